Background: an optimization exercise with open tools, aiming at small area and few clock cycles. Do not read the settings as production practice.
Function was checked by simulation only, so behaviour that the tests miss may differ from the original.
Runs are listed by start time; runs that overlapped did not see each other's results, and the first one shown may already differ from the original design.
The series may have gaps, and a smaller design here may also do less where the tests do not look.

<file path="flow/constraint.sdc">
create_clock -name core_clock -period 12.0 [get_ports {ap_clk}]
set_input_delay 2.4000 -clock core_clock [delete_from_list [all_inputs] [get_ports {ap_clk}]]
set_output_delay 2.4000 -clock core_clock [all_outputs]
set_load 0.01 [all_outputs]
</file>
<file path="flow/config.mk">
export PLATFORM = sky130hd
export DESIGN_NAME = pw_conv_top
export DESIGN_NICKNAME = pw_conv_top
export VERILOG_FILES = /design/flow/design.v
export SDC_FILE = /design/flow/constraint.sdc
export NUM_CORES = 4
export LEC_CHECK = 0
export CAP_MARGIN = 20
export CORE_MARGIN = 2
export CORE_UTILIZATION = 40
export SLEW_MARGIN = 20
</file>
<file path="flow/design.v">
    localparam int PARAM_W     = 128;
    localparam int PIXEL_W     = 64;
    localparam int LANES       = 8;
    localparam int PARAM_BYTES = PARAM_W / 8;
    localparam int PIXEL_BYTES = PIXEL_W / 8;
    localparam int SIZE_W      = 32;
    localparam int LANE_W      = 8;
    localparam int BIAS_LANE_W = 16;
    localparam int WT_W        = LANES * LANE_W;
    localparam int MEM_DEPTH     = 16;
    localparam int MEM_AW        = 4;
    localparam int PARAM_IDX_LSB = 4;
    localparam int PIXEL_IDX_LSB = 3;
    localparam int RESET_CYCLES = 8;
    localparam int RST_CNT_W    = 3;
    localparam int QM_W    = 16;
    localparam int QN_W    = 5;
    localparam int ACC_W   = 17;
    localparam int SCALE_W = ACC_W + QM_W + 1;
    localparam int Q_MAX   = 127;
    localparam int Q_MIN   = -128;
    localparam logic [2:0] ST_IDLE         = 3'd0;
    localparam logic [2:0] ST_RESET        = 3'd1;
    localparam logic [2:0] ST_LOAD_WEIGHTS = 3'd2;
    localparam logic [2:0] ST_LOAD_BIAS    = 3'd3;
    localparam logic [2:0] ST_START        = 3'd4;
    localparam logic [2:0] ST_PROCESS      = 3'd5;
    localparam logic [2:0] ST_DONE         = 3'd6;
`timescale 1ns/1ns
module kernel_fsm (
    input  logic          ap_clk,
    input  logic          areset,
    input  logic          ap_start,
    input  logic          wt_loaded,
    input  logic          bias_loaded,
    input  logic          out_last_seen,
    output logic [2:0]    state,
    output logic          datapath_rst,
    output logic          ap_idle,
    output logic          ap_done
);
    localparam int PARAM_W     = 128;
    localparam int PIXEL_W     = 64;
    localparam int LANES       = 8;
    localparam int PARAM_BYTES = PARAM_W / 8;
    localparam int PIXEL_BYTES = PIXEL_W / 8;
    localparam int SIZE_W      = 32;
    localparam int LANE_W      = 8;
    localparam int BIAS_LANE_W = 16;
    localparam int WT_W        = LANES * LANE_W;
    localparam int MEM_DEPTH     = 16;
    localparam int MEM_AW        = 4;
    localparam int PARAM_IDX_LSB = 4;
    localparam int PIXEL_IDX_LSB = 3;
    localparam int RESET_CYCLES = 8;
    localparam int RST_CNT_W    = 3;
    localparam int QM_W    = 16;
    localparam int QN_W    = 5;
    localparam int ACC_W   = 17;
    localparam int SCALE_W = ACC_W + QM_W + 1;
    localparam int Q_MAX   = 127;
    localparam int Q_MIN   = -128;
    localparam logic [2:0] ST_IDLE         = 3'd0;
    localparam logic [2:0] ST_RESET        = 3'd1;
    localparam logic [2:0] ST_LOAD_WEIGHTS = 3'd2;
    localparam logic [2:0] ST_LOAD_BIAS    = 3'd3;
    localparam logic [2:0] ST_START        = 3'd4;
    localparam logic [2:0] ST_PROCESS      = 3'd5;
    localparam logic [2:0] ST_DONE         = 3'd6;
    logic [2:0]           state_next;
    logic                 ap_start_r;
    logic                 start_pulse;
    logic [RST_CNT_W-1:0] rst_cnt;
    logic                 rst_last;
    always_ff @(posedge ap_clk) begin
        if (areset) begin
            ap_start_r <= 1'b0;
        end else begin
            ap_start_r <= ap_start;
        end
    end
    assign start_pulse = ap_start & ~ap_start_r;
    always_ff @(posedge ap_clk) begin
        if (areset) begin
            rst_cnt <= '0;
        end else if (state == ST_RESET) begin
            rst_cnt <= rst_cnt + 1'b1;
        end else begin
            rst_cnt <= '0;
        end
    end
    assign rst_last = (rst_cnt == RST_CNT_W'(RESET_CYCLES - 1));
    always_ff @(posedge ap_clk) begin
        if (areset) begin
            datapath_rst <= 1'b1;
        end else begin
            datapath_rst <= (state_next == ST_RESET);
        end
    end
    always_ff @(posedge ap_clk) begin
        if (areset) begin
            state <= ST_IDLE;
        end else begin
            state <= state_next;
        end
    end
    always_comb begin
        state_next = state;
        case (state)
            ST_IDLE: begin
                if (start_pulse) begin
                    state_next = ST_RESET;
                end
            end
            ST_RESET: begin
                if (rst_last) begin
                    state_next = ST_LOAD_WEIGHTS;
                end
            end
            ST_LOAD_WEIGHTS: begin
                if (wt_loaded) begin
                    state_next = ST_LOAD_BIAS;
                end
            end
            ST_LOAD_BIAS: begin
                if (bias_loaded) begin
                    state_next = ST_START;
                end
            end
            ST_START: state_next = ST_PROCESS;
            ST_PROCESS: begin
                if (out_last_seen) begin
                    state_next = ST_DONE;
                end
            end
            ST_DONE: state_next = ST_IDLE;
            default: state_next = ST_IDLE;
        endcase
    end
    always_ff @(posedge ap_clk) begin
        if (areset) begin
            ap_idle <= 1'b1;
            ap_done <= 1'b0;
        end else begin
            ap_done <= (state == ST_DONE);
            if (state == ST_DONE) begin
                ap_idle <= 1'b1;
            end else if ((state == ST_IDLE) && start_pulse) begin
                ap_idle <= 1'b0;
            end
        end
    end
endmodule
`timescale 1ns/1ns
module stream_intake (
    input  logic               ap_clk,
    input  logic               areset,
    input  logic               datapath_rst,
    input  logic [2:0]         state,
    input  logic [31:0]        num_weights,
    input  logic [31:0]        num_bias,
    input  logic [31:0]        num_pixels,
    input  logic [127:0]       param_data,
    input  logic               param_valid,
    input  logic [63:0]        pixel_data,
    input  logic               pixel_valid,
    output logic               param_ready,
    output logic               pixel_ready,
    output logic               wt_loaded,
    output logic               bias_loaded,
    output logic               wr_wt_we,
    output logic               wr_bias_we,
    output logic [3:0]         wr_index,
    output logic [127:0]       wr_data,
    output logic               pix_valid,
    output logic [63:0]        pix_data,
    output logic [3:0]         pix_index,
    output logic               pix_last
);
    localparam int PARAM_W     = 128;
    localparam int PIXEL_W     = 64;
    localparam int LANES       = 8;
    localparam int PARAM_BYTES = PARAM_W / 8;
    localparam int PIXEL_BYTES = PIXEL_W / 8;
    localparam int SIZE_W      = 32;
    localparam int LANE_W      = 8;
    localparam int BIAS_LANE_W = 16;
    localparam int WT_W        = LANES * LANE_W;
    localparam int MEM_DEPTH     = 16;
    localparam int MEM_AW        = 4;
    localparam int PARAM_IDX_LSB = 4;
    localparam int PIXEL_IDX_LSB = 3;
    localparam int RESET_CYCLES = 8;
    localparam int RST_CNT_W    = 3;
    localparam int QM_W    = 16;
    localparam int QN_W    = 5;
    localparam int ACC_W   = 17;
    localparam int SCALE_W = ACC_W + QM_W + 1;
    localparam int Q_MAX   = 127;
    localparam int Q_MIN   = -128;
    localparam logic [2:0] ST_IDLE         = 3'd0;
    localparam logic [2:0] ST_RESET        = 3'd1;
    localparam logic [2:0] ST_LOAD_WEIGHTS = 3'd2;
    localparam logic [2:0] ST_LOAD_BIAS    = 3'd3;
    localparam logic [2:0] ST_START        = 3'd4;
    localparam logic [2:0] ST_PROCESS      = 3'd5;
    localparam logic [2:0] ST_DONE         = 3'd6;
    logic [SIZE_W-1:0] wt_bytes;
    logic [SIZE_W-1:0] bias_bytes;
    logic [SIZE_W-1:0] px_bytes;
    logic              param_fire;
    logic              pixel_fire;
    assign param_ready = ((state == ST_LOAD_WEIGHTS) && (wt_bytes < num_weights)) ||
                         ((state == ST_LOAD_BIAS) && (bias_bytes < num_bias));
    assign pixel_ready = (state == ST_PROCESS) && (px_bytes < num_pixels);
    assign param_fire = param_valid & param_ready;
    assign pixel_fire = pixel_valid & pixel_ready;
    always_ff @(posedge ap_clk) begin
        if (areset || datapath_rst) begin
            wt_bytes   <= '0;
            bias_bytes <= '0;
            px_bytes   <= '0;
        end else begin
            if (wr_wt_we) begin
                wt_bytes <= wt_bytes + SIZE_W'(PARAM_BYTES);
            end
            if (wr_bias_we) begin
                bias_bytes <= bias_bytes + SIZE_W'(PARAM_BYTES);
            end
            if (pixel_fire) begin
                px_bytes <= px_bytes + SIZE_W'(PIXEL_BYTES);
            end
        end
    end
    always_ff @(posedge ap_clk) begin
        if (areset || datapath_rst) begin
            wt_loaded   <= 1'b0;
            bias_loaded <= 1'b0;
        end else begin
            if ((state == ST_LOAD_WEIGHTS) && (wt_bytes >= num_weights)) begin
                wt_loaded <= 1'b1;
            end
            if ((state == ST_LOAD_BIAS) && (bias_bytes >= num_bias)) begin
                bias_loaded <= 1'b1;
            end
        end
    end
    assign wr_wt_we   = param_fire && (state == ST_LOAD_WEIGHTS);
    assign wr_bias_we = param_fire && (state == ST_LOAD_BIAS);
    assign wr_index   = (state == ST_LOAD_BIAS) ? bias_bytes[PARAM_IDX_LSB +: MEM_AW] :
                                                  wt_bytes[PARAM_IDX_LSB +: MEM_AW];
    assign wr_data    = param_data;
    assign pix_valid = pixel_fire;
    assign pix_data  = pixel_data;
    assign pix_index = px_bytes[PIXEL_IDX_LSB +: MEM_AW];
    assign pix_last  = pixel_fire && ((px_bytes + SIZE_W'(PIXEL_BYTES)) >= num_pixels);
endmodule
`timescale 1ns/1ns
module pointwise_engine (
    input  logic               ap_clk,
    input  logic               datapath_rst,
    input  logic [15:0]        cfg_quant_m,
    input  logic [4:0]         cfg_quant_n,
    input  logic               cfg_use_relu,
    input  logic               wr_wt_we,
    input  logic               wr_bias_we,
    input  logic [3:0]         wr_index,
    input  logic [127:0]       wr_data,
    input  logic               pix_valid,
    input  logic [63:0]        pix_data,
    input  logic [3:0]         pix_index,
    input  logic               pix_last,
    output logic [63:0]        out_data,
    output logic               out_valid,
    output logic               out_last
);
    localparam int PARAM_W     = 128;
    localparam int PIXEL_W     = 64;
    localparam int LANES       = 8;
    localparam int PARAM_BYTES = PARAM_W / 8;
    localparam int PIXEL_BYTES = PIXEL_W / 8;
    localparam int SIZE_W      = 32;
    localparam int LANE_W      = 8;
    localparam int BIAS_LANE_W = 16;
    localparam int WT_W        = LANES * LANE_W;
    localparam int MEM_DEPTH     = 16;
    localparam int MEM_AW        = 4;
    localparam int PARAM_IDX_LSB = 4;
    localparam int PIXEL_IDX_LSB = 3;
    localparam int RESET_CYCLES = 8;
    localparam int RST_CNT_W    = 3;
    localparam int QM_W    = 16;
    localparam int QN_W    = 5;
    localparam int ACC_W   = 17;
    localparam int SCALE_W = ACC_W + QM_W + 1;
    localparam int Q_MAX   = 127;
    localparam int Q_MIN   = -128;
    localparam logic [2:0] ST_IDLE         = 3'd0;
    localparam logic [2:0] ST_RESET        = 3'd1;
    localparam logic [2:0] ST_LOAD_WEIGHTS = 3'd2;
    localparam logic [2:0] ST_LOAD_BIAS    = 3'd3;
    localparam logic [2:0] ST_START        = 3'd4;
    localparam logic [2:0] ST_PROCESS      = 3'd5;
    localparam logic [2:0] ST_DONE         = 3'd6;
    logic [WT_W-1:0]           wt_mem   [MEM_DEPTH];
    logic [PARAM_W-1:0]        bias_mem [MEM_DEPTH];
    logic                      s1_valid;
    logic                      s1_last;
    logic [PIXEL_W-1:0]        s1_pix;
    logic [WT_W-1:0]           s1_wt;
    logic [PARAM_W-1:0]        s1_bias;
    logic                      s2_valid;
    logic                      s2_last;
    logic signed [ACC_W-1:0]   acc_next [LANES];
    logic signed [ACC_W-1:0]   s2_acc   [LANES];
    logic signed [SCALE_W-1:0] scaled   [LANES];
    logic signed [SCALE_W-1:0] shifted  [LANES];
    logic [PIXEL_W-1:0]        quant_next;
    always_ff @(posedge ap_clk) begin
        if (wr_wt_we) begin
            wt_mem[wr_index] <= wr_data[WT_W-1:0];
        end
        if (wr_bias_we) begin
            bias_mem[wr_index] <= wr_data;
        end
    end
    always_ff @(posedge ap_clk) begin
        if (datapath_rst) begin
            s1_valid  <= 1'b0;
            s1_last   <= 1'b0;
            s2_valid  <= 1'b0;
            s2_last   <= 1'b0;
            out_valid <= 1'b0;
            out_last  <= 1'b0;
        end else begin
            s1_valid  <= pix_valid;
            s1_last   <= pix_valid & pix_last;
            s2_valid  <= s1_valid;
            s2_last   <= s1_last;
            out_valid <= s2_valid;
            out_last  <= s2_last;
        end
    end
    always_ff @(posedge ap_clk) begin
        s1_pix  <= pix_data;
        s1_wt   <= wt_mem[pix_index];
        s1_bias <= bias_mem[pix_index];
    end
    always_comb begin
        for (int i = 0; i < LANES; i++) begin
            acc_next[i] = $signed(s1_pix[i*LANE_W +: LANE_W]) *
                          $signed(s1_wt[i*LANE_W +: LANE_W]) +
                          $signed(s1_bias[i*BIAS_LANE_W +: BIAS_LANE_W]);
        end
    end
    always_ff @(posedge ap_clk) begin
        for (int i = 0; i < LANES; i++) begin
            s2_acc[i] <= acc_next[i];
        end
    end
    always_comb begin
        for (int i = 0; i < LANES; i++) begin
            scaled[i]  = s2_acc[i] * $signed({1'b0, cfg_quant_m});
            shifted[i] = scaled[i] >>> cfg_quant_n;
            if (cfg_use_relu && (shifted[i] < 0)) begin
                shifted[i] = '0;
            end
            if (shifted[i] > Q_MAX) begin
                quant_next[i*LANE_W +: LANE_W] = LANE_W'(Q_MAX);
            end else if (shifted[i] < Q_MIN) begin
                quant_next[i*LANE_W +: LANE_W] = LANE_W'(Q_MIN);
            end else begin
                quant_next[i*LANE_W +: LANE_W] = shifted[i][LANE_W-1:0];
            end
        end
    end
    always_ff @(posedge ap_clk) begin
        out_data <= quant_next;
    end
endmodule
`timescale 1ns/1ns
module pw_conv_top (
    input  logic               ap_clk,
    input  logic               areset,
    input  logic               ap_start,
    input  logic [31:0]        num_weights,
    input  logic [31:0]        num_bias,
    input  logic [31:0]        num_pixels,
    input  logic [15:0]        cfg_quant_m,
    input  logic [4:0]         cfg_quant_n,
    input  logic               cfg_use_relu,
    input  logic [127:0]       param_data,
    input  logic               param_valid,
    input  logic [63:0]        pixel_data,
    input  logic               pixel_valid,
    output logic               ap_idle,
    output logic               ap_done,
    output logic               param_ready,
    output logic               pixel_ready,
    output logic [63:0]        out_data,
    output logic               out_valid,
    output logic               out_last
);
    localparam int PARAM_W     = 128;
    localparam int PIXEL_W     = 64;
    localparam int LANES       = 8;
    localparam int PARAM_BYTES = PARAM_W / 8;
    localparam int PIXEL_BYTES = PIXEL_W / 8;
    localparam int SIZE_W      = 32;
    localparam int LANE_W      = 8;
    localparam int BIAS_LANE_W = 16;
    localparam int WT_W        = LANES * LANE_W;
    localparam int MEM_DEPTH     = 16;
    localparam int MEM_AW        = 4;
    localparam int PARAM_IDX_LSB = 4;
    localparam int PIXEL_IDX_LSB = 3;
    localparam int RESET_CYCLES = 8;
    localparam int RST_CNT_W    = 3;
    localparam int QM_W    = 16;
    localparam int QN_W    = 5;
    localparam int ACC_W   = 17;
    localparam int SCALE_W = ACC_W + QM_W + 1;
    localparam int Q_MAX   = 127;
    localparam int Q_MIN   = -128;
    localparam logic [2:0] ST_IDLE         = 3'd0;
    localparam logic [2:0] ST_RESET        = 3'd1;
    localparam logic [2:0] ST_LOAD_WEIGHTS = 3'd2;
    localparam logic [2:0] ST_LOAD_BIAS    = 3'd3;
    localparam logic [2:0] ST_START        = 3'd4;
    localparam logic [2:0] ST_PROCESS      = 3'd5;
    localparam logic [2:0] ST_DONE         = 3'd6;
    logic [2:0]    state;
    logic          datapath_rst;
    logic          wt_loaded;
    logic          bias_loaded;
    logic               wr_wt_we;
    logic               wr_bias_we;
    logic [MEM_AW-1:0]  wr_index;
    logic [PARAM_W-1:0] wr_data;
    logic               pix_valid;
    logic [PIXEL_W-1:0] pix_data;
    logic [MEM_AW-1:0]  pix_index;
    logic               pix_last;
    kernel_fsm u_kernel_fsm (
        .ap_clk        (ap_clk),
        .areset        (areset),
        .ap_start      (ap_start),
        .wt_loaded     (wt_loaded),
        .bias_loaded   (bias_loaded),
        .out_last_seen (out_last),
        .state         (state),
        .datapath_rst  (datapath_rst),
        .ap_idle       (ap_idle),
        .ap_done       (ap_done)
    );
    stream_intake u_stream_intake (
        .ap_clk       (ap_clk),
        .areset       (areset),
        .datapath_rst (datapath_rst),
        .state        (state),
        .num_weights  (num_weights),
        .num_bias     (num_bias),
        .num_pixels   (num_pixels),
        .param_data   (param_data),
        .param_valid  (param_valid),
        .pixel_data   (pixel_data),
        .pixel_valid  (pixel_valid),
        .param_ready  (param_ready),
        .pixel_ready  (pixel_ready),
        .wt_loaded    (wt_loaded),
        .bias_loaded  (bias_loaded),
        .wr_wt_we     (wr_wt_we),
        .wr_bias_we   (wr_bias_we),
        .wr_index     (wr_index),
        .wr_data      (wr_data),
        .pix_valid    (pix_valid),
        .pix_data     (pix_data),
        .pix_index    (pix_index),
        .pix_last     (pix_last)
    );
    pointwise_engine u_pointwise_engine (
        .ap_clk       (ap_clk),
        .datapath_rst (datapath_rst),
        .cfg_quant_m  (cfg_quant_m),
        .cfg_quant_n  (cfg_quant_n),
        .cfg_use_relu (cfg_use_relu),
        .wr_wt_we     (wr_wt_we),
        .wr_bias_we   (wr_bias_we),
        .wr_index     (wr_index),
        .wr_data      (wr_data),
        .pix_valid    (pix_valid),
        .pix_data     (pix_data),
        .pix_index    (pix_index),
        .pix_last     (pix_last),
        .out_data     (out_data),
        .out_valid    (out_valid),
        .out_last     (out_last)
    );
endmodule
</file>
<file path="flow/run.sh">
#!/bin/bash
# synth_recipe.tcl (not shown) runs the flow's synth.tcl, then flattens the netlist and writes it again
# the make line also repeats each setting of config.mk as NAME=value (left out here)
make -C /OpenROAD-flow-scripts/flow DESIGN_CONFIG=/design/flow/config.mk WORK_HOME=/design/flow/orfs CLKGATE_MAP_FILE= SYNTH_SCRIPT=/design/flow/synth_recipe.tcl finish
</file>
==> results of run 1 <==
-- stage by stage --
stage                     hold WS, ns  instance area [µm²]
after global placement          0.421               274000
after CTS                       0.432               286000
after global routing            0.463               286000
after floorplan                 0.407               259000
final                           0.429               286000
after detailed placement        0.424               274000
-- sequential cells by signal, summed over array words and instances, names as in the netlist, 3 cells and up --
register / count
u_kernel_fsm.state: 3
u_kernel_fsm.rst_cnt: 3
u_pointwise_engine.s1_wt: 64
u_pointwise_engine.s2_acc: 136
u_stream_intake.bias_bytes: 28
u_pointwise_engine.wt_mem: 1024
u_pointwise_engine.bias_mem: 2048
u_pointwise_engine.out_data: 64
u_pointwise_engine.s1_bias: 128
u_stream_intake.wt_bytes: 28
u_stream_intake.px_bytes: 29
u_pointwise_engine.s1_pix: 64
-- worst max-delay path, delay by kind of cell --
| family | cells | cell delay [ns] |
|---|---|---|
| buffers and inverters | 8 | 1.46 |
| adders and majority gates | 7 | 3.47 |
| and+or+nand+nor | 6 | 1.30 |
| AOI/OAI and AO/OA | 8 | 2.87 |
-- how the worst max path moves through the flow --
stage                               from                                           to  slack [ns]
after global routing      cfg_quant_m[3]   u_pointwise_engine.out_data[58]$_SDFF_PN1_        0.63
after detailed placement  cfg_quant_m[3]   u_pointwise_engine.out_data[61]$_SDFF_PN1_        0.32
after CTS                 cfg_quant_m[3]   u_pointwise_engine.out_data[61]$_SDFF_PN1_        1.36
final                     cfg_quant_m[3]   u_pointwise_engine.out_data[61]$_SDFF_PN1_        1.25
after floorplan              num_bias[5]  u_pointwise_engine.bias_mem[0][0]$_DFFE_PP_        1.25
after global placement    cfg_quant_m[3]   u_pointwise_engine.out_data[62]$_SDFF_PN1_        0.44
-- logic make-up after synthesis --
group                      synth area share, %
buffers and inverters                     5.38
xor gates and xnor gates                  1.58
muxes                                     9.80
adders and majority gates                 27.4
AOI/OAI and AO/OA                         6.77
DFF                                       40.0
and+or+nand+nor                           9.10
-- layer usage --
layer / track usage [%] / vias to the layer above
li1: - / 71800
met1: 33.1 / 87200
met2: 38.2 / 6444
met3: 4.05 / 1189
met4: 6.31 / 52
met5: 0 / -
-- cells in the final DEF, fill, tap and decap left out, drive strengths merged, types with 48 or more instances in the layout --
cell / n
o21bai: 77
a31oi: 81
inv: 2640
ha: 1127
xor2: 143
clkbuf: 500
a21oi: 625
a211oi: 194
mux2: 75
fa: 2840
edfxtp: 3072
o21ai: 452
buf: 487
nand3: 192
clkinv: 135
nor2: 707
clkdlybuf4s50: 325
mux4: 1007
nor2b: 59
nand2: 2332
nor3: 172
a21o: 180
nand4: 101
and3: 97
xnor2: 314
a221oi: 78
nor4: 48
mux2i: 184
or3: 58
o21a: 96
and2: 960
o211ai: 100
nand2b: 114
o22ai: 79
dfxtp: 559
-- cell type report --
| type | instances | area [µm²] |
|---|---|---|
| Clock inverter | 179 | 1970 |
| Multi-Input combinational cell | 13300 | 142000 |
| Fill cell | 58600 | 359000 |
| Clock buffer | 499 | 10300 |
| Tap cell | 8613 | 10800 |
| Inverter | 2625 | 9870 |
| Timing Repair Buffer | 813 | 7480 |
| Antenna cell | 41 | 103 |
| Sequential cell | 3631 | 103000 |
==> impl_metrics.ini, run 1 <==
[timing]
setup_viol = 0
timing.final.hold_violations = 0
setup_slack_ns = 1.25
tns_ns = 0
final-max-slew-violation-count = 0
clock_skew_ns = 0.0714
rsz0062_at_grt = no
relSlewSlack_pct = 20.5
period_needed_ns = 10.75
post-route-period-util_pct = 89.6
worst_pin_slew_ns = 1.19
max_freq_mhz = 93.0

[setup_path]
r2r_end = u_pointwise_engine.out_data[10]$_SDFF_PN1_
start_kind = primary input
worst-r2r-cell-count = 25
rrSetupSlack_ns = 2.31
cpMostUsedCell = fa_1
end_kind = flip-flop
slowest_delay_ns = 0.85
critPathKind = in2reg
path_max_fanout = 33
cp.required_ns = 12.90
r2r-start = u_pointwise_engine.s2_acc[1][16]$_DFF_P_
worst-endpoint-arrival_ns = 11.66
slowest_stage = a2111oi_0

[detailed_routing]
via_count = 167000
drt_iter0_drc = 16200
met1_length_um = 332000
postRouteAntennaNets = 0
wl_per_cell_um = 26.4
wl_um = 783000
wl_met3_um = 60700
drc = 0
dr.pass1.iters = 8
viasPerCell = 5.62
met2_length_um = 367000
highest_layer = met5

[floorplanning]
die_w_um = 808
coreArea_mm2 = 0.645
dieHeight_um = 808
io_pins = 385
row_count = 295
start_util_pct = 40.1
dieArea_mm2 = 0.654

[clock_network]
cts_buffers = 364
ctsHoldBuffers = 0
cts_buffer_depth = 4
cts_tree = done
htree_levels = 5
post_cts.repair.setup_buffers = 0
cts_root_buf = clkbuf_16
cts.clk_slew.worst_paths_ns = 0.05
clk_latency_ns = 1.01
cts.sink_count = 3631
ctsResizeCount = 0

[yosys]
synth_top_area_cell = edfxtp_1
synth_top_cells_by_area = edfxtp_1 (36%), fa_1 (22%), mux4_2 (8.8%)
synth_common_cells = edfxtp_1 (3072), fa_1 (2840), inv_1 (2622), nand2_1 (2332), ha_1 (1127)
syn-instance-count = 20600
synth.top_cell.area_share_pct = 35.6
yosysUniqueCellTypes = 113
ys_seq_elements = 3631
seq_area_frac_synth_pct = 40.0
synthFlopType = edfxtp_1
synthArstFlopShare_pct = 0
synth_fp_nets = 24900
synth-edff-count = 3072
synth_most_common_cell = edfxtp_1
yosysWarnings = 7
syn_avg_cell_area_um2 = 12.6
syn_area_mm2 = 0.259

[min_path]
holdPathStages = 1
holdPathEnd = u_kernel_fsm.rst_cnt[0]$_SDFF_PP0_
min_from = u_kernel_fsm.rst_cnt[0]$_SDFF_PP0_
min_path_type = reg2reg

[flow_run]
cap_violations = 0

[placement]
place_hpwl_um = 556000
pre_cts_slack_ns = 0.316
place.gp.congestion = 0.950
port_buffers = 384
dp.cells = 28900

[cells_and_area]
final_util_pct = 44.3
final_cells = 29700
drive_above_1_share_pct = 11.0
layout.nets = 25000
area_growth_pct = 10.4

[run_status]
status = complete, no violations

[global_routing]
antenna_found_initial = 110
grt_max_degree = 130
track_usage_pct = 23.6
grt_first_pass_wirelength_um = 1160000
grt_pass1_vias = 172000
grt.overflow.total = 0
Testbench counts, summed over its fixed seeds: cycles 20,083.
Power of run 1 is not shown: default switching activity piles up to over one toggle a cycle in this logic, so the estimate is an artifact.
==> run 2: changes to the inputs <==
==> flow/design.v (replaced) <==
    localparam int PARAM_W     = 128;
    localparam int PIXEL_W     = 64;
    localparam int LANES       = 8;
    localparam int PARAM_BYTES = PARAM_W / 8;
    localparam int PIXEL_BYTES = PIXEL_W / 8;
    localparam int SIZE_W      = 32;
    localparam int LANE_W      = 8;
    localparam int BIAS_LANE_W = 16;
    localparam int WT_W        = LANES * LANE_W;
    localparam int MEM_DEPTH     = 16;
    localparam int MEM_AW        = 4;
    localparam int PARAM_IDX_LSB = 4;
    localparam int PIXEL_IDX_LSB = 3;
    localparam int RESET_CYCLES = 8;
    localparam int RST_CNT_W    = 3;
    localparam int QM_W    = 16;
    localparam int QN_W    = 5;
    localparam int ACC_W   = 17;
    localparam int SCALE_W = ACC_W + QM_W + 1;
    localparam int Q_MAX   = 127;
    localparam int Q_MIN   = -128;
    localparam logic [2:0] ST_IDLE         = 3'd0;
    localparam logic [2:0] ST_RESET        = 3'd1;
    localparam logic [2:0] ST_LOAD_WEIGHTS = 3'd2;
    localparam logic [2:0] ST_LOAD_BIAS    = 3'd3;
    localparam logic [2:0] ST_START        = 3'd4;
    localparam logic [2:0] ST_PROCESS      = 3'd5;
    localparam logic [2:0] ST_DONE         = 3'd6;
`timescale 1ns/1ns
module pw_mac (
    input  logic [7:0]  p,
    input  logic [7:0]  w,
    input  logic [15:0] b,
    output logic [16:0] acc
);
    logic t1;
    logic t2;
    logic t3;
    logic t4;
    logic t5;
    logic t6;
    logic t7;
    logic t8;
    logic t9;
    logic t10;
    logic t11;
    logic t12;
    logic t13;
    logic t14;
    logic t15;
    logic t16;
    logic t17;
    logic t18;
    logic t19;
    logic t20;
    logic t21;
    logic t22;
    logic t23;
    logic t24;
    logic t25;
    logic t26;
    logic t27;
    logic t28;
    logic t29;
    logic t30;
    logic t31;
    logic t32;
    logic t33;
    logic t34;
    logic t35;
    logic t36;
    logic t37;
    logic t38;
    logic t39;
    logic t40;
    logic t41;
    logic t42;
    logic t43;
    logic t44;
    logic t45;
    logic t46;
    logic t47;
    logic t48;
    logic t49;
    logic t50;
    logic t51;
    logic t52;
    logic t53;
    logic t54;
    logic t55;
    logic t56;
    logic t57;
    logic t58;
    logic t59;
    logic t60;
    logic t61;
    logic t62;
    logic t63;
    logic t64;
    logic t65;
    logic t66;
    logic t67;
    logic t68;
    logic t69;
    logic t70;
    logic t71;
    logic t72;
    logic t73;
    logic t74;
    logic t75;
    logic t76;
    logic t77;
    logic t78;
    logic t79;
    logic t80;
    logic t81;
    logic t82;
    logic t83;
    logic t84;
    logic t85;
    logic t86;
    logic t87;
    logic t88;
    logic t89;
    logic t90;
    logic t91;
    logic t92;
    logic t93;
    logic t94;
    logic t95;
    logic t96;
    logic t97;
    logic t98;
    logic t99;
    logic t100;
    logic t101;
    logic t102;
    logic t103;
    logic t104;
    logic t105;
    logic t106;
    logic t107;
    logic t108;
    logic t109;
    logic t110;
    logic t111;
    logic t112;
    logic [16:0] ra, rb;
    assign t1 = (p[0] & w[5]) ^ (p[1] & w[4]);
    assign t2 = (p[0] & w[5]) & (p[1] & w[4]);
    assign t3 = (p[0] & w[6]) ^ (p[1] & w[5]) ^ (p[2] & w[4]);
    assign t4 = ((p[0] & w[6]) & (p[1] & w[5])) | ((p[0] & w[6]) & (p[2] & w[4])) | ((p[1] & w[5]) & (p[2] & w[4]));
    assign t5 = (p[3] & w[3]) ^ (p[4] & w[2]);
    assign t6 = (p[3] & w[3]) & (p[4] & w[2]);
    assign t7 = ~(p[0] & w[7]) ^ (p[1] & w[6]) ^ (p[2] & w[5]);
    assign t8 = (~(p[0] & w[7]) & (p[1] & w[6])) | (~(p[0] & w[7]) & (p[2] & w[5])) | ((p[1] & w[6]) & (p[2] & w[5]));
    assign t9 = (p[3] & w[4]) ^ (p[4] & w[3]) ^ (p[5] & w[2]);
    assign t10 = ((p[3] & w[4]) & (p[4] & w[3])) | ((p[3] & w[4]) & (p[5] & w[2])) | ((p[4] & w[3]) & (p[5] & w[2]));
    assign t11 = (p[6] & w[1]) ^ ~(p[7] & w[0]);
    assign t12 = (p[6] & w[1]) & ~(p[7] & w[0]);
    assign t13 = ~(p[1] & w[7]) ^ (p[2] & w[6]) ^ (p[3] & w[5]);
    assign t14 = (~(p[1] & w[7]) & (p[2] & w[6])) | (~(p[1] & w[7]) & (p[3] & w[5])) | ((p[2] & w[6]) & (p[3] & w[5]));
    assign t15 = (p[4] & w[4]) ^ (p[5] & w[3]) ^ (p[6] & w[2]);
    assign t16 = ((p[4] & w[4]) & (p[5] & w[3])) | ((p[4] & w[4]) & (p[6] & w[2])) | ((p[5] & w[3]) & (p[6] & w[2]));
    assign t17 = ~(p[7] & w[1]) ^ b[8] ^ 1'b1;
    assign t18 = (~(p[7] & w[1]) & b[8]) | (~(p[7] & w[1]) & 1'b1) | (b[8] & 1'b1);
    assign t19 = ~(p[2] & w[7]) ^ (p[3] & w[6]) ^ (p[4] & w[5]);
    assign t20 = (~(p[2] & w[7]) & (p[3] & w[6])) | (~(p[2] & w[7]) & (p[4] & w[5])) | ((p[3] & w[6]) & (p[4] & w[5]));
    assign t21 = (p[5] & w[4]) ^ (p[6] & w[3]) ^ ~(p[7] & w[2]);
    assign t22 = ((p[5] & w[4]) & (p[6] & w[3])) | ((p[5] & w[4]) & ~(p[7] & w[2])) | ((p[6] & w[3]) & ~(p[7] & w[2]));
    assign t23 = ~(p[3] & w[7]) ^ (p[4] & w[6]) ^ (p[5] & w[5]);
    assign t24 = (~(p[3] & w[7]) & (p[4] & w[6])) | (~(p[3] & w[7]) & (p[5] & w[5])) | ((p[4] & w[6]) & (p[5] & w[5]));
    assign t25 = (p[0] & w[3]) ^ (p[1] & w[2]);
    assign t26 = (p[0] & w[3]) & (p[1] & w[2]);
    assign t27 = (p[0] & w[4]) ^ (p[1] & w[3]) ^ (p[2] & w[2]);
    assign t28 = ((p[0] & w[4]) & (p[1] & w[3])) | ((p[0] & w[4]) & (p[2] & w[2])) | ((p[1] & w[3]) & (p[2] & w[2]));
    assign t29 = (p[3] & w[1]) ^ (p[4] & w[0]);
    assign t30 = (p[3] & w[1]) & (p[4] & w[0]);
    assign t31 = t1 ^ (p[2] & w[3]) ^ (p[3] & w[2]);
    assign t32 = (t1 & (p[2] & w[3])) | (t1 & (p[3] & w[2])) | ((p[2] & w[3]) & (p[3] & w[2]));
    assign t33 = (p[4] & w[1]) ^ (p[5] & w[0]) ^ b[5];
    assign t34 = ((p[4] & w[1]) & (p[5] & w[0])) | ((p[4] & w[1]) & b[5]) | ((p[5] & w[0]) & b[5]);
    assign t35 = t3 ^ t5 ^ (p[5] & w[1]);
    assign t36 = (t3 & t5) | (t3 & (p[5] & w[1])) | (t5 & (p[5] & w[1]));
    assign t37 = (p[6] & w[0]) ^ b[6] ^ t2;
    assign t38 = ((p[6] & w[0]) & b[6]) | ((p[6] & w[0]) & t2) | (b[6] & t2);
    assign t39 = t7 ^ t9 ^ t11;
    assign t40 = (t7 & t9) | (t7 & t11) | (t9 & t11);
    assign t41 = b[7] ^ t4 ^ t6;
    assign t42 = (b[7] & t4) | (b[7] & t6) | (t4 & t6);
    assign t43 = t13 ^ t15 ^ t17;
    assign t44 = (t13 & t15) | (t13 & t17) | (t15 & t17);
    assign t45 = t8 ^ t10 ^ t12;
    assign t46 = (t8 & t10) | (t8 & t12) | (t10 & t12);
    assign t47 = t19 ^ t21 ^ b[9];
    assign t48 = (t19 & t21) | (t19 & b[9]) | (t21 & b[9]);
    assign t49 = t14 ^ t16 ^ t18;
    assign t50 = (t14 & t16) | (t14 & t18) | (t16 & t18);
    assign t51 = t23 ^ (p[6] & w[4]) ^ ~(p[7] & w[3]);
    assign t52 = (t23 & (p[6] & w[4])) | (t23 & ~(p[7] & w[3])) | ((p[6] & w[4]) & ~(p[7] & w[3]));
    assign t53 = b[10] ^ t20 ^ t22;
    assign t54 = (b[10] & t20) | (b[10] & t22) | (t20 & t22);
    assign t55 = ~(p[4] & w[7]) ^ (p[5] & w[6]) ^ (p[6] & w[5]);
    assign t56 = (~(p[4] & w[7]) & (p[5] & w[6])) | (~(p[4] & w[7]) & (p[6] & w[5])) | ((p[5] & w[6]) & (p[6] & w[5]));
    assign t57 = ~(p[7] & w[4]) ^ b[11] ^ t24;
    assign t58 = (~(p[7] & w[4]) & b[11]) | (~(p[7] & w[4]) & t24) | (b[11] & t24);
    assign t59 = ~(p[5] & w[7]) ^ (p[6] & w[6]) ^ ~(p[7] & w[5]);
    assign t60 = (~(p[5] & w[7]) & (p[6] & w[6])) | (~(p[5] & w[7]) & ~(p[7] & w[5])) | ((p[6] & w[6]) & ~(p[7] & w[5]));
    assign t61 = (p[0] & w[2]) ^ (p[1] & w[1]);
    assign t62 = (p[0] & w[2]) & (p[1] & w[1]);
    assign t63 = t25 ^ (p[2] & w[1]) ^ (p[3] & w[0]);
    assign t64 = (t25 & (p[2] & w[1])) | (t25 & (p[3] & w[0])) | ((p[2] & w[1]) & (p[3] & w[0]));
    assign t65 = t27 ^ t29 ^ b[4];
    assign t66 = (t27 & t29) | (t27 & b[4]) | (t29 & b[4]);
    assign t67 = t31 ^ t33 ^ t28;
    assign t68 = (t31 & t33) | (t31 & t28) | (t33 & t28);
    assign t69 = t35 ^ t37 ^ t32;
    assign t70 = (t35 & t37) | (t35 & t32) | (t37 & t32);
    assign t71 = t39 ^ t41 ^ t36;
    assign t72 = (t39 & t41) | (t39 & t36) | (t41 & t36);
    assign t73 = t43 ^ t45 ^ t40;
    assign t74 = (t43 & t45) | (t43 & t40) | (t45 & t40);
    assign t75 = t47 ^ t49 ^ t44;
    assign t76 = (t47 & t49) | (t47 & t44) | (t49 & t44);
    assign t77 = t51 ^ t53 ^ t48;
    assign t78 = (t51 & t53) | (t51 & t48) | (t53 & t48);
    assign t79 = t55 ^ t57 ^ t52;
    assign t80 = (t55 & t57) | (t55 & t52) | (t57 & t52);
    assign t81 = t59 ^ b[12] ^ t56;
    assign t82 = (t59 & b[12]) | (t59 & t56) | (b[12] & t56);
    assign t83 = ~(p[6] & w[7]) ^ ~(p[7] & w[6]) ^ b[13];
    assign t84 = (~(p[6] & w[7]) & ~(p[7] & w[6])) | (~(p[6] & w[7]) & b[13]) | (~(p[7] & w[6]) & b[13]);
    assign t85 = (p[0] & w[1]) ^ (p[1] & w[0]);
    assign t86 = (p[0] & w[1]) & (p[1] & w[0]);
    assign t87 = t61 ^ (p[2] & w[0]) ^ b[2];
    assign t88 = (t61 & (p[2] & w[0])) | (t61 & b[2]) | ((p[2] & w[0]) & b[2]);
    assign t89 = t63 ^ b[3] ^ t62;
    assign t90 = (t63 & b[3]) | (t63 & t62) | (b[3] & t62);
    assign t91 = t65 ^ t26 ^ t64;
    assign t92 = (t65 & t26) | (t65 & t64) | (t26 & t64);
    assign t93 = t67 ^ t30 ^ t66;
    assign t94 = (t67 & t30) | (t67 & t66) | (t30 & t66);
    assign t95 = t69 ^ t34 ^ t68;
    assign t96 = (t69 & t34) | (t69 & t68) | (t34 & t68);
    assign t97 = t71 ^ t38 ^ t70;
    assign t98 = (t71 & t38) | (t71 & t70) | (t38 & t70);
    assign t99 = t73 ^ t42 ^ t72;
    assign t100 = (t73 & t42) | (t73 & t72) | (t42 & t72);
    assign t101 = t75 ^ t46 ^ t74;
    assign t102 = (t75 & t46) | (t75 & t74) | (t46 & t74);
    assign t103 = t77 ^ t50 ^ t76;
    assign t104 = (t77 & t50) | (t77 & t76) | (t50 & t76);
    assign t105 = t79 ^ t54 ^ t78;
    assign t106 = (t79 & t54) | (t79 & t78) | (t54 & t78);
    assign t107 = t81 ^ t58 ^ t80;
    assign t108 = (t81 & t58) | (t81 & t80) | (t58 & t80);
    assign t109 = t83 ^ t60 ^ t82;
    assign t110 = (t83 & t60) | (t83 & t82) | (t60 & t82);
    assign t111 = (p[7] & w[7]) ^ b[14] ^ t84;
    assign t112 = ((p[7] & w[7]) & b[14]) | ((p[7] & w[7]) & t84) | (b[14] & t84);
    assign ra = {1'b1, ~b[15], t111, t109, t107, t105, t103, t101, t99, t97, t95, t93, t91, t89, t87, t85, (p[0] & w[0])};
    assign rb = {1'b0, t112, t110, t108, t106, t104, t102, t100, t98, t96, t94, t92, t90, t88, t86, b[1], b[0]};
    assign acc = ra + rb;
endmodule
module pw_mul (
    input  logic [16:0] acc,
    input  logic [8:0]  one,
    input  logic [8:0]  two,
    input  logic [7:0]  neg,
    output logic [32:0] prod
);
    logic [17:0] ae;
    assign ae = {acc[16], acc};
    logic [17:0] sel0;
    assign sel0 = ({18{one[0]}} & ae | {18{two[0]}} & {ae[16:0], 1'b0}) ^ {18{neg[0]}};
    logic [17:0] sel1;
    assign sel1 = ({18{one[1]}} & ae | {18{two[1]}} & {ae[16:0], 1'b0}) ^ {18{neg[1]}};
    logic [17:0] sel2;
    assign sel2 = ({18{one[2]}} & ae | {18{two[2]}} & {ae[16:0], 1'b0}) ^ {18{neg[2]}};
    logic [17:0] sel3;
    assign sel3 = ({18{one[3]}} & ae | {18{two[3]}} & {ae[16:0], 1'b0}) ^ {18{neg[3]}};
    logic [17:0] sel4;
    assign sel4 = ({18{one[4]}} & ae | {18{two[4]}} & {ae[16:0], 1'b0}) ^ {18{neg[4]}};
    logic [17:0] sel5;
    assign sel5 = ({18{one[5]}} & ae | {18{two[5]}} & {ae[16:0], 1'b0}) ^ {18{neg[5]}};
    logic [17:0] sel6;
    assign sel6 = ({18{one[6]}} & ae | {18{two[6]}} & {ae[16:0], 1'b0}) ^ {18{neg[6]}};
    logic [17:0] sel7;
    assign sel7 = ({18{one[7]}} & ae | {18{two[7]}} & {ae[16:0], 1'b0}) ^ {18{neg[7]}};
    logic [17:0] sel8;
    assign sel8 = {18{one[8]}} & ae;
    logic u1;
    logic u2;
    logic u3;
    logic u4;
    logic u5;
    logic u6;
    logic u7;
    logic u8;
    logic u9;
    logic u10;
    logic u11;
    logic u12;
    logic u13;
    logic u14;
    logic u15;
    logic u16;
    logic u17;
    logic u18;
    logic u19;
    logic u20;
    logic u21;
    logic u22;
    logic u23;
    logic u24;
    logic u25;
    logic u26;
    logic u27;
    logic u28;
    logic u29;
    logic u30;
    logic u31;
    logic u32;
    logic u33;
    logic u34;
    logic u35;
    logic u36;
    logic u37;
    logic u38;
    logic u39;
    logic u40;
    logic u41;
    logic u42;
    logic u43;
    logic u44;
    logic u45;
    logic u46;
    logic u47;
    logic u48;
    logic u49;
    logic u50;
    logic u51;
    logic u52;
    logic u53;
    logic u54;
    logic u55;
    logic u56;
    logic u57;
    logic u58;
    logic u59;
    logic u60;
    logic u61;
    logic u62;
    logic u63;
    logic u64;
    logic u65;
    logic u66;
    logic u67;
    logic u68;
    logic u69;
    logic u70;
    logic u71;
    logic u72;
    logic u73;
    logic u74;
    logic u75;
    logic u76;
    logic u77;
    logic u78;
    logic u79;
    logic u80;
    logic u81;
    logic u82;
    logic u83;
    logic u84;
    logic u85;
    logic u86;
    logic u87;
    logic u88;
    logic u89;
    logic u90;
    logic u91;
    logic u92;
    logic u93;
    logic u94;
    logic u95;
    logic u96;
    logic u97;
    logic u98;
    logic u99;
    logic u100;
    logic u101;
    logic u102;
    logic u103;
    logic u104;
    logic u105;
    logic u106;
    logic u107;
    logic u108;
    logic u109;
    logic u110;
    logic u111;
    logic u112;
    logic u113;
    logic u114;
    logic u115;
    logic u116;
    logic u117;
    logic u118;
    logic u119;
    logic u120;
    logic u121;
    logic u122;
    logic u123;
    logic u124;
    logic u125;
    logic u126;
    logic u127;
    logic u128;
    logic u129;
    logic u130;
    logic u131;
    logic u132;
    logic u133;
    logic u134;
    logic u135;
    logic u136;
    logic u137;
    logic u138;
    logic u139;
    logic u140;
    logic u141;
    logic u142;
    logic u143;
    logic u144;
    logic u145;
    logic u146;
    logic u147;
    logic u148;
    logic u149;
    logic u150;
    logic u151;
    logic u152;
    logic u153;
    logic u154;
    logic u155;
    logic u156;
    logic u157;
    logic u158;
    logic u159;
    logic u160;
    logic u161;
    logic u162;
    logic u163;
    logic u164;
    logic u165;
    logic u166;
    logic u167;
    logic u168;
    logic u169;
    logic u170;
    logic u171;
    logic u172;
    logic u173;
    logic u174;
    logic u175;
    logic u176;
    logic u177;
    logic u178;
    logic u179;
    logic u180;
    logic u181;
    logic u182;
    logic u183;
    logic u184;
    logic u185;
    logic u186;
    logic u187;
    logic u188;
    logic u189;
    logic u190;
    logic u191;
    logic u192;
    logic u193;
    logic u194;
    logic u195;
    logic u196;
    logic u197;
    logic u198;
    logic u199;
    logic u200;
    logic u201;
    logic u202;
    logic u203;
    logic u204;
    logic u205;
    logic u206;
    logic u207;
    logic u208;
    logic u209;
    logic u210;
    logic u211;
    logic u212;
    logic u213;
    logic u214;
    logic u215;
    logic u216;
    logic u217;
    logic u218;
    logic u219;
    logic u220;
    logic u221;
    logic u222;
    logic u223;
    logic u224;
    logic u225;
    logic u226;
    logic u227;
    logic u228;
    logic u229;
    logic u230;
    logic u231;
    logic u232;
    logic u233;
    logic u234;
    logic u235;
    logic u236;
    logic u237;
    logic u238;
    logic u239;
    logic u240;
    logic u241;
    logic u242;
    logic u243;
    logic u244;
    logic u245;
    logic u246;
    logic u247;
    logic u248;
    logic u249;
    logic u250;
    logic u251;
    logic u252;
    logic u253;
    logic u254;
    logic u255;
    logic u256;
    logic u257;
    logic u258;
    logic u259;
    logic u260;
    logic u261;
    logic u262;
    logic u263;
    logic u264;
    logic u265;
    logic u266;
    logic u267;
    logic u268;
    logic u269;
    logic u270;
    logic u271;
    logic u272;
    logic u273;
    logic u274;
    logic u275;
    logic u276;
    logic u277;
    logic u278;
    logic u279;
    logic u280;
    logic u281;
    logic u282;
    logic [32:0] ra, rb;
    assign u1 = ~sel0[17] ^ sel1[16];
    assign u2 = ~sel0[17] & sel1[16];
    assign u3 = sel1[17] ^ sel2[15];
    assign u4 = sel1[17] & sel2[15];
    assign u5 = sel0[10] ^ sel1[8];
    assign u6 = sel0[10] & sel1[8];
    assign u7 = sel0[11] ^ sel1[9];
    assign u8 = sel0[11] & sel1[9];
    assign u9 = sel0[12] ^ sel1[10] ^ sel2[8];
    assign u10 = (sel0[12] & sel1[10]) | (sel0[12] & sel2[8]) | (sel1[10] & sel2[8]);
    assign u11 = sel3[6] ^ sel4[4];
    assign u12 = sel3[6] & sel4[4];
    assign u13 = sel0[13] ^ sel1[11] ^ sel2[9];
    assign u14 = (sel0[13] & sel1[11]) | (sel0[13] & sel2[9]) | (sel1[11] & sel2[9]);
    assign u15 = sel3[7] ^ sel4[5];
    assign u16 = sel3[7] & sel4[5];
    assign u17 = sel0[14] ^ sel1[12] ^ sel2[10];
    assign u18 = (sel0[14] & sel1[12]) | (sel0[14] & sel2[10]) | (sel1[12] & sel2[10]);
    assign u19 = sel3[8] ^ sel4[6] ^ sel5[4];
    assign u20 = (sel3[8] & sel4[6]) | (sel3[8] & sel5[4]) | (sel4[6] & sel5[4]);
    assign u21 = sel6[2] ^ sel7[0];
    assign u22 = sel6[2] & sel7[0];
    assign u23 = sel0[15] ^ sel1[13] ^ sel2[11];
    assign u24 = (sel0[15] & sel1[13]) | (sel0[15] & sel2[11]) | (sel1[13] & sel2[11]);
    assign u25 = sel3[9] ^ sel4[7] ^ sel5[5];
    assign u26 = (sel3[9] & sel4[7]) | (sel3[9] & sel5[5]) | (sel4[7] & sel5[5]);
    assign u27 = sel6[3] ^ sel7[1];
    assign u28 = sel6[3] & sel7[1];
    assign u29 = sel0[16] ^ sel1[14] ^ sel2[12];
    assign u30 = (sel0[16] & sel1[14]) | (sel0[16] & sel2[12]) | (sel1[14] & sel2[12]);
    assign u31 = sel3[10] ^ sel4[8] ^ sel5[6];
    assign u32 = (sel3[10] & sel4[8]) | (sel3[10] & sel5[6]) | (sel4[8] & sel5[6]);
    assign u33 = sel6[4] ^ sel7[2] ^ sel8[0];
    assign u34 = (sel6[4] & sel7[2]) | (sel6[4] & sel8[0]) | (sel7[2] & sel8[0]);
    assign u35 = sel0[17] ^ sel1[15] ^ sel2[13];
    assign u36 = (sel0[17] & sel1[15]) | (sel0[17] & sel2[13]) | (sel1[15] & sel2[13]);
    assign u37 = sel3[11] ^ sel4[9] ^ sel5[7];
    assign u38 = (sel3[11] & sel4[9]) | (sel3[11] & sel5[7]) | (sel4[9] & sel5[7]);
    assign u39 = sel6[5] ^ sel7[3] ^ sel8[1];
    assign u40 = (sel6[5] & sel7[3]) | (sel6[5] & sel8[1]) | (sel7[3] & sel8[1]);
    assign u41 = u1 ^ sel2[14] ^ sel3[12];
    assign u42 = (u1 & sel2[14]) | (u1 & sel3[12]) | (sel2[14] & sel3[12]);
    assign u43 = sel4[10] ^ sel5[8] ^ sel6[6];
    assign u44 = (sel4[10] & sel5[8]) | (sel4[10] & sel6[6]) | (sel5[8] & sel6[6]);
    assign u45 = sel7[4] ^ sel8[2] ^ 1'b1;
    assign u46 = (sel7[4] & sel8[2]) | (sel7[4] & 1'b1) | (sel8[2] & 1'b1);
    assign u47 = u3 ^ sel3[13] ^ sel4[11];
    assign u48 = (u3 & sel3[13]) | (u3 & sel4[11]) | (sel3[13] & sel4[11]);
    assign u49 = sel5[9] ^ sel6[7] ^ sel7[5];
    assign u50 = (sel5[9] & sel6[7]) | (sel5[9] & sel7[5]) | (sel6[7] & sel7[5]);
    assign u51 = sel8[3] ^ 1'b1 ^ u2;
    assign u52 = (sel8[3] & 1'b1) | (sel8[3] & u2) | (1'b1 & u2);
    assign u53 = ~sel1[17] ^ sel2[16] ^ sel3[14];
    assign u54 = (~sel1[17] & sel2[16]) | (~sel1[17] & sel3[14]) | (sel2[16] & sel3[14]);
    assign u55 = sel4[12] ^ sel5[10] ^ sel6[8];
    assign u56 = (sel4[12] & sel5[10]) | (sel4[12] & sel6[8]) | (sel5[10] & sel6[8]);
    assign u57 = sel7[6] ^ sel8[4] ^ u4;
    assign u58 = (sel7[6] & sel8[4]) | (sel7[6] & u4) | (sel8[4] & u4);
    assign u59 = sel2[17] ^ sel3[15] ^ sel4[13];
    assign u60 = (sel2[17] & sel3[15]) | (sel2[17] & sel4[13]) | (sel3[15] & sel4[13]);
    assign u61 = sel5[11] ^ sel6[9] ^ sel7[7];
    assign u62 = (sel5[11] & sel6[9]) | (sel5[11] & sel7[7]) | (sel6[9] & sel7[7]);
    assign u63 = sel8[5] ^ 1'b1;
    assign u64 = sel8[5] & 1'b1;
    assign u65 = ~sel2[17] ^ sel3[16] ^ sel4[14];
    assign u66 = (~sel2[17] & sel3[16]) | (~sel2[17] & sel4[14]) | (sel3[16] & sel4[14]);
    assign u67 = sel5[12] ^ sel6[10] ^ sel7[8];
    assign u68 = (sel5[12] & sel6[10]) | (sel5[12] & sel7[8]) | (sel6[10] & sel7[8]);
    assign u69 = sel3[17] ^ sel4[15] ^ sel5[13];
    assign u70 = (sel3[17] & sel4[15]) | (sel3[17] & sel5[13]) | (sel4[15] & sel5[13]);
    assign u71 = sel6[11] ^ sel7[9];
    assign u72 = sel6[11] & sel7[9];
    assign u73 = ~sel3[17] ^ sel4[16] ^ sel5[14];
    assign u74 = (~sel3[17] & sel4[16]) | (~sel3[17] & sel5[14]) | (sel4[16] & sel5[14]);
    assign u75 = sel4[17] ^ sel5[15];
    assign u76 = sel4[17] & sel5[15];
    assign u77 = sel0[6] ^ sel1[4];
    assign u78 = sel0[6] & sel1[4];
    assign u79 = sel0[7] ^ sel1[5];
    assign u80 = sel0[7] & sel1[5];
    assign u81 = sel0[8] ^ sel1[6] ^ sel2[4];
    assign u82 = (sel0[8] & sel1[6]) | (sel0[8] & sel2[4]) | (sel1[6] & sel2[4]);
    assign u83 = sel3[2] ^ sel4[0];
    assign u84 = sel3[2] & sel4[0];
    assign u85 = sel0[9] ^ sel1[7] ^ sel2[5];
    assign u86 = (sel0[9] & sel1[7]) | (sel0[9] & sel2[5]) | (sel1[7] & sel2[5]);
    assign u87 = sel3[3] ^ sel4[1];
    assign u88 = sel3[3] & sel4[1];
    assign u89 = u5 ^ sel2[6] ^ sel3[4];
    assign u90 = (u5 & sel2[6]) | (u5 & sel3[4]) | (sel2[6] & sel3[4]);
    assign u91 = sel4[2] ^ sel5[0] ^ neg[5];
    assign u92 = (sel4[2] & sel5[0]) | (sel4[2] & neg[5]) | (sel5[0] & neg[5]);
    assign u93 = u7 ^ sel2[7] ^ sel3[5];
    assign u94 = (u7 & sel2[7]) | (u7 & sel3[5]) | (sel2[7] & sel3[5]);
    assign u95 = sel4[3] ^ sel5[1] ^ u6;
    assign u96 = (sel4[3] & sel5[1]) | (sel4[3] & u6) | (sel5[1] & u6);
    assign u97 = u9 ^ u11 ^ sel5[2];
    assign u98 = (u9 & u11) | (u9 & sel5[2]) | (u11 & sel5[2]);
    assign u99 = sel6[0] ^ neg[6] ^ u8;
    assign u100 = (sel6[0] & neg[6]) | (sel6[0] & u8) | (neg[6] & u8);
    assign u101 = u13 ^ u15 ^ sel5[3];
    assign u102 = (u13 & u15) | (u13 & sel5[3]) | (u15 & sel5[3]);
    assign u103 = sel6[1] ^ u10 ^ u12;
    assign u104 = (sel6[1] & u10) | (sel6[1] & u12) | (u10 & u12);
    assign u105 = u17 ^ u19 ^ u21;
    assign u106 = (u17 & u19) | (u17 & u21) | (u19 & u21);
    assign u107 = neg[7] ^ u14 ^ u16;
    assign u108 = (neg[7] & u14) | (neg[7] & u16) | (u14 & u16);
    assign u109 = u23 ^ u25 ^ u27;
    assign u110 = (u23 & u25) | (u23 & u27) | (u25 & u27);
    assign u111 = u18 ^ u20 ^ u22;
    assign u112 = (u18 & u20) | (u18 & u22) | (u20 & u22);
    assign u113 = u29 ^ u31 ^ u33;
    assign u114 = (u29 & u31) | (u29 & u33) | (u31 & u33);
    assign u115 = u24 ^ u26 ^ u28;
    assign u116 = (u24 & u26) | (u24 & u28) | (u26 & u28);
    assign u117 = u35 ^ u37 ^ u39;
    assign u118 = (u35 & u37) | (u35 & u39) | (u37 & u39);
    assign u119 = u30 ^ u32 ^ u34;
    assign u120 = (u30 & u32) | (u30 & u34) | (u32 & u34);
    assign u121 = u41 ^ u43 ^ u45;
    assign u122 = (u41 & u43) | (u41 & u45) | (u43 & u45);
    assign u123 = u36 ^ u38 ^ u40;
    assign u124 = (u36 & u38) | (u36 & u40) | (u38 & u40);
    assign u125 = u47 ^ u49 ^ u51;
    assign u126 = (u47 & u49) | (u47 & u51) | (u49 & u51);
    assign u127 = u42 ^ u44 ^ u46;
    assign u128 = (u42 & u44) | (u42 & u46) | (u44 & u46);
    assign u129 = u53 ^ u55 ^ u57;
    assign u130 = (u53 & u55) | (u53 & u57) | (u55 & u57);
    assign u131 = u48 ^ u50 ^ u52;
    assign u132 = (u48 & u50) | (u48 & u52) | (u50 & u52);
    assign u133 = u59 ^ u61 ^ u63;
    assign u134 = (u59 & u61) | (u59 & u63) | (u61 & u63);
    assign u135 = u54 ^ u56 ^ u58;
    assign u136 = (u54 & u56) | (u54 & u58) | (u56 & u58);
    assign u137 = u65 ^ u67 ^ sel8[6];
    assign u138 = (u65 & u67) | (u65 & sel8[6]) | (u67 & sel8[6]);
    assign u139 = u60 ^ u62 ^ u64;
    assign u140 = (u60 & u62) | (u60 & u64) | (u62 & u64);
    assign u141 = u69 ^ u71 ^ sel8[7];
    assign u142 = (u69 & u71) | (u69 & sel8[7]) | (u71 & sel8[7]);
    assign u143 = 1'b1 ^ u66 ^ u68;
    assign u144 = (1'b1 & u66) | (1'b1 & u68) | (u66 & u68);
    assign u145 = u73 ^ sel6[12] ^ sel7[10];
    assign u146 = (u73 & sel6[12]) | (u73 & sel7[10]) | (sel6[12] & sel7[10]);
    assign u147 = sel8[8] ^ u70 ^ u72;
    assign u148 = (sel8[8] & u70) | (sel8[8] & u72) | (u70 & u72);
    assign u149 = u75 ^ sel6[13] ^ sel7[11];
    assign u150 = (u75 & sel6[13]) | (u75 & sel7[11]) | (sel6[13] & sel7[11]);
    assign u151 = sel8[9] ^ 1'b1 ^ u74;
    assign u152 = (sel8[9] & 1'b1) | (sel8[9] & u74) | (1'b1 & u74);
    assign u153 = ~sel4[17] ^ sel5[16] ^ sel6[14];
    assign u154 = (~sel4[17] & sel5[16]) | (~sel4[17] & sel6[14]) | (sel5[16] & sel6[14]);
    assign u155 = sel7[12] ^ sel8[10] ^ u76;
    assign u156 = (sel7[12] & sel8[10]) | (sel7[12] & u76) | (sel8[10] & u76);
    assign u157 = sel5[17] ^ sel6[15] ^ sel7[13];
    assign u158 = (sel5[17] & sel6[15]) | (sel5[17] & sel7[13]) | (sel6[15] & sel7[13]);
    assign u159 = sel8[11] ^ 1'b1;
    assign u160 = sel8[11] & 1'b1;
    assign u161 = ~sel5[17] ^ sel6[16] ^ sel7[14];
    assign u162 = (~sel5[17] & sel6[16]) | (~sel5[17] & sel7[14]) | (sel6[16] & sel7[14]);
    assign u163 = sel6[17] ^ sel7[15];
    assign u164 = sel6[17] & sel7[15];
    assign u165 = sel0[4] ^ sel1[2];
    assign u166 = sel0[4] & sel1[2];
    assign u167 = sel0[5] ^ sel1[3];
    assign u168 = sel0[5] & sel1[3];
    assign u169 = u77 ^ sel2[2] ^ sel3[0];
    assign u170 = (u77 & sel2[2]) | (u77 & sel3[0]) | (sel2[2] & sel3[0]);
    assign u171 = u79 ^ sel2[3] ^ sel3[1];
    assign u172 = (u79 & sel2[3]) | (u79 & sel3[1]) | (sel2[3] & sel3[1]);
    assign u173 = u81 ^ u83 ^ neg[4];
    assign u174 = (u81 & u83) | (u81 & neg[4]) | (u83 & neg[4]);
    assign u175 = u85 ^ u87 ^ u82;
    assign u176 = (u85 & u87) | (u85 & u82) | (u87 & u82);
    assign u177 = u89 ^ u91 ^ u86;
    assign u178 = (u89 & u91) | (u89 & u86) | (u91 & u86);
    assign u179 = u93 ^ u95 ^ u90;
    assign u180 = (u93 & u95) | (u93 & u90) | (u95 & u90);
    assign u181 = u97 ^ u99 ^ u94;
    assign u182 = (u97 & u99) | (u97 & u94) | (u99 & u94);
    assign u183 = u101 ^ u103 ^ u98;
    assign u184 = (u101 & u103) | (u101 & u98) | (u103 & u98);
    assign u185 = u105 ^ u107 ^ u102;
    assign u186 = (u105 & u107) | (u105 & u102) | (u107 & u102);
    assign u187 = u109 ^ u111 ^ u106;
    assign u188 = (u109 & u111) | (u109 & u106) | (u111 & u106);
    assign u189 = u113 ^ u115 ^ u110;
    assign u190 = (u113 & u115) | (u113 & u110) | (u115 & u110);
    assign u191 = u117 ^ u119 ^ u114;
    assign u192 = (u117 & u119) | (u117 & u114) | (u119 & u114);
    assign u193 = u121 ^ u123 ^ u118;
    assign u194 = (u121 & u123) | (u121 & u118) | (u123 & u118);
    assign u195 = u125 ^ u127 ^ u122;
    assign u196 = (u125 & u127) | (u125 & u122) | (u127 & u122);
    assign u197 = u129 ^ u131 ^ u126;
    assign u198 = (u129 & u131) | (u129 & u126) | (u131 & u126);
    assign u199 = u133 ^ u135 ^ u130;
    assign u200 = (u133 & u135) | (u133 & u130) | (u135 & u130);
    assign u201 = u137 ^ u139 ^ u134;
    assign u202 = (u137 & u139) | (u137 & u134) | (u139 & u134);
    assign u203 = u141 ^ u143 ^ u138;
    assign u204 = (u141 & u143) | (u141 & u138) | (u143 & u138);
    assign u205 = u145 ^ u147 ^ u142;
    assign u206 = (u145 & u147) | (u145 & u142) | (u147 & u142);
    assign u207 = u149 ^ u151 ^ u146;
    assign u208 = (u149 & u151) | (u149 & u146) | (u151 & u146);
    assign u209 = u153 ^ u155 ^ u150;
    assign u210 = (u153 & u155) | (u153 & u150) | (u155 & u150);
    assign u211 = u157 ^ u159 ^ u154;
    assign u212 = (u157 & u159) | (u157 & u154) | (u159 & u154);
    assign u213 = u161 ^ sel8[12] ^ u158;
    assign u214 = (u161 & sel8[12]) | (u161 & u158) | (sel8[12] & u158);
    assign u215 = u163 ^ sel8[13] ^ 1'b1;
    assign u216 = (u163 & sel8[13]) | (u163 & 1'b1) | (sel8[13] & 1'b1);
    assign u217 = ~sel6[17] ^ sel7[16] ^ sel8[14];
    assign u218 = (~sel6[17] & sel7[16]) | (~sel6[17] & sel8[14]) | (sel7[16] & sel8[14]);
    assign u219 = sel7[17] ^ sel8[15];
    assign u220 = sel7[17] & sel8[15];
    assign u221 = sel0[2] ^ sel1[0];
    assign u222 = sel0[2] & sel1[0];
    assign u223 = sel0[3] ^ sel1[1];
    assign u224 = sel0[3] & sel1[1];
    assign u225 = u165 ^ sel2[0] ^ neg[2];
    assign u226 = (u165 & sel2[0]) | (u165 & neg[2]) | (sel2[0] & neg[2]);
    assign u227 = u167 ^ sel2[1] ^ u166;
    assign u228 = (u167 & sel2[1]) | (u167 & u166) | (sel2[1] & u166);
    assign u229 = u169 ^ neg[3] ^ u168;
    assign u230 = (u169 & neg[3]) | (u169 & u168) | (neg[3] & u168);
    assign u231 = u171 ^ u78 ^ u170;
    assign u232 = (u171 & u78) | (u171 & u170) | (u78 & u170);
    assign u233 = u173 ^ u80 ^ u172;
    assign u234 = (u173 & u80) | (u173 & u172) | (u80 & u172);
    assign u235 = u175 ^ u84 ^ u174;
    assign u236 = (u175 & u84) | (u175 & u174) | (u84 & u174);
    assign u237 = u177 ^ u88 ^ u176;
    assign u238 = (u177 & u88) | (u177 & u176) | (u88 & u176);
    assign u239 = u179 ^ u92 ^ u178;
    assign u240 = (u179 & u92) | (u179 & u178) | (u92 & u178);
    assign u241 = u181 ^ u96 ^ u180;
    assign u242 = (u181 & u96) | (u181 & u180) | (u96 & u180);
    assign u243 = u183 ^ u100 ^ u182;
    assign u244 = (u183 & u100) | (u183 & u182) | (u100 & u182);
    assign u245 = u185 ^ u104 ^ u184;
    assign u246 = (u185 & u104) | (u185 & u184) | (u104 & u184);
    assign u247 = u187 ^ u108 ^ u186;
    assign u248 = (u187 & u108) | (u187 & u186) | (u108 & u186);
    assign u249 = u189 ^ u112 ^ u188;
    assign u250 = (u189 & u112) | (u189 & u188) | (u112 & u188);
    assign u251 = u191 ^ u116 ^ u190;
    assign u252 = (u191 & u116) | (u191 & u190) | (u116 & u190);
    assign u253 = u193 ^ u120 ^ u192;
    assign u254 = (u193 & u120) | (u193 & u192) | (u120 & u192);
    assign u255 = u195 ^ u124 ^ u194;
    assign u256 = (u195 & u124) | (u195 & u194) | (u124 & u194);
    assign u257 = u197 ^ u128 ^ u196;
    assign u258 = (u197 & u128) | (u197 & u196) | (u128 & u196);
    assign u259 = u199 ^ u132 ^ u198;
    assign u260 = (u199 & u132) | (u199 & u198) | (u132 & u198);
    assign u261 = u201 ^ u136 ^ u200;
    assign u262 = (u201 & u136) | (u201 & u200) | (u136 & u200);
    assign u263 = u203 ^ u140 ^ u202;
    assign u264 = (u203 & u140) | (u203 & u202) | (u140 & u202);
    assign u265 = u205 ^ u144 ^ u204;
    assign u266 = (u205 & u144) | (u205 & u204) | (u144 & u204);
    assign u267 = u207 ^ u148 ^ u206;
    assign u268 = (u207 & u148) | (u207 & u206) | (u148 & u206);
    assign u269 = u209 ^ u152 ^ u208;
    assign u270 = (u209 & u152) | (u209 & u208) | (u152 & u208);
    assign u271 = u211 ^ u156 ^ u210;
    assign u272 = (u211 & u156) | (u211 & u210) | (u156 & u210);
    assign u273 = u213 ^ u160 ^ u212;
    assign u274 = (u213 & u160) | (u213 & u212) | (u160 & u212);
    assign u275 = u215 ^ u162 ^ u214;
    assign u276 = (u215 & u162) | (u215 & u214) | (u162 & u214);
    assign u277 = u217 ^ u164 ^ u216;
    assign u278 = (u217 & u164) | (u217 & u216) | (u164 & u216);
    assign u279 = u219 ^ 1'b1 ^ u218;
    assign u280 = (u219 & 1'b1) | (u219 & u218) | (1'b1 & u218);
    assign u281 = ~sel7[17] ^ sel8[16] ^ u220;
    assign u282 = (~sel7[17] & sel8[16]) | (~sel7[17] & u220) | (sel8[16] & u220);
    assign ra = {u281, u279, u277, u275, u273, u271, u269, u267, u265, u263, u261, u259, u257, u255, u253, u251, u249, u247, u245, u243, u241, u239, u237, u235, u233, u231, u229, u227, u225, u223, u221, sel0[1], sel0[0]};
    assign rb = {u280, u278, u276, u274, u272, u270, u268, u266, u264, u262, u260, u258, u256, u254, u252, u250, u248, u246, u244, u242, u240, u238, u236, u234, u232, u230, u228, u226, u224, u222, neg[1], 1'b0, neg[0]};
    assign prod = ra + rb;
endmodule
module pw_requant (
    input  logic [16:0]        acc,
    input  logic [8:0]         one,
    input  logic [8:0]         two,
    input  logic [7:0]         neg,
    input  logic [4:0]         n,
    input  logic               relu,
    input  logic [31:7]        keep_mask,    
    output logic [7:0]         q
);
    logic [32:0] prod;
    logic [39:0] ext;
    logic [7:0]  sh8;
    logic        sgn;
    logic        ovf;
    pw_mul u_mul (
        .acc  (acc),
        .one  (one),
        .two  (two),
        .neg  (neg),
        .prod (prod)
    );
    assign sgn = prod[32];
    assign ext = {{7{sgn}}, prod};
    assign sh8 = ext[n +: 8];
    assign ovf = |((prod[31:7] ^ {25{sgn}}) & keep_mask);
    always_comb begin
        if (relu && sgn)  q = 8'h00;
        else if (ovf)     q = sgn ? 8'h80 : 8'h7f;
        else              q = sh8;
    end
endmodule
`timescale 1ns/1ns
module pw_conv_top (
    input  logic               ap_clk,
    input  logic               areset,
    input  logic               ap_start,
    input  logic [31:0]        num_weights,
    input  logic [31:0]        num_bias,
    input  logic [31:0]        num_pixels,
    input  logic [15:0]        cfg_quant_m,
    input  logic [4:0]         cfg_quant_n,
    input  logic               cfg_use_relu,
    input  logic [127:0]       param_data,
    input  logic               param_valid,
    input  logic [63:0]        pixel_data,
    input  logic               pixel_valid,
    output logic               ap_idle,
    output logic               ap_done,
    output logic               param_ready,
    output logic               pixel_ready,
    output logic [63:0]        out_data,
    output logic               out_valid,
    output logic               out_last
);
    localparam int PARAM_W     = 128;
    localparam int PIXEL_W     = 64;
    localparam int LANES       = 8;
    localparam int PARAM_BYTES = PARAM_W / 8;
    localparam int PIXEL_BYTES = PIXEL_W / 8;
    localparam int SIZE_W      = 32;
    localparam int LANE_W      = 8;
    localparam int BIAS_LANE_W = 16;
    localparam int WT_W        = LANES * LANE_W;
    localparam int MEM_DEPTH     = 16;
    localparam int MEM_AW        = 4;
    localparam int PARAM_IDX_LSB = 4;
    localparam int PIXEL_IDX_LSB = 3;
    localparam int RESET_CYCLES = 8;
    localparam int RST_CNT_W    = 3;
    localparam int QM_W    = 16;
    localparam int QN_W    = 5;
    localparam int ACC_W   = 17;
    localparam int SCALE_W = ACC_W + QM_W + 1;
    localparam int Q_MAX   = 127;
    localparam int Q_MIN   = -128;
    localparam logic [2:0] ST_IDLE         = 3'd0;
    localparam logic [2:0] ST_RESET        = 3'd1;
    localparam logic [2:0] ST_LOAD_WEIGHTS = 3'd2;
    localparam logic [2:0] ST_LOAD_BIAS    = 3'd3;
    localparam logic [2:0] ST_START        = 3'd4;
    localparam logic [2:0] ST_PROCESS      = 3'd5;
    localparam logic [2:0] ST_DONE         = 3'd6;
    logic        running;
    logic [3:0]  cur;
    logic [4:0]  wcnt, bcnt;
    logic [13:0] pcnt;
    logic        wfin, bfin, pfin;
    logic        start, active, full_load;
    logic [3:0]  nxt;
    logic [4:0]  wb, bb, wbase, bbase;
    logic [13:0] xb, pbase;
    logic        wph, bph, pph;
    logic        wwe, bwe, pfire;
    logic        w_ok, b_ok;
    logic [4:0]  wcnt_n, bcnt_n;
    logic [13:0] pcnt_n;
    assign wb = num_weights[8:4] + {4'd0, |num_weights[3:0]};
    assign bb = num_bias[8:4]    + {4'd0, |num_bias[3:0]};
    assign xb = num_pixels[16:3] + {13'd0, |num_pixels[2:0]};
    assign ap_done = running & wfin & bfin & pfin;
    assign ap_idle = ~running | ap_done;
    assign start   = ap_start & ap_idle;
    assign active  = start | (running & ~ap_done);
    assign full_load = (wb == 5'd16) && (bb == 5'd16);
    assign nxt       = (start && full_load) ? 4'd0 : cur + 4'd1;
    assign wbase = ap_done ? 5'd0  : wcnt;
    assign bbase = ap_done ? 5'd0  : bcnt;
    assign pbase = ap_done ? 14'd0 : pcnt;
    assign wph = active && (wbase < wb);
    assign bph = active && (wbase == wb) && (bbase < bb);
    assign pph = active && (pbase < xb);
    assign param_ready = (wph && (nxt == wbase[3:0])) || (bph && (nxt == bbase[3:0]));
    assign wwe = param_valid && wph && (nxt == wbase[3:0]);
    assign bwe = param_valid && bph && (nxt == bbase[3:0]);
    assign w_ok = (pbase >= {9'd0, wb}) || (pbase < {9'd0, wbase}) ||
                  ((pbase == {9'd0, wbase}) && wwe);
    assign b_ok = (pbase >= {9'd0, bb}) || (pbase < {9'd0, bbase}) ||
                  ((pbase == {9'd0, bbase}) && bwe);
    assign pixel_ready = pph && (nxt == pbase[3:0]) && w_ok && b_ok;
    assign pfire = pixel_valid && pixel_ready;
    assign wcnt_n = wbase + {4'd0, wwe};
    assign bcnt_n = bbase + {4'd0, bwe};
    assign pcnt_n = pbase + {13'd0, pfire};
    always_ff @(posedge ap_clk) begin
        if (areset) begin
            running <= 1'b0;
            cur     <= 4'd0;
            wcnt    <= '0;
            bcnt    <= '0;
            pcnt    <= '0;
            wfin    <= 1'b0;
            bfin    <= 1'b0;
            pfin    <= 1'b0;
        end else begin
            running <= active;
            cur     <= nxt;
            wcnt    <= active ? wcnt_n : 5'd0;
            bcnt    <= active ? bcnt_n : 5'd0;
            pcnt    <= active ? pcnt_n : 14'd0;
            wfin    <= active && (wcnt_n == wb);
            bfin    <= active && (bcnt_n == bb);
            pfin    <= active && (pcnt_n == xb);
        end
    end
    logic [63:0]  wring [16];
    logic [127:0] bring [16];
    logic [63:0]  w_in;
    logic [127:0] b_in;
    assign w_in = wwe ? param_data[63:0] : wring[15];
    assign b_in = bwe ? param_data       : bring[15];
    always_ff @(posedge ap_clk) begin
        wring[0] <= w_in;
        bring[0] <= b_in;
        for (int i = 1; i < 16; i++) begin
            wring[i] <= wring[i-1];
            bring[i] <= bring[i-1];
        end
    end
    logic [16:0]        acc_r [LANES];
    logic               v_r, l_r;
    logic [15:0]        m_r;
    logic [4:0]         n_r;
    logic               relu_r;
    logic [31:7]        keep_mask;
    logic [16:0]        acc_n [LANES];
    logic [8:0]         m_one, m_two;
    logic [7:0]         m_neg;
    logic [17:0]        mx;
    for (genvar g = 0; g < LANES; g++) begin : g_mac
        pw_mac u_mac (
            .p   (pixel_data[g*8 +: 8]),
            .w   (w_in[g*8 +: 8]),
            .b   (b_in[g*16 +: 16]),
            .acc (acc_n[g])
        );
    end
    always_comb begin
        mx = {1'b0, m_r, 1'b0};
        for (int k = 0; k < 9; k++) begin
            m_one[k] = mx[2*k+1] ^ mx[2*k];
            m_two[k] = (k < 8) ? ((mx[2*k+2] & ~mx[2*k+1] & ~mx[2*k]) |
                                  (~mx[2*k+2] & mx[2*k+1] & mx[2*k])) : 1'b0;
        end
        for (int k = 0; k < 8; k++) begin
            m_neg[k] = mx[2*k+2] & ~(mx[2*k+1] & mx[2*k]);
        end
    end
    always_ff @(posedge ap_clk) begin
        if (areset) begin
            v_r <= 1'b0;
        end else begin
            v_r <= pfire;
        end
        l_r    <= pcnt_n == xb;
        m_r    <= cfg_quant_m;
        n_r    <= cfg_quant_n;
        relu_r <= cfg_use_relu;
        for (int i = 0; i < LANES; i++) begin
            acc_r[i] <= acc_n[i];
        end
    end
    always_comb begin
        for (int b = 7; b < 32; b++) begin
            keep_mask[b] = (6'(b) >= {1'b0, n_r} + 6'd7);
        end
    end
    for (genvar g = 0; g < LANES; g++) begin : g_lane
        pw_requant u_rq (
            .acc       (acc_r[g]),
            .one       (m_one),
            .two       (m_two),
            .neg       (m_neg),
            .n         (n_r),
            .relu      (relu_r),
            .keep_mask (keep_mask),
            .q         (out_data[g*8 +: 8])
        );
    end
    assign out_valid = v_r;
    assign out_last  = l_r;
endmodule
==> run 2 against run 1 <==
Net effect: clock skew is 0.026 ns higher; still clean on timing, DRC and antenna; area after synthesis fell by 36%; maximum frequency decreased by 9.4%; via count decreased by 29%.
==> impl_metrics.ini, run 2 <==
[clock_network]
cts_buffers = 304
cts.sink_count = 3264
cts_root_buf = clkbuf_16
cts_tree = done
ctsHoldBuffers = 0
cts.clk_slew.worst_paths_ns = 0.09
cts_buffer_depth = 4
htree_levels = 5
clk_latency_ns = 0.99

[timing]
relSlewSlack_pct = 7.49
clock_skew_ns = 0.0979
tns_ns = 0
rsz0062_at_grt = yes
period_needed_ns = 11.87
worst_pin_slew_ns = 1.37
setup_viol = 0
max_freq_mhz = 84.3
timing.final.hold_violations = 0
post-route-period-util_pct = 98.9
final-max-slew-violation-count = 0

[min_path]
holdPathStages = 0
min_path_type = reg2reg
holdPathEnd = bring[1][80]$_DFF_P_
min_from = bring[0][80]$_DFF_P_

[setup_path]
path_max_fanout = 30
start_kind = flip-flop
worst-endpoint-arrival_ns = 9.47
r2r-start = running$_SDFF_PP0_
r2r_end = acc_r[4][14]$_DFF_P_
slowest_delay_ns = 0.58
rrSetupSlack_ns = 4.02
end_kind = output pin
cp_num_buf_inv = 6
critPathKind = reg2out
cp.required_ns = 9.60
cpMostUsedCell = fa_1
path_delay_family = compound AO/OA/AOI/OAI gates
worst-r2r-cell-count = 32
slowest_stage = xnor2_1

[global_routing]
track_usage_pct = 23.9
antenna_found_initial = 88
grt_pass1_vias = 117000
grt.overflow.total = 0
grt_max_degree = 160
grt_first_pass_wirelength_um = 760000

[yosys]
synthArstFlopShare_pct = 0
synth-simple-area-share_pct = 8.73
syn-instance-count = 16200
syn_avg_cell_area_um2 = 10.2
ys_seq_elements = 3264
synth_compound_area_share_pct = 13.4
synth_top_area_cell = dfxtp_1
syn_area_mm2 = 0.165
synth-edff-count = 0
synth-xor-area-share_pct = 8.59
synth_fp_nets = 18500
yosysWarnings = 9
synthFlopType = dfxtp_1
synth_top_cells_by_area = dfxtp_1 (40%), fa_1 (15%), xnor2_1 (5.8%)
yosysUniqueCellTypes = 138
synthAdderAreaFrac_pct = 20.7
synth_common_cells = dfxtp_1 (3264), inv_1 (1711), nand2_1 (1381), fa_1 (1248), xnor2_1 (1100)
seq_area_frac_synth_pct = 39.6
synth.top_cell.area_share_pct = 39.6
synth_most_common_cell = dfxtp_1
synth_comb_area_leader = adder cells
synthMuxAreaShare_pct = 2.63

[cells_and_area]
layout.nets = 18700
post-route-cell-area_mm2 = 0.188
final_cell_mix = dfxtp_1 (3249), inv_1 (1708), nand2_1 (1380)
final_util_pct = 45.6
top_regs = bring: 2048 flops, wring: 1024 flops, acc_r: 136 flops
final_cells = 22100
max_flop_register = bring
area_growth_pct = 13.8
final_common_cell = dfxtp_1
drive_above_1_share_pct = 9.16
largest_register_ff_count = 2048

[detailed_routing]
wl_um = 514000
viasPerCell = 5.36
wl_per_cell_um = 23.2
postRouteAntennaNets = 0
drt_iter0_drc = 11400
drc = 0
via_count = 118000
dr.pass1.iters = 6

[flow_run]
cap_violations = 0

[run_status]
status = complete, no violations

[placement]
dpl_cell_area_mm2 = 0.176
port_buffers = 323
dp.cells = 21500
place_hpwl_um = 374000
place.gp.congestion = 0.963

[floorplanning]
start_util_pct = 40.1
dieArea_mm2 = 0.418
dieHeight_um = 647
coreArea_mm2 = 0.412
row_count = 236
io_pins = 385
die_w_um = 647
==> run 2: changes by cell type in the layout (fill, tap and decap cells not counted), moves of 886 or more <==
cell and delta:
a22oi_1 +886, dfxtp_1 +2695, edfxtp_1 -3072, fa_1 -1592, inv_1 -912, mux4_2 -959, nand2_1 -946
==> run 2: worst reg2reg max path: cells and delay by family (launching register included) <==
| family | cells | cell delay (ns) |
|---|---|---|
| AOI/OAI and AO/OA | 6 | 1.31 |
| xor gates and xnor gates | 1 | 0.29 |
| adders and majority gates | 6 | 2.54 |
| buffers and inverters | 9 | 1.53 |
| DFF | 1 | 0.37 |
| and+or+nand+nor | 10 | 1.80 |
==> run 2: worst max-delay path by stage <==
| stage | end | slack (ns) | from | depth (start not counted) |
|---|---|---|---|---|
| 3_5_place_dp | out_data[19] | 0.47 | m_r[11]$_DFF_P_ | 27 |
| 5_1_grt | out_data[32] | -0.12 | m_r[1]$_DFF_P_ | 28 |
| 2_1_floorplan | out_data[48] | 1.29 | m_r[1]$_DFF_P_ | 29 |
| 3_3_place_gp | out_data[23] | 0.54 | m_r[11]$_DFF_P_ | 27 |
| 4_1_cts | out_data[21] | 0.004 | m_r[3]$_DFF_P_ | 27 |
| 6_report | out_data[30] | 0.13 | m_r[1]$_DFF_P_ | 27 |
==> run 2: cells by family (layout without fill, tap and decap cells) <==
| kind of cell | after synthesis | count (layout) |
|---|---|---|
| multiplexers | 366 | 366 |
| AO/OA/AOI/OAI | 3172 | 3172 |
| XOR/XNOR | 1589 | 1589 |
| flip-flops | 3264 | 3264 |
| AND/OR/NAND/NOR | 3078 | 3079 |
| adder cells (fa/ha/maj) | 1985 | 1985 |
| buffers and inverters | 2742 | 3172 |
| other | 0 | 20 |
==> run 2: layout make-up <==
class | count | area (µm²)
Antenna cell | 20 | 50.0
Clock buffer | 414 | 8640
Clock inverter | 135 | 1680
Fill cell | 38900 | 224000
Inverter | 1721 | 6510
Multi-Input combinational cell | 10200 | 90200
Sequential cell | 3264 | 65400
Tap cell | 5474 | 6850
Timing Repair Buffer | 901 | 8750
Timing Repair inverter | 1 | 11.3
==> run 2: what timing repair did <==
item / in CTS / in global routing
endpoints found under the hold margin: 0 / 0
pin swaps: 12 / 40
setup endpoints to repair: 64 / 64
setup buffers: 30 / 57
resized for setup: 29 / 159
gates cloned: 3 / 8
==> run 2: through the flow <==
step | hold WS [ns] | worst slack [ns]
2_1_floorplan | 0.310 | 1.29
3_3_place_gp | 0.310 | 0.543
3_5_place_dp | 0.312 | 0.465
4_1_cts | 0.240 | 0.00429
5_1_grt | 0.260 | -0.124
6_report | 0.254 | 0.132
==> run 2: layer usage <==
metal	routed length, µm	up-vias	GRT usage (%)	share of wire, %
met5	372	-	0	0.072
met2	215000	5233	35.4	42
met3	47300	1037	5.39	9.2
met4	20500	54	8.58	4.0
met1	231000	58000	34.0	45
li1	-	54100	-	-
Testbench counts for the RTL of run 2, summed over its fixed seeds: cycles 15,441.
Power of run 2 is left out for the same reason.
==> run 3: changes to the inputs <==
--- a/flow/design.v
+++ b/flow/design.v
@@ -35,2 +35,22 @@
 );
+    logic [8:0] px;
+    logic [3:0] one, two, neg;
+    logic [8:0] we;
+    assign px = {p, 1'b0};
+    assign we = {w[7], w};
+    always_comb begin
+        for (int k = 0; k < 4; k++) begin
+            one[k] = px[2*k+1] ^ px[2*k];
+            two[k] = (px[2*k+2] & ~px[2*k+1] & ~px[2*k]) | (~px[2*k+2] & px[2*k+1] & px[2*k]);
+            neg[k] = px[2*k+2] & ~(px[2*k+1] & px[2*k]);
+        end
+    end
+    logic [8:0] sel0;
+    assign sel0 = ({9{one[0]}} & we | {9{two[0]}} & {we[7:0], 1'b0}) ^ {9{neg[0]}};
+    logic [8:0] sel1;
+    assign sel1 = ({9{one[1]}} & we | {9{two[1]}} & {we[7:0], 1'b0}) ^ {9{neg[1]}};
+    logic [8:0] sel2;
+    assign sel2 = ({9{one[2]}} & we | {9{two[2]}} & {we[7:0], 1'b0}) ^ {9{neg[2]}};
+    logic [8:0] sel3;
+    assign sel3 = ({9{one[3]}} & we | {9{two[3]}} & {we[7:0], 1'b0}) ^ {9{neg[3]}};
     logic t1;
@@ -123,142 +143,301 @@
     logic t88;
-    logic t89;
-    logic t90;
-    logic t91;
-    logic t92;
-    logic t93;
-    logic t94;
-    logic t95;
-    logic t96;
-    logic t97;
-    logic t98;
-    logic t99;
-    logic t100;
-    logic t101;
-    logic t102;
-    logic t103;
-    logic t104;
-    logic t105;
-    logic t106;
-    logic t107;
-    logic t108;
-    logic t109;
-    logic t110;
-    logic t111;
-    logic t112;
-    logic [16:0] ra, rb;
-    assign t1 = (p[0] & w[5]) ^ (p[1] & w[4]);
-    assign t2 = (p[0] & w[5]) & (p[1] & w[4]);
-    assign t3 = (p[0] & w[6]) ^ (p[1] & w[5]) ^ (p[2] & w[4]);
-    assign t4 = ((p[0] & w[6]) & (p[1] & w[5])) | ((p[0] & w[6]) & (p[2] & w[4])) | ((p[1] & w[5]) & (p[2] & w[4]));
-    assign t5 = (p[3] & w[3]) ^ (p[4] & w[2]);
-    assign t6 = (p[3] & w[3]) & (p[4] & w[2]);
-    assign t7 = ~(p[0] & w[7]) ^ (p[1] & w[6]) ^ (p[2] & w[5]);
-    assign t8 = (~(p[0] & w[7]) & (p[1] & w[6])) | (~(p[0] & w[7]) & (p[2] & w[5])) | ((p[1] & w[6]) & (p[2] & w[5]));
-    assign t9 = (p[3] & w[4]) ^ (p[4] & w[3]) ^ (p[5] & w[2]);
-    assign t10 = ((p[3] & w[4]) & (p[4] & w[3])) | ((p[3] & w[4]) & (p[5] & w[2])) | ((p[4] & w[3]) & (p[5] & w[2]));
-    assign t11 = (p[6] & w[1]) ^ ~(p[7] & w[0]);
-    assign t12 = (p[6] & w[1]) & ~(p[7] & w[0]);
-    assign t13 = ~(p[1] & w[7]) ^ (p[2] & w[6]) ^ (p[3] & w[5]);
-    assign t14 = (~(p[1] & w[7]) & (p[2] & w[6])) | (~(p[1] & w[7]) & (p[3] & w[5])) | ((p[2] & w[6]) & (p[3] & w[5]));
-    assign t15 = (p[4] & w[4]) ^ (p[5] & w[3]) ^ (p[6] & w[2]);
-    assign t16 = ((p[4] & w[4]) & (p[5] & w[3])) | ((p[4] & w[4]) & (p[6] & w[2])) | ((p[5] & w[3]) & (p[6] & w[2]));
-    assign t17 = ~(p[7] & w[1]) ^ b[8] ^ 1'b1;
-    assign t18 = (~(p[7] & w[1]) & b[8]) | (~(p[7] & w[1]) & 1'b1) | (b[8] & 1'b1);
-    assign t19 = ~(p[2] & w[7]) ^ (p[3] & w[6]) ^ (p[4] & w[5]);
-    assign t20 = (~(p[2] & w[7]) & (p[3] & w[6])) | (~(p[2] & w[7]) & (p[4] & w[5])) | ((p[3] & w[6]) & (p[4] & w[5]));
-    assign t21 = (p[5] & w[4]) ^ (p[6] & w[3]) ^ ~(p[7] & w[2]);
-    assign t22 = ((p[5] & w[4]) & (p[6] & w[3])) | ((p[5] & w[4]) & ~(p[7] & w[2])) | ((p[6] & w[3]) & ~(p[7] & w[2]));
-    assign t23 = ~(p[3] & w[7]) ^ (p[4] & w[6]) ^ (p[5] & w[5]);
-    assign t24 = (~(p[3] & w[7]) & (p[4] & w[6])) | (~(p[3] & w[7]) & (p[5] & w[5])) | ((p[4] & w[6]) & (p[5] & w[5]));
-    assign t25 = (p[0] & w[3]) ^ (p[1] & w[2]);
-    assign t26 = (p[0] & w[3]) & (p[1] & w[2]);
-    assign t27 = (p[0] & w[4]) ^ (p[1] & w[3]) ^ (p[2] & w[2]);
-    assign t28 = ((p[0] & w[4]) & (p[1] & w[3])) | ((p[0] & w[4]) & (p[2] & w[2])) | ((p[1] & w[3]) & (p[2] & w[2]));
-    assign t29 = (p[3] & w[1]) ^ (p[4] & w[0]);
-    assign t30 = (p[3] & w[1]) & (p[4] & w[0]);
-    assign t31 = t1 ^ (p[2] & w[3]) ^ (p[3] & w[2]);
-    assign t32 = (t1 & (p[2] & w[3])) | (t1 & (p[3] & w[2])) | ((p[2] & w[3]) & (p[3] & w[2]));
-    assign t33 = (p[4] & w[1]) ^ (p[5] & w[0]) ^ b[5];
-    assign t34 = ((p[4] & w[1]) & (p[5] & w[0])) | ((p[4] & w[1]) & b[5]) | ((p[5] & w[0]) & b[5]);
-    assign t35 = t3 ^ t5 ^ (p[5] & w[1]);
-    assign t36 = (t3 & t5) | (t3 & (p[5] & w[1])) | (t5 & (p[5] & w[1]));
-    assign t37 = (p[6] & w[0]) ^ b[6] ^ t2;
-    assign t38 = ((p[6] & w[0]) & b[6]) | ((p[6] & w[0]) & t2) | (b[6] & t2);
-    assign t39 = t7 ^ t9 ^ t11;
-    assign t40 = (t7 & t9) | (t7 & t11) | (t9 & t11);
-    assign t41 = b[7] ^ t4 ^ t6;
-    assign t42 = (b[7] & t4) | (b[7] & t6) | (t4 & t6);
-    assign t43 = t13 ^ t15 ^ t17;
-    assign t44 = (t13 & t15) | (t13 & t17) | (t15 & t17);
-    assign t45 = t8 ^ t10 ^ t12;
-    assign t46 = (t8 & t10) | (t8 & t12) | (t10 & t12);
-    assign t47 = t19 ^ t21 ^ b[9];
-    assign t48 = (t19 & t21) | (t19 & b[9]) | (t21 & b[9]);
-    assign t49 = t14 ^ t16 ^ t18;
-    assign t50 = (t14 & t16) | (t14 & t18) | (t16 & t18);
-    assign t51 = t23 ^ (p[6] & w[4]) ^ ~(p[7] & w[3]);
-    assign t52 = (t23 & (p[6] & w[4])) | (t23 & ~(p[7] & w[3])) | ((p[6] & w[4]) & ~(p[7] & w[3]));
-    assign t53 = b[10] ^ t20 ^ t22;
-    assign t54 = (b[10] & t20) | (b[10] & t22) | (t20 & t22);
-    assign t55 = ~(p[4] & w[7]) ^ (p[5] & w[6]) ^ (p[6] & w[5]);
-    assign t56 = (~(p[4] & w[7]) & (p[5] & w[6])) | (~(p[4] & w[7]) & (p[6] & w[5])) | ((p[5] & w[6]) & (p[6] & w[5]));
-    assign t57 = ~(p[7] & w[4]) ^ b[11] ^ t24;
-    assign t58 = (~(p[7] & w[4]) & b[11]) | (~(p[7] & w[4]) & t24) | (b[11] & t24);
-    assign t59 = ~(p[5] & w[7]) ^ (p[6] & w[6]) ^ ~(p[7] & w[5]);
-    assign t60 = (~(p[5] & w[7]) & (p[6] & w[6])) | (~(p[5] & w[7]) & ~(p[7] & w[5])) | ((p[6] & w[6]) & ~(p[7] & w[5]));
-    assign t61 = (p[0] & w[2]) ^ (p[1] & w[1]);
-    assign t62 = (p[0] & w[2]) & (p[1] & w[1]);
-    assign t63 = t25 ^ (p[2] & w[1]) ^ (p[3] & w[0]);
-    assign t64 = (t25 & (p[2] & w[1])) | (t25 & (p[3] & w[0])) | ((p[2] & w[1]) & (p[3] & w[0]));
-    assign t65 = t27 ^ t29 ^ b[4];
-    assign t66 = (t27 & t29) | (t27 & b[4]) | (t29 & b[4]);
-    assign t67 = t31 ^ t33 ^ t28;
-    assign t68 = (t31 & t33) | (t31 & t28) | (t33 & t28);
-    assign t69 = t35 ^ t37 ^ t32;
-    assign t70 = (t35 & t37) | (t35 & t32) | (t37 & t32);
-    assign t71 = t39 ^ t41 ^ t36;
-    assign t72 = (t39 & t41) | (t39 & t36) | (t41 & t36);
-    assign t73 = t43 ^ t45 ^ t40;
-    assign t74 = (t43 & t45) | (t43 & t40) | (t45 & t40);
-    assign t75 = t47 ^ t49 ^ t44;
-    assign t76 = (t47 & t49) | (t47 & t44) | (t49 & t44);
-    assign t77 = t51 ^ t53 ^ t48;
-    assign t78 = (t51 & t53) | (t51 & t48) | (t53 & t48);
-    assign t79 = t55 ^ t57 ^ t52;
-    assign t80 = (t55 & t57) | (t55 & t52) | (t57 & t52);
-    assign t81 = t59 ^ b[12] ^ t56;
-    assign t82 = (t59 & b[12]) | (t59 & t56) | (b[12] & t56);
-    assign t83 = ~(p[6] & w[7]) ^ ~(p[7] & w[6]) ^ b[13];
-    assign t84 = (~(p[6] & w[7]) & ~(p[7] & w[6])) | (~(p[6] & w[7]) & b[13]) | (~(p[7] & w[6]) & b[13]);
-    assign t85 = (p[0] & w[1]) ^ (p[1] & w[0]);
-    assign t86 = (p[0] & w[1]) & (p[1] & w[0]);
-    assign t87 = t61 ^ (p[2] & w[0]) ^ b[2];
-    assign t88 = (t61 & (p[2] & w[0])) | (t61 & b[2]) | ((p[2] & w[0]) & b[2]);
-    assign t89 = t63 ^ b[3] ^ t62;
-    assign t90 = (t63 & b[3]) | (t63 & t62) | (b[3] & t62);
-    assign t91 = t65 ^ t26 ^ t64;
-    assign t92 = (t65 & t26) | (t65 & t64) | (t26 & t64);
-    assign t93 = t67 ^ t30 ^ t66;
-    assign t94 = (t67 & t30) | (t67 & t66) | (t30 & t66);
-    assign t95 = t69 ^ t34 ^ t68;
-    assign t96 = (t69 & t34) | (t69 & t68) | (t34 & t68);
-    assign t97 = t71 ^ t38 ^ t70;
-    assign t98 = (t71 & t38) | (t71 & t70) | (t38 & t70);
-    assign t99 = t73 ^ t42 ^ t72;
-    assign t100 = (t73 & t42) | (t73 & t72) | (t42 & t72);
-    assign t101 = t75 ^ t46 ^ t74;
-    assign t102 = (t75 & t46) | (t75 & t74) | (t46 & t74);
-    assign t103 = t77 ^ t50 ^ t76;
-    assign t104 = (t77 & t50) | (t77 & t76) | (t50 & t76);
-    assign t105 = t79 ^ t54 ^ t78;
-    assign t106 = (t79 & t54) | (t79 & t78) | (t54 & t78);
-    assign t107 = t81 ^ t58 ^ t80;
-    assign t108 = (t81 & t58) | (t81 & t80) | (t58 & t80);
-    assign t109 = t83 ^ t60 ^ t82;
-    assign t110 = (t83 & t60) | (t83 & t82) | (t60 & t82);
-    assign t111 = (p[7] & w[7]) ^ b[14] ^ t84;
-    assign t112 = ((p[7] & w[7]) & b[14]) | ((p[7] & w[7]) & t84) | (b[14] & t84);
-    assign ra = {1'b1, ~b[15], t111, t109, t107, t105, t103, t101, t99, t97, t95, t93, t91, t89, t87, t85, (p[0] & w[0])};
-    assign rb = {1'b0, t112, t110, t108, t106, t104, t102, t100, t98, t96, t94, t92, t90, t88, t86, b[1], b[0]};
-    assign acc = ra + rb;
+    logic yg0;
+    logic yg1;
+    logic yg2;
+    logic yg3;
+    logic yg4;
+    logic yg5;
+    logic yg6;
+    logic yg7;
+    logic yg8;
+    logic yg9;
+    logic yg10;
+    logic yg11;
+    logic yg12;
+    logic yg13;
+    logic yg14;
+    logic yg15;
+    logic yg16;
+    logic yp0;
+    logic yp1;
+    logic yp2;
+    logic yp3;
+    logic yp4;
+    logic yp5;
+    logic yp6;
+    logic yp7;
+    logic yp8;
+    logic yp9;
+    logic yp10;
+    logic yp11;
+    logic yp12;
+    logic yp13;
+    logic yp14;
+    logic yp15;
+    logic yp16;
+    logic yc1;
+    logic yc2;
+    logic yc3;
+    logic yG1;
+    logic yP1;
+    logic yG2;
+    logic yP2;
+    logic yG3;
+    logic yP3;
+    logic yG4;
+    logic yP4;
+    logic yG5;
+    logic yP5;
+    logic yG6;
+    logic yP6;
+    logic yG7;
+    logic yP7;
+    logic yG8;
+    logic yP8;
+    logic yG9;
+    logic yP9;
+    logic yG10;
+    logic yP10;
+    logic yG11;
+    logic yP11;
+    logic yG12;
+    logic yP12;
+    logic yG13;
+    logic yP13;
+    logic yG14;
+    logic yP14;
+    logic yG15;
+    logic yP15;
+    logic yG16;
+    logic yP16;
+    logic yG17;
+    logic yP17;
+    logic yG18;
+    logic yP18;
+    logic yG19;
+    logic yP19;
+    logic yk4;
+    logic yk5;
+    logic yk6;
+    logic yk7;
+    logic yk8;
+    logic yk9;
+    logic yk10;
+    logic yk11;
+    logic yk12;
+    logic yk13;
+    logic yk14;
+    logic yk15;
+    logic yk16;
+    logic ys0;
+    logic ys1;
+    logic ys2;
+    logic ys3;
+    logic ys4;
+    logic ys5;
+    logic ys6;
+    logic ys7;
+    logic ys8;
+    logic ys9;
+    logic ys10;
+    logic ys11;
+    logic ys12;
+    logic ys13;
+    logic ys14;
+    logic ys15;
+    logic ys16;
+    assign t1 = sel0[4] ^ sel1[2];
+    assign t2 = sel0[4] & sel1[2];
+    assign t3 = sel0[5] ^ sel1[3];
+    assign t4 = sel0[5] & sel1[3];
+    assign t5 = sel0[6] ^ sel1[4] ^ sel2[2];
+    assign t6 = (sel0[6] & sel1[4]) | (sel0[6] & sel2[2]) | (sel1[4] & sel2[2]);
+    assign t7 = sel3[0] ^ neg[3];
+    assign t8 = sel3[0] & neg[3];
+    assign t9 = sel0[7] ^ sel1[5] ^ sel2[3];
+    assign t10 = (sel0[7] & sel1[5]) | (sel0[7] & sel2[3]) | (sel1[5] & sel2[3]);
+    assign t11 = sel3[1] ^ b[7];
+    assign t12 = sel3[1] & b[7];
+    assign t13 = sel0[8] ^ sel1[6] ^ sel2[4];
+    assign t14 = (sel0[8] & sel1[6]) | (sel0[8] & sel2[4]) | (sel1[6] & sel2[4]);
+    assign t15 = sel3[2] ^ b[8];
+    assign t16 = sel3[2] & b[8];
+    assign t17 = ~sel0[8] ^ sel1[7] ^ sel2[5];
+    assign t18 = (~sel0[8] & sel1[7]) | (~sel0[8] & sel2[5]) | (sel1[7] & sel2[5]);
+    assign t19 = sel3[3] ^ b[9] ^ 1'b1;
+    assign t20 = (sel3[3] & b[9]) | (sel3[3] & 1'b1) | (b[9] & 1'b1);
+    assign t21 = sel1[8] ^ sel2[6] ^ sel3[4];
+    assign t22 = (sel1[8] & sel2[6]) | (sel1[8] & sel3[4]) | (sel2[6] & sel3[4]);
+    assign t23 = b[10] ^ 1'b1;
+    assign t24 = b[10] & 1'b1;
+    assign t25 = ~sel1[8] ^ sel2[7] ^ sel3[5];
+    assign t26 = (~sel1[8] & sel2[7]) | (~sel1[8] & sel3[5]) | (sel2[7] & sel3[5]);
+    assign t27 = sel2[8] ^ sel3[6];
+    assign t28 = sel2[8] & sel3[6];
+    assign t29 = sel0[2] ^ sel1[0];
+    assign t30 = sel0[2] & sel1[0];
+    assign t31 = sel0[3] ^ sel1[1];
+    assign t32 = sel0[3] & sel1[1];
+    assign t33 = t1 ^ sel2[0] ^ neg[2];
+    assign t34 = (t1 & sel2[0]) | (t1 & neg[2]) | (sel2[0] & neg[2]);
+    assign t35 = t3 ^ sel2[1] ^ b[5];
+    assign t36 = (t3 & sel2[1]) | (t3 & b[5]) | (sel2[1] & b[5]);
+    assign t37 = t5 ^ t7 ^ b[6];
+    assign t38 = (t5 & t7) | (t5 & b[6]) | (t7 & b[6]);
+    assign t39 = t9 ^ t11 ^ t6;
+    assign t40 = (t9 & t11) | (t9 & t6) | (t11 & t6);
+    assign t41 = t13 ^ t15 ^ t10;
+    assign t42 = (t13 & t15) | (t13 & t10) | (t15 & t10);
+    assign t43 = t17 ^ t19 ^ t14;
+    assign t44 = (t17 & t19) | (t17 & t14) | (t19 & t14);
+    assign t45 = t21 ^ t23 ^ t18;
+    assign t46 = (t21 & t23) | (t21 & t18) | (t23 & t18);
+    assign t47 = t25 ^ b[11] ^ t22;
+    assign t48 = (t25 & b[11]) | (t25 & t22) | (b[11] & t22);
+    assign t49 = t27 ^ b[12] ^ 1'b1;
+    assign t50 = (t27 & b[12]) | (t27 & 1'b1) | (b[12] & 1'b1);
+    assign t51 = ~sel2[8] ^ sel3[7] ^ b[13];
+    assign t52 = (~sel2[8] & sel3[7]) | (~sel2[8] & b[13]) | (sel3[7] & b[13]);
+    assign t53 = sel3[8] ^ b[14];
+    assign t54 = sel3[8] & b[14];
+    assign t55 = ~sel3[8] ^ ~b[15];
+    assign t56 = ~sel3[8] & ~b[15];
+    assign t57 = sel0[0] ^ neg[0];
+    assign t58 = sel0[0] & neg[0];
+    assign t59 = sel0[1] ^ b[1];
+    assign t60 = sel0[1] & b[1];
+    assign t61 = t29 ^ neg[1] ^ b[2];
+    assign t62 = (t29 & neg[1]) | (t29 & b[2]) | (neg[1] & b[2]);
+    assign t63 = t31 ^ b[3] ^ t30;
+    assign t64 = (t31 & b[3]) | (t31 & t30) | (b[3] & t30);
+    assign t65 = t33 ^ b[4] ^ t32;
+    assign t66 = (t33 & b[4]) | (t33 & t32) | (b[4] & t32);
+    assign t67 = t35 ^ t2 ^ t34;
+    assign t68 = (t35 & t2) | (t35 & t34) | (t2 & t34);
+    assign t69 = t37 ^ t4 ^ t36;
+    assign t70 = (t37 & t4) | (t37 & t36) | (t4 & t36);
+    assign t71 = t39 ^ t8 ^ t38;
+    assign t72 = (t39 & t8) | (t39 & t38) | (t8 & t38);
+    assign t73 = t41 ^ t12 ^ t40;
+    assign t74 = (t41 & t12) | (t41 & t40) | (t12 & t40);
+    assign t75 = t43 ^ t16 ^ t42;
+    assign t76 = (t43 & t16) | (t43 & t42) | (t16 & t42);
+    assign t77 = t45 ^ t20 ^ t44;
+    assign t78 = (t45 & t20) | (t45 & t44) | (t20 & t44);
+    assign t79 = t47 ^ t24 ^ t46;
+    assign t80 = (t47 & t24) | (t47 & t46) | (t24 & t46);
+    assign t81 = t49 ^ t26 ^ t48;
+    assign t82 = (t49 & t26) | (t49 & t48) | (t26 & t48);
+    assign t83 = t51 ^ t28 ^ t50;
+    assign t84 = (t51 & t28) | (t51 & t50) | (t28 & t50);
+    assign t85 = t53 ^ 1'b1 ^ t52;
+    assign t86 = (t53 & 1'b1) | (t53 & t52) | (1'b1 & t52);
+    assign t87 = t55 ^ 1'b1 ^ t54;
+    assign t88 = (t55 & 1'b1) | (t55 & t54) | (1'b1 & t54);
+    assign yg0 = t57 & b[0];
+    assign yp0 = t57 ^ b[0];
+    assign yg1 = t59 & t58;
+    assign yp1 = t59 ^ t58;
+    assign yg2 = t61 & t60;
+    assign yp2 = t61 ^ t60;
+    assign yg3 = t63 & t62;
+    assign yp3 = t63 ^ t62;
+    assign yg4 = t65 & t64;
+    assign yp4 = t65 ^ t64;
+    assign yg5 = t67 & t66;
+    assign yp5 = t67 ^ t66;
+    assign yg6 = t69 & t68;
+    assign yp6 = t69 ^ t68;
+    assign yg7 = t71 & t70;
+    assign yp7 = t71 ^ t70;
+    assign yg8 = t73 & t72;
+    assign yp8 = t73 ^ t72;
+    assign yg9 = t75 & t74;
+    assign yp9 = t75 ^ t74;
+    assign yg10 = t77 & t76;
+    assign yp10 = t77 ^ t76;
+    assign yg11 = t79 & t78;
+    assign yp11 = t79 ^ t78;
+    assign yg12 = t81 & t80;
+    assign yp12 = t81 ^ t80;
+    assign yg13 = t83 & t82;
+    assign yp13 = t83 ^ t82;
+    assign yg14 = t85 & t84;
+    assign yp14 = t85 ^ t84;
+    assign yg15 = t87 & t86;
+    assign yp15 = t87 ^ t86;
+    assign yg16 = t56 & t88;
+    assign yp16 = t56 ^ t88;
+    assign yc1 = yg1 | (yp1 & yg0);
+    assign yc2 = yg2 | (yp2 & yc1);
+    assign yc3 = yg3 | (yp3 & yc2);
+    assign yG1 = yg5 | (yp5 & yg4);
+    assign yP1 = yp5 & yp4;
+    assign yG2 = yg7 | (yp7 & yg6);
+    assign yP2 = yp7 & yp6;
+    assign yG3 = yg9 | (yp9 & yg8);
+    assign yP3 = yp9 & yp8;
+    assign yG4 = yg11 | (yp11 & yg10);
+    assign yP4 = yp11 & yp10;
+    assign yG5 = yg13 | (yp13 & yg12);
+    assign yP5 = yp13 & yp12;
+    assign yG6 = yg15 | (yp15 & yg14);
+    assign yP6 = yp15 & yp14;
+    assign yG7 = yG2 | (yP2 & yG1);
+    assign yP7 = yP2 & yP1;
+    assign yG8 = yG4 | (yP4 & yG3);
+    assign yP8 = yP4 & yP3;
+    assign yG9 = yG6 | (yP6 & yG5);
+    assign yP9 = yP6 & yP5;
+    assign yG10 = yG8 | (yP8 & yG7);
+    assign yP10 = yP8 & yP7;
+    assign yG11 = yG9 | (yP9 & yG10);
+    assign yP11 = yP9 & yP10;
+    assign yG12 = yG3 | (yP3 & yG7);
+    assign yP12 = yP3 & yP7;
+    assign yG13 = yG5 | (yP5 & yG10);
+    assign yP13 = yP5 & yP10;
+    assign yG14 = yg6 | (yp6 & yG1);
+    assign yP14 = yp6 & yP1;
+    assign yG15 = yg8 | (yp8 & yG7);
+    assign yP15 = yp8 & yP7;
+    assign yG16 = yg10 | (yp10 & yG12);
+    assign yP16 = yp10 & yP12;
+    assign yG17 = yg12 | (yp12 & yG10);
+    assign yP17 = yp12 & yP10;
+    assign yG18 = yg14 | (yp14 & yG13);
+    assign yP18 = yp14 & yP13;
+    assign yG19 = yg16 | (yp16 & yG11);
+    assign yP19 = yp16 & yP11;
+    assign yk4 = yg4 | (yp4 & yc3);
+    assign yk5 = yG1 | (yP1 & yc3);
+    assign yk6 = yG14 | (yP14 & yc3);
+    assign yk7 = yG7 | (yP7 & yc3);
+    assign yk8 = yG15 | (yP15 & yc3);
+    assign yk9 = yG12 | (yP12 & yc3);
+    assign yk10 = yG16 | (yP16 & yc3);
+    assign yk11 = yG10 | (yP10 & yc3);
+    assign yk12 = yG17 | (yP17 & yc3);
+    assign yk13 = yG13 | (yP13 & yc3);
+    assign yk14 = yG18 | (yP18 & yc3);
+    assign yk15 = yG11 | (yP11 & yc3);
+    assign yk16 = yG19 | (yP19 & yc3);
+    assign ys0 = yp0;
+    assign ys1 = yp1 ^ yg0;
+    assign ys2 = yp2 ^ yc1;
+    assign ys3 = yp3 ^ yc2;
+    assign ys4 = yp4 ^ yc3;
+    assign ys5 = yp5 ^ yk4;
+    assign ys6 = yp6 ^ yk5;
+    assign ys7 = yp7 ^ yk6;
+    assign ys8 = yp8 ^ yk7;
+    assign ys9 = yp9 ^ yk8;
+    assign ys10 = yp10 ^ yk9;
+    assign ys11 = yp11 ^ yk10;
+    assign ys12 = yp12 ^ yk11;
+    assign ys13 = yp13 ^ yk12;
+    assign ys14 = yp14 ^ yk13;
+    assign ys15 = yp15 ^ yk14;
+    assign ys16 = yp16 ^ yk15;
+    assign acc = {ys16, ys15, ys14, ys13, ys12, ys11, ys10, ys9, ys8, ys7, ys6, ys5, ys4, ys3, ys2, ys1, ys0};
 endmodule
@@ -573,3 +752,223 @@
     logic u282;
-    logic [32:0] ra, rb;
+    logic yg0;
+    logic yg1;
+    logic yg2;
+    logic yg3;
+    logic yg4;
+    logic yg5;
+    logic yg6;
+    logic yg7;
+    logic yg8;
+    logic yg9;
+    logic yg10;
+    logic yg11;
+    logic yg12;
+    logic yg13;
+    logic yg14;
+    logic yg15;
+    logic yg16;
+    logic yg17;
+    logic yg18;
+    logic yg19;
+    logic yg20;
+    logic yg21;
+    logic yg22;
+    logic yg23;
+    logic yg24;
+    logic yg25;
+    logic yg26;
+    logic yg27;
+    logic yg28;
+    logic yg29;
+    logic yg30;
+    logic yg31;
+    logic yg32;
+    logic yp0;
+    logic yp1;
+    logic yp2;
+    logic yp3;
+    logic yp4;
+    logic yp5;
+    logic yp6;
+    logic yp7;
+    logic yp8;
+    logic yp9;
+    logic yp10;
+    logic yp11;
+    logic yp12;
+    logic yp13;
+    logic yp14;
+    logic yp15;
+    logic yp16;
+    logic yp17;
+    logic yp18;
+    logic yp19;
+    logic yp20;
+    logic yp21;
+    logic yp22;
+    logic yp23;
+    logic yp24;
+    logic yp25;
+    logic yp26;
+    logic yp27;
+    logic yp28;
+    logic yp29;
+    logic yp30;
+    logic yp31;
+    logic yp32;
+    logic yc1;
+    logic yc2;
+    logic yc3;
+    logic yc4;
+    logic yc5;
+    logic yG1;
+    logic yP1;
+    logic yG2;
+    logic yP2;
+    logic yG3;
+    logic yP3;
+    logic yG4;
+    logic yP4;
+    logic yG5;
+    logic yP5;
+    logic yG6;
+    logic yP6;
+    logic yG7;
+    logic yP7;
+    logic yG8;
+    logic yP8;
+    logic yG9;
+    logic yP9;
+    logic yG10;
+    logic yP10;
+    logic yG11;
+    logic yP11;
+    logic yG12;
+    logic yP12;
+    logic yG13;
+    logic yP13;
+    logic yG14;
+    logic yP14;
+    logic yG15;
+    logic yP15;
+    logic yG16;
+    logic yP16;
+    logic yG17;
+    logic yP17;
+    logic yG18;
+    logic yP18;
+    logic yG19;
+    logic yP19;
+    logic yG20;
+    logic yP20;
+    logic yG21;
+    logic yP21;
+    logic yG22;
+    logic yP22;
+    logic yG23;
+    logic yP23;
+    logic yG24;
+    logic yP24;
+    logic yG25;
+    logic yP25;
+    logic yG26;
+    logic yP26;
+    logic yG27;
+    logic yP27;
+    logic yG28;
+    logic yP28;
+    logic yG29;
+    logic yP29;
+    logic yG30;
+    logic yP30;
+    logic yG31;
+    logic yP31;
+    logic yG32;
+    logic yP32;
+    logic yG33;
+    logic yP33;
+    logic yG34;
+    logic yP34;
+    logic yG35;
+    logic yP35;
+    logic yG36;
+    logic yP36;
+    logic yG37;
+    logic yP37;
+    logic yG38;
+    logic yP38;
+    logic yG39;
+    logic yP39;
+    logic yG40;
+    logic yP40;
+    logic yG41;
+    logic yP41;
+    logic yG42;
+    logic yP42;
+    logic yG43;
+    logic yP43;
+    logic yG44;
+    logic yP44;
+    logic yG45;
+    logic yP45;
+    logic yk6;
+    logic yk7;
+    logic yk8;
+    logic yk9;
+    logic yk10;
+    logic yk11;
+    logic yk12;
+    logic yk13;
+    logic yk14;
+    logic yk15;
+    logic yk16;
+    logic yk17;
+    logic yk18;
+    logic yk19;
+    logic yk20;
+    logic yk21;
+    logic yk22;
+    logic yk23;
+    logic yk24;
+    logic yk25;
+    logic yk26;
+    logic yk27;
+    logic yk28;
+    logic yk29;
+    logic yk30;
+    logic yk31;
+    logic yk32;
+    logic ys0;
+    logic ys1;
+    logic ys2;
+    logic ys3;
+    logic ys4;
+    logic ys5;
+    logic ys6;
+    logic ys7;
+    logic ys8;
+    logic ys9;
+    logic ys10;
+    logic ys11;
+    logic ys12;
+    logic ys13;
+    logic ys14;
+    logic ys15;
+    logic ys16;
+    logic ys17;
+    logic ys18;
+    logic ys19;
+    logic ys20;
+    logic ys21;
+    logic ys22;
+    logic ys23;
+    logic ys24;
+    logic ys25;
+    logic ys26;
+    logic ys27;
+    logic ys28;
+    logic ys29;
+    logic ys30;
+    logic ys31;
+    logic ys32;
     assign u1 = ~sel0[17] ^ sel1[16];
@@ -856,5 +1255,224 @@
     assign u282 = (~sel7[17] & sel8[16]) | (~sel7[17] & u220) | (sel8[16] & u220);
-    assign ra = {u281, u279, u277, u275, u273, u271, u269, u267, u265, u263, u261, u259, u257, u255, u253, u251, u249, u247, u245, u243, u241, u239, u237, u235, u233, u231, u229, u227, u225, u223, u221, sel0[1], sel0[0]};
-    assign rb = {u280, u278, u276, u274, u272, u270, u268, u266, u264, u262, u260, u258, u256, u254, u252, u250, u248, u246, u244, u242, u240, u238, u236, u234, u232, u230, u228, u226, u224, u222, neg[1], 1'b0, neg[0]};
-    assign prod = ra + rb;
+    assign yg0 = sel0[0] & neg[0];
+    assign yp0 = sel0[0] ^ neg[0];
+    assign yg1 = sel0[1] & 1'b0;
+    assign yp1 = sel0[1] ^ 1'b0;
+    assign yg2 = u221 & neg[1];
+    assign yp2 = u221 ^ neg[1];
+    assign yg3 = u223 & u222;
+    assign yp3 = u223 ^ u222;
+    assign yg4 = u225 & u224;
+    assign yp4 = u225 ^ u224;
+    assign yg5 = u227 & u226;
+    assign yp5 = u227 ^ u226;
+    assign yg6 = u229 & u228;
+    assign yp6 = u229 ^ u228;
+    assign yg7 = u231 & u230;
+    assign yp7 = u231 ^ u230;
+    assign yg8 = u233 & u232;
+    assign yp8 = u233 ^ u232;
+    assign yg9 = u235 & u234;
+    assign yp9 = u235 ^ u234;
+    assign yg10 = u237 & u236;
+    assign yp10 = u237 ^ u236;
+    assign yg11 = u239 & u238;
+    assign yp11 = u239 ^ u238;
+    assign yg12 = u241 & u240;
+    assign yp12 = u241 ^ u240;
+    assign yg13 = u243 & u242;
+    assign yp13 = u243 ^ u242;
+    assign yg14 = u245 & u244;
+    assign yp14 = u245 ^ u244;
+    assign yg15 = u247 & u246;
+    assign yp15 = u247 ^ u246;
+    assign yg16 = u249 & u248;
+    assign yp16 = u249 ^ u248;
+    assign yg17 = u251 & u250;
+    assign yp17 = u251 ^ u250;
+    assign yg18 = u253 & u252;
+    assign yp18 = u253 ^ u252;
+    assign yg19 = u255 & u254;
+    assign yp19 = u255 ^ u254;
+    assign yg20 = u257 & u256;
+    assign yp20 = u257 ^ u256;
+    assign yg21 = u259 & u258;
+    assign yp21 = u259 ^ u258;
+    assign yg22 = u261 & u260;
+    assign yp22 = u261 ^ u260;
+    assign yg23 = u263 & u262;
+    assign yp23 = u263 ^ u262;
+    assign yg24 = u265 & u264;
+    assign yp24 = u265 ^ u264;
+    assign yg25 = u267 & u266;
+    assign yp25 = u267 ^ u266;
+    assign yg26 = u269 & u268;
+    assign yp26 = u269 ^ u268;
+    assign yg27 = u271 & u270;
+    assign yp27 = u271 ^ u270;
+    assign yg28 = u273 & u272;
+    assign yp28 = u273 ^ u272;
+    assign yg29 = u275 & u274;
+    assign yp29 = u275 ^ u274;
+    assign yg30 = u277 & u276;
+    assign yp30 = u277 ^ u276;
+    assign yg31 = u279 & u278;
+    assign yp31 = u279 ^ u278;
+    assign yg32 = u281 & u280;
+    assign yp32 = u281 ^ u280;
+    assign yc1 = yg1 | (yp1 & yg0);
+    assign yc2 = yg2 | (yp2 & yc1);
+    assign yc3 = yg3 | (yp3 & yc2);
+    assign yc4 = yg4 | (yp4 & yc3);
+    assign yc5 = yg5 | (yp5 & yc4);
+    assign yG1 = yg7 | (yp7 & yg6);
+    assign yP1 = yp7 & yp6;
+    assign yG2 = yg9 | (yp9 & yg8);
+    assign yP2 = yp9 & yp8;
+    assign yG3 = yg11 | (yp11 & yg10);
+    assign yP3 = yp11 & yp10;
+    assign yG4 = yg13 | (yp13 & yg12);
+    assign yP4 = yp13 & yp12;
+    assign yG5 = yg15 | (yp15 & yg14);
+    assign yP5 = yp15 & yp14;
+    assign yG6 = yg17 | (yp17 & yg16);
+    assign yP6 = yp17 & yp16;
+    assign yG7 = yg19 | (yp19 & yg18);
+    assign yP7 = yp19 & yp18;
+    assign yG8 = yg21 | (yp21 & yg20);
+    assign yP8 = yp21 & yp20;
+    assign yG9 = yg23 | (yp23 & yg22);
+    assign yP9 = yp23 & yp22;
+    assign yG10 = yg25 | (yp25 & yg24);
+    assign yP10 = yp25 & yp24;
+    assign yG11 = yg27 | (yp27 & yg26);
+    assign yP11 = yp27 & yp26;
+    assign yG12 = yg29 | (yp29 & yg28);
+    assign yP12 = yp29 & yp28;
+    assign yG13 = yg31 | (yp31 & yg30);
+    assign yP13 = yp31 & yp30;
+    assign yG14 = yG2 | (yP2 & yG1);
+    assign yP14 = yP2 & yP1;
+    assign yG15 = yG4 | (yP4 & yG3);
+    assign yP15 = yP4 & yP3;
+    assign yG16 = yG6 | (yP6 & yG5);
+    assign yP16 = yP6 & yP5;
+    assign yG17 = yG8 | (yP8 & yG7);
+    assign yP17 = yP8 & yP7;
+    assign yG18 = yG10 | (yP10 & yG9);
+    assign yP18 = yP10 & yP9;
+    assign yG19 = yG12 | (yP12 & yG11);
+    assign yP19 = yP12 & yP11;
+    assign yG20 = yG15 | (yP15 & yG14);
+    assign yP20 = yP15 & yP14;
+    assign yG21 = yG17 | (yP17 & yG16);
+    assign yP21 = yP17 & yP16;
+    assign yG22 = yG19 | (yP19 & yG18);
+    assign yP22 = yP19 & yP18;
+    assign yG23 = yG21 | (yP21 & yG20);
+    assign yP23 = yP21 & yP20;
+    assign yG24 = yG22 | (yP22 & yG23);
+    assign yP24 = yP22 & yP23;
+    assign yG25 = yG16 | (yP16 & yG20);
+    assign yP25 = yP16 & yP20;
+    assign yG26 = yG18 | (yP18 & yG23);
+    assign yP26 = yP18 & yP23;
+    assign yG27 = yG3 | (yP3 & yG14);
+    assign yP27 = yP3 & yP14;
+    assign yG28 = yG5 | (yP5 & yG20);
+    assign yP28 = yP5 & yP20;
+    assign yG29 = yG7 | (yP7 & yG25);
+    assign yP29 = yP7 & yP25;
+    assign yG30 = yG9 | (yP9 & yG23);
+    assign yP30 = yP9 & yP23;
+    assign yG31 = yG11 | (yP11 & yG26);
+    assign yP31 = yP11 & yP26;
+    assign yG32 = yG13 | (yP13 & yG24);
+    assign yP32 = yP13 & yP24;
+    assign yG33 = yg8 | (yp8 & yG1);
+    assign yP33 = yp8 & yP1;
+    assign yG34 = yg10 | (yp10 & yG14);
+    assign yP34 = yp10 & yP14;
+    assign yG35 = yg12 | (yp12 & yG27);
+    assign yP35 = yp12 & yP27;
+    assign yG36 = yg14 | (yp14 & yG20);
+    assign yP36 = yp14 & yP20;
+    assign yG37 = yg16 | (yp16 & yG28);
+    assign yP37 = yp16 & yP28;
+    assign yG38 = yg18 | (yp18 & yG25);
+    assign yP38 = yp18 & yP25;
+    assign yG39 = yg20 | (yp20 & yG29);
+    assign yP39 = yp20 & yP29;
+    assign yG40 = yg22 | (yp22 & yG23);
+    assign yP40 = yp22 & yP23;
+    assign yG41 = yg24 | (yp24 & yG30);
+    assign yP41 = yp24 & yP30;
+    assign yG42 = yg26 | (yp26 & yG26);
+    assign yP42 = yp26 & yP26;
+    assign yG43 = yg28 | (yp28 & yG31);
+    assign yP43 = yp28 & yP31;
+    assign yG44 = yg30 | (yp30 & yG24);
+    assign yP44 = yp30 & yP24;
+    assign yG45 = yg32 | (yp32 & yG32);
+    assign yP45 = yp32 & yP32;
+    assign yk6 = yg6 | (yp6 & yc5);
+    assign yk7 = yG1 | (yP1 & yc5);
+    assign yk8 = yG33 | (yP33 & yc5);
+    assign yk9 = yG14 | (yP14 & yc5);
+    assign yk10 = yG34 | (yP34 & yc5);
+    assign yk11 = yG27 | (yP27 & yc5);
+    assign yk12 = yG35 | (yP35 & yc5);
+    assign yk13 = yG20 | (yP20 & yc5);
+    assign yk14 = yG36 | (yP36 & yc5);
+    assign yk15 = yG28 | (yP28 & yc5);
+    assign yk16 = yG37 | (yP37 & yc5);
+    assign yk17 = yG25 | (yP25 & yc5);
+    assign yk18 = yG38 | (yP38 & yc5);
+    assign yk19 = yG29 | (yP29 & yc5);
+    assign yk20 = yG39 | (yP39 & yc5);
+    assign yk21 = yG23 | (yP23 & yc5);
+    assign yk22 = yG40 | (yP40 & yc5);
+    assign yk23 = yG30 | (yP30 & yc5);
+    assign yk24 = yG41 | (yP41 & yc5);
+    assign yk25 = yG26 | (yP26 & yc5);
+    assign yk26 = yG42 | (yP42 & yc5);
+    assign yk27 = yG31 | (yP31 & yc5);
+    assign yk28 = yG43 | (yP43 & yc5);
+    assign yk29 = yG24 | (yP24 & yc5);
+    assign yk30 = yG44 | (yP44 & yc5);
+    assign yk31 = yG32 | (yP32 & yc5);
+    assign yk32 = yG45 | (yP45 & yc5);
+    assign ys0 = yp0;
+    assign ys1 = yp1 ^ yg0;
+    assign ys2 = yp2 ^ yc1;
+    assign ys3 = yp3 ^ yc2;
+    assign ys4 = yp4 ^ yc3;
+    assign ys5 = yp5 ^ yc4;
+    assign ys6 = yp6 ^ yc5;
+    assign ys7 = yp7 ^ yk6;
+    assign ys8 = yp8 ^ yk7;
+    assign ys9 = yp9 ^ yk8;
+    assign ys10 = yp10 ^ yk9;
+    assign ys11 = yp11 ^ yk10;
+    assign ys12 = yp12 ^ yk11;
+    assign ys13 = yp13 ^ yk12;
+    assign ys14 = yp14 ^ yk13;
+    assign ys15 = yp15 ^ yk14;
+    assign ys16 = yp16 ^ yk15;
+    assign ys17 = yp17 ^ yk16;
+    assign ys18 = yp18 ^ yk17;
+    assign ys19 = yp19 ^ yk18;
+    assign ys20 = yp20 ^ yk19;
+    assign ys21 = yp21 ^ yk20;
+    assign ys22 = yp22 ^ yk21;
+    assign ys23 = yp23 ^ yk22;
+    assign ys24 = yp24 ^ yk23;
+    assign ys25 = yp25 ^ yk24;
+    assign ys26 = yp26 ^ yk25;
+    assign ys27 = yp27 ^ yk26;
+    assign ys28 = yp28 ^ yk27;
+    assign ys29 = yp29 ^ yk28;
+    assign ys30 = yp30 ^ yk29;
+    assign ys31 = yp31 ^ yk30;
+    assign ys32 = yp32 ^ yk31;
+    assign prod = {ys32, ys31, ys30, ys29, ys28, ys27, ys26, ys25, ys24, ys23, ys22, ys21, ys20, ys19, ys18, ys17, ys16, ys15, ys14, ys13, ys12, ys11, ys10, ys9, ys8, ys7, ys6, ys5, ys4, ys3, ys2, ys1, ys0};
 endmodule
@@ -871,6 +1489,9 @@
     logic [32:0] prod;
-    logic [39:0] ext;
+    logic [22:0] r4;
+    logic [14:0] r3;
+    logic [10:0] r2;
+    logic [8:0]  r1;
     logic [7:0]  sh8;
     logic        sgn;
-    logic        ovf;
+    logic        ovf_pos, ovf_neg;
     pw_mul u_mul (
@@ -883,9 +1504,14 @@
     assign sgn = prod[32];
-    assign ext = {{7{sgn}}, prod};
-    assign sh8 = ext[n +: 8];
-    assign ovf = |((prod[31:7] ^ {25{sgn}}) & keep_mask);
     always_comb begin
-        if (relu && sgn)  q = 8'h00;
-        else if (ovf)     q = sgn ? 8'h80 : 8'h7f;
-        else              q = sh8;
+        for (int i = 0; i < 23; i++) r4[i] = n[4] ? ((i + 16 <= 32) ? prod[i+16] : sgn) : prod[i];
+        for (int i = 0; i < 15; i++) r3[i] = n[3] ? r4[i+8] : r4[i];
+        for (int i = 0; i < 11; i++) r2[i] = n[2] ? r3[i+4] : r3[i];
+        for (int i = 0; i < 9; i++)  r1[i] = n[1] ? r2[i+2] : r2[i];
+        for (int i = 0; i < 8; i++)  sh8[i] = n[0] ? r1[i+1] : r1[i];
+    end
+    assign ovf_pos = |(prod[31:7] & keep_mask);
+    assign ovf_neg = |(~prod[31:7] & keep_mask);
+    always_comb begin
+        if (sgn) q = relu ? 8'h00 : (ovf_neg ? 8'h80 : sh8);
+        else     q = ovf_pos ? 8'h7f : sh8;
     end
@@ -947,3 +1573,3 @@
     logic [13:0] pcnt;
-    logic        wfin, bfin, pfin;
+    logic        wfin, bfin, pfin, pfin_d;
     logic        start, active, full_load;
@@ -960,3 +1586,3 @@
     assign xb = num_pixels[16:3] + {13'd0, |num_pixels[2:0]};
-    assign ap_done = running & wfin & bfin & pfin;
+    assign ap_done = running & wfin & bfin & pfin_d;
     assign ap_idle = ~running | ap_done;
@@ -994,2 +1620,3 @@
             pfin    <= 1'b0;
+            pfin_d  <= 1'b0;
         end else begin
@@ -1003,2 +1630,3 @@
             pfin    <= active && (pcnt_n == xb);
+            pfin_d  <= pfin && !ap_done;
         end
@@ -1020,8 +1648,7 @@
     logic [16:0]        acc_r [LANES];
-    logic               v_r, l_r;
-    logic [15:0]        m_r;
-    logic [4:0]         n_r;
-    logic               relu_r;
-    logic [31:7]        keep_mask;
     logic [16:0]        acc_n [LANES];
+    logic [7:0]         q_n   [LANES];
+    logic               v1, l1, v2, l2;
+    logic [63:0]        out_r;
+    logic [31:7]        keep_mask;
     logic [8:0]         m_one, m_two;
@@ -1037,4 +1664,19 @@
     end
+    always_ff @(posedge ap_clk) begin
+        if (areset) begin
+            v1 <= 1'b0;
+            v2 <= 1'b0;
+        end else begin
+            v1 <= pfire;
+            v2 <= v1;
+        end
+        l1 <= pcnt_n == xb;
+        l2 <= l1;
+        for (int i = 0; i < LANES; i++) begin
+            acc_r[i] <= acc_n[i];
+            out_r[i*8 +: 8] <= q_n[i];
+        end
+    end
     always_comb begin
-        mx = {1'b0, m_r, 1'b0};
+        mx = {1'b0, cfg_quant_m, 1'b0};
         for (int k = 0; k < 9; k++) begin
@@ -1048,19 +1690,5 @@
     end
-    always_ff @(posedge ap_clk) begin
-        if (areset) begin
-            v_r <= 1'b0;
-        end else begin
-            v_r <= pfire;
-        end
-        l_r    <= pcnt_n == xb;
-        m_r    <= cfg_quant_m;
-        n_r    <= cfg_quant_n;
-        relu_r <= cfg_use_relu;
-        for (int i = 0; i < LANES; i++) begin
-            acc_r[i] <= acc_n[i];
-        end
-    end
     always_comb begin
         for (int b = 7; b < 32; b++) begin
-            keep_mask[b] = (6'(b) >= {1'b0, n_r} + 6'd7);
+            keep_mask[b] = (6'(b) >= {1'b0, cfg_quant_n} + 6'd7);
         end
@@ -1073,10 +1701,11 @@
             .neg       (m_neg),
-            .n         (n_r),
-            .relu      (relu_r),
+            .n         (cfg_quant_n),
+            .relu      (cfg_use_relu),
             .keep_mask (keep_mask),
-            .q         (out_data[g*8 +: 8])
+            .q         (q_n[g])
         );
     end
-    assign out_valid = v_r;
-    assign out_last  = l_r;
+    assign out_data  = out_r;
+    assign out_valid = v2;
+    assign out_last  = l2;
 endmodule
--- a/flow/config.mk
+++ b/flow/config.mk
@@ -9,3 +9,6 @@
 export CORE_MARGIN = 2
-export CORE_UTILIZATION = 40
+export CORE_UTILIZATION = 60
+export CTS_CLUSTER_DIAMETER = 60
+export CTS_CLUSTER_SIZE = 30
+export PLACE_DENSITY = 0.72
 export SLEW_MARGIN = 20
==> run 3 against run 2 <==
Net effect: sequential share of layout area up 3.7 points; cell area shrank 8.4%; critical endpoint is now out_r[34]$_DFF_P_; via count down 5.8%; highest routed layer unchanged; die area down 35%; utilization grew 19 points; area after synthesis shrank 3.4%; maximum frequency rose by 13%; global-route usage grew 9.9 points; first-iteration DRC count rose by 11%.
==> impl_metrics.ini, run 3 <==
[run_status]
status = complete, no violations

[floorplanning]
row_count = 189
coreArea_mm2 = 0.265
start_util_pct = 60.3
dieArea_mm2 = 0.270
die_w_um = 520
io_pins = 385
dieHeight_um = 520

[timing]
rsz0062_at_grt = no
worst_pin_slew_ns = 1.25
clock_skew_ns = 0.0828
relSlewSlack_pct = 16.3
period_needed_ns = 10.50
tns_ns = 0
final-max-slew-violation-count = 0
post-route-period-util_pct = 87.5
setup_viol = 0
timing.final.hold_violations = 0
max_freq_mhz = 95.2

[placement]
port_buffers = 323
place.gp.congestion = 1.02
place_hpwl_um = 331000

[cells_and_area]
layout.nets = 17200
final_common_cell = dfxtp_1
drive_above_1_share_pct = 5.55
max_flop_register = bring
nFillCells = 20800
largest_register_ff_count = 2048
top_regs = bring: 2048 flops, wring: 1024 flops, acc_r: 136 flops
final_cell_mix = dfxtp_1 (3309), inv_1 (1666), fa_1 (1152)
area_growth_pct = 7.91

[yosys]
syn_avg_cell_area_um2 = 10.5
synth_top_area_cell = dfxtp_1
synth_common_cells = dfxtp_1 (3309), inv_1 (1669), fa_1 (1152), a22oi_1 (1116), xor2_1 (848)
synth.top_cell.area_share_pct = 41.5
syn_area_mm2 = 0.160
ys_seq_elements = 3309
synth_top_cells_by_area = dfxtp_1 (41%), fa_1 (14%), ha_1 (5.9%)
syn-instance-count = 15200
yosysWarnings = 11
synth-edff-count = 0
synthFlopType = dfxtp_1
synth_most_common_cell = dfxtp_1
synthArstFlopShare_pct = 0
seq_area_frac_synth_pct = 41.5
yosysUniqueCellTypes = 136
synth_fp_nets = 17400

[setup_path]
critPathKind = in2reg
r2r-start = acc_r[3][16]$_DFF_P_
cp-startpoint = cfg_quant_m[14]
cpMostUsedCell = fa_1
cp.required_ns = 12.64
end_kind = flip-flop
path_max_fanout = 55
slowest_stage = ha_4
cp_num_buf_inv = 5
start_kind = primary input
worstPathCellList = clkdlybuf4s50_1 -> ha_4 -> buf_4 -> a22oi_1 -> xnor2_1 -> fa_1 -> inv_1 -> fa_1 -> inv_1 -> fa_1 -> fa_1 -> inv_1 -> ha_1 -> a21oi_1 -> o21ai_0 -> nor2_1 -> o211ai_1 -> a31oi_1 -> xor2_1 -> o22ai_1 -> nor4_1 -> nand3_1 -> o21ai_1 -> a31oi_1
worst-endpoint-arrival_ns = 11.14
slowest_delay_ns = 1.13
path_delay_family = adder cells

[clock_network]
cts.sink_count = 3309
cts.clk_slew.worst_paths_ns = 0.10
htree_levels = 4
ctsHoldBuffers = 0
post_cts.repair.setup_buffers = 0
ctsResizeCount = 0
cts_buffer_depth = 4
cts_buffers = 167
cts_tree = done
clk_latency_ns = 0.91
cts_root_buf = clkbuf_16

[global_routing]
grt_first_pass_wirelength_um = 695000
track_usage_pct = 33.8
grt.overflow.total = 0
grt_max_degree = 101
antenna_found_initial = 47
grt_pass1_vias = 109000

[detailed_routing]
drt_iter0_drc = 12600
wl_um = 465000
postRouteAntennaNets = 0
wl_per_cell_um = 25.0
viasPerCell = 6.00
via_count = 112000
dr.pass1.iters = 9
drc = 0

[min_path]
min_path_type = reg2reg
min_from = wring[4][5]$_DFF_P_

[flow_run]
cap_violations = 0
run 3: changes by cell type after synthesis, sizes merged, moves of 65 or more:
| cell | before | now |
|---|---|---|
| xor2 | 467 | 848 |
| nand2 | 1383 | 737 |
| and2 | 330 | 104 |
| nor2b | 140 | 68 |
| fa | 1248 | 1152 |
| a22oi | 930 | 1117 |
| xnor2 | 1105 | 835 |
| nand3 | 217 | 110 |
| a21oi | 520 | 585 |
| a21o | 162 | 93 |
| o21ai | 497 | 400 |
run 3: layout make-up:
class | count | area (µm²) | area share (%)
multi-input combinational | 9174 | 83400 | 48.4
sequential | 3309 | 66200 | 38.5
inverter | 1686 | 6340 | 3.68
timing repair buffer | 629 | 6000 | 3.48
tap | 3533 | 4420 | 2.57
clock buffer | 172 | 4250 | 2.47
clock inverter | 81 | 1520 | 0.884
antenna | 16 | 40.0 | 0.0232
run 3: path summary, 6_finish.rpt:
kind	to	slack, ns	cells after the start
worst max-delay path	out_r[34]$_DFF_P_	1.50	24
worst min-delay path	wring[5][5]$_DFF_P_	0.26	0
worst max register to register	out_r[24]$_DFF_P_	3.58	21
worst min register to register	wring[5][5]$_DFF_P_	0.26	0
run 3: logic make-up after synthesis:
family	count (synthesis)	share of synthesized area (%)
compound gates	3198	14.2
xor+xnor	1683	9.25
fa+ha+maj	1906	20.4
buf+inv	2690	6.43
flops	3309	41.5
mux	290	1.98
simple gates	2097	6.32
run 3: worst reg2reg max path, cell delays in order, from the launching register on:
cell and delay [ns]:
dfxtp_1 1.02, o21ai_0 0.28, xor2_1 0.30, ha_1 0.30, fa_1 0.48, inv_1 0.05
fa_1 0.40, fa_1 0.54, inv_1 0.05, fa_1 0.51, ha_1 0.40, a21o_1 0.21
a21oi_1 0.19, o211ai_2 0.18, a22oi_1 0.76, o21bai_1 0.23, xor2_1 0.36, o22ai_1 0.13
or4_1 0.46, o41ai_2 0.39, nand2_1 0.26, a31oi_1 0.68
run 3: per-stage QoR:
step	cell area, µm²	cells	hold WS, ns	utilization (%)	setup slack (ns)
after detailed placement	166000	18300	0.312	62.8	0.905
final	172000	18600	0.265	65.0	1.50
after CTS	172000	18600	0.256	65.0	1.71
after floorplan	160000	15200	0.310	-	2.33
after global routing	172000	18600	0.265	65.0	1.24
after global placement	166000	18300	0.310	62.8	0.959
run 3: routing by layer:
layer	vias to the layer above	track usage [%]	wire, µm
met3	1216	8.86	51900
met5	-	0	261
met4	42	12.9	20800
met2	6123	49.3	193000
li1	50100	-	-
met1	54200	48.0	198000
Testbench counts for the RTL of run 3, summed over its fixed seeds: cycles 15,701.
Power of run 3 is left out for the same reason.
==> run 4: too many edits to list; what changed since run 3 <==
flow/design.v: 1711 -> 1706 lines; modules unchanged: 0
  pw_fa: new, 4 lines
  pw_ha: new, 4 lines
  pw_mac: edited, 414 -> 375 lines
  pw_mul: edited, 1035 -> 1067 lines, shown in part
  pw_requant: edited, 40 -> 40 lines
  pw_conv_top: edited, 192 -> 186 lines
==> module pw_fa as of run 4 <==
module pw_fa (input logic a, input logic b, input logic c, output logic s, output logic co);
    assign s  = a ^ b ^ c;
    assign co = (a & b) | (a & c) | (b & c);
endmodule
==> module pw_ha as of run 4 <==
module pw_ha (input logic a, input logic b, output logic s, output logic co);
    assign s  = a ^ b;
    assign co = a & b;
endmodule
==> module pw_mac, changes in run 4 <==
@@ -219,86 +219,47 @@
     logic ys16;
-    assign t1 = sel0[4] ^ sel1[2];
-    assign t2 = sel0[4] & sel1[2];
-    assign t3 = sel0[5] ^ sel1[3];
-    assign t4 = sel0[5] & sel1[3];
-    assign t5 = sel0[6] ^ sel1[4] ^ sel2[2];
-    assign t6 = (sel0[6] & sel1[4]) | (sel0[6] & sel2[2]) | (sel1[4] & sel2[2]);
-    assign t7 = sel3[0] ^ neg[3];
-    assign t8 = sel3[0] & neg[3];
-    assign t9 = sel0[7] ^ sel1[5] ^ sel2[3];
-    assign t10 = (sel0[7] & sel1[5]) | (sel0[7] & sel2[3]) | (sel1[5] & sel2[3]);
-    assign t11 = sel3[1] ^ b[7];
-    assign t12 = sel3[1] & b[7];
-    assign t13 = sel0[8] ^ sel1[6] ^ sel2[4];
-    assign t14 = (sel0[8] & sel1[6]) | (sel0[8] & sel2[4]) | (sel1[6] & sel2[4]);
-    assign t15 = sel3[2] ^ b[8];
-    assign t16 = sel3[2] & b[8];
-    assign t17 = ~sel0[8] ^ sel1[7] ^ sel2[5];
-    assign t18 = (~sel0[8] & sel1[7]) | (~sel0[8] & sel2[5]) | (sel1[7] & sel2[5]);
+    pw_ha tha0 (.a(sel0[4]), .b(sel1[2]), .s(t1), .co(t2));
+    pw_ha tha1 (.a(sel0[5]), .b(sel1[3]), .s(t3), .co(t4));
+    pw_fa tfa0 (.a(sel0[6]), .b(sel1[4]), .c(sel2[2]), .s(t5), .co(t6));
+    pw_ha tha2 (.a(sel3[0]), .b(neg[3]), .s(t7), .co(t8));
+    pw_fa tfa1 (.a(sel0[7]), .b(sel1[5]), .c(sel2[3]), .s(t9), .co(t10));
+    pw_ha tha3 (.a(sel3[1]), .b(b[7]), .s(t11), .co(t12));
+    pw_fa tfa2 (.a(sel0[8]), .b(sel1[6]), .c(sel2[4]), .s(t13), .co(t14));
+    pw_ha tha4 (.a(sel3[2]), .b(b[8]), .s(t15), .co(t16));
+    pw_fa tfa3 (.a(~sel0[8]), .b(sel1[7]), .c(sel2[5]), .s(t17), .co(t18));
     assign t19 = sel3[3] ^ b[9] ^ 1'b1;
     assign t20 = (sel3[3] & b[9]) | (sel3[3] & 1'b1) | (b[9] & 1'b1);
-    assign t21 = sel1[8] ^ sel2[6] ^ sel3[4];
-    assign t22 = (sel1[8] & sel2[6]) | (sel1[8] & sel3[4]) | (sel2[6] & sel3[4]);
+    pw_fa tfa5 (.a(sel1[8]), .b(sel2[6]), .c(sel3[4]), .s(t21), .co(t22));
     assign t23 = b[10] ^ 1'b1;
     assign t24 = b[10] & 1'b1;
-    assign t25 = ~sel1[8] ^ sel2[7] ^ sel3[5];
-    assign t26 = (~sel1[8] & sel2[7]) | (~sel1[8] & sel3[5]) | (sel2[7] & sel3[5]);
-    assign t27 = sel2[8] ^ sel3[6];
-    assign t28 = sel2[8] & sel3[6];
-    assign t29 = sel0[2] ^ sel1[0];
-    assign t30 = sel0[2] & sel1[0];
-    assign t31 = sel0[3] ^ sel1[1];
-    assign t32 = sel0[3] & sel1[1];
-    assign t33 = t1 ^ sel2[0] ^ neg[2];
-    assign t34 = (t1 & sel2[0]) | (t1 & neg[2]) | (sel2[0] & neg[2]);
-    assign t35 = t3 ^ sel2[1] ^ b[5];
-    assign t36 = (t3 & sel2[1]) | (t3 & b[5]) | (sel2[1] & b[5]);
-    assign t37 = t5 ^ t7 ^ b[6];
-    assign t38 = (t5 & t7) | (t5 & b[6]) | (t7 & b[6]);
-    assign t39 = t9 ^ t11 ^ t6;
-    assign t40 = (t9 & t11) | (t9 & t6) | (t11 & t6);
-    assign t41 = t13 ^ t15 ^ t10;
-    assign t42 = (t13 & t15) | (t13 & t10) | (t15 & t10);
-    assign t43 = t17 ^ t19 ^ t14;
-    assign t44 = (t17 & t19) | (t17 & t14) | (t19 & t14);
-    assign t45 = t21 ^ t23 ^ t18;
-    assign t46 = (t21 & t23) | (t21 & t18) | (t23 & t18);
-    assign t47 = t25 ^ b[11] ^ t22;
-    assign t48 = (t25 & b[11]) | (t25 & t22) | (b[11] & t22);
+    pw_fa tfa6 (.a(~sel1[8]), .b(sel2[7]), .c(sel3[5]), .s(t25), .co(t26));
+    pw_ha tha6 (.a(sel2[8]), .b(sel3[6]), .s(t27), .co(t28));
+    pw_ha tha7 (.a(sel0[2]), .b(sel1[0]), .s(t29), .co(t30));
+    pw_ha tha8 (.a(sel0[3]), .b(sel1[1]), .s(t31), .co(t32));
+    pw_fa tfa7 (.a(t1), .b(sel2[0]), .c(neg[2]), .s(t33), .co(t34));
+    pw_fa tfa8 (.a(t3), .b(sel2[1]), .c(b[5]), .s(t35), .co(t36));
+    pw_fa tfa9 (.a(t5), .b(t7), .c(b[6]), .s(t37), .co(t38));
+    pw_fa tfa10 (.a(t9), .b(t11), .c(t6), .s(t39), .co(t40));
+    pw_fa tfa11 (.a(t13), .b(t15), .c(t10), .s(t41), .co(t42));
+    pw_fa tfa12 (.a(t17), .b(t19), .c(t14), .s(t43), .co(t44));
+    pw_fa tfa13 (.a(t21), .b(t23), .c(t18), .s(t45), .co(t46));
+    pw_fa tfa14 (.a(t25), .b(b[11]), .c(t22), .s(t47), .co(t48));
     assign t49 = t27 ^ b[12] ^ 1'b1;
     assign t50 = (t27 & b[12]) | (t27 & 1'b1) | (b[12] & 1'b1);
-    assign t51 = ~sel2[8] ^ sel3[7] ^ b[13];
-    assign t52 = (~sel2[8] & sel3[7]) | (~sel2[8] & b[13]) | (sel3[7] & b[13]);
-    assign t53 = sel3[8] ^ b[14];
-    assign t54 = sel3[8] & b[14];
-    assign t55 = ~sel3[8] ^ ~b[15];
-    assign t56 = ~sel3[8] & ~b[15];
-    assign t57 = sel0[0] ^ neg[0];
-    assign t58 = sel0[0] & neg[0];
-    assign t59 = sel0[1] ^ b[1];
-    assign t60 = sel0[1] & b[1];
-    assign t61 = t29 ^ neg[1] ^ b[2];
-    assign t62 = (t29 & neg[1]) | (t29 & b[2]) | (neg[1] & b[2]);
-    assign t63 = t31 ^ b[3] ^ t30;
-    assign t64 = (t31 & b[3]) | (t31 & t30) | (b[3] & t30);
-    assign t65 = t33 ^ b[4] ^ t32;
-    assign t66 = (t33 & b[4]) | (t33 & t32) | (b[4] & t32);
-    assign t67 = t35 ^ t2 ^ t34;
-    assign t68 = (t35 & t2) | (t35 & t34) | (t2 & t34);
-    assign t69 = t37 ^ t4 ^ t36;
-    assign t70 = (t37 & t4) | (t37 & t36) | (t4 & t36);
-    assign t71 = t39 ^ t8 ^ t38;
-    assign t72 = (t39 & t8) | (t39 & t38) | (t8 & t38);
-    assign t73 = t41 ^ t12 ^ t40;
-    assign t74 = (t41 & t12) | (t41 & t40) | (t12 & t40);
-    assign t75 = t43 ^ t16 ^ t42;
-    assign t76 = (t43 & t16) | (t43 & t42) | (t16 & t42);
-    assign t77 = t45 ^ t20 ^ t44;
-    assign t78 = (t45 & t20) | (t45 & t44) | (t20 & t44);
-    assign t79 = t47 ^ t24 ^ t46;
-    assign t80 = (t47 & t24) | (t47 & t46) | (t24 & t46);
-    assign t81 = t49 ^ t26 ^ t48;
-    assign t82 = (t49 & t26) | (t49 & t48) | (t26 & t48);
-    assign t83 = t51 ^ t28 ^ t50;
-    assign t84 = (t51 & t28) | (t51 & t50) | (t28 & t50);
+    pw_fa tfa16 (.a(~sel2[8]), .b(sel3[7]), .c(b[13]), .s(t51), .co(t52));
+    pw_ha tha9 (.a(sel3[8]), .b(b[14]), .s(t53), .co(t54));
+    pw_ha tha10 (.a(~sel3[8]), .b(~b[15]), .s(t55), .co(t56));
+    pw_ha tha11 (.a(sel0[0]), .b(neg[0]), .s(t57), .co(t58));
+    pw_ha tha12 (.a(sel0[1]), .b(b[1]), .s(t59), .co(t60));
+    pw_fa tfa17 (.a(t29), .b(neg[1]), .c(b[2]), .s(t61), .co(t62));
+    pw_fa tfa18 (.a(t31), .b(b[3]), .c(t30), .s(t63), .co(t64));
+    pw_fa tfa19 (.a(t33), .b(b[4]), .c(t32), .s(t65), .co(t66));
+    pw_fa tfa20 (.a(t35), .b(t2), .c(t34), .s(t67), .co(t68));
+    pw_fa tfa21 (.a(t37), .b(t4), .c(t36), .s(t69), .co(t70));
+    pw_fa tfa22 (.a(t39), .b(t8), .c(t38), .s(t71), .co(t72));
+    pw_fa tfa23 (.a(t41), .b(t12), .c(t40), .s(t73), .co(t74));
+    pw_fa tfa24 (.a(t43), .b(t16), .c(t42), .s(t75), .co(t76));
+    pw_fa tfa25 (.a(t45), .b(t20), .c(t44), .s(t77), .co(t78));
+    pw_fa tfa26 (.a(t47), .b(t24), .c(t46), .s(t79), .co(t80));
+    pw_fa tfa27 (.a(t49), .b(t26), .c(t48), .s(t81), .co(t82));
+    pw_fa tfa28 (.a(t51), .b(t28), .c(t50), .s(t83), .co(t84));
     assign t85 = t53 ^ 1'b1 ^ t52;
==> module pw_mul, changes in run 4, first 58 of 909 lines <==
@@ -2,27 +2,285 @@
     input  logic [16:0] acc,
-    input  logic [8:0]  one,
-    input  logic [8:0]  two,
-    input  logic [7:0]  neg,
+    input  logic [7:0]  s1,
+    input  logic [7:0]  s2,
+    input  logic [7:0]  s3,
     output logic [32:0] prod
 );
-    logic [17:0] ae;
-    assign ae = {acc[16], acc};
-    logic [17:0] sel0;
-    assign sel0 = ({18{one[0]}} & ae | {18{two[0]}} & {ae[16:0], 1'b0}) ^ {18{neg[0]}};
-    logic [17:0] sel1;
-    assign sel1 = ({18{one[1]}} & ae | {18{two[1]}} & {ae[16:0], 1'b0}) ^ {18{neg[1]}};
-    logic [17:0] sel2;
-    assign sel2 = ({18{one[2]}} & ae | {18{two[2]}} & {ae[16:0], 1'b0}) ^ {18{neg[2]}};
-    logic [17:0] sel3;
-    assign sel3 = ({18{one[3]}} & ae | {18{two[3]}} & {ae[16:0], 1'b0}) ^ {18{neg[3]}};
-    logic [17:0] sel4;
-    assign sel4 = ({18{one[4]}} & ae | {18{two[4]}} & {ae[16:0], 1'b0}) ^ {18{neg[4]}};
-    logic [17:0] sel5;
-    assign sel5 = ({18{one[5]}} & ae | {18{two[5]}} & {ae[16:0], 1'b0}) ^ {18{neg[5]}};
-    logic [17:0] sel6;
-    assign sel6 = ({18{one[6]}} & ae | {18{two[6]}} & {ae[16:0], 1'b0}) ^ {18{neg[6]}};
-    logic [17:0] sel7;
-    assign sel7 = ({18{one[7]}} & ae | {18{two[7]}} & {ae[16:0], 1'b0}) ^ {18{neg[7]}};
-    logic [17:0] sel8;
-    assign sel8 = {18{one[8]}} & ae;
+    logic [18:0] a1, a2, a3;
+    assign a1 = {{2{acc[16]}}, acc};
+    assign a2 = {acc[16], acc, 1'b0};
+    logic zg0;
+    logic zg1;
+    logic zg2;
+    logic zg3;
+    logic zg4;
+    logic zg5;
+    logic zg6;
+    logic zg7;
+    logic zg8;
+    logic zg9;
+    logic zg10;
+    logic zg11;
+    logic zg12;
+    logic zg13;
+    logic zg14;
+    logic zg15;
+    logic zg16;
+    logic zg17;
+    logic zg18;
+    logic zp0;
+    logic zp1;
+    logic zp2;
+    logic zp3;
+    logic zp4;
+    logic zp5;
==> module pw_requant, changes in run 4 <==
@@ -2,5 +2,5 @@
     input  logic [16:0]        acc,
-    input  logic [8:0]         one,
-    input  logic [8:0]         two,
-    input  logic [7:0]         neg,
+    input  logic [7:0]         s1,
+    input  logic [7:0]         s2,
+    input  logic [7:0]         s3,
     input  logic [4:0]         n,
@@ -20,5 +20,5 @@
         .acc  (acc),
-        .one  (one),
-        .two  (two),
-        .neg  (neg),
+        .s1   (s1),
+        .s2   (s2),
+        .s3   (s3),
         .prod (prod)
==> module pw_conv_top, changes in run 4 <==
@@ -128,3 +128,3 @@
     end
-    logic [16:0]        acc_r [LANES];
+    logic [63:0]        pix_r;
     logic [16:0]        acc_n [LANES];
@@ -134,10 +134,8 @@
     logic [31:7]        keep_mask;
-    logic [8:0]         m_one, m_two;
-    logic [7:0]         m_neg;
-    logic [17:0]        mx;
+    logic [7:0]         m_s1, m_s2, m_s3;
     for (genvar g = 0; g < LANES; g++) begin : g_mac
         pw_mac u_mac (
-            .p   (pixel_data[g*8 +: 8]),
-            .w   (w_in[g*8 +: 8]),
-            .b   (b_in[g*16 +: 16]),
+            .p   (pix_r[g*8 +: 8]),
+            .w   (wring[0][g*8 +: 8]),
+            .b   (bring[0][g*16 +: 16]),
             .acc (acc_n[g])
@@ -153,6 +151,6 @@
         end
-        l1 <= pcnt_n == xb;
-        l2 <= l1;
+        l1    <= pcnt_n == xb;
+        l2    <= l1;
+        pix_r <= pixel_data;
         for (int i = 0; i < LANES; i++) begin
-            acc_r[i] <= acc_n[i];
             out_r[i*8 +: 8] <= q_n[i];
@@ -161,10 +159,6 @@
     always_comb begin
-        mx = {1'b0, cfg_quant_m, 1'b0};
-        for (int k = 0; k < 9; k++) begin
-            m_one[k] = mx[2*k+1] ^ mx[2*k];
-            m_two[k] = (k < 8) ? ((mx[2*k+2] & ~mx[2*k+1] & ~mx[2*k]) |
-                                  (~mx[2*k+2] & mx[2*k+1] & mx[2*k])) : 1'b0;
-        end
         for (int k = 0; k < 8; k++) begin
-            m_neg[k] = mx[2*k+2] & ~(mx[2*k+1] & mx[2*k]);
+            m_s1[k] = (cfg_quant_m[2*k+1 -: 2] == 2'd1);
+            m_s2[k] = (cfg_quant_m[2*k+1 -: 2] == 2'd2);
+            m_s3[k] = (cfg_quant_m[2*k+1 -: 2] == 2'd3);
         end
@@ -178,6 +172,6 @@
         pw_requant u_rq (
-            .acc       (acc_r[g]),
-            .one       (m_one),
-            .two       (m_two),
-            .neg       (m_neg),
+            .acc       (acc_n[g]),
+            .s1        (m_s1),
+            .s2        (m_s2),
+            .s3        (m_s3),
             .n         (cfg_quant_n),
--- a/flow/config.mk
+++ b/flow/config.mk
@@ -7,8 +7,12 @@
 export LEC_CHECK = 0
+export ABC_AREA = 1
 export CAP_MARGIN = 20
 export CORE_MARGIN = 2
-export CORE_UTILIZATION = 60
-export CTS_CLUSTER_DIAMETER = 60
-export CTS_CLUSTER_SIZE = 30
-export PLACE_DENSITY = 0.72
+export CORE_UTILIZATION = 55
+export CTS_CLUSTER_DIAMETER = 70
+export CTS_CLUSTER_SIZE = 35
+export GPL_TIMING_DRIVEN = 0
+export PLACE_DENSITY = 0.65
 export SLEW_MARGIN = 20
+export SYNTH_HIERARCHICAL = 1
+export SYNTH_MINIMUM_KEEP_SIZE = 0
==> run 4 against run 3 <==
Net effect: critical path depth is 28 higher; die area is 4.4% higher; largest cell class unchanged; highest routed layer unchanged; first-iteration DRC count is 6.7% lower.
==> impl_metrics.ini, run 4 <==
[run_status]
status = complete, no violations

[yosys]
synth_comb_area_leader = adder cells
syn_avg_cell_area_um2 = 9.44
synth_most_common_cell = nand2_1
syn_area_mm2 = 0.153
syn-instance-count = 16200
synth_common_cells = nand2_1 (3630), dfxtp_1 (3237), inv_1 (1700), fa_1 (1016), nand3_1 (876)
synth-xor-area-share_pct = 4.10
synth_top_cells_by_area = dfxtp_1 (42%), fa_1 (13%), nand2_1 (8.9%)
seq_area_frac_synth_pct = 42.4
synthMuxAreaShare_pct = 0.0524
synth_compound_area_share_pct = 10.5
yosysWarnings = 15
synth-simple-area-share_pct = 15.1
yosysUniqueCellTypes = 59
synthArstFlopShare_pct = 0
synth_fp_nets = 18300
synth_top_area_cell = dfxtp_1
synth-edff-count = 0
synthAdderAreaFrac_pct = 19.7
synthFlopType = dfxtp_1
synth.top_cell.area_share_pct = 42.4
ys_seq_elements = 3237

[setup_path]
slowest_stage = dfxtp_1
r2r_end = out_r[44]$_DFF_P_
r2r-start = wring[0][47]$_DFF_P_
worst-endpoint-arrival_ns = 12.04
path_max_fanout = 8
end_kind = flip-flop
start_kind = flip-flop
cp.required_ns = 12.74
worst-r2r-cell-count = 52
rrSetupSlack_ns = 0.70
critPathKind = reg2reg
slowest_delay_ns = 0.57
cpMostUsedCell = nand2_1

[detailed_routing]
via_count = 114000
dr.pass1.iters = 9
postRouteAntennaNets = 0
drc = 0
wl_per_cell_um = 22.5
wl_um = 462000
viasPerCell = 5.55
drt_iter0_drc = 11800

[cells_and_area]
area_growth_pct = 9.85
final_cell_mix = nand2_1 (3625), dfxtp_1 (3237), inv_1 (1691)
max_flop_register = bring
drive_above_1_share_pct = 8.55
layout.nets = 18900
top_regs = bring: 2048 flops, wring: 1024 flops
final_common_cell = nand2_1
largest_register_ff_count = 2048

[timing]
final-max-slew-violation-count = 0
rsz0062_at_grt = yes
whs_ns = 0.267
period_needed_ns = 11.30
timing.final.hold_violations = 0
max_freq_mhz = 88.5
worst_pin_slew_ns = 1.13
clock_skew_ns = 0.0765
post-route-period-util_pct = 94.2
setup_viol = 0
relSlewSlack_pct = 24.7

[placement]
place.gp.congestion = 1.00
place_hpwl_um = 353000
port_buffers = 322

[floorplanning]
row_count = 193
start_util_pct = 55.3
dieHeight_um = 531
io_pins = 385
dieArea_mm2 = 0.282
coreArea_mm2 = 0.276
die_w_um = 531

[global_routing]
grt_max_degree = 36
antenna_found_initial = 26
grt.overflow.total = 0
track_usage_pct = 32.3
grt_first_pass_wirelength_um = 685000
grt_pass1_vias = 109000

[clock_network]
htree_levels = 4
cts.clk_slew.worst_paths_ns = 0.12
cts_buffers = 138
cts_root_buf = clkbuf_16
cts.sink_count = 3237
cts_tree = done
cts_buffer_depth = 4
clk_latency_ns = 0.90

[min_path]
holdPathStages = 0
min_from = bring[4][127]$_DFF_P_
holdPathEnd = bring[5][127]$_DFF_P_
min_path_type = reg2reg

[flow_run]
cap_violations = 0
-- run 4: cell types whose count changed after synthesis, moves of 146 or more --
cell	previous run	this run
nand2_1	736	3630
a22oi_1	1116	0
nand3_1	108	876
xnor2_1	834	123
clkbuf_1	783	328
o22ai_1	58	488
o221ai_1	28	440
buf_4	17	400
xor2_1	848	468
a21oi_1	580	337
o21bai_1	47	273
mux2i_1	213	8
o211ai_1	49	250
nand2_2	1	147
-- run 4: repair_timing --
| item | in CTS | in global routing |
|---|---|---|
| endpoints found under the setup margin | 0 | 16 |
| gates resized for setup | 0 | 11 |
| hold buffers | 0 | 0 |
| setup buffers | 0 | 0 |
-- run 4: critical path: cells and delay by family (launching register included) --
family | cells | cell delay (ns)
buffers and inverters | 7 | 1.09
AO/OA/AOI/OAI | 5 | 1.11
XOR/XNOR | 3 | 1.13
flip-flops | 1 | 0.57
adder cells (fa/ha/maj) | 10 | 4.54
AND/OR/NAND/NOR | 27 | 2.66
-- run 4: cell type report --
| class | count | area (µm²) |
|---|---|---|
| Sequential cell | 3237 | 64800 |
| Clock buffer | 150 | 3590 |
| Tap cell | 3705 | 4640 |
| Clock inverter | 55 | 1070 |
| Inverter | 1856 | 7050 |
| Multi-Input combinational cell | 10200 | 76100 |
| Fill cell | 24000 | 109000 |
| Antenna cell | 18 | 45.0 |
| Buffer | 904 | 5350 |
| Timing Repair Buffer | 409 | 5270 |
-- run 4: layer usage --
layer  track usage (%)  routed length [µm]
met5             0.291                 294
met3              8.27               47800
met1              44.7              199000
met4              16.1               26300
met2              46.8              188000
-- run 4: per-module statistics from Yosys, one instance, submodules excluded --
module       times used  flops+latches
pw_conv_top           1           3237
pw_mul                8              0
pw_mac                8              0
pw_requant            8              0
pw_fa               944              0
pw_ha               184              0
-- run 4: how the worst max path moves through the flow --
stage | from | to | slack (ns) | cells after the start
2_1_floorplan | pix_r[2]$_DFF_P_ | out_r[0]$_DFF_P_ | 2.62 | 56
3_3_place_gp | cfg_quant_m[8] | out_r[54]$_DFF_P_ | -3.71 | 34
3_5_place_dp | wring[0][47]$_DFF_P_ | out_r[41]$_DFF_P_ | 0.83 | 52
4_1_cts | pix_r[34]$_DFF_P_ | out_r[36]$_DFF_P_ | 0.67 | 54
5_1_grt | pix_r[50]$_DFF_P_ | out_r[53]$_DFF_P_ | -0.03 | 59
6_report | wring[0][47]$_DFF_P_ | out_r[44]$_DFF_P_ | 0.70 | 52
-- run 4: kinds of logic (layout without fill, tap and decap cells) --
| group | Yosys count | after routing |
|---|---|---|
| mux | 8 | 8 |
| other cells | 0 | 18 |
| fa+ha+maj | 1803 | 1803 |
| buf+inv | 2760 | 3374 |
| compound gates | 2341 | 2341 |
| xor+xnor | 647 | 647 |
| simple gates | 5388 | 5388 |
| flops | 3237 | 3237 |
-- run 4: per-stage QoR --
| step | utilization [%] | instance area, µm² | setup slack, ns | TNS (ns) | cells |
|---|---|---|---|---|---|
| floorplan | - | 153000 | 2.62 | 0 | 16200 |
| global placement | 58.1 | 161000 | -3.71 | -219.78 | 20200 |
| detailed placement | 59.0 | 163000 | 0.834 | 0 | 20300 |
| CTS | 60.7 | 168000 | 0.674 | 0 | 20500 |
| global route | 60.7 | 168000 | -0.0345 | -0.0904 | 20500 |
| finish | 60.7 | 168000 | 0.697 | 0 | 20500 |
Testbench counts for the RTL of run 4, summed over its fixed seeds: cycles 15,701.
Power of run 4 is left out for the same reason.
==> run 5: changes to the inputs <==
==> flow/flow/run.sh (new file) <==
#!/bin/bash
# The standard layout, with the input and output port buffers made of
# buf_2 cells instead of the delay cells buffer_ports picks by default.
# All tool output goes to standard.log; ORFS's own step logs stay under orfs/logs.
set -euo pipefail
export BUFFER_PORTS_ARGS="-buffer_cell sky130_fd_sc_hd__buf_2"
bash standard.sh > standard.log 2>&1
==> flow/standard.sh (new file) <==
#!/bin/bash
# synth_recipe.tcl (not shown) runs the flow's synth.tcl, then flattens the netlist and writes it again
# the make line also repeats each setting of config.mk as NAME=value (left out here)
make -C /OpenROAD-flow-scripts/flow DESIGN_CONFIG=/design/flow/config.mk WORK_HOME=/design/flow/orfs CLKGATE_MAP_FILE= SYNTH_SCRIPT=/design/flow/synth_recipe.tcl "${@:-finish}"
removed: flow/run.sh
==> run 5 against run 4 <==
Net effect: still clean on timing, DRC and antenna; sequential cell count unchanged; clock skew shrank 0.0061 ns; non-clock buffer count decreased by 8; routed wire length grew 0.28%; area after synthesis unchanged.
==> impl_metrics.ini, run 5 <==
[run_status]
status = complete, no violations

[yosys]
synth_most_common_cell = nand2_1
synth_compound_area_share_pct = 10.5
synth.top_cell.area_share_pct = 42.4
synth_top_cells_by_area = dfxtp_1 (42%), fa_1 (13%), nand2_1 (8.9%)
ys_seq_elements = 3237
syn_avg_cell_area_um2 = 9.44
synth-simple-area-share_pct = 15.1
synthAdderAreaFrac_pct = 19.7
synth_comb_area_leader = adder cells
yosysWarnings = 15
synthArstFlopShare_pct = 0
syn_area_mm2 = 0.153
synth-xor-area-share_pct = 4.10
seq_area_frac_synth_pct = 42.4
synth_common_cells = nand2_1 (3630), dfxtp_1 (3237), inv_1 (1700), fa_1 (1016), nand3_1 (876)
synth_fp_nets = 18300
synth-edff-count = 0
synthMuxAreaShare_pct = 0.0524
yosysUniqueCellTypes = 59
synthFlopType = dfxtp_1
synth_top_area_cell = dfxtp_1
syn-instance-count = 16200

[timing]
worst_pin_slew_ns = 1.15
final-max-slew-violation-count = 0
relSlewSlack_pct = 23.2
tns_ns = 0
period_needed_ns = 11.25
post-route-period-util_pct = 93.8
max_freq_mhz = 88.9
clock_skew_ns = 0.0704
whs_ns = 0.299
setup_viol = 0
rsz0062_at_grt = yes
timing.final.hold_violations = 0

[clock_network]
cts_buffers = 137
cts_root_buf = clkbuf_16
ctsHoldBuffers = 0
cts.sink_count = 3237
htree_levels = 4
clk_latency_ns = 0.90
cts_tree = done
cts_buffer_depth = 4
cts.clk_slew.worst_paths_ns = 0.12

[cells_and_area]
post-route-cell-area_mm2 = 0.166
layout.nets = 18800
drive_above_1_share_pct = 10.4
top_regs = bring: 2048 flops, wring: 1024 flops
area_growth_pct = 8.58
final_cell_mix = nand2_1 (3624), dfxtp_1 (3236), inv_1 (1692)
final_common_cell = nand2_1
max_flop_register = bring
largest_register_ff_count = 2048

[placement]
place.gp.congestion = 1.01
place_hpwl_um = 353000
dpl_cell_area_mm2 = 0.161
port_buffers = 322

[setup_path]
slowest_stage = fa_1
critPathKind = reg2reg
cp.required_ns = 12.79
worst-r2r-cell-count = 55
path_max_fanout = 8
start_kind = flip-flop
slowest_delay_ns = 0.56
end_kind = flip-flop
worst-endpoint-arrival_ns = 12.04
rrSetupSlack_ns = 0.75
cpMostUsedCell = nand2_1

[detailed_routing]
postRouteAntennaNets = 0
dr.pass1.iters = 8
via_count = 114000
wl_per_cell_um = 22.6
drt_iter0_drc = 11600
wl_um = 463000
viasPerCell = 5.54
drc = 0

[global_routing]
grt_first_pass_wirelength_um = 686000
antenna_found_initial = 19
grt_max_degree = 36
track_usage_pct = 32.4
grt.overflow.total = 0
grt_pass1_vias = 109000

[floorplanning]
row_count = 193
io_pins = 385
dieHeight_um = 531
start_util_pct = 55.3
dieArea_mm2 = 0.282
die_w_um = 531
coreArea_mm2 = 0.276

[min_path]
min_path_type = reg2reg
holdPathStages = 0

[flow_run]
cap_violations = 0
run 5: cell counts after synthesis:
Identical to the previous run, type by type.
run 5: per-stage QoR:
step           setup WS, ns  cells  util, %
2_1_floorplan          2.62  16200        -
3_3_place_gp          -3.16  20200     57.5
3_5_place_dp          0.775  20300     58.3
4_1_cts               0.688  20500     60.0
5_1_grt             -0.0875  20500     60.0
6_report              0.749  20500     60.0
run 5: critical path, delay by kind of cell, from the launching register on:
family | cells | cell delay (ns)
and+or+nand+nor | 29 | 3.29
DFF | 1 | 0.46
adders and majority gates | 11 | 4.91
xor gates and xnor gates | 2 | 0.48
AOI/OAI and AO/OA | 6 | 1.03
buffers and inverters | 7 | 0.94
run 5: per-layer routing:
layer	wire length [µm]	global-route usage, %
met5	155	0.274
met4	26700	15.5
met3	50800	9.53
met2	187000	46.8
met1	198000	44.3
run 5: logic make-up after synthesis:
kind of cell    after synthesis
compound gates             2341
simple gates               5388
fa+ha+maj                  1803
flops                      3237
buf+inv                    2760
xor+xnor                    647
mux                           8
run 5: area by class of cell:
cell class                 instances  area, µm²
antenna                            8       20.0
buffer                           904       5350
clock buffer                     144       3570
clock inverter                    53       1020
fill                           24000     111000
inverter                        1856       7050
multi-input combinational      10200      76100
sequential                      3237      64800
tap                             3705       4640
timing repair buffer             401       3450
run 5: what timing repair did:
item	in CTS	in global routing
setup buffers	0	0
setup endpoints to repair	0	17
resized for setup	0	9
run 5: final timing paths:
| check | to | from |
|---|---|---|
| hold reg to reg | bring[11][62]$_DFF_P_ | bring[10][62]$_DFF_P_ |
| setup reg to reg | out_r[25]$_DFF_P_ | pix_r[25]$_DFF_P_ |
| setup / recovery | out_r[25]$_DFF_P_ | pix_r[25]$_DFF_P_ |
| hold / removal | bring[11][62]$_DFF_P_ | bring[10][62]$_DFF_P_ |
run 5: modules after synthesis (local to each module, per instance):
module	cell area (µm²)	times used
pw_conv_top	70600	1
pw_fa	20.0	944
pw_ha	12.5	184
pw_mac	1620	8
pw_mul	4690	8
pw_requant	1320	8
Power of run 5 is left out for the same reason.
==> run 6: changes to the inputs <==
--- a/flow/config.mk
+++ b/flow/config.mk
@@ -8,3 +8,3 @@
 export ABC_AREA = 1
-export CAP_MARGIN = 20
+export CAP_MARGIN = 5
 export CORE_MARGIN = 2
@@ -15,3 +15,3 @@
 export PLACE_DENSITY = 0.65
-export SLEW_MARGIN = 20
+export SLEW_MARGIN = 5
 export SYNTH_HIERARCHICAL = 1
==> run 6 against run 5 <==
Net effect: non-clock buffer count decreased by 12; via count about the same; utilization down 0.090 points; area after synthesis stayed put; global-route usage about the same; first-iteration DRC count up 2.1%; clock-buffer cell count shrank 2; critical path depth up 4; sequential share of layout area is 0.058 points higher; sequential cell count unchanged; largest cell class unchanged.
==> impl_metrics.ini, run 6 <==
[clock_network]
post_cts.repair.setup_buffers = 0
ctsResizeCount = 0
cts_buffer_depth = 4
ctsHoldBuffers = 0
cts.sink_count = 3237
cts.clk_slew.worst_paths_ns = 0.12
htree_levels = 4
cts_buffers = 136
cts_root_buf = clkbuf_16
clk_latency_ns = 0.89
cts_tree = done

[yosys]
synth_common_cells = nand2_1 (3630), dfxtp_1 (3237), inv_1 (1700), fa_1 (1016), nand3_1 (876)
yosysWarnings = 15
synth_compound_area_share_pct = 10.5
synth-edff-count = 0
ys_seq_elements = 3237
synth-xor-area-share_pct = 4.10
yosysUniqueCellTypes = 59
synthFlopType = dfxtp_1
synthMuxAreaShare_pct = 0.0524
synth_fp_nets = 18300
synthAdderAreaFrac_pct = 19.7
synth-simple-area-share_pct = 15.1
syn_avg_cell_area_um2 = 9.44
synthArstFlopShare_pct = 0
synth.top_cell.area_share_pct = 42.4
synth_top_cells_by_area = dfxtp_1 (42%), fa_1 (13%), nand2_1 (8.9%)
syn-instance-count = 16200
seq_area_frac_synth_pct = 42.4
synth_comb_area_leader = adder cells
syn_area_mm2 = 0.153
synth_top_area_cell = dfxtp_1
synth_most_common_cell = nand2_1

[min_path]
min_path_type = reg2reg

[cells_and_area]
area_growth_pct = 8.42
largest_register_ff_count = 2048
final_common_cell = nand2_1
final_util_pct = 59.9
layout.nets = 18800
final_cell_mix = nand2_1 (3627), dfxtp_1 (3236), inv_1 (1693)
max_flop_register = bring
final_cells = 20500
post-route-cell-area_mm2 = 0.166
drive_above_1_share_pct = 10.3
nFillCells = 24200
top_regs = bring: 2048 flops, wring: 1024 flops

[placement]
place_hpwl_um = 352000
port_buffers = 322
dp.cells = 20300
pre_cts_slack_ns = 0.754
dpl_cell_area_mm2 = 0.161
place.gp.congestion = 1.01

[detailed_routing]
drc = 0
dr.pass1.iters = 13
wl_per_cell_um = 22.6
wl_um = 463000
via_count = 114000
viasPerCell = 5.55
postRouteAntennaNets = 0
drt_iter0_drc = 11800

[floorplanning]
coreArea_mm2 = 0.276
die_w_um = 531
row_count = 193
dieHeight_um = 531
dieArea_mm2 = 0.282
io_pins = 385
start_util_pct = 55.3

[setup_path]
cpMostUsedCell = nand2_1
critPathKind = reg2reg
slowest_delay_ns = 0.57
cp.required_ns = 12.82
start_kind = flip-flop
end_kind = flip-flop
cp_num_buf_inv = 7
worst-endpoint-arrival_ns = 12.04
path_delay_family = adder cells
slowest_stage = fa_1
path_max_fanout = 10

[timing]
setup_slack_ns = 0.784
final-max-slew-violation-count = 0
timing.final.hold_violations = 0
worst_pin_slew_ns = 1.15
rsz0062_at_grt = yes
max_freq_mhz = 89.2
period_needed_ns = 11.22
setup_viol = 0
relSlewSlack_pct = 23.2
clock_skew_ns = 0.0607
post-route-period-util_pct = 93.5

[global_routing]
grt_busiest_layer = met2
grtUsageMet1_pct = 45.1
gr-usage-met2_pct = 47.0
antenna_found_initial = 23
grt_max_degree = 36
use_met3_pct = 8.34
grt.overflow.total = 0
grt_first_pass_wirelength_um = 686000
grt_pass1_vias = 109000
track_usage_pct = 32.4

[run_status]
status = complete, no violations

[flow_run]
cap_violations = 0
run 6: cell count changes in the layout (fill, tap and decap cells not counted), sizes merged:
cell,previous run,this run
buf,976,964
bufinv,1,5
clkbuf,473,471
clkinv,116,121
clkinvlp,3,0
inv,1789,1788
run 6: worst paths after layout:
path	startpoint	end	slack, ns	cells past startpoint
max reg2reg	pix_r[25]$_DFF_P_	out_r[30]$_DFF_P_	0.78	59
max	pix_r[25]$_DFF_P_	out_r[30]$_DFF_P_	0.78	59
min	bring[7][84]$_DFF_P_	bring[8][84]$_DFF_P_	0.29	0
min reg2reg	bring[7][84]$_DFF_P_	bring[8][84]$_DFF_P_	0.29	0
run 6: stage by stage:
stage	TNS, ns	hold WS (ns)
after floorplan	0	0.310
after global placement	-180.36	0.310
after detailed placement	0	0.312
after CTS	0	0.293
after global routing	-0.226	0.293
final	0	0.291
run 6: modules after synthesis, one instance, submodules excluded:
module | cell area [µm²] | flip-flops and latches | cells inside
pw_ha | 12.5 | 0 | 1
pw_mac | 1620 | 0 | 234
pw_mul | 4690 | 0 | 810
pw_conv_top | 70600 | 3237 | 4440
pw_fa | 20.0 | 0 | 1
pw_requant | 1320 | 0 | 283
run 6: layer usage:
| layer | wire, µm | vias to the layer above | part of all wire (%) |
|---|---|---|---|
| met5 | 552 | - | 0.12 |
| li1 | - | 53100 | - |
| met3 | 47800 | 1388 | 10 |
| met2 | 189000 | 5865 | 41 |
| met1 | 200000 | 53200 | 43 |
| met4 | 25800 | 18 | 5.6 |
run 6: kinds of logic after synthesis:
kind of cell / count (synthesis)
AND/OR/NAND/NOR: 5388
XOR/XNOR: 647
buffers and inverters: 2760
flip-flops: 3237
multiplexers: 8
adder cells (fa/ha/maj): 1803
AO/OA/AOI/OAI: 2341
run 6: cell type report:
| type | count | area [µm²] | share of cell area (%) |
|---|---|---|---|
| Inverter | 1856 | 7050 | 4.25 |
| Sequential cell | 3237 | 64800 | 39.1 |
| Antenna cell | 8 | 20.0 | 0.0121 |
| Timing Repair Buffer | 389 | 3160 | 1.90 |
| Tap cell | 3705 | 4640 | 2.80 |
| Clock buffer | 142 | 3480 | 2.10 |
| Clock inverter | 58 | 1160 | 0.701 |
| Buffer | 904 | 5350 | 3.23 |
| Multi-Input combinational cell | 10200 | 76100 | 45.9 |
run 6: worst register-to-register path, delay by kind of cell, from the launching register on:
kind	cells	cell delay [ns]
XOR/XNOR	2	0.54
AND/OR/NAND/NOR	33	3.49
AO/OA/AOI/OAI	7	1.13
flip-flops	1	0.47
adder cells (fa/ha/maj)	10	4.72
buffers and inverters	7	0.79
Power of run 6 is left out for the same reason.
==> run 7: changes to the inputs <==
--- a/flow/design.v
+++ b/flow/design.v
@@ -1582,2 +1582,5 @@
     logic        w_ok, b_ok;
+    logic        w_al, b_al, p_al;
+    logic        w_t8, b_t8, p_t8;
+    logic        psel;
     logic [4:0]  wcnt_n, bcnt_n;
@@ -1599,5 +1602,11 @@
     assign pph = active && (pbase < xb);
-    assign param_ready = (wph && (nxt == wbase[3:0])) || (bph && (nxt == bbase[3:0]));
-    assign wwe = param_valid && wph && (nxt == wbase[3:0]);
-    assign bwe = param_valid && bph && (nxt == bbase[3:0]);
+    assign w_al = (nxt[2:0] == wbase[2:0]);
+    assign b_al = (nxt[2:0] == bbase[2:0]);
+    assign p_al = (nxt[2:0] == pbase[2:0]);
+    assign w_t8 = nxt[3] ^ wbase[3];
+    assign b_t8 = nxt[3] ^ bbase[3];
+    assign p_t8 = nxt[3] ^ pbase[3];
+    assign param_ready = (wph && w_al) || (bph && b_al);
+    assign wwe = param_valid && wph && w_al;
+    assign bwe = param_valid && bph && b_al;
     assign w_ok = (pbase >= {9'd0, wb}) || (pbase < {9'd0, wbase}) ||
@@ -1606,3 +1615,3 @@
                   ((pbase == {9'd0, bbase}) && bwe);
-    assign pixel_ready = pph && (nxt == pbase[3:0]) && w_ok && b_ok;
+    assign pixel_ready = pph && p_al && w_ok && b_ok;
     assign pfire = pixel_valid && pixel_ready;
@@ -1636,12 +1645,18 @@
     logic [127:0] bring [16];
-    logic [63:0]  w_in;
-    logic [127:0] b_in;
-    assign w_in = wwe ? param_data[63:0] : wring[15];
-    assign b_in = bwe ? param_data       : bring[15];
+    logic [63:0]  w_in0, w_in8;
+    logic [127:0] b_in0, b_in8;
+    assign w_in0 = (wwe && !w_t8) ? param_data[63:0] : wring[15];
+    assign w_in8 = (wwe &&  w_t8) ? param_data[63:0] : wring[7];
+    assign b_in0 = (bwe && !b_t8) ? param_data       : bring[15];
+    assign b_in8 = (bwe &&  b_t8) ? param_data       : bring[7];
     always_ff @(posedge ap_clk) begin
-        wring[0] <= w_in;
-        bring[0] <= b_in;
+        wring[0] <= w_in0;
+        bring[0] <= b_in0;
+        wring[8] <= w_in8;
+        bring[8] <= b_in8;
         for (int i = 1; i < 16; i++) begin
-            wring[i] <= wring[i-1];
-            bring[i] <= bring[i-1];
+            if (i != 8) begin
+                wring[i] <= wring[i-1];
+                bring[i] <= bring[i-1];
+            end
         end
@@ -1658,4 +1673,4 @@
             .p   (pix_r[g*8 +: 8]),
-            .w   (wring[0][g*8 +: 8]),
-            .b   (bring[0][g*16 +: 16]),
+            .w   (psel ? wring[8][g*8 +: 8]   : wring[0][g*8 +: 8]),
+            .b   (psel ? bring[8][g*16 +: 16] : bring[0][g*16 +: 16]),
             .acc (acc_n[g])
@@ -1674,2 +1689,3 @@
         pix_r <= pixel_data;
+        psel  <= p_t8;
         for (int i = 0; i < LANES; i++) begin
--- a/flow/config.mk
+++ b/flow/config.mk
@@ -8,3 +8,3 @@
 export ABC_AREA = 1
-export CAP_MARGIN = 5
+export CAP_MARGIN = 20
 export CORE_MARGIN = 2
@@ -15,3 +15,3 @@
 export PLACE_DENSITY = 0.65
-export SLEW_MARGIN = 5
+export SLEW_MARGIN = 20
 export SYNTH_HIERARCHICAL = 1
==> run 7 against run 6 <==
Net effect: critical endpoint is now out_r[6]$_DFF_P_; sequential cell count is 1 higher; cell area is 3.7% higher; utilization is 0.32 points higher; critical path type unchanged; setup slack worse by 0.26 ns; clock skew is 0.020 ns higher; worst hold slack worse by 0.0064 ns; area after synthesis is 3.1% higher; maximum frequency is 2.2% lower; global-route usage is 0.29 points higher; via count is 4.6% higher; critical path depth is 1 higher; synthesized cell count is 4.0% higher.
==> impl_metrics.ini, run 7 <==
[run_status]
status = complete, no violations

[timing]
relSlewSlack_pct = 19.1
worst_pin_slew_ns = 1.21
final-max-slew-violation-count = 0
setup_slack_ns = 0.527
period_needed_ns = 11.47
max_freq_mhz = 87.2
post-route-period-util_pct = 95.6
timing.final.hold_violations = 0
rsz0062_at_grt = yes
setup_viol = 0
clock_skew_ns = 0.0805

[detailed_routing]
drt_iter0_drc = 12300
wl_per_cell_um = 22.8
drc = 0
viasPerCell = 5.60
via_count = 119000
wl_um = 484000
postRouteAntennaNets = 0
dr.pass1.iters = 10

[setup_path]
start_kind = flip-flop
rrSetupSlack_ns = 0.53
cpMostUsedCell = nand2_1
end_kind = flip-flop
cp-startpoint = psel$_DFF_P_
path_delay_family = adder cells
path_max_fanout = 10
worst-endpoint-arrival_ns = 12.21
cp.required_ns = 12.73
slowest_stage = fa_1
critPathKind = reg2reg
slowest_delay_ns = 0.69
r2r-start = psel$_DFF_P_
cp_num_buf_inv = 10

[cells_and_area]
largest_register_ff_count = 2048
area_growth_pct = 9.01
drive_above_1_share_pct = 12.4
top_regs = bring: 2048 flops, wring: 1024 flops
post-route-cell-area_mm2 = 0.172
final_cell_mix = nand2_1 (3671), dfxtp_1 (3237), inv_1 (1699)
max_flop_register = bring
final_cells = 21200
layout.nets = 19500
final_common_cell = nand2_1

[clock_network]
clk_latency_ns = 0.89
cts_root_buf = clkbuf_16
cts.sink_count = 3238
cts.clk_slew.worst_paths_ns = 0.11
htree_levels = 4
ctsHoldBuffers = 0
cts_tree = done
cts_buffers = 134
cts_buffer_depth = 4

[global_routing]
grt_pass1_vias = 116000
antenna_found_initial = 20
grt_first_pass_wirelength_um = 721000
track_usage_pct = 32.7
grt_max_degree = 36
grt.overflow.total = 0

[yosys]
synth_most_common_cell = nand2_1
synth_common_cells = nand2_1 (3698), dfxtp_1 (3238), inv_1 (1761), fa_1 (1016), nand3_1 (873)
syn_area_mm2 = 0.158
synthFlopType = dfxtp_1
synth_top_area_cell = dfxtp_1
synth_top_cells_by_area = dfxtp_1 (41%), fa_1 (13%), nand2_1 (8.8%)
yosysUniqueCellTypes = 61
synth-edff-count = 0
synthArstFlopShare_pct = 0
syn_avg_cell_area_um2 = 9.37
yosysWarnings = 15
synth_fp_nets = 18900
synth.top_cell.area_share_pct = 41.1
seq_area_frac_synth_pct = 41.1
ys_seq_elements = 3238
syn-instance-count = 16800

[floorplanning]
io_pins = 385
dieArea_mm2 = 0.291
start_util_pct = 55.3
coreArea_mm2 = 0.285
die_w_um = 539
row_count = 196
dieHeight_um = 539

[min_path]
min_path_type = reg2reg
min_from = bring[3][57]$_DFF_P_

[placement]
dp.cells = 21000
place.gp.congestion = 1.01
dpl_cell_area_mm2 = 0.166
port_buffers = 322
pre_cts_slack_ns = -0.761
place_hpwl_um = 371000

[flow_run]
cap_violations = 0
[run 7: cell count changes in the layout (fill, tap and decap cells not counted), moves of 16 or more]
cell / before / now
clkinvlp_4: 0 / 51
o21a_1: 2 / 130
nand2_1: 3627 / 3671
o21bai_2: 0 / 16
nor2_2: 21 / 40
nor2_1: 401 / 382
o21ai_1: 138 / 255
buf_4: 400 / 436
mux2_2: 0 / 185
o21bai_1: 273 / 256
buf_6: 47 / 84
nand2_2: 150 / 172
[run 7: worst reg2reg max path: cells and delay by family, from the launching register on]
family	cells	cell delay, ns
adders and majority gates	10	4.72
and+or+nand+nor	33	3.47
buffers and inverters	10	1.37
AOI/OAI and AO/OA	4	0.52
muxes	1	0.44
xor gates and xnor gates	2	0.41
DFF	1	0.41
[run 7: metrics by stage]
step                utilization, %  TNS (ns)  hold slack, ns
detailed placement            58.2    -28.14           0.312
floorplan                        -         0           0.310
global placement              57.5   -188.34           0.310
finish                        60.3         0           0.285
global route                  60.3    -0.537           0.276
CTS                           59.8         0           0.287
[run 7: layout make-up]
| cell class | count | area (µm²) |
|---|---|---|
| antenna | 6 | 15.0 |
| buffer | 966 | 5990 |
| clock buffer | 145 | 3480 |
| clock inverter | 47 | 910 |
| fill | 25000 | 113000 |
| inverter | 1915 | 7460 |
| multi-input combinational | 10700 | 80800 |
| sequential | 3238 | 64800 |
| tap | 3762 | 4710 |
| timing repair buffer | 433 | 3650 |
[run 7: logic make-up (layout without fill, tap and decap cells)]
logic type      Yosys count  after routing  synth area share, %
flops                  3238           3238                 41.1
mux                     200            200                 1.42
buf+inv                2881           3506                 8.31
fa+ha+maj              1798           1798                 19.1
compound gates         2603           2603                 11.2
simple gates           5469           5469                 14.9
other cells               0              6                    0
xor+xnor                644            644                 3.97
[run 7: worst paths after layout]
| kind | endpoint | cells after the start |
|---|---|---|
| max | out_r[6]$_DFF_P_ | 60 |
| min | bring[4][57]$_DFF_P_ | 0 |
| max reg2reg | out_r[6]$_DFF_P_ | 60 |
| min reg2reg | bring[4][57]$_DFF_P_ | 0 |
[run 7: per-layer routing]
metal / routed length, µm / part of all wire (%) / up-vias / GRT usage [%]
li1: - / - / 55600 / -
met1: 202000 / 42 / 56000 / 43.4
met2: 204000 / 42 / 5648 / 49.0
met3: 47300 / 9.8 / 1558 / 8.44
met4: 30600 / 6.3 / 16 / 17.3
met5: 97 / 0.020 / - / 0
[run 7: Yosys stat by module, one instance, submodules excluded]
module       cells inside  flops+latches
pw_mac                234              0
pw_fa                   1              0
pw_requant            283              0
pw_mul                810              0
pw_ha                   1              0
pw_conv_top          5089           3238
[run 7: repair_timing]
action / CTS / global route
setup buffers: 0 / 31
resized for setup: 39 / 241
pin swaps: 0 / 18
setup endpoints to repair: 63 / 64
Testbench counts for the RTL of run 7, summed over its fixed seeds: cycles 15,005.
Power of run 7 is left out for the same reason.
==> run 8: changes to the inputs <==
--- a/flow/design.v
+++ b/flow/design.v
@@ -38,3 +38,5 @@
 module pw_mac (
-    input  logic [7:0]  p,
+    input  logic [3:0]  one,
+    input  logic [3:0]  two,
+    input  logic [3:0]  neg,
     input  logic [7:0]  w,
@@ -43,14 +45,4 @@
 );
-    logic [8:0] px;
-    logic [3:0] one, two, neg;
     logic [8:0] we;
-    assign px = {p, 1'b0};
     assign we = {w[7], w};
-    always_comb begin
-        for (int k = 0; k < 4; k++) begin
-            one[k] = px[2*k+1] ^ px[2*k];
-            two[k] = (px[2*k+2] & ~px[2*k+1] & ~px[2*k]) | (~px[2*k+2] & px[2*k+1] & px[2*k]);
-            neg[k] = px[2*k+2] & ~(px[2*k+1] & px[2*k]);
-        end
-    end
     logic [8:0] sel0;
@@ -1663,3 +1655,5 @@
     end
-    logic [63:0]        pix_r;
+    logic [3:0]         pd_one [LANES];
+    logic [3:0]         pd_two [LANES];
+    logic [3:0]         pd_neg [LANES];
     logic [16:0]        acc_n [LANES];
@@ -1670,5 +1664,13 @@
     logic [7:0]         m_s1, m_s2, m_s3;
+    logic [8:0]         px_ext [LANES];
+    always_comb begin
+        for (int i = 0; i < LANES; i++) begin
+            px_ext[i] = {pixel_data[i*8 +: 8], 1'b0};
+        end
+    end
     for (genvar g = 0; g < LANES; g++) begin : g_mac
         pw_mac u_mac (
-            .p   (pix_r[g*8 +: 8]),
+            .one (pd_one[g]),
+            .two (pd_two[g]),
+            .neg (pd_neg[g]),
             .w   (psel ? wring[8][g*8 +: 8]   : wring[0][g*8 +: 8]),
@@ -1688,3 +1690,10 @@
         l2    <= l1;
-        pix_r <= pixel_data;
+        for (int i = 0; i < LANES; i++) begin
+            for (int k = 0; k < 4; k++) begin
+                pd_one[i][k] <= px_ext[i][2*k+1] ^ px_ext[i][2*k];
+                pd_two[i][k] <= (px_ext[i][2*k+2] & ~px_ext[i][2*k+1] & ~px_ext[i][2*k]) |
+                                (~px_ext[i][2*k+2] & px_ext[i][2*k+1] & px_ext[i][2*k]);
+                pd_neg[i][k] <= px_ext[i][2*k+2] & ~(px_ext[i][2*k+1] & px_ext[i][2*k]);
+            end
+        end
         psel  <= p_t8;
==> run 8 against run 7 <==
Net effect: global-route usage increased by 0.61 points; clock-buffer cell count up 3; worst hold slack gained 0.012 ns; critical endpoint is now out_r[3]$_DFF_P_.
==> impl_metrics.ini, run 8 <==
[run_status]
status = complete, no violations

[yosys]
synth_top_cells_by_area = dfxtp_1 (42%), fa_1 (13%), nand2_1 (8.7%)
syn_area_mm2 = 0.158
syn_avg_cell_area_um2 = 9.30
synth_fp_nets = 19100
syn-instance-count = 16900
synth-simple-area-share_pct = 14.8
yosysWarnings = 22
synth_most_common_cell = nand2_1
synth_compound_area_share_pct = 10.6
yosysUniqueCellTypes = 66
synth_common_cells = nand2_1 (3669), dfxtp_1 (3270), inv_1 (1835), fa_1 (1016), nand3_1 (897)
synth-xor-area-share_pct = 4.08
synth.top_cell.area_share_pct = 41.5
synthFlopType = dfxtp_1
synthArstFlopShare_pct = 0
synth-edff-count = 0
seq_area_frac_synth_pct = 41.5
synth_top_area_cell = dfxtp_1
synthMuxAreaShare_pct = 1.42
synth_comb_area_leader = adder cells
synthAdderAreaFrac_pct = 19.1
ys_seq_elements = 3270

[cells_and_area]
nFillCells = 25000
top_regs = bring: 2048 flops, wring: 1024 flops, out_r: 64 flops
final_cell_mix = nand2_1 (3641), dfxtp_1 (3269), inv_1 (1770)
layout.nets = 19600
multi_input_area_mm2 = 0.0803
post-route-cell-area_mm2 = 0.172
final_util_pct = 60.4
area_growth_pct = 9.25
drive_above_1_share_pct = 12.0
max_flop_register = bring
seq_area_mm2 = 0.0655
final_common_cell = nand2_1
largest_register_ff_count = 2048

[min_path]
min_path_type = reg2reg
min_from = bring[5][56]$_DFF_P_
holdPathEnd = bring[6][56]$_DFF_P_
holdPathStages = 0

[clock_network]
cts_tree = done
ctsHoldBuffers = 0
cts_root_buf = clkbuf_16
cts.sink_count = 3270
cts.clk_slew.worst_paths_ns = 0.12
htree_levels = 4
clk_latency_ns = 0.91
cts_buffer_depth = 4
cts_buffers = 139

[setup_path]
start_kind = flip-flop
cp.required_ns = 12.77
slowest_delay_ns = 0.56
cpMostUsedCell = nand2_1
worst-endpoint-arrival_ns = 12.27
rrSetupSlack_ns = 0.50
r2r_end = out_r[3]$_DFF_P_
critPathKind = reg2reg
slowest_stage = fa_1
path_delay_family = adder cells
cp_num_buf_inv = 9
path_max_fanout = 10
worst-r2r-cell-count = 57
end_kind = flip-flop
r2r-start = psel$_DFF_P_

[floorplanning]
die_w_um = 539
dieArea_mm2 = 0.291
dieHeight_um = 539
start_util_pct = 55.3
io_pins = 385
coreArea_mm2 = 0.285
row_count = 196

[detailed_routing]
wl_per_cell_um = 23.1
wl_um = 492000
postRouteAntennaNets = 0
dr.pass1.iters = 7
drc = 0
via_count = 120000
drt_iter0_drc = 12400
viasPerCell = 5.62

[global_routing]
grt_pass1_vias = 116000
grt_max_degree = 36
grt.overflow.total = 0
antenna_found_initial = 27
gr-usage-met2_pct = 50.2
use_met3_pct = 7.61
track_usage_pct = 33.3
grtUsageMet1_pct = 44.8
grt_first_pass_wirelength_um = 730000
grt_busiest_layer = met2

[placement]
place.gp.congestion = 1.02
dpl_cell_area_mm2 = 0.166
port_buffers = 322
place_hpwl_um = 377000

[timing]
timing.final.hold_violations = 0
max_freq_mhz = 86.9
whs_ns = 0.296
final-max-slew-violation-count = 0
post-route-period-util_pct = 95.9
period_needed_ns = 11.50
relSlewSlack_pct = 17.1
tns_ns = 0
rsz0062_at_grt = yes
clock_skew_ns = 0.103
worst_pin_slew_ns = 1.24
setup_viol = 0

[flow_run]
cap_violations = 0
run 8: what timing repair did:
action | 4_1_cts | 5_1_grt
setup buffers | 0 | 41
pin swaps | 0 | 30
endpoints found under the hold margin | 0 | 0
gates resized for setup | 36 | 282
setup endpoints to repair | 64 | 64
run 8: per-module statistics from Yosys (local to each module, per instance):
module	flops+latches	cell area, µm²
pw_mul	0	4690
pw_mac	0	1480
pw_conv_top	3270	76500
pw_requant	0	1320
pw_fa	0	20.0
pw_ha	0	12.5
run 8: worst max-delay path by stage:
stage	start	endpoint	slack, ns	depth (start not counted)
final	psel$_DFF_P_	out_r[3]$_DFF_P_	0.50	57
after global placement	cfg_quant_m[2]	out_r[36]$_DFF_P_	-3.33	32
after floorplan	psel$_DFF_P_	out_r[40]$_DFF_P_	2.03	60
after CTS	psel$_DFF_P_	out_r[6]$_DFF_P_	-0.09	58
after global routing	psel$_DFF_P_	out_r[9]$_DFF_P_	-0.09	57
after detailed placement	psel$_DFF_P_	out_r[0]$_DFF_P_	-1.39	53
run 8: cell type report:
| cell class | count | share of cell area [%] |
|---|---|---|
| clock buffers | 148 | 2.06 |
| plain buffers | 991 | 3.44 |
| clock inverters | 49 | 0.525 |
| repair buffers | 441 | 2.13 |
| well taps | 3762 | 2.73 |
| multi-input cells | 10700 | 46.6 |
| diodes | 12 | 0.0174 |
| flip-flops and latches | 3270 | 38.0 |
| inverters | 1965 | 4.43 |
run 8: per-stage QoR:
step                      std cells  worst slack [ns]
after floorplan               16900              2.03
after global placement        21000             -3.33
after detailed placement      21100             -1.39
after CTS                     21300           -0.0895
after global routing          21300           -0.0878
final                         21400             0.497
run 8: kinds of logic after synthesis:
group           Yosys count
mux                     200
flops                  3270
simple gates           5475
fa+ha+maj              1802
buf+inv                2956
xor+xnor                671
compound gates         2564
run 8: layer usage:
| layer | share of wire [%] | vias to the layer above |
|---|---|---|
| met1 | 42 | 56700 |
| met2 | 42 | 5874 |
| li1 | - | 55800 |
| met4 | 6.3 | 10 |
| met5 | 0.013 | - |
| met3 | 9.8 | 1528 |
run 8: worst reg2reg max path, delay by kind of cell (launching register included):
| kind | cells | cell delay [ns] |
|---|---|---|
| buf+inv | 9 | 1.26 |
| compound gates | 8 | 1.02 |
| simple gates | 26 | 2.82 |
| xor+xnor | 3 | 0.86 |
| flops | 1 | 0.39 |
| mux | 1 | 0.43 |
| fa+ha+maj | 10 | 4.57 |
Testbench counts for the RTL of run 8, summed over its fixed seeds: cycles 15,005.
Power of run 8 is left out for the same reason.
==> run 9: changes to the inputs <==
--- a/flow/design.v
+++ b/flow/design.v
@@ -406,285 +406,27 @@
     input  logic [16:0] acc,
-    input  logic [7:0]  s1,
-    input  logic [7:0]  s2,
-    input  logic [7:0]  s3,
+    input  logic [8:0]  one,
+    input  logic [8:0]  two,
+    input  logic [7:0]  neg,
     output logic [32:0] prod
 );
-    logic [18:0] a1, a2, a3;
-    assign a1 = {{2{acc[16]}}, acc};
-    assign a2 = {acc[16], acc, 1'b0};
-    logic zg0;
-    logic zg1;
-    logic zg2;
-    logic zg3;
-    logic zg4;
-    logic zg5;
-    logic zg6;
-    logic zg7;
-    logic zg8;
-    logic zg9;
-    logic zg10;
-    logic zg11;
-    logic zg12;
-    logic zg13;
-    logic zg14;
-    logic zg15;
-    logic zg16;
-    logic zg17;
-    logic zg18;
-    logic zp0;
-    logic zp1;
-    logic zp2;
-    logic zp3;
-    logic zp4;
-    logic zp5;
-    logic zp6;
-    logic zp7;
-    logic zp8;
-    logic zp9;
-    logic zp10;
-    logic zp11;
-    logic zp12;
-    logic zp13;
-    logic zp14;
-    logic zp15;
-    logic zp16;
-    logic zp17;
-    logic zp18;
-    logic zc1;
-    logic zG1;
-    logic zP1;
-    logic zG2;
-    logic zP2;
-    logic zG3;
-    logic zP3;
-    logic zG4;
-    logic zP4;
-    logic zG5;
-    logic zP5;
-    logic zG6;
-    logic zP6;
-    logic zG7;
-    logic zP7;
-    logic zG8;
-    logic zP8;
-    logic zG9;
-    logic zP9;
-    logic zG10;
-    logic zP10;
-    logic zG11;
-    logic zP11;
-    logic zG12;
-    logic zP12;
-    logic zG13;
-    logic zP13;
-    logic zG14;
-    logic zP14;
-    logic zG15;
-    logic zP15;
-    logic zG16;
-    logic zP16;
-    logic zG17;
-    logic zP17;
-    logic zG18;
-    logic zP18;
-    logic zG19;
-    logic zP19;
-    logic zG20;
-    logic zP20;
-    logic zG21;
-    logic zP21;
-    logic zG22;
-    logic zP22;
-    logic zG23;
-    logic zP23;
-    logic zG24;
-    logic zP24;
-    logic zG25;
-    logic zP25;
-    logic zG26;
-    logic zP26;
-    logic zG27;
-    logic zP27;
-    logic zk2;
-    logic zk3;
-    logic zk4;
-    logic zk5;
-    logic zk6;
-    logic zk7;
-    logic zk8;
-    logic zk9;
-    logic zk10;
-    logic zk11;
-    logic zk12;
-    logic zk13;
-    logic zk14;
-    logic zk15;
-    logic zk16;
-    logic zk17;
-    logic zk18;
-    logic zs0;
-    logic zs1;
-    logic zs2;
-    logic zs3;
-    logic zs4;
-    logic zs5;
-    logic zs6;
-    logic zs7;
-    logic zs8;
-    logic zs9;
-    logic zs10;
-    logic zs11;
-    logic zs12;
-    logic zs13;
-    logic zs14;
-    logic zs15;
-    logic zs16;
-    logic zs17;
-    logic zs18;
-    assign zg0 = a1[0] & a2[0];
-    assign zp0 = a1[0] ^ a2[0];
-    assign zg1 = a1[1] & a2[1];
-    assign zp1 = a1[1] ^ a2[1];
-    assign zg2 = a1[2] & a2[2];
-    assign zp2 = a1[2] ^ a2[2];
-    assign zg3 = a1[3] & a2[3];
-    assign zp3 = a1[3] ^ a2[3];
-    assign zg4 = a1[4] & a2[4];
-    assign zp4 = a1[4] ^ a2[4];
-    assign zg5 = a1[5] & a2[5];
-    assign zp5 = a1[5] ^ a2[5];
-    assign zg6 = a1[6] & a2[6];
-    assign zp6 = a1[6] ^ a2[6];
-    assign zg7 = a1[7] & a2[7];
-    assign zp7 = a1[7] ^ a2[7];
-    assign zg8 = a1[8] & a2[8];
-    assign zp8 = a1[8] ^ a2[8];
-    assign zg9 = a1[9] & a2[9];
-    assign zp9 = a1[9] ^ a2[9];
-    assign zg10 = a1[10] & a2[10];
-    assign zp10 = a1[10] ^ a2[10];
-    assign zg11 = a1[11] & a2[11];
-    assign zp11 = a1[11] ^ a2[11];
-    assign zg12 = a1[12] & a2[12];
-    assign zp12 = a1[12] ^ a2[12];
-    assign zg13 = a1[13] & a2[13];
-    assign zp13 = a1[13] ^ a2[13];
-    assign zg14 = a1[14] & a2[14];
-    assign zp14 = a1[14] ^ a2[14];
-    assign zg15 = a1[15] & a2[15];
-    assign zp15 = a1[15] ^ a2[15];
-    assign zg16 = a1[16] & a2[16];
-    assign zp16 = a1[16] ^ a2[16];
-    assign zg17 = a1[17] & a2[17];
-    assign zp17 = a1[17] ^ a2[17];
-    assign zg18 = a1[18] & a2[18];
-    assign zp18 = a1[18] ^ a2[18];
-    assign zc1 = zg1 | (zp1 & zg0);
-    assign zG1 = zg3 | (zp3 & zg2);
-    assign zP1 = zp3 & zp2;
-    assign zG2 = zg5 | (zp5 & zg4);
-    assign zP2 = zp5 & zp4;
-    assign zG3 = zg7 | (zp7 & zg6);
-    assign zP3 = zp7 & zp6;
-    assign zG4 = zg9 | (zp9 & zg8);
-    assign zP4 = zp9 & zp8;
-    assign zG5 = zg11 | (zp11 & zg10);
-    assign zP5 = zp11 & zp10;
-    assign zG6 = zg13 | (zp13 & zg12);
-    assign zP6 = zp13 & zp12;
-    assign zG7 = zg15 | (zp15 & zg14);
-    assign zP7 = zp15 & zp14;
-    assign zG8 = zg17 | (zp17 & zg16);
-    assign zP8 = zp17 & zp16;
-    assign zG9 = zG2 | (zP2 & zG1);
-    assign zP9 = zP2 & zP1;
-    assign zG10 = zG4 | (zP4 & zG3);
-    assign zP10 = zP4 & zP3;
-    assign zG11 = zG6 | (zP6 & zG5);
-    assign zP11 = zP6 & zP5;
-    assign zG12 = zG8 | (zP8 & zG7);
-    assign zP12 = zP8 & zP7;
-    assign zG13 = zG10 | (zP10 & zG9);
-    assign zP13 = zP10 & zP9;
-    assign zG14 = zG12 | (zP12 & zG11);
-    assign zP14 = zP12 & zP11;
-    assign zG15 = zG14 | (zP14 & zG13);
-    assign zP15 = zP14 & zP13;
-    assign zG16 = zG11 | (zP11 & zG13);
-    assign zP16 = zP11 & zP13;
-    assign zG17 = zG3 | (zP3 & zG9);
-    assign zP17 = zP3 & zP9;
-    assign zG18 = zG5 | (zP5 & zG13);
-    assign zP18 = zP5 & zP13;
-    assign zG19 = zG7 | (zP7 & zG16);
-    assign zP19 = zP7 & zP16;
-    assign zG20 = zg4 | (zp4 & zG1);
-    assign zP20 = zp4 & zP1;
-    assign zG21 = zg6 | (zp6 & zG9);
-    assign zP21 = zp6 & zP9;
-    assign zG22 = zg8 | (zp8 & zG17);
-    assign zP22 = zp8 & zP17;
-    assign zG23 = zg10 | (zp10 & zG13);
-    assign zP23 = zp10 & zP13;
-    assign zG24 = zg12 | (zp12 & zG18);
-    assign zP24 = zp12 & zP18;
-    assign zG25 = zg14 | (zp14 & zG16);
-    assign zP25 = zp14 & zP16;
-    assign zG26 = zg16 | (zp16 & zG19);
-    assign zP26 = zp16 & zP19;
-    assign zG27 = zg18 | (zp18 & zG15);
-    assign zP27 = zp18 & zP15;
-    assign zk2 = zg2 | (zp2 & zc1);
-    assign zk3 = zG1 | (zP1 & zc1);
-    assign zk4 = zG20 | (zP20 & zc1);
-    assign zk5 = zG9 | (zP9 & zc1);
-    assign zk6 = zG21 | (zP21 & zc1);
-    assign zk7 = zG17 | (zP17 & zc1);
-    assign zk8 = zG22 | (zP22 & zc1);
-    assign zk9 = zG13 | (zP13 & zc1);
-    assign zk10 = zG23 | (zP23 & zc1);
-    assign zk11 = zG18 | (zP18 & zc1);
-    assign zk12 = zG24 | (zP24 & zc1);
-    assign zk13 = zG16 | (zP16 & zc1);
-    assign zk14 = zG25 | (zP25 & zc1);
-    assign zk15 = zG19 | (zP19 & zc1);
-    assign zk16 = zG26 | (zP26 & zc1);
-    assign zk17 = zG15 | (zP15 & zc1);
-    assign zk18 = zG27 | (zP27 & zc1);
-    assign zs0 = zp0;
-    assign zs1 = zp1 ^ zg0;
-    assign zs2 = zp2 ^ zc1;
-    assign zs3 = zp3 ^ zk2;
-    assign zs4 = zp4 ^ zk3;
-    assign zs5 = zp5 ^ zk4;
-    assign zs6 = zp6 ^ zk5;
-    assign zs7 = zp7 ^ zk6;
-    assign zs8 = zp8 ^ zk7;
-    assign zs9 = zp9 ^ zk8;
-    assign zs10 = zp10 ^ zk9;
-    assign zs11 = zp11 ^ zk10;
-    assign zs12 = zp12 ^ zk11;
-    assign zs13 = zp13 ^ zk12;
-    assign zs14 = zp14 ^ zk13;
-    assign zs15 = zp15 ^ zk14;
-    assign zs16 = zp16 ^ zk15;
-    assign zs17 = zp17 ^ zk16;
-    assign zs18 = zp18 ^ zk17;
-    assign a3 = {zs18, zs17, zs16, zs15, zs14, zs13, zs12, zs11, zs10, zs9, zs8, zs7, zs6, zs5, zs4, zs3, zs2, zs1, zs0};
-    logic [18:0] pp0;
-    assign pp0 = {19{s1[0]}} & a1 | {19{s2[0]}} & a2 | {19{s3[0]}} & a3;
-    logic [18:0] pp1;
-    assign pp1 = {19{s1[1]}} & a1 | {19{s2[1]}} & a2 | {19{s3[1]}} & a3;
-    logic [18:0] pp2;
-    assign pp2 = {19{s1[2]}} & a1 | {19{s2[2]}} & a2 | {19{s3[2]}} & a3;
-    logic [18:0] pp3;
-    assign pp3 = {19{s1[3]}} & a1 | {19{s2[3]}} & a2 | {19{s3[3]}} & a3;
-    logic [18:0] pp4;
-    assign pp4 = {19{s1[4]}} & a1 | {19{s2[4]}} & a2 | {19{s3[4]}} & a3;
-    logic [18:0] pp5;
-    assign pp5 = {19{s1[5]}} & a1 | {19{s2[5]}} & a2 | {19{s3[5]}} & a3;
-    logic [18:0] pp6;
-    assign pp6 = {19{s1[6]}} & a1 | {19{s2[6]}} & a2 | {19{s3[6]}} & a3;
-    logic [18:0] pp7;
-    assign pp7 = {19{s1[7]}} & a1 | {19{s2[7]}} & a2 | {19{s3[7]}} & a3;
+    logic [17:0] ae;
+    assign ae = {acc[16], acc};
+    logic [17:0] sel0;
+    assign sel0 = ({18{one[0]}} & ae | {18{two[0]}} & {ae[16:0], 1'b0}) ^ {18{neg[0]}};
+    logic [17:0] sel1;
+    assign sel1 = ({18{one[1]}} & ae | {18{two[1]}} & {ae[16:0], 1'b0}) ^ {18{neg[1]}};
+    logic [17:0] sel2;
+    assign sel2 = ({18{one[2]}} & ae | {18{two[2]}} & {ae[16:0], 1'b0}) ^ {18{neg[2]}};
+    logic [17:0] sel3;
+    assign sel3 = ({18{one[3]}} & ae | {18{two[3]}} & {ae[16:0], 1'b0}) ^ {18{neg[3]}};
+    logic [17:0] sel4;
+    assign sel4 = ({18{one[4]}} & ae | {18{two[4]}} & {ae[16:0], 1'b0}) ^ {18{neg[4]}};
+    logic [17:0] sel5;
+    assign sel5 = ({18{one[5]}} & ae | {18{two[5]}} & {ae[16:0], 1'b0}) ^ {18{neg[5]}};
+    logic [17:0] sel6;
+    assign sel6 = ({18{one[6]}} & ae | {18{two[6]}} & {ae[16:0], 1'b0}) ^ {18{neg[6]}};
+    logic [17:0] sel7;
+    assign sel7 = ({18{one[7]}} & ae | {18{two[7]}} & {ae[16:0], 1'b0}) ^ {18{neg[7]}};
+    logic [17:0] sel8;
+    assign sel8 = {18{one[8]}} & ae;
     logic u1;
@@ -909,2 +651,64 @@
     logic u220;
+    logic u221;
+    logic u222;
+    logic u223;
+    logic u224;
+    logic u225;
+    logic u226;
+    logic u227;
+    logic u228;
+    logic u229;
+    logic u230;
+    logic u231;
+    logic u232;
+    logic u233;
+    logic u234;
+    logic u235;
+    logic u236;
+    logic u237;
+    logic u238;
+    logic u239;
+    logic u240;
+    logic u241;
+    logic u242;
+    logic u243;
+    logic u244;
+    logic u245;
+    logic u246;
+    logic u247;
+    logic u248;
+    logic u249;
+    logic u250;
+    logic u251;
+    logic u252;
+    logic u253;
+    logic u254;
+    logic u255;
+    logic u256;
+    logic u257;
+    logic u258;
+    logic u259;
+    logic u260;
+    logic u261;
+    logic u262;
+    logic u263;
+    logic u264;
+    logic u265;
+    logic u266;
+    logic u267;
+    logic u268;
+    logic u269;
+    logic u270;
+    logic u271;
+    logic u272;
+    logic u273;
+    logic u274;
+    logic u275;
+    logic u276;
+    logic u277;
+    logic u278;
+    logic u279;
+    logic u280;
+    logic u281;
+    logic u282;
     logic yg0;
@@ -1130,186 +934,217 @@
     logic ys32;
-    pw_ha uha0 (.a(pp0[12]), .b(pp1[10]), .s(u1), .co(u2));
-    pw_fa ufa0 (.a(pp0[13]), .b(pp1[11]), .c(pp2[9]), .s(u3), .co(u4));
-    pw_fa ufa1 (.a(pp0[14]), .b(pp1[12]), .c(pp2[10]), .s(u5), .co(u6));
-    pw_ha uha1 (.a(pp3[8]), .b(pp4[6]), .s(u7), .co(u8));
-    pw_fa ufa2 (.a(pp0[15]), .b(pp1[13]), .c(pp2[11]), .s(u9), .co(u10));
-    pw_fa ufa3 (.a(pp3[9]), .b(pp4[7]), .c(pp5[5]), .s(u11), .co(u12));
-    pw_fa ufa4 (.a(pp0[16]), .b(pp1[14]), .c(pp2[12]), .s(u13), .co(u14));
-    pw_fa ufa5 (.a(pp3[10]), .b(pp4[8]), .c(pp5[6]), .s(u15), .co(u16));
-    pw_fa ufa6 (.a(pp0[17]), .b(pp1[15]), .c(pp2[13]), .s(u17), .co(u18));
-    pw_fa ufa7 (.a(pp3[11]), .b(pp4[9]), .c(pp5[7]), .s(u19), .co(u20));
-    pw_fa ufa8 (.a(~pp0[18]), .b(pp1[16]), .c(pp2[14]), .s(u21), .co(u22));
-    pw_fa ufa9 (.a(pp3[12]), .b(pp4[10]), .c(pp5[8]), .s(u23), .co(u24));
-    pw_ha uha2 (.a(pp6[6]), .b(pp7[4]), .s(u25), .co(u26));
-    pw_fa ufa10 (.a(pp1[17]), .b(pp2[15]), .c(pp3[13]), .s(u27), .co(u28));
-    pw_fa ufa11 (.a(pp4[11]), .b(pp5[9]), .c(pp6[7]), .s(u29), .co(u30));
-    assign u31 = pp7[5] ^ 1'b1;
-    assign u32 = pp7[5] & 1'b1;
-    pw_fa ufa12 (.a(~pp1[18]), .b(pp2[16]), .c(pp3[14]), .s(u33), .co(u34));
-    pw_fa ufa13 (.a(pp4[12]), .b(pp5[10]), .c(pp6[8]), .s(u35), .co(u36));
-    pw_fa ufa14 (.a(pp2[17]), .b(pp3[15]), .c(pp4[13]), .s(u37), .co(u38));
-    pw_ha uha4 (.a(pp5[11]), .b(pp6[9]), .s(u39), .co(u40));
-    pw_fa ufa15 (.a(~pp2[18]), .b(pp3[16]), .c(pp4[14]), .s(u41), .co(u42));
-    pw_ha uha5 (.a(pp3[17]), .b(pp4[15]), .s(u43), .co(u44));
-    pw_ha uha6 (.a(pp0[8]), .b(pp1[6]), .s(u45), .co(u46));
-    pw_fa ufa16 (.a(pp0[9]), .b(pp1[7]), .c(pp2[5]), .s(u47), .co(u48));
-    pw_fa ufa17 (.a(pp0[10]), .b(pp1[8]), .c(pp2[6]), .s(u49), .co(u50));
-    pw_ha uha7 (.a(pp3[4]), .b(pp4[2]), .s(u51), .co(u52));
-    pw_fa ufa18 (.a(pp0[11]), .b(pp1[9]), .c(pp2[7]), .s(u53), .co(u54));
-    pw_fa ufa19 (.a(pp3[5]), .b(pp4[3]), .c(pp5[1]), .s(u55), .co(u56));
-    pw_fa ufa20 (.a(u1), .b(pp2[8]), .c(pp3[6]), .s(u57), .co(u58));
-    pw_fa ufa21 (.a(pp4[4]), .b(pp5[2]), .c(pp6[0]), .s(u59), .co(u60));
-    pw_fa ufa22 (.a(u3), .b(pp3[7]), .c(pp4[5]), .s(u61), .co(u62));
-    pw_fa ufa23 (.a(pp5[3]), .b(pp6[1]), .c(u2), .s(u63), .co(u64));
-    pw_fa ufa24 (.a(u5), .b(u7), .c(pp5[4]), .s(u65), .co(u66));
-    pw_fa ufa25 (.a(pp6[2]), .b(pp7[0]), .c(u4), .s(u67), .co(u68));
-    pw_fa ufa26 (.a(u9), .b(u11), .c(pp6[3]), .s(u69), .co(u70));
-    pw_fa ufa27 (.a(pp7[1]), .b(u6), .c(u8), .s(u71), .co(u72));
-    pw_fa ufa28 (.a(u13), .b(u15), .c(pp6[4]), .s(u73), .co(u74));
-    pw_fa ufa29 (.a(pp7[2]), .b(u10), .c(u12), .s(u75), .co(u76));
-    pw_fa ufa30 (.a(u17), .b(u19), .c(pp6[5]), .s(u77), .co(u78));
-    pw_fa ufa31 (.a(pp7[3]), .b(u14), .c(u16), .s(u79), .co(u80));
-    pw_fa ufa32 (.a(u21), .b(u23), .c(u25), .s(u81), .co(u82));
-    assign u83 = 1'b1 ^ u18 ^ u20;
-    assign u84 = (1'b1 & u18) | (1'b1 & u20) | (u18 & u20);
-    pw_fa ufa34 (.a(u27), .b(u29), .c(u31), .s(u85), .co(u86));
-    pw_fa ufa35 (.a(u22), .b(u24), .c(u26), .s(u87), .co(u88));
-    pw_fa ufa36 (.a(u33), .b(u35), .c(pp7[6]), .s(u89), .co(u90));
-    pw_fa ufa37 (.a(u28), .b(u30), .c(u32), .s(u91), .co(u92));
-    pw_fa ufa38 (.a(u37), .b(u39), .c(pp7[7]), .s(u93), .co(u94));
-    assign u95 = 1'b1 ^ u34 ^ u36;
-    assign u96 = (1'b1 & u34) | (1'b1 & u36) | (u34 & u36);
-    pw_fa ufa40 (.a(u41), .b(pp5[12]), .c(pp6[10]), .s(u97), .co(u98));
-    pw_fa ufa41 (.a(pp7[8]), .b(u38), .c(u40), .s(u99), .co(u100));
-    pw_fa ufa42 (.a(u43), .b(pp5[13]), .c(pp6[11]), .s(u101), .co(u102));
-    assign u103 = pp7[9] ^ 1'b1 ^ u42;
-    assign u104 = (pp7[9] & 1'b1) | (pp7[9] & u42) | (1'b1 & u42);
-    pw_fa ufa44 (.a(~pp3[18]), .b(pp4[16]), .c(pp5[14]), .s(u105), .co(u106));
-    pw_fa ufa45 (.a(pp6[12]), .b(pp7[10]), .c(u44), .s(u107), .co(u108));
-    pw_fa ufa46 (.a(pp4[17]), .b(pp5[15]), .c(pp6[13]), .s(u109), .co(u110));
-    assign u111 = pp7[11] ^ 1'b1;
-    assign u112 = pp7[11] & 1'b1;
-    pw_fa ufa47 (.a(~pp4[18]), .b(pp5[16]), .c(pp6[14]), .s(u113), .co(u114));
-    pw_ha uha9 (.a(pp5[17]), .b(pp6[15]), .s(u115), .co(u116));
-    pw_ha uha10 (.a(pp0[6]), .b(pp1[4]), .s(u117), .co(u118));
-    pw_fa ufa48 (.a(pp0[7]), .b(pp1[5]), .c(pp2[3]), .s(u119), .co(u120));
-    pw_fa ufa49 (.a(u45), .b(pp2[4]), .c(pp3[2]), .s(u121), .co(u122));
-    pw_fa ufa50 (.a(u47), .b(pp3[3]), .c(pp4[1]), .s(u123), .co(u124));
-    pw_fa ufa51 (.a(u49), .b(u51), .c(pp5[0]), .s(u125), .co(u126));
-    pw_fa ufa52 (.a(u53), .b(u55), .c(u50), .s(u127), .co(u128));
-    pw_fa ufa53 (.a(u57), .b(u59), .c(u54), .s(u129), .co(u130));
-    pw_fa ufa54 (.a(u61), .b(u63), .c(u58), .s(u131), .co(u132));
-    pw_fa ufa55 (.a(u65), .b(u67), .c(u62), .s(u133), .co(u134));
-    pw_fa ufa56 (.a(u69), .b(u71), .c(u66), .s(u135), .co(u136));
-    pw_fa ufa57 (.a(u73), .b(u75), .c(u70), .s(u137), .co(u138));
-    pw_fa ufa58 (.a(u77), .b(u79), .c(u74), .s(u139), .co(u140));
-    pw_fa ufa59 (.a(u81), .b(u83), .c(u78), .s(u141), .co(u142));
-    pw_fa ufa60 (.a(u85), .b(u87), .c(u82), .s(u143), .co(u144));
-    pw_fa ufa61 (.a(u89), .b(u91), .c(u86), .s(u145), .co(u146));
-    pw_fa ufa62 (.a(u93), .b(u95), .c(u90), .s(u147), .co(u148));
-    pw_fa ufa63 (.a(u97), .b(u99), .c(u94), .s(u149), .co(u150));
-    pw_fa ufa64 (.a(u101), .b(u103), .c(u98), .s(u151), .co(u152));
-    pw_fa ufa65 (.a(u105), .b(u107), .c(u102), .s(u153), .co(u154));
-    pw_fa ufa66 (.a(u109), .b(u111), .c(u106), .s(u155), .co(u156));
-    pw_fa ufa67 (.a(u113), .b(pp7[12]), .c(u110), .s(u157), .co(u158));
-    assign u159 = u115 ^ pp7[13] ^ 1'b1;
-    assign u160 = (u115 & pp7[13]) | (u115 & 1'b1) | (pp7[13] & 1'b1);
-    pw_fa ufa69 (.a(~pp5[18]), .b(pp6[16]), .c(pp7[14]), .s(u161), .co(u162));
-    pw_ha uha11 (.a(pp6[17]), .b(pp7[15]), .s(u163), .co(u164));
-    pw_ha uha12 (.a(pp0[4]), .b(pp1[2]), .s(u165), .co(u166));
-    pw_fa ufa70 (.a(pp0[5]), .b(pp1[3]), .c(pp2[1]), .s(u167), .co(u168));
-    pw_fa ufa71 (.a(u117), .b(pp2[2]), .c(pp3[0]), .s(u169), .co(u170));
-    pw_fa ufa72 (.a(u119), .b(pp3[1]), .c(u118), .s(u171), .co(u172));
-    pw_fa ufa73 (.a(u121), .b(pp4[0]), .c(u120), .s(u173), .co(u174));
-    pw_fa ufa74 (.a(u123), .b(u46), .c(u122), .s(u175), .co(u176));
-    pw_fa ufa75 (.a(u125), .b(u48), .c(u124), .s(u177), .co(u178));
-    pw_fa ufa76 (.a(u127), .b(u52), .c(u126), .s(u179), .co(u180));
-    pw_fa ufa77 (.a(u129), .b(u56), .c(u128), .s(u181), .co(u182));
-    pw_fa ufa78 (.a(u131), .b(u60), .c(u130), .s(u183), .co(u184));
-    pw_fa ufa79 (.a(u133), .b(u64), .c(u132), .s(u185), .co(u186));
-    pw_fa ufa80 (.a(u135), .b(u68), .c(u134), .s(u187), .co(u188));
-    pw_fa ufa81 (.a(u137), .b(u72), .c(u136), .s(u189), .co(u190));
-    pw_fa ufa82 (.a(u139), .b(u76), .c(u138), .s(u191), .co(u192));
-    pw_fa ufa83 (.a(u141), .b(u80), .c(u140), .s(u193), .co(u194));
-    pw_fa ufa84 (.a(u143), .b(u84), .c(u142), .s(u195), .co(u196));
-    pw_fa ufa85 (.a(u145), .b(u88), .c(u144), .s(u197), .co(u198));
-    pw_fa ufa86 (.a(u147), .b(u92), .c(u146), .s(u199), .co(u200));
-    pw_fa ufa87 (.a(u149), .b(u96), .c(u148), .s(u201), .co(u202));
-    pw_fa ufa88 (.a(u151), .b(u100), .c(u150), .s(u203), .co(u204));
-    pw_fa ufa89 (.a(u153), .b(u104), .c(u152), .s(u205), .co(u206));
-    pw_fa ufa90 (.a(u155), .b(u108), .c(u154), .s(u207), .co(u208));
-    pw_fa ufa91 (.a(u157), .b(u112), .c(u156), .s(u209), .co(u210));
-    pw_fa ufa92 (.a(u159), .b(u114), .c(u158), .s(u211), .co(u212));
-    pw_fa ufa93 (.a(u161), .b(u116), .c(u160), .s(u213), .co(u214));
-    assign u215 = u163 ^ 1'b1 ^ u162;
-    assign u216 = (u163 & 1'b1) | (u163 & u162) | (1'b1 & u162);
-    pw_fa ufa95 (.a(~pp6[18]), .b(pp7[16]), .c(u164), .s(u217), .co(u218));
-    assign u219 = pp7[17] ^ 1'b1;
-    assign u220 = pp7[17] & 1'b1;
-    assign yg0 = pp0[0] & 1'b0;
-    assign yp0 = pp0[0] ^ 1'b0;
-    assign yg1 = pp0[1] & 1'b0;
-    assign yp1 = pp0[1] ^ 1'b0;
-    assign yg2 = pp0[2] & pp1[0];
-    assign yp2 = pp0[2] ^ pp1[0];
-    assign yg3 = pp0[3] & pp1[1];
-    assign yp3 = pp0[3] ^ pp1[1];
-    assign yg4 = u165 & pp2[0];
-    assign yp4 = u165 ^ pp2[0];
-    assign yg5 = u167 & u166;
-    assign yp5 = u167 ^ u166;
-    assign yg6 = u169 & u168;
-    assign yp6 = u169 ^ u168;
-    assign yg7 = u171 & u170;
-    assign yp7 = u171 ^ u170;
-    assign yg8 = u173 & u172;
-    assign yp8 = u173 ^ u172;
-    assign yg9 = u175 & u174;
-    assign yp9 = u175 ^ u174;
-    assign yg10 = u177 & u176;
-    assign yp10 = u177 ^ u176;
-    assign yg11 = u179 & u178;
-    assign yp11 = u179 ^ u178;
-    assign yg12 = u181 & u180;
-    assign yp12 = u181 ^ u180;
-    assign yg13 = u183 & u182;
-    assign yp13 = u183 ^ u182;
-    assign yg14 = u185 & u184;
-    assign yp14 = u185 ^ u184;
-    assign yg15 = u187 & u186;
-    assign yp15 = u187 ^ u186;
-    assign yg16 = u189 & u188;
-    assign yp16 = u189 ^ u188;
-    assign yg17 = u191 & u190;
-    assign yp17 = u191 ^ u190;
-    assign yg18 = u193 & u192;
-    assign yp18 = u193 ^ u192;
-    assign yg19 = u195 & u194;
-    assign yp19 = u195 ^ u194;
-    assign yg20 = u197 & u196;
-    assign yp20 = u197 ^ u196;
-    assign yg21 = u199 & u198;
-    assign yp21 = u199 ^ u198;
-    assign yg22 = u201 & u200;
-    assign yp22 = u201 ^ u200;
-    assign yg23 = u203 & u202;
-    assign yp23 = u203 ^ u202;
-    assign yg24 = u205 & u204;
-    assign yp24 = u205 ^ u204;
-    assign yg25 = u207 & u206;
-    assign yp25 = u207 ^ u206;
-    assign yg26 = u209 & u208;
-    assign yp26 = u209 ^ u208;
-    assign yg27 = u211 & u210;
-    assign yp27 = u211 ^ u210;
-    assign yg28 = u213 & u212;
-    assign yp28 = u213 ^ u212;
-    assign yg29 = u215 & u214;
-    assign yp29 = u215 ^ u214;
-    assign yg30 = u217 & u216;
-    assign yp30 = u217 ^ u216;
-    assign yg31 = u219 & u218;
-    assign yp31 = u219 ^ u218;
-    assign yg32 = ~pp7[18] & u220;
-    assign yp32 = ~pp7[18] ^ u220;
+    pw_ha uha0 (.a(~sel0[17]), .b(sel1[16]), .s(u1), .co(u2));
+    pw_ha uha1 (.a(sel1[17]), .b(sel2[15]), .s(u3), .co(u4));
+    pw_ha uha2 (.a(sel0[10]), .b(sel1[8]), .s(u5), .co(u6));
+    pw_ha uha3 (.a(sel0[11]), .b(sel1[9]), .s(u7), .co(u8));
+    pw_fa ufa0 (.a(sel0[12]), .b(sel1[10]), .c(sel2[8]), .s(u9), .co(u10));
+    pw_ha uha4 (.a(sel3[6]), .b(sel4[4]), .s(u11), .co(u12));
+    pw_fa ufa1 (.a(sel0[13]), .b(sel1[11]), .c(sel2[9]), .s(u13), .co(u14));
+    pw_ha uha5 (.a(sel3[7]), .b(sel4[5]), .s(u15), .co(u16));
+    pw_fa ufa2 (.a(sel0[14]), .b(sel1[12]), .c(sel2[10]), .s(u17), .co(u18));
+    pw_fa ufa3 (.a(sel3[8]), .b(sel4[6]), .c(sel5[4]), .s(u19), .co(u20));
+    pw_ha uha6 (.a(sel6[2]), .b(sel7[0]), .s(u21), .co(u22));
+    pw_fa ufa4 (.a(sel0[15]), .b(sel1[13]), .c(sel2[11]), .s(u23), .co(u24));
+    pw_fa ufa5 (.a(sel3[9]), .b(sel4[7]), .c(sel5[5]), .s(u25), .co(u26));
+    pw_ha uha7 (.a(sel6[3]), .b(sel7[1]), .s(u27), .co(u28));
+    pw_fa ufa6 (.a(sel0[16]), .b(sel1[14]), .c(sel2[12]), .s(u29), .co(u30));
+    pw_fa ufa7 (.a(sel3[10]), .b(sel4[8]), .c(sel5[6]), .s(u31), .co(u32));
+    pw_fa ufa8 (.a(sel6[4]), .b(sel7[2]), .c(sel8[0]), .s(u33), .co(u34));
+    pw_fa ufa9 (.a(sel0[17]), .b(sel1[15]), .c(sel2[13]), .s(u35), .co(u36));
+    pw_fa ufa10 (.a(sel3[11]), .b(sel4[9]), .c(sel5[7]), .s(u37), .co(u38));
+    pw_fa ufa11 (.a(sel6[5]), .b(sel7[3]), .c(sel8[1]), .s(u39), .co(u40));
+    pw_fa ufa12 (.a(u1), .b(sel2[14]), .c(sel3[12]), .s(u41), .co(u42));
+    pw_fa ufa13 (.a(sel4[10]), .b(sel5[8]), .c(sel6[6]), .s(u43), .co(u44));
+    assign u45 = sel7[4] ^ sel8[2] ^ 1'b1;
+    assign u46 = (sel7[4] & sel8[2]) | (sel7[4] & 1'b1) | (sel8[2] & 1'b1);
+    pw_fa ufa15 (.a(u3), .b(sel3[13]), .c(sel4[11]), .s(u47), .co(u48));
+    pw_fa ufa16 (.a(sel5[9]), .b(sel6[7]), .c(sel7[5]), .s(u49), .co(u50));
+    assign u51 = sel8[3] ^ 1'b1 ^ u2;
+    assign u52 = (sel8[3] & 1'b1) | (sel8[3] & u2) | (1'b1 & u2);
+    pw_fa ufa18 (.a(~sel1[17]), .b(sel2[16]), .c(sel3[14]), .s(u53), .co(u54));
+    pw_fa ufa19 (.a(sel4[12]), .b(sel5[10]), .c(sel6[8]), .s(u55), .co(u56));
+    pw_fa ufa20 (.a(sel7[6]), .b(sel8[4]), .c(u4), .s(u57), .co(u58));
+    pw_fa ufa21 (.a(sel2[17]), .b(sel3[15]), .c(sel4[13]), .s(u59), .co(u60));
+    pw_fa ufa22 (.a(sel5[11]), .b(sel6[9]), .c(sel7[7]), .s(u61), .co(u62));
+    assign u63 = sel8[5] ^ 1'b1;
+    assign u64 = sel8[5] & 1'b1;
+    pw_fa ufa23 (.a(~sel2[17]), .b(sel3[16]), .c(sel4[14]), .s(u65), .co(u66));
+    pw_fa ufa24 (.a(sel5[12]), .b(sel6[10]), .c(sel7[8]), .s(u67), .co(u68));
+    pw_fa ufa25 (.a(sel3[17]), .b(sel4[15]), .c(sel5[13]), .s(u69), .co(u70));
+    pw_ha uha9 (.a(sel6[11]), .b(sel7[9]), .s(u71), .co(u72));
+    pw_fa ufa26 (.a(~sel3[17]), .b(sel4[16]), .c(sel5[14]), .s(u73), .co(u74));
+    pw_ha uha10 (.a(sel4[17]), .b(sel5[15]), .s(u75), .co(u76));
+    pw_ha uha11 (.a(sel0[6]), .b(sel1[4]), .s(u77), .co(u78));
+    pw_ha uha12 (.a(sel0[7]), .b(sel1[5]), .s(u79), .co(u80));
+    pw_fa ufa27 (.a(sel0[8]), .b(sel1[6]), .c(sel2[4]), .s(u81), .co(u82));
+    pw_ha uha13 (.a(sel3[2]), .b(sel4[0]), .s(u83), .co(u84));
+    pw_fa ufa28 (.a(sel0[9]), .b(sel1[7]), .c(sel2[5]), .s(u85), .co(u86));
+    pw_ha uha14 (.a(sel3[3]), .b(sel4[1]), .s(u87), .co(u88));
+    pw_fa ufa29 (.a(u5), .b(sel2[6]), .c(sel3[4]), .s(u89), .co(u90));
+    pw_fa ufa30 (.a(sel4[2]), .b(sel5[0]), .c(neg[5]), .s(u91), .co(u92));
+    pw_fa ufa31 (.a(u7), .b(sel2[7]), .c(sel3[5]), .s(u93), .co(u94));
+    pw_fa ufa32 (.a(sel4[3]), .b(sel5[1]), .c(u6), .s(u95), .co(u96));
+    pw_fa ufa33 (.a(u9), .b(u11), .c(sel5[2]), .s(u97), .co(u98));
+    pw_fa ufa34 (.a(sel6[0]), .b(neg[6]), .c(u8), .s(u99), .co(u100));
+    pw_fa ufa35 (.a(u13), .b(u15), .c(sel5[3]), .s(u101), .co(u102));
+    pw_fa ufa36 (.a(sel6[1]), .b(u10), .c(u12), .s(u103), .co(u104));
+    pw_fa ufa37 (.a(u17), .b(u19), .c(u21), .s(u105), .co(u106));
+    pw_fa ufa38 (.a(neg[7]), .b(u14), .c(u16), .s(u107), .co(u108));
+    pw_fa ufa39 (.a(u23), .b(u25), .c(u27), .s(u109), .co(u110));
+    pw_fa ufa40 (.a(u18), .b(u20), .c(u22), .s(u111), .co(u112));
+    pw_fa ufa41 (.a(u29), .b(u31), .c(u33), .s(u113), .co(u114));
+    pw_fa ufa42 (.a(u24), .b(u26), .c(u28), .s(u115), .co(u116));
+    pw_fa ufa43 (.a(u35), .b(u37), .c(u39), .s(u117), .co(u118));
+    pw_fa ufa44 (.a(u30), .b(u32), .c(u34), .s(u119), .co(u120));
+    pw_fa ufa45 (.a(u41), .b(u43), .c(u45), .s(u121), .co(u122));
+    pw_fa ufa46 (.a(u36), .b(u38), .c(u40), .s(u123), .co(u124));
+    pw_fa ufa47 (.a(u47), .b(u49), .c(u51), .s(u125), .co(u126));
+    pw_fa ufa48 (.a(u42), .b(u44), .c(u46), .s(u127), .co(u128));
+    pw_fa ufa49 (.a(u53), .b(u55), .c(u57), .s(u129), .co(u130));
+    pw_fa ufa50 (.a(u48), .b(u50), .c(u52), .s(u131), .co(u132));
+    pw_fa ufa51 (.a(u59), .b(u61), .c(u63), .s(u133), .co(u134));
+    pw_fa ufa52 (.a(u54), .b(u56), .c(u58), .s(u135), .co(u136));
+    pw_fa ufa53 (.a(u65), .b(u67), .c(sel8[6]), .s(u137), .co(u138));
+    pw_fa ufa54 (.a(u60), .b(u62), .c(u64), .s(u139), .co(u140));
+    pw_fa ufa55 (.a(u69), .b(u71), .c(sel8[7]), .s(u141), .co(u142));
+    assign u143 = 1'b1 ^ u66 ^ u68;
+    assign u144 = (1'b1 & u66) | (1'b1 & u68) | (u66 & u68);
+    pw_fa ufa57 (.a(u73), .b(sel6[12]), .c(sel7[10]), .s(u145), .co(u146));
+    pw_fa ufa58 (.a(sel8[8]), .b(u70), .c(u72), .s(u147), .co(u148));
+    pw_fa ufa59 (.a(u75), .b(sel6[13]), .c(sel7[11]), .s(u149), .co(u150));
+    assign u151 = sel8[9] ^ 1'b1 ^ u74;
+    assign u152 = (sel8[9] & 1'b1) | (sel8[9] & u74) | (1'b1 & u74);
+    pw_fa ufa61 (.a(~sel4[17]), .b(sel5[16]), .c(sel6[14]), .s(u153), .co(u154));
+    pw_fa ufa62 (.a(sel7[12]), .b(sel8[10]), .c(u76), .s(u155), .co(u156));
+    pw_fa ufa63 (.a(sel5[17]), .b(sel6[15]), .c(sel7[13]), .s(u157), .co(u158));
+    assign u159 = sel8[11] ^ 1'b1;
+    assign u160 = sel8[11] & 1'b1;
+    pw_fa ufa64 (.a(~sel5[17]), .b(sel6[16]), .c(sel7[14]), .s(u161), .co(u162));
+    pw_ha uha16 (.a(sel6[17]), .b(sel7[15]), .s(u163), .co(u164));
+    pw_ha uha17 (.a(sel0[4]), .b(sel1[2]), .s(u165), .co(u166));
+    pw_ha uha18 (.a(sel0[5]), .b(sel1[3]), .s(u167), .co(u168));
+    pw_fa ufa65 (.a(u77), .b(sel2[2]), .c(sel3[0]), .s(u169), .co(u170));
+    pw_fa ufa66 (.a(u79), .b(sel2[3]), .c(sel3[1]), .s(u171), .co(u172));
+    pw_fa ufa67 (.a(u81), .b(u83), .c(neg[4]), .s(u173), .co(u174));
+    pw_fa ufa68 (.a(u85), .b(u87), .c(u82), .s(u175), .co(u176));
+    pw_fa ufa69 (.a(u89), .b(u91), .c(u86), .s(u177), .co(u178));
+    pw_fa ufa70 (.a(u93), .b(u95), .c(u90), .s(u179), .co(u180));
+    pw_fa ufa71 (.a(u97), .b(u99), .c(u94), .s(u181), .co(u182));
+    pw_fa ufa72 (.a(u101), .b(u103), .c(u98), .s(u183), .co(u184));
+    pw_fa ufa73 (.a(u105), .b(u107), .c(u102), .s(u185), .co(u186));
+    pw_fa ufa74 (.a(u109), .b(u111), .c(u106), .s(u187), .co(u188));
+    pw_fa ufa75 (.a(u113), .b(u115), .c(u110), .s(u189), .co(u190));
+    pw_fa ufa76 (.a(u117), .b(u119), .c(u114), .s(u191), .co(u192));
+    pw_fa ufa77 (.a(u121), .b(u123), .c(u118), .s(u193), .co(u194));
+    pw_fa ufa78 (.a(u125), .b(u127), .c(u122), .s(u195), .co(u196));
+    pw_fa ufa79 (.a(u129), .b(u131), .c(u126), .s(u197), .co(u198));
+    pw_fa ufa80 (.a(u133), .b(u135), .c(u130), .s(u199), .co(u200));
+    pw_fa ufa81 (.a(u137), .b(u139), .c(u134), .s(u201), .co(u202));
+    pw_fa ufa82 (.a(u141), .b(u143), .c(u138), .s(u203), .co(u204));
+    pw_fa ufa83 (.a(u145), .b(u147), .c(u142), .s(u205), .co(u206));
+    pw_fa ufa84 (.a(u149), .b(u151), .c(u146), .s(u207), .co(u208));
+    pw_fa ufa85 (.a(u153), .b(u155), .c(u150), .s(u209), .co(u210));
+    pw_fa ufa86 (.a(u157), .b(u159), .c(u154), .s(u211), .co(u212));
+    pw_fa ufa87 (.a(u161), .b(sel8[12]), .c(u158), .s(u213), .co(u214));
+    assign u215 = u163 ^ sel8[13] ^ 1'b1;
+    assign u216 = (u163 & sel8[13]) | (u163 & 1'b1) | (sel8[13] & 1'b1);
+    pw_fa ufa89 (.a(~sel6[17]), .b(sel7[16]), .c(sel8[14]), .s(u217), .co(u218));
+    pw_ha uha19 (.a(sel7[17]), .b(sel8[15]), .s(u219), .co(u220));
+    pw_ha uha20 (.a(sel0[2]), .b(sel1[0]), .s(u221), .co(u222));
+    pw_ha uha21 (.a(sel0[3]), .b(sel1[1]), .s(u223), .co(u224));
+    pw_fa ufa90 (.a(u165), .b(sel2[0]), .c(neg[2]), .s(u225), .co(u226));
+    pw_fa ufa91 (.a(u167), .b(sel2[1]), .c(u166), .s(u227), .co(u228));
+    pw_fa ufa92 (.a(u169), .b(neg[3]), .c(u168), .s(u229), .co(u230));
+    pw_fa ufa93 (.a(u171), .b(u78), .c(u170), .s(u231), .co(u232));
+    pw_fa ufa94 (.a(u173), .b(u80), .c(u172), .s(u233), .co(u234));
+    pw_fa ufa95 (.a(u175), .b(u84), .c(u174), .s(u235), .co(u236));
+    pw_fa ufa96 (.a(u177), .b(u88), .c(u176), .s(u237), .co(u238));
+    pw_fa ufa97 (.a(u179), .b(u92), .c(u178), .s(u239), .co(u240));
+    pw_fa ufa98 (.a(u181), .b(u96), .c(u180), .s(u241), .co(u242));
+    pw_fa ufa99 (.a(u183), .b(u100), .c(u182), .s(u243), .co(u244));
+    pw_fa ufa100 (.a(u185), .b(u104), .c(u184), .s(u245), .co(u246));
+    pw_fa ufa101 (.a(u187), .b(u108), .c(u186), .s(u247), .co(u248));
+    pw_fa ufa102 (.a(u189), .b(u112), .c(u188), .s(u249), .co(u250));
+    pw_fa ufa103 (.a(u191), .b(u116), .c(u190), .s(u251), .co(u252));
+    pw_fa ufa104 (.a(u193), .b(u120), .c(u192), .s(u253), .co(u254));
+    pw_fa ufa105 (.a(u195), .b(u124), .c(u194), .s(u255), .co(u256));
+    pw_fa ufa106 (.a(u197), .b(u128), .c(u196), .s(u257), .co(u258));
+    pw_fa ufa107 (.a(u199), .b(u132), .c(u198), .s(u259), .co(u260));
+    pw_fa ufa108 (.a(u201), .b(u136), .c(u200), .s(u261), .co(u262));
+    pw_fa ufa109 (.a(u203), .b(u140), .c(u202), .s(u263), .co(u264));
+    pw_fa ufa110 (.a(u205), .b(u144), .c(u204), .s(u265), .co(u266));
+    pw_fa ufa111 (.a(u207), .b(u148), .c(u206), .s(u267), .co(u268));
+    pw_fa ufa112 (.a(u209), .b(u152), .c(u208), .s(u269), .co(u270));
+    pw_fa ufa113 (.a(u211), .b(u156), .c(u210), .s(u271), .co(u272));
+    pw_fa ufa114 (.a(u213), .b(u160), .c(u212), .s(u273), .co(u274));
+    pw_fa ufa115 (.a(u215), .b(u162), .c(u214), .s(u275), .co(u276));
+    pw_fa ufa116 (.a(u217), .b(u164), .c(u216), .s(u277), .co(u278));
+    assign u279 = u219 ^ 1'b1 ^ u218;
+    assign u280 = (u219 & 1'b1) | (u219 & u218) | (1'b1 & u218);
+    pw_fa ufa118 (.a(~sel7[17]), .b(sel8[16]), .c(u220), .s(u281), .co(u282));
+    assign yg0 = sel0[0] & neg[0];
+    assign yp0 = sel0[0] ^ neg[0];
+    assign yg1 = sel0[1] & 1'b0;
+    assign yp1 = sel0[1] ^ 1'b0;
+    assign yg2 = u221 & neg[1];
+    assign yp2 = u221 ^ neg[1];
+    assign yg3 = u223 & u222;
+    assign yp3 = u223 ^ u222;
+    assign yg4 = u225 & u224;
+    assign yp4 = u225 ^ u224;
+    assign yg5 = u227 & u226;
+    assign yp5 = u227 ^ u226;
+    assign yg6 = u229 & u228;
+    assign yp6 = u229 ^ u228;
+    assign yg7 = u231 & u230;
+    assign yp7 = u231 ^ u230;
+    assign yg8 = u233 & u232;
+    assign yp8 = u233 ^ u232;
+    assign yg9 = u235 & u234;
+    assign yp9 = u235 ^ u234;
+    assign yg10 = u237 & u236;
+    assign yp10 = u237 ^ u236;
+    assign yg11 = u239 & u238;
+    assign yp11 = u239 ^ u238;
+    assign yg12 = u241 & u240;
+    assign yp12 = u241 ^ u240;
+    assign yg13 = u243 & u242;
+    assign yp13 = u243 ^ u242;
+    assign yg14 = u245 & u244;
+    assign yp14 = u245 ^ u244;
+    assign yg15 = u247 & u246;
+    assign yp15 = u247 ^ u246;
+    assign yg16 = u249 & u248;
+    assign yp16 = u249 ^ u248;
+    assign yg17 = u251 & u250;
+    assign yp17 = u251 ^ u250;
+    assign yg18 = u253 & u252;
+    assign yp18 = u253 ^ u252;
+    assign yg19 = u255 & u254;
+    assign yp19 = u255 ^ u254;
+    assign yg20 = u257 & u256;
+    assign yp20 = u257 ^ u256;
+    assign yg21 = u259 & u258;
+    assign yp21 = u259 ^ u258;
+    assign yg22 = u261 & u260;
+    assign yp22 = u261 ^ u260;
+    assign yg23 = u263 & u262;
+    assign yp23 = u263 ^ u262;
+    assign yg24 = u265 & u264;
+    assign yp24 = u265 ^ u264;
+    assign yg25 = u267 & u266;
+    assign yp25 = u267 ^ u266;
+    assign yg26 = u269 & u268;
+    assign yp26 = u269 ^ u268;
+    assign yg27 = u271 & u270;
+    assign yp27 = u271 ^ u270;
+    assign yg28 = u273 & u272;
+    assign yp28 = u273 ^ u272;
+    assign yg29 = u275 & u274;
+    assign yp29 = u275 ^ u274;
+    assign yg30 = u277 & u276;
+    assign yp30 = u277 ^ u276;
+    assign yg31 = u279 & u278;
+    assign yp31 = u279 ^ u278;
+    assign yg32 = u281 & u280;
+    assign yp32 = u281 ^ u280;
     assign yc1 = yg1 | (yp1 & yg0);
@@ -1473,5 +1308,5 @@
     input  logic [16:0]        acc,
-    input  logic [7:0]         s1,
-    input  logic [7:0]         s2,
-    input  logic [7:0]         s3,
+    input  logic [8:0]         one,
+    input  logic [8:0]         two,
+    input  logic [7:0]         neg,
     input  logic [4:0]         n,
@@ -1491,5 +1326,5 @@
         .acc  (acc),
-        .s1   (s1),
-        .s2   (s2),
-        .s3   (s3),
+        .one  (one),
+        .two  (two),
+        .neg  (neg),
         .prod (prod)
@@ -1663,3 +1498,5 @@
     logic [31:7]        keep_mask;
-    logic [7:0]         m_s1, m_s2, m_s3;
+    logic [8:0]         m_one, m_two;
+    logic [7:0]         m_neg;
+    logic [17:0]        mx;
     logic [8:0]         px_ext [LANES];
@@ -1704,6 +1541,10 @@
     always_comb begin
+        mx = {1'b0, cfg_quant_m, 1'b0};
+        for (int k = 0; k < 9; k++) begin
+            m_one[k] = mx[2*k+1] ^ mx[2*k];
+            m_two[k] = (k < 8) ? ((mx[2*k+2] & ~mx[2*k+1] & ~mx[2*k]) |
+                                  (~mx[2*k+2] & mx[2*k+1] & mx[2*k])) : 1'b0;
+        end
         for (int k = 0; k < 8; k++) begin
-            m_s1[k] = (cfg_quant_m[2*k+1 -: 2] == 2'd1);
-            m_s2[k] = (cfg_quant_m[2*k+1 -: 2] == 2'd2);
-            m_s3[k] = (cfg_quant_m[2*k+1 -: 2] == 2'd3);
+            m_neg[k] = mx[2*k+2] & ~(mx[2*k+1] & mx[2*k]);
         end
@@ -1718,5 +1559,5 @@
             .acc       (acc_n[g]),
-            .s1        (m_s1),
-            .s2        (m_s2),
-            .s3        (m_s3),
+            .one       (m_one),
+            .two       (m_two),
+            .neg       (m_neg),
             .n         (cfg_quant_n),
==> run 9 against run 8 <==
Net effect: register-to-register slack worse by 0.09 ns; cell count down 3.4%; global-route usage down 2.5 points; first-iteration DRC count down 16%; sequential cell count unchanged.
==> impl_metrics.ini, run 9 <==
[setup_path]
cp.required_ns = 12.87
slowest_delay_ns = 0.55
start_kind = flip-flop
r2r-start = psel$_DFF_P_
worst-r2r-cell-count = 49
end_kind = flip-flop
slowest_stage = fa_1
path_max_fanout = 10
worst-endpoint-arrival_ns = 12.47
critPathKind = reg2reg
rrSetupSlack_ns = 0.40
r2r_end = out_r[5]$_DFF_P_

[detailed_routing]
drc = 0
drt_iter0_drc = 10400
wl_met3_um = 33000
via_count = 111000
viasPerCell = 5.37
met2_length_um = 200000
wl_per_cell_um = 22.2
met1_length_um = 201000
dr.pass1.iters = 8
highest_layer = met5
postRouteAntennaNets = 0
wl_um = 458000

[yosys]
syn_area_mm2 = 0.160
syn_avg_cell_area_um2 = 9.90
syn-instance-count = 16200
yosysWarnings = 22
synth_fp_nets = 18400

[timing]
max_freq_mhz = 86.2
setup_viol = 0
timing.final.hold_violations = 0
clock_skew_ns = 0.138
worst_pin_slew_ns = 1.22
final-max-slew-violation-count = 0
period_needed_ns = 11.60
post-route-period-util_pct = 96.6
relSlewSlack_pct = 18.6
rsz0062_at_grt = yes
setup_slack_ns = 0.405

[clock_network]
clk_latency_ns = 0.97
cts.sink_count = 3270
cts_buffer_depth = 4
cts.clk_slew.worst_paths_ns = 0.11
cts_root_buf = clkbuf_16
cts_tree = done
ctsHoldBuffers = 0
htree_levels = 3
cts_buffers = 125

[cells_and_area]
drive_above_1_share_pct = 12.5
final_common_cell = dfxtp_1
final_cell_mix = dfxtp_1 (3270), nand2_1 (2217), inv_1 (1718)
area_growth_pct = 7.74
largest_register_ff_count = 2048
top_regs = bring: 2048 flops, wring: 1024 flops, out_r: 64 flops
max_flop_register = bring
layout.nets = 18900

[global_routing]
antenna_found_initial = 38
grt_first_pass_wirelength_um = 683000
grt.overflow.total = 0
track_usage_pct = 30.9
grt_pass1_vias = 109000
grt_max_degree = 36

[min_path]
holdPathStages = 0
holdPathEnd = bring[3][51]$_DFF_P_
min_path_type = reg2reg
min_from = bring[2][51]$_DFF_P_

[floorplanning]
coreArea_mm2 = 0.290
row_count = 198
dieHeight_um = 544
io_pins = 385
dieArea_mm2 = 0.296
die_w_um = 544
start_util_pct = 55.2

[run_status]
status = complete, no violations

[placement]
place.gp.congestion = 1.02
pre_cts_slack_ns = -0.731
place_hpwl_um = 362000
port_buffers = 322

[flow_run]
cap_violations = 0
==> run 9: per-stage QoR <==
step	instance area, µm²	instances	hold slack, ns	util (%)	setup TNS [ns]
floorplan	160000	16200	0.310	-	0
global placement	167000	20400	0.309	57.4	-95.68
detailed placement	168000	20400	0.312	57.9	-19.74
CTS	172000	20600	0.249	59.3	0
global route	173000	20600	0.255	59.4	-0.266
finish	173000	20600	0.264	59.4	0
==> run 9: cell type report <==
| class | instances | area [µm²] |
|---|---|---|
| diodes | 10 | 25.0 |
| plain buffers | 1029 | 6160 |
| clock buffers | 132 | 3230 |
| clock inverters | 44 | 836 |
| fillers | 25500 | 118000 |
| inverters | 1910 | 7270 |
| multi-input cells | 9964 | 82000 |
| flip-flops and latches | 3270 | 65500 |
| well taps | 3900 | 4880 |
| repair buffers | 372 | 2680 |
==> run 9: worst max path at each step <==
stage | start | endpoint | slack (ns) | cells after the start
detailed placement | psel$_DFF_P_ | out_r[46]$_DFF_P_ | -0.73 | 51
floorplan | psel$_DFF_P_ | out_r[0]$_DFF_P_ | 2.40 | 49
global route | psel$_DFF_P_ | out_r[53]$_DFF_P_ | -0.06 | 54
CTS | psel$_DFF_P_ | out_r[34]$_DFF_P_ | 0.004 | 49
global placement | cfg_quant_m[15] | out_r[34]$_DFF_P_ | -1.88 | 30
finish | psel$_DFF_P_ | out_r[5]$_DFF_P_ | 0.40 | 49
==> run 9: routing by layer <==
layer  vias to the layer above  GRT usage (%)
met1                     53400           42.6
li1                      52500              -
met2                      4035           47.7
met5                         -              0
met4                        18           13.7
met3                       934           5.09
==> run 9: timing repair <==
item | CTS | global route
pin swaps | 0 | 5
setup buffers | 0 | 7
gates resized for setup | 29 | 106
endpoints found under the setup margin | 56 | 64
==> run 9: critical path: cells and delay by family, from the launching register on <==
family,cells,cell delay (ns)
adder cells (fa/ha/maj),10,4.69
AND/OR/NAND/NOR,20,2.26
buffers and inverters,10,1.87
XOR/XNOR,4,1.14
AO/OA/AOI/OAI,4,0.72
multiplexers,1,0.41
flip-flops,1,0.38
Testbench counts for the RTL of run 9, summed over its fixed seeds: cycles 15,005.
Power of run 9 is left out for the same reason.
==> run 10: changes to the inputs <==
--- a/flow/design.v
+++ b/flow/design.v
@@ -38,5 +38,3 @@
 module pw_mac (
-    input  logic [3:0]  one,
-    input  logic [3:0]  two,
-    input  logic [3:0]  neg,
+    input  logic [7:0]  p,
     input  logic [7:0]  w,
@@ -45,4 +43,14 @@
 );
+    logic [8:0] px;
+    logic [3:0] one, two, neg;
     logic [8:0] we;
+    assign px = {p, 1'b0};
     assign we = {w[7], w};
+    always_comb begin
+        for (int k = 0; k < 4; k++) begin
+            one[k] = px[2*k+1] ^ px[2*k];
+            two[k] = (px[2*k+2] & ~px[2*k+1] & ~px[2*k]) | (~px[2*k+2] & px[2*k+1] & px[2*k]);
+            neg[k] = px[2*k+2] & ~(px[2*k+1] & px[2*k]);
+        end
+    end
     logic [8:0] sel0;
@@ -406,27 +414,285 @@
     input  logic [16:0] acc,
-    input  logic [8:0]  one,
-    input  logic [8:0]  two,
-    input  logic [7:0]  neg,
+    input  logic [7:0]  s1,
+    input  logic [7:0]  s2,
+    input  logic [7:0]  s3,
     output logic [32:0] prod
 );
-    logic [17:0] ae;
-    assign ae = {acc[16], acc};
-    logic [17:0] sel0;
-    assign sel0 = ({18{one[0]}} & ae | {18{two[0]}} & {ae[16:0], 1'b0}) ^ {18{neg[0]}};
-    logic [17:0] sel1;
-    assign sel1 = ({18{one[1]}} & ae | {18{two[1]}} & {ae[16:0], 1'b0}) ^ {18{neg[1]}};
-    logic [17:0] sel2;
-    assign sel2 = ({18{one[2]}} & ae | {18{two[2]}} & {ae[16:0], 1'b0}) ^ {18{neg[2]}};
-    logic [17:0] sel3;
-    assign sel3 = ({18{one[3]}} & ae | {18{two[3]}} & {ae[16:0], 1'b0}) ^ {18{neg[3]}};
-    logic [17:0] sel4;
-    assign sel4 = ({18{one[4]}} & ae | {18{two[4]}} & {ae[16:0], 1'b0}) ^ {18{neg[4]}};
-    logic [17:0] sel5;
-    assign sel5 = ({18{one[5]}} & ae | {18{two[5]}} & {ae[16:0], 1'b0}) ^ {18{neg[5]}};
-    logic [17:0] sel6;
-    assign sel6 = ({18{one[6]}} & ae | {18{two[6]}} & {ae[16:0], 1'b0}) ^ {18{neg[6]}};
-    logic [17:0] sel7;
-    assign sel7 = ({18{one[7]}} & ae | {18{two[7]}} & {ae[16:0], 1'b0}) ^ {18{neg[7]}};
-    logic [17:0] sel8;
-    assign sel8 = {18{one[8]}} & ae;
+    logic [18:0] a1, a2, a3;
+    assign a1 = {{2{acc[16]}}, acc};
+    assign a2 = {acc[16], acc, 1'b0};
+    logic zg0;
+    logic zg1;
+    logic zg2;
+    logic zg3;
+    logic zg4;
+    logic zg5;
+    logic zg6;
+    logic zg7;
+    logic zg8;
+    logic zg9;
+    logic zg10;
+    logic zg11;
+    logic zg12;
+    logic zg13;
+    logic zg14;
+    logic zg15;
+    logic zg16;
+    logic zg17;
+    logic zg18;
+    logic zp0;
+    logic zp1;
+    logic zp2;
+    logic zp3;
+    logic zp4;
+    logic zp5;
+    logic zp6;
+    logic zp7;
+    logic zp8;
+    logic zp9;
+    logic zp10;
+    logic zp11;
+    logic zp12;
+    logic zp13;
+    logic zp14;
+    logic zp15;
+    logic zp16;
+    logic zp17;
+    logic zp18;
+    logic zc1;
+    logic zG1;
+    logic zP1;
+    logic zG2;
+    logic zP2;
+    logic zG3;
+    logic zP3;
+    logic zG4;
+    logic zP4;
+    logic zG5;
+    logic zP5;
+    logic zG6;
+    logic zP6;
+    logic zG7;
+    logic zP7;
+    logic zG8;
+    logic zP8;
+    logic zG9;
+    logic zP9;
+    logic zG10;
+    logic zP10;
+    logic zG11;
+    logic zP11;
+    logic zG12;
+    logic zP12;
+    logic zG13;
+    logic zP13;
+    logic zG14;
+    logic zP14;
+    logic zG15;
+    logic zP15;
+    logic zG16;
+    logic zP16;
+    logic zG17;
+    logic zP17;
+    logic zG18;
+    logic zP18;
+    logic zG19;
+    logic zP19;
+    logic zG20;
+    logic zP20;
+    logic zG21;
+    logic zP21;
+    logic zG22;
+    logic zP22;
+    logic zG23;
+    logic zP23;
+    logic zG24;
+    logic zP24;
+    logic zG25;
+    logic zP25;
+    logic zG26;
+    logic zP26;
+    logic zG27;
+    logic zP27;
+    logic zk2;
+    logic zk3;
+    logic zk4;
+    logic zk5;
+    logic zk6;
+    logic zk7;
+    logic zk8;
+    logic zk9;
+    logic zk10;
+    logic zk11;
+    logic zk12;
+    logic zk13;
+    logic zk14;
+    logic zk15;
+    logic zk16;
+    logic zk17;
+    logic zk18;
+    logic zs0;
+    logic zs1;
+    logic zs2;
+    logic zs3;
+    logic zs4;
+    logic zs5;
+    logic zs6;
+    logic zs7;
+    logic zs8;
+    logic zs9;
+    logic zs10;
+    logic zs11;
+    logic zs12;
+    logic zs13;
+    logic zs14;
+    logic zs15;
+    logic zs16;
+    logic zs17;
+    logic zs18;
+    assign zg0 = a1[0] & a2[0];
+    assign zp0 = a1[0] ^ a2[0];
+    assign zg1 = a1[1] & a2[1];
+    assign zp1 = a1[1] ^ a2[1];
+    assign zg2 = a1[2] & a2[2];
+    assign zp2 = a1[2] ^ a2[2];
+    assign zg3 = a1[3] & a2[3];
+    assign zp3 = a1[3] ^ a2[3];
+    assign zg4 = a1[4] & a2[4];
+    assign zp4 = a1[4] ^ a2[4];
+    assign zg5 = a1[5] & a2[5];
+    assign zp5 = a1[5] ^ a2[5];
+    assign zg6 = a1[6] & a2[6];
+    assign zp6 = a1[6] ^ a2[6];
+    assign zg7 = a1[7] & a2[7];
+    assign zp7 = a1[7] ^ a2[7];
+    assign zg8 = a1[8] & a2[8];
+    assign zp8 = a1[8] ^ a2[8];
+    assign zg9 = a1[9] & a2[9];
+    assign zp9 = a1[9] ^ a2[9];
+    assign zg10 = a1[10] & a2[10];
+    assign zp10 = a1[10] ^ a2[10];
+    assign zg11 = a1[11] & a2[11];
+    assign zp11 = a1[11] ^ a2[11];
+    assign zg12 = a1[12] & a2[12];
+    assign zp12 = a1[12] ^ a2[12];
+    assign zg13 = a1[13] & a2[13];
+    assign zp13 = a1[13] ^ a2[13];
+    assign zg14 = a1[14] & a2[14];
+    assign zp14 = a1[14] ^ a2[14];
+    assign zg15 = a1[15] & a2[15];
+    assign zp15 = a1[15] ^ a2[15];
+    assign zg16 = a1[16] & a2[16];
+    assign zp16 = a1[16] ^ a2[16];
+    assign zg17 = a1[17] & a2[17];
+    assign zp17 = a1[17] ^ a2[17];
+    assign zg18 = a1[18] & a2[18];
+    assign zp18 = a1[18] ^ a2[18];
+    assign zc1 = zg1 | (zp1 & zg0);
+    assign zG1 = zg3 | (zp3 & zg2);
+    assign zP1 = zp3 & zp2;
+    assign zG2 = zg5 | (zp5 & zg4);
+    assign zP2 = zp5 & zp4;
+    assign zG3 = zg7 | (zp7 & zg6);
+    assign zP3 = zp7 & zp6;
+    assign zG4 = zg9 | (zp9 & zg8);
+    assign zP4 = zp9 & zp8;
+    assign zG5 = zg11 | (zp11 & zg10);
+    assign zP5 = zp11 & zp10;
+    assign zG6 = zg13 | (zp13 & zg12);
+    assign zP6 = zp13 & zp12;
+    assign zG7 = zg15 | (zp15 & zg14);
+    assign zP7 = zp15 & zp14;
+    assign zG8 = zg17 | (zp17 & zg16);
+    assign zP8 = zp17 & zp16;
+    assign zG9 = zG2 | (zP2 & zG1);
+    assign zP9 = zP2 & zP1;
+    assign zG10 = zG4 | (zP4 & zG3);
+    assign zP10 = zP4 & zP3;
+    assign zG11 = zG6 | (zP6 & zG5);
+    assign zP11 = zP6 & zP5;
+    assign zG12 = zG8 | (zP8 & zG7);
+    assign zP12 = zP8 & zP7;
+    assign zG13 = zG10 | (zP10 & zG9);
+    assign zP13 = zP10 & zP9;
+    assign zG14 = zG12 | (zP12 & zG11);
+    assign zP14 = zP12 & zP11;
+    assign zG15 = zG14 | (zP14 & zG13);
+    assign zP15 = zP14 & zP13;
+    assign zG16 = zG11 | (zP11 & zG13);
+    assign zP16 = zP11 & zP13;
+    assign zG17 = zG3 | (zP3 & zG9);
+    assign zP17 = zP3 & zP9;
+    assign zG18 = zG5 | (zP5 & zG13);
+    assign zP18 = zP5 & zP13;
+    assign zG19 = zG7 | (zP7 & zG16);
+    assign zP19 = zP7 & zP16;
+    assign zG20 = zg4 | (zp4 & zG1);
+    assign zP20 = zp4 & zP1;
+    assign zG21 = zg6 | (zp6 & zG9);
+    assign zP21 = zp6 & zP9;
+    assign zG22 = zg8 | (zp8 & zG17);
+    assign zP22 = zp8 & zP17;
+    assign zG23 = zg10 | (zp10 & zG13);
+    assign zP23 = zp10 & zP13;
+    assign zG24 = zg12 | (zp12 & zG18);
+    assign zP24 = zp12 & zP18;
+    assign zG25 = zg14 | (zp14 & zG16);
+    assign zP25 = zp14 & zP16;
+    assign zG26 = zg16 | (zp16 & zG19);
+    assign zP26 = zp16 & zP19;
+    assign zG27 = zg18 | (zp18 & zG15);
+    assign zP27 = zp18 & zP15;
+    assign zk2 = zg2 | (zp2 & zc1);
+    assign zk3 = zG1 | (zP1 & zc1);
+    assign zk4 = zG20 | (zP20 & zc1);
+    assign zk5 = zG9 | (zP9 & zc1);
+    assign zk6 = zG21 | (zP21 & zc1);
+    assign zk7 = zG17 | (zP17 & zc1);
+    assign zk8 = zG22 | (zP22 & zc1);
+    assign zk9 = zG13 | (zP13 & zc1);
+    assign zk10 = zG23 | (zP23 & zc1);
+    assign zk11 = zG18 | (zP18 & zc1);
+    assign zk12 = zG24 | (zP24 & zc1);
+    assign zk13 = zG16 | (zP16 & zc1);
+    assign zk14 = zG25 | (zP25 & zc1);
+    assign zk15 = zG19 | (zP19 & zc1);
+    assign zk16 = zG26 | (zP26 & zc1);
+    assign zk17 = zG15 | (zP15 & zc1);
+    assign zk18 = zG27 | (zP27 & zc1);
+    assign zs0 = zp0;
+    assign zs1 = zp1 ^ zg0;
+    assign zs2 = zp2 ^ zc1;
+    assign zs3 = zp3 ^ zk2;
+    assign zs4 = zp4 ^ zk3;
+    assign zs5 = zp5 ^ zk4;
+    assign zs6 = zp6 ^ zk5;
+    assign zs7 = zp7 ^ zk6;
+    assign zs8 = zp8 ^ zk7;
+    assign zs9 = zp9 ^ zk8;
+    assign zs10 = zp10 ^ zk9;
+    assign zs11 = zp11 ^ zk10;
+    assign zs12 = zp12 ^ zk11;
+    assign zs13 = zp13 ^ zk12;
+    assign zs14 = zp14 ^ zk13;
+    assign zs15 = zp15 ^ zk14;
+    assign zs16 = zp16 ^ zk15;
+    assign zs17 = zp17 ^ zk16;
+    assign zs18 = zp18 ^ zk17;
+    assign a3 = {zs18, zs17, zs16, zs15, zs14, zs13, zs12, zs11, zs10, zs9, zs8, zs7, zs6, zs5, zs4, zs3, zs2, zs1, zs0};
+    logic [18:0] pp0;
+    assign pp0 = {19{s1[0]}} & a1 | {19{s2[0]}} & a2 | {19{s3[0]}} & a3;
+    logic [18:0] pp1;
+    assign pp1 = {19{s1[1]}} & a1 | {19{s2[1]}} & a2 | {19{s3[1]}} & a3;
+    logic [18:0] pp2;
+    assign pp2 = {19{s1[2]}} & a1 | {19{s2[2]}} & a2 | {19{s3[2]}} & a3;
+    logic [18:0] pp3;
+    assign pp3 = {19{s1[3]}} & a1 | {19{s2[3]}} & a2 | {19{s3[3]}} & a3;
+    logic [18:0] pp4;
+    assign pp4 = {19{s1[4]}} & a1 | {19{s2[4]}} & a2 | {19{s3[4]}} & a3;
+    logic [18:0] pp5;
+    assign pp5 = {19{s1[5]}} & a1 | {19{s2[5]}} & a2 | {19{s3[5]}} & a3;
+    logic [18:0] pp6;
+    assign pp6 = {19{s1[6]}} & a1 | {19{s2[6]}} & a2 | {19{s3[6]}} & a3;
+    logic [18:0] pp7;
+    assign pp7 = {19{s1[7]}} & a1 | {19{s2[7]}} & a2 | {19{s3[7]}} & a3;
     logic u1;
@@ -651,64 +917,2 @@
     logic u220;
-    logic u221;
-    logic u222;
-    logic u223;
-    logic u224;
-    logic u225;
-    logic u226;
-    logic u227;
-    logic u228;
-    logic u229;
-    logic u230;
-    logic u231;
-    logic u232;
-    logic u233;
-    logic u234;
-    logic u235;
-    logic u236;
-    logic u237;
-    logic u238;
-    logic u239;
-    logic u240;
-    logic u241;
-    logic u242;
-    logic u243;
-    logic u244;
-    logic u245;
-    logic u246;
-    logic u247;
-    logic u248;
-    logic u249;
-    logic u250;
-    logic u251;
-    logic u252;
-    logic u253;
-    logic u254;
-    logic u255;
-    logic u256;
-    logic u257;
-    logic u258;
-    logic u259;
-    logic u260;
-    logic u261;
-    logic u262;
-    logic u263;
-    logic u264;
-    logic u265;
-    logic u266;
-    logic u267;
-    logic u268;
-    logic u269;
-    logic u270;
-    logic u271;
-    logic u272;
-    logic u273;
-    logic u274;
-    logic u275;
-    logic u276;
-    logic u277;
-    logic u278;
-    logic u279;
-    logic u280;
-    logic u281;
-    logic u282;
     logic yg0;
@@ -934,217 +1138,186 @@
     logic ys32;
-    pw_ha uha0 (.a(~sel0[17]), .b(sel1[16]), .s(u1), .co(u2));
-    pw_ha uha1 (.a(sel1[17]), .b(sel2[15]), .s(u3), .co(u4));
-    pw_ha uha2 (.a(sel0[10]), .b(sel1[8]), .s(u5), .co(u6));
-    pw_ha uha3 (.a(sel0[11]), .b(sel1[9]), .s(u7), .co(u8));
-    pw_fa ufa0 (.a(sel0[12]), .b(sel1[10]), .c(sel2[8]), .s(u9), .co(u10));
-    pw_ha uha4 (.a(sel3[6]), .b(sel4[4]), .s(u11), .co(u12));
-    pw_fa ufa1 (.a(sel0[13]), .b(sel1[11]), .c(sel2[9]), .s(u13), .co(u14));
-    pw_ha uha5 (.a(sel3[7]), .b(sel4[5]), .s(u15), .co(u16));
-    pw_fa ufa2 (.a(sel0[14]), .b(sel1[12]), .c(sel2[10]), .s(u17), .co(u18));
-    pw_fa ufa3 (.a(sel3[8]), .b(sel4[6]), .c(sel5[4]), .s(u19), .co(u20));
-    pw_ha uha6 (.a(sel6[2]), .b(sel7[0]), .s(u21), .co(u22));
-    pw_fa ufa4 (.a(sel0[15]), .b(sel1[13]), .c(sel2[11]), .s(u23), .co(u24));
-    pw_fa ufa5 (.a(sel3[9]), .b(sel4[7]), .c(sel5[5]), .s(u25), .co(u26));
-    pw_ha uha7 (.a(sel6[3]), .b(sel7[1]), .s(u27), .co(u28));
-    pw_fa ufa6 (.a(sel0[16]), .b(sel1[14]), .c(sel2[12]), .s(u29), .co(u30));
-    pw_fa ufa7 (.a(sel3[10]), .b(sel4[8]), .c(sel5[6]), .s(u31), .co(u32));
-    pw_fa ufa8 (.a(sel6[4]), .b(sel7[2]), .c(sel8[0]), .s(u33), .co(u34));
-    pw_fa ufa9 (.a(sel0[17]), .b(sel1[15]), .c(sel2[13]), .s(u35), .co(u36));
-    pw_fa ufa10 (.a(sel3[11]), .b(sel4[9]), .c(sel5[7]), .s(u37), .co(u38));
-    pw_fa ufa11 (.a(sel6[5]), .b(sel7[3]), .c(sel8[1]), .s(u39), .co(u40));
-    pw_fa ufa12 (.a(u1), .b(sel2[14]), .c(sel3[12]), .s(u41), .co(u42));
-    pw_fa ufa13 (.a(sel4[10]), .b(sel5[8]), .c(sel6[6]), .s(u43), .co(u44));
-    assign u45 = sel7[4] ^ sel8[2] ^ 1'b1;
-    assign u46 = (sel7[4] & sel8[2]) | (sel7[4] & 1'b1) | (sel8[2] & 1'b1);
-    pw_fa ufa15 (.a(u3), .b(sel3[13]), .c(sel4[11]), .s(u47), .co(u48));
-    pw_fa ufa16 (.a(sel5[9]), .b(sel6[7]), .c(sel7[5]), .s(u49), .co(u50));
-    assign u51 = sel8[3] ^ 1'b1 ^ u2;
-    assign u52 = (sel8[3] & 1'b1) | (sel8[3] & u2) | (1'b1 & u2);
-    pw_fa ufa18 (.a(~sel1[17]), .b(sel2[16]), .c(sel3[14]), .s(u53), .co(u54));
-    pw_fa ufa19 (.a(sel4[12]), .b(sel5[10]), .c(sel6[8]), .s(u55), .co(u56));
-    pw_fa ufa20 (.a(sel7[6]), .b(sel8[4]), .c(u4), .s(u57), .co(u58));
-    pw_fa ufa21 (.a(sel2[17]), .b(sel3[15]), .c(sel4[13]), .s(u59), .co(u60));
-    pw_fa ufa22 (.a(sel5[11]), .b(sel6[9]), .c(sel7[7]), .s(u61), .co(u62));
-    assign u63 = sel8[5] ^ 1'b1;
-    assign u64 = sel8[5] & 1'b1;
-    pw_fa ufa23 (.a(~sel2[17]), .b(sel3[16]), .c(sel4[14]), .s(u65), .co(u66));
-    pw_fa ufa24 (.a(sel5[12]), .b(sel6[10]), .c(sel7[8]), .s(u67), .co(u68));
-    pw_fa ufa25 (.a(sel3[17]), .b(sel4[15]), .c(sel5[13]), .s(u69), .co(u70));
-    pw_ha uha9 (.a(sel6[11]), .b(sel7[9]), .s(u71), .co(u72));
-    pw_fa ufa26 (.a(~sel3[17]), .b(sel4[16]), .c(sel5[14]), .s(u73), .co(u74));
-    pw_ha uha10 (.a(sel4[17]), .b(sel5[15]), .s(u75), .co(u76));
-    pw_ha uha11 (.a(sel0[6]), .b(sel1[4]), .s(u77), .co(u78));
-    pw_ha uha12 (.a(sel0[7]), .b(sel1[5]), .s(u79), .co(u80));
-    pw_fa ufa27 (.a(sel0[8]), .b(sel1[6]), .c(sel2[4]), .s(u81), .co(u82));
-    pw_ha uha13 (.a(sel3[2]), .b(sel4[0]), .s(u83), .co(u84));
-    pw_fa ufa28 (.a(sel0[9]), .b(sel1[7]), .c(sel2[5]), .s(u85), .co(u86));
-    pw_ha uha14 (.a(sel3[3]), .b(sel4[1]), .s(u87), .co(u88));
-    pw_fa ufa29 (.a(u5), .b(sel2[6]), .c(sel3[4]), .s(u89), .co(u90));
-    pw_fa ufa30 (.a(sel4[2]), .b(sel5[0]), .c(neg[5]), .s(u91), .co(u92));
-    pw_fa ufa31 (.a(u7), .b(sel2[7]), .c(sel3[5]), .s(u93), .co(u94));
-    pw_fa ufa32 (.a(sel4[3]), .b(sel5[1]), .c(u6), .s(u95), .co(u96));
-    pw_fa ufa33 (.a(u9), .b(u11), .c(sel5[2]), .s(u97), .co(u98));
-    pw_fa ufa34 (.a(sel6[0]), .b(neg[6]), .c(u8), .s(u99), .co(u100));
-    pw_fa ufa35 (.a(u13), .b(u15), .c(sel5[3]), .s(u101), .co(u102));
-    pw_fa ufa36 (.a(sel6[1]), .b(u10), .c(u12), .s(u103), .co(u104));
-    pw_fa ufa37 (.a(u17), .b(u19), .c(u21), .s(u105), .co(u106));
-    pw_fa ufa38 (.a(neg[7]), .b(u14), .c(u16), .s(u107), .co(u108));
-    pw_fa ufa39 (.a(u23), .b(u25), .c(u27), .s(u109), .co(u110));
-    pw_fa ufa40 (.a(u18), .b(u20), .c(u22), .s(u111), .co(u112));
-    pw_fa ufa41 (.a(u29), .b(u31), .c(u33), .s(u113), .co(u114));
-    pw_fa ufa42 (.a(u24), .b(u26), .c(u28), .s(u115), .co(u116));
-    pw_fa ufa43 (.a(u35), .b(u37), .c(u39), .s(u117), .co(u118));
-    pw_fa ufa44 (.a(u30), .b(u32), .c(u34), .s(u119), .co(u120));
-    pw_fa ufa45 (.a(u41), .b(u43), .c(u45), .s(u121), .co(u122));
-    pw_fa ufa46 (.a(u36), .b(u38), .c(u40), .s(u123), .co(u124));
-    pw_fa ufa47 (.a(u47), .b(u49), .c(u51), .s(u125), .co(u126));
-    pw_fa ufa48 (.a(u42), .b(u44), .c(u46), .s(u127), .co(u128));
-    pw_fa ufa49 (.a(u53), .b(u55), .c(u57), .s(u129), .co(u130));
-    pw_fa ufa50 (.a(u48), .b(u50), .c(u52), .s(u131), .co(u132));
-    pw_fa ufa51 (.a(u59), .b(u61), .c(u63), .s(u133), .co(u134));
-    pw_fa ufa52 (.a(u54), .b(u56), .c(u58), .s(u135), .co(u136));
-    pw_fa ufa53 (.a(u65), .b(u67), .c(sel8[6]), .s(u137), .co(u138));
-    pw_fa ufa54 (.a(u60), .b(u62), .c(u64), .s(u139), .co(u140));
-    pw_fa ufa55 (.a(u69), .b(u71), .c(sel8[7]), .s(u141), .co(u142));
-    assign u143 = 1'b1 ^ u66 ^ u68;
-    assign u144 = (1'b1 & u66) | (1'b1 & u68) | (u66 & u68);
-    pw_fa ufa57 (.a(u73), .b(sel6[12]), .c(sel7[10]), .s(u145), .co(u146));
-    pw_fa ufa58 (.a(sel8[8]), .b(u70), .c(u72), .s(u147), .co(u148));
-    pw_fa ufa59 (.a(u75), .b(sel6[13]), .c(sel7[11]), .s(u149), .co(u150));
-    assign u151 = sel8[9] ^ 1'b1 ^ u74;
-    assign u152 = (sel8[9] & 1'b1) | (sel8[9] & u74) | (1'b1 & u74);
-    pw_fa ufa61 (.a(~sel4[17]), .b(sel5[16]), .c(sel6[14]), .s(u153), .co(u154));
-    pw_fa ufa62 (.a(sel7[12]), .b(sel8[10]), .c(u76), .s(u155), .co(u156));
-    pw_fa ufa63 (.a(sel5[17]), .b(sel6[15]), .c(sel7[13]), .s(u157), .co(u158));
-    assign u159 = sel8[11] ^ 1'b1;
-    assign u160 = sel8[11] & 1'b1;
-    pw_fa ufa64 (.a(~sel5[17]), .b(sel6[16]), .c(sel7[14]), .s(u161), .co(u162));
-    pw_ha uha16 (.a(sel6[17]), .b(sel7[15]), .s(u163), .co(u164));
-    pw_ha uha17 (.a(sel0[4]), .b(sel1[2]), .s(u165), .co(u166));
-    pw_ha uha18 (.a(sel0[5]), .b(sel1[3]), .s(u167), .co(u168));
-    pw_fa ufa65 (.a(u77), .b(sel2[2]), .c(sel3[0]), .s(u169), .co(u170));
-    pw_fa ufa66 (.a(u79), .b(sel2[3]), .c(sel3[1]), .s(u171), .co(u172));
-    pw_fa ufa67 (.a(u81), .b(u83), .c(neg[4]), .s(u173), .co(u174));
-    pw_fa ufa68 (.a(u85), .b(u87), .c(u82), .s(u175), .co(u176));
-    pw_fa ufa69 (.a(u89), .b(u91), .c(u86), .s(u177), .co(u178));
-    pw_fa ufa70 (.a(u93), .b(u95), .c(u90), .s(u179), .co(u180));
-    pw_fa ufa71 (.a(u97), .b(u99), .c(u94), .s(u181), .co(u182));
-    pw_fa ufa72 (.a(u101), .b(u103), .c(u98), .s(u183), .co(u184));
-    pw_fa ufa73 (.a(u105), .b(u107), .c(u102), .s(u185), .co(u186));
-    pw_fa ufa74 (.a(u109), .b(u111), .c(u106), .s(u187), .co(u188));
-    pw_fa ufa75 (.a(u113), .b(u115), .c(u110), .s(u189), .co(u190));
-    pw_fa ufa76 (.a(u117), .b(u119), .c(u114), .s(u191), .co(u192));
-    pw_fa ufa77 (.a(u121), .b(u123), .c(u118), .s(u193), .co(u194));
-    pw_fa ufa78 (.a(u125), .b(u127), .c(u122), .s(u195), .co(u196));
-    pw_fa ufa79 (.a(u129), .b(u131), .c(u126), .s(u197), .co(u198));
-    pw_fa ufa80 (.a(u133), .b(u135), .c(u130), .s(u199), .co(u200));
-    pw_fa ufa81 (.a(u137), .b(u139), .c(u134), .s(u201), .co(u202));
-    pw_fa ufa82 (.a(u141), .b(u143), .c(u138), .s(u203), .co(u204));
-    pw_fa ufa83 (.a(u145), .b(u147), .c(u142), .s(u205), .co(u206));
-    pw_fa ufa84 (.a(u149), .b(u151), .c(u146), .s(u207), .co(u208));
-    pw_fa ufa85 (.a(u153), .b(u155), .c(u150), .s(u209), .co(u210));
-    pw_fa ufa86 (.a(u157), .b(u159), .c(u154), .s(u211), .co(u212));
-    pw_fa ufa87 (.a(u161), .b(sel8[12]), .c(u158), .s(u213), .co(u214));
-    assign u215 = u163 ^ sel8[13] ^ 1'b1;
-    assign u216 = (u163 & sel8[13]) | (u163 & 1'b1) | (sel8[13] & 1'b1);
-    pw_fa ufa89 (.a(~sel6[17]), .b(sel7[16]), .c(sel8[14]), .s(u217), .co(u218));
-    pw_ha uha19 (.a(sel7[17]), .b(sel8[15]), .s(u219), .co(u220));
-    pw_ha uha20 (.a(sel0[2]), .b(sel1[0]), .s(u221), .co(u222));
-    pw_ha uha21 (.a(sel0[3]), .b(sel1[1]), .s(u223), .co(u224));
-    pw_fa ufa90 (.a(u165), .b(sel2[0]), .c(neg[2]), .s(u225), .co(u226));
-    pw_fa ufa91 (.a(u167), .b(sel2[1]), .c(u166), .s(u227), .co(u228));
-    pw_fa ufa92 (.a(u169), .b(neg[3]), .c(u168), .s(u229), .co(u230));
-    pw_fa ufa93 (.a(u171), .b(u78), .c(u170), .s(u231), .co(u232));
-    pw_fa ufa94 (.a(u173), .b(u80), .c(u172), .s(u233), .co(u234));
-    pw_fa ufa95 (.a(u175), .b(u84), .c(u174), .s(u235), .co(u236));
-    pw_fa ufa96 (.a(u177), .b(u88), .c(u176), .s(u237), .co(u238));
-    pw_fa ufa97 (.a(u179), .b(u92), .c(u178), .s(u239), .co(u240));
-    pw_fa ufa98 (.a(u181), .b(u96), .c(u180), .s(u241), .co(u242));
-    pw_fa ufa99 (.a(u183), .b(u100), .c(u182), .s(u243), .co(u244));
-    pw_fa ufa100 (.a(u185), .b(u104), .c(u184), .s(u245), .co(u246));
-    pw_fa ufa101 (.a(u187), .b(u108), .c(u186), .s(u247), .co(u248));
-    pw_fa ufa102 (.a(u189), .b(u112), .c(u188), .s(u249), .co(u250));
-    pw_fa ufa103 (.a(u191), .b(u116), .c(u190), .s(u251), .co(u252));
-    pw_fa ufa104 (.a(u193), .b(u120), .c(u192), .s(u253), .co(u254));
-    pw_fa ufa105 (.a(u195), .b(u124), .c(u194), .s(u255), .co(u256));
-    pw_fa ufa106 (.a(u197), .b(u128), .c(u196), .s(u257), .co(u258));
-    pw_fa ufa107 (.a(u199), .b(u132), .c(u198), .s(u259), .co(u260));
-    pw_fa ufa108 (.a(u201), .b(u136), .c(u200), .s(u261), .co(u262));
-    pw_fa ufa109 (.a(u203), .b(u140), .c(u202), .s(u263), .co(u264));
-    pw_fa ufa110 (.a(u205), .b(u144), .c(u204), .s(u265), .co(u266));
-    pw_fa ufa111 (.a(u207), .b(u148), .c(u206), .s(u267), .co(u268));
-    pw_fa ufa112 (.a(u209), .b(u152), .c(u208), .s(u269), .co(u270));
-    pw_fa ufa113 (.a(u211), .b(u156), .c(u210), .s(u271), .co(u272));
-    pw_fa ufa114 (.a(u213), .b(u160), .c(u212), .s(u273), .co(u274));
-    pw_fa ufa115 (.a(u215), .b(u162), .c(u214), .s(u275), .co(u276));
-    pw_fa ufa116 (.a(u217), .b(u164), .c(u216), .s(u277), .co(u278));
-    assign u279 = u219 ^ 1'b1 ^ u218;
-    assign u280 = (u219 & 1'b1) | (u219 & u218) | (1'b1 & u218);
-    pw_fa ufa118 (.a(~sel7[17]), .b(sel8[16]), .c(u220), .s(u281), .co(u282));
-    assign yg0 = sel0[0] & neg[0];
-    assign yp0 = sel0[0] ^ neg[0];
-    assign yg1 = sel0[1] & 1'b0;
-    assign yp1 = sel0[1] ^ 1'b0;
-    assign yg2 = u221 & neg[1];
-    assign yp2 = u221 ^ neg[1];
-    assign yg3 = u223 & u222;
-    assign yp3 = u223 ^ u222;
-    assign yg4 = u225 & u224;
-    assign yp4 = u225 ^ u224;
-    assign yg5 = u227 & u226;
-    assign yp5 = u227 ^ u226;
-    assign yg6 = u229 & u228;
-    assign yp6 = u229 ^ u228;
-    assign yg7 = u231 & u230;
-    assign yp7 = u231 ^ u230;
-    assign yg8 = u233 & u232;
-    assign yp8 = u233 ^ u232;
-    assign yg9 = u235 & u234;
-    assign yp9 = u235 ^ u234;
-    assign yg10 = u237 & u236;
-    assign yp10 = u237 ^ u236;
-    assign yg11 = u239 & u238;
-    assign yp11 = u239 ^ u238;
-    assign yg12 = u241 & u240;
-    assign yp12 = u241 ^ u240;
-    assign yg13 = u243 & u242;
-    assign yp13 = u243 ^ u242;
-    assign yg14 = u245 & u244;
-    assign yp14 = u245 ^ u244;
-    assign yg15 = u247 & u246;
-    assign yp15 = u247 ^ u246;
-    assign yg16 = u249 & u248;
-    assign yp16 = u249 ^ u248;
-    assign yg17 = u251 & u250;
-    assign yp17 = u251 ^ u250;
-    assign yg18 = u253 & u252;
-    assign yp18 = u253 ^ u252;
-    assign yg19 = u255 & u254;
-    assign yp19 = u255 ^ u254;
-    assign yg20 = u257 & u256;
-    assign yp20 = u257 ^ u256;
-    assign yg21 = u259 & u258;
-    assign yp21 = u259 ^ u258;
-    assign yg22 = u261 & u260;
-    assign yp22 = u261 ^ u260;
-    assign yg23 = u263 & u262;
-    assign yp23 = u263 ^ u262;
-    assign yg24 = u265 & u264;
-    assign yp24 = u265 ^ u264;
-    assign yg25 = u267 & u266;
-    assign yp25 = u267 ^ u266;
-    assign yg26 = u269 & u268;
-    assign yp26 = u269 ^ u268;
-    assign yg27 = u271 & u270;
-    assign yp27 = u271 ^ u270;
-    assign yg28 = u273 & u272;
-    assign yp28 = u273 ^ u272;
-    assign yg29 = u275 & u274;
-    assign yp29 = u275 ^ u274;
-    assign yg30 = u277 & u276;
-    assign yp30 = u277 ^ u276;
-    assign yg31 = u279 & u278;
-    assign yp31 = u279 ^ u278;
-    assign yg32 = u281 & u280;
-    assign yp32 = u281 ^ u280;
+    pw_ha uha0 (.a(pp0[12]), .b(pp1[10]), .s(u1), .co(u2));
+    pw_fa ufa0 (.a(pp0[13]), .b(pp1[11]), .c(pp2[9]), .s(u3), .co(u4));
+    pw_fa ufa1 (.a(pp0[14]), .b(pp1[12]), .c(pp2[10]), .s(u5), .co(u6));
+    pw_ha uha1 (.a(pp3[8]), .b(pp4[6]), .s(u7), .co(u8));
+    pw_fa ufa2 (.a(pp0[15]), .b(pp1[13]), .c(pp2[11]), .s(u9), .co(u10));
+    pw_fa ufa3 (.a(pp3[9]), .b(pp4[7]), .c(pp5[5]), .s(u11), .co(u12));
+    pw_fa ufa4 (.a(pp0[16]), .b(pp1[14]), .c(pp2[12]), .s(u13), .co(u14));
+    pw_fa ufa5 (.a(pp3[10]), .b(pp4[8]), .c(pp5[6]), .s(u15), .co(u16));
+    pw_fa ufa6 (.a(pp0[17]), .b(pp1[15]), .c(pp2[13]), .s(u17), .co(u18));
+    pw_fa ufa7 (.a(pp3[11]), .b(pp4[9]), .c(pp5[7]), .s(u19), .co(u20));
+    pw_fa ufa8 (.a(~pp0[18]), .b(pp1[16]), .c(pp2[14]), .s(u21), .co(u22));
+    pw_fa ufa9 (.a(pp3[12]), .b(pp4[10]), .c(pp5[8]), .s(u23), .co(u24));
+    pw_ha uha2 (.a(pp6[6]), .b(pp7[4]), .s(u25), .co(u26));
+    pw_fa ufa10 (.a(pp1[17]), .b(pp2[15]), .c(pp3[13]), .s(u27), .co(u28));
+    pw_fa ufa11 (.a(pp4[11]), .b(pp5[9]), .c(pp6[7]), .s(u29), .co(u30));
+    assign u31 = pp7[5] ^ 1'b1;
+    assign u32 = pp7[5] & 1'b1;
+    pw_fa ufa12 (.a(~pp1[18]), .b(pp2[16]), .c(pp3[14]), .s(u33), .co(u34));
+    pw_fa ufa13 (.a(pp4[12]), .b(pp5[10]), .c(pp6[8]), .s(u35), .co(u36));
+    pw_fa ufa14 (.a(pp2[17]), .b(pp3[15]), .c(pp4[13]), .s(u37), .co(u38));
+    pw_ha uha4 (.a(pp5[11]), .b(pp6[9]), .s(u39), .co(u40));
+    pw_fa ufa15 (.a(~pp2[18]), .b(pp3[16]), .c(pp4[14]), .s(u41), .co(u42));
+    pw_ha uha5 (.a(pp3[17]), .b(pp4[15]), .s(u43), .co(u44));
+    pw_ha uha6 (.a(pp0[8]), .b(pp1[6]), .s(u45), .co(u46));
+    pw_fa ufa16 (.a(pp0[9]), .b(pp1[7]), .c(pp2[5]), .s(u47), .co(u48));
+    pw_fa ufa17 (.a(pp0[10]), .b(pp1[8]), .c(pp2[6]), .s(u49), .co(u50));
+    pw_ha uha7 (.a(pp3[4]), .b(pp4[2]), .s(u51), .co(u52));
+    pw_fa ufa18 (.a(pp0[11]), .b(pp1[9]), .c(pp2[7]), .s(u53), .co(u54));
+    pw_fa ufa19 (.a(pp3[5]), .b(pp4[3]), .c(pp5[1]), .s(u55), .co(u56));
+    pw_fa ufa20 (.a(u1), .b(pp2[8]), .c(pp3[6]), .s(u57), .co(u58));
+    pw_fa ufa21 (.a(pp4[4]), .b(pp5[2]), .c(pp6[0]), .s(u59), .co(u60));
+    pw_fa ufa22 (.a(u3), .b(pp3[7]), .c(pp4[5]), .s(u61), .co(u62));
+    pw_fa ufa23 (.a(pp5[3]), .b(pp6[1]), .c(u2), .s(u63), .co(u64));
+    pw_fa ufa24 (.a(u5), .b(u7), .c(pp5[4]), .s(u65), .co(u66));
+    pw_fa ufa25 (.a(pp6[2]), .b(pp7[0]), .c(u4), .s(u67), .co(u68));
+    pw_fa ufa26 (.a(u9), .b(u11), .c(pp6[3]), .s(u69), .co(u70));
+    pw_fa ufa27 (.a(pp7[1]), .b(u6), .c(u8), .s(u71), .co(u72));
+    pw_fa ufa28 (.a(u13), .b(u15), .c(pp6[4]), .s(u73), .co(u74));
+    pw_fa ufa29 (.a(pp7[2]), .b(u10), .c(u12), .s(u75), .co(u76));
+    pw_fa ufa30 (.a(u17), .b(u19), .c(pp6[5]), .s(u77), .co(u78));
+    pw_fa ufa31 (.a(pp7[3]), .b(u14), .c(u16), .s(u79), .co(u80));
+    pw_fa ufa32 (.a(u21), .b(u23), .c(u25), .s(u81), .co(u82));
+    assign u83 = 1'b1 ^ u18 ^ u20;
+    assign u84 = (1'b1 & u18) | (1'b1 & u20) | (u18 & u20);
+    pw_fa ufa34 (.a(u27), .b(u29), .c(u31), .s(u85), .co(u86));
+    pw_fa ufa35 (.a(u22), .b(u24), .c(u26), .s(u87), .co(u88));
+    pw_fa ufa36 (.a(u33), .b(u35), .c(pp7[6]), .s(u89), .co(u90));
+    pw_fa ufa37 (.a(u28), .b(u30), .c(u32), .s(u91), .co(u92));
+    pw_fa ufa38 (.a(u37), .b(u39), .c(pp7[7]), .s(u93), .co(u94));
+    assign u95 = 1'b1 ^ u34 ^ u36;
+    assign u96 = (1'b1 & u34) | (1'b1 & u36) | (u34 & u36);
+    pw_fa ufa40 (.a(u41), .b(pp5[12]), .c(pp6[10]), .s(u97), .co(u98));
+    pw_fa ufa41 (.a(pp7[8]), .b(u38), .c(u40), .s(u99), .co(u100));
+    pw_fa ufa42 (.a(u43), .b(pp5[13]), .c(pp6[11]), .s(u101), .co(u102));
+    assign u103 = pp7[9] ^ 1'b1 ^ u42;
+    assign u104 = (pp7[9] & 1'b1) | (pp7[9] & u42) | (1'b1 & u42);
+    pw_fa ufa44 (.a(~pp3[18]), .b(pp4[16]), .c(pp5[14]), .s(u105), .co(u106));
+    pw_fa ufa45 (.a(pp6[12]), .b(pp7[10]), .c(u44), .s(u107), .co(u108));
+    pw_fa ufa46 (.a(pp4[17]), .b(pp5[15]), .c(pp6[13]), .s(u109), .co(u110));
+    assign u111 = pp7[11] ^ 1'b1;
+    assign u112 = pp7[11] & 1'b1;
+    pw_fa ufa47 (.a(~pp4[18]), .b(pp5[16]), .c(pp6[14]), .s(u113), .co(u114));
+    pw_ha uha9 (.a(pp5[17]), .b(pp6[15]), .s(u115), .co(u116));
+    pw_ha uha10 (.a(pp0[6]), .b(pp1[4]), .s(u117), .co(u118));
+    pw_fa ufa48 (.a(pp0[7]), .b(pp1[5]), .c(pp2[3]), .s(u119), .co(u120));
+    pw_fa ufa49 (.a(u45), .b(pp2[4]), .c(pp3[2]), .s(u121), .co(u122));
+    pw_fa ufa50 (.a(u47), .b(pp3[3]), .c(pp4[1]), .s(u123), .co(u124));
+    pw_fa ufa51 (.a(u49), .b(u51), .c(pp5[0]), .s(u125), .co(u126));
+    pw_fa ufa52 (.a(u53), .b(u55), .c(u50), .s(u127), .co(u128));
+    pw_fa ufa53 (.a(u57), .b(u59), .c(u54), .s(u129), .co(u130));
+    pw_fa ufa54 (.a(u61), .b(u63), .c(u58), .s(u131), .co(u132));
+    pw_fa ufa55 (.a(u65), .b(u67), .c(u62), .s(u133), .co(u134));
+    pw_fa ufa56 (.a(u69), .b(u71), .c(u66), .s(u135), .co(u136));
+    pw_fa ufa57 (.a(u73), .b(u75), .c(u70), .s(u137), .co(u138));
+    pw_fa ufa58 (.a(u77), .b(u79), .c(u74), .s(u139), .co(u140));
+    pw_fa ufa59 (.a(u81), .b(u83), .c(u78), .s(u141), .co(u142));
+    pw_fa ufa60 (.a(u85), .b(u87), .c(u82), .s(u143), .co(u144));
+    pw_fa ufa61 (.a(u89), .b(u91), .c(u86), .s(u145), .co(u146));
+    pw_fa ufa62 (.a(u93), .b(u95), .c(u90), .s(u147), .co(u148));
+    pw_fa ufa63 (.a(u97), .b(u99), .c(u94), .s(u149), .co(u150));
+    pw_fa ufa64 (.a(u101), .b(u103), .c(u98), .s(u151), .co(u152));
+    pw_fa ufa65 (.a(u105), .b(u107), .c(u102), .s(u153), .co(u154));
+    pw_fa ufa66 (.a(u109), .b(u111), .c(u106), .s(u155), .co(u156));
+    pw_fa ufa67 (.a(u113), .b(pp7[12]), .c(u110), .s(u157), .co(u158));
+    assign u159 = u115 ^ pp7[13] ^ 1'b1;
+    assign u160 = (u115 & pp7[13]) | (u115 & 1'b1) | (pp7[13] & 1'b1);
+    pw_fa ufa69 (.a(~pp5[18]), .b(pp6[16]), .c(pp7[14]), .s(u161), .co(u162));
+    pw_ha uha11 (.a(pp6[17]), .b(pp7[15]), .s(u163), .co(u164));
+    pw_ha uha12 (.a(pp0[4]), .b(pp1[2]), .s(u165), .co(u166));
+    pw_fa ufa70 (.a(pp0[5]), .b(pp1[3]), .c(pp2[1]), .s(u167), .co(u168));
+    pw_fa ufa71 (.a(u117), .b(pp2[2]), .c(pp3[0]), .s(u169), .co(u170));
+    pw_fa ufa72 (.a(u119), .b(pp3[1]), .c(u118), .s(u171), .co(u172));
+    pw_fa ufa73 (.a(u121), .b(pp4[0]), .c(u120), .s(u173), .co(u174));
+    pw_fa ufa74 (.a(u123), .b(u46), .c(u122), .s(u175), .co(u176));
+    pw_fa ufa75 (.a(u125), .b(u48), .c(u124), .s(u177), .co(u178));
+    pw_fa ufa76 (.a(u127), .b(u52), .c(u126), .s(u179), .co(u180));
+    pw_fa ufa77 (.a(u129), .b(u56), .c(u128), .s(u181), .co(u182));
+    pw_fa ufa78 (.a(u131), .b(u60), .c(u130), .s(u183), .co(u184));
+    pw_fa ufa79 (.a(u133), .b(u64), .c(u132), .s(u185), .co(u186));
+    pw_fa ufa80 (.a(u135), .b(u68), .c(u134), .s(u187), .co(u188));
+    pw_fa ufa81 (.a(u137), .b(u72), .c(u136), .s(u189), .co(u190));
+    pw_fa ufa82 (.a(u139), .b(u76), .c(u138), .s(u191), .co(u192));
+    pw_fa ufa83 (.a(u141), .b(u80), .c(u140), .s(u193), .co(u194));
+    pw_fa ufa84 (.a(u143), .b(u84), .c(u142), .s(u195), .co(u196));
+    pw_fa ufa85 (.a(u145), .b(u88), .c(u144), .s(u197), .co(u198));
+    pw_fa ufa86 (.a(u147), .b(u92), .c(u146), .s(u199), .co(u200));
+    pw_fa ufa87 (.a(u149), .b(u96), .c(u148), .s(u201), .co(u202));
+    pw_fa ufa88 (.a(u151), .b(u100), .c(u150), .s(u203), .co(u204));
+    pw_fa ufa89 (.a(u153), .b(u104), .c(u152), .s(u205), .co(u206));
+    pw_fa ufa90 (.a(u155), .b(u108), .c(u154), .s(u207), .co(u208));
+    pw_fa ufa91 (.a(u157), .b(u112), .c(u156), .s(u209), .co(u210));
+    pw_fa ufa92 (.a(u159), .b(u114), .c(u158), .s(u211), .co(u212));
+    pw_fa ufa93 (.a(u161), .b(u116), .c(u160), .s(u213), .co(u214));
+    assign u215 = u163 ^ 1'b1 ^ u162;
+    assign u216 = (u163 & 1'b1) | (u163 & u162) | (1'b1 & u162);
+    pw_fa ufa95 (.a(~pp6[18]), .b(pp7[16]), .c(u164), .s(u217), .co(u218));
+    assign u219 = pp7[17] ^ 1'b1;
+    assign u220 = pp7[17] & 1'b1;
+    assign yg0 = pp0[0] & 1'b0;
+    assign yp0 = pp0[0] ^ 1'b0;
+    assign yg1 = pp0[1] & 1'b0;
+    assign yp1 = pp0[1] ^ 1'b0;
+    assign yg2 = pp0[2] & pp1[0];
+    assign yp2 = pp0[2] ^ pp1[0];
+    assign yg3 = pp0[3] & pp1[1];
+    assign yp3 = pp0[3] ^ pp1[1];
+    assign yg4 = u165 & pp2[0];
+    assign yp4 = u165 ^ pp2[0];
+    assign yg5 = u167 & u166;
+    assign yp5 = u167 ^ u166;
+    assign yg6 = u169 & u168;
+    assign yp6 = u169 ^ u168;
+    assign yg7 = u171 & u170;
+    assign yp7 = u171 ^ u170;
+    assign yg8 = u173 & u172;
+    assign yp8 = u173 ^ u172;
+    assign yg9 = u175 & u174;
+    assign yp9 = u175 ^ u174;
+    assign yg10 = u177 & u176;
+    assign yp10 = u177 ^ u176;
+    assign yg11 = u179 & u178;
+    assign yp11 = u179 ^ u178;
+    assign yg12 = u181 & u180;
+    assign yp12 = u181 ^ u180;
+    assign yg13 = u183 & u182;
+    assign yp13 = u183 ^ u182;
+    assign yg14 = u185 & u184;
+    assign yp14 = u185 ^ u184;
+    assign yg15 = u187 & u186;
+    assign yp15 = u187 ^ u186;
+    assign yg16 = u189 & u188;
+    assign yp16 = u189 ^ u188;
+    assign yg17 = u191 & u190;
+    assign yp17 = u191 ^ u190;
+    assign yg18 = u193 & u192;
+    assign yp18 = u193 ^ u192;
+    assign yg19 = u195 & u194;
+    assign yp19 = u195 ^ u194;
+    assign yg20 = u197 & u196;
+    assign yp20 = u197 ^ u196;
+    assign yg21 = u199 & u198;
+    assign yp21 = u199 ^ u198;
+    assign yg22 = u201 & u200;
+    assign yp22 = u201 ^ u200;
+    assign yg23 = u203 & u202;
+    assign yp23 = u203 ^ u202;
+    assign yg24 = u205 & u204;
+    assign yp24 = u205 ^ u204;
+    assign yg25 = u207 & u206;
+    assign yp25 = u207 ^ u206;
+    assign yg26 = u209 & u208;
+    assign yp26 = u209 ^ u208;
+    assign yg27 = u211 & u210;
+    assign yp27 = u211 ^ u210;
+    assign yg28 = u213 & u212;
+    assign yp28 = u213 ^ u212;
+    assign yg29 = u215 & u214;
+    assign yp29 = u215 ^ u214;
+    assign yg30 = u217 & u216;
+    assign yp30 = u217 ^ u216;
+    assign yg31 = u219 & u218;
+    assign yp31 = u219 ^ u218;
+    assign yg32 = ~pp7[18] & u220;
+    assign yp32 = ~pp7[18] ^ u220;
     assign yc1 = yg1 | (yp1 & yg0);
@@ -1308,5 +1481,5 @@
     input  logic [16:0]        acc,
-    input  logic [8:0]         one,
-    input  logic [8:0]         two,
-    input  logic [7:0]         neg,
+    input  logic [7:0]         s1,
+    input  logic [7:0]         s2,
+    input  logic [7:0]         s3,
     input  logic [4:0]         n,
@@ -1326,5 +1499,5 @@
         .acc  (acc),
-        .one  (one),
-        .two  (two),
-        .neg  (neg),
+        .s1   (s1),
+        .s2   (s2),
+        .s3   (s3),
         .prod (prod)
@@ -1490,5 +1663,3 @@
     end
-    logic [3:0]         pd_one [LANES];
-    logic [3:0]         pd_two [LANES];
-    logic [3:0]         pd_neg [LANES];
+    logic [63:0]        pix_r;
     logic [16:0]        acc_n [LANES];
@@ -1498,16 +1669,9 @@
     logic [31:7]        keep_mask;
-    logic [8:0]         m_one, m_two;
-    logic [7:0]         m_neg;
-    logic [17:0]        mx;
-    logic [8:0]         px_ext [LANES];
-    always_comb begin
-        for (int i = 0; i < LANES; i++) begin
-            px_ext[i] = {pixel_data[i*8 +: 8], 1'b0};
-        end
-    end
+    logic [7:0]         m_s1, m_s2, m_s3;
+    logic [15:0]        m_r;
+    logic [4:0]         n_r;
+    logic               relu_r;
     for (genvar g = 0; g < LANES; g++) begin : g_mac
         pw_mac u_mac (
-            .one (pd_one[g]),
-            .two (pd_two[g]),
-            .neg (pd_neg[g]),
+            .p   (pix_r[g*8 +: 8]),
             .w   (psel ? wring[8][g*8 +: 8]   : wring[0][g*8 +: 8]),
@@ -1527,10 +1691,6 @@
         l2    <= l1;
-        for (int i = 0; i < LANES; i++) begin
-            for (int k = 0; k < 4; k++) begin
-                pd_one[i][k] <= px_ext[i][2*k+1] ^ px_ext[i][2*k];
-                pd_two[i][k] <= (px_ext[i][2*k+2] & ~px_ext[i][2*k+1] & ~px_ext[i][2*k]) |
-                                (~px_ext[i][2*k+2] & px_ext[i][2*k+1] & px_ext[i][2*k]);
-                pd_neg[i][k] <= px_ext[i][2*k+2] & ~(px_ext[i][2*k+1] & px_ext[i][2*k]);
-            end
-        end
+        pix_r  <= pixel_data;
+        m_r    <= cfg_quant_m;
+        n_r    <= cfg_quant_n;
+        relu_r <= cfg_use_relu;
         psel  <= p_t8;
@@ -1541,10 +1701,6 @@
     always_comb begin
-        mx = {1'b0, cfg_quant_m, 1'b0};
-        for (int k = 0; k < 9; k++) begin
-            m_one[k] = mx[2*k+1] ^ mx[2*k];
-            m_two[k] = (k < 8) ? ((mx[2*k+2] & ~mx[2*k+1] & ~mx[2*k]) |
-                                  (~mx[2*k+2] & mx[2*k+1] & mx[2*k])) : 1'b0;
-        end
         for (int k = 0; k < 8; k++) begin
-            m_neg[k] = mx[2*k+2] & ~(mx[2*k+1] & mx[2*k]);
+            m_s1[k] = (m_r[2*k+1 -: 2] == 2'd1);
+            m_s2[k] = (m_r[2*k+1 -: 2] == 2'd2);
+            m_s3[k] = (m_r[2*k+1 -: 2] == 2'd3);
         end
@@ -1553,3 +1709,3 @@
         for (int b = 7; b < 32; b++) begin
-            keep_mask[b] = (6'(b) >= {1'b0, cfg_quant_n} + 6'd7);
+            keep_mask[b] = (6'(b) >= {1'b0, n_r} + 6'd7);
         end
@@ -1559,7 +1715,7 @@
             .acc       (acc_n[g]),
-            .one       (m_one),
-            .two       (m_two),
-            .neg       (m_neg),
-            .n         (cfg_quant_n),
-            .relu      (cfg_use_relu),
+            .s1        (m_s1),
+            .s2        (m_s2),
+            .s3        (m_s3),
+            .n         (n_r),
+            .relu      (relu_r),
             .keep_mask (keep_mask),
==> run 10 against run 9 <==
Net effect: utilization up 1.4 points; critical path type unchanged; register-to-register slack worse by 0.04 ns; via count is 9.1% higher; largest cell class unchanged; clock skew is 0.064 ns lower; synthesized cell count grew 4.1%; still clean; die area shrank 1.6%; critical path depth grew 7; non-clock buffer count grew 78.
==> impl_metrics.ini, run 10 <==
[run_status]
status = complete, no violations

[yosys]
synthFlopType = dfxtp_1
synth_top_area_cell = dfxtp_1
synth.top_cell.area_share_pct = 41.4
synth_top_cells_by_area = dfxtp_1 (41%), fa_1 (13%), nand2_1 (8.8%)
syn-instance-count = 16800
synth-edff-count = 0
synthArstFlopShare_pct = 0
yosysUniqueCellTypes = 59
yosysWarnings = 15
syn_avg_cell_area_um2 = 9.36
synth_most_common_cell = nand2_1
synth_common_cells = nand2_1 (3692), dfxtp_1 (3260), inv_1 (1757), fa_1 (1016), nand3_1 (869)
synth_fp_nets = 19000
syn_area_mm2 = 0.158
ys_seq_elements = 3260
seq_area_frac_synth_pct = 41.4

[cells_and_area]
nFillCells = 24700
final_cells = 21300
layout.nets = 19600
final_cell_mix = nand2_1 (3654), dfxtp_1 (3253), inv_1 (1689)
final_common_cell = nand2_1
largest_register_ff_count = 2048
multi_input_area_mm2 = 0.0810
drive_above_1_share_pct = 13.3
seq_area_mm2 = 0.0653
max_flop_register = bring
area_growth_pct = 10.0
top_regs = bring: 2048 flops, wring: 1024 flops
post-route-cell-area_mm2 = 0.173

[min_path]
min_path_type = reg2reg
min_from = bring[10][107]$_DFF_P_

[floorplanning]
start_util_pct = 55.3
die_w_um = 539
dieArea_mm2 = 0.291
row_count = 196
io_pins = 385
dieHeight_um = 539
coreArea_mm2 = 0.285

[detailed_routing]
drc = 0
wl_per_cell_um = 23.6
drt_iter0_drc = 12500
via_count = 121000
viasPerCell = 5.67
dr.pass1.iters = 10
wl_um = 504000
postRouteAntennaNets = 0

[global_routing]
grt_pass1_vias = 117000
grt_busiest_layer = met2
antenna_found_initial = 13
grt_max_degree = 36
grt.overflow.total = 0
use_met3_pct = 7.34
grt_first_pass_wirelength_um = 742000
gr-usage-met2_pct = 50.6
track_usage_pct = 33.9
grtUsageMet1_pct = 45.9

[setup_path]
slowest_stage = xor2_1
worst-endpoint-arrival_ns = 12.47
start_kind = flip-flop
critPathKind = reg2reg
r2r-start = psel$_DFF_P_
path_max_fanout = 10
cp.required_ns = 12.83
slowest_delay_ns = 0.69
rrSetupSlack_ns = 0.36
cpMostUsedCell = nand2_1
cp-startpoint = psel$_DFF_P_
end_kind = flip-flop

[clock_network]
cts_tree = done
cts.clk_slew.worst_paths_ns = 0.12
cts_buffers = 136
cts_root_buf = clkbuf_16
ctsHoldBuffers = 0
htree_levels = 4
clk_latency_ns = 0.89
cts.sink_count = 3260
cts_buffer_depth = 4

[timing]
post-route-period-util_pct = 97.0
setup_viol = 0
whs_ns = 0.293
clock_skew_ns = 0.0735
period_needed_ns = 11.64
max_freq_mhz = 85.9
final-max-slew-violation-count = 0
worst_pin_slew_ns = 1.08
timing.final.hold_violations = 0
relSlewSlack_pct = 28.1

[placement]
dp.cells = 21000
place.gp.congestion = 1.02
dpl_cell_area_mm2 = 0.166
port_buffers = 322
place_hpwl_um = 384000

[flow_run]
cap_violations = 0
[run 10: cells by family (layout without fill, tap and decap cells)]
| kind of cell | count (synthesis) | count (layout) | share of synthesized area (%) |
|---|---|---|---|
| AND/OR/NAND/NOR | 5461 | 5461 | 14.9 |
| flip-flops | 3260 | 3260 | 41.4 |
| buffers and inverters | 2877 | 3585 | 8.24 |
| AO/OA/AOI/OAI | 2601 | 2601 | 11.0 |
| adder cells (fa/ha/maj) | 1803 | 1803 | 19.1 |
| XOR/XNOR | 643 | 643 | 3.96 |
| multiplexers | 200 | 200 | 1.42 |
| other | 0 | 13 | 0 |
[run 10: per-layer routing]
metal  routed length (µm)  share of wire (%)  vias to the layer above
met3                47200                9.4                     1579
met1               212000                 42                    57600
met2               212000                 42                     5984
met4                33500                6.7                        4
li1                     -                  -                    55800
met5                   27             0.0054                        -
[run 10: per-stage QoR]
| step | setup TNS, ns | setup WS [ns] | util, % |
|---|---|---|---|
| floorplan | 0 | 2.02 | - |
| global placement | -87.09 | -1.71 | 57.5 |
| detailed placement | -42.61 | -1.07 | 58.4 |
| CTS | 0 | 0.000628 | 60.0 |
| global route | -1.47 | -0.105 | 60.8 |
| finish | 0 | 0.364 | 60.8 |
[run 10: path summary, 6_finish.rpt]
kind                                          endpoint  cells past startpoint
worst min-delay path            bring[11][107]$_DFF_P_                      0
worst max register to register       out_r[33]$_DFF_P_                     56
worst min register to register  bring[11][107]$_DFF_P_                      0
worst max-delay path                 out_r[33]$_DFF_P_                     56
[run 10: cell type report]
| cell class | count | share of cell area, % |
|---|---|---|
| timing repair buffer | 513 | 2.64 |
| multi-input combinational | 10700 | 46.7 |
| clock buffer | 145 | 2.02 |
| inverter | 1911 | 4.30 |
| tap | 3762 | 2.71 |
| antenna | 13 | 0.0188 |
| clock inverter | 50 | 0.541 |
| buffer | 966 | 3.43 |
| sequential | 3260 | 37.6 |
[run 10: Yosys stat by module, one instance, submodules excluded]
module | flops+latches | cell area, µm² | cells inside | times used
pw_mac | 0 | 1620 | 234 | 8
pw_requant | 0 | 1320 | 283 | 8
pw_conv_top | 3260 | 75500 | 5101 | 1
pw_mul | 0 | 4690 | 810 | 8
pw_fa | 0 | 20.0 | 1 | 944
pw_ha | 0 | 12.5 | 1 | 184
[run 10: timing repair]
action / CTS / global route
resized for setup: 62 / 334
pin swaps: 0 / 67
endpoints found under the hold margin: 0 / 0
setup buffers: 0 / 104
setup endpoints to repair: 64 / 64
cloned: 0 / 1
[run 10: worst max-delay path: cells and delay by family (launching register included)]
| family | cells | cell delay [ns] |
|---|---|---|
| buf+inv | 10 | 1.36 |
| simple gates | 26 | 2.69 |
| flops | 1 | 0.48 |
| fa+ha+maj | 11 | 4.78 |
| xor+xnor | 3 | 1.05 |
| compound gates | 5 | 0.82 |
| mux | 1 | 0.36 |
Testbench counts for the RTL of run 10, summed over its fixed seeds: cycles 15,005.
Power of run 10 is left out for the same reason.
==> run 11: changes to the inputs <==
--- a/flow/design.v
+++ b/flow/design.v
@@ -38,3 +38,5 @@
 module pw_mac (
-    input  logic [7:0]  p,
+    input  logic [3:0]  one,
+    input  logic [3:0]  two,
+    input  logic [3:0]  neg,
     input  logic [7:0]  w,
@@ -43,14 +45,4 @@
 );
-    logic [8:0] px;
-    logic [3:0] one, two, neg;
     logic [8:0] we;
-    assign px = {p, 1'b0};
     assign we = {w[7], w};
-    always_comb begin
-        for (int k = 0; k < 4; k++) begin
-            one[k] = px[2*k+1] ^ px[2*k];
-            two[k] = (px[2*k+2] & ~px[2*k+1] & ~px[2*k]) | (~px[2*k+2] & px[2*k+1] & px[2*k]);
-            neg[k] = px[2*k+2] & ~(px[2*k+1] & px[2*k]);
-        end
-    end
     logic [8:0] sel0;
@@ -414,285 +406,27 @@
     input  logic [16:0] acc,
-    input  logic [7:0]  s1,
-    input  logic [7:0]  s2,
-    input  logic [7:0]  s3,
+    input  logic [8:0]  one,
+    input  logic [8:0]  two,
+    input  logic [7:0]  neg,
     output logic [32:0] prod
 );
-    logic [18:0] a1, a2, a3;
-    assign a1 = {{2{acc[16]}}, acc};
-    assign a2 = {acc[16], acc, 1'b0};
-    logic zg0;
-    logic zg1;
-    logic zg2;
-    logic zg3;
-    logic zg4;
-    logic zg5;
-    logic zg6;
-    logic zg7;
-    logic zg8;
-    logic zg9;
-    logic zg10;
-    logic zg11;
-    logic zg12;
-    logic zg13;
-    logic zg14;
-    logic zg15;
-    logic zg16;
-    logic zg17;
-    logic zg18;
-    logic zp0;
-    logic zp1;
-    logic zp2;
-    logic zp3;
-    logic zp4;
-    logic zp5;
-    logic zp6;
-    logic zp7;
-    logic zp8;
-    logic zp9;
-    logic zp10;
-    logic zp11;
-    logic zp12;
-    logic zp13;
-    logic zp14;
-    logic zp15;
-    logic zp16;
-    logic zp17;
-    logic zp18;
-    logic zc1;
-    logic zG1;
-    logic zP1;
-    logic zG2;
-    logic zP2;
-    logic zG3;
-    logic zP3;
-    logic zG4;
-    logic zP4;
-    logic zG5;
-    logic zP5;
-    logic zG6;
-    logic zP6;
-    logic zG7;
-    logic zP7;
-    logic zG8;
-    logic zP8;
-    logic zG9;
-    logic zP9;
-    logic zG10;
-    logic zP10;
-    logic zG11;
-    logic zP11;
-    logic zG12;
-    logic zP12;
-    logic zG13;
-    logic zP13;
-    logic zG14;
-    logic zP14;
-    logic zG15;
-    logic zP15;
-    logic zG16;
-    logic zP16;
-    logic zG17;
-    logic zP17;
-    logic zG18;
-    logic zP18;
-    logic zG19;
-    logic zP19;
-    logic zG20;
-    logic zP20;
-    logic zG21;
-    logic zP21;
-    logic zG22;
-    logic zP22;
-    logic zG23;
-    logic zP23;
-    logic zG24;
-    logic zP24;
-    logic zG25;
-    logic zP25;
-    logic zG26;
-    logic zP26;
-    logic zG27;
-    logic zP27;
-    logic zk2;
-    logic zk3;
-    logic zk4;
-    logic zk5;
-    logic zk6;
-    logic zk7;
-    logic zk8;
-    logic zk9;
-    logic zk10;
-    logic zk11;
-    logic zk12;
-    logic zk13;
-    logic zk14;
-    logic zk15;
-    logic zk16;
-    logic zk17;
-    logic zk18;
-    logic zs0;
-    logic zs1;
-    logic zs2;
-    logic zs3;
-    logic zs4;
-    logic zs5;
-    logic zs6;
-    logic zs7;
-    logic zs8;
-    logic zs9;
-    logic zs10;
-    logic zs11;
-    logic zs12;
-    logic zs13;
-    logic zs14;
-    logic zs15;
-    logic zs16;
-    logic zs17;
-    logic zs18;
-    assign zg0 = a1[0] & a2[0];
-    assign zp0 = a1[0] ^ a2[0];
-    assign zg1 = a1[1] & a2[1];
-    assign zp1 = a1[1] ^ a2[1];
-    assign zg2 = a1[2] & a2[2];
-    assign zp2 = a1[2] ^ a2[2];
-    assign zg3 = a1[3] & a2[3];
-    assign zp3 = a1[3] ^ a2[3];
-    assign zg4 = a1[4] & a2[4];
-    assign zp4 = a1[4] ^ a2[4];
-    assign zg5 = a1[5] & a2[5];
-    assign zp5 = a1[5] ^ a2[5];
-    assign zg6 = a1[6] & a2[6];
-    assign zp6 = a1[6] ^ a2[6];
-    assign zg7 = a1[7] & a2[7];
-    assign zp7 = a1[7] ^ a2[7];
-    assign zg8 = a1[8] & a2[8];
-    assign zp8 = a1[8] ^ a2[8];
-    assign zg9 = a1[9] & a2[9];
-    assign zp9 = a1[9] ^ a2[9];
-    assign zg10 = a1[10] & a2[10];
-    assign zp10 = a1[10] ^ a2[10];
-    assign zg11 = a1[11] & a2[11];
-    assign zp11 = a1[11] ^ a2[11];
-    assign zg12 = a1[12] & a2[12];
-    assign zp12 = a1[12] ^ a2[12];
-    assign zg13 = a1[13] & a2[13];
-    assign zp13 = a1[13] ^ a2[13];
-    assign zg14 = a1[14] & a2[14];
-    assign zp14 = a1[14] ^ a2[14];
-    assign zg15 = a1[15] & a2[15];
-    assign zp15 = a1[15] ^ a2[15];
-    assign zg16 = a1[16] & a2[16];
-    assign zp16 = a1[16] ^ a2[16];
-    assign zg17 = a1[17] & a2[17];
-    assign zp17 = a1[17] ^ a2[17];
-    assign zg18 = a1[18] & a2[18];
-    assign zp18 = a1[18] ^ a2[18];
-    assign zc1 = zg1 | (zp1 & zg0);
-    assign zG1 = zg3 | (zp3 & zg2);
-    assign zP1 = zp3 & zp2;
-    assign zG2 = zg5 | (zp5 & zg4);
-    assign zP2 = zp5 & zp4;
-    assign zG3 = zg7 | (zp7 & zg6);
-    assign zP3 = zp7 & zp6;
-    assign zG4 = zg9 | (zp9 & zg8);
-    assign zP4 = zp9 & zp8;
-    assign zG5 = zg11 | (zp11 & zg10);
-    assign zP5 = zp11 & zp10;
-    assign zG6 = zg13 | (zp13 & zg12);
-    assign zP6 = zp13 & zp12;
-    assign zG7 = zg15 | (zp15 & zg14);
-    assign zP7 = zp15 & zp14;
-    assign zG8 = zg17 | (zp17 & zg16);
-    assign zP8 = zp17 & zp16;
-    assign zG9 = zG2 | (zP2 & zG1);
-    assign zP9 = zP2 & zP1;
-    assign zG10 = zG4 | (zP4 & zG3);
-    assign zP10 = zP4 & zP3;
-    assign zG11 = zG6 | (zP6 & zG5);
-    assign zP11 = zP6 & zP5;
-    assign zG12 = zG8 | (zP8 & zG7);
-    assign zP12 = zP8 & zP7;
-    assign zG13 = zG10 | (zP10 & zG9);
-    assign zP13 = zP10 & zP9;
-    assign zG14 = zG12 | (zP12 & zG11);
-    assign zP14 = zP12 & zP11;
-    assign zG15 = zG14 | (zP14 & zG13);
-    assign zP15 = zP14 & zP13;
-    assign zG16 = zG11 | (zP11 & zG13);
-    assign zP16 = zP11 & zP13;
-    assign zG17 = zG3 | (zP3 & zG9);
-    assign zP17 = zP3 & zP9;
-    assign zG18 = zG5 | (zP5 & zG13);
-    assign zP18 = zP5 & zP13;
-    assign zG19 = zG7 | (zP7 & zG16);
-    assign zP19 = zP7 & zP16;
-    assign zG20 = zg4 | (zp4 & zG1);
-    assign zP20 = zp4 & zP1;
-    assign zG21 = zg6 | (zp6 & zG9);
-    assign zP21 = zp6 & zP9;
-    assign zG22 = zg8 | (zp8 & zG17);
-    assign zP22 = zp8 & zP17;
-    assign zG23 = zg10 | (zp10 & zG13);
-    assign zP23 = zp10 & zP13;
-    assign zG24 = zg12 | (zp12 & zG18);
-    assign zP24 = zp12 & zP18;
-    assign zG25 = zg14 | (zp14 & zG16);
-    assign zP25 = zp14 & zP16;
-    assign zG26 = zg16 | (zp16 & zG19);
-    assign zP26 = zp16 & zP19;
-    assign zG27 = zg18 | (zp18 & zG15);
-    assign zP27 = zp18 & zP15;
-    assign zk2 = zg2 | (zp2 & zc1);
-    assign zk3 = zG1 | (zP1 & zc1);
-    assign zk4 = zG20 | (zP20 & zc1);
-    assign zk5 = zG9 | (zP9 & zc1);
-    assign zk6 = zG21 | (zP21 & zc1);
-    assign zk7 = zG17 | (zP17 & zc1);
-    assign zk8 = zG22 | (zP22 & zc1);
-    assign zk9 = zG13 | (zP13 & zc1);
-    assign zk10 = zG23 | (zP23 & zc1);
-    assign zk11 = zG18 | (zP18 & zc1);
-    assign zk12 = zG24 | (zP24 & zc1);
-    assign zk13 = zG16 | (zP16 & zc1);
-    assign zk14 = zG25 | (zP25 & zc1);
-    assign zk15 = zG19 | (zP19 & zc1);
-    assign zk16 = zG26 | (zP26 & zc1);
-    assign zk17 = zG15 | (zP15 & zc1);
-    assign zk18 = zG27 | (zP27 & zc1);
-    assign zs0 = zp0;
-    assign zs1 = zp1 ^ zg0;
-    assign zs2 = zp2 ^ zc1;
-    assign zs3 = zp3 ^ zk2;
-    assign zs4 = zp4 ^ zk3;
-    assign zs5 = zp5 ^ zk4;
-    assign zs6 = zp6 ^ zk5;
-    assign zs7 = zp7 ^ zk6;
-    assign zs8 = zp8 ^ zk7;
-    assign zs9 = zp9 ^ zk8;
-    assign zs10 = zp10 ^ zk9;
-    assign zs11 = zp11 ^ zk10;
-    assign zs12 = zp12 ^ zk11;
-    assign zs13 = zp13 ^ zk12;
-    assign zs14 = zp14 ^ zk13;
-    assign zs15 = zp15 ^ zk14;
-    assign zs16 = zp16 ^ zk15;
-    assign zs17 = zp17 ^ zk16;
-    assign zs18 = zp18 ^ zk17;
-    assign a3 = {zs18, zs17, zs16, zs15, zs14, zs13, zs12, zs11, zs10, zs9, zs8, zs7, zs6, zs5, zs4, zs3, zs2, zs1, zs0};
-    logic [18:0] pp0;
-    assign pp0 = {19{s1[0]}} & a1 | {19{s2[0]}} & a2 | {19{s3[0]}} & a3;
-    logic [18:0] pp1;
-    assign pp1 = {19{s1[1]}} & a1 | {19{s2[1]}} & a2 | {19{s3[1]}} & a3;
-    logic [18:0] pp2;
-    assign pp2 = {19{s1[2]}} & a1 | {19{s2[2]}} & a2 | {19{s3[2]}} & a3;
-    logic [18:0] pp3;
-    assign pp3 = {19{s1[3]}} & a1 | {19{s2[3]}} & a2 | {19{s3[3]}} & a3;
-    logic [18:0] pp4;
-    assign pp4 = {19{s1[4]}} & a1 | {19{s2[4]}} & a2 | {19{s3[4]}} & a3;
-    logic [18:0] pp5;
-    assign pp5 = {19{s1[5]}} & a1 | {19{s2[5]}} & a2 | {19{s3[5]}} & a3;
-    logic [18:0] pp6;
-    assign pp6 = {19{s1[6]}} & a1 | {19{s2[6]}} & a2 | {19{s3[6]}} & a3;
-    logic [18:0] pp7;
-    assign pp7 = {19{s1[7]}} & a1 | {19{s2[7]}} & a2 | {19{s3[7]}} & a3;
+    logic [17:0] ae;
+    assign ae = {acc[16], acc};
+    logic [17:0] sel0;
+    assign sel0 = ({18{one[0]}} & ae | {18{two[0]}} & {ae[16:0], 1'b0}) ^ {18{neg[0]}};
+    logic [17:0] sel1;
+    assign sel1 = ({18{one[1]}} & ae | {18{two[1]}} & {ae[16:0], 1'b0}) ^ {18{neg[1]}};
+    logic [17:0] sel2;
+    assign sel2 = ({18{one[2]}} & ae | {18{two[2]}} & {ae[16:0], 1'b0}) ^ {18{neg[2]}};
+    logic [17:0] sel3;
+    assign sel3 = ({18{one[3]}} & ae | {18{two[3]}} & {ae[16:0], 1'b0}) ^ {18{neg[3]}};
+    logic [17:0] sel4;
+    assign sel4 = ({18{one[4]}} & ae | {18{two[4]}} & {ae[16:0], 1'b0}) ^ {18{neg[4]}};
+    logic [17:0] sel5;
+    assign sel5 = ({18{one[5]}} & ae | {18{two[5]}} & {ae[16:0], 1'b0}) ^ {18{neg[5]}};
+    logic [17:0] sel6;
+    assign sel6 = ({18{one[6]}} & ae | {18{two[6]}} & {ae[16:0], 1'b0}) ^ {18{neg[6]}};
+    logic [17:0] sel7;
+    assign sel7 = ({18{one[7]}} & ae | {18{two[7]}} & {ae[16:0], 1'b0}) ^ {18{neg[7]}};
+    logic [17:0] sel8;
+    assign sel8 = {18{one[8]}} & ae;
     logic u1;
@@ -917,2 +651,64 @@
     logic u220;
+    logic u221;
+    logic u222;
+    logic u223;
+    logic u224;
+    logic u225;
+    logic u226;
+    logic u227;
+    logic u228;
+    logic u229;
+    logic u230;
+    logic u231;
+    logic u232;
+    logic u233;
+    logic u234;
+    logic u235;
+    logic u236;
+    logic u237;
+    logic u238;
+    logic u239;
+    logic u240;
+    logic u241;
+    logic u242;
+    logic u243;
+    logic u244;
+    logic u245;
+    logic u246;
+    logic u247;
+    logic u248;
+    logic u249;
+    logic u250;
+    logic u251;
+    logic u252;
+    logic u253;
+    logic u254;
+    logic u255;
+    logic u256;
+    logic u257;
+    logic u258;
+    logic u259;
+    logic u260;
+    logic u261;
+    logic u262;
+    logic u263;
+    logic u264;
+    logic u265;
+    logic u266;
+    logic u267;
+    logic u268;
+    logic u269;
+    logic u270;
+    logic u271;
+    logic u272;
+    logic u273;
+    logic u274;
+    logic u275;
+    logic u276;
+    logic u277;
+    logic u278;
+    logic u279;
+    logic u280;
+    logic u281;
+    logic u282;
     logic yg0;
@@ -1138,186 +934,217 @@
     logic ys32;
-    pw_ha uha0 (.a(pp0[12]), .b(pp1[10]), .s(u1), .co(u2));
-    pw_fa ufa0 (.a(pp0[13]), .b(pp1[11]), .c(pp2[9]), .s(u3), .co(u4));
-    pw_fa ufa1 (.a(pp0[14]), .b(pp1[12]), .c(pp2[10]), .s(u5), .co(u6));
-    pw_ha uha1 (.a(pp3[8]), .b(pp4[6]), .s(u7), .co(u8));
-    pw_fa ufa2 (.a(pp0[15]), .b(pp1[13]), .c(pp2[11]), .s(u9), .co(u10));
-    pw_fa ufa3 (.a(pp3[9]), .b(pp4[7]), .c(pp5[5]), .s(u11), .co(u12));
-    pw_fa ufa4 (.a(pp0[16]), .b(pp1[14]), .c(pp2[12]), .s(u13), .co(u14));
-    pw_fa ufa5 (.a(pp3[10]), .b(pp4[8]), .c(pp5[6]), .s(u15), .co(u16));
-    pw_fa ufa6 (.a(pp0[17]), .b(pp1[15]), .c(pp2[13]), .s(u17), .co(u18));
-    pw_fa ufa7 (.a(pp3[11]), .b(pp4[9]), .c(pp5[7]), .s(u19), .co(u20));
-    pw_fa ufa8 (.a(~pp0[18]), .b(pp1[16]), .c(pp2[14]), .s(u21), .co(u22));
-    pw_fa ufa9 (.a(pp3[12]), .b(pp4[10]), .c(pp5[8]), .s(u23), .co(u24));
-    pw_ha uha2 (.a(pp6[6]), .b(pp7[4]), .s(u25), .co(u26));
-    pw_fa ufa10 (.a(pp1[17]), .b(pp2[15]), .c(pp3[13]), .s(u27), .co(u28));
-    pw_fa ufa11 (.a(pp4[11]), .b(pp5[9]), .c(pp6[7]), .s(u29), .co(u30));
-    assign u31 = pp7[5] ^ 1'b1;
-    assign u32 = pp7[5] & 1'b1;
-    pw_fa ufa12 (.a(~pp1[18]), .b(pp2[16]), .c(pp3[14]), .s(u33), .co(u34));
-    pw_fa ufa13 (.a(pp4[12]), .b(pp5[10]), .c(pp6[8]), .s(u35), .co(u36));
-    pw_fa ufa14 (.a(pp2[17]), .b(pp3[15]), .c(pp4[13]), .s(u37), .co(u38));
-    pw_ha uha4 (.a(pp5[11]), .b(pp6[9]), .s(u39), .co(u40));
-    pw_fa ufa15 (.a(~pp2[18]), .b(pp3[16]), .c(pp4[14]), .s(u41), .co(u42));
-    pw_ha uha5 (.a(pp3[17]), .b(pp4[15]), .s(u43), .co(u44));
-    pw_ha uha6 (.a(pp0[8]), .b(pp1[6]), .s(u45), .co(u46));
-    pw_fa ufa16 (.a(pp0[9]), .b(pp1[7]), .c(pp2[5]), .s(u47), .co(u48));
-    pw_fa ufa17 (.a(pp0[10]), .b(pp1[8]), .c(pp2[6]), .s(u49), .co(u50));
-    pw_ha uha7 (.a(pp3[4]), .b(pp4[2]), .s(u51), .co(u52));
-    pw_fa ufa18 (.a(pp0[11]), .b(pp1[9]), .c(pp2[7]), .s(u53), .co(u54));
-    pw_fa ufa19 (.a(pp3[5]), .b(pp4[3]), .c(pp5[1]), .s(u55), .co(u56));
-    pw_fa ufa20 (.a(u1), .b(pp2[8]), .c(pp3[6]), .s(u57), .co(u58));
-    pw_fa ufa21 (.a(pp4[4]), .b(pp5[2]), .c(pp6[0]), .s(u59), .co(u60));
-    pw_fa ufa22 (.a(u3), .b(pp3[7]), .c(pp4[5]), .s(u61), .co(u62));
-    pw_fa ufa23 (.a(pp5[3]), .b(pp6[1]), .c(u2), .s(u63), .co(u64));
-    pw_fa ufa24 (.a(u5), .b(u7), .c(pp5[4]), .s(u65), .co(u66));
-    pw_fa ufa25 (.a(pp6[2]), .b(pp7[0]), .c(u4), .s(u67), .co(u68));
-    pw_fa ufa26 (.a(u9), .b(u11), .c(pp6[3]), .s(u69), .co(u70));
-    pw_fa ufa27 (.a(pp7[1]), .b(u6), .c(u8), .s(u71), .co(u72));
-    pw_fa ufa28 (.a(u13), .b(u15), .c(pp6[4]), .s(u73), .co(u74));
-    pw_fa ufa29 (.a(pp7[2]), .b(u10), .c(u12), .s(u75), .co(u76));
-    pw_fa ufa30 (.a(u17), .b(u19), .c(pp6[5]), .s(u77), .co(u78));
-    pw_fa ufa31 (.a(pp7[3]), .b(u14), .c(u16), .s(u79), .co(u80));
-    pw_fa ufa32 (.a(u21), .b(u23), .c(u25), .s(u81), .co(u82));
-    assign u83 = 1'b1 ^ u18 ^ u20;
-    assign u84 = (1'b1 & u18) | (1'b1 & u20) | (u18 & u20);
-    pw_fa ufa34 (.a(u27), .b(u29), .c(u31), .s(u85), .co(u86));
-    pw_fa ufa35 (.a(u22), .b(u24), .c(u26), .s(u87), .co(u88));
-    pw_fa ufa36 (.a(u33), .b(u35), .c(pp7[6]), .s(u89), .co(u90));
-    pw_fa ufa37 (.a(u28), .b(u30), .c(u32), .s(u91), .co(u92));
-    pw_fa ufa38 (.a(u37), .b(u39), .c(pp7[7]), .s(u93), .co(u94));
-    assign u95 = 1'b1 ^ u34 ^ u36;
-    assign u96 = (1'b1 & u34) | (1'b1 & u36) | (u34 & u36);
-    pw_fa ufa40 (.a(u41), .b(pp5[12]), .c(pp6[10]), .s(u97), .co(u98));
-    pw_fa ufa41 (.a(pp7[8]), .b(u38), .c(u40), .s(u99), .co(u100));
-    pw_fa ufa42 (.a(u43), .b(pp5[13]), .c(pp6[11]), .s(u101), .co(u102));
-    assign u103 = pp7[9] ^ 1'b1 ^ u42;
-    assign u104 = (pp7[9] & 1'b1) | (pp7[9] & u42) | (1'b1 & u42);
-    pw_fa ufa44 (.a(~pp3[18]), .b(pp4[16]), .c(pp5[14]), .s(u105), .co(u106));
-    pw_fa ufa45 (.a(pp6[12]), .b(pp7[10]), .c(u44), .s(u107), .co(u108));
-    pw_fa ufa46 (.a(pp4[17]), .b(pp5[15]), .c(pp6[13]), .s(u109), .co(u110));
-    assign u111 = pp7[11] ^ 1'b1;
-    assign u112 = pp7[11] & 1'b1;
-    pw_fa ufa47 (.a(~pp4[18]), .b(pp5[16]), .c(pp6[14]), .s(u113), .co(u114));
-    pw_ha uha9 (.a(pp5[17]), .b(pp6[15]), .s(u115), .co(u116));
-    pw_ha uha10 (.a(pp0[6]), .b(pp1[4]), .s(u117), .co(u118));
-    pw_fa ufa48 (.a(pp0[7]), .b(pp1[5]), .c(pp2[3]), .s(u119), .co(u120));
-    pw_fa ufa49 (.a(u45), .b(pp2[4]), .c(pp3[2]), .s(u121), .co(u122));
-    pw_fa ufa50 (.a(u47), .b(pp3[3]), .c(pp4[1]), .s(u123), .co(u124));
-    pw_fa ufa51 (.a(u49), .b(u51), .c(pp5[0]), .s(u125), .co(u126));
-    pw_fa ufa52 (.a(u53), .b(u55), .c(u50), .s(u127), .co(u128));
-    pw_fa ufa53 (.a(u57), .b(u59), .c(u54), .s(u129), .co(u130));
-    pw_fa ufa54 (.a(u61), .b(u63), .c(u58), .s(u131), .co(u132));
-    pw_fa ufa55 (.a(u65), .b(u67), .c(u62), .s(u133), .co(u134));
-    pw_fa ufa56 (.a(u69), .b(u71), .c(u66), .s(u135), .co(u136));
-    pw_fa ufa57 (.a(u73), .b(u75), .c(u70), .s(u137), .co(u138));
-    pw_fa ufa58 (.a(u77), .b(u79), .c(u74), .s(u139), .co(u140));
-    pw_fa ufa59 (.a(u81), .b(u83), .c(u78), .s(u141), .co(u142));
-    pw_fa ufa60 (.a(u85), .b(u87), .c(u82), .s(u143), .co(u144));
-    pw_fa ufa61 (.a(u89), .b(u91), .c(u86), .s(u145), .co(u146));
-    pw_fa ufa62 (.a(u93), .b(u95), .c(u90), .s(u147), .co(u148));
-    pw_fa ufa63 (.a(u97), .b(u99), .c(u94), .s(u149), .co(u150));
-    pw_fa ufa64 (.a(u101), .b(u103), .c(u98), .s(u151), .co(u152));
-    pw_fa ufa65 (.a(u105), .b(u107), .c(u102), .s(u153), .co(u154));
-    pw_fa ufa66 (.a(u109), .b(u111), .c(u106), .s(u155), .co(u156));
-    pw_fa ufa67 (.a(u113), .b(pp7[12]), .c(u110), .s(u157), .co(u158));
-    assign u159 = u115 ^ pp7[13] ^ 1'b1;
-    assign u160 = (u115 & pp7[13]) | (u115 & 1'b1) | (pp7[13] & 1'b1);
-    pw_fa ufa69 (.a(~pp5[18]), .b(pp6[16]), .c(pp7[14]), .s(u161), .co(u162));
-    pw_ha uha11 (.a(pp6[17]), .b(pp7[15]), .s(u163), .co(u164));
-    pw_ha uha12 (.a(pp0[4]), .b(pp1[2]), .s(u165), .co(u166));
-    pw_fa ufa70 (.a(pp0[5]), .b(pp1[3]), .c(pp2[1]), .s(u167), .co(u168));
-    pw_fa ufa71 (.a(u117), .b(pp2[2]), .c(pp3[0]), .s(u169), .co(u170));
-    pw_fa ufa72 (.a(u119), .b(pp3[1]), .c(u118), .s(u171), .co(u172));
-    pw_fa ufa73 (.a(u121), .b(pp4[0]), .c(u120), .s(u173), .co(u174));
-    pw_fa ufa74 (.a(u123), .b(u46), .c(u122), .s(u175), .co(u176));
-    pw_fa ufa75 (.a(u125), .b(u48), .c(u124), .s(u177), .co(u178));
-    pw_fa ufa76 (.a(u127), .b(u52), .c(u126), .s(u179), .co(u180));
-    pw_fa ufa77 (.a(u129), .b(u56), .c(u128), .s(u181), .co(u182));
-    pw_fa ufa78 (.a(u131), .b(u60), .c(u130), .s(u183), .co(u184));
-    pw_fa ufa79 (.a(u133), .b(u64), .c(u132), .s(u185), .co(u186));
-    pw_fa ufa80 (.a(u135), .b(u68), .c(u134), .s(u187), .co(u188));
-    pw_fa ufa81 (.a(u137), .b(u72), .c(u136), .s(u189), .co(u190));
-    pw_fa ufa82 (.a(u139), .b(u76), .c(u138), .s(u191), .co(u192));
-    pw_fa ufa83 (.a(u141), .b(u80), .c(u140), .s(u193), .co(u194));
-    pw_fa ufa84 (.a(u143), .b(u84), .c(u142), .s(u195), .co(u196));
-    pw_fa ufa85 (.a(u145), .b(u88), .c(u144), .s(u197), .co(u198));
-    pw_fa ufa86 (.a(u147), .b(u92), .c(u146), .s(u199), .co(u200));
-    pw_fa ufa87 (.a(u149), .b(u96), .c(u148), .s(u201), .co(u202));
-    pw_fa ufa88 (.a(u151), .b(u100), .c(u150), .s(u203), .co(u204));
-    pw_fa ufa89 (.a(u153), .b(u104), .c(u152), .s(u205), .co(u206));
-    pw_fa ufa90 (.a(u155), .b(u108), .c(u154), .s(u207), .co(u208));
-    pw_fa ufa91 (.a(u157), .b(u112), .c(u156), .s(u209), .co(u210));
-    pw_fa ufa92 (.a(u159), .b(u114), .c(u158), .s(u211), .co(u212));
-    pw_fa ufa93 (.a(u161), .b(u116), .c(u160), .s(u213), .co(u214));
-    assign u215 = u163 ^ 1'b1 ^ u162;
-    assign u216 = (u163 & 1'b1) | (u163 & u162) | (1'b1 & u162);
-    pw_fa ufa95 (.a(~pp6[18]), .b(pp7[16]), .c(u164), .s(u217), .co(u218));
-    assign u219 = pp7[17] ^ 1'b1;
-    assign u220 = pp7[17] & 1'b1;
-    assign yg0 = pp0[0] & 1'b0;
-    assign yp0 = pp0[0] ^ 1'b0;
-    assign yg1 = pp0[1] & 1'b0;
-    assign yp1 = pp0[1] ^ 1'b0;
-    assign yg2 = pp0[2] & pp1[0];
-    assign yp2 = pp0[2] ^ pp1[0];
-    assign yg3 = pp0[3] & pp1[1];
-    assign yp3 = pp0[3] ^ pp1[1];
-    assign yg4 = u165 & pp2[0];
-    assign yp4 = u165 ^ pp2[0];
-    assign yg5 = u167 & u166;
-    assign yp5 = u167 ^ u166;
-    assign yg6 = u169 & u168;
-    assign yp6 = u169 ^ u168;
-    assign yg7 = u171 & u170;
-    assign yp7 = u171 ^ u170;
-    assign yg8 = u173 & u172;
-    assign yp8 = u173 ^ u172;
-    assign yg9 = u175 & u174;
-    assign yp9 = u175 ^ u174;
-    assign yg10 = u177 & u176;
-    assign yp10 = u177 ^ u176;
-    assign yg11 = u179 & u178;
-    assign yp11 = u179 ^ u178;
-    assign yg12 = u181 & u180;
-    assign yp12 = u181 ^ u180;
-    assign yg13 = u183 & u182;
-    assign yp13 = u183 ^ u182;
-    assign yg14 = u185 & u184;
-    assign yp14 = u185 ^ u184;
-    assign yg15 = u187 & u186;
-    assign yp15 = u187 ^ u186;
-    assign yg16 = u189 & u188;
-    assign yp16 = u189 ^ u188;
-    assign yg17 = u191 & u190;
-    assign yp17 = u191 ^ u190;
-    assign yg18 = u193 & u192;
-    assign yp18 = u193 ^ u192;
-    assign yg19 = u195 & u194;
-    assign yp19 = u195 ^ u194;
-    assign yg20 = u197 & u196;
-    assign yp20 = u197 ^ u196;
-    assign yg21 = u199 & u198;
-    assign yp21 = u199 ^ u198;
-    assign yg22 = u201 & u200;
-    assign yp22 = u201 ^ u200;
-    assign yg23 = u203 & u202;
-    assign yp23 = u203 ^ u202;
-    assign yg24 = u205 & u204;
-    assign yp24 = u205 ^ u204;
-    assign yg25 = u207 & u206;
-    assign yp25 = u207 ^ u206;
-    assign yg26 = u209 & u208;
-    assign yp26 = u209 ^ u208;
-    assign yg27 = u211 & u210;
-    assign yp27 = u211 ^ u210;
-    assign yg28 = u213 & u212;
-    assign yp28 = u213 ^ u212;
-    assign yg29 = u215 & u214;
-    assign yp29 = u215 ^ u214;
-    assign yg30 = u217 & u216;
-    assign yp30 = u217 ^ u216;
-    assign yg31 = u219 & u218;
-    assign yp31 = u219 ^ u218;
-    assign yg32 = ~pp7[18] & u220;
-    assign yp32 = ~pp7[18] ^ u220;
+    pw_ha uha0 (.a(~sel0[17]), .b(sel1[16]), .s(u1), .co(u2));
+    pw_ha uha1 (.a(sel1[17]), .b(sel2[15]), .s(u3), .co(u4));
+    pw_ha uha2 (.a(sel0[10]), .b(sel1[8]), .s(u5), .co(u6));
+    pw_ha uha3 (.a(sel0[11]), .b(sel1[9]), .s(u7), .co(u8));
+    pw_fa ufa0 (.a(sel0[12]), .b(sel1[10]), .c(sel2[8]), .s(u9), .co(u10));
+    pw_ha uha4 (.a(sel3[6]), .b(sel4[4]), .s(u11), .co(u12));
+    pw_fa ufa1 (.a(sel0[13]), .b(sel1[11]), .c(sel2[9]), .s(u13), .co(u14));
+    pw_ha uha5 (.a(sel3[7]), .b(sel4[5]), .s(u15), .co(u16));
+    pw_fa ufa2 (.a(sel0[14]), .b(sel1[12]), .c(sel2[10]), .s(u17), .co(u18));
+    pw_fa ufa3 (.a(sel3[8]), .b(sel4[6]), .c(sel5[4]), .s(u19), .co(u20));
+    pw_ha uha6 (.a(sel6[2]), .b(sel7[0]), .s(u21), .co(u22));
+    pw_fa ufa4 (.a(sel0[15]), .b(sel1[13]), .c(sel2[11]), .s(u23), .co(u24));
+    pw_fa ufa5 (.a(sel3[9]), .b(sel4[7]), .c(sel5[5]), .s(u25), .co(u26));
+    pw_ha uha7 (.a(sel6[3]), .b(sel7[1]), .s(u27), .co(u28));
+    pw_fa ufa6 (.a(sel0[16]), .b(sel1[14]), .c(sel2[12]), .s(u29), .co(u30));
+    pw_fa ufa7 (.a(sel3[10]), .b(sel4[8]), .c(sel5[6]), .s(u31), .co(u32));
+    pw_fa ufa8 (.a(sel6[4]), .b(sel7[2]), .c(sel8[0]), .s(u33), .co(u34));
+    pw_fa ufa9 (.a(sel0[17]), .b(sel1[15]), .c(sel2[13]), .s(u35), .co(u36));
+    pw_fa ufa10 (.a(sel3[11]), .b(sel4[9]), .c(sel5[7]), .s(u37), .co(u38));
+    pw_fa ufa11 (.a(sel6[5]), .b(sel7[3]), .c(sel8[1]), .s(u39), .co(u40));
+    pw_fa ufa12 (.a(u1), .b(sel2[14]), .c(sel3[12]), .s(u41), .co(u42));
+    pw_fa ufa13 (.a(sel4[10]), .b(sel5[8]), .c(sel6[6]), .s(u43), .co(u44));
+    assign u45 = sel7[4] ^ sel8[2] ^ 1'b1;
+    assign u46 = (sel7[4] & sel8[2]) | (sel7[4] & 1'b1) | (sel8[2] & 1'b1);
+    pw_fa ufa15 (.a(u3), .b(sel3[13]), .c(sel4[11]), .s(u47), .co(u48));
+    pw_fa ufa16 (.a(sel5[9]), .b(sel6[7]), .c(sel7[5]), .s(u49), .co(u50));
+    assign u51 = sel8[3] ^ 1'b1 ^ u2;
+    assign u52 = (sel8[3] & 1'b1) | (sel8[3] & u2) | (1'b1 & u2);
+    pw_fa ufa18 (.a(~sel1[17]), .b(sel2[16]), .c(sel3[14]), .s(u53), .co(u54));
+    pw_fa ufa19 (.a(sel4[12]), .b(sel5[10]), .c(sel6[8]), .s(u55), .co(u56));
+    pw_fa ufa20 (.a(sel7[6]), .b(sel8[4]), .c(u4), .s(u57), .co(u58));
+    pw_fa ufa21 (.a(sel2[17]), .b(sel3[15]), .c(sel4[13]), .s(u59), .co(u60));
+    pw_fa ufa22 (.a(sel5[11]), .b(sel6[9]), .c(sel7[7]), .s(u61), .co(u62));
+    assign u63 = sel8[5] ^ 1'b1;
+    assign u64 = sel8[5] & 1'b1;
+    pw_fa ufa23 (.a(~sel2[17]), .b(sel3[16]), .c(sel4[14]), .s(u65), .co(u66));
+    pw_fa ufa24 (.a(sel5[12]), .b(sel6[10]), .c(sel7[8]), .s(u67), .co(u68));
+    pw_fa ufa25 (.a(sel3[17]), .b(sel4[15]), .c(sel5[13]), .s(u69), .co(u70));
+    pw_ha uha9 (.a(sel6[11]), .b(sel7[9]), .s(u71), .co(u72));
+    pw_fa ufa26 (.a(~sel3[17]), .b(sel4[16]), .c(sel5[14]), .s(u73), .co(u74));
+    pw_ha uha10 (.a(sel4[17]), .b(sel5[15]), .s(u75), .co(u76));
+    pw_ha uha11 (.a(sel0[6]), .b(sel1[4]), .s(u77), .co(u78));
+    pw_ha uha12 (.a(sel0[7]), .b(sel1[5]), .s(u79), .co(u80));
+    pw_fa ufa27 (.a(sel0[8]), .b(sel1[6]), .c(sel2[4]), .s(u81), .co(u82));
+    pw_ha uha13 (.a(sel3[2]), .b(sel4[0]), .s(u83), .co(u84));
+    pw_fa ufa28 (.a(sel0[9]), .b(sel1[7]), .c(sel2[5]), .s(u85), .co(u86));
+    pw_ha uha14 (.a(sel3[3]), .b(sel4[1]), .s(u87), .co(u88));
+    pw_fa ufa29 (.a(u5), .b(sel2[6]), .c(sel3[4]), .s(u89), .co(u90));
+    pw_fa ufa30 (.a(sel4[2]), .b(sel5[0]), .c(neg[5]), .s(u91), .co(u92));
+    pw_fa ufa31 (.a(u7), .b(sel2[7]), .c(sel3[5]), .s(u93), .co(u94));
+    pw_fa ufa32 (.a(sel4[3]), .b(sel5[1]), .c(u6), .s(u95), .co(u96));
+    pw_fa ufa33 (.a(u9), .b(u11), .c(sel5[2]), .s(u97), .co(u98));
+    pw_fa ufa34 (.a(sel6[0]), .b(neg[6]), .c(u8), .s(u99), .co(u100));
+    pw_fa ufa35 (.a(u13), .b(u15), .c(sel5[3]), .s(u101), .co(u102));
+    pw_fa ufa36 (.a(sel6[1]), .b(u10), .c(u12), .s(u103), .co(u104));
+    pw_fa ufa37 (.a(u17), .b(u19), .c(u21), .s(u105), .co(u106));
+    pw_fa ufa38 (.a(neg[7]), .b(u14), .c(u16), .s(u107), .co(u108));
+    pw_fa ufa39 (.a(u23), .b(u25), .c(u27), .s(u109), .co(u110));
+    pw_fa ufa40 (.a(u18), .b(u20), .c(u22), .s(u111), .co(u112));
+    pw_fa ufa41 (.a(u29), .b(u31), .c(u33), .s(u113), .co(u114));
+    pw_fa ufa42 (.a(u24), .b(u26), .c(u28), .s(u115), .co(u116));
+    pw_fa ufa43 (.a(u35), .b(u37), .c(u39), .s(u117), .co(u118));
+    pw_fa ufa44 (.a(u30), .b(u32), .c(u34), .s(u119), .co(u120));
+    pw_fa ufa45 (.a(u41), .b(u43), .c(u45), .s(u121), .co(u122));
+    pw_fa ufa46 (.a(u36), .b(u38), .c(u40), .s(u123), .co(u124));
+    pw_fa ufa47 (.a(u47), .b(u49), .c(u51), .s(u125), .co(u126));
+    pw_fa ufa48 (.a(u42), .b(u44), .c(u46), .s(u127), .co(u128));
+    pw_fa ufa49 (.a(u53), .b(u55), .c(u57), .s(u129), .co(u130));
+    pw_fa ufa50 (.a(u48), .b(u50), .c(u52), .s(u131), .co(u132));
+    pw_fa ufa51 (.a(u59), .b(u61), .c(u63), .s(u133), .co(u134));
+    pw_fa ufa52 (.a(u54), .b(u56), .c(u58), .s(u135), .co(u136));
+    pw_fa ufa53 (.a(u65), .b(u67), .c(sel8[6]), .s(u137), .co(u138));
+    pw_fa ufa54 (.a(u60), .b(u62), .c(u64), .s(u139), .co(u140));
+    pw_fa ufa55 (.a(u69), .b(u71), .c(sel8[7]), .s(u141), .co(u142));
+    assign u143 = 1'b1 ^ u66 ^ u68;
+    assign u144 = (1'b1 & u66) | (1'b1 & u68) | (u66 & u68);
+    pw_fa ufa57 (.a(u73), .b(sel6[12]), .c(sel7[10]), .s(u145), .co(u146));
+    pw_fa ufa58 (.a(sel8[8]), .b(u70), .c(u72), .s(u147), .co(u148));
+    pw_fa ufa59 (.a(u75), .b(sel6[13]), .c(sel7[11]), .s(u149), .co(u150));
+    assign u151 = sel8[9] ^ 1'b1 ^ u74;
+    assign u152 = (sel8[9] & 1'b1) | (sel8[9] & u74) | (1'b1 & u74);
+    pw_fa ufa61 (.a(~sel4[17]), .b(sel5[16]), .c(sel6[14]), .s(u153), .co(u154));
+    pw_fa ufa62 (.a(sel7[12]), .b(sel8[10]), .c(u76), .s(u155), .co(u156));
+    pw_fa ufa63 (.a(sel5[17]), .b(sel6[15]), .c(sel7[13]), .s(u157), .co(u158));
+    assign u159 = sel8[11] ^ 1'b1;
+    assign u160 = sel8[11] & 1'b1;
+    pw_fa ufa64 (.a(~sel5[17]), .b(sel6[16]), .c(sel7[14]), .s(u161), .co(u162));
+    pw_ha uha16 (.a(sel6[17]), .b(sel7[15]), .s(u163), .co(u164));
+    pw_ha uha17 (.a(sel0[4]), .b(sel1[2]), .s(u165), .co(u166));
+    pw_ha uha18 (.a(sel0[5]), .b(sel1[3]), .s(u167), .co(u168));
+    pw_fa ufa65 (.a(u77), .b(sel2[2]), .c(sel3[0]), .s(u169), .co(u170));
+    pw_fa ufa66 (.a(u79), .b(sel2[3]), .c(sel3[1]), .s(u171), .co(u172));
+    pw_fa ufa67 (.a(u81), .b(u83), .c(neg[4]), .s(u173), .co(u174));
+    pw_fa ufa68 (.a(u85), .b(u87), .c(u82), .s(u175), .co(u176));
+    pw_fa ufa69 (.a(u89), .b(u91), .c(u86), .s(u177), .co(u178));
+    pw_fa ufa70 (.a(u93), .b(u95), .c(u90), .s(u179), .co(u180));
+    pw_fa ufa71 (.a(u97), .b(u99), .c(u94), .s(u181), .co(u182));
+    pw_fa ufa72 (.a(u101), .b(u103), .c(u98), .s(u183), .co(u184));
+    pw_fa ufa73 (.a(u105), .b(u107), .c(u102), .s(u185), .co(u186));
+    pw_fa ufa74 (.a(u109), .b(u111), .c(u106), .s(u187), .co(u188));
+    pw_fa ufa75 (.a(u113), .b(u115), .c(u110), .s(u189), .co(u190));
+    pw_fa ufa76 (.a(u117), .b(u119), .c(u114), .s(u191), .co(u192));
+    pw_fa ufa77 (.a(u121), .b(u123), .c(u118), .s(u193), .co(u194));
+    pw_fa ufa78 (.a(u125), .b(u127), .c(u122), .s(u195), .co(u196));
+    pw_fa ufa79 (.a(u129), .b(u131), .c(u126), .s(u197), .co(u198));
+    pw_fa ufa80 (.a(u133), .b(u135), .c(u130), .s(u199), .co(u200));
+    pw_fa ufa81 (.a(u137), .b(u139), .c(u134), .s(u201), .co(u202));
+    pw_fa ufa82 (.a(u141), .b(u143), .c(u138), .s(u203), .co(u204));
+    pw_fa ufa83 (.a(u145), .b(u147), .c(u142), .s(u205), .co(u206));
+    pw_fa ufa84 (.a(u149), .b(u151), .c(u146), .s(u207), .co(u208));
+    pw_fa ufa85 (.a(u153), .b(u155), .c(u150), .s(u209), .co(u210));
+    pw_fa ufa86 (.a(u157), .b(u159), .c(u154), .s(u211), .co(u212));
+    pw_fa ufa87 (.a(u161), .b(sel8[12]), .c(u158), .s(u213), .co(u214));
+    assign u215 = u163 ^ sel8[13] ^ 1'b1;
+    assign u216 = (u163 & sel8[13]) | (u163 & 1'b1) | (sel8[13] & 1'b1);
+    pw_fa ufa89 (.a(~sel6[17]), .b(sel7[16]), .c(sel8[14]), .s(u217), .co(u218));
+    pw_ha uha19 (.a(sel7[17]), .b(sel8[15]), .s(u219), .co(u220));
+    pw_ha uha20 (.a(sel0[2]), .b(sel1[0]), .s(u221), .co(u222));
+    pw_ha uha21 (.a(sel0[3]), .b(sel1[1]), .s(u223), .co(u224));
+    pw_fa ufa90 (.a(u165), .b(sel2[0]), .c(neg[2]), .s(u225), .co(u226));
+    pw_fa ufa91 (.a(u167), .b(sel2[1]), .c(u166), .s(u227), .co(u228));
+    pw_fa ufa92 (.a(u169), .b(neg[3]), .c(u168), .s(u229), .co(u230));
+    pw_fa ufa93 (.a(u171), .b(u78), .c(u170), .s(u231), .co(u232));
+    pw_fa ufa94 (.a(u173), .b(u80), .c(u172), .s(u233), .co(u234));
+    pw_fa ufa95 (.a(u175), .b(u84), .c(u174), .s(u235), .co(u236));
+    pw_fa ufa96 (.a(u177), .b(u88), .c(u176), .s(u237), .co(u238));
+    pw_fa ufa97 (.a(u179), .b(u92), .c(u178), .s(u239), .co(u240));
+    pw_fa ufa98 (.a(u181), .b(u96), .c(u180), .s(u241), .co(u242));
+    pw_fa ufa99 (.a(u183), .b(u100), .c(u182), .s(u243), .co(u244));
+    pw_fa ufa100 (.a(u185), .b(u104), .c(u184), .s(u245), .co(u246));
+    pw_fa ufa101 (.a(u187), .b(u108), .c(u186), .s(u247), .co(u248));
+    pw_fa ufa102 (.a(u189), .b(u112), .c(u188), .s(u249), .co(u250));
+    pw_fa ufa103 (.a(u191), .b(u116), .c(u190), .s(u251), .co(u252));
+    pw_fa ufa104 (.a(u193), .b(u120), .c(u192), .s(u253), .co(u254));
+    pw_fa ufa105 (.a(u195), .b(u124), .c(u194), .s(u255), .co(u256));
+    pw_fa ufa106 (.a(u197), .b(u128), .c(u196), .s(u257), .co(u258));
+    pw_fa ufa107 (.a(u199), .b(u132), .c(u198), .s(u259), .co(u260));
+    pw_fa ufa108 (.a(u201), .b(u136), .c(u200), .s(u261), .co(u262));
+    pw_fa ufa109 (.a(u203), .b(u140), .c(u202), .s(u263), .co(u264));
+    pw_fa ufa110 (.a(u205), .b(u144), .c(u204), .s(u265), .co(u266));
+    pw_fa ufa111 (.a(u207), .b(u148), .c(u206), .s(u267), .co(u268));
+    pw_fa ufa112 (.a(u209), .b(u152), .c(u208), .s(u269), .co(u270));
+    pw_fa ufa113 (.a(u211), .b(u156), .c(u210), .s(u271), .co(u272));
+    pw_fa ufa114 (.a(u213), .b(u160), .c(u212), .s(u273), .co(u274));
+    pw_fa ufa115 (.a(u215), .b(u162), .c(u214), .s(u275), .co(u276));
+    pw_fa ufa116 (.a(u217), .b(u164), .c(u216), .s(u277), .co(u278));
+    assign u279 = u219 ^ 1'b1 ^ u218;
+    assign u280 = (u219 & 1'b1) | (u219 & u218) | (1'b1 & u218);
+    pw_fa ufa118 (.a(~sel7[17]), .b(sel8[16]), .c(u220), .s(u281), .co(u282));
+    assign yg0 = sel0[0] & neg[0];
+    assign yp0 = sel0[0] ^ neg[0];
+    assign yg1 = sel0[1] & 1'b0;
+    assign yp1 = sel0[1] ^ 1'b0;
+    assign yg2 = u221 & neg[1];
+    assign yp2 = u221 ^ neg[1];
+    assign yg3 = u223 & u222;
+    assign yp3 = u223 ^ u222;
+    assign yg4 = u225 & u224;
+    assign yp4 = u225 ^ u224;
+    assign yg5 = u227 & u226;
+    assign yp5 = u227 ^ u226;
+    assign yg6 = u229 & u228;
+    assign yp6 = u229 ^ u228;
+    assign yg7 = u231 & u230;
+    assign yp7 = u231 ^ u230;
+    assign yg8 = u233 & u232;
+    assign yp8 = u233 ^ u232;
+    assign yg9 = u235 & u234;
+    assign yp9 = u235 ^ u234;
+    assign yg10 = u237 & u236;
+    assign yp10 = u237 ^ u236;
+    assign yg11 = u239 & u238;
+    assign yp11 = u239 ^ u238;
+    assign yg12 = u241 & u240;
+    assign yp12 = u241 ^ u240;
+    assign yg13 = u243 & u242;
+    assign yp13 = u243 ^ u242;
+    assign yg14 = u245 & u244;
+    assign yp14 = u245 ^ u244;
+    assign yg15 = u247 & u246;
+    assign yp15 = u247 ^ u246;
+    assign yg16 = u249 & u248;
+    assign yp16 = u249 ^ u248;
+    assign yg17 = u251 & u250;
+    assign yp17 = u251 ^ u250;
+    assign yg18 = u253 & u252;
+    assign yp18 = u253 ^ u252;
+    assign yg19 = u255 & u254;
+    assign yp19 = u255 ^ u254;
+    assign yg20 = u257 & u256;
+    assign yp20 = u257 ^ u256;
+    assign yg21 = u259 & u258;
+    assign yp21 = u259 ^ u258;
+    assign yg22 = u261 & u260;
+    assign yp22 = u261 ^ u260;
+    assign yg23 = u263 & u262;
+    assign yp23 = u263 ^ u262;
+    assign yg24 = u265 & u264;
+    assign yp24 = u265 ^ u264;
+    assign yg25 = u267 & u266;
+    assign yp25 = u267 ^ u266;
+    assign yg26 = u269 & u268;
+    assign yp26 = u269 ^ u268;
+    assign yg27 = u271 & u270;
+    assign yp27 = u271 ^ u270;
+    assign yg28 = u273 & u272;
+    assign yp28 = u273 ^ u272;
+    assign yg29 = u275 & u274;
+    assign yp29 = u275 ^ u274;
+    assign yg30 = u277 & u276;
+    assign yp30 = u277 ^ u276;
+    assign yg31 = u279 & u278;
+    assign yp31 = u279 ^ u278;
+    assign yg32 = u281 & u280;
+    assign yp32 = u281 ^ u280;
     assign yc1 = yg1 | (yp1 & yg0);
@@ -1481,5 +1308,5 @@
     input  logic [16:0]        acc,
-    input  logic [7:0]         s1,
-    input  logic [7:0]         s2,
-    input  logic [7:0]         s3,
+    input  logic [8:0]         one,
+    input  logic [8:0]         two,
+    input  logic [7:0]         neg,
     input  logic [4:0]         n,
@@ -1499,5 +1326,5 @@
         .acc  (acc),
-        .s1   (s1),
-        .s2   (s2),
-        .s3   (s3),
+        .one  (one),
+        .two  (two),
+        .neg  (neg),
         .prod (prod)
@@ -1663,3 +1490,5 @@
     end
-    logic [63:0]        pix_r;
+    logic [3:0]         pd_one [LANES];
+    logic [3:0]         pd_two [LANES];
+    logic [3:0]         pd_neg [LANES];
     logic [16:0]        acc_n [LANES];
@@ -1669,3 +1498,5 @@
     logic [31:7]        keep_mask;
-    logic [7:0]         m_s1, m_s2, m_s3;
+    logic [8:0]         m_one, m_two;
+    logic [7:0]         m_neg;
+    logic [17:0]        mx;
     logic [15:0]        m_r;
@@ -1673,5 +1504,13 @@
     logic               relu_r;
+    logic [8:0]         px_ext [LANES];
+    always_comb begin
+        for (int i = 0; i < LANES; i++) begin
+            px_ext[i] = {pixel_data[i*8 +: 8], 1'b0};
+        end
+    end
     for (genvar g = 0; g < LANES; g++) begin : g_mac
         pw_mac u_mac (
-            .p   (pix_r[g*8 +: 8]),
+            .one (pd_one[g]),
+            .two (pd_two[g]),
+            .neg (pd_neg[g]),
             .w   (psel ? wring[8][g*8 +: 8]   : wring[0][g*8 +: 8]),
@@ -1691,3 +1530,2 @@
         l2    <= l1;
-        pix_r  <= pixel_data;
         m_r    <= cfg_quant_m;
@@ -1695,2 +1533,10 @@
         relu_r <= cfg_use_relu;
+        for (int i = 0; i < LANES; i++) begin
+            for (int k = 0; k < 4; k++) begin
+                pd_one[i][k] <= px_ext[i][2*k+1] ^ px_ext[i][2*k];
+                pd_two[i][k] <= (px_ext[i][2*k+2] & ~px_ext[i][2*k+1] & ~px_ext[i][2*k]) |
+                                (~px_ext[i][2*k+2] & px_ext[i][2*k+1] & px_ext[i][2*k]);
+                pd_neg[i][k] <= px_ext[i][2*k+2] & ~(px_ext[i][2*k+1] & px_ext[i][2*k]);
+            end
+        end
         psel  <= p_t8;
@@ -1701,6 +1547,10 @@
     always_comb begin
+        mx = {1'b0, m_r, 1'b0};
+        for (int k = 0; k < 9; k++) begin
+            m_one[k] = mx[2*k+1] ^ mx[2*k];
+            m_two[k] = (k < 8) ? ((mx[2*k+2] & ~mx[2*k+1] & ~mx[2*k]) |
+                                  (~mx[2*k+2] & mx[2*k+1] & mx[2*k])) : 1'b0;
+        end
         for (int k = 0; k < 8; k++) begin
-            m_s1[k] = (m_r[2*k+1 -: 2] == 2'd1);
-            m_s2[k] = (m_r[2*k+1 -: 2] == 2'd2);
-            m_s3[k] = (m_r[2*k+1 -: 2] == 2'd3);
+            m_neg[k] = mx[2*k+2] & ~(mx[2*k+1] & mx[2*k]);
         end
@@ -1715,5 +1565,5 @@
             .acc       (acc_n[g]),
-            .s1        (m_s1),
-            .s2        (m_s2),
-            .s3        (m_s3),
+            .one       (m_one),
+            .two       (m_two),
+            .neg       (m_neg),
             .n         (n_r),
==> run 11 against run 10 <==
Net effect: still clean; die area is 2.3% higher; register-to-register slack gained 0.06 ns; routed wire length shrank 7.8%; setup slack gained 0.065 ns; cell area increased by 0.43%; critical path depth is 8 lower; critical path type unchanged.
==> impl_metrics.ini, run 11 <==
[min_path]
min_path_type = reg2reg

[timing]
setup_viol = 0
relSlewSlack_pct = 17.7
setup_slack_ns = 0.429
timing.final.hold_violations = 0
post-route-period-util_pct = 96.4
period_needed_ns = 11.57
whs_ns = 0.267
final-max-slew-violation-count = 0
tns_ns = 0
clock_skew_ns = 0.0960
max_freq_mhz = 86.4
rsz0062_at_grt = no
worst_pin_slew_ns = 1.23

[clock_network]
cts_tree = done
cts.clk_slew.worst_paths_ns = 0.12
cts.sink_count = 3292
htree_levels = 4
ctsHoldBuffers = 0
cts_root_buf = clkbuf_16
cts_buffer_depth = 4
cts_buffers = 135
clk_latency_ns = 0.89

[cells_and_area]
final_common_cell = dfxtp_1
max_flop_register = bring
top_regs = bring: 2048 flops, wring: 1024 flops, out_r: 64 flops
drive_above_1_share_pct = 12.4
final_util_pct = 59.8
largest_register_ff_count = 2048
final_cell_mix = dfxtp_1 (3285), nand2_1 (2477), inv_1 (1656)
layout.nets = 19200
area_growth_pct = 7.96

[global_routing]
grt.overflow.total = 0
grt_first_pass_wirelength_um = 698000
grt_max_degree = 36
grtUsageMet1_pct = 41.8
gr-usage-met2_pct = 48.9
grt_busiest_layer = met2
grt_pass1_vias = 112000
use_met3_pct = 4.61
track_usage_pct = 30.9
antenna_found_initial = 49

[detailed_routing]
drc = 0
wl_per_cell_um = 22.2
via_count = 112000
dr.pass1.iters = 8
viasPerCell = 5.38
drt_iter0_drc = 9718
wl_um = 465000
postRouteAntennaNets = 0

[setup_path]
path_max_fanout = 10
critPathKind = reg2reg
start_kind = flip-flop
slowest_delay_ns = 0.62
cpMostUsedCell = fa_1
worst-endpoint-arrival_ns = 12.31
end_kind = flip-flop
cp.required_ns = 12.74
slowest_stage = fa_1

[yosys]
syn_area_mm2 = 0.161
syn-instance-count = 16400
syn_avg_cell_area_um2 = 9.84
synth_fp_nets = 18700
yosysWarnings = 22

[placement]
port_buffers = 322
place_hpwl_um = 368000
pre_cts_slack_ns = -0.629
place.gp.congestion = 1.01

[floorplanning]
io_pins = 385
coreArea_mm2 = 0.291
start_util_pct = 55.4
die_w_um = 546
dieArea_mm2 = 0.298
dieHeight_um = 546
row_count = 198

[flow_run]
cap_violations = 0

[run_status]
status = complete, no violations
-- run 11: cell count changes in the layout (fill, tap and decap cells not counted), sizes merged, moves of 233 or more --
cell	previous run	this run
nand2	3849	2692
o211ai	250	8
o21ai	745	512
o21bai	273	10
o221ai	440	1
o22ai	488	1249
xor2	477	1642
-- run 11: worst paths after layout --
check | startpoint | end | slack [ns] | depth (start not counted)
worst max-delay path | psel$_DFF_P_ | out_r[35]$_DFF_P_ | 0.43 | 48
worst min-delay path | bring[11][126]$_DFF_P_ | bring[12][126]$_DFF_P_ | 0.27 | 0
worst max register to register | psel$_DFF_P_ | out_r[35]$_DFF_P_ | 0.43 | 48
worst min register to register | bring[11][126]$_DFF_P_ | bring[12][126]$_DFF_P_ | 0.27 | 0
-- run 11: timing repair --
| item | 4_1_cts | 5_1_grt |
|---|---|---|
| setup buffers | 0 | 2 |
| pin swaps | 0 | 2 |
| hold endpoints to repair | 0 | 0 |
| setup endpoints to repair | 48 | 64 |
| gates resized for setup | 17 | 105 |
-- run 11: worst max-delay path: cells and delay by family, from the launching register on --
kind	cells	cell delay [ns]
DFF	1	0.38
and+or+nand+nor	19	2.02
adders and majority gates	10	4.87
buffers and inverters	9	1.85
xor gates and xnor gates	4	1.11
muxes	1	0.38
AOI/OAI and AO/OA	5	0.81
-- run 11: layer usage --
layer | vias to the layer above | part of all wire, %
met1 | 54300 | 43
met2 | 3969 | 44
met4 | 16 | 5.7
met3 | 976 | 6.5
li1 | 53200 | -
met5 | - | 0.021
-- run 11: cell type report --
class | count | area (µm²)
fill | 25500 | 117000
multi-input combinational | 10200 | 82900
sequential | 3292 | 65900
inverter | 1838 | 6980
buffer | 1056 | 6280
tap | 3900 | 4880
clock buffer | 145 | 3510
timing repair buffer | 372 | 2760
clock inverter | 51 | 946
antenna | 19 | 47.5
-- run 11: stage by stage --
stage / std cells / cell area (µm²)
after floorplan: 16400 / 161000
final: 20900 / 174000
after global placement: 20600 / 168000
after CTS: 20900 / 174000
after detailed placement: 20700 / 169000
after global routing: 20900 / 174000
Testbench counts for the RTL of run 11, summed over its fixed seeds: cycles 15,005.
Power of run 11 is left out for the same reason.

-- what the ideal ports hide --
How much do the figures lean on ideal ports? The routed layouts below were timed once more, with nothing changed but the port constraints. Step 1: set_driving_cell puts a clkbuf_16 on ap_clk and a buf_2 on each other input, an assumption about the parent block. Step 2 also shifts input and output timing later by t, the mid clock arrival at the registers, as if the neighbouring blocks saw the same clock. Slacks: ideal / step 1 / step 2; pairs: ideal / step 1.
| run | t, ns | setup WS [ns] | hold WS [ns] | clock arrival spread, ns | worst data-port slew with drivers (ns) |
|---|---|---|---|---|---|
| run 1 | 1.099 | 1.245 / 1.269 / 0.170 | 0.429 / 0.429 / 0.429 | 0.083 / 0.083 | 0.29 |
| run 2 | 1.037 | 0.132 / 0.028 / 0.824 | 0.254 / 0.254 / 0.254 | 0.128 / 0.128 | 0.18 |
| run 3 | 0.978 | 1.497 / 1.532 / 0.555 | 0.265 / 0.265 / 0.265 | 0.085 / 0.085 | 0.26 |
| run 4 | 0.956 | 0.697 / 0.697 / 0.697 | 0.267 / 0.267 / 0.267 | 0.092 / 0.092 | 0.13 |
| run 5 | 0.960 | 0.749 / 0.749 / 0.749 | 0.299 / 0.299 / 0.299 | 0.084 / 0.084 | 0.09 |
| run 6 | 0.956 | 0.784 / 0.784 / 0.784 | 0.291 / 0.291 / 0.291 | 0.074 / 0.074 | 0.09 |
| run 7 | 0.975 | 0.527 / 0.527 / 0.527 | 0.285 / 0.285 / 0.285 | 0.107 / 0.108 | 0.10 |
| run 8 | 0.960 | 0.497 / 0.497 / 0.497 | 0.296 / 0.296 / 0.296 | 0.103 / 0.104 | 0.34 |
| run 9 | 1.001 | 0.405 / 0.405 / 0.405 | 0.264 / 0.264 / 0.264 | 0.151 / 0.151 | 0.13 |
| run 10 | 0.962 | 0.364 / 0.364 / 0.364 | 0.293 / 0.293 / 0.293 | 0.075 / 0.076 | 0.11 |
| run 11 | 0.949 | 0.429 / 0.429 / 0.429 | 0.267 / 0.267 / 0.267 | 0.098 / 0.098 | 0.22 |
After both steps setup and hold are still met in every run listed. For run 1, which loses most, drivers alone change the setup slack by +0.024 ns; drivers and shift together by -1.075 ns.
